This is an optimization exercise on Yosys and OpenROAD, whose aim is small area and a short achievable clock period, not a production implementation.
RTL that was checked went through simulation tests only; none was proved equivalent to the original.
Order is by start time. A run may have started before the one above it ended, and the first run may already hold edits.
Some runs may be left out. An edit can pass the tests and still lose a function that they never use.
No functional check of the RTL was part of runs 2 to 9, 11, 19 and 24.

==> flow/design.v <==
package iq_upconv_pkg;
  localparam int LUT_SIZE = 16;
  localparam int PHASE_W  = $clog2(4 * LUT_SIZE);
  localparam int QTR_W    = $clog2(LUT_SIZE);
  localparam int LUT_W    = 12;
  localparam int DATA_W   = 12;
  localparam int OUT_W    = 12;
  localparam int PROD_W   = DATA_W + LUT_W;
  typedef enum logic [1:0] {
    QUAD_0,
    QUAD_1,
    QUAD_2,
    QUAD_3
  } quadrant_e;
  localparam logic [LUT_SIZE*LUT_W-1:0] QUARTER_SINE = {
    12'd2045,
    12'd2025,
    12'd1986,
    12'd1927,
    12'd1850,
    12'd1756,
    12'd1644,
    12'd1517,
    12'd1375,
    12'd1219,
    12'd1052,
    12'd875,
    12'd690,
    12'd497,
    12'd300,
    12'd100
  };   
endpackage
`timescale 1ns/1ps
import iq_upconv_pkg::*;
module sin_cos_iq_gen (
  input  logic                     clk,
  input  logic                     rstn,
  input  logic                     en,
  input  logic signed [DATA_W-1:0] i_data,
  input  logic signed [DATA_W-1:0] q_data,
  output logic                     gen_valid,
  output logic signed [LUT_W-1:0]  gen_sin,
  output logic signed [LUT_W-1:0]  gen_cos,
  output logic signed [DATA_W-1:0] gen_i,
  output logic signed [DATA_W-1:0] gen_q
);
  logic [PHASE_W-1:0]      phase;
  logic [PHASE_W-1:0]      cos_phase;
  logic [1:0]              sin_quad;   
  logic [1:0]              cos_quad;
  logic [QTR_W-1:0]        sin_idx;
  logic [QTR_W-1:0]        cos_idx;
  logic signed [LUT_W-1:0] sin_entry;
  logic signed [LUT_W-1:0] cos_entry;
  logic signed [LUT_W-1:0] sin_val;
  logic signed [LUT_W-1:0] cos_val;
  assign cos_phase = phase + PHASE_W'(LUT_SIZE);   
  always_comb begin
    sin_quad = phase[PHASE_W-1:QTR_W];
    cos_quad = cos_phase[PHASE_W-1:QTR_W];
    sin_idx  = sin_quad[0] ? ~phase[QTR_W-1:0] : phase[QTR_W-1:0];
    cos_idx  = cos_quad[0] ? ~cos_phase[QTR_W-1:0] : cos_phase[QTR_W-1:0];
    sin_entry = iq_upconv_pkg::QUARTER_SINE[sin_idx*LUT_W +: LUT_W];
    cos_entry = iq_upconv_pkg::QUARTER_SINE[cos_idx*LUT_W +: LUT_W];
    sin_val  = sin_quad[1] ? -sin_entry : sin_entry;
    cos_val  = cos_quad[1] ? -cos_entry : cos_entry;
  end
  always_ff @(posedge clk or negedge rstn) begin
    if (!rstn) begin
      phase <= '0;
    end else if (en) begin
      phase <= phase + 1'b1;   
    end
  end
  always_ff @(posedge clk or negedge rstn) begin
    if (!rstn) begin
      gen_valid <= 1'b0;
      gen_sin   <= '0;
      gen_cos   <= '0;
      gen_i     <= '0;
      gen_q     <= '0;
    end else begin
      gen_valid <= en;
      if (en) begin
        gen_sin <= sin_val;
        gen_cos <= cos_val;
        gen_i   <= i_data;   
        gen_q   <= q_data;
      end
    end
  end
endmodule
`timescale 1ns/1ps
import iq_upconv_pkg::*;
module iq_mixer (
  input  logic                     clk,
  input  logic                     rstn,
  input  logic                     gen_valid,
  input  logic signed [LUT_W-1:0]  gen_sin,
  input  logic signed [LUT_W-1:0]  gen_cos,
  input  logic signed [DATA_W-1:0] gen_i,
  input  logic signed [DATA_W-1:0] gen_q,
  output logic                     mix_valid,
  output logic signed [PROD_W-1:0] prod_ic,
  output logic signed [PROD_W-1:0] prod_qs
);
  logic signed [PROD_W-1:0] ic_full;
  logic signed [PROD_W-1:0] qs_full;
  assign ic_full = gen_i * gen_cos;
  assign qs_full = gen_q * gen_sin;
  always_ff @(posedge clk or negedge rstn) begin
    if (!rstn) begin
      mix_valid <= 1'b0;
    end else begin
      mix_valid <= gen_valid;
    end
  end
  always_ff @(posedge clk or negedge rstn) begin
    if (!rstn) begin
      prod_ic <= '0;
      prod_qs <= '0;
    end else if (gen_valid) begin
      prod_ic <= ic_full;
      prod_qs <= qs_full;
    end
  end
endmodule
`timescale 1ns/1ps
import iq_upconv_pkg::*;
module if_combiner (
  input  logic                     clk,
  input  logic                     rstn,
  input  logic                     mix_valid,
  input  logic signed [PROD_W-1:0] prod_ic,
  input  logic signed [PROD_W-1:0] prod_qs,
  output logic                     if_valid,
  output logic signed [OUT_W-1:0]  if_data
);
  logic signed [PROD_W:0]  diff;
  logic signed [PROD_W:0]  rounded;
  logic signed [PROD_W:0]  scaled;
  logic                    in_range;
  logic signed [OUT_W-1:0] clamped;
  always_comb begin
    diff    = prod_ic - prod_qs;   
    rounded = diff + (PROD_W + 1)'(2 ** (LUT_W - 2));
    scaled  = rounded >>> (LUT_W - 1);
    in_range = (&scaled[PROD_W:OUT_W-1]) || !(|scaled[PROD_W:OUT_W-1]);
    if (in_range) begin
      clamped = scaled[OUT_W-1:0];
    end else if (scaled[PROD_W]) begin
      clamped = {1'b1, {(OUT_W - 1){1'b0}}};   
    end else begin
      clamped = {1'b0, {(OUT_W - 1){1'b1}}};   
    end
  end
  always_ff @(posedge clk or negedge rstn) begin
    if (!rstn) begin
      if_valid <= 1'b0;
      if_data  <= '0;
    end else begin
      if_valid <= mix_valid;
      if (mix_valid) begin
        if_data <= clamped;
      end
    end
  end
endmodule
`timescale 1ns/1ps
import iq_upconv_pkg::*;
module iq_upconverter (
  input  logic                     clk,
  input  logic                     rstn,
  input  logic                     en,
  input  logic signed [DATA_W-1:0] i_data,
  input  logic signed [DATA_W-1:0] q_data,
  output logic                     if_valid,
  output logic signed [OUT_W-1:0]  if_data
);
  logic                     gen_valid;
  logic signed [LUT_W-1:0]  gen_sin;
  logic signed [LUT_W-1:0]  gen_cos;
  logic signed [DATA_W-1:0] gen_i;
  logic signed [DATA_W-1:0] gen_q;
  logic                     mix_valid;
  logic signed [PROD_W-1:0] prod_ic;
  logic signed [PROD_W-1:0] prod_qs;
  sin_cos_iq_gen gen_i0 (
    .clk       (clk),
    .rstn      (rstn),
    .en        (en),
    .i_data    (i_data),
    .q_data    (q_data),
    .gen_valid (gen_valid),
    .gen_sin   (gen_sin),
    .gen_cos   (gen_cos),
    .gen_i     (gen_i),
    .gen_q     (gen_q)
  );
  iq_mixer mixer_i (
    .clk       (clk),
    .rstn      (rstn),
    .gen_valid (gen_valid),
    .gen_sin   (gen_sin),
    .gen_cos   (gen_cos),
    .gen_i     (gen_i),
    .gen_q     (gen_q),
    .mix_valid (mix_valid),
    .prod_ic   (prod_ic),
    .prod_qs   (prod_qs)
  );
  if_combiner combiner_i (
    .clk       (clk),
    .rstn      (rstn),
    .mix_valid (mix_valid),
    .prod_ic   (prod_ic),
    .prod_qs   (prod_qs),
    .if_valid  (if_valid),
    .if_data   (if_data)
  );
endmodule
==> flow/run.sh <==
#!/bin/bash
# synth_recipe.tcl (not shown) runs the flow's synth.tcl, then flattens the netlist and writes it again
# the make line also repeats each setting of config.mk as NAME=value (left out here)
make -C /OpenROAD-flow-scripts/flow DESIGN_CONFIG=/design/flow/config.mk WORK_HOME=/design/flow/orfs CLKGATE_MAP_FILE= SYNTH_SCRIPT=/design/flow/synth_recipe.tcl finish
==> flow/config.mk <==
export PLATFORM = sky130hd
export DESIGN_NAME = iq_upconverter
export DESIGN_NICKNAME = iq_upconverter
export VERILOG_FILES = /design/flow/design.v
export SDC_FILE = /design/flow/constraint.sdc
export NUM_CORES = 4
export LEC_CHECK = 0
export CAP_MARGIN = 20
export CORE_MARGIN = 2
export CORE_UTILIZATION = 40
export SLEW_MARGIN = 20
==> flow/constraint.sdc <==
create_clock -name core_clock -period 6.0 [get_ports {clk}]
set_input_delay 1.2000 -clock core_clock [delete_from_list [all_inputs] [get_ports {clk}]]
set_output_delay 1.2000 -clock core_clock [all_outputs]
set_load 0.01 [all_outputs]
==> results of run 1 <==
[worst paths after layout]
| check | start | end | slack, ns | cells after the start |
|---|---|---|---|---|
| worst max-delay path | gen_i0.gen_sin[0] | mixer_i.prod_qs[23] | 0.37 | 19 |
| worst min-delay path | mixer_i.prod_ic[13] | mixer_i.prod_ic[13] | 0.51 | 1 |
| worst max register to register | gen_i0.gen_sin[0] | mixer_i.prod_qs[23] | 0.37 | 19 |
| worst min register to register | mixer_i.prod_ic[13] | mixer_i.prod_ic[13] | 0.51 | 1 |
| max in group asynchronous | rstn | gen_i0.gen_valid | 4.59 | 2 |
| min in group asynchronous | rstn | gen_i0.gen_q[3] | 0.82 | 2 |
[critical path: stages, from the launching register on]
cell and delay [ns]:
dfrtp_1 0.61, nand2_1 0.14, fa_1 0.55, inv_1 0.04, ha_1 0.29, fa_1 0.50
inv_1 0.05, fa_1 0.50, fa_1 0.55, inv_1 0.04, ha_1 0.33, nor2b_1 0.16
o21ai_2 0.10, nand2b_1 0.12, a311o_1 0.43, a311oi_4 0.45, o21ai_2 0.09, a41oi_2 0.20
xnor2_1 0.08, mux2_2 0.26
[synth_stat cells, drive strengths merged, types with 3 or more instances]
master and n:
a211oi 10, mux2 53, dfrtp 117, o41ai 3, or2 3, a21oi 58, nor3 11, xor2 26
fa 276, or3 4, o21a 5, inv 382, a21o 12, nand4 4, xnor2 66, nand3 16
a31oi 10, nand2 244, o211ai 4, clkbuf 63, nor2 78, a311oi 15, ha 159, o21ai 65
nor2b 6, a31o 3, and2 87, mux2i 6, o31ai 3, o21bai 4, buf 15, nand2b 17
[layout make-up]
cell class              instances  area [um^2]
inverters                     383         1438
multi-input cells            1267        12590
repair buffers                 55        515.5
flip-flops and latches        117         2929
well taps                     585        732.0
fillers                      4186        24090
clock buffers                  18        439.2
clock inverters                14        150.1
[routing by layer]
metal,GRT usage [%],wire length (um),up-vias
met5,0,0,-
met4,3.958,398,0
met3,2.922,1177,28
met2,30.52,17630,164
met1,24.62,17370,5933
li1,-,-,5675
[stage by stage]
stage	worst slack, ns	area, um^2	hold slack (ns)	instances	util (%)
finish	0.3690	18800	0.5091	2439	43.83
global route	0.04630	18800	0.5271	2439	43.83
CTS	0.3578	18800	0.5181	2439	43.83
detailed placement	0.3921	18210	0.5046	2407	42.45
global placement	0.4527	18210	0.4957	2407	42.45
floorplan	0.6898	17270	0.3520	1845	-
[flip-flops by register name, indices dropped and copies added, names as in the netlist]
signal,cells
gen_i0.gen_sin,12
gen_i0.gen_i,12
mixer_i.prod_qs,24
gen_i0.gen_valid,1
combiner_i.if_valid,1
combiner_i.if_data,12
mixer_i.mix_valid,1
gen_i0.phase,6
mixer_i.prod_ic,24
gen_i0.gen_q,12
gen_i0.gen_cos,12
[cells by family (layout without fill, tap and decap cells)]
kind of cell | count (synthesis) | count (layout)
flops | 117 | 117
buf+inv | 461 | 470
compound gates | 206 | 206
fa+ha+maj | 435 | 435
simple gates | 475 | 475
xor+xnor | 92 | 92
mux | 59 | 59
==> results.cfg, run 1 <==
[yosys]
async_reset_ff_share_pct = 100.0
muxShareOfSynthArea_pct = 3.804
synth_nets = 2307
syn_avg_cell_area_um2 = 9.359
yosysTopAreaCellShare_pct = 32.00
yosys_warnings = 3
synth_compound_area_share_pct = 8.354
synthFlopType = dfrtp_1
synthXorXnorAreaFrac_pct = 4.775
syn_area_um2 = 17270
ys_seq_area_share_pct = 16.96
ys_types = 67
ys_seq_elements = 117
synth-simple-area-share_pct = 12.47
synth_edf_count = 0
yosysTopAreaCell = fa_1
synthAdderAreaFrac_pct = 43.52
yosys-top-cells-area = fa_1 (32%), dfrtp_1 (17%), ha_1 (12%)
synth_comb_area_leader = adder cells
netlist_instances = 1845

[layout]
drive_above_1_share_pct = 7.605
nets = 2303
antennaDiodeCount = 0
area_delta_synth_final_pct = 8.862
layout_common_cells = inv_1 (382), fa_1 (276), nand2_1 (243), ha_1 (158), dfrtp_1 (116)
final_common_cell = inv_1

[critical_path]
worstPathRequired_ns = 6.34
path_max_fanout = 13
crit_arrival_ns = 5.97
cp-end-kind = register
cp-start-kind = register
criticalPathCategory = reg -> reg

[global_route]
grt_pass1_vias = 12800
grt_max_degree = 118
track_usage_pct = 18.12
overflow = 0
grt_pass1_wl_um = 64470
antenna_found_initial = 0

[sta]
final_hold_viol_count = 0
max_freq_mhz = 177.6
fin_crit_sh_pct = 93.85
slew_headroom_pct = 29.95
slew_viol_final = 0
fin_tns_setup_ns = 0
min_period_ns = 5.631
grt_setup_unrepaired = no
worst_slew_pin_slew_ns = 1.049
fin_skew_ns = 0.01244
setup_viol = 0

[placed_design]
io_buffer_count = 39
hpwl_um = 29700
place_congestion = 0.8462

[cts]
clock_path_buffers = 2
cts_tree = built
clk_pin_slew_ns = 0.06
cts_root_buffer = clkbuf_16
postCtsHoldBufs = 0
post_cts_resized = 0
cts_buffers = 17
cts_setup_buffers = 0
cts_htree_levels = 4
clock-sinks = 117
clock_latency_ns = 0.45

[floorplanning]
core-area_um2 = 42890
die_h_um = 211.8
initial_core_util_pct = 40.26
die-area_um2 = 44850
dieWidth_um = 211.8
io_pins = 40
rows = 76

[route]
drc_errors = 0
num_vias = 11800
firstDrtPassIters = 5
routed_wl_um = 36570
drt_iter0_drc = 629
antenna_left = 0
avgViaCountPerCell = 4.838
wl_per_cell_um = 14.99

[hold_path]
hold_path_class = reg -> reg

[job]
maxCapViolations = 0

[status]
status = no timing/DRC/antenna violations
Power of run 1 is not shown: default switching activity piles up to over one toggle a cycle in this logic, so the estimate is an artifact.
==> run 2: changes to the inputs <==
==> flow/design.v (replaced) <==
`timescale 1ns/1ps
module iq_upconverter (
  input  logic        clk,
  input  logic        rstn,
  input  logic        en,
  input  logic [11:0] i_data,
  input  logic [11:0] q_data,
  output logic        if_valid,
  output logic [11:0] if_data
);
  logic [5:0]  phase;    
  logic        v1, v2;   
  logic [5:0]  bo0, bt0, bn0, bo1, bt1, bn1;
  logic [23:0] kk;
  logic pp0_0_0;
  logic pp0_0_1;
  logic pp0_0_2;
  logic pp0_0_3;
  logic pp0_0_4;
  logic pp0_0_5;
  logic pp0_0_6;
  logic pp0_0_7;
  logic pp0_0_8;
  logic pp0_0_9;
  logic pp0_0_10;
  logic pp0_0_11;
  logic pp0_0_12;
  logic pp0_1_0;
  logic pp0_1_1;
  logic pp0_1_2;
  logic pp0_1_3;
  logic pp0_1_4;
  logic pp0_1_5;
  logic pp0_1_6;
  logic pp0_1_7;
  logic pp0_1_8;
  logic pp0_1_9;
  logic pp0_1_10;
  logic pp0_1_11;
  logic pp0_1_12;
  logic pp0_2_0;
  logic pp0_2_1;
  logic pp0_2_2;
  logic pp0_2_3;
  logic pp0_2_4;
  logic pp0_2_5;
  logic pp0_2_6;
  logic pp0_2_7;
  logic pp0_2_8;
  logic pp0_2_9;
  logic pp0_2_10;
  logic pp0_2_11;
  logic pp0_2_12;
  logic pp0_3_0;
  logic pp0_3_1;
  logic pp0_3_2;
  logic pp0_3_3;
  logic pp0_3_4;
  logic pp0_3_5;
  logic pp0_3_6;
  logic pp0_3_7;
  logic pp0_3_8;
  logic pp0_3_9;
  logic pp0_3_10;
  logic pp0_3_11;
  logic pp0_3_12;
  logic pp0_4_0;
  logic pp0_4_1;
  logic pp0_4_2;
  logic pp0_4_3;
  logic pp0_4_4;
  logic pp0_4_5;
  logic pp0_4_6;
  logic pp0_4_7;
  logic pp0_4_8;
  logic pp0_4_9;
  logic pp0_4_10;
  logic pp0_4_11;
  logic pp0_4_12;
  logic pp0_5_0;
  logic pp0_5_1;
  logic pp0_5_2;
  logic pp0_5_3;
  logic pp0_5_4;
  logic pp0_5_5;
  logic pp0_5_6;
  logic pp0_5_7;
  logic pp0_5_8;
  logic pp0_5_9;
  logic pp0_5_10;
  logic pp0_5_11;
  logic pp0_5_12;
  logic pp1_0_0;
  logic pp1_0_1;
  logic pp1_0_2;
  logic pp1_0_3;
  logic pp1_0_4;
  logic pp1_0_5;
  logic pp1_0_6;
  logic pp1_0_7;
  logic pp1_0_8;
  logic pp1_0_9;
  logic pp1_0_10;
  logic pp1_0_11;
  logic pp1_0_12;
  logic pp1_1_0;
  logic pp1_1_1;
  logic pp1_1_2;
  logic pp1_1_3;
  logic pp1_1_4;
  logic pp1_1_5;
  logic pp1_1_6;
  logic pp1_1_7;
  logic pp1_1_8;
  logic pp1_1_9;
  logic pp1_1_10;
  logic pp1_1_11;
  logic pp1_1_12;
  logic pp1_2_0;
  logic pp1_2_1;
  logic pp1_2_2;
  logic pp1_2_3;
  logic pp1_2_4;
  logic pp1_2_5;
  logic pp1_2_6;
  logic pp1_2_7;
  logic pp1_2_8;
  logic pp1_2_9;
  logic pp1_2_10;
  logic pp1_2_11;
  logic pp1_2_12;
  logic pp1_3_0;
  logic pp1_3_1;
  logic pp1_3_2;
  logic pp1_3_3;
  logic pp1_3_4;
  logic pp1_3_5;
  logic pp1_3_6;
  logic pp1_3_7;
  logic pp1_3_8;
  logic pp1_3_9;
  logic pp1_3_10;
  logic pp1_3_11;
  logic pp1_3_12;
  logic pp1_4_0;
  logic pp1_4_1;
  logic pp1_4_2;
  logic pp1_4_3;
  logic pp1_4_4;
  logic pp1_4_5;
  logic pp1_4_6;
  logic pp1_4_7;
  logic pp1_4_8;
  logic pp1_4_9;
  logic pp1_4_10;
  logic pp1_4_11;
  logic pp1_4_12;
  logic pp1_5_0;
  logic pp1_5_1;
  logic pp1_5_2;
  logic pp1_5_3;
  logic pp1_5_4;
  logic pp1_5_5;
  logic pp1_5_6;
  logic pp1_5_7;
  logic pp1_5_8;
  logic pp1_5_9;
  logic pp1_5_10;
  logic pp1_5_11;
  logic pp1_5_12;
  logic fs0;
  logic fc0;
  logic fs1;
  logic fc1;
  logic fs2;
  logic fc2;
  logic fs3;
  logic fc3;
  logic fs4;
  logic fc4;
  logic fs5;
  logic fc5;
  logic fs6;
  logic fc6;
  logic fs7;
  logic fc7;
  logic fs8;
  logic fc8;
  logic fs9;
  logic fc9;
  logic fs10;
  logic fc10;
  logic fs11;
  logic fc11;
  logic fs12;
  logic fc12;
  logic fs13;
  logic fc13;
  logic fs14;
  logic fc14;
  logic fs15;
  logic fc15;
  logic fs16;
  logic fc16;
  logic fs17;
  logic fc17;
  logic fs18;
  logic fc18;
  logic fs19;
  logic fc19;
  logic fs20;
  logic fc20;
  logic fs21;
  logic fc21;
  logic fs22;
  logic fc22;
  logic fs23;
  logic fc23;
  logic fs24;
  logic fc24;
  logic fs25;
  logic fc25;
  logic fs26;
  logic fc26;
  logic fs27;
  logic fc27;
  logic fs28;
  logic fc28;
  logic fs29;
  logic fc29;
  logic fs30;
  logic fc30;
  logic fs31;
  logic fc31;
  logic fs32;
  logic fc32;
  logic fs33;
  logic fc33;
  logic fs34;
  logic fc34;
  logic fs35;
  logic fc35;
  logic fs36;
  logic fc36;
  logic fs37;
  logic fc37;
  logic fs38;
  logic fc38;
  logic fs39;
  logic fc39;
  logic fs40;
  logic fc40;
  logic fs41;
  logic fc41;
  logic fs42;
  logic fc42;
  logic fs43;
  logic fc43;
  logic fs44;
  logic fc44;
  logic fs45;
  logic fc45;
  logic fs46;
  logic fc46;
  logic fs47;
  logic fc47;
  logic fs48;
  logic fc48;
  logic fs49;
  logic fc49;
  logic fs50;
  logic fc50;
  logic fs51;
  logic fc51;
  logic fs52;
  logic fc52;
  logic fs53;
  logic fc53;
  logic fs54;
  logic fc54;
  logic fs55;
  logic fc55;
  logic fs56;
  logic fc56;
  logic fs57;
  logic fc57;
  logic fs58;
  logic fc58;
  logic fs59;
  logic fc59;
  logic fs60;
  logic fc60;
  logic fs61;
  logic fc61;
  logic fs62;
  logic fc62;
  logic fs63;
  logic fc63;
  logic fs64;
  logic fc64;
  logic fs65;
  logic fc65;
  logic fs66;
  logic fc66;
  logic fs67;
  logic fc67;
  logic fs68;
  logic fc68;
  logic fs69;
  logic fc69;
  logic fs70;
  logic fc70;
  logic fs71;
  logic fc71;
  logic fs72;
  logic fc72;
  logic fs73;
  logic fc73;
  logic fs74;
  logic fc74;
  logic fs75;
  logic fc75;
  logic fs76;
  logic fc76;
  logic fs77;
  logic fc77;
  logic fs78;
  logic fc78;
  logic fs79;
  logic fc79;
  logic fs80;
  logic fc80;
  logic fs81;
  logic fc81;
  logic fs82;
  logic fc82;
  logic fs83;
  logic fc83;
  logic fs84;
  logic fc84;
  logic fs85;
  logic fc85;
  logic fs86;
  logic fc86;
  logic fs87;
  logic fc87;
  logic fs88;
  logic fc88;
  logic fs89;
  logic fc89;
  logic fs90;
  logic fc90;
  logic fs91;
  logic fc91;
  logic fs92;
  logic fc92;
  logic fs93;
  logic fc93;
  logic fs94;
  logic fc94;
  logic fs95;
  logic fc95;
  logic fs96;
  logic fc96;
  logic fs97;
  logic fc97;
  logic fs98;
  logic fc98;
  logic fs99;
  logic fc99;
  logic fs100;
  logic fc100;
  logic fs101;
  logic fc101;
  logic fs102;
  logic fc102;
  logic fs103;
  logic fc103;
  logic fs104;
  logic fc104;
  logic fs105;
  logic fc105;
  logic fs106;
  logic fc106;
  logic fs107;
  logic fc107;
  logic fs108;
  logic fc108;
  logic fs109;
  logic fc109;
  logic fs110;
  logic fc110;
  logic fs111;
  logic fc111;
  logic fs112;
  logic fc112;
  logic fs113;
  logic fc113;
  logic fs114;
  logic fc114;
  logic fs115;
  logic fc115;
  logic fs116;
  logic fc116;
  logic fs117;
  logic fc117;
  logic fs118;
  logic fc118;
  logic fs119;
  logic fc119;
  logic fs120;
  logic fc120;
  logic fs121;
  logic fc121;
  logic fs122;
  logic fc122;
  logic fs123;
  logic fc123;
  logic fs124;
  logic fc124;
  logic fs125;
  logic fc125;
  logic fs126;
  logic fc126;
  logic fs127;
  logic fc127;
  logic fs128;
  logic fc128;
  logic fs129;
  logic fc129;
  logic fs130;
  logic fc130;
  logic fs131;
  logic fc131;
  logic fs132;
  logic fc132;
  logic fs133;
  logic fc133;
  logic fs134;
  logic fc134;
  logic fs135;
  logic fc135;
  logic fs136;
  logic fc136;
  logic fs137;
  logic fc137;
  logic s1_0_0;
  logic s1_1_0;
  logic s1_1_1;
  logic s1_2_0;
  logic s1_2_1;
  logic s1_3_0;
  logic s1_3_1;
  logic s1_3_2;
  logic s1_4_0;
  logic s1_4_1;
  logic s1_4_2;
  logic s1_5_0;
  logic s1_5_1;
  logic s1_5_2;
  logic s1_5_3;
  logic s1_6_0;
  logic s1_6_1;
  logic s1_7_0;
  logic s1_7_1;
  logic s1_7_2;
  logic s1_7_3;
  logic s1_8_0;
  logic s1_8_1;
  logic s1_8_2;
  logic s1_8_3;
  logic s1_9_0;
  logic s1_9_1;
  logic s1_9_2;
  logic s1_9_3;
  logic s1_9_4;
  logic s1_10_0;
  logic s1_10_1;
  logic s1_10_2;
  logic s1_10_3;
  logic s1_10_4;
  logic s1_11_0;
  logic s1_11_1;
  logic s1_11_2;
  logic s1_11_3;
  logic s1_11_4;
  logic s1_11_5;
  logic s1_12_0;
  logic s1_12_1;
  logic s1_12_2;
  logic s1_12_3;
  logic s1_12_4;
  logic s1_13_0;
  logic s1_13_1;
  logic s1_13_2;
  logic s1_13_3;
  logic s1_13_4;
  logic s1_13_5;
  logic s1_14_0;
  logic s1_14_1;
  logic s1_14_2;
  logic s1_14_3;
  logic s1_14_4;
  logic s1_15_0;
  logic s1_15_1;
  logic s1_15_2;
  logic s1_15_3;
  logic s1_15_4;
  logic s1_15_5;
  logic s1_16_0;
  logic s1_16_1;
  logic s1_16_2;
  logic s1_17_0;
  logic s1_17_1;
  logic s1_17_2;
  logic s1_17_3;
  logic s1_17_4;
  logic s1_18_0;
  logic s1_18_1;
  logic s1_19_0;
  logic s1_19_1;
  logic s1_19_2;
  logic s1_19_3;
  logic s1_20_0;
  logic s1_20_1;
  logic s1_20_2;
  logic s1_21_0;
  logic s1_21_1;
  logic s1_22_0;
  logic s1_22_1;
  logic s1_23_0;
  logic s2_11_0;
  logic s2_11_1;
  logic s2_12_0;
  logic s2_13_0;
  logic s2_13_1;
  logic s2_14_0;
  logic s2_15_0;
  logic s2_15_1;
  logic s2_16_0;
  logic s2_17_0;
  logic s2_17_1;
  logic s2_18_0;
  logic s2_19_0;
  logic s2_19_1;
  logic s2_20_0;
  logic s2_21_0;
  logic s2_21_1;
  logic s2_22_0;
  logic s2_23_0;
  logic s2_23_1;
  always_ff @(posedge clk or negedge rstn) begin
    if (!rstn) begin
      phase    <= 6'd0;
      v1       <= 1'b0;
      v2       <= 1'b0;
      if_valid <= 1'b0;
    end else begin
      if (en) phase <= phase + 6'd1;
      v1       <= en;
      v2       <= v1;
      if_valid <= v2;
    end
  end
  always_comb begin
    case (phase)
      6'd0: begin bo0 = 6'b000011; bt0 = 6'b100000; bn0 = 6'b000010; bo1 = 6'b000010; bt1 = 6'b001100; bn1 = 6'b001010; end
      6'd1: begin bo0 = 6'b000101; bt0 = 6'b100010; bn0 = 6'b000110; bo1 = 6'b011110; bt1 = 6'b000000; bn1 = 6'b011000; end
      6'd2: begin bo0 = 6'b001010; bt0 = 6'b100001; bn0 = 6'b001001; bo1 = 6'b000101; bt1 = 6'b010000; bn1 = 6'b010001; end
      6'd3: begin bo0 = 6'b000001; bt0 = 6'b101010; bn0 = 6'b001001; bo1 = 6'b111100; bt1 = 6'b000001; bn1 = 6'b100001; end
      6'd4: begin bo0 = 6'b011010; bt0 = 6'b100001; bn0 = 6'b010011; bo1 = 6'b110111; bt1 = 6'b001000; bn1 = 6'b101000; end
      6'd5: begin bo0 = 6'b011010; bt0 = 6'b100100; bn0 = 6'b011010; bo1 = 6'b100010; bt1 = 6'b000100; bn1 = 6'b100100; end
      6'd6: begin bo0 = 6'b000110; bt0 = 6'b111000; bn0 = 6'b010110; bo1 = 6'b111011; bt1 = 6'b000000; bn1 = 6'b110010; end
      6'd7: begin bo0 = 6'b100111; bt0 = 6'b010000; bn0 = 6'b000110; bo1 = 6'b111001; bt1 = 6'b000100; bn1 = 6'b111100; end
      6'd8: begin bo0 = 6'b111001; bt0 = 6'b000100; bn0 = 6'b000001; bo1 = 6'b100111; bt1 = 6'b010000; bn1 = 6'b110001; end
      6'd9: begin bo0 = 6'b111011; bt0 = 6'b000000; bn0 = 6'b001001; bo1 = 6'b000110; bt1 = 6'b111000; bn1 = 6'b101000; end
      6'd10: begin bo0 = 6'b100010; bt0 = 6'b000100; bn0 = 6'b000010; bo1 = 6'b011010; bt1 = 6'b100100; bn1 = 6'b100100; end
      6'd11: begin bo0 = 6'b110111; bt0 = 6'b001000; bn0 = 6'b010111; bo1 = 6'b011000; bt1 = 6'b100011; bn1 = 6'b101001; end
      6'd12: begin bo0 = 6'b111110; bt0 = 6'b000001; bn0 = 6'b011101; bo1 = 6'b000001; bt1 = 6'b101010; bn1 = 6'b100010; end
      6'd13: begin bo0 = 6'b000101; bt0 = 6'b010000; bn0 = 6'b000100; bo1 = 6'b001000; bt1 = 6'b100001; bn1 = 6'b100001; end
      6'd14: begin bo0 = 6'b011110; bt0 = 6'b000000; bn0 = 6'b000110; bo1 = 6'b000101; bt1 = 6'b100010; bn1 = 6'b100001; end
      6'd15: begin bo0 = 6'b000010; bt0 = 6'b001100; bn0 = 6'b000100; bo1 = 6'b000011; bt1 = 6'b100000; bn1 = 6'b100001; end
      6'd16: begin bo0 = 6'b000010; bt0 = 6'b001100; bn0 = 6'b001010; bo1 = 6'b000011; bt1 = 6'b100000; bn1 = 6'b100001; end
      6'd17: begin bo0 = 6'b011110; bt0 = 6'b000000; bn0 = 6'b011000; bo1 = 6'b000101; bt1 = 6'b100010; bn1 = 6'b100001; end
      6'd18: begin bo0 = 6'b000101; bt0 = 6'b010000; bn0 = 6'b010001; bo1 = 6'b001000; bt1 = 6'b100001; bn1 = 6'b100001; end
      6'd19: begin bo0 = 6'b111100; bt0 = 6'b000001; bn0 = 6'b100001; bo1 = 6'b000001; bt1 = 6'b101010; bn1 = 6'b100010; end
      6'd20: begin bo0 = 6'b110111; bt0 = 6'b001000; bn0 = 6'b101000; bo1 = 6'b011000; bt1 = 6'b100011; bn1 = 6'b101001; end
      6'd21: begin bo0 = 6'b100010; bt0 = 6'b000100; bn0 = 6'b100100; bo1 = 6'b011010; bt1 = 6'b100100; bn1 = 6'b100100; end
      6'd22: begin bo0 = 6'b111011; bt0 = 6'b000000; bn0 = 6'b110010; bo1 = 6'b000110; bt1 = 6'b111000; bn1 = 6'b101000; end
      6'd23: begin bo0 = 6'b111001; bt0 = 6'b000100; bn0 = 6'b111100; bo1 = 6'b100111; bt1 = 6'b010000; bn1 = 6'b110001; end
      6'd24: begin bo0 = 6'b100111; bt0 = 6'b010000; bn0 = 6'b110001; bo1 = 6'b111001; bt1 = 6'b000100; bn1 = 6'b111100; end
      6'd25: begin bo0 = 6'b000110; bt0 = 6'b111000; bn0 = 6'b101000; bo1 = 6'b111011; bt1 = 6'b000000; bn1 = 6'b110010; end
      6'd26: begin bo0 = 6'b011010; bt0 = 6'b100100; bn0 = 6'b100100; bo1 = 6'b100010; bt1 = 6'b000100; bn1 = 6'b100100; end
      6'd27: begin bo0 = 6'b011000; bt0 = 6'b100011; bn0 = 6'b101001; bo1 = 6'b110111; bt1 = 6'b001000; bn1 = 6'b101000; end
      6'd28: begin bo0 = 6'b000001; bt0 = 6'b101010; bn0 = 6'b100010; bo1 = 6'b111100; bt1 = 6'b000001; bn1 = 6'b100001; end
      6'd29: begin bo0 = 6'b001000; bt0 = 6'b100001; bn0 = 6'b100001; bo1 = 6'b000101; bt1 = 6'b010000; bn1 = 6'b010001; end
      6'd30: begin bo0 = 6'b000101; bt0 = 6'b100010; bn0 = 6'b100001; bo1 = 6'b011110; bt1 = 6'b000000; bn1 = 6'b011000; end
      6'd31: begin bo0 = 6'b000011; bt0 = 6'b100000; bn0 = 6'b100001; bo1 = 6'b000010; bt1 = 6'b001100; bn1 = 6'b001010; end
      6'd32: begin bo0 = 6'b000011; bt0 = 6'b100000; bn0 = 6'b100001; bo1 = 6'b000010; bt1 = 6'b001100; bn1 = 6'b000100; end
      6'd33: begin bo0 = 6'b000101; bt0 = 6'b100010; bn0 = 6'b100001; bo1 = 6'b011110; bt1 = 6'b000000; bn1 = 6'b000110; end
      6'd34: begin bo0 = 6'b001000; bt0 = 6'b100001; bn0 = 6'b100001; bo1 = 6'b000101; bt1 = 6'b010000; bn1 = 6'b000100; end
      6'd35: begin bo0 = 6'b000001; bt0 = 6'b101010; bn0 = 6'b100010; bo1 = 6'b111110; bt1 = 6'b000001; bn1 = 6'b011101; end
      6'd36: begin bo0 = 6'b011000; bt0 = 6'b100011; bn0 = 6'b101001; bo1 = 6'b110111; bt1 = 6'b001000; bn1 = 6'b010111; end
      6'd37: begin bo0 = 6'b011010; bt0 = 6'b100100; bn0 = 6'b100100; bo1 = 6'b100010; bt1 = 6'b000100; bn1 = 6'b000010; end
      6'd38: begin bo0 = 6'b000110; bt0 = 6'b111000; bn0 = 6'b101000; bo1 = 6'b111011; bt1 = 6'b000000; bn1 = 6'b001001; end
      6'd39: begin bo0 = 6'b100111; bt0 = 6'b010000; bn0 = 6'b110001; bo1 = 6'b111001; bt1 = 6'b000100; bn1 = 6'b000001; end
      6'd40: begin bo0 = 6'b111001; bt0 = 6'b000100; bn0 = 6'b111100; bo1 = 6'b100111; bt1 = 6'b010000; bn1 = 6'b000110; end
      6'd41: begin bo0 = 6'b111011; bt0 = 6'b000000; bn0 = 6'b110010; bo1 = 6'b000110; bt1 = 6'b111000; bn1 = 6'b010110; end
      6'd42: begin bo0 = 6'b100010; bt0 = 6'b000100; bn0 = 6'b100100; bo1 = 6'b011010; bt1 = 6'b100100; bn1 = 6'b011010; end
      6'd43: begin bo0 = 6'b110111; bt0 = 6'b001000; bn0 = 6'b101000; bo1 = 6'b011010; bt1 = 6'b100001; bn1 = 6'b010011; end
      6'd44: begin bo0 = 6'b111100; bt0 = 6'b000001; bn0 = 6'b100001; bo1 = 6'b000001; bt1 = 6'b101010; bn1 = 6'b001001; end
      6'd45: begin bo0 = 6'b000101; bt0 = 6'b010000; bn0 = 6'b010001; bo1 = 6'b001010; bt1 = 6'b100001; bn1 = 6'b001001; end
      6'd46: begin bo0 = 6'b011110; bt0 = 6'b000000; bn0 = 6'b011000; bo1 = 6'b000101; bt1 = 6'b100010; bn1 = 6'b000110; end
      6'd47: begin bo0 = 6'b000010; bt0 = 6'b001100; bn0 = 6'b001010; bo1 = 6'b000011; bt1 = 6'b100000; bn1 = 6'b000010; end
      6'd48: begin bo0 = 6'b000010; bt0 = 6'b001100; bn0 = 6'b000100; bo1 = 6'b000011; bt1 = 6'b100000; bn1 = 6'b000010; end
      6'd49: begin bo0 = 6'b011110; bt0 = 6'b000000; bn0 = 6'b000110; bo1 = 6'b000101; bt1 = 6'b100010; bn1 = 6'b000110; end
      6'd50: begin bo0 = 6'b000101; bt0 = 6'b010000; bn0 = 6'b000100; bo1 = 6'b001010; bt1 = 6'b100001; bn1 = 6'b001001; end
      6'd51: begin bo0 = 6'b111110; bt0 = 6'b000001; bn0 = 6'b011101; bo1 = 6'b000001; bt1 = 6'b101010; bn1 = 6'b001001; end
      6'd52: begin bo0 = 6'b110111; bt0 = 6'b001000; bn0 = 6'b010111; bo1 = 6'b011010; bt1 = 6'b100001; bn1 = 6'b010011; end
      6'd53: begin bo0 = 6'b100010; bt0 = 6'b000100; bn0 = 6'b000010; bo1 = 6'b011010; bt1 = 6'b100100; bn1 = 6'b011010; end
      6'd54: begin bo0 = 6'b111011; bt0 = 6'b000000; bn0 = 6'b001001; bo1 = 6'b000110; bt1 = 6'b111000; bn1 = 6'b010110; end
      6'd55: begin bo0 = 6'b111001; bt0 = 6'b000100; bn0 = 6'b000001; bo1 = 6'b100111; bt1 = 6'b010000; bn1 = 6'b000110; end
      6'd56: begin bo0 = 6'b100111; bt0 = 6'b010000; bn0 = 6'b000110; bo1 = 6'b111001; bt1 = 6'b000100; bn1 = 6'b000001; end
      6'd57: begin bo0 = 6'b000110; bt0 = 6'b111000; bn0 = 6'b010110; bo1 = 6'b111011; bt1 = 6'b000000; bn1 = 6'b001001; end
      6'd58: begin bo0 = 6'b011010; bt0 = 6'b100100; bn0 = 6'b011010; bo1 = 6'b100010; bt1 = 6'b000100; bn1 = 6'b000010; end
      6'd59: begin bo0 = 6'b011010; bt0 = 6'b100001; bn0 = 6'b010011; bo1 = 6'b110111; bt1 = 6'b001000; bn1 = 6'b010111; end
      6'd60: begin bo0 = 6'b000001; bt0 = 6'b101010; bn0 = 6'b001001; bo1 = 6'b111110; bt1 = 6'b000001; bn1 = 6'b011101; end
      6'd61: begin bo0 = 6'b001010; bt0 = 6'b100001; bn0 = 6'b001001; bo1 = 6'b000101; bt1 = 6'b010000; bn1 = 6'b000100; end
      6'd62: begin bo0 = 6'b000101; bt0 = 6'b100010; bn0 = 6'b000110; bo1 = 6'b011110; bt1 = 6'b000000; bn1 = 6'b000110; end
      6'd63: begin bo0 = 6'b000011; bt0 = 6'b100000; bn0 = 6'b000010; bo1 = 6'b000010; bt1 = 6'b001100; bn1 = 6'b000100; end
      default: begin bo0 = '0; bt0 = '0; bn0 = '0; bo1 = '0; bt1 = '0; bn1 = '0; end
    endcase
  end
  logic [11:0] kn;
  always_comb begin
    case (phase)
      6'd0: kn = 12'b010001001000;
      6'd1: kn = 12'b010101010100;
      6'd2: kn = 12'b010101000010;
      6'd3: kn = 12'b100001000010;
      6'd4: kn = 12'b100101000101;
      6'd5: kn = 12'b100101010100;
      6'd6: kn = 12'b101000011000;
      6'd7: kn = 12'b100101100100;
      6'd8: kn = 12'b100100000010;
      6'd9: kn = 12'b100010000001;
      6'd10: kn = 12'b100000010100;
      6'd11: kn = 12'b100101010110;
      6'd12: kn = 12'b100101010101;
      6'd13: kn = 12'b100000010001;
      6'd14: kn = 12'b100000010101;
      6'd15: kn = 12'b100000010001;
      6'd16: kn = 12'b100001000101;
      6'd17: kn = 12'b100101000001;
      6'd18: kn = 12'b100100000010;
      6'd19: kn = 12'b110000000101;
      6'd20: kn = 12'b110010000001;
      6'd21: kn = 12'b110000100000;
      6'd22: kn = 12'b110101000100;
      6'd23: kn = 12'b111001010001;
      6'd24: kn = 12'b111001010001;
      6'd25: kn = 12'b110101000100;
      6'd26: kn = 12'b110000100000;
      6'd27: kn = 12'b110010000001;
      6'd28: kn = 12'b110000000101;
      6'd29: kn = 12'b100100000010;
      6'd30: kn = 12'b100101000001;
      6'd31: kn = 12'b100001000101;
      6'd32: kn = 12'b100000010001;
      6'd33: kn = 12'b100000010101;
      6'd34: kn = 12'b100000010001;
      6'd35: kn = 12'b100101010101;
      6'd36: kn = 12'b100101010110;
      6'd37: kn = 12'b100000010100;
      6'd38: kn = 12'b100010000001;
      6'd39: kn = 12'b100100000010;
      6'd40: kn = 12'b100101100100;
      6'd41: kn = 12'b101000011000;
      6'd42: kn = 12'b100101010100;
      6'd43: kn = 12'b100101000101;
      6'd44: kn = 12'b100001000010;
      6'd45: kn = 12'b010101000010;
      6'd46: kn = 12'b010101010100;
      6'd47: kn = 12'b010001001000;
      6'd48: kn = 12'b010000010100;
      6'd49: kn = 12'b010000101000;
      6'd50: kn = 12'b010001010001;
      6'd51: kn = 12'b010110010010;
      6'd52: kn = 12'b011000011010;
      6'd53: kn = 12'b010101001000;
      6'd54: kn = 12'b010101010101;
      6'd55: kn = 12'b010000010101;
      6'd56: kn = 12'b010000010101;
      6'd57: kn = 12'b010101010101;
      6'd58: kn = 12'b010101001000;
      6'd59: kn = 12'b011000011010;
      6'd60: kn = 12'b010110010010;
      6'd61: kn = 12'b010001010001;
      6'd62: kn = 12'b010000101000;
      6'd63: kn = 12'b010000010100;
      default: kn = '0;
    endcase
  end
  assign kk[0] = kn[0];
  assign kk[1] = kn[1];
  assign kk[2] = kn[2];
  assign kk[3] = kn[3];
  assign kk[4] = kn[4];
  assign kk[5] = kn[5];
  assign kk[6] = kn[6];
  assign kk[7] = kn[7];
  assign kk[8] = kn[8];
  assign kk[9] = kn[9];
  assign kk[10] = kn[10];
  assign kk[11] = kn[11];
  assign kk[12] = 1'b0;
  assign kk[13] = 1'b1;
  assign kk[14] = 1'b1;
  assign kk[15] = 1'b0;
  assign kk[16] = 1'b1;
  assign kk[17] = 1'b0;
  assign kk[18] = 1'b1;
  assign kk[19] = 1'b0;
  assign kk[20] = 1'b1;
  assign kk[21] = 1'b0;
  assign kk[22] = 1'b1;
  assign kk[23] = 1'b0;
  assign pp0_0_0 = ((bo0[0] & i_data[0])) ^ bn0[0];
  assign pp0_0_1 = ((bo0[0] & i_data[1]) | (bt0[0] & i_data[0])) ^ bn0[0];
  assign pp0_0_2 = ((bo0[0] & i_data[2]) | (bt0[0] & i_data[1])) ^ bn0[0];
  assign pp0_0_3 = ((bo0[0] & i_data[3]) | (bt0[0] & i_data[2])) ^ bn0[0];
  assign pp0_0_4 = ((bo0[0] & i_data[4]) | (bt0[0] & i_data[3])) ^ bn0[0];
  assign pp0_0_5 = ((bo0[0] & i_data[5]) | (bt0[0] & i_data[4])) ^ bn0[0];
  assign pp0_0_6 = ((bo0[0] & i_data[6]) | (bt0[0] & i_data[5])) ^ bn0[0];
  assign pp0_0_7 = ((bo0[0] & i_data[7]) | (bt0[0] & i_data[6])) ^ bn0[0];
  assign pp0_0_8 = ((bo0[0] & i_data[8]) | (bt0[0] & i_data[7])) ^ bn0[0];
  assign pp0_0_9 = ((bo0[0] & i_data[9]) | (bt0[0] & i_data[8])) ^ bn0[0];
  assign pp0_0_10 = ((bo0[0] & i_data[10]) | (bt0[0] & i_data[9])) ^ bn0[0];
  assign pp0_0_11 = ((bo0[0] & i_data[11]) | (bt0[0] & i_data[10])) ^ bn0[0];
  assign pp0_0_12 = ~(((bo0[0] & i_data[11]) | (bt0[0] & i_data[11])) ^ bn0[0]);
  assign pp0_1_0 = ((bo0[1] & i_data[0])) ^ bn0[1];
  assign pp0_1_1 = ((bo0[1] & i_data[1]) | (bt0[1] & i_data[0])) ^ bn0[1];
  assign pp0_1_2 = ((bo0[1] & i_data[2]) | (bt0[1] & i_data[1])) ^ bn0[1];
  assign pp0_1_3 = ((bo0[1] & i_data[3]) | (bt0[1] & i_data[2])) ^ bn0[1];
  assign pp0_1_4 = ((bo0[1] & i_data[4]) | (bt0[1] & i_data[3])) ^ bn0[1];
  assign pp0_1_5 = ((bo0[1] & i_data[5]) | (bt0[1] & i_data[4])) ^ bn0[1];
  assign pp0_1_6 = ((bo0[1] & i_data[6]) | (bt0[1] & i_data[5])) ^ bn0[1];
  assign pp0_1_7 = ((bo0[1] & i_data[7]) | (bt0[1] & i_data[6])) ^ bn0[1];
  assign pp0_1_8 = ((bo0[1] & i_data[8]) | (bt0[1] & i_data[7])) ^ bn0[1];
  assign pp0_1_9 = ((bo0[1] & i_data[9]) | (bt0[1] & i_data[8])) ^ bn0[1];
  assign pp0_1_10 = ((bo0[1] & i_data[10]) | (bt0[1] & i_data[9])) ^ bn0[1];
  assign pp0_1_11 = ((bo0[1] & i_data[11]) | (bt0[1] & i_data[10])) ^ bn0[1];
  assign pp0_1_12 = ~(((bo0[1] & i_data[11]) | (bt0[1] & i_data[11])) ^ bn0[1]);
  assign pp0_2_0 = ((bo0[2] & i_data[0])) ^ bn0[2];
  assign pp0_2_1 = ((bo0[2] & i_data[1]) | (bt0[2] & i_data[0])) ^ bn0[2];
  assign pp0_2_2 = ((bo0[2] & i_data[2]) | (bt0[2] & i_data[1])) ^ bn0[2];
  assign pp0_2_3 = ((bo0[2] & i_data[3]) | (bt0[2] & i_data[2])) ^ bn0[2];
  assign pp0_2_4 = ((bo0[2] & i_data[4]) | (bt0[2] & i_data[3])) ^ bn0[2];
  assign pp0_2_5 = ((bo0[2] & i_data[5]) | (bt0[2] & i_data[4])) ^ bn0[2];
  assign pp0_2_6 = ((bo0[2] & i_data[6]) | (bt0[2] & i_data[5])) ^ bn0[2];
  assign pp0_2_7 = ((bo0[2] & i_data[7]) | (bt0[2] & i_data[6])) ^ bn0[2];
  assign pp0_2_8 = ((bo0[2] & i_data[8]) | (bt0[2] & i_data[7])) ^ bn0[2];
  assign pp0_2_9 = ((bo0[2] & i_data[9]) | (bt0[2] & i_data[8])) ^ bn0[2];
  assign pp0_2_10 = ((bo0[2] & i_data[10]) | (bt0[2] & i_data[9])) ^ bn0[2];
  assign pp0_2_11 = ((bo0[2] & i_data[11]) | (bt0[2] & i_data[10])) ^ bn0[2];
  assign pp0_2_12 = ~(((bo0[2] & i_data[11]) | (bt0[2] & i_data[11])) ^ bn0[2]);
  assign pp0_3_0 = ((bo0[3] & i_data[0])) ^ bn0[3];
  assign pp0_3_1 = ((bo0[3] & i_data[1]) | (bt0[3] & i_data[0])) ^ bn0[3];
  assign pp0_3_2 = ((bo0[3] & i_data[2]) | (bt0[3] & i_data[1])) ^ bn0[3];
  assign pp0_3_3 = ((bo0[3] & i_data[3]) | (bt0[3] & i_data[2])) ^ bn0[3];
  assign pp0_3_4 = ((bo0[3] & i_data[4]) | (bt0[3] & i_data[3])) ^ bn0[3];
  assign pp0_3_5 = ((bo0[3] & i_data[5]) | (bt0[3] & i_data[4])) ^ bn0[3];
  assign pp0_3_6 = ((bo0[3] & i_data[6]) | (bt0[3] & i_data[5])) ^ bn0[3];
  assign pp0_3_7 = ((bo0[3] & i_data[7]) | (bt0[3] & i_data[6])) ^ bn0[3];
  assign pp0_3_8 = ((bo0[3] & i_data[8]) | (bt0[3] & i_data[7])) ^ bn0[3];
  assign pp0_3_9 = ((bo0[3] & i_data[9]) | (bt0[3] & i_data[8])) ^ bn0[3];
  assign pp0_3_10 = ((bo0[3] & i_data[10]) | (bt0[3] & i_data[9])) ^ bn0[3];
  assign pp0_3_11 = ((bo0[3] & i_data[11]) | (bt0[3] & i_data[10])) ^ bn0[3];
  assign pp0_3_12 = ~(((bo0[3] & i_data[11]) | (bt0[3] & i_data[11])) ^ bn0[3]);
  assign pp0_4_0 = ((bo0[4] & i_data[0])) ^ bn0[4];
  assign pp0_4_1 = ((bo0[4] & i_data[1]) | (bt0[4] & i_data[0])) ^ bn0[4];
  assign pp0_4_2 = ((bo0[4] & i_data[2]) | (bt0[4] & i_data[1])) ^ bn0[4];
  assign pp0_4_3 = ((bo0[4] & i_data[3]) | (bt0[4] & i_data[2])) ^ bn0[4];
  assign pp0_4_4 = ((bo0[4] & i_data[4]) | (bt0[4] & i_data[3])) ^ bn0[4];
  assign pp0_4_5 = ((bo0[4] & i_data[5]) | (bt0[4] & i_data[4])) ^ bn0[4];
  assign pp0_4_6 = ((bo0[4] & i_data[6]) | (bt0[4] & i_data[5])) ^ bn0[4];
  assign pp0_4_7 = ((bo0[4] & i_data[7]) | (bt0[4] & i_data[6])) ^ bn0[4];
  assign pp0_4_8 = ((bo0[4] & i_data[8]) | (bt0[4] & i_data[7])) ^ bn0[4];
  assign pp0_4_9 = ((bo0[4] & i_data[9]) | (bt0[4] & i_data[8])) ^ bn0[4];
  assign pp0_4_10 = ((bo0[4] & i_data[10]) | (bt0[4] & i_data[9])) ^ bn0[4];
  assign pp0_4_11 = ((bo0[4] & i_data[11]) | (bt0[4] & i_data[10])) ^ bn0[4];
  assign pp0_4_12 = ~(((bo0[4] & i_data[11]) | (bt0[4] & i_data[11])) ^ bn0[4]);
  assign pp0_5_0 = ((bo0[5] & i_data[0])) ^ bn0[5];
  assign pp0_5_1 = ((bo0[5] & i_data[1]) | (bt0[5] & i_data[0])) ^ bn0[5];
  assign pp0_5_2 = ((bo0[5] & i_data[2]) | (bt0[5] & i_data[1])) ^ bn0[5];
  assign pp0_5_3 = ((bo0[5] & i_data[3]) | (bt0[5] & i_data[2])) ^ bn0[5];
  assign pp0_5_4 = ((bo0[5] & i_data[4]) | (bt0[5] & i_data[3])) ^ bn0[5];
  assign pp0_5_5 = ((bo0[5] & i_data[5]) | (bt0[5] & i_data[4])) ^ bn0[5];
  assign pp0_5_6 = ((bo0[5] & i_data[6]) | (bt0[5] & i_data[5])) ^ bn0[5];
  assign pp0_5_7 = ((bo0[5] & i_data[7]) | (bt0[5] & i_data[6])) ^ bn0[5];
  assign pp0_5_8 = ((bo0[5] & i_data[8]) | (bt0[5] & i_data[7])) ^ bn0[5];
  assign pp0_5_9 = ((bo0[5] & i_data[9]) | (bt0[5] & i_data[8])) ^ bn0[5];
  assign pp0_5_10 = ((bo0[5] & i_data[10]) | (bt0[5] & i_data[9])) ^ bn0[5];
  assign pp0_5_11 = ((bo0[5] & i_data[11]) | (bt0[5] & i_data[10])) ^ bn0[5];
  assign pp0_5_12 = ~(((bo0[5] & i_data[11]) | (bt0[5] & i_data[11])) ^ bn0[5]);
  assign pp1_0_0 = ((bo1[0] & q_data[0])) ^ bn1[0];
  assign pp1_0_1 = ((bo1[0] & q_data[1]) | (bt1[0] & q_data[0])) ^ bn1[0];
  assign pp1_0_2 = ((bo1[0] & q_data[2]) | (bt1[0] & q_data[1])) ^ bn1[0];
  assign pp1_0_3 = ((bo1[0] & q_data[3]) | (bt1[0] & q_data[2])) ^ bn1[0];
  assign pp1_0_4 = ((bo1[0] & q_data[4]) | (bt1[0] & q_data[3])) ^ bn1[0];
  assign pp1_0_5 = ((bo1[0] & q_data[5]) | (bt1[0] & q_data[4])) ^ bn1[0];
  assign pp1_0_6 = ((bo1[0] & q_data[6]) | (bt1[0] & q_data[5])) ^ bn1[0];
  assign pp1_0_7 = ((bo1[0] & q_data[7]) | (bt1[0] & q_data[6])) ^ bn1[0];
  assign pp1_0_8 = ((bo1[0] & q_data[8]) | (bt1[0] & q_data[7])) ^ bn1[0];
  assign pp1_0_9 = ((bo1[0] & q_data[9]) | (bt1[0] & q_data[8])) ^ bn1[0];
  assign pp1_0_10 = ((bo1[0] & q_data[10]) | (bt1[0] & q_data[9])) ^ bn1[0];
  assign pp1_0_11 = ((bo1[0] & q_data[11]) | (bt1[0] & q_data[10])) ^ bn1[0];
  assign pp1_0_12 = ~(((bo1[0] & q_data[11]) | (bt1[0] & q_data[11])) ^ bn1[0]);
  assign pp1_1_0 = ((bo1[1] & q_data[0])) ^ bn1[1];
  assign pp1_1_1 = ((bo1[1] & q_data[1]) | (bt1[1] & q_data[0])) ^ bn1[1];
  assign pp1_1_2 = ((bo1[1] & q_data[2]) | (bt1[1] & q_data[1])) ^ bn1[1];
  assign pp1_1_3 = ((bo1[1] & q_data[3]) | (bt1[1] & q_data[2])) ^ bn1[1];
  assign pp1_1_4 = ((bo1[1] & q_data[4]) | (bt1[1] & q_data[3])) ^ bn1[1];
  assign pp1_1_5 = ((bo1[1] & q_data[5]) | (bt1[1] & q_data[4])) ^ bn1[1];
  assign pp1_1_6 = ((bo1[1] & q_data[6]) | (bt1[1] & q_data[5])) ^ bn1[1];
  assign pp1_1_7 = ((bo1[1] & q_data[7]) | (bt1[1] & q_data[6])) ^ bn1[1];
  assign pp1_1_8 = ((bo1[1] & q_data[8]) | (bt1[1] & q_data[7])) ^ bn1[1];
  assign pp1_1_9 = ((bo1[1] & q_data[9]) | (bt1[1] & q_data[8])) ^ bn1[1];
  assign pp1_1_10 = ((bo1[1] & q_data[10]) | (bt1[1] & q_data[9])) ^ bn1[1];
  assign pp1_1_11 = ((bo1[1] & q_data[11]) | (bt1[1] & q_data[10])) ^ bn1[1];
  assign pp1_1_12 = ~(((bo1[1] & q_data[11]) | (bt1[1] & q_data[11])) ^ bn1[1]);
  assign pp1_2_0 = ((bo1[2] & q_data[0])) ^ bn1[2];
  assign pp1_2_1 = ((bo1[2] & q_data[1]) | (bt1[2] & q_data[0])) ^ bn1[2];
  assign pp1_2_2 = ((bo1[2] & q_data[2]) | (bt1[2] & q_data[1])) ^ bn1[2];
  assign pp1_2_3 = ((bo1[2] & q_data[3]) | (bt1[2] & q_data[2])) ^ bn1[2];
  assign pp1_2_4 = ((bo1[2] & q_data[4]) | (bt1[2] & q_data[3])) ^ bn1[2];
  assign pp1_2_5 = ((bo1[2] & q_data[5]) | (bt1[2] & q_data[4])) ^ bn1[2];
  assign pp1_2_6 = ((bo1[2] & q_data[6]) | (bt1[2] & q_data[5])) ^ bn1[2];
  assign pp1_2_7 = ((bo1[2] & q_data[7]) | (bt1[2] & q_data[6])) ^ bn1[2];
  assign pp1_2_8 = ((bo1[2] & q_data[8]) | (bt1[2] & q_data[7])) ^ bn1[2];
  assign pp1_2_9 = ((bo1[2] & q_data[9]) | (bt1[2] & q_data[8])) ^ bn1[2];
  assign pp1_2_10 = ((bo1[2] & q_data[10]) | (bt1[2] & q_data[9])) ^ bn1[2];
  assign pp1_2_11 = ((bo1[2] & q_data[11]) | (bt1[2] & q_data[10])) ^ bn1[2];
  assign pp1_2_12 = ~(((bo1[2] & q_data[11]) | (bt1[2] & q_data[11])) ^ bn1[2]);
  assign pp1_3_0 = ((bo1[3] & q_data[0])) ^ bn1[3];
  assign pp1_3_1 = ((bo1[3] & q_data[1]) | (bt1[3] & q_data[0])) ^ bn1[3];
  assign pp1_3_2 = ((bo1[3] & q_data[2]) | (bt1[3] & q_data[1])) ^ bn1[3];
  assign pp1_3_3 = ((bo1[3] & q_data[3]) | (bt1[3] & q_data[2])) ^ bn1[3];
  assign pp1_3_4 = ((bo1[3] & q_data[4]) | (bt1[3] & q_data[3])) ^ bn1[3];
  assign pp1_3_5 = ((bo1[3] & q_data[5]) | (bt1[3] & q_data[4])) ^ bn1[3];
  assign pp1_3_6 = ((bo1[3] & q_data[6]) | (bt1[3] & q_data[5])) ^ bn1[3];
  assign pp1_3_7 = ((bo1[3] & q_data[7]) | (bt1[3] & q_data[6])) ^ bn1[3];
  assign pp1_3_8 = ((bo1[3] & q_data[8]) | (bt1[3] & q_data[7])) ^ bn1[3];
  assign pp1_3_9 = ((bo1[3] & q_data[9]) | (bt1[3] & q_data[8])) ^ bn1[3];
  assign pp1_3_10 = ((bo1[3] & q_data[10]) | (bt1[3] & q_data[9])) ^ bn1[3];
  assign pp1_3_11 = ((bo1[3] & q_data[11]) | (bt1[3] & q_data[10])) ^ bn1[3];
  assign pp1_3_12 = ~(((bo1[3] & q_data[11]) | (bt1[3] & q_data[11])) ^ bn1[3]);
  assign pp1_4_0 = ((bo1[4] & q_data[0])) ^ bn1[4];
  assign pp1_4_1 = ((bo1[4] & q_data[1]) | (bt1[4] & q_data[0])) ^ bn1[4];
  assign pp1_4_2 = ((bo1[4] & q_data[2]) | (bt1[4] & q_data[1])) ^ bn1[4];
  assign pp1_4_3 = ((bo1[4] & q_data[3]) | (bt1[4] & q_data[2])) ^ bn1[4];
  assign pp1_4_4 = ((bo1[4] & q_data[4]) | (bt1[4] & q_data[3])) ^ bn1[4];
  assign pp1_4_5 = ((bo1[4] & q_data[5]) | (bt1[4] & q_data[4])) ^ bn1[4];
  assign pp1_4_6 = ((bo1[4] & q_data[6]) | (bt1[4] & q_data[5])) ^ bn1[4];
  assign pp1_4_7 = ((bo1[4] & q_data[7]) | (bt1[4] & q_data[6])) ^ bn1[4];
  assign pp1_4_8 = ((bo1[4] & q_data[8]) | (bt1[4] & q_data[7])) ^ bn1[4];
  assign pp1_4_9 = ((bo1[4] & q_data[9]) | (bt1[4] & q_data[8])) ^ bn1[4];
  assign pp1_4_10 = ((bo1[4] & q_data[10]) | (bt1[4] & q_data[9])) ^ bn1[4];
  assign pp1_4_11 = ((bo1[4] & q_data[11]) | (bt1[4] & q_data[10])) ^ bn1[4];
  assign pp1_4_12 = ~(((bo1[4] & q_data[11]) | (bt1[4] & q_data[11])) ^ bn1[4]);
  assign pp1_5_0 = ((bo1[5] & q_data[0])) ^ bn1[5];
  assign pp1_5_1 = ((bo1[5] & q_data[1]) | (bt1[5] & q_data[0])) ^ bn1[5];
  assign pp1_5_2 = ((bo1[5] & q_data[2]) | (bt1[5] & q_data[1])) ^ bn1[5];
  assign pp1_5_3 = ((bo1[5] & q_data[3]) | (bt1[5] & q_data[2])) ^ bn1[5];
  assign pp1_5_4 = ((bo1[5] & q_data[4]) | (bt1[5] & q_data[3])) ^ bn1[5];
  assign pp1_5_5 = ((bo1[5] & q_data[5]) | (bt1[5] & q_data[4])) ^ bn1[5];
  assign pp1_5_6 = ((bo1[5] & q_data[6]) | (bt1[5] & q_data[5])) ^ bn1[5];
  assign pp1_5_7 = ((bo1[5] & q_data[7]) | (bt1[5] & q_data[6])) ^ bn1[5];
  assign pp1_5_8 = ((bo1[5] & q_data[8]) | (bt1[5] & q_data[7])) ^ bn1[5];
  assign pp1_5_9 = ((bo1[5] & q_data[9]) | (bt1[5] & q_data[8])) ^ bn1[5];
  assign pp1_5_10 = ((bo1[5] & q_data[10]) | (bt1[5] & q_data[9])) ^ bn1[5];
  assign pp1_5_11 = ((bo1[5] & q_data[11]) | (bt1[5] & q_data[10])) ^ bn1[5];
  assign pp1_5_12 = ~(((bo1[5] & q_data[11]) | (bt1[5] & q_data[11])) ^ bn1[5]);
  assign fs0 = kk[0] ^ pp0_0_0 ^ pp1_0_0;
  assign fc0 = (kk[0] & pp0_0_0) | (kk[0] & pp1_0_0) | (pp0_0_0 & pp1_0_0);
  assign fs1 = kk[1] ^ pp0_0_1 ^ pp1_0_1;
  assign fc1 = (kk[1] & pp0_0_1) | (kk[1] & pp1_0_1) | (pp0_0_1 & pp1_0_1);
  assign fs2 = kk[2] ^ pp0_0_2 ^ pp0_1_0;
  assign fc2 = (kk[2] & pp0_0_2) | (kk[2] & pp0_1_0) | (pp0_0_2 & pp0_1_0);
  assign fs3 = pp1_0_2 ^ pp1_1_0 ^ fc1;
  assign fc3 = (pp1_0_2 & pp1_1_0) | (pp1_0_2 & fc1) | (pp1_1_0 & fc1);
  assign fs4 = kk[3] ^ pp0_0_3 ^ pp0_1_1;
  assign fc4 = (kk[3] & pp0_0_3) | (kk[3] & pp0_1_1) | (pp0_0_3 & pp0_1_1);
  assign fs5 = pp1_0_3 ^ pp1_1_1 ^ fc2;
  assign fc5 = (pp1_0_3 & pp1_1_1) | (pp1_0_3 & fc2) | (pp1_1_1 & fc2);
  assign fs6 = kk[4] ^ pp0_0_4 ^ pp0_1_2;
  assign fc6 = (kk[4] & pp0_0_4) | (kk[4] & pp0_1_2) | (pp0_0_4 & pp0_1_2);
  assign fs7 = pp0_2_0 ^ pp1_0_4 ^ pp1_1_2;
  assign fc7 = (pp0_2_0 & pp1_0_4) | (pp0_2_0 & pp1_1_2) | (pp1_0_4 & pp1_1_2);
  assign fs8 = pp1_2_0 ^ fc4 ^ fs6;
  assign fc8 = (pp1_2_0 & fc4) | (pp1_2_0 & fs6) | (fc4 & fs6);
  assign fs9 = kk[5] ^ pp0_0_5 ^ pp0_1_3;
  assign fc9 = (kk[5] & pp0_0_5) | (kk[5] & pp0_1_3) | (pp0_0_5 & pp0_1_3);
  assign fs10 = pp0_2_1 ^ pp1_0_5 ^ pp1_1_3;
  assign fc10 = (pp0_2_1 & pp1_0_5) | (pp0_2_1 & pp1_1_3) | (pp1_0_5 & pp1_1_3);
  assign fs11 = pp1_2_1 ^ fc6 ^ fc7;
  assign fc11 = (pp1_2_1 & fc6) | (pp1_2_1 & fc7) | (fc6 & fc7);
  assign fs12 = kk[6] ^ pp0_0_6 ^ pp0_1_4;
  assign fc12 = (kk[6] & pp0_0_6) | (kk[6] & pp0_1_4) | (pp0_0_6 & pp0_1_4);
  assign fs13 = pp0_2_2 ^ pp0_3_0 ^ pp1_0_6;
  assign fc13 = (pp0_2_2 & pp0_3_0) | (pp0_2_2 & pp1_0_6) | (pp0_3_0 & pp1_0_6);
  assign fs14 = pp1_1_4 ^ pp1_2_2 ^ pp1_3_0;
  assign fc14 = (pp1_1_4 & pp1_2_2) | (pp1_1_4 & pp1_3_0) | (pp1_2_2 & pp1_3_0);
  assign fs15 = fc9 ^ fc10 ^ fs12;
  assign fc15 = (fc9 & fc10) | (fc9 & fs12) | (fc10 & fs12);
  assign fs16 = fs13 ^ fs14 ^ fc11;
  assign fc16 = (fs13 & fs14) | (fs13 & fc11) | (fs14 & fc11);
  assign fs17 = kk[7] ^ pp0_0_7 ^ pp0_1_5;
  assign fc17 = (kk[7] & pp0_0_7) | (kk[7] & pp0_1_5) | (pp0_0_7 & pp0_1_5);
  assign fs18 = pp0_2_3 ^ pp0_3_1 ^ pp1_0_7;
  assign fc18 = (pp0_2_3 & pp0_3_1) | (pp0_2_3 & pp1_0_7) | (pp0_3_1 & pp1_0_7);
  assign fs19 = pp1_1_5 ^ pp1_2_3 ^ pp1_3_1;
  assign fc19 = (pp1_1_5 & pp1_2_3) | (pp1_1_5 & pp1_3_1) | (pp1_2_3 & pp1_3_1);
  assign fs20 = fc12 ^ fc13 ^ fc14;
  assign fc20 = (fc12 & fc13) | (fc12 & fc14) | (fc13 & fc14);
  assign fs21 = fs17 ^ fs18 ^ fs19;
  assign fc21 = (fs17 & fs18) | (fs17 & fs19) | (fs18 & fs19);
  assign fs22 = kk[8] ^ pp0_0_8 ^ pp0_1_6;
  assign fc22 = (kk[8] & pp0_0_8) | (kk[8] & pp0_1_6) | (pp0_0_8 & pp0_1_6);
  assign fs23 = pp0_2_4 ^ pp0_3_2 ^ pp0_4_0;
  assign fc23 = (pp0_2_4 & pp0_3_2) | (pp0_2_4 & pp0_4_0) | (pp0_3_2 & pp0_4_0);
  assign fs24 = pp1_0_8 ^ pp1_1_6 ^ pp1_2_4;
  assign fc24 = (pp1_0_8 & pp1_1_6) | (pp1_0_8 & pp1_2_4) | (pp1_1_6 & pp1_2_4);
  assign fs25 = pp1_3_2 ^ pp1_4_0 ^ fc17;
  assign fc25 = (pp1_3_2 & pp1_4_0) | (pp1_3_2 & fc17) | (pp1_4_0 & fc17);
  assign fs26 = fc18 ^ fc19 ^ fs22;
  assign fc26 = (fc18 & fc19) | (fc18 & fs22) | (fc19 & fs22);
  assign fs27 = fs23 ^ fs24 ^ fc20;
  assign fc27 = (fs23 & fs24) | (fs23 & fc20) | (fs24 & fc20);
  assign fs28 = kk[9] ^ pp0_0_9 ^ pp0_1_7;
  assign fc28 = (kk[9] & pp0_0_9) | (kk[9] & pp0_1_7) | (pp0_0_9 & pp0_1_7);
  assign fs29 = pp0_2_5 ^ pp0_3_3 ^ pp0_4_1;
  assign fc29 = (pp0_2_5 & pp0_3_3) | (pp0_2_5 & pp0_4_1) | (pp0_3_3 & pp0_4_1);
  assign fs30 = pp1_0_9 ^ pp1_1_7 ^ pp1_2_5;
  assign fc30 = (pp1_0_9 & pp1_1_7) | (pp1_0_9 & pp1_2_5) | (pp1_1_7 & pp1_2_5);
  assign fs31 = pp1_3_3 ^ pp1_4_1 ^ fc22;
  assign fc31 = (pp1_3_3 & pp1_4_1) | (pp1_3_3 & fc22) | (pp1_4_1 & fc22);
  assign fs32 = fc23 ^ fc24 ^ fs28;
  assign fc32 = (fc23 & fc24) | (fc23 & fs28) | (fc24 & fs28);
  assign fs33 = fs29 ^ fs30 ^ fc25;
  assign fc33 = (fs29 & fs30) | (fs29 & fc25) | (fs30 & fc25);
  assign fs34 = kk[10] ^ pp0_0_10 ^ pp0_1_8;
  assign fc34 = (kk[10] & pp0_0_10) | (kk[10] & pp0_1_8) | (pp0_0_10 & pp0_1_8);
  assign fs35 = pp0_2_6 ^ pp0_3_4 ^ pp0_4_2;
  assign fc35 = (pp0_2_6 & pp0_3_4) | (pp0_2_6 & pp0_4_2) | (pp0_3_4 & pp0_4_2);
  assign fs36 = pp0_5_0 ^ pp1_0_10 ^ pp1_1_8;
  assign fc36 = (pp0_5_0 & pp1_0_10) | (pp0_5_0 & pp1_1_8) | (pp1_0_10 & pp1_1_8);
  assign fs37 = pp1_2_6 ^ pp1_3_4 ^ pp1_4_2;
  assign fc37 = (pp1_2_6 & pp1_3_4) | (pp1_2_6 & pp1_4_2) | (pp1_3_4 & pp1_4_2);
  assign fs38 = pp1_5_0 ^ fc28 ^ fc29;
  assign fc38 = (pp1_5_0 & fc28) | (pp1_5_0 & fc29) | (fc28 & fc29);
  assign fs39 = fc30 ^ fs34 ^ fs35;
  assign fc39 = (fc30 & fs34) | (fc30 & fs35) | (fs34 & fs35);
  assign fs40 = fs36 ^ fs37 ^ fc31;
  assign fc40 = (fs36 & fs37) | (fs36 & fc31) | (fs37 & fc31);
  assign fs41 = kk[11] ^ pp0_0_11 ^ pp0_1_9;
  assign fc41 = (kk[11] & pp0_0_11) | (kk[11] & pp0_1_9) | (pp0_0_11 & pp0_1_9);
  assign fs42 = pp0_2_7 ^ pp0_3_5 ^ pp0_4_3;
  assign fc42 = (pp0_2_7 & pp0_3_5) | (pp0_2_7 & pp0_4_3) | (pp0_3_5 & pp0_4_3);
  assign fs43 = pp0_5_1 ^ pp1_0_11 ^ pp1_1_9;
  assign fc43 = (pp0_5_1 & pp1_0_11) | (pp0_5_1 & pp1_1_9) | (pp1_0_11 & pp1_1_9);
  assign fs44 = pp1_2_7 ^ pp1_3_5 ^ pp1_4_3;
  assign fc44 = (pp1_2_7 & pp1_3_5) | (pp1_2_7 & pp1_4_3) | (pp1_3_5 & pp1_4_3);
  assign fs45 = pp1_5_1 ^ fc34 ^ fc35;
  assign fc45 = (pp1_5_1 & fc34) | (pp1_5_1 & fc35) | (fc34 & fc35);
  assign fs46 = fc36 ^ fc37 ^ fs41;
  assign fc46 = (fc36 & fc37) | (fc36 & fs41) | (fc37 & fs41);
  assign fs47 = fs42 ^ fs43 ^ fs44;
  assign fc47 = (fs42 & fs43) | (fs42 & fs44) | (fs43 & fs44);
  assign fs48 = pp0_0_12 ^ pp0_1_10 ^ pp0_2_8;
  assign fc48 = (pp0_0_12 & pp0_1_10) | (pp0_0_12 & pp0_2_8) | (pp0_1_10 & pp0_2_8);
  assign fs49 = pp0_3_6 ^ pp0_4_4 ^ pp0_5_2;
  assign fc49 = (pp0_3_6 & pp0_4_4) | (pp0_3_6 & pp0_5_2) | (pp0_4_4 & pp0_5_2);
  assign fs50 = pp1_0_12 ^ pp1_1_10 ^ pp1_2_8;
  assign fc50 = (pp1_0_12 & pp1_1_10) | (pp1_0_12 & pp1_2_8) | (pp1_1_10 & pp1_2_8);
  assign fs51 = pp1_3_6 ^ pp1_4_4 ^ pp1_5_2;
  assign fc51 = (pp1_3_6 & pp1_4_4) | (pp1_3_6 & pp1_5_2) | (pp1_4_4 & pp1_5_2);
  assign fs52 = fc41 ^ fc42 ^ fc43;
  assign fc52 = (fc41 & fc42) | (fc41 & fc43) | (fc42 & fc43);
  assign fs53 = fc44 ^ fs48 ^ fs49;
  assign fc53 = (fc44 & fs48) | (fc44 & fs49) | (fs48 & fs49);
  assign fs54 = fs50 ^ fs51 ^ fc45;
  assign fc54 = (fs50 & fs51) | (fs50 & fc45) | (fs51 & fc45);
  assign fs55 = 1'b1 ^ pp0_1_11 ^ pp0_2_9;
  assign fc55 = (1'b1 & pp0_1_11) | (1'b1 & pp0_2_9) | (pp0_1_11 & pp0_2_9);
  assign fs56 = pp0_3_7 ^ pp0_4_5 ^ pp0_5_3;
  assign fc56 = (pp0_3_7 & pp0_4_5) | (pp0_3_7 & pp0_5_3) | (pp0_4_5 & pp0_5_3);
  assign fs57 = pp1_1_11 ^ pp1_2_9 ^ pp1_3_7;
  assign fc57 = (pp1_1_11 & pp1_2_9) | (pp1_1_11 & pp1_3_7) | (pp1_2_9 & pp1_3_7);
  assign fs58 = pp1_4_5 ^ pp1_5_3 ^ fc48;
  assign fc58 = (pp1_4_5 & pp1_5_3) | (pp1_4_5 & fc48) | (pp1_5_3 & fc48);
  assign fs59 = fc49 ^ fc50 ^ fc51;
  assign fc59 = (fc49 & fc50) | (fc49 & fc51) | (fc50 & fc51);
  assign fs60 = fs55 ^ fs56 ^ fs57;
  assign fc60 = (fs55 & fs56) | (fs55 & fs57) | (fs56 & fs57);
  assign fs61 = 1'b1 ^ pp0_1_12 ^ pp0_2_10;
  assign fc61 = (1'b1 & pp0_1_12) | (1'b1 & pp0_2_10) | (pp0_1_12 & pp0_2_10);
  assign fs62 = pp0_3_8 ^ pp0_4_6 ^ pp0_5_4;
  assign fc62 = (pp0_3_8 & pp0_4_6) | (pp0_3_8 & pp0_5_4) | (pp0_4_6 & pp0_5_4);
  assign fs63 = pp1_1_12 ^ pp1_2_10 ^ pp1_3_8;
  assign fc63 = (pp1_1_12 & pp1_2_10) | (pp1_1_12 & pp1_3_8) | (pp1_2_10 & pp1_3_8);
  assign fs64 = pp1_4_6 ^ pp1_5_4 ^ fc55;
  assign fc64 = (pp1_4_6 & pp1_5_4) | (pp1_4_6 & fc55) | (pp1_5_4 & fc55);
  assign fs65 = fc56 ^ fc57 ^ fs61;
  assign fc65 = (fc56 & fc57) | (fc56 & fs61) | (fc57 & fs61);
  assign fs66 = fs62 ^ fs63 ^ fc58;
  assign fc66 = (fs62 & fs63) | (fs62 & fc58) | (fs63 & fc58);
  assign fs67 = pp0_2_11 ^ pp0_3_9 ^ pp0_4_7;
  assign fc67 = (pp0_2_11 & pp0_3_9) | (pp0_2_11 & pp0_4_7) | (pp0_3_9 & pp0_4_7);
  assign fs68 = pp0_5_5 ^ pp1_2_11 ^ pp1_3_9;
  assign fc68 = (pp0_5_5 & pp1_2_11) | (pp0_5_5 & pp1_3_9) | (pp1_2_11 & pp1_3_9);
  assign fs69 = pp1_4_7 ^ pp1_5_5 ^ fc61;
  assign fc69 = (pp1_4_7 & pp1_5_5) | (pp1_4_7 & fc61) | (pp1_5_5 & fc61);
  assign fs70 = fc62 ^ fc63 ^ fs67;
  assign fc70 = (fc62 & fc63) | (fc62 & fs67) | (fc63 & fs67);
  assign fs71 = 1'b1 ^ pp0_2_12 ^ pp0_3_10;
  assign fc71 = (1'b1 & pp0_2_12) | (1'b1 & pp0_3_10) | (pp0_2_12 & pp0_3_10);
  assign fs72 = pp0_4_8 ^ pp0_5_6 ^ pp1_2_12;
  assign fc72 = (pp0_4_8 & pp0_5_6) | (pp0_4_8 & pp1_2_12) | (pp0_5_6 & pp1_2_12);
  assign fs73 = pp1_3_10 ^ pp1_4_8 ^ pp1_5_6;
  assign fc73 = (pp1_3_10 & pp1_4_8) | (pp1_3_10 & pp1_5_6) | (pp1_4_8 & pp1_5_6);
  assign fs74 = fc67 ^ fc68 ^ fs71;
  assign fc74 = (fc67 & fc68) | (fc67 & fs71) | (fc68 & fs71);
  assign fs75 = fs72 ^ fs73 ^ fc69;
  assign fc75 = (fs72 & fs73) | (fs72 & fc69) | (fs73 & fc69);
  assign fs76 = pp0_3_11 ^ pp0_4_9 ^ pp0_5_7;
  assign fc76 = (pp0_3_11 & pp0_4_9) | (pp0_3_11 & pp0_5_7) | (pp0_4_9 & pp0_5_7);
  assign fs77 = pp1_3_11 ^ pp1_4_9 ^ pp1_5_7;
  assign fc77 = (pp1_3_11 & pp1_4_9) | (pp1_3_11 & pp1_5_7) | (pp1_4_9 & pp1_5_7);
  assign fs78 = fc71 ^ fc72 ^ fc73;
  assign fc78 = (fc71 & fc72) | (fc71 & fc73) | (fc72 & fc73);
  assign fs79 = 1'b1 ^ pp0_3_12 ^ pp0_4_10;
  assign fc79 = (1'b1 & pp0_3_12) | (1'b1 & pp0_4_10) | (pp0_3_12 & pp0_4_10);
  assign fs80 = pp0_5_8 ^ pp1_3_12 ^ pp1_4_10;
  assign fc80 = (pp0_5_8 & pp1_3_12) | (pp0_5_8 & pp1_4_10) | (pp1_3_12 & pp1_4_10);
  assign fs81 = pp1_5_8 ^ fc76 ^ fc77;
  assign fc81 = (pp1_5_8 & fc76) | (pp1_5_8 & fc77) | (fc76 & fc77);
  assign fs82 = fs79 ^ fs80 ^ fc78;
  assign fc82 = (fs79 & fs80) | (fs79 & fc78) | (fs80 & fc78);
  assign fs83 = pp0_4_11 ^ pp0_5_9 ^ pp1_4_11;
  assign fc83 = (pp0_4_11 & pp0_5_9) | (pp0_4_11 & pp1_4_11) | (pp0_5_9 & pp1_4_11);
  assign fs84 = pp1_5_9 ^ fc79 ^ fc80;
  assign fc84 = (pp1_5_9 & fc79) | (pp1_5_9 & fc80) | (fc79 & fc80);
  assign fs85 = 1'b1 ^ pp0_4_12 ^ pp0_5_10;
  assign fc85 = (1'b1 & pp0_4_12) | (1'b1 & pp0_5_10) | (pp0_4_12 & pp0_5_10);
  assign fs86 = pp1_4_12 ^ pp1_5_10 ^ fc83;
  assign fc86 = (pp1_4_12 & pp1_5_10) | (pp1_4_12 & fc83) | (pp1_5_10 & fc83);
  assign fs87 = pp0_5_11 ^ pp1_5_11 ^ fc85;
  assign fc87 = (pp0_5_11 & pp1_5_11) | (pp0_5_11 & fc85) | (pp1_5_11 & fc85);
  assign fs88 = 1'b1 ^ pp0_5_12 ^ pp1_5_12;
  assign fc88 = (1'b1 & pp0_5_12) | (1'b1 & pp1_5_12) | (pp0_5_12 & pp1_5_12);
  assign fs89 = s1_3_0 ^ s1_3_1 ^ s1_3_2;
  assign fc89 = (s1_3_0 & s1_3_1) | (s1_3_0 & s1_3_2) | (s1_3_1 & s1_3_2);
  assign fs90 = s1_4_0 ^ s1_4_1 ^ s1_4_2;
  assign fc90 = (s1_4_0 & s1_4_1) | (s1_4_0 & s1_4_2) | (s1_4_1 & s1_4_2);
  assign fs91 = s1_5_0 ^ s1_5_1 ^ s1_5_2;
  assign fc91 = (s1_5_0 & s1_5_1) | (s1_5_0 & s1_5_2) | (s1_5_1 & s1_5_2);
  assign fs92 = s1_5_3 ^ fc90 ^ fs91;
  assign fc92 = (s1_5_3 & fc90) | (s1_5_3 & fs91) | (fc90 & fs91);
  assign fs93 = s1_6_0 ^ s1_6_1 ^ fc91;
  assign fc93 = (s1_6_0 & s1_6_1) | (s1_6_0 & fc91) | (s1_6_1 & fc91);
  assign fs94 = s1_7_0 ^ s1_7_1 ^ s1_7_2;
  assign fc94 = (s1_7_0 & s1_7_1) | (s1_7_0 & s1_7_2) | (s1_7_1 & s1_7_2);
  assign fs95 = s1_7_3 ^ fs94 ^ fc93;
  assign fc95 = (s1_7_3 & fs94) | (s1_7_3 & fc93) | (fs94 & fc93);
  assign fs96 = s1_8_0 ^ s1_8_1 ^ s1_8_2;
  assign fc96 = (s1_8_0 & s1_8_1) | (s1_8_0 & s1_8_2) | (s1_8_1 & s1_8_2);
  assign fs97 = s1_8_3 ^ fc94 ^ fs96;
  assign fc97 = (s1_8_3 & fc94) | (s1_8_3 & fs96) | (fc94 & fs96);
  assign fs98 = s1_9_0 ^ s1_9_1 ^ s1_9_2;
  assign fc98 = (s1_9_0 & s1_9_1) | (s1_9_0 & s1_9_2) | (s1_9_1 & s1_9_2);
  assign fs99 = s1_9_3 ^ s1_9_4 ^ fc96;
  assign fc99 = (s1_9_3 & s1_9_4) | (s1_9_3 & fc96) | (s1_9_4 & fc96);
  assign fs100 = fs98 ^ fc97 ^ fs99;
  assign fc100 = (fs98 & fc97) | (fs98 & fs99) | (fc97 & fs99);
  assign fs101 = s1_10_0 ^ s1_10_1 ^ s1_10_2;
  assign fc101 = (s1_10_0 & s1_10_1) | (s1_10_0 & s1_10_2) | (s1_10_1 & s1_10_2);
  assign fs102 = s1_10_3 ^ s1_10_4 ^ fc98;
  assign fc102 = (s1_10_3 & s1_10_4) | (s1_10_3 & fc98) | (s1_10_4 & fc98);
  assign fs103 = fs101 ^ fc99 ^ fs102;
  assign fc103 = (fs101 & fc99) | (fs101 & fs102) | (fc99 & fs102);
  assign fs104 = s1_11_0 ^ s1_11_1 ^ s1_11_2;
  assign fc104 = (s1_11_0 & s1_11_1) | (s1_11_0 & s1_11_2) | (s1_11_1 & s1_11_2);
  assign fs105 = s1_11_3 ^ s1_11_4 ^ s1_11_5;
  assign fc105 = (s1_11_3 & s1_11_4) | (s1_11_3 & s1_11_5) | (s1_11_4 & s1_11_5);
  assign fs106 = fc101 ^ fs104 ^ fs105;
  assign fc106 = (fc101 & fs104) | (fc101 & fs105) | (fs104 & fs105);
  assign fs107 = fc102 ^ fs106 ^ fc103;
  assign fc107 = (fc102 & fs106) | (fc102 & fc103) | (fs106 & fc103);
  assign fs108 = s1_12_0 ^ s1_12_1 ^ s1_12_2;
  assign fc108 = (s1_12_0 & s1_12_1) | (s1_12_0 & s1_12_2) | (s1_12_1 & s1_12_2);
  assign fs109 = s1_12_3 ^ s1_12_4 ^ fc104;
  assign fc109 = (s1_12_3 & s1_12_4) | (s1_12_3 & fc104) | (s1_12_4 & fc104);
  assign fs110 = fc105 ^ fs108 ^ fc106;
  assign fc110 = (fc105 & fs108) | (fc105 & fc106) | (fs108 & fc106);
  assign fs111 = fs109 ^ fs110 ^ fc107;
  assign fc111 = (fs109 & fs110) | (fs109 & fc107) | (fs110 & fc107);
  assign fs112 = s1_13_0 ^ s1_13_1 ^ s1_13_2;
  assign fc112 = (s1_13_0 & s1_13_1) | (s1_13_0 & s1_13_2) | (s1_13_1 & s1_13_2);
  assign fs113 = s1_13_3 ^ s1_13_4 ^ s1_13_5;
  assign fc113 = (s1_13_3 & s1_13_4) | (s1_13_3 & s1_13_5) | (s1_13_4 & s1_13_5);
  assign fs114 = fc108 ^ fs112 ^ fs113;
  assign fc114 = (fc108 & fs112) | (fc108 & fs113) | (fs112 & fs113);
  assign fs115 = fc109 ^ fs114 ^ fc110;
  assign fc115 = (fc109 & fs114) | (fc109 & fc110) | (fs114 & fc110);
  assign fs116 = s1_14_0 ^ s1_14_1 ^ s1_14_2;
  assign fc116 = (s1_14_0 & s1_14_1) | (s1_14_0 & s1_14_2) | (s1_14_1 & s1_14_2);
  assign fs117 = s1_14_3 ^ s1_14_4 ^ fc112;
  assign fc117 = (s1_14_3 & s1_14_4) | (s1_14_3 & fc112) | (s1_14_4 & fc112);
  assign fs118 = fc113 ^ fs116 ^ fc114;
  assign fc118 = (fc113 & fs116) | (fc113 & fc114) | (fs116 & fc114);
  assign fs119 = fs117 ^ fs118 ^ fc115;
  assign fc119 = (fs117 & fs118) | (fs117 & fc115) | (fs118 & fc115);
  assign fs120 = s1_15_0 ^ s1_15_1 ^ s1_15_2;
  assign fc120 = (s1_15_0 & s1_15_1) | (s1_15_0 & s1_15_2) | (s1_15_1 & s1_15_2);
  assign fs121 = s1_15_3 ^ s1_15_4 ^ s1_15_5;
  assign fc121 = (s1_15_3 & s1_15_4) | (s1_15_3 & s1_15_5) | (s1_15_4 & s1_15_5);
  assign fs122 = fc116 ^ fs120 ^ fs121;
  assign fc122 = (fc116 & fs120) | (fc116 & fs121) | (fs120 & fs121);
  assign fs123 = fc117 ^ fs122 ^ fc118;
  assign fc123 = (fc117 & fs122) | (fc117 & fc118) | (fs122 & fc118);
  assign fs124 = s1_16_0 ^ s1_16_1 ^ s1_16_2;
  assign fc124 = (s1_16_0 & s1_16_1) | (s1_16_0 & s1_16_2) | (s1_16_1 & s1_16_2);
  assign fs125 = fc120 ^ fc121 ^ fs124;
  assign fc125 = (fc120 & fc121) | (fc120 & fs124) | (fc121 & fs124);
  assign fs126 = fc122 ^ fs125 ^ fc123;
  assign fc126 = (fc122 & fs125) | (fc122 & fc123) | (fs125 & fc123);
  assign fs127 = s1_17_0 ^ s1_17_1 ^ s1_17_2;
  assign fc127 = (s1_17_0 & s1_17_1) | (s1_17_0 & s1_17_2) | (s1_17_1 & s1_17_2);
  assign fs128 = s1_17_3 ^ s1_17_4 ^ fc124;
  assign fc128 = (s1_17_3 & s1_17_4) | (s1_17_3 & fc124) | (s1_17_4 & fc124);
  assign fs129 = fs127 ^ fc125 ^ fs128;
  assign fc129 = (fs127 & fc125) | (fs127 & fs128) | (fc125 & fs128);
  assign fs130 = s1_18_0 ^ s1_18_1 ^ fc127;
  assign fc130 = (s1_18_0 & s1_18_1) | (s1_18_0 & fc127) | (s1_18_1 & fc127);
  assign fs131 = fc128 ^ fs130 ^ fc129;
  assign fc131 = (fc128 & fs130) | (fc128 & fc129) | (fs130 & fc129);
  assign fs132 = s1_19_0 ^ s1_19_1 ^ s1_19_2;
  assign fc132 = (s1_19_0 & s1_19_1) | (s1_19_0 & s1_19_2) | (s1_19_1 & s1_19_2);
  assign fs133 = s1_19_3 ^ fs132 ^ fc130;
  assign fc133 = (s1_19_3 & fs132) | (s1_19_3 & fc130) | (fs132 & fc130);
  assign fs134 = s1_20_0 ^ s1_20_1 ^ s1_20_2;
  assign fc134 = (s1_20_0 & s1_20_1) | (s1_20_0 & s1_20_2) | (s1_20_1 & s1_20_2);
  assign fs135 = fc132 ^ fs134 ^ fc133;
  assign fc135 = (fc132 & fs134) | (fc132 & fc133) | (fs134 & fc133);
  assign fs136 = s1_21_0 ^ s1_21_1 ^ fc134;
  assign fc136 = (s1_21_0 & s1_21_1) | (s1_21_0 & fc134) | (s1_21_1 & fc134);
  assign fs137 = s1_22_0 ^ s1_22_1 ^ fc136;
  assign fc137 = (s1_22_0 & s1_22_1) | (s1_22_0 & fc136) | (s1_22_1 & fc136);
  logic [11:0] lowsum;
  assign lowsum = {1'b0, fc100, fs100, fs97, fs95, fc92, fs92, fc89, fs89, s1_2_0, s1_1_0, s1_0_0} + {1'b0, fs103, 1'b0, fc95, 1'b0, fs93, 1'b0, fs90, 1'b0, s1_2_1, s1_1_1, 1'b0};
  always_ff @(posedge clk) begin
    s1_0_0 <= fs0;
    s1_1_0 <= fc0;
    s1_1_1 <= fs1;
    s1_2_0 <= fs2;
    s1_2_1 <= fs3;
    s1_3_0 <= fs4;
    s1_3_1 <= fc3;
    s1_3_2 <= fs5;
    s1_4_0 <= fs7;
    s1_4_1 <= fc5;
    s1_4_2 <= fs8;
    s1_5_0 <= fs9;
    s1_5_1 <= fs10;
    s1_5_2 <= fc8;
    s1_5_3 <= fs11;
    s1_6_0 <= fs15;
    s1_6_1 <= fs16;
    s1_7_0 <= fc15;
    s1_7_1 <= fs20;
    s1_7_2 <= fs21;
    s1_7_3 <= fc16;
    s1_8_0 <= fc21;
    s1_8_1 <= fs25;
    s1_8_2 <= fs26;
    s1_8_3 <= fs27;
    s1_9_0 <= fc26;
    s1_9_1 <= fs31;
    s1_9_2 <= fs32;
    s1_9_3 <= fc27;
    s1_9_4 <= fs33;
    s1_10_0 <= fc32;
    s1_10_1 <= fs38;
    s1_10_2 <= fs39;
    s1_10_3 <= fc33;
    s1_10_4 <= fs40;
    s1_11_0 <= fc38;
    s1_11_1 <= fc39;
    s1_11_2 <= fs45;
    s1_11_3 <= fs46;
    s1_11_4 <= fs47;
    s1_11_5 <= fc40;
    s1_12_0 <= fc46;
    s1_12_1 <= fc47;
    s1_12_2 <= fs52;
    s1_12_3 <= fs53;
    s1_12_4 <= fs54;
    s1_13_0 <= fc52;
    s1_13_1 <= fc53;
    s1_13_2 <= fs58;
    s1_13_3 <= fs59;
    s1_13_4 <= fs60;
    s1_13_5 <= fc54;
    s1_14_0 <= fc59;
    s1_14_1 <= fc60;
    s1_14_2 <= fs64;
    s1_14_3 <= fs65;
    s1_14_4 <= fs66;
    s1_15_0 <= fs68;
    s1_15_1 <= fc64;
    s1_15_2 <= fc65;
    s1_15_3 <= fs69;
    s1_15_4 <= fs70;
    s1_15_5 <= fc66;
    s1_16_0 <= fc70;
    s1_16_1 <= fs74;
    s1_16_2 <= fs75;
    s1_17_0 <= fs76;
    s1_17_1 <= fs77;
    s1_17_2 <= fc74;
    s1_17_3 <= fs78;
    s1_17_4 <= fc75;
    s1_18_0 <= fs81;
    s1_18_1 <= fs82;
    s1_19_0 <= fs83;
    s1_19_1 <= fc81;
    s1_19_2 <= fs84;
    s1_19_3 <= fc82;
    s1_20_0 <= fs85;
    s1_20_1 <= fc84;
    s1_20_2 <= fs86;
    s1_21_0 <= fc86;
    s1_21_1 <= fs87;
    s1_22_0 <= fs88;
    s1_22_1 <= fc87;
    s1_23_0 <= fc88;
    s2_11_0 <= fs107;
    s2_11_1 <= lowsum[11];
    s2_12_0 <= fs111;
    s2_13_0 <= fs115;
    s2_13_1 <= fc111;
    s2_14_0 <= fs119;
    s2_15_0 <= fs123;
    s2_15_1 <= fc119;
    s2_16_0 <= fs126;
    s2_17_0 <= fs129;
    s2_17_1 <= fc126;
    s2_18_0 <= fs131;
    s2_19_0 <= fs133;
    s2_19_1 <= fc131;
    s2_20_0 <= fs135;
    s2_21_0 <= fs136;
    s2_21_1 <= fc135;
    s2_22_0 <= fs137;
    s2_23_0 <= s1_23_0;
    s2_23_1 <= fc137;
  end
  logic [23:0] ra, rb;
  assign ra = {s2_23_0, s2_22_0, s2_21_0, s2_20_0, s2_19_0, s2_18_0, s2_17_0, s2_16_0, s2_15_0, s2_14_0, s2_13_0, s2_12_0, s2_11_0, 1'b0, 1'b0, 1'b0, 1'b0, 1'b0, 1'b0, 1'b0, 1'b0, 1'b0, 1'b0, 1'b0};
  assign rb = {s2_23_1, 1'b0, s2_21_1, 1'b0, s2_19_1, 1'b0, s2_17_1, 1'b0, s2_15_1, 1'b0, s2_13_1, 1'b0, s2_11_1, 1'b0, 1'b0, 1'b0, 1'b0, 1'b0, 1'b0, 1'b0, 1'b0, 1'b0, 1'b0, 1'b0};
  logic [23:0] fsum;
  assign fsum = ra + rb;
  logic [12:0] hs;   
  assign hs = fsum[23:11];
  always_ff @(posedge clk) begin
    if_data <= (hs[12] == hs[11]) ? hs[11:0] : {hs[12], {11{~hs[12]}}};
  end
endmodule
--- a/flow/config.mk
+++ b/flow/config.mk
@@ -9,3 +9,4 @@
 export CORE_MARGIN = 2
 export CORE_UTILIZATION = 40
+export SETUP_SLACK_MARGIN = 2.8
 export SLEW_MARGIN = 20
==> run 2 against run 1 <==
Clock skew rose by 0.00092 ns. Final cell count decreased by 30%. Synthesized cell count decreased by 34%. Area after synthesis shrank 33%. Die area fell by 32%. Design area down 17%. Register-to-register slack better by 1.9 ns. Critical path depth is 6 lower. Hold slack worse by 0.17 ns. Still clean on timing, DRC and antenna. Flip-flop and latch count is 8 higher. Highest routed layer is now met5.
==> results.cfg, run 2 <==
[floorplanning]
rows = 62
initial_core_util_pct = 40.51
die-area_um2 = 30370
die_h_um = 174.3
io_pins = 40
dieWidth_um = 174.3
core-area_um2 = 28630

[yosys]
yosysTopAreaCellShare_pct = 22.62
synth.most_common_cell = a22oi_1
ys_seq_area_share_pct = 21.97
synth_nets = 1412
netlist_instances = 1216
async_reset_ff_share_pct = 7.200
ys_types = 67
synth_edf_count = 0
yosys_warnings = 1
ys_seq_elements = 125
yosys-top-cells-area = fa_1 (23%), dfxtp_1 (20%), a22oi_1 (8.7%)
syn_area_um2 = 11600
yosys-top-cells-count = a22oi_1 (135), fa_1 (131), inv_1 (131), dfxtp_1 (116), xor2_1 (92)
synthFlopType = dfxtp_1
yosysTopAreaCell = fa_1
syn_avg_cell_area_um2 = 9.536

[layout]
antennaDiodeCount = 0
layout_common_cells = dfxtp_1 (116), a22oi_1 (108), inv_1 (94), buf_4 (78), xor2_1 (68)
largest_reg_flops = 12
reg_top3 = if_data (12), phase (6)
final_common_cell = dfxtp_1
regMostFlops = if_data
area_delta_synth_final_pct = 35.12
fin_area_um2 = 15670
final.fill_count = 2357
nets = 1511
drive_above_1_share_pct = 35.52

[route]
routed_wl_um = 37880
wl_per_cell_um = 22.15
drt_iter0_drc = 1173
drc_errors = 0
firstDrtPassIters = 6
antenna_left = 0
num_vias = 9989
avgViaCountPerCell = 5.842

[sta]
fin_tns_setup_ns = 0
setup_viol = 0
grt_setup_unrepaired = yes
fin_skew_ns = 0.01335
slew_viol_final = 0
fin_crit_sh_pct = 61.57
worst_slew_pin_slew_ns = 0.7506
max_freq_mhz = 270.7
final_hold_viol_count = 0
min_period_ns = 3.694
slew_headroom_pct = 49.80

[global_route]
track_usage_pct = 24.59
grt_max_degree = 59
grt_pass1_vias = 10110
overflow = 0
grt_pass1_wl_um = 57680
antenna_found_initial = 1

[cts]
cts_buffers = 17
clock_path_buffers = 2
clk_pin_slew_ns = 0.06
clock_latency_ns = 0.43
cts_root_buffer = clkbuf_16
clock-sinks = 125
cts_htree_levels = 4
cts_tree = built

[hold_path]
hold_path_class = reg -> reg

[critical_path]
reg2reg_from = phase[0]
crit_arrival_ns = 3.99
cp-endpoint = s1_14_4
reg2regPathDepth = 13
cp-start-kind = register
criticalPathCategory = reg -> reg
worstPathRequired_ns = 6.29
worstSetupStartpoint = phase[0]
reg2reg_to = s1_14_4
rrSetupSlack_ns = 2.31
cp-end-kind = register
path_max_fanout = 13

[status]
status = no timing/DRC/antenna violations

[job]
maxCapViolations = 0

[placed_design]
io_buffer_count = 39
postPlaceCellArea_um2 = 12290
place_congestion = 1.006
hpwl_um = 25180
==> run 2: cell count changes in the layout (fill, tap and decap cells not counted), moves of 43 or more <==
cell and change:
ha_1 -137, inv_1 -288, mux2_2 -50, and2_1 -86, dfrtp_1 -113, nor2_1 -50, a22oi_1 +108, dfxtp_1 +116
fa_2 +65, nand2_1 -189, fa_1 -210, buf_4 +62, xor2_1 +43
==> run 2: worst min path at each step <==
| stage | slack [ns] | startpoint | endpoint | depth (start not counted) |
|---|---|---|---|---|
| 2_1_floorplan | 0.31 | s1_23_0 | s2_23_0 | 0 |
| 3_3_place_gp | 0.31 | s1_23_0 | s2_23_0 | 0 |
| 3_5_place_dp | 0.31 | s1_23_0 | s2_23_0 | 0 |
| 4_1_cts | 0.34 | s1_23_0 | s2_23_0 | 0 |
| 5_1_grt | 0.36 | s1_23_0 | s2_23_0 | 0 |
| 6_report | 0.34 | s1_23_0 | s2_23_0 | 0 |
==> run 2: kinds of logic after synthesis <==
group           Yosys count  synth area share [%]
fa+ha+maj               173                 27.07
simple gates            167                 6.862
buf+inv                 234                 8.761
mux                      31                 3.679
xor+xnor                171                 12.92
compound gates          315                 18.74
flops                   125                 21.97
==> run 2: layer usage <==
layer	vias to the layer above	GRT usage, %	routed length [um]
met5	-	0	13
met4	2	12.15	1840
met3	182	5.534	3606
met2	667	39.15	17720
met1	4859	31.53	14700
li1	4279	-	-
==> run 2: worst max-delay path, cell delays in order (launching register included) <==
cell,delay [ns]
dfrtp_4,0.48
clkinvlp_4,0.13
buf_6,0.15
ha_4,0.19
and2_4,0.15
nor3_4,0.24
nor2_1,0.12
mux2_4,0.37
a22oi_2,0.35
xor2_4,0.12
fa_2,0.42
fa_2,0.36
inv_2,0.06
fa_1,0.41
==> run 2: metrics by stage <==
step | hold WS, ns | std cells | utilization [%] | setup WS (ns)
final | 0.3407 | 1710 | 54.74 | 2.306
after global placement | 0.3119 | 1566 | 42.93 | 1.706
after CTS | 0.3351 | 1685 | 51.32 | 2.411
after global routing | 0.3558 | 1710 | 54.74 | 2.231
after detailed placement | 0.3136 | 1566 | 42.93 | 1.684
after floorplan | 0.3096 | 1216 | - | 2.577
==> run 2: cell type report <==
type,count,area (um^2),share of cell area (%)
multi-input combinational,857,9539,60.88
sequential,125,2567,16.39
timing repair buffer,181,1996,12.74
inverter,133,523.0,3.338
tap,384,480.5,3.066
clock buffer,19,452.9,2.891
clock inverter,11,110.1,0.7027
==> run 2: what timing repair did <==
action / CTS / global route
pin swaps: 40 / 75
setup buffers: 85 / 24
hold buffers: 0 / 0
endpoints found under the setup margin: 82 / 75
gates cloned: 4 / 1
resized for setup: 213 / 160
Power of run 2 is left out for the same reason.
## Run 3: large edit since run 2, in outline
flow/design.v: 1279 -> 1333 lines; modules unchanged: 0
  iq_upconverter: edited, 1278 -> 1332 lines, shown in part
==> module iq_upconverter, changes in run 3, first 100 of 827 lines <==
@@ -461,12 +461,15 @@
   logic s1_6_0;
   logic s1_6_1;
+  logic s1_6_2;
+  logic s1_6_3;
   logic s1_7_0;
   logic s1_7_1;
   logic s1_7_2;
-  logic s1_7_3;
   logic s1_8_0;
   logic s1_8_1;
   logic s1_8_2;
   logic s1_8_3;
+  logic s1_8_4;
+  logic s1_8_5;
   logic s1_9_0;
   logic s1_9_1;
@@ -474,4 +477,5 @@
   logic s1_9_3;
   logic s1_9_4;
+  logic s1_9_5;
   logic s1_10_0;
   logic s1_10_1;
@@ -479,4 +483,5 @@
   logic s1_10_3;
   logic s1_10_4;
+  logic s1_10_5;
   logic s1_11_0;
   logic s1_11_1;
@@ -484,5 +489,4 @@
   logic s1_11_3;
   logic s1_11_4;
-  logic s1_11_5;
   logic s1_12_0;
   logic s1_12_1;
@@ -490,4 +494,6 @@
   logic s1_12_3;
   logic s1_12_4;
+  logic s1_12_5;
+  logic s1_12_6;
   logic s1_13_0;
   logic s1_13_1;
@@ -495,5 +501,4 @@
   logic s1_13_3;
   logic s1_13_4;
-  logic s1_13_5;
   logic s1_14_0;
   logic s1_14_1;
@@ -501,4 +506,6 @@
   logic s1_14_3;
   logic s1_14_4;
+  logic s1_14_5;
+  logic s1_14_6;
   logic s1_15_0;
   logic s1_15_1;
@@ -506,19 +513,20 @@
   logic s1_15_3;
   logic s1_15_4;
-  logic s1_15_5;
   logic s1_16_0;
   logic s1_16_1;
   logic s1_16_2;
+  logic s1_16_3;
+  logic s1_16_4;
   logic s1_17_0;
   logic s1_17_1;
   logic s1_17_2;
   logic s1_17_3;
-  logic s1_17_4;
   logic s1_18_0;
   logic s1_18_1;
+  logic s1_18_2;
+  logic s1_18_3;
   logic s1_19_0;
   logic s1_19_1;
   logic s1_19_2;
-  logic s1_19_3;
   logic s1_20_0;
   logic s1_20_1;
@@ -529,18 +537,38 @@
   logic s1_22_1;
   logic s1_23_0;
+  logic s2_0_0;
+  logic s2_1_0;
+  logic s2_1_1;
+  logic s2_2_0;
+  logic s2_2_1;
+  logic s2_3_0;
+  logic s2_4_0;
+  logic s2_4_1;
+  logic s2_5_0;
+  logic s2_6_0;
+  logic s2_6_1;
+  logic s2_7_0;
+  logic s2_8_0;
+  logic s2_8_1;
+  logic s2_9_0;
+  logic s2_10_0;
+  logic s2_10_1;
   logic s2_11_0;
--- a/flow/config.mk
+++ b/flow/config.mk
@@ -9,4 +9,4 @@
 export CORE_MARGIN = 2
 export CORE_UTILIZATION = 40
-export SETUP_SLACK_MARGIN = 2.8
+export SETUP_SLACK_MARGIN = 3.2
 export SLEW_MARGIN = 20
==> run 3 against run 2 <==
Register-to-register slack gained 0.26 ns. Still clean. Fmax grew 7.5%. Design area grew 2.9%. Wire length grew 1.7%. Non-clock buffer count grew 7.
==> results.cfg, run 3 <==
[route]
firstDrtPassIters = 6
num_vias = 10060
avgViaCountPerCell = 5.685
antenna_left = 0
wl_per_cell_um = 21.76
drc_errors = 0
routed_wl_um = 38510
drt_iter0_drc = 912

[global_route]
grt_max_degree = 62
overflow = 0
track_usage_pct = 23.39
grt_pass1_vias = 10220
antenna_found_initial = 0
grt_pass1_wl_um = 58970

[hold_path]
min_path_cells = 0
hold_path_class = reg -> reg
hold_start = s1_1_1

[critical_path]
criticalPathCategory = reg -> reg
crit_chain = buf_12 -> ha_4 -> buf_4 -> nor2b_1 -> o31a_1 -> a211oi_2 -> a31oi_4 -> buf_12 -> xor2_4 -> fa_2 -> inv_2 -> fa_1
crit_buf_inv = 4
path_max_fanout = 8
slowest_delay_ns = 0.55
cp-start-kind = register
cp.depth = 12
crit_slowest_cell = fa_2
worstPathRequired_ns = 6.32
worstSetupStartpoint = phase[1]
crit_arrival_ns = 3.76
cp-end-kind = register
cp_top_family = adder cells
cp_common_cell = buf_12
reg2reg_from = phase[1]
rrSetupSlack_ns = 2.56
reg2regPathDepth = 12

[yosys]
ys_seq_elements = 152
ys_seq_area_share_pct = 24.77
yosysTopAreaCell = dfxtp_1
netlist_instances = 1258
synth_edf_count = 0
synth.most_common_cell = dfxtp_1
synth_nets = 1451
syn_avg_cell_area_um2 = 9.910
ys_types = 79
synthFlopType = dfxtp_1
yosys-top-cells-area = dfxtp_1 (23%), fa_1 (21%), a22oi_1 (6.5%)
yosys-top-cells-count = dfxtp_1 (143), fa_1 (131), inv_1 (121), a22oi_1 (108), xnor2_1 (92)
yosysTopAreaCellShare_pct = 22.96
yosys_warnings = 1
syn_area_um2 = 12470
async_reset_ff_share_pct = 5.921

[layout]
reg_top3 = if_data (12), phase (6)
fin_area_um2 = 16120
regMostFlops = if_data
area_delta_synth_final_pct = 29.34
drive_above_1_share_pct = 33.36
nets = 1554
layout_common_cells = dfxtp_1 (143), buf_4 (101), inv_1 (99), a22oi_1 (92), fa_1 (80)
largest_reg_flops = 12
final_common_cell = dfxtp_1

[sta]
fin_crit_sh_pct = 57.26
min_period_ns = 3.435
max_freq_mhz = 291.1
fin_tns_setup_ns = 0
setup_viol = 0
fin_skew_ns = 0.01822
worst_slew_pin_slew_ns = 0.8277
final_hold_viol_count = 0
slew_viol_final = 0
grt_setup_unrepaired = yes
slew_headroom_pct = 44.64

[cts]
cts_root_buffer = clkbuf_16
cts_htree_levels = 4
cts_tree = built
clock_latency_ns = 0.45
cts_buffers = 17
clock-sinks = 152
clk_pin_slew_ns = 0.08
clock_path_buffers = 2
postCtsHoldBufs = 0

[floorplanning]
dieWidth_um = 180.5
io_pins = 40
core-area_um2 = 30670
initial_core_util_pct = 40.65
die-area_um2 = 32590
rows = 64
die_h_um = 180.5

[status]
status = no timing/DRC/antenna violations

[placed_design]
postPlaceCellArea_um2 = 13170
place_congestion = 0.9400
io_buffer_count = 39
hpwl_um = 25470

[job]
maxCapViolations = 0
## run 3: cell type report
cell class                 instances  area (um^2)
clock inverter                    14        163.9
timing repair buffer             188         1942
inverter                         123        481.7
antenna                            1        2.502
clock buffer                      17        425.4
timing repair inverter             1        5.005
multi-input combinational        878         9507
sequential                       152         3102
tap                              396        495.5
fill                            2619        14550
## run 3: timing repair
action	in CTS	in global routing
setup buffers	82	39
pin swaps	31	42
resized for setup	140	112
gates cloned	6	4
endpoints found under the setup margin	103	98
## run 3: layer usage
layer  routed length [um]  global-route usage (%)  vias to the layer above
met1                15960                   30.56                     4908
met2                17530                   37.10                      543
li1                     -                       -                     4481
met5                    0                       0                        -
met4                 1666                   10.77                        0
met3                 3349                   5.093                      130
## run 3: per-stage QoR
step / hold WS [ns] / setup slack [ns] / std cells / util (%)
after floorplan: 0.3096 / 2.701 / 1258 / -
after global placement: 0.3119 / 1.610 / 1607 / 42.90
after detailed placement: 0.3172 / 1.723 / 1607 / 42.94
after CTS: 0.3321 / 2.623 / 1726 / 49.93
after global routing: 0.3369 / 2.469 / 1769 / 52.57
final: 0.3306 / 2.565 / 1770 / 52.57
## run 3: worst reg2reg max path, delay by kind of cell, from the launching register on
family | cells | cell delay, ns
xor gates and xnor gates | 1 | 0.19
adders and majority gates | 3 | 1.23
DFF | 1 | 0.53
AOI/OAI and AO/OA | 3 | 0.67
and+or+nand+nor | 1 | 0.13
buffers and inverters | 4 | 0.57
## run 3: worst paths after layout
path / end
setup / recovery: s1_12_6
hold / removal: s2_1_1
setup reg to reg: s1_12_6
hold reg to reg: s2_1_1
max in group asynchronous: phase[2]
min in group asynchronous: phase[5]
## run 3: kinds of logic (layout without fill, tap and decap cells)
family                     Yosys count  after routing  share of synthesized area (%)
buffers and inverters              231            343                          8.691
other                                0              1                              0
DFF                                152            152                          24.77
xor gates and xnor gates           174            174                          12.53
muxes                               34             36                          3.442
AOI/OAI and AO/OA                  327            328                          19.23
adders and majority gates          167            167                          24.64
and+or+nand+nor                    173            173                          6.704
Power of run 3 is left out for the same reason.
==> run 4: too many edits to list; what changed since run 3 <==
flow/design.v: 1333 -> 1349 lines; modules unchanged: 0
  iq_upconverter: edited, 1332 -> 1348 lines, shown in part
==> module iq_upconverter, changes in run 4, first 98 of 1099 lines <==
@@ -455,15 +455,19 @@
   logic s1_4_1;
   logic s1_4_2;
+  logic s1_4_3;
+  logic s1_4_4;
   logic s1_5_0;
   logic s1_5_1;
   logic s1_5_2;
-  logic s1_5_3;
   logic s1_6_0;
   logic s1_6_1;
   logic s1_6_2;
   logic s1_6_3;
+  logic s1_6_4;
+  logic s1_6_5;
   logic s1_7_0;
   logic s1_7_1;
   logic s1_7_2;
+  logic s1_7_3;
   logic s1_8_0;
   logic s1_8_1;
@@ -472,4 +476,5 @@
   logic s1_8_4;
   logic s1_8_5;
+  logic s1_8_6;
   logic s1_9_0;
   logic s1_9_1;
@@ -478,4 +483,5 @@
   logic s1_9_4;
   logic s1_9_5;
+  logic s1_9_6;
   logic s1_10_0;
   logic s1_10_1;
@@ -484,4 +490,5 @@
   logic s1_10_4;
   logic s1_10_5;
+  logic s1_10_6;
   logic s1_11_0;
   logic s1_11_1;
@@ -489,4 +496,7 @@
   logic s1_11_3;
   logic s1_11_4;
+  logic s1_11_5;
+  logic s1_11_6;
+  logic s1_11_7;
   logic s1_12_0;
   logic s1_12_1;
@@ -501,4 +511,5 @@
   logic s1_13_3;
   logic s1_13_4;
+  logic s1_13_5;
   logic s1_14_0;
   logic s1_14_1;
@@ -508,4 +519,5 @@
   logic s1_14_5;
   logic s1_14_6;
+  logic s1_14_7;
   logic s1_15_0;
   logic s1_15_1;
@@ -513,4 +525,5 @@
   logic s1_15_3;
   logic s1_15_4;
+  logic s1_15_5;
   logic s1_16_0;
   logic s1_16_1;
@@ -518,8 +531,8 @@
   logic s1_16_3;
   logic s1_16_4;
+  logic s1_16_5;
   logic s1_17_0;
   logic s1_17_1;
   logic s1_17_2;
-  logic s1_17_3;
   logic s1_18_0;
   logic s1_18_1;
@@ -555,11 +568,13 @@
   logic s2_10_1;
   logic s2_11_0;
+  logic s2_11_1;
+  logic s2_11_2;
   logic s2_12_0;
   logic s2_12_1;
-  logic s2_12_2;
   logic s2_13_0;
+  logic s2_13_1;
+  logic s2_13_2;
   logic s2_14_0;
   logic s2_14_1;
-  logic s2_14_2;
   logic s2_15_0;
   logic s2_16_0;
@@ -590,124 +605,110 @@
     end
   end
+  logic [3:0] ms, mc;
+  logic       sc, s1;
+  assign ms = phase[3:0] ^ {4{phase[4]}};
+  assign mc = ~ms;
removed: flow/run.sh
==> flow/flow/run.sh (new file) <==
#!/bin/bash
# Layout: the standard ORFS flow (standard.sh), with two changes:
#  - the port buffers are sky130_fd_sc_hd__buf_4 cells instead of the
#    resizer's default choice (a delay cell);
#  - the repair steps may resize a cell to any drive strength, not only to a
#    cell with the same footprint.
# The output of each tool goes to the ORFS logs under orfs/logs; make's own
# output goes to standard.log here.
set -euo pipefail
bash standard.sh MATCH_CELL_FOOTPRINT=0 \
  "BUFFER_PORTS_ARGS=-buffer_cell sky130_fd_sc_hd__buf_4" \
  finish > standard.log 2>&1
==> flow/standard.sh (new file) <==
#!/bin/bash
# synth_recipe.tcl (not shown) runs the flow's synth.tcl, then flattens the netlist and writes it again
# the make line also repeats each setting of config.mk as NAME=value (left out here)
make -C /OpenROAD-flow-scripts/flow DESIGN_CONFIG=/design/flow/config.mk WORK_HOME=/design/flow/orfs CLKGATE_MAP_FILE= SYNTH_SCRIPT=/design/flow/synth_recipe.tcl "${@:-finish}"
==> run 4 against run 3 <==
Clock skew rose by 0.00066 ns. Non-clock buffer count fell by 16. Wire length fell by 7.6%. Fmax rose by 14%. Design area rose by 1.5%. Area after synthesis barely moved. First-iteration DRC count fell by 0.99%. Hold slack got worse by 0.0037 ns. Critical path depth fell by 2. Setup slack improved by 0.43 ns. Register-to-register slack improved by 0.43 ns.
==> results.cfg, run 4 <==
[cts]
cts_root_buffer = clkbuf_16
postCtsHoldBufs = 0
clock-sinks = 167
clock_latency_ns = 0.44
cts_tree = built
clock_path_buffers = 2
cts_buffers = 17
clk_pin_slew_ns = 0.08
cts_htree_levels = 4

[hold_path]
min_path_cells = 0
hold_path_class = reg -> reg

[critical_path]
cp-end-kind = register
path_max_fanout = 12
reg2regPathDepth = 10
cp-start-kind = register
criticalPathCategory = reg -> reg
crit_arrival_ns = 3.37
worstPathRequired_ns = 6.37

[route]
drt_iter0_drc = 903
routed_wl_um = 35580
num_vias = 9500
avgViaCountPerCell = 5.385
wl_per_cell_um = 20.17
drc_errors = 0
antenna_left = 0
firstDrtPassIters = 7

[sta]
fin_tns_setup_ns = 0
fin_crit_sh_pct = 50.02
worst_slack_ns = 2.999
grt_setup_unrepaired = yes
fin_skew_ns = 0.01888
min_period_ns = 3.001
max_freq_mhz = 333.2
slew_viol_final = 0
worst_slew_pin_slew_ns = 1.162
slew_headroom_pct = 22.53
setup_viol = 0
final_hold_viol_count = 0

[job]
maxCapViolations = 0

[yosys]
synth.most_common_cell = dfxtp_1
ys_seq_area_share_pct = 27.17
async_reset_ff_share_pct = 5.389
ys_types = 81
synth_nets = 1448
ys_seq_elements = 167
yosysTopAreaCell = dfxtp_1
yosys_warnings = 1
yosys-top-cells-area = dfxtp_1 (25%), fa_1 (21%), xnor2_1 (7.9%)
syn_avg_cell_area_um2 = 9.857
yosysTopAreaCellShare_pct = 25.37
yosys-top-cells-count = dfxtp_1 (158), inv_1 (152), fa_1 (131), a22oi_1 (127), xnor2_1 (112)
synthFlopType = dfxtp_1
syn_area_um2 = 12470
synth_edf_count = 0
netlist_instances = 1265

[layout]
multi_input_comb_area_um2 = 9452
antennaDiodeCount = 0
final.fill_count = 2620
regMostFlops = if_data
largest_reg_flops = 12
area_delta_synth_final_pct = 31.29
fin_area_um2 = 16370
final_common_cell = dfxtp_1
reg_top3 = if_data (12), phase (6)
nets = 1538
finish.utilization_pct = 53.38
layout_common_cells = dfxtp_1 (156), inv_1 (139), buf_4 (121), a22oi_1 (100), fa_1 (95)
drive_above_1_share_pct = 35.75
regArea_um2 = 3398

[global_route]
grt_pass1_vias = 9839
track_usage_pct = 21.70
grt_max_degree = 39
grt_pass1_wl_um = 55370
antenna_found_initial = 0
overflow = 0

[placed_design]
postPlaceCellArea_um2 = 13100
io_buffer_count = 39
place_congestion = 0.9348
hpwl_um = 24750
place_ws_ns = 2.038

[floorplanning]
die_h_um = 180.6
dieWidth_um = 180.6
rows = 64
initial_core_util_pct = 40.66
io_pins = 40
die-area_um2 = 32600
core-area_um2 = 30670

[status]
status = no timing/DRC/antenna violations
==> run 4: cell count changes in the layout (fill, tap and decap cells not counted), sizes merged, moves of 15 or more <==
cell	previous run	this run
buf	147	168
clkdlybuf4s50	39	0
dfxtp	143	158
inv	128	159
mux2i	24	6
xnor2	97	120
==> run 4: worst max-delay path: stages, from the launching register on <==
cell,delay (ns)
dfrtp_2,0.45
ha_4,0.28
buf_12,0.16
inv_12,0.09
o21ai_1,0.09
a211oi_2,0.37
xnor2_4,0.16
clkbuf_16,0.20
xor2_1,0.17
fa_2,0.38
fa_2,0.58
==> run 4: layout make-up <==
cell class                 count  area share (%)
clock inverter                13          0.9936
inverter                     158           3.883
tap                          396           3.027
multi-input combinational    839           57.73
clock buffer                  19           2.706
timing repair buffer         172           10.90
sequential                   167           20.76
==> run 4: routing by layer <==
layer  vias up  routed length, um  track usage, %
met1      4641              15140           29.48
met5         -                  0               0
li1       4364                  -               -
met4         0               1060           8.065
met2       407              17040           35.15
met3        88               2338           3.213
==> run 4: cell families after synthesis <==
group | share of synthesized area [%]
AO/OA/AOI/OAI | 18.54
buffers and inverters | 9.271
XOR/XNOR | 13.90
flip-flops | 27.17
AND/OR/NAND/NOR | 6.733
adder cells (fa/ha/maj) | 23.63
multiplexers | 0.7526
==> run 4: repair_timing <==
item,in CTS,in global routing
pin swaps,40,60
cloned,3,2
gates resized for setup,184,139
setup endpoints to repair,113,74
setup buffers,79,27
==> run 4: per-stage QoR <==
step	std cells	hold WS (ns)
after global placement	1621	0.3140
after global routing	1764	0.3332
after CTS	1735	0.3278
after detailed placement	1621	0.3121
final	1764	0.3268
after floorplan	1265	0.3096
==> run 4: worst paths after layout <==
check / slack (ns) / to / start
max: 3.00 / s1_7_3 / phase[4]
min: 0.33 / s2_23_0 / s1_23_0
max reg2reg: 3.00 / s1_7_3 / phase[4]
min reg2reg: 0.33 / s2_23_0 / s1_23_0
max in group asynchronous: 5.28 / phase[2] / rstn
min in group asynchronous: 0.57 / phase[0] / rstn
Power of run 4 is left out for the same reason.
==> run 5: changes to the inputs <==
==> flow/run.sh (new file) <==
#!/bin/bash
# synth_recipe.tcl (not shown) runs the flow's synth.tcl, then flattens the netlist and writes it again
# the make line also repeats each setting of config.mk as NAME=value (left out here)
make -C /OpenROAD-flow-scripts/flow DESIGN_CONFIG=/design/flow/config.mk WORK_HOME=/design/flow/orfs CLKGATE_MAP_FILE= SYNTH_SCRIPT=/design/flow/synth_recipe.tcl finish
removed: flow/flow/run.sh
removed: flow/standard.sh
==> run 5 against run 4 <==
Critical path depth up 2. First-iteration DRC count up 16%. Hold slack gained 0.0096 ns. Count of clock-buffer cells in the layout shrank 1. Global-route usage rose by 1.4 points. Register-to-register slack worse by 0.05 ns. Synthesized cell count stayed put. Die area unchanged. Non-clock buffer count grew 38. Fmax decreased by 1.5%. Design area is 2.2% higher.
==> results.cfg, run 5 <==
[cts]
cts_root_buffer = clkbuf_16
clock_path_buffers = 2
clock_latency_ns = 0.44
clock-sinks = 167
cts_buffers = 17
clk_pin_slew_ns = 0.08
cts_tree = built
cts_htree_levels = 4

[layout]
antennaDiodeCount = 0
final_common_cell = dfxtp_1
regMostFlops = if_data
layout_common_cells = dfxtp_1 (157), inv_1 (141), buf_4 (107), fa_1 (97), a22oi_1 (96)
drive_above_1_share_pct = 33.95
largest_reg_flops = 12
reg_top3 = if_data (12), phase (6)
nets = 1579
area_delta_synth_final_pct = 34.24
fin_area_um2 = 16740
layoutNonFillerInstCount = 1804

[hold_path]
hold_path_class = reg -> reg

[sta]
final_hold_viol_count = 0
max_freq_mhz = 328.1
slew_headroom_pct = 43.45
fin_crit_sh_pct = 50.80
worst_slew_pin_slew_ns = 0.8483
fin_tns_setup_ns = 0
slew_viol_final = 0
fin_skew_ns = 0.02099
setup_viol = 0
grt_setup_unrepaired = yes
min_period_ns = 3.048

[placed_design]
hpwl_um = 24530
io_buffer_count = 39
postPlaceCellArea_um2 = 13160
dpl.cell_count = 1619
place_congestion = 0.9063

[yosys]
syn_avg_cell_area_um2 = 9.857
synth_edf_count = 0
yosys-top-cells-area = dfxtp_1 (25%), fa_1 (21%), xnor2_1 (7.9%)
muxShareOfSynthArea_pct = 0.7526
synth-simple-area-share_pct = 6.733
ys_seq_elements = 167
syn_area_um2 = 12470
ys_types = 81
synth_compound_area_share_pct = 18.54
ys_seq_area_share_pct = 27.17
synthXorXnorAreaFrac_pct = 13.90
synth_nets = 1448
yosys-top-cells-count = dfxtp_1 (158), inv_1 (152), fa_1 (131), a22oi_1 (127), xnor2_1 (112)
yosysTopAreaCellShare_pct = 25.37
netlist_instances = 1265
yosys_warnings = 1
yosysTopAreaCell = dfxtp_1
synthFlopType = dfxtp_1
synth.most_common_cell = dfxtp_1
async_reset_ff_share_pct = 5.389
synthAdderAreaFrac_pct = 23.63
synth_comb_area_leader = adder cells

[status]
status = no timing/DRC/antenna violations

[floorplanning]
initial_core_util_pct = 40.66
die_h_um = 180.6
io_pins = 40
dieWidth_um = 180.6
die-area_um2 = 32600
core-area_um2 = 30670
rows = 64

[route]
drt_iter0_drc = 1046
drc_errors = 0
antenna_left = 0
wl_per_cell_um = 21.56
routed_wl_um = 38900
num_vias = 10110
firstDrtPassIters = 6
avgViaCountPerCell = 5.605

[critical_path]
cp_top_family = adder cells
criticalPathCategory = reg -> reg
cp-start-kind = register
path_max_fanout = 6
cp-end-kind = register
crit_chain = ha_4 -> buf_6 -> buf_6 -> nor3_2 -> o21ai_1 -> nand3b_1 -> xor2_4 -> buf_6 -> buf_4 -> buf_4 -> xor2_1 -> fa_2
crit_slowest_cell = fa_2
crit_arrival_ns = 3.34
crit_buf_inv = 5
worstPathRequired_ns = 6.29
slowest_delay_ns = 0.52
cp_common_cell = buf_6

[global_route]
grt_pass1_wl_um = 58540
grt_max_degree = 39
grt_pass1_vias = 10160
antenna_found_initial = 0
track_usage_pct = 23.06
overflow = 0

[job]
maxCapViolations = 0
==> run 5: path summary, 6_finish.rpt <==
kind | slack (ns) | to | start | cells after the start
setup / recovery | 2.95 | s1_13_1 | phase[4] | 12
hold / removal | 0.34 | s2_1_1 | s1_1_1 | 0
setup reg to reg | 2.95 | s1_13_1 | phase[4] | 12
hold reg to reg | 0.34 | s2_1_1 | s1_1_1 | 0
max in group asynchronous | 4.64 | phase[2] | rstn | 1
min in group asynchronous | 1.04 | phase[3] | rstn | 1
==> run 5: worst reg2reg max path: stages, from the launching register on <==
cell	delay, ns
dfrtp_2	0.46
ha_4	0.31
buf_6	0.15
buf_6	0.12
nor3_2	0.22
o21ai_1	0.12
nand3b_1	0.19
xor2_4	0.22
buf_6	0.18
buf_4	0.14
buf_4	0.10
xor2_1	0.19
fa_2	0.52
==> run 5: kinds of logic after synthesis <==
group,after synthesis
AOI/OAI and AO/OA,322
xor gates and xnor gates,188
adders and majority gates,157
buffers and inverters,260
DFF,167
muxes,8
and+or+nand+nor,163
==> run 5: metrics by stage <==
step / setup WS (ns) / hold slack (ns) / util (%)
2_1_floorplan: 3.155 / 0.3096 / -
3_3_place_gp: 2.031 / 0.3133 / 42.92
3_5_place_dp: 2.010 / 0.3151 / 42.92
4_1_cts: 2.993 / 0.3357 / 51.42
5_1_grt: 2.870 / 0.3299 / 54.58
6_report: 2.952 / 0.3364 / 54.58
==> run 5: cell type report <==
type / instances / area (um^2)
fillers: 2535 / 13930
clock inverters: 13 / 140.1
multi-input cells: 842 / 9382
flip-flops and latches: 167 / 3400
repair buffers: 210 / 2277
well taps: 396 / 495.5
inverters: 158 / 615.6
clock buffers: 18 / 429.2
==> run 5: what timing repair did <==
item / CTS / global route
gates cloned: 10 / 3
setup endpoints to repair: 114 / 83
setup buffers: 103 / 38
resized for setup: 204 / 132
hold buffers: 0 / 0
pin swaps: 37 / 75
==> run 5: metal layers <==
layer | global-route usage, % | part of all wire, % | up-vias
met2 | 37.80 | 48 | 521
met4 | 9.161 | 4.2 | 0
met3 | 4.446 | 6.9 | 132
met1 | 30.06 | 41 | 4984
met5 | 0 | 0 | -
li1 | - | - | 4474
Power of run 5 is left out for the same reason.
==> run 6: changes to the inputs <==
--- a/flow/design.v
+++ b/flow/design.v
@@ -9,5 +9,9 @@
   output logic [11:0] if_data
 );
-  logic [5:0]  phase;    
+  logic [1:0]  q;
+  logic [3:0]  ms;
+  logic [5:0]  phase, phase_nx;
+  assign phase    = {q, ms ^ {4{q[0]}}};
+  assign phase_nx = phase + 6'd1;
   logic        v1, v2;   
   logic [5:0]  bo0, bt0, bn0, bo1, bt1, bn1;
@@ -595,10 +599,14 @@
   always_ff @(posedge clk or negedge rstn) begin
     if (!rstn) begin
-      phase    <= 6'd0;
+      q        <= 2'd0;
+      ms       <= 4'd0;
       v1       <= 1'b0;
       v2       <= 1'b0;
       if_valid <= 1'b0;
     end else begin
-      if (en) phase <= phase + 6'd1;
+      if (en) begin
+        q  <= phase_nx[5:4];
+        ms <= phase_nx[3:0] ^ {4{phase_nx[4]}};
+      end
       v1       <= en;
       v2       <= v1;
@@ -606,10 +614,9 @@
     end
   end
-  logic [3:0] ms, mc;
+  logic [3:0] mc;
   logic       sc, s1;
-  assign ms = phase[3:0] ^ {4{phase[4]}};
   assign mc = ~ms;
-  assign sc = phase[5] ^ phase[4];
-  assign s1 = ~phase[5];
+  assign sc = q[1] ^ q[0];
+  assign s1 = ~q[1];
   logic [5:0] mo_c, mt_c, mn_c, mo_s, mt_s, mn_s;
   always_comb begin
==> flow/flow/run.sh (new file) <==
#!/bin/bash
# Layout: the standard ORFS flow (standard.sh), with two changes:
#  - the port buffers are sky130_fd_sc_hd__buf_4 cells instead of the
#    resizer's default choice (a delay cell);
#  - the repair steps may resize a cell to any drive strength, not only to a
#    cell with the same footprint.
# The output of each tool goes to the ORFS logs under orfs/logs; make's own
# output goes to standard.log here.
set -euo pipefail
bash standard.sh MATCH_CELL_FOOTPRINT=0 \
  "BUFFER_PORTS_ARGS=-buffer_cell sky130_fd_sc_hd__buf_4" \
  finish > standard.log 2>&1
==> flow/standard.sh (new file) <==
#!/bin/bash
# synth_recipe.tcl (not shown) runs the flow's synth.tcl, then flattens the netlist and writes it again
# the make line also repeats each setting of config.mk as NAME=value (left out here)
make -C /OpenROAD-flow-scripts/flow DESIGN_CONFIG=/design/flow/config.mk WORK_HOME=/design/flow/orfs CLKGATE_MAP_FILE= SYNTH_SCRIPT=/design/flow/synth_recipe.tcl "${@:-finish}"
removed: flow/run.sh
==> run 6 against run 5 <==
Still clean. Wire length fell by 7.5%. Non-clock buffer count grew 9. First-iteration DRC count decreased by 14%. Core utilization fell by 1.7 points. Largest cell class unchanged.
==> results.cfg, run 6 <==
[sta]
worst_slew_pin_slew_ns = 0.6215
slew_headroom_pct = 58.34
hold_ws_ns = 0.3215
fin_tns_setup_ns = 0
min_period_ns = 2.862
fin_skew_ns = 0.01746
slew_viol_final = 0
setup_viol = 0
grt_setup_unrepaired = yes
final_hold_viol_count = 0
fin_crit_sh_pct = 47.69
max_freq_mhz = 349.5

[placed_design]
dpl.cell_count = 1583
io_buffer_count = 39
hpwl_um = 23420
place_congestion = 0.8760

[layout]
largest_reg_flops = 12
layoutNonFillerInstCount = 1770
finish.utilization_pct = 52.83
area_delta_synth_final_pct = 30.62
multi_input_comb_area_um2 = 8471
final.fill_count = 2585
layout_common_cells = buf_4 (172), dfxtp_1 (156), inv_1 (131), a22oi_1 (112), fa_1 (106)
regMostFlops = if_data
final_common_cell = buf_4
drive_above_1_share_pct = 32.32
reg_top3 = if_data (12), ms (4), q (2)
regArea_um2 = 3402
antennaDiodeCount = 0
nets = 1552

[yosys]
netlist_instances = 1222
synthFlopType = dfxtp_1
synth_nets = 1407
async_reset_ff_share_pct = 5.389
yosys-top-cells-area = dfxtp_1 (26%), fa_1 (22%), xnor2_1 (8.1%)
syn_area_um2 = 11960
yosysTopAreaCellShare_pct = 26.46
yosys-top-cells-count = dfxtp_1 (158), inv_1 (146), fa_1 (131), a22oi_1 (123), xnor2_1 (111)
ys_seq_elements = 167
ys_seq_area_share_pct = 28.34
yosys_warnings = 1
synth_edf_count = 0
yosysTopAreaCell = dfxtp_1
ys_types = 75
syn_avg_cell_area_um2 = 9.783
synth.most_common_cell = dfxtp_1

[critical_path]
worstSetupStartpoint = ms[1]
reg2reg_to = s1_8_6
reg2regPathDepth = 12
rrSetupSlack_ns = 3.14
criticalPathCategory = reg -> reg
cp-end-kind = register
crit_arrival_ns = 3.18
worstPathRequired_ns = 6.32
path_max_fanout = 5
cp-endpoint = s1_8_6
reg2reg_from = ms[1]
cp-start-kind = register

[cts]
postCtsHoldBufs = 0
clock_latency_ns = 0.45
cts_buffers = 17
clock-sinks = 167
cts_htree_levels = 4
cts_root_buffer = clkbuf_16
clk_pin_slew_ns = 0.08
clock_path_buffers = 2
cts_tree = built

[global_route]
use_met3_pct = 3.973
track_usage_pct = 22.61
grt_pass1_wl_um = 53760
antenna_found_initial = 0
grt_max_degree = 40
use_met1_pct = 30.03
grt_busiest_layer = met2
overflow = 0
gr-usage-met2_pct = 37.37
grt_pass1_vias = 9400

[route]
num_vias = 9786
antenna_left = 0
avgViaCountPerCell = 5.529
wl_per_cell_um = 20.33
routed_wl_um = 35990
drt_iter0_drc = 904
drc_errors = 0
firstDrtPassIters = 5

[floorplanning]
rows = 63
io_pins = 40
die-area_um2 = 31290
initial_core_util_pct = 40.44
dieWidth_um = 176.9
die_h_um = 176.9
core-area_um2 = 29560

[job]
maxCapViolations = 0

[hold_path]
hold_path_class = reg -> reg

[status]
status = no timing/DRC/antenna violations
run 6: cell types whose count changed in the layout (fill, tap and decap cells not counted), sizes merged, moves of 11 or more:
cell	previous run	this run
clkdlybuf4s50	15	0
nand2b	18	4
o22ai	18	7
dlygate4sd2	21	0
a22oi	137	124
a21oi	39	54
buf	164	212
run 6: how the worst min path moves through the flow:
| stage | startpoint | endpoint | slack, ns | cells after the start |
|---|---|---|---|---|
| 2_1_floorplan | s1_1_0 | s2_1_0 | 0.31 | 0 |
| 5_1_grt | s1_23_0 | s2_23_0 | 0.33 | 0 |
| 3_5_place_dp | s1_2_1 | s2_2_1 | 0.31 | 0 |
| 4_1_cts | s1_23_0 | s2_23_0 | 0.32 | 0 |
| 3_3_place_gp | s1_2_1 | s2_2_1 | 0.31 | 0 |
| 6_report | s1_23_0 | s2_23_0 | 0.32 | 0 |
run 6: per-stage QoR:
stage | setup slack [ns] | area [um^2]
2_1_floorplan | 3.129 | 12020
3_3_place_gp | 2.258 | 12520
3_5_place_dp | 2.186 | 12520
4_1_cts | 3.112 | 14600
5_1_grt | 3.050 | 15620
6_report | 3.138 | 15620
run 6: layout make-up:
type                    count  area share (%)
flip-flops and latches    167           21.79
clock inverters            15           1.106
repair buffers            219           13.31
well taps                 390           3.125
clock buffers              17           2.724
multi-input cells         813           54.24
inverters                 149           3.710
run 6: kinds of logic (layout without fill, tap and decap cells):
kind of cell / Yosys count / count (layout) / synth area share [%]
DFF: 167 / 167 / 28.34
buffers and inverters: 243 / 400 / 8.571
and+or+nand+nor: 157 / 157 / 6.301
AOI/OAI and AO/OA: 304 / 305 / 17.15
xor gates and xnor gates: 183 / 183 / 13.91
adders and majority gates: 161 / 161 / 25.02
muxes: 7 / 7 / 0.7012
run 6: layer usage:
layer  vias up  share of wire, %
met4         0               3.2
met2       514                47
met3       105               8.2
met1      4829                41
met5         -                 0
li1       4338                 -
run 6: critical path, stage by stage, from the launching register on:
cell and delay [ns]:
dfrtp_2 0.45, buf_4 0.18, xnor2_4 0.29, ha_4 0.20, nor2b_4 0.20, a21oi_4 0.05
o21ai_1 0.13, nor2_1 0.08, a211oi_2 0.22, a21oi_2 0.07, fa_2 0.42, inv_2 0.08
fa_1 0.37
run 6: repair_timing:
item,4_1_cts,5_1_grt
cloned,6,4
setup buffers,90,55
setup endpoints to repair,114,46
pin swaps,33,75
gates resized for setup,151,132
Power of run 6 is left out for the same reason.
==> run 7: changes to the inputs <==
--- a/flow/config.mk
+++ b/flow/config.mk
@@ -9,4 +9,4 @@
 export CORE_MARGIN = 2
 export CORE_UTILIZATION = 40
-export SETUP_SLACK_MARGIN = 3.2
+export SETUP_SLACK_MARGIN = 3.6
 export SLEW_MARGIN = 20
==> run 7 against run 6 <==
Still clean on timing, DRC and antenna. Final cell count grew 1.1%. Non-clock buffer count increased by 17. Synthesized cell count unchanged.
==> results.cfg, run 7 <==
[sta]
fin_tns_setup_ns = 0
max_freq_mhz = 338.6
worst_slew_pin_slew_ns = 0.6451
grt_setup_unrepaired = yes
setup_viol = 0
min_period_ns = 2.953
hold_ws_ns = 0.3286
slew_viol_final = 0
final_hold_viol_count = 0
slew_headroom_pct = 56.54
fin_crit_sh_pct = 49.22
fin_skew_ns = 0.01601

[global_route]
grt_pass1_wl_um = 57370
use_met1_pct = 31.47
use_met3_pct = 4.918
grt_busiest_layer = met2
track_usage_pct = 24.45
gr-usage-met2_pct = 40.10
overflow = 0
grt_max_degree = 37
antenna_found_initial = 0
grt_pass1_vias = 10090

[cts]
clock_latency_ns = 0.45
clock_path_buffers = 2
cts_buffers = 17
cts_root_buffer = clkbuf_16
postCtsHoldBufs = 0
cts_htree_levels = 4
cts_tree = built
clk_pin_slew_ns = 0.08
clock-sinks = 167

[yosys]
synth_edf_count = 0
synth_nets = 1407
yosysTopAreaCell = dfxtp_1
yosys-top-cells-area = dfxtp_1 (26%), fa_1 (22%), xnor2_1 (8.1%)
yosys-top-cells-count = dfxtp_1 (158), inv_1 (146), fa_1 (131), a22oi_1 (123), xnor2_1 (111)
synth.most_common_cell = dfxtp_1
ys_seq_area_share_pct = 28.34
ys_types = 75
synthFlopType = dfxtp_1
async_reset_ff_share_pct = 5.389
syn_area_um2 = 11960
yosysTopAreaCellShare_pct = 26.46
syn_avg_cell_area_um2 = 9.783
ys_seq_elements = 167
netlist_instances = 1222
yosys_warnings = 1

[hold_path]
hold_start = s1_23_0
min_path_cells = 0
hold_path_class = reg -> reg
min_to = s2_23_0

[route]
antenna_left = 0
firstDrtPassIters = 5
wl_per_cell_um = 21.70
num_vias = 9959
drt_iter0_drc = 756
avgViaCountPerCell = 5.567
drc_errors = 0
routed_wl_um = 38810

[layout]
regMostFlops = if_data
reg_top3 = if_data (12), ms (4), q (2)
layout_common_cells = dfxtp_1 (154), buf_4 (153), inv_1 (120), fa_1 (85), xnor2_1 (73)
nets = 1571
final_common_cell = dfxtp_1
area_delta_synth_final_pct = 42.55
largest_reg_flops = 12
antennaDiodeCount = 0
final.fill_count = 2347
drive_above_1_share_pct = 45.96

[critical_path]
cp-end-kind = register
worstPathRequired_ns = 6.31
path_max_fanout = 4
reg2reg_to = s1_8_6
worstSetupStartpoint = ms[3]
reg2reg_from = ms[3]
criticalPathCategory = reg -> reg
reg2regPathDepth = 15
cp-start-kind = register
rrSetupSlack_ns = 3.05
crit_arrival_ns = 3.26

[placed_design]
io_buffer_count = 39
place_congestion = 0.9014
hpwl_um = 24090

[status]
status = no timing/DRC/antenna violations

[floorplanning]
io_pins = 40
rows = 63
initial_core_util_pct = 40.44
core-area_um2 = 29560
dieWidth_um = 176.9
die-area_um2 = 31290
die_h_um = 176.9

[job]
maxCapViolations = 0
==> run 7: cell counts after synthesis <==
No cell type changed its count.
==> run 7: repair_timing <==
| item | 4_1_cts | 5_1_grt |
|---|---|---|
| setup buffers | 140 | 26 |
| gates resized for setup | 284 | 144 |
| setup endpoints to repair | 124 | 120 |
| pin swaps | 92 | 107 |
| gates cloned | 9 | 3 |
==> run 7: worst max-delay path: stages, from the launching register on <==
cell and delay (ns):
dfrtp_2 0.39, buf_12 0.11, clkinvlp_4 0.09, buf_6 0.13
ha_4 0.24, buf_6 0.14, buf_6 0.12, nor2b_4 0.12
a21oi_2 0.05, o21ai_1 0.15, nor2_1 0.08, a211oi_2 0.24
a21oi_2 0.09, fa_2 0.38, inv_2 0.07, fa_1 0.40
==> run 7: per-stage QoR <==
| stage | util, % | worst slack [ns] | cells | instance area [um^2] |
|---|---|---|---|---|
| global placement | 43.84 | 2.102 | 1579 | 12960 |
| finish | 57.66 | 3.047 | 1789 | 17040 |
| CTS | 54.50 | 3.179 | 1760 | 16110 |
| detailed placement | 43.85 | 2.184 | 1579 | 12960 |
| floorplan | - | 3.323 | 1222 | 12740 |
| global route | 57.66 | 3.002 | 1789 | 17040 |
==> run 7: logic make-up after synthesis <==
| kind of cell | count (synthesis) | share of synthesized area (%) |
|---|---|---|
| buffers and inverters | 243 | 8.571 |
| multiplexers | 7 | 0.7012 |
| flip-flops | 167 | 28.34 |
| adder cells (fa/ha/maj) | 161 | 25.02 |
| AND/OR/NAND/NOR | 157 | 6.301 |
| XOR/XNOR | 183 | 13.91 |
| AO/OA/AOI/OAI | 304 | 17.15 |
==> run 7: area by class of cell <==
cell class,instances,area [um^2],area share [%]
repair buffers,236,2355,13.82
well taps,390,488.0,2.863
inverters,149,581.8,3.414
flip-flops and latches,167,3406,19.98
multi-input cells,814,9622,56.46
clock buffers,17,425.4,2.496
repair inverters,1,7.507,0.04405
clock inverters,15,157.7,0.9250
==> run 7: routing by layer <==
layer / vias up / routed length, um
met3: 153 / 2607
met2: 533 / 18460
met4: 0 / 1871
met1: 4902 / 15870
li1: 4371 / -
met5: - / 0
==> run 7: worst max-delay path by stage <==
stage / endpoint / slack (ns) / cells past startpoint
2_1_floorplan: s1_9_6 / 3.32 / 10
3_3_place_gp: s1_18_3 / 2.10 / 9
3_5_place_dp: s1_10_6 / 2.18 / 6
4_1_cts: s1_8_6 / 3.18 / 15
5_1_grt: s1_8_6 / 3.00 / 15
6_report: s1_8_6 / 3.05 / 15
Power of run 7 is left out for the same reason.
--- run 8: outline of the changes from run 7 ---
flow/design.v: 1356 -> 1223 lines; modules unchanged: 0
  iq_upconverter: edited, 1355 -> 1222 lines, shown in part
==> module iq_upconverter, changes in run 8, first 106 of 1160 lines <==
@@ -15,5 +15,4 @@
   logic        v1, v2;   
   logic [5:0]  bo0, bt0, bn0, bo1, bt1, bn1;
-  logic [23:0] kk;
   logic pp0_0_0;
   logic pp0_0_1;
@@ -430,27 +429,58 @@
   logic fs128;
   logic fc128;
-  logic fs129;
-  logic fc129;
-  logic fs130;
-  logic fc130;
-  logic fs131;
-  logic fc131;
-  logic fs132;
-  logic fc132;
-  logic fs133;
-  logic fc133;
-  logic fs134;
-  logic fc134;
-  logic fs135;
-  logic fc135;
+  logic hs129;
+  logic hc129;
+  logic hs130;
+  logic hc130;
+  logic hs131;
+  logic hc131;
+  logic hs132;
+  logic hc132;
+  logic hs133;
+  logic hc133;
+  logic hs134;
+  logic hc134;
+  logic hs135;
+  logic hc135;
   logic fs136;
   logic fc136;
-  logic fs137;
-  logic fc137;
+  logic hs137;
+  logic hc137;
+  logic fs138;
+  logic fc138;
+  logic hs139;
+  logic hc139;
+  logic fs140;
+  logic fc140;
+  logic hs141;
+  logic hc141;
+  logic hs142;
+  logic hc142;
+  logic hs143;
+  logic hc143;
+  logic hs144;
+  logic hc144;
+  logic hs145;
+  logic hc145;
+  logic hs146;
+  logic hc146;
+  logic hs147;
+  logic hc147;
+  logic hs148;
+  logic hc148;
+  logic hs149;
+  logic hc149;
+  logic hs150;
+  logic hc150;
+  logic hs151;
+  logic hc151;
+  logic hs152;
+  logic hc152;
+  logic hs153;
+  logic hc153;
   logic s1_0_0;
+  logic s1_0_1;
   logic s1_1_0;
-  logic s1_1_1;
   logic s1_2_0;
-  logic s1_2_1;
   logic s1_3_0;
   logic s1_3_1;
@@ -458,16 +488,8 @@
   logic s1_4_0;
   logic s1_4_1;
-  logic s1_4_2;
-  logic s1_4_3;
-  logic s1_4_4;
   logic s1_5_0;
   logic s1_5_1;
-  logic s1_5_2;
   logic s1_6_0;
   logic s1_6_1;
-  logic s1_6_2;
-  logic s1_6_3;
-  logic s1_6_4;
-  logic s1_6_5;
   logic s1_7_0;
   logic s1_7_1;
@@ -477,22 +499,11 @@
   logic s1_8_1;
   logic s1_8_2;
-  logic s1_8_3;
-  logic s1_8_4;
-  logic s1_8_5;
--- a/flow/config.mk
+++ b/flow/config.mk
@@ -9,4 +9,4 @@
 export CORE_MARGIN = 2
 export CORE_UTILIZATION = 40
-export SETUP_SLACK_MARGIN = 3.6
+export SETUP_SLACK_MARGIN = 3.0
 export SLEW_MARGIN = 20
==> run 8 against run 7 <==
First-iteration DRC count fell by 3.7%. Synthesized cell count fell by 16%. Non-clock buffer count fell by 71. Sequential share of layout area fell by 2.3 points. Fmax fell by 17%. Still clean on timing, DRC and antenna. Global-route usage fell by 2.9 points. Clock skew fell by 0.0045 ns. Largest cell class unchanged. Via count fell by 21%. Hold slack got worse by 0.0033 ns. Area after synthesis fell by 13%. Highest routed layer unchanged. Wire length fell by 27%. Setup slack got worse by 0.58 ns.
==> results.cfg, run 8 <==
[status]
status = no timing/DRC/antenna violations

[layout]
layoutNonFillerInstCount = 1482
area_delta_synth_final_pct = 30.33
largest_reg_flops = 12
antennaDiodeCount = 0
regMostFlops = if_data
nets = 1347
layout_common_cells = buf_4 (134), inv_1 (119), a22oi_1 (114), dfxtp_1 (108), xnor2_1 (81)
reg_top3 = if_data (12), ms (4), q (2)
finish.utilization_pct = 53.46
final_common_cell = buf_4
drive_above_1_share_pct = 36.63

[critical_path]
cp-start-kind = register
crit_chain = clkinvlp_4 -> ha_4 -> or2_4 -> nand3_2 -> o31ai_4 -> xor2_4 -> buf_4 -> buf_12 -> xor2_2 -> fa_2 -> fa_2 -> inv_1 -> fa_1
criticalPathCategory = reg -> reg
cp-end-kind = register
slowest_delay_ns = 0.53
cp_top_family = adder cells
worstPathRequired_ns = 6.30
worstSetupStartpoint = ms[1]
cp_common_cell = fa_2
rrSetupSlack_ns = 2.46
crit_slowest_cell = fa_2
path_max_fanout = 5
crit_buf_inv = 4
reg2reg_from = ms[1]
crit_arrival_ns = 3.84

[sta]
slew_viol_final = 0
fin_tns_setup_ns = 0
min_period_ns = 3.537
setup_viol = 0
final_hold_viol_count = 0
fin_crit_sh_pct = 58.95
max_freq_mhz = 282.7
worst_slew_pin_slew_ns = 0.9871
grt_setup_unrepaired = yes
fin_skew_ns = 0.01154
slew_headroom_pct = 33.72

[yosys]
synth_nets = 1237
yosysTopAreaCellShare_pct = 24.09
ys_seq_area_share_pct = 22.98
netlist_instances = 1029
async_reset_ff_share_pct = 7.692
synth_edf_count = 0
synth.most_common_cell = inv_1
yosys_warnings = 1
yosys-top-cells-area = fa_1 (24%), dfxtp_1 (21%), a22oi_1 (9.5%)
ys_seq_elements = 117
ys_types = 57
yosysTopAreaCell = fa_1
syn_area_um2 = 10390
yosys-top-cells-count = inv_1 (134), a22oi_1 (132), fa_1 (125), xnor2_1 (109), dfxtp_1 (108)
synthFlopType = dfxtp_1
syn_avg_cell_area_um2 = 10.10

[placed_design]
dpl.cell_count = 1347
hpwl_um = 19360
io_buffer_count = 39
place_congestion = 0.8805

[route]
drt_iter0_drc = 728
drc_errors = 0
num_vias = 7902
firstDrtPassIters = 5
avgViaCountPerCell = 5.332
wl_per_cell_um = 19.23
antenna_left = 0
routed_wl_um = 28500

[floorplanning]
die_h_um = 165.2
initial_core_util_pct = 41.02
dieWidth_um = 165.2
die-area_um2 = 27280
rows = 58
core-area_um2 = 25330
io_pins = 40

[global_route]
grt_pass1_wl_um = 44090
grt_pass1_vias = 8089
overflow = 0
track_usage_pct = 21.53
antenna_found_initial = 0
grt_max_degree = 25

[job]
maxCapViolations = 0

[cts]
cts_root_buffer = clkbuf_16
cts_htree_levels = 4
clock_latency_ns = 0.42
clock-sinks = 117
clk_pin_slew_ns = 0.06
cts_buffers = 17
postCtsHoldBufs = 0
clock_path_buffers = 2
cts_tree = built

[hold_path]
hold_path_class = reg -> reg
hold_start = s1_23_0
## run 8: layer usage
metal / part of all wire, % / up-vias / global-route usage [%]
met2: 47 / 365 / 34.62
li1: - / 3596 / -
met3: 7.6 / 67 / 4.645
met4: 3.7 / 0 / 9.407
met5: 0 / - / 0
met1: 42 / 3874 / 27.97
## run 8: metrics by stage
stage	area, um^2	hold WS [ns]	setup slack (ns)
6_report	13540	0.3252	2.463
5_1_grt	13540	0.3426	2.386
4_1_cts	12970	0.3278	2.536
3_5_place_dp	11070	0.3132	1.665
3_3_place_gp	11070	0.3154	1.681
2_1_floorplan	10590	0.3096	2.432
## run 8: kinds of logic (layout without fill, tap and decap cells)
logic type / after synthesis / in the layout / synth area share [%]
adder cells (fa/ha/maj): 192 / 192 / 32.01
buffers and inverters: 213 / 335 / 8.900
multiplexers: 5 / 5 / 0.4818
AND/OR/NAND/NOR: 93 / 93 / 4.408
AO/OA/AOI/OAI: 226 / 227 / 14.99
XOR/XNOR: 183 / 183 / 16.22
flip-flops: 117 / 117 / 22.98
## run 8: what timing repair did
action / 4_1_cts / 5_1_grt
gates resized for setup: 143 / 86
setup buffers: 76 / 22
pin swaps: 35 / 36
gates cloned: 3 / 2
setup endpoints to repair: 66 / 59
## run 8: path summary, 6_finish.rpt
path                                end  cells after the start
worst min-delay path            s2_23_0                      0
min in group asynchronous            v1                      1
worst max-delay path             s1_6_1                     13
max in group asynchronous         ms[2]                      1
worst max register to register   s1_6_1                     13
worst min register to register  s2_23_0                      0
## run 8: cell type report
class | count | area (um^2)
clock buffers | 17 | 425.4
clock inverters | 15 | 183.9
fillers | 2140 | 11790
inverters | 138 | 543.0
multi-input cells | 700 | 8124
flip-flops and latches | 117 | 2395
well taps | 330 | 412.9
repair buffers | 165 | 1455
Power of run 8 is left out for the same reason.
==> run 9: changes to the inputs <==
--- a/flow/design.v
+++ b/flow/design.v
@@ -14,4 +14,6 @@
   assign phase    = {q, ms ^ {4{q[0]}}};
   assign phase_nx = phase + 6'd1;
+  logic [1:0]  q_n;      
+  logic [3:0]  ms_n;
   logic        v1, v2;   
   logic [5:0]  bo0, bt0, bn0, bo1, bt1, bn1;
@@ -458,53 +460,43 @@
   logic hs142;
   logic hc142;
-  logic hs143;
-  logic hc143;
-  logic hs144;
-  logic hc144;
-  logic hs145;
-  logic hc145;
-  logic hs146;
-  logic hc146;
-  logic hs147;
-  logic hc147;
-  logic hs148;
-  logic hc148;
-  logic hs149;
-  logic hc149;
-  logic hs150;
-  logic hc150;
-  logic hs151;
-  logic hc151;
-  logic hs152;
-  logic hc152;
-  logic hs153;
-  logic hc153;
   logic s1_0_0;
   logic s1_0_1;
   logic s1_1_0;
   logic s1_2_0;
+  logic s1_2_1;
+  logic s1_2_2;
   logic s1_3_0;
   logic s1_3_1;
-  logic s1_3_2;
   logic s1_4_0;
   logic s1_4_1;
+  logic s1_4_2;
+  logic s1_4_3;
   logic s1_5_0;
   logic s1_5_1;
+  logic s1_5_2;
   logic s1_6_0;
   logic s1_6_1;
+  logic s1_6_2;
   logic s1_7_0;
   logic s1_7_1;
   logic s1_7_2;
   logic s1_7_3;
+  logic s1_7_4;
   logic s1_8_0;
   logic s1_8_1;
   logic s1_8_2;
+  logic s1_8_3;
   logic s1_9_0;
   logic s1_9_1;
   logic s1_9_2;
+  logic s1_9_3;
+  logic s1_9_4;
+  logic s1_9_5;
   logic s1_10_0;
   logic s1_10_1;
   logic s1_10_2;
   logic s1_10_3;
+  logic s1_10_4;
+  logic s1_10_5;
   logic s1_11_0;
   logic s1_11_1;
@@ -516,4 +508,7 @@
   logic s1_12_2;
   logic s1_12_3;
+  logic s1_12_4;
+  logic s1_12_5;
+  logic s1_12_6;
   logic s1_13_0;
   logic s1_13_1;
@@ -525,4 +520,7 @@
   logic s1_14_2;
   logic s1_14_3;
+  logic s1_14_4;
+  logic s1_14_5;
+  logic s1_14_6;
   logic s1_15_0;
   logic s1_15_1;
@@ -534,23 +532,44 @@
   logic s1_16_2;
   logic s1_16_3;
+  logic s1_16_4;
   logic s1_17_0;
   logic s1_17_1;
   logic s1_17_2;
+  logic s1_17_3;
   logic s1_18_0;
   logic s1_18_1;
   logic s1_18_2;
+  logic s1_18_3;
   logic s1_19_0;
   logic s1_19_1;
+  logic s1_19_2;
   logic s1_20_0;
   logic s1_20_1;
+  logic s1_20_2;
   logic s1_21_0;
   logic s1_21_1;
-  logic s1_21_2;
   logic s1_22_0;
   logic s1_22_1;
   logic s1_23_0;
+  logic s2_0_0;
+  logic s2_0_1;
+  logic s2_1_0;
+  logic s2_2_0;
+  logic s2_3_0;
+  logic s2_4_0;
+  logic s2_5_0;
+  logic s2_5_1;
+  logic s2_6_0;
+  logic s2_6_1;
+  logic s2_7_0;
+  logic s2_7_1;
+  logic s2_8_0;
+  logic s2_8_1;
+  logic s2_9_0;
+  logic s2_9_1;
+  logic s2_10_0;
+  logic s2_10_1;
   logic s2_11_0;
   logic s2_11_1;
-  logic s2_11_2;
   logic s2_12_0;
   logic s2_12_1;
@@ -584,8 +603,6 @@
       if_valid <= 1'b0;
     end else begin
-      if (en) begin
-        q  <= phase_nx[5:4];
-        ms <= phase_nx[3:0] ^ {4{phase_nx[4]}};
-      end
+      q  <= q_n;
+      ms <= ms_n;
       v1       <= en;
       v2       <= v1;
@@ -593,9 +610,12 @@
     end
   end
-  logic [3:0] mc;
+  assign q_n  = en ? phase_nx[5:4] : q;
+  assign ms_n = en ? (phase_nx[3:0] ^ {4{phase_nx[4]}}) : ms;
+  logic [3:0] mc, mr;
   logic       sc, s1;
-  assign mc = ~ms;
-  assign sc = q[1] ^ q[0];
-  assign s1 = ~q[1];
+  assign mr = ms_n;
+  assign mc = ~ms_n;
+  assign sc = q_n[1] ^ q_n[0];
+  assign s1 = ~q_n[1];
   logic [5:0] mo_c, mt_c, mn_c, mo_s, mt_s, mn_s;
   always_comb begin
@@ -621,5 +641,5 @@
   end
   always_comb begin
-    case (ms)
+    case (mr)
       4'd0: begin mo_s = 6'b000010; mt_s = 6'b001100; mn_s = 6'b000100; end
       4'd1: begin mo_s = 6'b011110; mt_s = 6'b000000; mn_s = 6'b000110; end
@@ -641,10 +661,13 @@
     endcase
   end
-  assign bo0 = mo_c;
-  assign bt0 = mt_c;
-  assign bn0 = mn_c ^ {6{sc}};
-  assign bo1 = mo_s;
-  assign bt1 = mt_s;
-  assign bn1 = mn_s ^ {6{s1}};
+  always_ff @(posedge clk or negedge rstn) begin
+    if (!rstn) begin
+      bo0 <= 6'b000011; bt0 <= 6'b100000; bn0 <= 6'b000010;
+      bo1 <= 6'b000010; bt1 <= 6'b001100; bn1 <= 6'b111011;
+    end else begin
+      bo0 <= mo_c; bt0 <= mt_c; bn0 <= mn_c ^ {6{sc}};
+      bo1 <= mo_s; bt1 <= mt_s; bn1 <= mn_s ^ {6{s1}};
+    end
+  end
   assign pp0_0_0 = ((bo0[0] & i_data[0])) ^ bn0[0];
   assign pp0_0_1 = ((bo0[0] & i_data[1]) | (bt0[0] & i_data[0])) ^ bn0[0];
@@ -969,102 +992,102 @@
   assign fs82 = pp0_5_11 ^ pp1_5_11 ^ fc49;
   assign fc82 = (pp0_5_11 & pp1_5_11) | (pp0_5_11 & fc49) | (pp1_5_11 & fc49);
-  assign fs83 = fs1 ^ fs2 ^ fc51;
-  assign fc83 = (fs1 & fs2) | (fs1 & fc51) | (fs2 & fc51);
-  assign fs84 = fs4 ^ fs5 ^ fc52;
-  assign fc84 = (fs4 & fs5) | (fs4 & fc52) | (fs5 & fc52);
-  assign fs85 = fs7 ^ fc53 ^ fs54;
-  assign fc85 = (fs7 & fc53) | (fs7 & fs54) | (fc53 & fs54);
-  assign fs86 = fc54 ^ fs55 ^ fs56;
-  assign fc86 = (fc54 & fs55) | (fc54 & fs56) | (fs55 & fs56);
-  assign fs87 = fs12 ^ fc55 ^ fc56;
-  assign fc87 = (fs12 & fc55) | (fs12 & fc56) | (fc55 & fc56);
-  assign fs88 = fc57 ^ fc58 ^ fs59;
-  assign fc88 = (fc57 & fc58) | (fc57 & fs59) | (fc58 & fs59);
-  assign fs89 = fs18 ^ fs19 ^ fc59;
-  assign fc89 = (fs18 & fs19) | (fs18 & fc59) | (fs19 & fc59);
-  assign fs90 = fc60 ^ fs61 ^ fs62;
-  assign fc90 = (fc60 & fs61) | (fc60 & fs62) | (fs61 & fs62);
-  assign fs91 = fs23 ^ fs24 ^ fc61;
-  assign fc91 = (fs23 & fs24) | (fs23 & fc61) | (fs24 & fc61);
-  assign fs92 = fc62 ^ fs63 ^ fs64;
-  assign fc92 = (fc62 & fs63) | (fc62 & fs64) | (fs63 & fs64);
-  assign fs93 = fc63 ^ fc64 ^ fs65;
-  assign fc93 = (fc63 & fc64) | (fc63 & fs65) | (fc64 & fs65);
-  assign fs94 = fs31 ^ fs32 ^ fc65;
-  assign fc94 = (fs31 & fs32) | (fs31 & fc65) | (fs32 & fc65);
-  assign fs95 = fc66 ^ fc67 ^ fs68;
-  assign fc95 = (fc66 & fc67) | (fc66 & fs68) | (fc67 & fs68);
-  assign fs96 = fc68 ^ fc69 ^ fs70;
-  assign fc96 = (fc68 & fc69) | (fc68 & fs70) | (fc69 & fs70);
-  assign fs97 = fs37 ^ fs38 ^ fc70;
-  assign fc97 = (fs37 & fs38) | (fs37 & fc70) | (fs38 & fc70);
-  assign fs98 = fc71 ^ fc72 ^ fs73;
-  assign fc98 = (fc71 & fc72) | (fc71 & fs73) | (fc72 & fs73);
-  assign fs99 = fs40 ^ fc73 ^ fc74;
-  assign fc99 = (fs40 & fc73) | (fs40 & fc74) | (fc73 & fc74);
-  assign fs100 = fs42 ^ fs43 ^ fc75;
-  assign fc100 = (fs42 & fs43) | (fs42 & fc75) | (fs43 & fc75);
-  assign fs101 = fs44 ^ fs45 ^ fc77;
-  assign fc101 = (fs44 & fs45) | (fs44 & fc77) | (fs45 & fc77);
-  assign fs102 = fs46 ^ fs47 ^ fc78;
-  assign fc102 = (fs46 & fs47) | (fs46 & fc78) | (fs47 & fc78);
-  assign fs103 = fs48 ^ fc79 ^ fs80;
-  assign fc103 = (fs48 & fc79) | (fs48 & fs80) | (fc79 & fs80);
-  assign fs104 = fs49 ^ fc80 ^ fs81;
-  assign fc104 = (fs49 & fc80) | (fs49 & fs81) | (fc80 & fs81);
-  assign fs105 = s1_3_0 ^ s1_3_1 ^ s1_3_2;
-  assign fc105 = (s1_3_0 & s1_3_1) | (s1_3_0 & s1_3_2) | (s1_3_1 & s1_3_2);
-  assign fs106 = s1_7_0 ^ s1_7_1 ^ s1_7_2;
-  assign fc106 = (s1_7_0 & s1_7_1) | (s1_7_0 & s1_7_2) | (s1_7_1 & s1_7_2);
-  assign fs107 = s1_8_0 ^ s1_8_1 ^ s1_8_2;
-  assign fc107 = (s1_8_0 & s1_8_1) | (s1_8_0 & s1_8_2) | (s1_8_1 & s1_8_2);
-  assign fs108 = s1_9_0 ^ s1_9_1 ^ s1_9_2;
-  assign fc108 = (s1_9_0 & s1_9_1) | (s1_9_0 & s1_9_2) | (s1_9_1 & s1_9_2);
-  assign fs109 = s1_10_0 ^ s1_10_1 ^ s1_10_2;
-  assign fc109 = (s1_10_0 & s1_10_1) | (s1_10_0 & s1_10_2) | (s1_10_1 & s1_10_2);
-  assign fs110 = s1_11_0 ^ s1_11_1 ^ s1_11_2;
-  assign fc110 = (s1_11_0 & s1_11_1) | (s1_11_0 & s1_11_2) | (s1_11_1 & s1_11_2);
-  assign fs111 = s1_12_0 ^ s1_12_1 ^ s1_12_2;
-  assign fc111 = (s1_12_0 & s1_12_1) | (s1_12_0 & s1_12_2) | (s1_12_1 & s1_12_2);
-  assign fs112 = s1_13_0 ^ s1_13_1 ^ s1_13_2;
-  assign fc112 = (s1_13_0 & s1_13_1) | (s1_13_0 & s1_13_2) | (s1_13_1 & s1_13_2);
-  assign fs113 = s1_14_0 ^ s1_14_1 ^ s1_14_2;
-  assign fc113 = (s1_14_0 & s1_14_1) | (s1_14_0 & s1_14_2) | (s1_14_1 & s1_14_2);
-  assign fs114 = s1_15_0 ^ s1_15_1 ^ s1_15_2;
-  assign fc114 = (s1_15_0 & s1_15_1) | (s1_15_0 & s1_15_2) | (s1_15_1 & s1_15_2);
-  assign fs115 = s1_16_0 ^ s1_16_1 ^ s1_16_2;
-  assign fc115 = (s1_16_0 & s1_16_1) | (s1_16_0 & s1_16_2) | (s1_16_1 & s1_16_2);
-  assign fs116 = s1_17_0 ^ s1_17_1 ^ s1_17_2;
-  assign fc116 = (s1_17_0 & s1_17_1) | (s1_17_0 & s1_17_2) | (s1_17_1 & s1_17_2);
-  assign fs117 = s1_18_0 ^ s1_18_1 ^ s1_18_2;
-  assign fc117 = (s1_18_0 & s1_18_1) | (s1_18_0 & s1_18_2) | (s1_18_1 & s1_18_2);
-  assign fs118 = s1_21_0 ^ s1_21_1 ^ s1_21_2;
-  assign fc118 = (s1_21_0 & s1_21_1) | (s1_21_0 & s1_21_2) | (s1_21_1 & s1_21_2);
-  assign fs119 = s1_4_0 ^ s1_4_1 ^ fc105;
-  assign fc119 = (s1_4_0 & s1_4_1) | (s1_4_0 & fc105) | (s1_4_1 & fc105);
-  assign fs120 = s1_10_3 ^ fc108 ^ fs109;
-  assign fc120 = (s1_10_3 & fc108) | (s1_10_3 & fs109) | (fc108 & fs109);
-  assign fs121 = s1_11_3 ^ s1_11_4 ^ fc109;
-  assign fc121 = (s1_11_3 & s1_11_4) | (s1_11_3 & fc109) | (s1_11_4 & fc109);
-  assign fs122 = s1_12_3 ^ fc110 ^ fs111;
-  assign fc122 = (s1_12_3 & fc110) | (s1_12_3 & fs111) | (fc110 & fs111);
-  assign fs123 = s1_13_3 ^ s1_13_4 ^ fc111;
-  assign fc123 = (s1_13_3 & s1_13_4) | (s1_13_3 & fc111) | (s1_13_4 & fc111);
-  assign fs124 = s1_14_3 ^ fc112 ^ fs113;
-  assign fc124 = (s1_14_3 & fc112) | (s1_14_3 & fs113) | (fc112 & fs113);
-  assign fs125 = s1_15_3 ^ s1_15_4 ^ fc113;
-  assign fc125 = (s1_15_3 & s1_15_4) | (s1_15_3 & fc113) | (s1_15_4 & fc113);
-  assign fs126 = s1_16_3 ^ fc114 ^ fs115;
-  assign fc126 = (s1_16_3 & fc114) | (s1_16_3 & fs115) | (fc114 & fs115);
-  assign fs127 = s1_19_0 ^ s1_19_1 ^ fc117;
-  assign fc127 = (s1_19_0 & s1_19_1) | (s1_19_0 & fc117) | (s1_19_1 & fc117);
+  assign fs83 = s1_2_0 ^ s1_2_1 ^ s1_2_2;
+  assign fc83 = (s1_2_0 & s1_2_1) | (s1_2_0 & s1_2_2) | (s1_2_1 & s1_2_2);
+  assign fs84 = s1_4_0 ^ s1_4_1 ^ s1_4_2;
+  assign fc84 = (s1_4_0 & s1_4_1) | (s1_4_0 & s1_4_2) | (s1_4_1 & s1_4_2);
+  assign fs85 = s1_5_0 ^ s1_5_1 ^ s1_5_2;
+  assign fc85 = (s1_5_0 & s1_5_1) | (s1_5_0 & s1_5_2) | (s1_5_1 & s1_5_2);
+  assign fs86 = s1_6_0 ^ s1_6_1 ^ s1_6_2;
+  assign fc86 = (s1_6_0 & s1_6_1) | (s1_6_0 & s1_6_2) | (s1_6_1 & s1_6_2);
+  assign fs87 = s1_7_0 ^ s1_7_1 ^ s1_7_2;
+  assign fc87 = (s1_7_0 & s1_7_1) | (s1_7_0 & s1_7_2) | (s1_7_1 & s1_7_2);
+  assign fs88 = s1_8_0 ^ s1_8_1 ^ s1_8_2;
+  assign fc88 = (s1_8_0 & s1_8_1) | (s1_8_0 & s1_8_2) | (s1_8_1 & s1_8_2);
+  assign fs89 = s1_9_0 ^ s1_9_1 ^ s1_9_2;
+  assign fc89 = (s1_9_0 & s1_9_1) | (s1_9_0 & s1_9_2) | (s1_9_1 & s1_9_2);
+  assign fs90 = s1_9_3 ^ s1_9_4 ^ s1_9_5;
+  assign fc90 = (s1_9_3 & s1_9_4) | (s1_9_3 & s1_9_5) | (s1_9_4 & s1_9_5);
+  assign fs91 = s1_10_0 ^ s1_10_1 ^ s1_10_2;
+  assign fc91 = (s1_10_0 & s1_10_1) | (s1_10_0 & s1_10_2) | (s1_10_1 & s1_10_2);
+  assign fs92 = s1_10_3 ^ s1_10_4 ^ s1_10_5;
+  assign fc92 = (s1_10_3 & s1_10_4) | (s1_10_3 & s1_10_5) | (s1_10_4 & s1_10_5);
+  assign fs93 = s1_11_0 ^ s1_11_1 ^ s1_11_2;
+  assign fc93 = (s1_11_0 & s1_11_1) | (s1_11_0 & s1_11_2) | (s1_11_1 & s1_11_2);
+  assign fs94 = s1_12_0 ^ s1_12_1 ^ s1_12_2;
+  assign fc94 = (s1_12_0 & s1_12_1) | (s1_12_0 & s1_12_2) | (s1_12_1 & s1_12_2);
+  assign fs95 = s1_12_3 ^ s1_12_4 ^ s1_12_5;
+  assign fc95 = (s1_12_3 & s1_12_4) | (s1_12_3 & s1_12_5) | (s1_12_4 & s1_12_5);
+  assign fs96 = s1_13_0 ^ s1_13_1 ^ s1_13_2;
+  assign fc96 = (s1_13_0 & s1_13_1) | (s1_13_0 & s1_13_2) | (s1_13_1 & s1_13_2);
+  assign fs97 = s1_14_0 ^ s1_14_1 ^ s1_14_2;
+  assign fc97 = (s1_14_0 & s1_14_1) | (s1_14_0 & s1_14_2) | (s1_14_1 & s1_14_2);
+  assign fs98 = s1_14_3 ^ s1_14_4 ^ s1_14_5;
+  assign fc98 = (s1_14_3 & s1_14_4) | (s1_14_3 & s1_14_5) | (s1_14_4 & s1_14_5);
+  assign fs99 = s1_15_0 ^ s1_15_1 ^ s1_15_2;
+  assign fc99 = (s1_15_0 & s1_15_1) | (s1_15_0 & s1_15_2) | (s1_15_1 & s1_15_2);
+  assign fs100 = s1_16_0 ^ s1_16_1 ^ s1_16_2;
+  assign fc100 = (s1_16_0 & s1_16_1) | (s1_16_0 & s1_16_2) | (s1_16_1 & s1_16_2);
+  assign fs101 = s1_17_0 ^ s1_17_1 ^ s1_17_2;
+  assign fc101 = (s1_17_0 & s1_17_1) | (s1_17_0 & s1_17_2) | (s1_17_1 & s1_17_2);
+  assign fs102 = s1_18_0 ^ s1_18_1 ^ s1_18_2;
+  assign fc102 = (s1_18_0 & s1_18_1) | (s1_18_0 & s1_18_2) | (s1_18_1 & s1_18_2);
+  assign fs103 = s1_19_0 ^ s1_19_1 ^ s1_19_2;
+  assign fc103 = (s1_19_0 & s1_19_1) | (s1_19_0 & s1_19_2) | (s1_19_1 & s1_19_2);
+  assign fs104 = s1_20_0 ^ s1_20_1 ^ s1_20_2;
+  assign fc104 = (s1_20_0 & s1_20_1) | (s1_20_0 & s1_20_2) | (s1_20_1 & s1_20_2);
+  assign fs105 = s1_3_0 ^ s1_3_1 ^ fc83;
+  assign fc105 = (s1_3_0 & s1_3_1) | (s1_3_0 & fc83) | (s1_3_1 & fc83);
+  assign fs106 = s1_7_3 ^ s1_7_4 ^ fc86;
+  assign fc106 = (s1_7_3 & s1_7_4) | (s1_7_3 & fc86) | (s1_7_4 & fc86);
+  assign fs107 = s1_8_3 ^ fc87 ^ fs88;
+  assign fc107 = (s1_8_3 & fc87) | (s1_8_3 & fs88) | (fc87 & fs88);
+  assign fs108 = fc88 ^ fs89 ^ fs90;
+  assign fc108 = (fc88 & fs89) | (fc88 & fs90) | (fs89 & fs90);
+  assign fs109 = fc89 ^ fc90 ^ fs91;
+  assign fc109 = (fc89 & fc90) | (fc89 & fs91) | (fc90 & fs91);
+  assign fs110 = s1_11_3 ^ s1_11_4 ^ fc91;
+  assign fc110 = (s1_11_3 & s1_11_4) | (s1_11_3 & fc91) | (s1_11_4 & fc91);
+  assign fs111 = s1_12_6 ^ fc93 ^ fs94;
+  assign fc111 = (s1_12_6 & fc93) | (s1_12_6 & fs94) | (fc93 & fs94);
+  assign fs112 = s1_13_3 ^ s1_13_4 ^ fc94;
+  assign fc112 = (s1_13_3 & s1_13_4) | (s1_13_3 & fc94) | (s1_13_4 & fc94);
+  assign fs113 = s1_14_6 ^ fc96 ^ fs97;
+  assign fc113 = (s1_14_6 & fc96) | (s1_14_6 & fs97) | (fc96 & fs97);
+  assign fs114 = s1_15_3 ^ s1_15_4 ^ fc97;
+  assign fc114 = (s1_15_3 & s1_15_4) | (s1_15_3 & fc97) | (s1_15_4 & fc97);
+  assign fs115 = s1_16_3 ^ s1_16_4 ^ fc99;
+  assign fc115 = (s1_16_3 & s1_16_4) | (s1_16_3 & fc99) | (s1_16_4 & fc99);
+  assign fs116 = s1_17_3 ^ fc100 ^ fs101;
+  assign fc116 = (s1_17_3 & fc100) | (s1_17_3 & fs101) | (fc100 & fs101);
+  assign fs117 = s1_18_3 ^ fc101 ^ fs102;
+  assign fc117 = (s1_18_3 & fc101) | (s1_18_3 & fs102) | (fc101 & fs102);
+  assign fs118 = s1_21_0 ^ s1_21_1 ^ fc104;
+  assign fc118 = (s1_21_0 & s1_21_1) | (s1_21_0 & fc104) | (s1_21_1 & fc104);
+  assign fs119 = s1_4_3 ^ fs84 ^ fc105;
+  assign fc119 = (s1_4_3 & fs84) | (s1_4_3 & fc105) | (fs84 & fc105);
+  assign fs120 = fs92 ^ fc108 ^ fs109;
+  assign fc120 = (fs92 & fc108) | (fs92 & fs109) | (fc108 & fs109);
+  assign fs121 = fc92 ^ fs93 ^ fc109;
+  assign fc121 = (fc92 & fs93) | (fc92 & fc109) | (fs93 & fc109);
+  assign fs122 = fs95 ^ fc110 ^ fs111;
+  assign fc122 = (fs95 & fc110) | (fs95 & fs111) | (fc110 & fs111);
+  assign fs123 = fc95 ^ fs96 ^ fc111;
+  assign fc123 = (fc95 & fs96) | (fc95 & fc111) | (fs96 & fc111);
+  assign fs124 = fs98 ^ fc112 ^ fs113;
+  assign fc124 = (fs98 & fc112) | (fs98 & fs113) | (fc112 & fs113);
+  assign fs125 = fc98 ^ fs99 ^ fc113;
+  assign fc125 = (fc98 & fs99) | (fc98 & fc113) | (fs99 & fc113);
+  assign fs126 = fs100 ^ fc114 ^ fs115;
+  assign fc126 = (fs100 & fc114) | (fs100 & fs115) | (fc114 & fs115);
+  assign fs127 = fc102 ^ fs103 ^ fc117;
+  assign fc127 = (fc102 & fs103) | (fc102 & fc117) | (fs103 & fc117);
   assign fs128 = s1_22_0 ^ s1_22_1 ^ fc118;
   assign fc128 = (s1_22_0 & s1_22_1) | (s1_22_0 & fc118) | (s1_22_1 & fc118);
-  assign hs129 = s1_5_0 ^ s1_5_1;
-  assign hc129 = s1_5_0 & s1_5_1;
-  assign hs130 = s1_6_0 ^ s1_6_1;
-  assign hc130 = s1_6_0 & s1_6_1;
-  assign hs131 = s1_7_3 ^ fs106;
-  assign hc131 = s1_7_3 & fs106;
+  assign hs129 = fc84 ^ fs85;
+  assign hc129 = fc84 & fs85;
+  assign hs130 = fc85 ^ fs86;
+  assign hc130 = fc85 & fs86;
+  assign hs131 = fs87 ^ fs106;
+  assign hc131 = fs87 & fs106;
   assign hs132 = fc106 ^ fs107;
   assign hc132 = fc106 & fs107;
@@ -1087,104 +1110,119 @@
   assign hs141 = fc116 ^ fs117;
   assign hc141 = fc116 & fs117;
-  assign hs142 = s1_20_0 ^ s1_20_1;
-  assign hc142 = s1_20_0 & s1_20_1;
-  logic [11:0] lowsum;
-  assign lowsum = {1'b0, fs120, hs133, hs132, hs131, hs130, fc119, fs119, fs105, s1_2_0, s1_1_0, s1_0_0} + {1'b0, hc133, hc132, hc131, hc130, hc129, hs129, 1'b0, 1'b0, 1'b0, 1'b0, s1_0_1};
-  assign hs143 = s2_11_0 ^ s2_11_1;
-  assign hc143 = s2_11_0 & s2_11_1;
-  assign hs144 = s2_12_0 ^ s2_12_1;
-  assign hc144 = s2_12_0 & s2_12_1;
-  assign hs145 = s2_13_0 ^ s2_13_1;
-  assign hc145 = s2_13_0 & s2_13_1;
-  assign hs146 = s2_14_0 ^ s2_14_1;
-  assign hc146 = s2_14_0 & s2_14_1;
-  assign hs147 = s2_15_0 ^ s2_15_1;
-  assign hc147 = s2_15_0 & s2_15_1;
-  assign hs148 = s2_16_0 ^ s2_16_1;
-  assign hc148 = s2_16_0 & s2_16_1;
-  assign hs149 = s2_17_0 ^ s2_17_1;
-  assign hc149 = s2_17_0 & s2_17_1;
-  assign hs150 = s2_18_0 ^ s2_18_1;
-  assign hc150 = s2_18_0 & s2_18_1;
-  assign hs151 = s2_19_0 ^ s2_19_1;
-  assign hc151 = s2_19_0 & s2_19_1;
-  assign hs152 = s2_20_0 ^ s2_20_1;
-  assign hc152 = s2_20_0 & s2_20_1;
-  assign hs153 = s2_21_0 ^ s2_21_1;
-  assign hc153 = s2_21_0 & s2_21_1;
+  assign hs142 = fc103 ^ fs104;
+  assign hc142 = fc103 & fs104;
   always_ff @(posedge clk) begin
     s1_0_0 <= pp1_0_0;
     s1_0_1 <= fs0;
     s1_1_0 <= fs51;
-    s1_2_0 <= fs83;
-    s1_3_0 <= fc83;
+    s1_2_0 <= fc51;
+    s1_2_1 <= fs1;
+    s1_2_2 <= fs2;
+    s1_3_0 <= fs52;
     s1_3_1 <= fs3;
-    s1_3_2 <= fs52;
-    s1_4_0 <= fs84;
+    s1_4_0 <= fc52;
     s1_4_1 <= fs53;
-    s1_5_0 <= fc84;
-    s1_5_1 <= fs85;
-    s1_6_0 <= fc85;
-    s1_6_1 <= fs86;
-    s1_7_0 <= fc86;
-    s1_7_1 <= fs87;
+    s1_4_2 <= fs4;
+    s1_4_3 <= fs5;
+    s1_5_0 <= fc53;
+    s1_5_1 <= fs54;
+    s1_5_2 <= fs7;
+    s1_6_0 <= fc54;
+    s1_6_1 <= fs55;
+    s1_6_2 <= fs56;
+    s1_7_0 <= fc55;
+    s1_7_1 <= fc56;
     s1_7_2 <= fs57;
     s1_7_3 <= fs58;
-    s1_8_0 <= fc87;
-    s1_8_1 <= fs88;
-    s1_8_2 <= fs60;
-    s1_9_0 <= fc88;
-    s1_9_1 <= fs89;
-    s1_9_2 <= fs90;
-    s1_10_0 <= fc89;
-    s1_10_1 <= fc90;
-    s1_10_2 <= fs91;
-    s1_10_3 <= fs92;
-    s1_11_0 <= fc91;
-    s1_11_1 <= fc92;
-    s1_11_2 <= fs93;
+    s1_7_4 <= fs12;
+    s1_8_0 <= fc57;
+    s1_8_1 <= fc58;
+    s1_8_2 <= fs59;
+    s1_8_3 <= fs60;
+    s1_9_0 <= fc59;
+    s1_9_1 <= fc60;
+    s1_9_2 <= fs61;
+    s1_9_3 <= fs62;
+    s1_9_4 <= fs18;
+    s1_9_5 <= fs19;
+    s1_10_0 <= fc61;
+    s1_10_1 <= fc62;
+    s1_10_2 <= fs63;
+    s1_10_3 <= fs64;
+    s1_10_4 <= fs23;
+    s1_10_5 <= fs24;
+    s1_11_0 <= fc63;
+    s1_11_1 <= fc64;
+    s1_11_2 <= fs65;
     s1_11_3 <= fs66;
     s1_11_4 <= fs67;
-    s1_12_0 <= fc93;
-    s1_12_1 <= fs94;
-    s1_12_2 <= fs95;
-    s1_12_3 <= fs69;
-    s1_13_0 <= fc94;
-    s1_13_1 <= fc95;
-    s1_13_2 <= fs96;
+    s1_12_0 <= fc65;
+    s1_12_1 <= fc66;
+    s1_12_2 <= fc67;
+    s1_12_3 <= fs68;
+    s1_12_4 <= fs69;
+    s1_12_5 <= fs31;
+    s1_12_6 <= fs32;
+    s1_13_0 <= fc68;
+    s1_13_1 <= fc69;
+    s1_13_2 <= fs70;
     s1_13_3 <= fs71;
     s1_13_4 <= fs72;
-    s1_14_0 <= fc96;
-    s1_14_1 <= fs97;
-    s1_14_2 <= fs98;
-    s1_14_3 <= fs74;
-    s1_15_0 <= fc97;
-    s1_15_1 <= fc98;
-    s1_15_2 <= fs99;
-    s1_15_3 <= fs75;
-    s1_15_4 <= fs76;
-    s1_16_0 <= fc99;
-    s1_16_1 <= fs100;
-    s1_16_2 <= fc76;
-    s1_16_3 <= fs77;
-    s1_17_0 <= fc100;
-    s1_17_1 <= fs101;
-    s1_17_2 <= fs78;
-    s1_18_0 <= fc101;
-    s1_18_1 <= fs102;
-    s1_18_2 <= fs79;
-    s1_19_0 <= fc102;
-    s1_19_1 <= fs103;
-    s1_20_0 <= fc103;
-    s1_20_1 <= fs104;
-    s1_21_0 <= fc104;
-    s1_21_1 <= fc81;
-    s1_21_2 <= fs82;
-    s1_22_0 <= fs50;
-    s1_22_1 <= fc82;
+    s1_14_0 <= fc70;
+    s1_14_1 <= fc71;
+    s1_14_2 <= fc72;
+    s1_14_3 <= fs73;
+    s1_14_4 <= fs74;
+    s1_14_5 <= fs37;
+    s1_14_6 <= fs38;
+    s1_15_0 <= fc73;
+    s1_15_1 <= fc74;
+    s1_15_2 <= fs75;
+    s1_15_3 <= fs76;
+    s1_15_4 <= fs40;
+    s1_16_0 <= fc75;
+    s1_16_1 <= fc76;
+    s1_16_2 <= fs77;
+    s1_16_3 <= fs42;
+    s1_16_4 <= fs43;
+    s1_17_0 <= fc77;
+    s1_17_1 <= fs78;
+    s1_17_2 <= fs44;
+    s1_17_3 <= fs45;
+    s1_18_0 <= fc78;
+    s1_18_1 <= fs79;
+    s1_18_2 <= fs46;
+    s1_18_3 <= fs47;
+    s1_19_0 <= fc79;
+    s1_19_1 <= fs80;
+    s1_19_2 <= fs48;
+    s1_20_0 <= fc80;
+    s1_20_1 <= fs81;
+    s1_20_2 <= fs49;
+    s1_21_0 <= fc81;
+    s1_21_1 <= fs82;
+    s1_22_0 <= fc82;
+    s1_22_1 <= fs50;
     s1_23_0 <= fc50;
+    s2_0_0 <= s1_0_0;
+    s2_0_1 <= s1_0_1;
+    s2_1_0 <= s1_1_0;
+    s2_2_0 <= fs83;
+    s2_3_0 <= fs105;
+    s2_4_0 <= fs119;
+    s2_5_0 <= fc119;
+    s2_5_1 <= hs129;
+    s2_6_0 <= hs130;
+    s2_6_1 <= hc129;
+    s2_7_0 <= hs131;
+    s2_7_1 <= hc130;
+    s2_8_0 <= hs132;
+    s2_8_1 <= hc131;
+    s2_9_0 <= hs133;
+    s2_9_1 <= hc132;
+    s2_10_0 <= fs120;
+    s2_10_1 <= hc133;
     s2_11_0 <= fs121;
     s2_11_1 <= hs134;
-    s2_11_2 <= lowsum[11];
     s2_12_0 <= hs135;
     s2_12_1 <= hc134;
@@ -1212,6 +1250,6 @@
   end
   logic [23:0] ra, rb;
-  assign ra = {s2_23_0, s2_22_0, hs153, hs152, hs151, hs150, hs149, hs148, hs147, hs146, hs145, hs144, s2_11_2, 1'b0, 1'b0, 1'b0, 1'b0, 1'b0, 1'b0, 1'b0, 1'b0, 1'b0, 1'b0, 1'b0};
-  assign rb = {s2_23_1, hc153, hc152, hc151, hc150, hc149, hc148, hc147, hc146, hc145, hc144, hc143, hs143, 1'b0, 1'b0, 1'b0, 1'b0, 1'b0, 1'b0, 1'b0, 1'b0, 1'b0, 1'b0, 1'b0};
+  assign ra = {s2_23_0, s2_22_0, s2_21_0, s2_20_0, s2_19_0, s2_18_0, s2_17_0, s2_16_0, s2_15_0, s2_14_0, s2_13_0, s2_12_0, s2_11_0, s2_10_0, s2_9_0, s2_8_0, s2_7_0, s2_6_0, s2_5_0, s2_4_0, s2_3_0, s2_2_0, s2_1_0, s2_0_0};
+  assign rb = {s2_23_1, 1'b0, s2_21_1, s2_20_1, s2_19_1, s2_18_1, s2_17_1, s2_16_1, s2_15_1, s2_14_1, s2_13_1, s2_12_1, s2_11_1, s2_10_1, s2_9_1, s2_8_1, s2_7_1, s2_6_1, s2_5_1, 1'b0, 1'b0, 1'b0, 1'b0, s2_0_1};
   logic [23:0] fsum;
   assign fsum = ra + rb;
--- a/flow/config.mk
+++ b/flow/config.mk
@@ -9,4 +9,4 @@
 export CORE_MARGIN = 2
 export CORE_UTILIZATION = 40
-export SETUP_SLACK_MARGIN = 3.0
+export SETUP_SLACK_MARGIN = 3.4
 export SLEW_MARGIN = 20
==> run 9 against run 8 <==
Non-clock buffer count is 109 lower. Count of clock-buffer cells in the layout is the same. Design area is 1.6% higher. Sequential share of layout area increased by 12 points. Global-route usage fell by 2.0 points. Largest cell class unchanged.
==> results.cfg, run 9 <==
[cts]
postCtsHoldBufs = 0
clock-sinks = 192
cts_tree = built
clock_path_buffers = 2
cts_buffers = 17
cts_root_buffer = clkbuf_16
cts_htree_levels = 4
clk_pin_slew_ns = 0.07
clock_latency_ns = 0.45

[sta]
fin_skew_ns = 0.01397
grt_setup_unrepaired = no
setup_viol = 0
final_hold_viol_count = 0
max_freq_mhz = 394.6
min_period_ns = 2.535
slew_headroom_pct = 40.90
fin_tns_setup_ns = 0
fin_crit_sh_pct = 42.24
worst_slew_pin_slew_ns = 0.8835
slew_viol_final = 0

[yosys]
ys_types = 69
yosysTopAreaCellShare_pct = 24.24
yosys-top-cells-area = dfxtp_1 (24%), fa_1 (20%), xnor2_1 (9.2%)
synth_comb_area_leader = adder cells
async_reset_ff_share_pct = 23.44
synth-simple-area-share_pct = 4.792
netlist_instances = 1183
synthAdderAreaFrac_pct = 24.43
synthXorXnorAreaFrac_pct = 13.62
synth.most_common_cell = dfxtp_1
syn_area_um2 = 12140
syn_avg_cell_area_um2 = 10.26
ys_seq_area_share_pct = 33.64
synthFlopType = dfxtp_1
synth_edf_count = 0
ys_seq_elements = 192
yosys-top-cells-count = dfxtp_1 (147), inv_1 (145), a22oi_1 (135), xnor2_1 (128), fa_1 (124)
synth_compound_area_share_pct = 15.10
synth_nets = 1371
yosysTopAreaCell = dfxtp_1
yosys_warnings = 1
muxShareOfSynthArea_pct = 0.7111

[layout]
regMostFlops = if_data
regArea_um2 = 4088
largest_reg_flops = 12
final_common_cell = dfxtp_1
drive_above_1_share_pct = 18.17
area_delta_synth_final_pct = 13.31
layout_common_cells = dfxtp_1 (147), inv_1 (143), xnor2_1 (127), fa_1 (112), a22oi_1 (70)
nets = 1364
multi_input_comb_area_um2 = 7559
final.fill_count = 2770
antennaDiodeCount = 0

[critical_path]
slowest_delay_ns = 0.57
rrSetupSlack_ns = 3.51
crit_slowest_cell = fa_1
criticalPathCategory = in -> reg
worstPathRequired_ns = 6.31
cp-start-kind = input port
reg2regPathDepth = 9
cp-endpoint = s1_7_3
worstSetupStartpoint = i_data[6]
path_max_fanout = 12
cp-end-kind = register
cp.depth = 6
crit_buf_inv = 2
crit_arrival_ns = 2.85
crit_chain = buf_4 -> a22oi_2 -> xor2_1 -> fa_1 -> inv_1 -> fa_1
reg2reg_to = bn0[4]
reg2reg_from = q[0]
cp_top_family = adder cells
cp_common_cell = fa_1

[route]
num_vias = 8222
firstDrtPassIters = 5
drc_errors = 0
antenna_left = 0
wl_per_cell_um = 18.58
drt_iter0_drc = 576
avgViaCountPerCell = 5.207
routed_wl_um = 29330

[global_route]
track_usage_pct = 19.57
grt_pass1_vias = 8574
grt_pass1_wl_um = 47040
overflow = 0
antenna_found_initial = 0
grt_max_degree = 46

[floorplanning]
rows = 63
core-area_um2 = 29800
die-area_um2 = 31760
initial_core_util_pct = 40.74
io_pins = 40
dieWidth_um = 178.2
die_h_um = 178.2

[hold_path]
hold_path_class = reg -> reg

[placed_design]
hpwl_um = 22390
io_buffer_count = 39
place_congestion = 0.8351

[status]
status = no timing/DRC/antenna violations

[job]
maxCapViolations = 0
-- run 9: cell count changes in the layout (fill, tap and decap cells not counted), moves of 19 or more --
cell / change
a21oi_1: +27
inv_1: +24
buf_6: -19
fa_1: +38
dfrtp_1: +25
xnor2_1: +46
fa_2: -39
nand2_1: +25
dfxtp_1: +39
buf_4: -78
a22oi_2: +47
a22oi_1: -44
xnor2_2: -27
-- run 9: final cells by class --
cell class	count	area share, %
repair inverters	1	0.05458
inverters	153	4.220
well taps	390	3.547
multi-input cells	755	54.95
clock buffers	17	3.093
repair buffers	56	3.056
clock inverters	15	1.364
flip-flops and latches	192	29.72
-- run 9: metal layers --
metal	track usage, %	share of wire (%)
met1	25.54	46
met4	6.233	1.9
met5	0	0
met2	33.04	48
met3	3.453	4.0
-- run 9: through the flow --
| stage | instances | setup slack, ns | hold WS, ns | util, % | instance area [um^2] |
|---|---|---|---|---|---|
| after global placement | 1530 | 2.811 | 0.3137 | 43.43 | 12940 |
| final | 1579 | 3.465 | 0.3289 | 46.17 | 13760 |
| after detailed placement | 1530 | 2.774 | 0.3144 | 43.43 | 12940 |
| after floorplan | 1183 | 3.274 | 0.3096 | - | 12710 |
| after global routing | 1579 | 3.410 | 0.3317 | 46.17 | 13760 |
| after CTS | 1569 | 3.409 | 0.3314 | 45.76 | 13630 |
-- run 9: worst min path at each step --
stage | start | endpoint | slack, ns | cells after the start
5_1_grt | s1_0_0 | s2_0_0 | 0.33 | 0
3_3_place_gp | s1_0_1 | s2_0_1 | 0.31 | 0
6_report | s1_0_0 | s2_0_0 | 0.33 | 0
3_5_place_dp | s1_0_0 | s2_0_0 | 0.31 | 0
2_1_floorplan | s1_0_0 | s2_0_0 | 0.31 | 0
4_1_cts | s1_0_0 | s2_0_0 | 0.33 | 0
-- run 9: cells by family after synthesis --
logic type | Yosys count
compound gates | 270
xor+xnor | 188
fa+ha+maj | 163
buf+inv | 236
flops | 192
mux | 8
simple gates | 126
-- run 9: worst register-to-register path, stage by stage (launching register included) --
cell       delay, ns
dfrtp_2         0.45
ha_2            0.44
nand4bb_1       0.18
o221ai_2        0.12
o31a_4          0.40
buf_4           0.17
buf_4           0.13
nor2_1          0.19
a32oi_1         0.15
xnor2_1         0.14
-- run 9: what timing repair did --
| action | CTS | global route |
|---|---|---|
| setup buffers | 7 | 9 |
| setup endpoints to repair | 45 | 28 |
| gates resized for setup | 10 | 13 |
| pin swaps | 2 | 1 |
| gates cloned | 0 | 1 |
Power of run 9 is left out for the same reason.
==> run 10: changes to the inputs <==
--- a/flow/design.v
+++ b/flow/design.v
@@ -14,6 +14,4 @@
   assign phase    = {q, ms ^ {4{q[0]}}};
   assign phase_nx = phase + 6'd1;
-  logic [1:0]  q_n;      
-  logic [3:0]  ms_n;
   logic        v1, v2;   
   logic [5:0]  bo0, bt0, bn0, bo1, bt1, bn1;
@@ -603,6 +601,8 @@
       if_valid <= 1'b0;
     end else begin
-      q  <= q_n;
-      ms <= ms_n;
+      if (en) begin
+        q  <= phase_nx[5:4];
+        ms <= phase_nx[3:0] ^ {4{phase_nx[4]}};
+      end
       v1       <= en;
       v2       <= v1;
@@ -610,12 +610,9 @@
     end
   end
-  assign q_n  = en ? phase_nx[5:4] : q;
-  assign ms_n = en ? (phase_nx[3:0] ^ {4{phase_nx[4]}}) : ms;
-  logic [3:0] mc, mr;
+  logic [3:0] mc;
   logic       sc, s1;
-  assign mr = ms_n;
-  assign mc = ~ms_n;
-  assign sc = q_n[1] ^ q_n[0];
-  assign s1 = ~q_n[1];
+  assign mc = ~ms;
+  assign sc = q[1] ^ q[0];
+  assign s1 = ~q[1];
   logic [5:0] mo_c, mt_c, mn_c, mo_s, mt_s, mn_s;
   always_comb begin
@@ -641,5 +638,5 @@
   end
   always_comb begin
-    case (mr)
+    case (ms)
       4'd0: begin mo_s = 6'b000010; mt_s = 6'b001100; mn_s = 6'b000100; end
       4'd1: begin mo_s = 6'b011110; mt_s = 6'b000000; mn_s = 6'b000110; end
@@ -661,13 +658,10 @@
     endcase
   end
-  always_ff @(posedge clk or negedge rstn) begin
-    if (!rstn) begin
-      bo0 <= 6'b000011; bt0 <= 6'b100000; bn0 <= 6'b000010;
-      bo1 <= 6'b000010; bt1 <= 6'b001100; bn1 <= 6'b111011;
-    end else begin
-      bo0 <= mo_c; bt0 <= mt_c; bn0 <= mn_c ^ {6{sc}};
-      bo1 <= mo_s; bt1 <= mt_s; bn1 <= mn_s ^ {6{s1}};
-    end
-  end
+  assign bo0 = mo_c;
+  assign bt0 = mt_c;
+  assign bn0 = mn_c ^ {6{sc}};
+  assign bo1 = mo_s;
+  assign bt1 = mt_s;
+  assign bn1 = mn_s ^ {6{s1}};
   assign pp0_0_0 = ((bo0[0] & i_data[0])) ^ bn0[0];
   assign pp0_0_1 = ((bo0[0] & i_data[1]) | (bt0[0] & i_data[0])) ^ bn0[0];
--- a/flow/config.mk
+++ b/flow/config.mk
@@ -9,4 +9,4 @@
 export CORE_MARGIN = 2
 export CORE_UTILIZATION = 40
-export SETUP_SLACK_MARGIN = 3.4
+export SETUP_SLACK_MARGIN = 3.3
 export SLEW_MARGIN = 20
==> run 10 against run 9 <==
Non-clock buffer count is 109 higher. Fmax shrank 15%. Area after synthesis down 9.0%. First-iteration DRC count is 51% higher. Core utilization increased by 7.3 points. Flip-flop and latch count fell by 36. Clock skew increased by 0.0077 ns. Via count up 3.8%. Still clean. Setup slack got worse by 0.44 ns. Final cell count is 2.3% lower.
==> results.cfg, run 10 <==
[status]
status = no timing/DRC/antenna violations

[critical_path]
worstPathRequired_ns = 6.31
cp-end-kind = register
criticalPathCategory = reg -> reg
path_max_fanout = 10
cp-start-kind = register
crit_arrival_ns = 3.28

[sta]
fin_tns_setup_ns = 0
slew_headroom_pct = 59.15
fin_skew_ns = 0.02166
slew_viol_final = 0
hold_ws_ns = 0.3277
fin_crit_sh_pct = 49.59
grt_setup_unrepaired = yes
max_freq_mhz = 336.1
final_hold_viol_count = 0
worst_slew_pin_slew_ns = 0.6128
min_period_ns = 2.975
setup_viol = 0

[floorplanning]
initial_core_util_pct = 40.89
rows = 60
core-area_um2 = 27030
die_h_um = 170.2
die-area_um2 = 28970
dieWidth_um = 170.2
io_pins = 40

[cts]
clock-sinks = 156
cts_tree = built
postCtsHoldBufs = 0
cts_htree_levels = 4
clock_path_buffers = 2
clk_pin_slew_ns = 0.08
cts_buffers = 17
clock_latency_ns = 0.44
cts_root_buffer = clkbuf_16

[yosys]
synth_nets = 1273
yosysTopAreaCell = dfxtp_1
synthFlopType = dfxtp_1
async_reset_ff_share_pct = 5.769
syn_avg_cell_area_um2 = 10.18
netlist_instances = 1085
yosysTopAreaCellShare_pct = 26.63
ys_types = 63
syn_area_um2 = 11050
yosys-top-cells-area = dfxtp_1 (27%), fa_1 (22%), a22oi_1 (8.3%)
ys_seq_area_share_pct = 28.67
synth.most_common_cell = dfxtp_1
synth_edf_count = 0
yosys-top-cells-count = dfxtp_1 (147), fa_1 (124), a22oi_1 (122), inv_1 (101), xnor2_1 (100)
yosys_warnings = 1
ys_seq_elements = 156

[route]
drt_iter0_drc = 868
wl_met1_um = 13450
routed_wl_um = 31280
highest_layer = met4
drc_errors = 0
firstDrtPassIters = 5
num_vias = 8532
avgViaCountPerCell = 5.533
routed-wl-met3_um = 2153
wl_per_cell_um = 20.28
antenna_left = 0
wl_met2_um = 14520

[placed_design]
hpwl_um = 20390
dpl.cell_count = 1398
io_buffer_count = 39
place_congestion = 0.8857

[global_route]
track_usage_pct = 22.23
grt_max_degree = 30
grt_pass1_wl_um = 49470
antenna_found_initial = 0
overflow = 0
grt_pass1_vias = 8824

[layout]
nets = 1376
regMostFlops = if_data
drive_above_1_share_pct = 31.47
reg_top3 = if_data (12), ms (4), q (2)
layout_common_cells = dfxtp_1 (147), buf_4 (126), fa_1 (106), inv_1 (94), xnor2_1 (86)
area_delta_synth_final_pct = 30.79
finish.utilization_pct = 53.48
final.fill_count = 2337
layoutNonFillerInstCount = 1542
largest_reg_flops = 12
final_common_cell = dfxtp_1
antennaDiodeCount = 0

[hold_path]
hold_path_class = reg -> reg

[job]
maxCapViolations = 0
==> run 10: per-layer routing <==
layer / vias up / track usage (%)
met5: - / 0
met2: 401 / 35.56
met3: 91 / 4.302
met1: 4199 / 29.96
li1: 3841 / -
met4: 0 / 8.175
==> run 10: worst max-delay path, cell delays in order (launching register included) <==
cell	delay [ns]
dfrtp_4	0.52
buf_12	0.16
or3_4	0.40
a21oi_4	0.17
a31oi_4	0.07
buf_6	0.18
a22oi_2	0.21
xnor2_2	0.11
fa_2	0.59
fa_1	0.42
==> run 10: final cells by class <==
| type | count | area, um^2 | area share [%] |
|---|---|---|---|
| multi-input cells | 742 | 8167 | 56.51 |
| inverters | 106 | 425.4 | 2.943 |
| repair buffers | 165 | 1662 | 11.50 |
| flip-flops and latches | 156 | 3184 | 22.03 |
| clock buffers | 17 | 425.4 | 2.943 |
| clock inverters | 15 | 162.7 | 1.125 |
| well taps | 341 | 426.7 | 2.952 |
==> run 10: cell families (layout without fill, tap and decap cells) <==
kind of cell    after synthesis  count (layout)  synth area share (%)
compound gates              265             265                 16.54
fa+ha+maj                   161             161                 26.65
xor+xnor                    184             184                 15.06
simple gates                127             127                 5.673
flops                       156             156                 28.67
buf+inv                     187             303                 6.839
mux                           5               5                0.5661
==> run 10: worst paths after layout <==
| kind | cells after the start | to | slack, ns | startpoint |
|---|---|---|---|---|
| min in group asynchronous | 1 | q[0] | 0.56 | rstn |
| min reg2reg | 0 | s2_0_0 | 0.33 | s1_0_0 |
| max in group asynchronous | 1 | ms[3] | 5.29 | rstn |
| min | 0 | s2_0_0 | 0.33 | s1_0_0 |
| max | 9 | s1_11_3 | 3.02 | ms[0] |
| max reg2reg | 9 | s1_11_3 | 3.02 | ms[0] |
==> run 10: timing repair <==
action / 4_1_cts / 5_1_grt
pin swaps: 40 / 9
gates cloned: 3 / 1
setup buffers: 74 / 34
resized for setup: 108 / 64
endpoints found under the setup margin: 92 / 71
==> run 10: through the flow <==
stage                     worst slack [ns]  cell area, um^2
after floorplan                      3.263            11630
after global placement               1.879            11890
after detailed placement             1.859            11920
after CTS                            3.116            13860
after global routing                 2.950            14450
final                                3.025            14450
Power of run 10 is left out for the same reason.
==> run 11: changes to the inputs <==
--- a/flow/design.v
+++ b/flow/design.v
@@ -14,4 +14,6 @@
   assign phase    = {q, ms ^ {4{q[0]}}};
   assign phase_nx = phase + 6'd1;
+  logic [1:0]  q_n;      
+  logic [3:0]  ms_n;
   logic        v1, v2;   
   logic [5:0]  bo0, bt0, bn0, bo1, bt1, bn1;
@@ -601,8 +603,6 @@
       if_valid <= 1'b0;
     end else begin
-      if (en) begin
-        q  <= phase_nx[5:4];
-        ms <= phase_nx[3:0] ^ {4{phase_nx[4]}};
-      end
+      q  <= q_n;
+      ms <= ms_n;
       v1       <= en;
       v2       <= v1;
@@ -610,9 +610,12 @@
     end
   end
-  logic [3:0] mc;
+  assign q_n  = en ? phase_nx[5:4] : q;
+  assign ms_n = en ? (phase_nx[3:0] ^ {4{phase_nx[4]}}) : ms;
+  logic [3:0] mc, mr;
   logic       sc, s1;
-  assign mc = ~ms;
-  assign sc = q[1] ^ q[0];
-  assign s1 = ~q[1];
+  assign mr = ms_n;
+  assign mc = ~ms_n;
+  assign sc = q_n[1] ^ q_n[0];
+  assign s1 = ~q_n[1];
   logic [5:0] mo_c, mt_c, mn_c, mo_s, mt_s, mn_s;
   always_comb begin
@@ -638,5 +641,5 @@
   end
   always_comb begin
-    case (ms)
+    case (mr)
       4'd0: begin mo_s = 6'b000010; mt_s = 6'b001100; mn_s = 6'b000100; end
       4'd1: begin mo_s = 6'b011110; mt_s = 6'b000000; mn_s = 6'b000110; end
@@ -658,10 +661,13 @@
     endcase
   end
-  assign bo0 = mo_c;
-  assign bt0 = mt_c;
-  assign bn0 = mn_c ^ {6{sc}};
-  assign bo1 = mo_s;
-  assign bt1 = mt_s;
-  assign bn1 = mn_s ^ {6{s1}};
+  always_ff @(posedge clk or negedge rstn) begin
+    if (!rstn) begin
+      bo0 <= 6'b000011; bt0 <= 6'b100000; bn0 <= 6'b000010;
+      bo1 <= 6'b000010; bt1 <= 6'b001100; bn1 <= 6'b111011;
+    end else begin
+      bo0 <= mo_c; bt0 <= mt_c; bn0 <= mn_c ^ {6{sc}};
+      bo1 <= mo_s; bt1 <= mt_s; bn1 <= mn_s ^ {6{s1}};
+    end
+  end
   assign pp0_0_0 = ((bo0[0] & i_data[0])) ^ bn0[0];
   assign pp0_0_1 = ((bo0[0] & i_data[1]) | (bt0[0] & i_data[0])) ^ bn0[0];
--- a/flow/config.mk
+++ b/flow/config.mk
@@ -9,4 +9,4 @@
 export CORE_MARGIN = 2
 export CORE_UTILIZATION = 40
-export SETUP_SLACK_MARGIN = 3.3
+export SETUP_SLACK_MARGIN = 3.6
 export SLEW_MARGIN = 20
==> run 11 against run 10 <==
Still clean. Critical endpoint is now bo1[3]. Final cell count up 5.1%. Design area grew 3.3%. Flip-flop and latch count is 36 higher. Largest cell class unchanged. Setup slack improved by 0.52 ns. Highest routed layer unchanged. Count of clock-buffer cells in the layout is 2 higher. Wire length fell by 0.89%. Critical path depth up 1.
==> results.cfg, run 11 <==
[hold_path]
hold_path_class = reg -> reg
min_path_cells = 0
hold_start = s1_0_1

[sta]
fin_crit_sh_pct = 40.95
min_period_ns = 2.457
fin_skew_ns = 0.01328
worst_slew_pin_slew_ns = 0.8796
grt_setup_unrepaired = yes
final_hold_viol_count = 0
slew_viol_final = 0
fin_tns_setup_ns = 0
max_freq_mhz = 407.0
hold_ws_ns = 0.3270
slew_headroom_pct = 41.16
setup_viol = 0
worst_slack_ns = 3.543

[floorplanning]
dieWidth_um = 178.2
die_h_um = 178.2
core-area_um2 = 29800
initial_core_util_pct = 40.74
die-area_um2 = 31760
rows = 63
io_pins = 40

[layout]
antennaDiodeCount = 0
regMostFlops = if_data
largest_reg_flops = 12
area_delta_synth_final_pct = 22.95
layoutNonFillerInstCount = 1620
layout_common_cells = dfxtp_1 (143), inv_1 (121), xnor2_1 (116), fa_1 (89), a22oi_2 (79)
nets = 1405
drive_above_1_share_pct = 30.65
final_common_cell = dfxtp_1

[placed_design]
place_ws_ns = 2.750
dpl.cell_count = 1530
place_congestion = 0.8397
io_buffer_count = 39
hpwl_um = 22430

[cts]
cts_htree_levels = 4
cts_buffers = 17
clock-sinks = 192
clock_latency_ns = 0.44
cts_root_buffer = clkbuf_16
clock_path_buffers = 2
cts_tree = built
clk_pin_slew_ns = 0.07

[route]
antenna_left = 0
wl_per_cell_um = 19.14
firstDrtPassIters = 5
drt_iter0_drc = 662
num_vias = 8570
routed_wl_um = 31000
avgViaCountPerCell = 5.290
drc_errors = 0

[global_route]
grt_pass1_wl_um = 48440
track_usage_pct = 20.04
grt_max_degree = 46
grt_pass1_vias = 8829
antenna_found_initial = 0
overflow = 0

[critical_path]
cp-start-kind = register
worstSetupStartpoint = q[0]
reg2reg_from = q[0]
reg2regPathDepth = 10
path_max_fanout = 6
crit_arrival_ns = 2.77
cp-end-kind = register
criticalPathCategory = reg -> reg
worstPathRequired_ns = 6.31

[yosys]
netlist_instances = 1183
yosys-top-cells-area = dfxtp_1 (24%), fa_1 (20%), xnor2_1 (9.2%)
syn_area_um2 = 12140
async_reset_ff_share_pct = 23.44
synth.most_common_cell = dfxtp_1
ys_seq_elements = 192
synthFlopType = dfxtp_1
synth_edf_count = 0
yosys_warnings = 1
yosysTopAreaCell = dfxtp_1
synth_nets = 1371
syn_avg_cell_area_um2 = 10.26
ys_seq_area_share_pct = 33.64
yosysTopAreaCellShare_pct = 24.24
ys_types = 69
yosys-top-cells-count = dfxtp_1 (147), inv_1 (145), a22oi_1 (135), xnor2_1 (128), fa_1 (124)

[status]
status = no timing/DRC/antenna violations

[job]
maxCapViolations = 0
## run 11: cell count changes after synthesis, moves of 12 or more
cell and delta:
o21ai_1 -22, dfrtp_1 +24, a22oi_1 +13, inv_1 +44
buf_2 -12, xor2_1 -18, o21ai_0 +20, dfstp_2 +12
xnor2_1 +28
## run 11: final cells by class
class	count	area, um^2
Fill cell	2741	14870
Multi-Input combinational cell	755	8053
Sequential cell	192	4103
Timing Repair Buffer	97	1117
Inverter	153	598.1
Tap cell	390	488.0
Clock buffer	19	432.9
Clock inverter	13	127.6
Timing Repair inverter	1	7.507
## run 11: logic make-up after synthesis
group	Yosys count	synth area share [%]
compound gates	270	15.10
buf+inv	236	7.709
flops	192	33.64
xor+xnor	188	13.62
fa+ha+maj	163	24.43
simple gates	126	4.793
mux	8	0.7111
## run 11: what timing repair did
| action | 4_1_cts | 5_1_grt |
|---|---|---|
| setup endpoints to repair | 72 | 61 |
| hold buffers | 0 | 0 |
| setup buffers | 23 | 26 |
| resized for setup | 70 | 91 |
| cloned | 1 | 8 |
| pin swaps | 35 | 61 |
## run 11: metal layers
metal	wire length, um	up-vias	GRT usage, %	share of wire, %
li1	-	3942	-	-
met1	13620	4285	26.04	44
met2	14820	275	33.11	48
met3	1582	68	4.092	5.1
met4	977	0	7.317	3.2
met5	0	-	0	0
## run 11: through the flow
step / instance area, um^2 / utilization (%)
CTS: 14180 / 47.60
floorplan: 13040 / -
finish: 14930 / 50.10
global route: 14930 / 50.10
global placement: 13150 / 44.13
detailed placement: 13150 / 44.13
## run 11: worst max-delay path, stage by stage (launching register included)
cell      delay, ns
dfrtp_2        0.47
xor2_1         0.16
ha_2           0.23
or3b_4         0.39
o221ai_4       0.18
o31a_4         0.24
buf_12         0.15
nor2_4         0.05
nand2_2        0.09
a21oi_2        0.07
a221o_1        0.29
## run 11: final timing paths
kind / end / slack (ns)
worst max-delay path: bo1[3] / 3.54
worst min-delay path: s2_0_1 / 0.33
worst max register to register: bo1[3] / 3.54
worst min register to register: s2_0_1 / 0.33
max in group asynchronous: ms[1] / 4.84
min in group asynchronous: bn0[5] / 0.74
Power of run 11 is left out for the same reason.
==> run 12: changes to the inputs <==
--- a/flow/design.v
+++ b/flow/design.v
@@ -1,3 +1,23 @@
 `timescale 1ns/1ps
+module csa_fa (
+  input  logic a,
+  input  logic b,
+  input  logic c,
+  output logic s,
+  output logic co
+);
+  assign s  = a ^ b ^ c;
+  assign co = (a & b) | (a & c) | (b & c);
+endmodule
+module csa_ha (
+  input  logic a,
+  input  logic b,
+  output logic s,
+  output logic co
+);
+  assign s  = a ^ b;
+  assign co = a & b;
+endmodule
+`timescale 1ns/1ps
 module iq_upconverter (
   input  logic        clk,
@@ -826,290 +846,154 @@
   assign pp1_5_11 = ((bo1[5] & q_data[11]) | (bt1[5] & q_data[10])) ^ bn1[5];
   assign pp1_5_12 = ~(((bo1[5] & q_data[11]) | (bt1[5] & q_data[11])) ^ bn1[5]);
-  assign fs0 = bn0[0] ^ bn1[0] ^ pp0_0_0;
-  assign fc0 = (bn0[0] & bn1[0]) | (bn0[0] & pp0_0_0) | (bn1[0] & pp0_0_0);
-  assign fs1 = bn0[1] ^ bn1[1] ^ pp0_0_2;
-  assign fc1 = (bn0[1] & bn1[1]) | (bn0[1] & pp0_0_2) | (bn1[1] & pp0_0_2);
-  assign fs2 = pp0_1_0 ^ pp1_0_2 ^ pp1_1_0;
-  assign fc2 = (pp0_1_0 & pp1_0_2) | (pp0_1_0 & pp1_1_0) | (pp1_0_2 & pp1_1_0);
-  assign fs3 = pp0_0_3 ^ pp0_1_1 ^ pp1_0_3;
-  assign fc3 = (pp0_0_3 & pp0_1_1) | (pp0_0_3 & pp1_0_3) | (pp0_1_1 & pp1_0_3);
-  assign fs4 = bn0[2] ^ bn1[2] ^ pp0_0_4;
-  assign fc4 = (bn0[2] & bn1[2]) | (bn0[2] & pp0_0_4) | (bn1[2] & pp0_0_4);
-  assign fs5 = pp0_1_2 ^ pp0_2_0 ^ pp1_0_4;
-  assign fc5 = (pp0_1_2 & pp0_2_0) | (pp0_1_2 & pp1_0_4) | (pp0_2_0 & pp1_0_4);
-  assign fs6 = pp0_0_5 ^ pp0_1_3 ^ pp0_2_1;
-  assign fc6 = (pp0_0_5 & pp0_1_3) | (pp0_0_5 & pp0_2_1) | (pp0_1_3 & pp0_2_1);
-  assign fs7 = pp1_0_5 ^ pp1_1_3 ^ pp1_2_1;
-  assign fc7 = (pp1_0_5 & pp1_1_3) | (pp1_0_5 & pp1_2_1) | (pp1_1_3 & pp1_2_1);
-  assign fs8 = bn0[3] ^ bn1[3] ^ pp0_0_6;
-  assign fc8 = (bn0[3] & bn1[3]) | (bn0[3] & pp0_0_6) | (bn1[3] & pp0_0_6);
-  assign fs9 = pp0_1_4 ^ pp0_2_2 ^ pp0_3_0;
-  assign fc9 = (pp0_1_4 & pp0_2_2) | (pp0_1_4 & pp0_3_0) | (pp0_2_2 & pp0_3_0);
-  assign fs10 = pp1_0_6 ^ pp1_1_4 ^ pp1_2_2;
-  assign fc10 = (pp1_0_6 & pp1_1_4) | (pp1_0_6 & pp1_2_2) | (pp1_1_4 & pp1_2_2);
-  assign fs11 = pp0_0_7 ^ pp0_1_5 ^ pp0_2_3;
-  assign fc11 = (pp0_0_7 & pp0_1_5) | (pp0_0_7 & pp0_2_3) | (pp0_1_5 & pp0_2_3);
-  assign fs12 = pp0_3_1 ^ pp1_0_7 ^ pp1_1_5;
-  assign fc12 = (pp0_3_1 & pp1_0_7) | (pp0_3_1 & pp1_1_5) | (pp1_0_7 & pp1_1_5);
-  assign fs13 = bn0[4] ^ bn1[4] ^ pp0_0_8;
-  assign fc13 = (bn0[4] & bn1[4]) | (bn0[4] & pp0_0_8) | (bn1[4] & pp0_0_8);
-  assign fs14 = pp0_1_6 ^ pp0_2_4 ^ pp0_3_2;
-  assign fc14 = (pp0_1_6 & pp0_2_4) | (pp0_1_6 & pp0_3_2) | (pp0_2_4 & pp0_3_2);
-  assign fs15 = pp0_4_0 ^ pp1_0_8 ^ pp1_1_6;
-  assign fc15 = (pp0_4_0 & pp1_0_8) | (pp0_4_0 & pp1_1_6) | (pp1_0_8 & pp1_1_6);
-  assign fs16 = pp1_2_4 ^ pp1_3_2 ^ pp1_4_0;
-  assign fc16 = (pp1_2_4 & pp1_3_2) | (pp1_2_4 & pp1_4_0) | (pp1_3_2 & pp1_4_0);
-  assign fs17 = pp0_0_9 ^ pp0_1_7 ^ pp0_2_5;
-  assign fc17 = (pp0_0_9 & pp0_1_7) | (pp0_0_9 & pp0_2_5) | (pp0_1_7 & pp0_2_5);
-  assign fs18 = pp0_3_3 ^ pp0_4_1 ^ pp1_0_9;
-  assign fc18 = (pp0_3_3 & pp0_4_1) | (pp0_3_3 & pp1_0_9) | (pp0_4_1 & pp1_0_9);
-  assign fs19 = pp1_1_7 ^ pp1_2_5 ^ pp1_3_3;
-  assign fc19 = (pp1_1_7 & pp1_2_5) | (pp1_1_7 & pp1_3_3) | (pp1_2_5 & pp1_3_3);
+  csa_fa u_fa0 (.a(bn0[0]), .b(bn1[0]), .c(pp0_0_0), .s(fs0), .co(fc0));
+  csa_fa u_fa1 (.a(bn0[1]), .b(bn1[1]), .c(pp0_0_2), .s(fs1), .co(fc1));
+  csa_fa u_fa2 (.a(pp0_1_0), .b(pp1_0_2), .c(pp1_1_0), .s(fs2), .co(fc2));
+  csa_fa u_fa3 (.a(pp0_0_3), .b(pp0_1_1), .c(pp1_0_3), .s(fs3), .co(fc3));
+  csa_fa u_fa4 (.a(bn0[2]), .b(bn1[2]), .c(pp0_0_4), .s(fs4), .co(fc4));
+  csa_fa u_fa5 (.a(pp0_1_2), .b(pp0_2_0), .c(pp1_0_4), .s(fs5), .co(fc5));
+  csa_fa u_fa6 (.a(pp0_0_5), .b(pp0_1_3), .c(pp0_2_1), .s(fs6), .co(fc6));
+  csa_fa u_fa7 (.a(pp1_0_5), .b(pp1_1_3), .c(pp1_2_1), .s(fs7), .co(fc7));
+  csa_fa u_fa8 (.a(bn0[3]), .b(bn1[3]), .c(pp0_0_6), .s(fs8), .co(fc8));
+  csa_fa u_fa9 (.a(pp0_1_4), .b(pp0_2_2), .c(pp0_3_0), .s(fs9), .co(fc9));
+  csa_fa u_fa10 (.a(pp1_0_6), .b(pp1_1_4), .c(pp1_2_2), .s(fs10), .co(fc10));
+  csa_fa u_fa11 (.a(pp0_0_7), .b(pp0_1_5), .c(pp0_2_3), .s(fs11), .co(fc11));
+  csa_fa u_fa12 (.a(pp0_3_1), .b(pp1_0_7), .c(pp1_1_5), .s(fs12), .co(fc12));
+  csa_fa u_fa13 (.a(bn0[4]), .b(bn1[4]), .c(pp0_0_8), .s(fs13), .co(fc13));
+  csa_fa u_fa14 (.a(pp0_1_6), .b(pp0_2_4), .c(pp0_3_2), .s(fs14), .co(fc14));
+  csa_fa u_fa15 (.a(pp0_4_0), .b(pp1_0_8), .c(pp1_1_6), .s(fs15), .co(fc15));
+  csa_fa u_fa16 (.a(pp1_2_4), .b(pp1_3_2), .c(pp1_4_0), .s(fs16), .co(fc16));
+  csa_fa u_fa17 (.a(pp0_0_9), .b(pp0_1_7), .c(pp0_2_5), .s(fs17), .co(fc17));
+  csa_fa u_fa18 (.a(pp0_3_3), .b(pp0_4_1), .c(pp1_0_9), .s(fs18), .co(fc18));
+  csa_fa u_fa19 (.a(pp1_1_7), .b(pp1_2_5), .c(pp1_3_3), .s(fs19), .co(fc19));
   assign fs20 = 1'b1 ^ bn0[5] ^ bn1[5];
   assign fc20 = (1'b1 & bn0[5]) | (1'b1 & bn1[5]) | (bn0[5] & bn1[5]);
-  assign fs21 = pp0_0_10 ^ pp0_1_8 ^ pp0_2_6;
-  assign fc21 = (pp0_0_10 & pp0_1_8) | (pp0_0_10 & pp0_2_6) | (pp0_1_8 & pp0_2_6);
-  assign fs22 = pp0_3_4 ^ pp0_4_2 ^ pp0_5_0;
-  assign fc22 = (pp0_3_4 & pp0_4_2) | (pp0_3_4 & pp0_5_0) | (pp0_4_2 & pp0_5_0);
-  assign fs23 = pp1_0_10 ^ pp1_1_8 ^ pp1_2_6;
-  assign fc23 = (pp1_0_10 & pp1_1_8) | (pp1_0_10 & pp1_2_6) | (pp1_1_8 & pp1_2_6);
-  assign fs24 = pp1_3_4 ^ pp1_4_2 ^ pp1_5_0;
-  assign fc24 = (pp1_3_4 & pp1_4_2) | (pp1_3_4 & pp1_5_0) | (pp1_4_2 & pp1_5_0);
-  assign fs25 = pp0_0_11 ^ pp0_1_9 ^ pp0_2_7;
-  assign fc25 = (pp0_0_11 & pp0_1_9) | (pp0_0_11 & pp0_2_7) | (pp0_1_9 & pp0_2_7);
-  assign fs26 = pp0_3_5 ^ pp0_4_3 ^ pp0_5_1;
-  assign fc26 = (pp0_3_5 & pp0_4_3) | (pp0_3_5 & pp0_5_1) | (pp0_4_3 & pp0_5_1);
-  assign fs27 = pp1_0_11 ^ pp1_1_9 ^ pp1_2_7;
-  assign fc27 = (pp1_0_11 & pp1_1_9) | (pp1_0_11 & pp1_2_7) | (pp1_1_9 & pp1_2_7);
-  assign fs28 = pp1_3_5 ^ pp1_4_3 ^ pp1_5_1;
-  assign fc28 = (pp1_3_5 & pp1_4_3) | (pp1_3_5 & pp1_5_1) | (pp1_4_3 & pp1_5_1);
-  assign fs29 = pp0_0_12 ^ pp0_1_10 ^ pp0_2_8;
-  assign fc29 = (pp0_0_12 & pp0_1_10) | (pp0_0_12 & pp0_2_8) | (pp0_1_10 & pp0_2_8);
-  assign fs30 = pp0_3_6 ^ pp0_4_4 ^ pp0_5_2;
-  assign fc30 = (pp0_3_6 & pp0_4_4) | (pp0_3_6 & pp0_5_2) | (pp0_4_4 & pp0_5_2);
-  assign fs31 = pp1_0_12 ^ pp1_1_10 ^ pp1_2_8;
-  assign fc31 = (pp1_0_12 & pp1_1_10) | (pp1_0_12 & pp1_2_8) | (pp1_1_10 & pp1_2_8);
-  assign fs32 = pp1_3_6 ^ pp1_4_4 ^ pp1_5_2;
-  assign fc32 = (pp1_3_6 & pp1_4_4) | (pp1_3_6 & pp1_5_2) | (pp1_4_4 & pp1_5_2);
+  csa_fa u_fa21 (.a(pp0_0_10), .b(pp0_1_8), .c(pp0_2_6), .s(fs21), .co(fc21));
+  csa_fa u_fa22 (.a(pp0_3_4), .b(pp0_4_2), .c(pp0_5_0), .s(fs22), .co(fc22));
+  csa_fa u_fa23 (.a(pp1_0_10), .b(pp1_1_8), .c(pp1_2_6), .s(fs23), .co(fc23));
+  csa_fa u_fa24 (.a(pp1_3_4), .b(pp1_4_2), .c(pp1_5_0), .s(fs24), .co(fc24));
+  csa_fa u_fa25 (.a(pp0_0_11), .b(pp0_1_9), .c(pp0_2_7), .s(fs25), .co(fc25));
+  csa_fa u_fa26 (.a(pp0_3_5), .b(pp0_4_3), .c(pp0_5_1), .s(fs26), .co(fc26));
+  csa_fa u_fa27 (.a(pp1_0_11), .b(pp1_1_9), .c(pp1_2_7), .s(fs27), .co(fc27));
+  csa_fa u_fa28 (.a(pp1_3_5), .b(pp1_4_3), .c(pp1_5_1), .s(fs28), .co(fc28));
+  csa_fa u_fa29 (.a(pp0_0_12), .b(pp0_1_10), .c(pp0_2_8), .s(fs29), .co(fc29));
+  csa_fa u_fa30 (.a(pp0_3_6), .b(pp0_4_4), .c(pp0_5_2), .s(fs30), .co(fc30));
+  csa_fa u_fa31 (.a(pp1_0_12), .b(pp1_1_10), .c(pp1_2_8), .s(fs31), .co(fc31));
+  csa_fa u_fa32 (.a(pp1_3_6), .b(pp1_4_4), .c(pp1_5_2), .s(fs32), .co(fc32));
   assign fs33 = 1'b1 ^ pp0_1_11 ^ pp0_2_9;
   assign fc33 = (1'b1 & pp0_1_11) | (1'b1 & pp0_2_9) | (pp0_1_11 & pp0_2_9);
-  assign fs34 = pp0_3_7 ^ pp0_4_5 ^ pp0_5_3;
-  assign fc34 = (pp0_3_7 & pp0_4_5) | (pp0_3_7 & pp0_5_3) | (pp0_4_5 & pp0_5_3);
-  assign fs35 = pp1_1_11 ^ pp1_2_9 ^ pp1_3_7;
-  assign fc35 = (pp1_1_11 & pp1_2_9) | (pp1_1_11 & pp1_3_7) | (pp1_2_9 & pp1_3_7);
+  csa_fa u_fa34 (.a(pp0_3_7), .b(pp0_4_5), .c(pp0_5_3), .s(fs34), .co(fc34));
+  csa_fa u_fa35 (.a(pp1_1_11), .b(pp1_2_9), .c(pp1_3_7), .s(fs35), .co(fc35));
   assign fs36 = 1'b1 ^ pp0_1_12 ^ pp0_2_10;
   assign fc36 = (1'b1 & pp0_1_12) | (1'b1 & pp0_2_10) | (pp0_1_12 & pp0_2_10);
-  assign fs37 = pp0_3_8 ^ pp0_4_6 ^ pp0_5_4;
-  assign fc37 = (pp0_3_8 & pp0_4_6) | (pp0_3_8 & pp0_5_4) | (pp0_4_6 & pp0_5_4);
-  assign fs38 = pp1_1_12 ^ pp1_2_10 ^ pp1_3_8;
-  assign fc38 = (pp1_1_12 & pp1_2_10) | (pp1_1_12 & pp1_3_8) | (pp1_2_10 & pp1_3_8);
-  assign fs39 = pp0_2_11 ^ pp0_3_9 ^ pp0_4_7;
-  assign fc39 = (pp0_2_11 & pp0_3_9) | (pp0_2_11 & pp0_4_7) | (pp0_3_9 & pp0_4_7);
-  assign fs40 = pp0_5_5 ^ pp1_2_11 ^ pp1_3_9;
-  assign fc40 = (pp0_5_5 & pp1_2_11) | (pp0_5_5 & pp1_3_9) | (pp1_2_11 & pp1_3_9);
+  csa_fa u_fa37 (.a(pp0_3_8), .b(pp0_4_6), .c(pp0_5_4), .s(fs37), .co(fc37));
+  csa_fa u_fa38 (.a(pp1_1_12), .b(pp1_2_10), .c(pp1_3_8), .s(fs38), .co(fc38));
+  csa_fa u_fa39 (.a(pp0_2_11), .b(pp0_3_9), .c(pp0_4_7), .s(fs39), .co(fc39));
+  csa_fa u_fa40 (.a(pp0_5_5), .b(pp1_2_11), .c(pp1_3_9), .s(fs40), .co(fc40));
   assign fs41 = 1'b1 ^ pp0_2_12 ^ pp0_3_10;
   assign fc41 = (1'b1 & pp0_2_12) | (1'b1 & pp0_3_10) | (pp0_2_12 & pp0_3_10);
-  assign fs42 = pp0_4_8 ^ pp0_5_6 ^ pp1_2_12;
-  assign fc42 = (pp0_4_8 & pp0_5_6) | (pp0_4_8 & pp1_2_12) | (pp0_5_6 & pp1_2_12);
-  assign fs43 = pp1_3_10 ^ pp1_4_8 ^ pp1_5_6;
-  assign fc43 = (pp1_3_10 & pp1_4_8) | (pp1_3_10 & pp1_5_6) | (pp1_4_8 & pp1_5_6);
-  assign fs44 = pp0_3_11 ^ pp0_4_9 ^ pp0_5_7;
-  assign fc44 = (pp0_3_11 & pp0_4_9) | (pp0_3_11 & pp0_5_7) | (pp0_4_9 & pp0_5_7);
-  assign fs45 = pp1_3_11 ^ pp1_4_9 ^ pp1_5_7;
-  assign fc45 = (pp1_3_11 & pp1_4_9) | (pp1_3_11 & pp1_5_7) | (pp1_4_9 & pp1_5_7);
+  csa_fa u_fa42 (.a(pp0_4_8), .b(pp0_5_6), .c(pp1_2_12), .s(fs42), .co(fc42));
+  csa_fa u_fa43 (.a(pp1_3_10), .b(pp1_4_8), .c(pp1_5_6), .s(fs43), .co(fc43));
+  csa_fa u_fa44 (.a(pp0_3_11), .b(pp0_4_9), .c(pp0_5_7), .s(fs44), .co(fc44));
+  csa_fa u_fa45 (.a(pp1_3_11), .b(pp1_4_9), .c(pp1_5_7), .s(fs45), .co(fc45));
   assign fs46 = 1'b1 ^ pp0_3_12 ^ pp0_4_10;
   assign fc46 = (1'b1 & pp0_3_12) | (1'b1 & pp0_4_10) | (pp0_3_12 & pp0_4_10);
-  assign fs47 = pp0_5_8 ^ pp1_3_12 ^ pp1_4_10;
-  assign fc47 = (pp0_5_8 & pp1_3_12) | (pp0_5_8 & pp1_4_10) | (pp1_3_12 & pp1_4_10);
-  assign fs48 = pp0_4_11 ^ pp0_5_9 ^ pp1_4_11;
-  assign fc48 = (pp0_4_11 & pp0_5_9) | (pp0_4_11 & pp1_4_11) | (pp0_5_9 & pp1_4_11);
+  csa_fa u_fa47 (.a(pp0_5_8), .b(pp1_3_12), .c(pp1_4_10), .s(fs47), .co(fc47));
+  csa_fa u_fa48 (.a(pp0_4_11), .b(pp0_5_9), .c(pp1_4_11), .s(fs48), .co(fc48));
   assign fs49 = 1'b1 ^ pp0_4_12 ^ pp0_5_10;
   assign fc49 = (1'b1 & pp0_4_12) | (1'b1 & pp0_5_10) | (pp0_4_12 & pp0_5_10);
   assign fs50 = 1'b1 ^ pp0_5_12 ^ pp1_5_12;
   assign fc50 = (1'b1 & pp0_5_12) | (1'b1 & pp1_5_12) | (pp0_5_12 & pp1_5_12);
-  assign fs51 = pp0_0_1 ^ pp1_0_1 ^ fc0;
-  assign fc51 = (pp0_0_1 & pp1_0_1) | (pp0_0_1 & fc0) | (pp1_0_1 & fc0);
-  assign fs52 = pp1_1_1 ^ fc1 ^ fc2;
-  assign fc52 = (pp1_1_1 & fc1) | (pp1_1_1 & fc2) | (fc1 & fc2);
-  assign fs53 = pp1_1_2 ^ pp1_2_0 ^ fc3;
-  assign fc53 = (pp1_1_2 & pp1_2_0) | (pp1_1_2 & fc3) | (pp1_2_0 & fc3);
-  assign fs54 = fc4 ^ fc5 ^ fs6;
-  assign fc54 = (fc4 & fc5) | (fc4 & fs6) | (fc5 & fs6);
-  assign fs55 = pp1_3_0 ^ fc6 ^ fc7;
-  assign fc55 = (pp1_3_0 & fc6) | (pp1_3_0 & fc7) | (fc6 & fc7);
-  assign fs56 = fs8 ^ fs9 ^ fs10;
-  assign fc56 = (fs8 & fs9) | (fs8 & fs10) | (fs9 & fs10);
-  assign fs57 = pp1_2_3 ^ pp1_3_1 ^ fc8;
-  assign fc57 = (pp1_2_3 & pp1_3_1) | (pp1_2_3 & fc8) | (pp1_3_1 & fc8);
-  assign fs58 = fc9 ^ fc10 ^ fs11;
-  assign fc58 = (fc9 & fc10) | (fc9 & fs11) | (fc10 & fs11);
-  assign fs59 = fc11 ^ fc12 ^ fs13;
-  assign fc59 = (fc11 & fc12) | (fc11 & fs13) | (fc12 & fs13);
-  assign fs60 = fs14 ^ fs15 ^ fs16;
-  assign fc60 = (fs14 & fs15) | (fs14 & fs16) | (fs15 & fs16);
-  assign fs61 = pp1_4_1 ^ fc13 ^ fc14;
-  assign fc61 = (pp1_4_1 & fc13) | (pp1_4_1 & fc14) | (fc13 & fc14);
-  assign fs62 = fc15 ^ fc16 ^ fs17;
-  assign fc62 = (fc15 & fc16) | (fc15 & fs17) | (fc16 & fs17);
-  assign fs63 = fs20 ^ fc17 ^ fc18;
-  assign fc63 = (fs20 & fc17) | (fs20 & fc18) | (fc17 & fc18);
-  assign fs64 = fc19 ^ fs21 ^ fs22;
-  assign fc64 = (fc19 & fs21) | (fc19 & fs22) | (fs21 & fs22);
-  assign fs65 = fc20 ^ fc21 ^ fc22;
-  assign fc65 = (fc20 & fc21) | (fc20 & fc22) | (fc21 & fc22);
-  assign fs66 = fc23 ^ fc24 ^ fs25;
-  assign fc66 = (fc23 & fc24) | (fc23 & fs25) | (fc24 & fs25);
-  assign fs67 = fs26 ^ fs27 ^ fs28;
-  assign fc67 = (fs26 & fs27) | (fs26 & fs28) | (fs27 & fs28);
-  assign fs68 = fc25 ^ fc26 ^ fc27;
-  assign fc68 = (fc25 & fc26) | (fc25 & fc27) | (fc26 & fc27);
-  assign fs69 = fc28 ^ fs29 ^ fs30;
-  assign fc69 = (fc28 & fs29) | (fc28 & fs30) | (fs29 & fs30);
-  assign fs70 = pp1_4_5 ^ pp1_5_3 ^ fc29;
-  assign fc70 = (pp1_4_5 & pp1_5_3) | (pp1_4_5 & fc29) | (pp1_5_3 & fc29);
-  assign fs71 = fc30 ^ fc31 ^ fc32;
-  assign fc71 = (fc30 & fc31) | (fc30 & fc32) | (fc31 & fc32);
-  assign fs72 = fs33 ^ fs34 ^ fs35;
-  assign fc72 = (fs33 & fs34) | (fs33 & fs35) | (fs34 & fs35);
-  assign fs73 = pp1_4_6 ^ pp1_5_4 ^ fc33;
-  assign fc73 = (pp1_4_6 & pp1_5_4) | (pp1_4_6 & fc33) | (pp1_5_4 & fc33);
-  assign fs74 = fc34 ^ fc35 ^ fs36;
-  assign fc74 = (fc34 & fc35) | (fc34 & fs36) | (fc35 & fs36);
-  assign fs75 = pp1_4_7 ^ pp1_5_5 ^ fc36;
-  assign fc75 = (pp1_4_7 & pp1_5_5) | (pp1_4_7 & fc36) | (pp1_5_5 & fc36);
-  assign fs76 = fc37 ^ fc38 ^ fs39;
-  assign fc76 = (fc37 & fc38) | (fc37 & fs39) | (fc38 & fs39);
-  assign fs77 = fc39 ^ fc40 ^ fs41;
-  assign fc77 = (fc39 & fc40) | (fc39 & fs41) | (fc40 & fs41);
-  assign fs78 = fc41 ^ fc42 ^ fc43;
-  assign fc78 = (fc41 & fc42) | (fc41 & fc43) | (fc42 & fc43);
-  assign fs79 = pp1_5_8 ^ fc44 ^ fc45;
-  assign fc79 = (pp1_5_8 & fc44) | (pp1_5_8 & fc45) | (fc44 & fc45);
-  assign fs80 = pp1_5_9 ^ fc46 ^ fc47;
-  assign fc80 = (pp1_5_9 & fc46) | (pp1_5_9 & fc47) | (fc46 & fc47);
-  assign fs81 = pp1_4_12 ^ pp1_5_10 ^ fc48;
-  assign fc81 = (pp1_4_12 & pp1_5_10) | (pp1_4_12 & fc48) | (pp1_5_10 & fc48);
-  assign fs82 = pp0_5_11 ^ pp1_5_11 ^ fc49;
-  assign fc82 = (pp0_5_11 & pp1_5_11) | (pp0_5_11 & fc49) | (pp1_5_11 & fc49);
-  assign fs83 = s1_2_0 ^ s1_2_1 ^ s1_2_2;
-  assign fc83 = (s1_2_0 & s1_2_1) | (s1_2_0 & s1_2_2) | (s1_2_1 & s1_2_2);
-  assign fs84 = s1_4_0 ^ s1_4_1 ^ s1_4_2;
-  assign fc84 = (s1_4_0 & s1_4_1) | (s1_4_0 & s1_4_2) | (s1_4_1 & s1_4_2);
-  assign fs85 = s1_5_0 ^ s1_5_1 ^ s1_5_2;
-  assign fc85 = (s1_5_0 & s1_5_1) | (s1_5_0 & s1_5_2) | (s1_5_1 & s1_5_2);
-  assign fs86 = s1_6_0 ^ s1_6_1 ^ s1_6_2;
-  assign fc86 = (s1_6_0 & s1_6_1) | (s1_6_0 & s1_6_2) | (s1_6_1 & s1_6_2);
-  assign fs87 = s1_7_0 ^ s1_7_1 ^ s1_7_2;
-  assign fc87 = (s1_7_0 & s1_7_1) | (s1_7_0 & s1_7_2) | (s1_7_1 & s1_7_2);
-  assign fs88 = s1_8_0 ^ s1_8_1 ^ s1_8_2;
-  assign fc88 = (s1_8_0 & s1_8_1) | (s1_8_0 & s1_8_2) | (s1_8_1 & s1_8_2);
-  assign fs89 = s1_9_0 ^ s1_9_1 ^ s1_9_2;
-  assign fc89 = (s1_9_0 & s1_9_1) | (s1_9_0 & s1_9_2) | (s1_9_1 & s1_9_2);
-  assign fs90 = s1_9_3 ^ s1_9_4 ^ s1_9_5;
-  assign fc90 = (s1_9_3 & s1_9_4) | (s1_9_3 & s1_9_5) | (s1_9_4 & s1_9_5);
-  assign fs91 = s1_10_0 ^ s1_10_1 ^ s1_10_2;
-  assign fc91 = (s1_10_0 & s1_10_1) | (s1_10_0 & s1_10_2) | (s1_10_1 & s1_10_2);
-  assign fs92 = s1_10_3 ^ s1_10_4 ^ s1_10_5;
-  assign fc92 = (s1_10_3 & s1_10_4) | (s1_10_3 & s1_10_5) | (s1_10_4 & s1_10_5);
-  assign fs93 = s1_11_0 ^ s1_11_1 ^ s1_11_2;
-  assign fc93 = (s1_11_0 & s1_11_1) | (s1_11_0 & s1_11_2) | (s1_11_1 & s1_11_2);
-  assign fs94 = s1_12_0 ^ s1_12_1 ^ s1_12_2;
-  assign fc94 = (s1_12_0 & s1_12_1) | (s1_12_0 & s1_12_2) | (s1_12_1 & s1_12_2);
-  assign fs95 = s1_12_3 ^ s1_12_4 ^ s1_12_5;
-  assign fc95 = (s1_12_3 & s1_12_4) | (s1_12_3 & s1_12_5) | (s1_12_4 & s1_12_5);
-  assign fs96 = s1_13_0 ^ s1_13_1 ^ s1_13_2;
-  assign fc96 = (s1_13_0 & s1_13_1) | (s1_13_0 & s1_13_2) | (s1_13_1 & s1_13_2);
-  assign fs97 = s1_14_0 ^ s1_14_1 ^ s1_14_2;
-  assign fc97 = (s1_14_0 & s1_14_1) | (s1_14_0 & s1_14_2) | (s1_14_1 & s1_14_2);
-  assign fs98 = s1_14_3 ^ s1_14_4 ^ s1_14_5;
-  assign fc98 = (s1_14_3 & s1_14_4) | (s1_14_3 & s1_14_5) | (s1_14_4 & s1_14_5);
-  assign fs99 = s1_15_0 ^ s1_15_1 ^ s1_15_2;
-  assign fc99 = (s1_15_0 & s1_15_1) | (s1_15_0 & s1_15_2) | (s1_15_1 & s1_15_2);
-  assign fs100 = s1_16_0 ^ s1_16_1 ^ s1_16_2;
-  assign fc100 = (s1_16_0 & s1_16_1) | (s1_16_0 & s1_16_2) | (s1_16_1 & s1_16_2);
-  assign fs101 = s1_17_0 ^ s1_17_1 ^ s1_17_2;
-  assign fc101 = (s1_17_0 & s1_17_1) | (s1_17_0 & s1_17_2) | (s1_17_1 & s1_17_2);
-  assign fs102 = s1_18_0 ^ s1_18_1 ^ s1_18_2;
-  assign fc102 = (s1_18_0 & s1_18_1) | (s1_18_0 & s1_18_2) | (s1_18_1 & s1_18_2);
-  assign fs103 = s1_19_0 ^ s1_19_1 ^ s1_19_2;
-  assign fc103 = (s1_19_0 & s1_19_1) | (s1_19_0 & s1_19_2) | (s1_19_1 & s1_19_2);
-  assign fs104 = s1_20_0 ^ s1_20_1 ^ s1_20_2;
-  assign fc104 = (s1_20_0 & s1_20_1) | (s1_20_0 & s1_20_2) | (s1_20_1 & s1_20_2);
-  assign fs105 = s1_3_0 ^ s1_3_1 ^ fc83;
-  assign fc105 = (s1_3_0 & s1_3_1) | (s1_3_0 & fc83) | (s1_3_1 & fc83);
-  assign fs106 = s1_7_3 ^ s1_7_4 ^ fc86;
-  assign fc106 = (s1_7_3 & s1_7_4) | (s1_7_3 & fc86) | (s1_7_4 & fc86);
-  assign fs107 = s1_8_3 ^ fc87 ^ fs88;
-  assign fc107 = (s1_8_3 & fc87) | (s1_8_3 & fs88) | (fc87 & fs88);
-  assign fs108 = fc88 ^ fs89 ^ fs90;
-  assign fc108 = (fc88 & fs89) | (fc88 & fs90) | (fs89 & fs90);
-  assign fs109 = fc89 ^ fc90 ^ fs91;
-  assign fc109 = (fc89 & fc90) | (fc89 & fs91) | (fc90 & fs91);
-  assign fs110 = s1_11_3 ^ s1_11_4 ^ fc91;
-  assign fc110 = (s1_11_3 & s1_11_4) | (s1_11_3 & fc91) | (s1_11_4 & fc91);
-  assign fs111 = s1_12_6 ^ fc93 ^ fs94;
-  assign fc111 = (s1_12_6 & fc93) | (s1_12_6 & fs94) | (fc93 & fs94);
-  assign fs112 = s1_13_3 ^ s1_13_4 ^ fc94;
-  assign fc112 = (s1_13_3 & s1_13_4) | (s1_13_3 & fc94) | (s1_13_4 & fc94);
-  assign fs113 = s1_14_6 ^ fc96 ^ fs97;
-  assign fc113 = (s1_14_6 & fc96) | (s1_14_6 & fs97) | (fc96 & fs97);
-  assign fs114 = s1_15_3 ^ s1_15_4 ^ fc97;
-  assign fc114 = (s1_15_3 & s1_15_4) | (s1_15_3 & fc97) | (s1_15_4 & fc97);
-  assign fs115 = s1_16_3 ^ s1_16_4 ^ fc99;
-  assign fc115 = (s1_16_3 & s1_16_4) | (s1_16_3 & fc99) | (s1_16_4 & fc99);
-  assign fs116 = s1_17_3 ^ fc100 ^ fs101;
-  assign fc116 = (s1_17_3 & fc100) | (s1_17_3 & fs101) | (fc100 & fs101);
-  assign fs117 = s1_18_3 ^ fc101 ^ fs102;
-  assign fc117 = (s1_18_3 & fc101) | (s1_18_3 & fs102) | (fc101 & fs102);
-  assign fs118 = s1_21_0 ^ s1_21_1 ^ fc104;
-  assign fc118 = (s1_21_0 & s1_21_1) | (s1_21_0 & fc104) | (s1_21_1 & fc104);
-  assign fs119 = s1_4_3 ^ fs84 ^ fc105;
-  assign fc119 = (s1_4_3 & fs84) | (s1_4_3 & fc105) | (fs84 & fc105);
-  assign fs120 = fs92 ^ fc108 ^ fs109;
-  assign fc120 = (fs92 & fc108) | (fs92 & fs109) | (fc108 & fs109);
-  assign fs121 = fc92 ^ fs93 ^ fc109;
-  assign fc121 = (fc92 & fs93) | (fc92 & fc109) | (fs93 & fc109);
-  assign fs122 = fs95 ^ fc110 ^ fs111;
-  assign fc122 = (fs95 & fc110) | (fs95 & fs111) | (fc110 & fs111);
-  assign fs123 = fc95 ^ fs96 ^ fc111;
-  assign fc123 = (fc95 & fs96) | (fc95 & fc111) | (fs96 & fc111);
-  assign fs124 = fs98 ^ fc112 ^ fs113;
-  assign fc124 = (fs98 & fc112) | (fs98 & fs113) | (fc112 & fs113);
-  assign fs125 = fc98 ^ fs99 ^ fc113;
-  assign fc125 = (fc98 & fs99) | (fc98 & fc113) | (fs99 & fc113);
-  assign fs126 = fs100 ^ fc114 ^ fs115;
-  assign fc126 = (fs100 & fc114) | (fs100 & fs115) | (fc114 & fs115);
-  assign fs127 = fc102 ^ fs103 ^ fc117;
-  assign fc127 = (fc102 & fs103) | (fc102 & fc117) | (fs103 & fc117);
-  assign fs128 = s1_22_0 ^ s1_22_1 ^ fc118;
-  assign fc128 = (s1_22_0 & s1_22_1) | (s1_22_0 & fc118) | (s1_22_1 & fc118);
-  assign hs129 = fc84 ^ fs85;
-  assign hc129 = fc84 & fs85;
-  assign hs130 = fc85 ^ fs86;
-  assign hc130 = fc85 & fs86;
-  assign hs131 = fs87 ^ fs106;
-  assign hc131 = fs87 & fs106;
-  assign hs132 = fc106 ^ fs107;
-  assign hc132 = fc106 & fs107;
-  assign hs133 = fc107 ^ fs108;
-  assign hc133 = fc107 & fs108;
-  assign hs134 = fs110 ^ fc120;
-  assign hc134 = fs110 & fc120;
-  assign hs135 = fc121 ^ fs122;
-  assign hc135 = fc121 & fs122;
-  assign fs136 = fs112 ^ fc122 ^ fs123;
-  assign fc136 = (fs112 & fc122) | (fs112 & fs123) | (fc122 & fs123);
-  assign hs137 = fc123 ^ fs124;
-  assign hc137 = fc123 & fs124;
-  assign fs138 = fs114 ^ fc124 ^ fs125;
-  assign fc138 = (fs114 & fc124) | (fs114 & fs125) | (fc124 & fs125);
-  assign hs139 = fc125 ^ fs126;
-  assign hc139 = fc125 & fs126;
-  assign fs140 = fc115 ^ fs116 ^ fc126;
-  assign fc140 = (fc115 & fs116) | (fc115 & fc126) | (fs116 & fc126);
-  assign hs141 = fc116 ^ fs117;
-  assign hc141 = fc116 & fs117;
-  assign hs142 = fc103 ^ fs104;
-  assign hc142 = fc103 & fs104;
+  csa_fa u_fa51 (.a(pp0_0_1), .b(pp1_0_1), .c(fc0), .s(fs51), .co(fc51));
+  csa_fa u_fa52 (.a(pp1_1_1), .b(fc1), .c(fc2), .s(fs52), .co(fc52));
+  csa_fa u_fa53 (.a(pp1_1_2), .b(pp1_2_0), .c(fc3), .s(fs53), .co(fc53));
+  csa_fa u_fa54 (.a(fc4), .b(fc5), .c(fs6), .s(fs54), .co(fc54));
+  csa_fa u_fa55 (.a(pp1_3_0), .b(fc6), .c(fc7), .s(fs55), .co(fc55));
+  csa_fa u_fa56 (.a(fs8), .b(fs9), .c(fs10), .s(fs56), .co(fc56));
+  csa_fa u_fa57 (.a(pp1_2_3), .b(pp1_3_1), .c(fc8), .s(fs57), .co(fc57));
+  csa_fa u_fa58 (.a(fc9), .b(fc10), .c(fs11), .s(fs58), .co(fc58));
+  csa_fa u_fa59 (.a(fc11), .b(fc12), .c(fs13), .s(fs59), .co(fc59));
+  csa_fa u_fa60 (.a(fs14), .b(fs15), .c(fs16), .s(fs60), .co(fc60));
+  csa_fa u_fa61 (.a(pp1_4_1), .b(fc13), .c(fc14), .s(fs61), .co(fc61));
+  csa_fa u_fa62 (.a(fc15), .b(fc16), .c(fs17), .s(fs62), .co(fc62));
+  csa_fa u_fa63 (.a(fs20), .b(fc17), .c(fc18), .s(fs63), .co(fc63));
+  csa_fa u_fa64 (.a(fc19), .b(fs21), .c(fs22), .s(fs64), .co(fc64));
+  csa_fa u_fa65 (.a(fc20), .b(fc21), .c(fc22), .s(fs65), .co(fc65));
+  csa_fa u_fa66 (.a(fc23), .b(fc24), .c(fs25), .s(fs66), .co(fc66));
+  csa_fa u_fa67 (.a(fs26), .b(fs27), .c(fs28), .s(fs67), .co(fc67));
+  csa_fa u_fa68 (.a(fc25), .b(fc26), .c(fc27), .s(fs68), .co(fc68));
+  csa_fa u_fa69 (.a(fc28), .b(fs29), .c(fs30), .s(fs69), .co(fc69));
+  csa_fa u_fa70 (.a(pp1_4_5), .b(pp1_5_3), .c(fc29), .s(fs70), .co(fc70));
+  csa_fa u_fa71 (.a(fc30), .b(fc31), .c(fc32), .s(fs71), .co(fc71));
+  csa_fa u_fa72 (.a(fs33), .b(fs34), .c(fs35), .s(fs72), .co(fc72));
+  csa_fa u_fa73 (.a(pp1_4_6), .b(pp1_5_4), .c(fc33), .s(fs73), .co(fc73));
+  csa_fa u_fa74 (.a(fc34), .b(fc35), .c(fs36), .s(fs74), .co(fc74));
+  csa_fa u_fa75 (.a(pp1_4_7), .b(pp1_5_5), .c(fc36), .s(fs75), .co(fc75));
+  csa_fa u_fa76 (.a(fc37), .b(fc38), .c(fs39), .s(fs76), .co(fc76));
+  csa_fa u_fa77 (.a(fc39), .b(fc40), .c(fs41), .s(fs77), .co(fc77));
+  csa_fa u_fa78 (.a(fc41), .b(fc42), .c(fc43), .s(fs78), .co(fc78));
+  csa_fa u_fa79 (.a(pp1_5_8), .b(fc44), .c(fc45), .s(fs79), .co(fc79));
+  csa_fa u_fa80 (.a(pp1_5_9), .b(fc46), .c(fc47), .s(fs80), .co(fc80));
+  csa_fa u_fa81 (.a(pp1_4_12), .b(pp1_5_10), .c(fc48), .s(fs81), .co(fc81));
+  csa_fa u_fa82 (.a(pp0_5_11), .b(pp1_5_11), .c(fc49), .s(fs82), .co(fc82));
+  csa_fa u_fa83 (.a(s1_2_0), .b(s1_2_1), .c(s1_2_2), .s(fs83), .co(fc83));
+  csa_fa u_fa84 (.a(s1_4_0), .b(s1_4_1), .c(s1_4_2), .s(fs84), .co(fc84));
+  csa_fa u_fa85 (.a(s1_5_0), .b(s1_5_1), .c(s1_5_2), .s(fs85), .co(fc85));
+  csa_fa u_fa86 (.a(s1_6_0), .b(s1_6_1), .c(s1_6_2), .s(fs86), .co(fc86));
+  csa_fa u_fa87 (.a(s1_7_0), .b(s1_7_1), .c(s1_7_2), .s(fs87), .co(fc87));
+  csa_fa u_fa88 (.a(s1_8_0), .b(s1_8_1), .c(s1_8_2), .s(fs88), .co(fc88));
+  csa_fa u_fa89 (.a(s1_9_0), .b(s1_9_1), .c(s1_9_2), .s(fs89), .co(fc89));
+  csa_fa u_fa90 (.a(s1_9_3), .b(s1_9_4), .c(s1_9_5), .s(fs90), .co(fc90));
+  csa_fa u_fa91 (.a(s1_10_0), .b(s1_10_1), .c(s1_10_2), .s(fs91), .co(fc91));
+  csa_fa u_fa92 (.a(s1_10_3), .b(s1_10_4), .c(s1_10_5), .s(fs92), .co(fc92));
+  csa_fa u_fa93 (.a(s1_11_0), .b(s1_11_1), .c(s1_11_2), .s(fs93), .co(fc93));
+  csa_fa u_fa94 (.a(s1_12_0), .b(s1_12_1), .c(s1_12_2), .s(fs94), .co(fc94));
+  csa_fa u_fa95 (.a(s1_12_3), .b(s1_12_4), .c(s1_12_5), .s(fs95), .co(fc95));
+  csa_fa u_fa96 (.a(s1_13_0), .b(s1_13_1), .c(s1_13_2), .s(fs96), .co(fc96));
+  csa_fa u_fa97 (.a(s1_14_0), .b(s1_14_1), .c(s1_14_2), .s(fs97), .co(fc97));
+  csa_fa u_fa98 (.a(s1_14_3), .b(s1_14_4), .c(s1_14_5), .s(fs98), .co(fc98));
+  csa_fa u_fa99 (.a(s1_15_0), .b(s1_15_1), .c(s1_15_2), .s(fs99), .co(fc99));
+  csa_fa u_fa100 (.a(s1_16_0), .b(s1_16_1), .c(s1_16_2), .s(fs100), .co(fc100));
+  csa_fa u_fa101 (.a(s1_17_0), .b(s1_17_1), .c(s1_17_2), .s(fs101), .co(fc101));
+  csa_fa u_fa102 (.a(s1_18_0), .b(s1_18_1), .c(s1_18_2), .s(fs102), .co(fc102));
+  csa_fa u_fa103 (.a(s1_19_0), .b(s1_19_1), .c(s1_19_2), .s(fs103), .co(fc103));
+  csa_fa u_fa104 (.a(s1_20_0), .b(s1_20_1), .c(s1_20_2), .s(fs104), .co(fc104));
+  csa_fa u_fa105 (.a(s1_3_0), .b(s1_3_1), .c(fc83), .s(fs105), .co(fc105));
+  csa_fa u_fa106 (.a(s1_7_3), .b(s1_7_4), .c(fc86), .s(fs106), .co(fc106));
+  csa_fa u_fa107 (.a(s1_8_3), .b(fc87), .c(fs88), .s(fs107), .co(fc107));
+  csa_fa u_fa108 (.a(fc88), .b(fs89), .c(fs90), .s(fs108), .co(fc108));
+  csa_fa u_fa109 (.a(fc89), .b(fc90), .c(fs91), .s(fs109), .co(fc109));
+  csa_fa u_fa110 (.a(s1_11_3), .b(s1_11_4), .c(fc91), .s(fs110), .co(fc110));
+  csa_fa u_fa111 (.a(s1_12_6), .b(fc93), .c(fs94), .s(fs111), .co(fc111));
+  csa_fa u_fa112 (.a(s1_13_3), .b(s1_13_4), .c(fc94), .s(fs112), .co(fc112));
+  csa_fa u_fa113 (.a(s1_14_6), .b(fc96), .c(fs97), .s(fs113), .co(fc113));
+  csa_fa u_fa114 (.a(s1_15_3), .b(s1_15_4), .c(fc97), .s(fs114), .co(fc114));
+  csa_fa u_fa115 (.a(s1_16_3), .b(s1_16_4), .c(fc99), .s(fs115), .co(fc115));
+  csa_fa u_fa116 (.a(s1_17_3), .b(fc100), .c(fs101), .s(fs116), .co(fc116));
+  csa_fa u_fa117 (.a(s1_18_3), .b(fc101), .c(fs102), .s(fs117), .co(fc117));
+  csa_fa u_fa118 (.a(s1_21_0), .b(s1_21_1), .c(fc104), .s(fs118), .co(fc118));
+  csa_fa u_fa119 (.a(s1_4_3), .b(fs84), .c(fc105), .s(fs119), .co(fc119));
+  csa_fa u_fa120 (.a(fs92), .b(fc108), .c(fs109), .s(fs120), .co(fc120));
+  csa_fa u_fa121 (.a(fc92), .b(fs93), .c(fc109), .s(fs121), .co(fc121));
+  csa_fa u_fa122 (.a(fs95), .b(fc110), .c(fs111), .s(fs122), .co(fc122));
+  csa_fa u_fa123 (.a(fc95), .b(fs96), .c(fc111), .s(fs123), .co(fc123));
+  csa_fa u_fa124 (.a(fs98), .b(fc112), .c(fs113), .s(fs124), .co(fc124));
+  csa_fa u_fa125 (.a(fc98), .b(fs99), .c(fc113), .s(fs125), .co(fc125));
+  csa_fa u_fa126 (.a(fs100), .b(fc114), .c(fs115), .s(fs126), .co(fc126));
+  csa_fa u_fa127 (.a(fc102), .b(fs103), .c(fc117), .s(fs127), .co(fc127));
+  csa_fa u_fa128 (.a(s1_22_0), .b(s1_22_1), .c(fc118), .s(fs128), .co(fc128));
+  csa_ha u_ha129 (.a(fc84), .b(fs85), .s(hs129), .co(hc129));
+  csa_ha u_ha130 (.a(fc85), .b(fs86), .s(hs130), .co(hc130));
+  csa_ha u_ha131 (.a(fs87), .b(fs106), .s(hs131), .co(hc131));
+  csa_ha u_ha132 (.a(fc106), .b(fs107), .s(hs132), .co(hc132));
+  csa_ha u_ha133 (.a(fc107), .b(fs108), .s(hs133), .co(hc133));
+  csa_ha u_ha134 (.a(fs110), .b(fc120), .s(hs134), .co(hc134));
+  csa_ha u_ha135 (.a(fc121), .b(fs122), .s(hs135), .co(hc135));
+  csa_fa u_fa136 (.a(fs112), .b(fc122), .c(fs123), .s(fs136), .co(fc136));
+  csa_ha u_ha137 (.a(fc123), .b(fs124), .s(hs137), .co(hc137));
+  csa_fa u_fa138 (.a(fs114), .b(fc124), .c(fs125), .s(fs138), .co(fc138));
+  csa_ha u_ha139 (.a(fc125), .b(fs126), .s(hs139), .co(hc139));
+  csa_fa u_fa140 (.a(fc115), .b(fs116), .c(fc126), .s(fs140), .co(fc140));
+  csa_ha u_ha141 (.a(fc116), .b(fs117), .s(hs141), .co(hc141));
+  csa_ha u_ha142 (.a(fc103), .b(fs104), .s(hs142), .co(hc142));
   always_ff @(posedge clk) begin
     s1_0_0 <= pp1_0_0;
--- a/flow/config.mk
+++ b/flow/config.mk
@@ -9,4 +9,5 @@
 export CORE_MARGIN = 2
 export CORE_UTILIZATION = 40
-export SETUP_SLACK_MARGIN = 3.6
+export SETUP_SLACK_MARGIN = 3.45
 export SLEW_MARGIN = 20
+export SYNTH_HIERARCHICAL = 1
==> run 12 against run 11 <==
Core utilization fell by 2.7 points. Die area fell by 6.5%. Critical path depth decreased by 5. Design area decreased by 12%. Final cell count fell by 15%. Global-route usage is 0.51 points lower.
==> results.cfg, run 12 <==
[status]
status = no timing/DRC/antenna violations

[layout]
drive_above_1_share_pct = 24.55
layout_common_cells = xnor2_1 (161), dfxtp_1 (147), fa_1 (103), a22oi_1 (74)
area_delta_synth_final_pct = 16.55
final_common_cell = xnor2_1
finish.utilization_pct = 47.41
layoutNonFillerInstCount = 1380
nets = 1178
largest_reg_flops = 12
regMostFlops = if_data
antennaDiodeCount = 0

[global_route]
overflow = 0
track_usage_pct = 19.53
antenna_found_initial = 0
grt_max_degree = 46
grt_pass1_wl_um = 43450
grt_pass1_vias = 7578

[cts]
clock_path_buffers = 2
clk_pin_slew_ns = 0.07
cts_tree = built
cts_buffers = 17
cts_root_buffer = clkbuf_16
cts_htree_levels = 4
clock_latency_ns = 0.43
clock-sinks = 192

[critical_path]
cp-end-kind = register
cp-start-kind = input port
worstPathRequired_ns = 6.30
criticalPathCategory = in -> reg
path_max_fanout = 12
crit_arrival_ns = 2.81

[placed_design]
dpl.cell_count = 1319
place_congestion = 0.8451
hpwl_um = 20080
place_ws_ns = 2.657
io_buffer_count = 39

[sta]
worst_slew_pin_slew_ns = 1.001
slew_headroom_pct = 33.24
grt_setup_unrepaired = yes
worst_slack_ns = 3.488
fin_tns_setup_ns = 0
min_period_ns = 2.512
final_hold_viol_count = 0
setup_viol = 0
slew_viol_final = 0
max_freq_mhz = 398.1
fin_skew_ns = 0.01180
fin_crit_sh_pct = 41.86

[hold_path]
hold_path_class = reg -> reg

[floorplanning]
die-area_um2 = 29690
dieWidth_um = 172.3
initial_core_util_pct = 40.68
core-area_um2 = 27860
rows = 61
io_pins = 40
die_h_um = 172.3

[route]
num_vias = 7321
avgViaCountPerCell = 5.305
drc_errors = 0
wl_per_cell_um = 19.85
firstDrtPassIters = 5
drt_iter0_drc = 469
antenna_left = 0
routed_wl_um = 27390

[yosys]
syn_avg_cell_area_um2 = 11.50
yosys-top-cells-count = xnor2_1 (164), dfxtp_1 (147), a22oi_1 (135), fa_1 (125), clkbuf_1 (55)
netlist_instances = 985
synthFlopType = dfxtp_1
synth_edf_count = 0
ys_types = 62
ys_seq_area_share_pct = 36.04
yosysTopAreaCellShare_pct = 25.97
yosys-top-cells-area = dfxtp_1 (26%), fa_1 (22%), xnor2_1 (13%)
syn_area_um2 = 11330
synth.most_common_cell = xnor2_1
synth_nets = 1174
yosysTopAreaCell = dfxtp_1
ys_seq_elements = 192
yosys_warnings = 7
async_reset_ff_share_pct = 23.44

[job]
maxCapViolations = 0
run 12: worst paths after layout:
check,startpoint,endpoint,slack [ns],cells past startpoint
max,i_data[4],s1_13_4,3.49,5
min,s1_1_0,s2_1_0,0.33,0
max reg2reg,q[0],bn0[0],3.55,10
min reg2reg,s1_1_0,s2_1_0,0.33,0
max in group asynchronous,rstn,q[0],4.86,1
min in group asynchronous,rstn,ms[1],0.75,1
run 12: layout make-up:
class,count,area [um^2]
Multi-Input combinational cell,683,7407
Fill cell,2528,14650
Clock inverter,12,101.3
Tap cell,378,473.0
Sequential cell,192,4085
Inverter,26,116.4
Timing Repair Buffer,67,554.3
Clock buffer,20,457.9
Timing Repair inverter,2,12.51
run 12: timing repair:
action	4_1_cts	5_1_grt
gates cloned	1	2
endpoints found under the hold margin	0	0
endpoints found under the setup margin	46	40
hold buffers	0	0
resized for setup	20	37
pin swaps	5	12
setup buffers	16	10
run 12: modules after synthesis (local to each module, per instance):
module | flops+latches | times used | cells inside | area, um^2
csa_ha | 0 | 11 | 1 | 12.51
iq_upconverter | 192 | 1 | 849 | 8692
csa_fa | 0 | 125 | 1 | 20.02
run 12: metrics by stage:
stage	cell area, um^2	hold slack, ns
after global placement	12130	0.3115
after global routing	13210	0.3416
after CTS	12960	0.3289
after floorplan	11920	0.3096
after detailed placement	12130	0.3121
final	13210	0.3287
run 12: cell families after synthesis:
logic type | count (synthesis) | synth area share (%)
compound gates | 233 | 14.68
flops | 192 | 36.04
xor+xnor | 187 | 14.75
fa+ha+maj | 162 | 26.17
buf+inv | 110 | 3.908
simple gates | 97 | 3.975
mux | 4 | 0.4748
run 12: worst max-delay path: stages:
cell	delay (ns)
buf_4	0.18
a22oi_1	0.26
xnor2_1	0.18
fa_1	0.48
fa_1	0.50
run 12: layer usage:
layer  wire [um]  up-vias  track usage (%)
met5           0        -                0
li1            -     3353                -
met1       12320     3675            26.82
met4         526        0            6.321
met2       12870      262            31.53
met3        1680       31            3.342
Power of run 12 is left out for the same reason.
==> run 13: changes to the inputs <==
==> flow/flow/run.sh (replaced) <==
#!/bin/bash
# Layout: the standard ORFS flow (standard.sh), with two changes:
#  - the port buffers are sky130_fd_sc_hd__buf_2 cells instead of the
#    resizer's default choice (a delay cell);
#  - the repair steps may resize a cell to any drive strength, not only to a
#    cell with the same footprint.
# The output of each tool goes to the ORFS logs under orfs/logs; make's own
# output goes to standard.log here.
set -euo pipefail
bash standard.sh MATCH_CELL_FOOTPRINT=0 \
  "BUFFER_PORTS_ARGS=-buffer_cell sky130_fd_sc_hd__buf_2" \
  finish > standard.log 2>&1
--- a/flow/config.mk
+++ b/flow/config.mk
@@ -8,5 +8,5 @@
 export CAP_MARGIN = 20
 export CORE_MARGIN = 2
-export CORE_UTILIZATION = 40
+export CORE_UTILIZATION = 60
 export SETUP_SLACK_MARGIN = 3.45
 export SLEW_MARGIN = 20
==> run 13 against run 12 <==
Fmax fell by 0.87%. Sequential share of layout area about the same. Count of clock-buffer cells in the layout is 3 lower. Via count up 4.2%. Flip-flop and latch count is the same. Still clean on timing, DRC and antenna. Global-route usage grew 9.4 points. Hold slack gained 0.0047 ns. Die area is 33% lower.
==> results.cfg, run 13 <==
[status]
status = no timing/DRC/antenna violations

[sta]
slew_headroom_pct = 36.06
worst_slew_pin_slew_ns = 0.9592
grt_setup_unrepaired = yes
final_hold_viol_count = 0
fin_tns_setup_ns = 0
slew_viol_final = 0
setup_viol = 0
min_period_ns = 2.534
fin_crit_sh_pct = 42.23
fin_skew_ns = 0.01235
max_freq_mhz = 394.7

[yosys]
yosys-top-cells-count = xnor2_1 (164), dfxtp_1 (147), a22oi_1 (135), fa_1 (125), clkbuf_1 (55)
syn_area_um2 = 11330
synth.most_common_cell = xnor2_1
yosysTopAreaCell = dfxtp_1
synth_comb_area_leader = adder cells
synthXorXnorAreaFrac_pct = 14.75
synthFlopType = dfxtp_1
synth-simple-area-share_pct = 3.975
muxShareOfSynthArea_pct = 0.4748
ys_seq_elements = 192
async_reset_ff_share_pct = 23.44
synth_compound_area_share_pct = 14.68
syn_avg_cell_area_um2 = 11.50
synthAdderAreaFrac_pct = 26.17
synth_edf_count = 0
ys_types = 62
yosysTopAreaCellShare_pct = 25.97
netlist_instances = 985
yosys_warnings = 7
synth_nets = 1174
ys_seq_area_share_pct = 36.04
yosys-top-cells-area = dfxtp_1 (26%), fa_1 (22%), xnor2_1 (13%)

[hold_path]
hold_start = s1_0_0
min_path_cells = 0
min_to = s2_0_0
hold_path_class = reg -> reg

[global_route]
gr-usage-met2_pct = 48.06
overflow = 0
grt_pass1_wl_um = 43880
use_met3_pct = 4.927
grt_pass1_vias = 7937
track_usage_pct = 28.91
grt_busiest_layer = met2
antenna_found_initial = 0
use_met1_pct = 38.89
grt_max_degree = 46

[job]
maxCapViolations = 0

[route]
routed_wl_um = 28010
wl_per_cell_um = 22.59
drt_iter0_drc = 503
num_vias = 7631
avgViaCountPerCell = 6.154
antenna_left = 0
firstDrtPassIters = 5
drc_errors = 0

[floorplanning]
core-area_um2 = 18640
initial_core_util_pct = 60.79
die-area_um2 = 20000
rows = 50
io_pins = 40
die_h_um = 141.4
dieWidth_um = 141.4

[cts]
cts_htree_levels = 4
clock_path_buffers = 2
cts_buffers = 17
clock-sinks = 192
clock_latency_ns = 0.44
cts_root_buffer = clkbuf_16
cts_tree = built
clk_pin_slew_ns = 0.07
postCtsHoldBufs = 0

[critical_path]
crit_arrival_ns = 2.84
crit_slowest_cell = fa_1
criticalPathCategory = in -> reg
cp-end-kind = register
worstPathRequired_ns = 6.31
path_max_fanout = 12
slowest_delay_ns = 0.50
cp-start-kind = input port
crit_chain = clkbuf_4 -> a22oi_1 -> xnor2_1 -> fa_1 -> fa_1
reg2regPathDepth = 11
rrSetupSlack_ns = 3.48
cp_common_cell = fa_1
reg2reg_to = if_data[2]
reg2reg_from = s2_7_1

[placed_design]
place_congestion = 0.8920
hpwl_um = 19880
io_buffer_count = 39

[layout]
largest_reg_flops = 12
regMostFlops = if_data
antennaDiodeCount = 0
drive_above_1_share_pct = 27.44
final_common_cell = xnor2_1
layout_common_cells = xnor2_1 (158), dfxtp_1 (144), fa_1 (103), a22oi_1 (72), a22oi_2 (63)
area_delta_synth_final_pct = 16.66
nets = 1182
## run 13: cell counts after synthesis
No cell type changed its count.
## run 13: kinds of logic after synthesis
family,Yosys count
XOR/XNOR,187
flip-flops,192
AND/OR/NAND/NOR,97
adder cells (fa/ha/maj),162
multiplexers,4
buffers and inverters,110
AO/OA/AOI/OAI,233
## run 13: how the worst max path moves through the flow
| stage | depth (start not counted) | slack, ns | start | endpoint |
|---|---|---|---|---|
| 2_1_floorplan | 5 | 3.31 | q_data[3] | s1_8_3 |
| 3_3_place_gp | 9 | 2.66 | en | bn0[4] |
| 3_5_place_dp | 9 | 2.58 | en | bn0[4] |
| 4_1_cts | 9 | 3.40 | en | bn1[4] |
| 5_1_grt | 11 | 3.37 | s2_7_1 | if_data[9] |
| 6_report | 5 | 3.47 | i_data[4] | s1_13_4 |
## run 13: layout make-up
class / count / area, um^2
Multi-Input combinational cell: 684 / 7547
Sequential cell: 192 / 4090
Clock buffer: 17 / 425.4
Clock inverter: 15 / 171.4
Tap cell: 234 / 292.8
Timing Repair Buffer: 70 / 558.0
Inverter: 26 / 121.4
Timing Repair inverter: 2 / 13.76
Fill cell: 1306 / 5423
## run 13: timing repair
item | CTS | global route
setup buffers | 12 | 16
endpoints found under the setup margin | 51 | 50
resized for setup | 31 | 77
cloned | 2 | 3
pin swaps | 6 | 26
## run 13: through the flow
step / worst slack [ns] / hold WS, ns / cell area [um^2] / cells / util (%)
floorplan: 3.308 / 0.3096 / 11920 / 985 / -
global placement: 2.662 / 0.3128 / 11850 / 1175 / 63.57
detailed placement: 2.584 / 0.3121 / 11850 / 1175 / 63.57
CTS: 3.404 / 0.3337 / 12710 / 1221 / 68.19
global route: 3.371 / 0.3470 / 13220 / 1240 / 70.91
finish: 3.466 / 0.3334 / 13220 / 1240 / 70.91
## run 13: Yosys stat by module, one instance, submodules excluded
module | cell area [um^2] | flops+latches | times used | cells inside
iq_upconverter | 8692 | 192 | 1 | 849
csa_ha | 12.51 | 0 | 11 | 1
csa_fa | 20.02 | 0 | 125 | 1
## run 13: metal layers
metal / vias up / share of wire, %
li1: 3370 / -
met1: 3945 / 42
met2: 272 / 50
met3: 44 / 5.2
met4: 0 / 2.3
met5: - / 0
## run 13: worst max-delay path: cells and delay by family
kind / cells / cell delay, ns
fa+ha+maj: 2 / 0.99
buf+inv: 1 / 0.21
xor+xnor: 1 / 0.18
compound gates: 1 / 0.25
Power of run 13 is left out for the same reason.
==> run 14: changes to the inputs <==
==> flow/flow/run.sh (replaced) <==
#!/bin/bash
# Layout: the standard ORFS flow (standard.sh), with two changes:
#  - the port buffers are sky130_fd_sc_hd__buf_4 cells instead of the
#    resizer's default choice (a delay cell);
#  - the repair steps may resize a cell to any drive strength, not only to a
#    cell with the same footprint.
# The output of each tool goes to the ORFS logs under orfs/logs; make's own
# output goes to standard.log here.
set -euo pipefail
bash standard.sh MATCH_CELL_FOOTPRINT=0 \
  "BUFFER_PORTS_ARGS=-buffer_cell sky130_fd_sc_hd__buf_4" \
  finish > standard.log 2>&1
==> run 14 against run 13 <==
Via count fell by 1.2%. Setup slack lost 0.068 ns. Critical path type is now reg -> reg. Clock skew down 0.0023 ns. Register-to-register slack worse by 0.08 ns. Synthesized cell count is the same. Area after synthesis unchanged. Flip-flop and latch count stayed put. Non-clock buffer count grew 7. Still clean on timing, DRC and antenna. Sequential share of layout area decreased by 0.10 points.
==> results.cfg, run 14 <==
[yosys]
synth.most_common_cell = xnor2_1
ys_seq_area_share_pct = 36.04
yosys_warnings = 7
synthXorXnorAreaFrac_pct = 14.75
synth_nets = 1174
synthAdderAreaFrac_pct = 26.17
async_reset_ff_share_pct = 23.44
yosysTopAreaCell = dfxtp_1
syn_avg_cell_area_um2 = 11.50
yosysTopAreaCellShare_pct = 25.97
synth_compound_area_share_pct = 14.68
syn_area_um2 = 11330
synth-simple-area-share_pct = 3.975
netlist_instances = 985
synth_edf_count = 0
synth_comb_area_leader = adder cells
muxShareOfSynthArea_pct = 0.4748
yosys-top-cells-area = dfxtp_1 (26%), fa_1 (22%), xnor2_1 (13%)
synthFlopType = dfxtp_1
ys_types = 62
yosys-top-cells-count = xnor2_1 (164), dfxtp_1 (147), a22oi_1 (135), fa_1 (125), clkbuf_1 (55)
ys_seq_elements = 192

[critical_path]
crit_chain = xor2_1 -> ha_2 -> and3b_2 -> buf_4 -> a21oi_2 -> xnor2_2 -> mux2i_4 -> buf_6 -> buf_4 -> nand2_1 -> a21oi_2 -> nor2_1 -> xor2_1
cp-end-kind = register
reg2regPathDepth = 13
worstPathRequired_ns = 6.31
rrSetupSlack_ns = 3.40
crit_slowest_cell = dfrtp_2
crit_arrival_ns = 2.91
cp-start-kind = register
path_max_fanout = 9
slowest_delay_ns = 0.47
criticalPathCategory = reg -> reg

[layout]
final_common_cell = xnor2_1
regMostFlops = if_data
layout_common_cells = xnor2_1 (159), dfxtp_1 (144), fa_1 (104), a22oi_1 (74), buf_4 (67)
nets = 1188
area_delta_synth_final_pct = 17.05
drive_above_1_share_pct = 27.08
largest_reg_flops = 12
final.fill_count = 1350
antennaDiodeCount = 0

[sta]
final_hold_viol_count = 0
max_freq_mhz = 384.4
setup_viol = 0
slew_headroom_pct = 39.77
worst_slew_pin_slew_ns = 0.9034
fin_skew_ns = 0.01005
fin_tns_setup_ns = 0
min_period_ns = 2.602
grt_setup_unrepaired = yes
slew_viol_final = 0
fin_crit_sh_pct = 43.36

[route]
drt_iter0_drc = 560
antenna_left = 0
drc_errors = 0
wl_per_cell_um = 21.95
firstDrtPassIters = 5
num_vias = 7536
avgViaCountPerCell = 6.048
routed_wl_um = 27350

[floorplanning]
core-area_um2 = 18640
io_pins = 40
dieWidth_um = 141.4
die-area_um2 = 20000
initial_core_util_pct = 60.79
rows = 50
die_h_um = 141.4

[cts]
cts_root_buffer = clkbuf_16
cts_buffers = 17
cts_htree_levels = 4
clock_path_buffers = 2
clock-sinks = 192
clock_latency_ns = 0.44
postCtsHoldBufs = 0
cts_tree = built
clk_pin_slew_ns = 0.07

[hold_path]
hold_path_class = reg -> reg
min_path_cells = 0

[status]
status = no timing/DRC/antenna violations

[global_route]
grt_pass1_vias = 7802
grt_max_degree = 46
track_usage_pct = 28.56
overflow = 0
antenna_found_initial = 0
grt_pass1_wl_um = 43300

[placed_design]
io_buffer_count = 39
hpwl_um = 19520
place_congestion = 0.9085

[job]
maxCapViolations = 0
run 14: Yosys stat by module, one instance, submodules excluded:
module	copies in the design	cell area, um^2	cells inside
iq_upconverter	1	8692	849
csa_ha	11	12.51	1
csa_fa	125	20.02	1
run 14: critical path: cells and delay by family (launching register included):
family / cells / cell delay (ns)
xor gates and xnor gates: 3 / 0.41
AOI/OAI and AO/OA: 2 / 0.32
adders and majority gates: 1 / 0.21
muxes: 1 / 0.21
and+or+nand+nor: 3 / 0.37
DFF: 1 / 0.47
buffers and inverters: 3 / 0.47
run 14: final cells by class:
type                       instances  area (um^2)  share of cell area [%]
tap                              234        292.8                   2.207
timing repair buffer              77        649.4                   4.896
timing repair inverter             2        12.51                 0.09433
clock buffer                      19        464.2                   3.500
clock inverter                    13        138.9                   1.047
multi-input combinational        683         7495                   56.50
sequential                       192         4090                   30.84
inverter                          26        121.4                  0.9150
run 14: through the flow:
stage / std cells / area (um^2) / utilization [%] / hold slack (ns) / worst slack [ns]
3_3_place_gp: 1175 / 11950 / 64.09 / 0.3127 / 2.687
3_5_place_dp: 1175 / 11950 / 64.09 / 0.3153 / 2.553
2_1_floorplan: 985 / 11920 / - / 0.3096 / 3.308
5_1_grt: 1246 / 13260 / 71.15 / 0.3362 / 3.319
4_1_cts: 1224 / 12810 / 68.74 / 0.3331 / 3.454
6_report: 1246 / 13260 / 71.15 / 0.3296 / 3.398
run 14: worst paths after layout:
check,startpoint,to
setup reg to reg,q[0],bn0[2]
hold reg to reg,s1_23_0,s2_23_0
max in group asynchronous,rstn,q[0]
min in group asynchronous,rstn,bn0[5]
hold / removal,s1_23_0,s2_23_0
setup / recovery,q[0],bn0[2]
run 14: kinds of logic (layout without fill, tap and decap cells):
kind of cell               after synthesis  in the layout
buffers and inverters                  110            137
DFF                                    192            192
AOI/OAI and AO/OA                      233            233
muxes                                    4              4
xor gates and xnor gates               187            187
adders and majority gates              162            162
and+or+nand+nor                         97             97
run 14: metal layers:
layer,vias to the layer above,track usage (%),wire [um]
li1,3383,-,-
met1,3842,40.55,11910
met3,41,4.455,1580
met5,-,0,0
met4,0,7.579,528
met2,270,46.37,13330
run 14: timing repair:
item,4_1_cts,5_1_grt
pin swaps,5,18
hold endpoints to repair,0,0
endpoints found under the setup margin,46,43
cloned,2,2
setup buffers,15,20
resized for setup,25,59
Power of run 14 is left out for the same reason.
==> run 15: changes to the inputs <==
==> flow/flow/run.sh (replaced) <==
#!/bin/bash
# Layout: the standard ORFS flow (standard.sh), with two changes:
#  - the port buffers are sky130_fd_sc_hd__buf_2 cells instead of the
#    resizer's default choice (a delay cell);
#  - the repair steps may resize a cell to any drive strength, not only to a
#    cell with the same footprint.
# The output of each tool goes to the ORFS logs under orfs/logs; make's own
# output goes to standard.log here.
set -euo pipefail
bash standard.sh MATCH_CELL_FOOTPRINT=0 \
  "BUFFER_PORTS_ARGS=-buffer_cell sky130_fd_sc_hd__buf_2" \
  finish > standard.log 2>&1
--- a/flow/config.mk
+++ b/flow/config.mk
@@ -8,5 +8,5 @@
 export CAP_MARGIN = 20
 export CORE_MARGIN = 2
-export CORE_UTILIZATION = 60
+export CORE_UTILIZATION = 40
 export SETUP_SLACK_MARGIN = 3.45
 export SLEW_MARGIN = 20
==> run 15 against run 14 <==
Wire length rose by 0.18%. Critical path depth fell by 3. Via count fell by 2.5%. Register-to-register slack improved by 0.07 ns. Sequential share of layout area rose by 0.16 points. Design area fell by 0.50%. Flip-flop and latch count did not move. Global-route usage fell by 9.1 points. Count of clock-buffer cells in the layout rose by 1. Non-clock buffer count fell by 16. Die area rose by 48%. Critical endpoint is now if_data[9].
==> results.cfg, run 15 <==
[status]
status = no timing/DRC/antenna violations

[route]
wl_per_cell_um = 19.92
avgViaCountPerCell = 5.344
firstDrtPassIters = 6
drt_iter0_drc = 560
drc_errors = 0
num_vias = 7348
routed_wl_um = 27400
antenna_left = 0

[yosys]
synth.most_common_cell = xnor2_1
synth_comb_area_leader = adder cells
muxShareOfSynthArea_pct = 0.4748
synthFlopType = dfxtp_1
yosys_warnings = 7
yosysTopAreaCellShare_pct = 25.97
synthXorXnorAreaFrac_pct = 14.75
syn_area_um2 = 11330
syn_avg_cell_area_um2 = 11.50
ys_seq_area_share_pct = 36.04
synth_compound_area_share_pct = 14.68
async_reset_ff_share_pct = 23.44
ys_seq_elements = 192
yosys-top-cells-count = xnor2_1 (164), dfxtp_1 (147), a22oi_1 (135), fa_1 (125), clkbuf_1 (55)
synthAdderAreaFrac_pct = 26.17
ys_types = 62
synth-simple-area-share_pct = 3.975
synth_edf_count = 0
synth_nets = 1174
yosys-top-cells-area = dfxtp_1 (26%), fa_1 (22%), xnor2_1 (13%)
yosysTopAreaCell = dfxtp_1
netlist_instances = 985

[placed_design]
place_congestion = 0.8446
dpl.cell_count = 1319
io_buffer_count = 39
hpwl_um = 19990

[critical_path]
crit_arrival_ns = 2.87
reg2regPathDepth = 10
slowest_delay_ns = 0.45
cp.depth = 10
crit_buf_inv = 1
cp_top_family = compound AO/OA/AOI/OAI gates
cp-start-kind = register
criticalPathCategory = reg -> reg
worstPathRequired_ns = 6.33
cp-end-kind = register
crit_slowest_cell = a2111oi_4
path_max_fanout = 5
crit_chain = ha_1 -> a21oi_2 -> nor2b_1 -> o21ai_0 -> a21oi_1 -> a2111oi_4 -> o21ba_4 -> mux2i_4 -> clkbuf_16 -> a21o_1

[layout]
layoutNonFillerInstCount = 1375
area_delta_synth_final_pct = 16.46
final.fill_count = 2522
layout_common_cells = xnor2_1 (158), dfxtp_1 (143), fa_1 (102), a22oi_1 (72), a22oi_2 (63)
largest_reg_flops = 12
multi_input_comb_area_um2 = 7480
regMostFlops = if_data
drive_above_1_share_pct = 25.78
antennaDiodeCount = 0
regArea_um2 = 4091
nets = 1173
final_common_cell = xnor2_1

[cts]
cts_tree = built
clock-sinks = 192
cts_root_buffer = clkbuf_16
clock_path_buffers = 2
postCtsHoldBufs = 0
clk_pin_slew_ns = 0.08
clock_latency_ns = 0.44
cts_buffers = 17
cts_htree_levels = 4

[global_route]
grt_max_degree = 46
grt_pass1_vias = 7509
antenna_found_initial = 0
overflow = 0
grt_pass1_wl_um = 43440
track_usage_pct = 19.45

[sta]
fin_crit_sh_pct = 42.21
slew_headroom_pct = 37.08
setup_viol = 0
slew_viol_final = 0
fin_skew_ns = 0.01443
fin_tns_setup_ns = 0
min_period_ns = 2.533
final_hold_viol_count = 0
worst_slew_pin_slew_ns = 0.9438
max_freq_mhz = 394.8
grt_setup_unrepaired = yes
hold_ws_ns = 0.3300

[floorplanning]
die_h_um = 172.3
dieWidth_um = 172.3
io_pins = 40
core-area_um2 = 27860
initial_core_util_pct = 40.68
rows = 61
die-area_um2 = 29690

[hold_path]
hold_path_class = reg -> reg
min_path_cells = 0

[job]
maxCapViolations = 0
[run 15: cell counts after synthesis]
No cell type changed its count.
[run 15: final timing paths]
check / start / end / slack [ns]
max: s2_15_1 / if_data[9] / 3.47
min: s1_1_0 / s2_1_0 / 0.33
max reg2reg: s2_15_1 / if_data[9] / 3.47
min reg2reg: s1_1_0 / s2_1_0 / 0.33
max in group asynchronous: rstn / q[0] / 4.46
min in group asynchronous: rstn / bo1[4] / 0.91
[run 15: kinds of logic after synthesis]
kind of cell               count (synthesis)
AOI/OAI and AO/OA                        233
DFF                                      192
muxes                                      4
and+or+nand+nor                           97
adders and majority gates                162
xor gates and xnor gates                 187
buffers and inverters                    110
[run 15: per-module statistics from Yosys, one instance, submodules excluded]
module          cells  times used
csa_fa              1         125
csa_ha              1          11
iq_upconverter    849           1
[run 15: cell type report]
class | instances | share of cell area, %
Tap cell | 378 | 3.584
Clock inverter | 12 | 0.8532
Timing Repair Buffer | 61 | 3.470
Timing Repair inverter | 2 | 0.09480
Inverter | 26 | 0.8627
Sequential cell | 192 | 31.00
Multi-Input combinational cell | 684 | 56.67
Clock buffer | 20 | 3.460
[run 15: repair_timing]
| action | CTS | global route |
|---|---|---|
| pin swaps | 2 | 21 |
| cloned | 3 | 2 |
| endpoints found under the setup margin | 53 | 52 |
| gates resized for setup | 30 | 66 |
| setup buffers | 9 | 10 |
[run 15: metrics by stage]
step | worst slack [ns] | area (um^2) | utilization (%)
final | 3.467 | 13200 | 47.37
after global routing | 3.382 | 13200 | 47.37
after global placement | 2.636 | 12030 | 43.19
after floorplan | 3.308 | 11920 | -
after CTS | 3.451 | 12820 | 46.00
after detailed placement | 2.628 | 12030 | 43.19
[run 15: metal layers]
layer  routed length [um]  vias up  part of all wire (%)  track usage, %
li1                     -     3349                     -               -
met1                13010     3778                    47           27.67
met2                12990      191                    47           31.41
met3                 1022       30                   3.7           2.380
met4                  373        0                   1.4           5.407
met5                    0        -                     0               0
Power of run 15 is left out for the same reason.
==> run 16: changes to the inputs <==
==> flow/flow/run.sh (replaced) <==
#!/bin/bash
# Layout: the standard ORFS flow (standard.sh), with two changes:
#  - the port buffers are sky130_fd_sc_hd__buf_4 cells instead of the
#    resizer's default choice (a delay cell);
#  - the repair steps may resize a cell to any drive strength, not only to a
#    cell with the same footprint.
# The output of each tool goes to the ORFS logs under orfs/logs; make's own
# output goes to standard.log here.
set -euo pipefail
bash standard.sh MATCH_CELL_FOOTPRINT=0 \
  "BUFFER_PORTS_ARGS=-buffer_cell sky130_fd_sc_hd__buf_4" \
  finish > standard.log 2>&1
--- a/flow/config.mk
+++ b/flow/config.mk
@@ -9,4 +9,5 @@
 export CORE_MARGIN = 2
 export CORE_UTILIZATION = 40
+export CTS_BUF_LIST = sky130_fd_sc_hd__clkbuf_4 sky130_fd_sc_hd__clkbuf_8
 export SETUP_SLACK_MARGIN = 3.45
 export SLEW_MARGIN = 20
==> run 16 against run 15 <==
Design area shrank 1.0%. Area after synthesis is the same. Wire length shrank 0.31%. First-iteration DRC count shrank 19%. Critical path depth shrank 5. Final cell count grew 0.51%. Non-clock buffer count grew 8. Flip-flop and latch count is the same. Core utilization shrank 0.47 points. Clock skew grew 0.0079 ns. Count of clock-buffer cells in the layout shrank 1. Still clean. Synthesized cell count is the same.
==> results.cfg, run 16 <==
[yosys]
synth-simple-area-share_pct = 3.975
yosysTopAreaCellShare_pct = 25.97
ys_seq_elements = 192
synth_nets = 1174
yosys_warnings = 7
netlist_instances = 985
ys_seq_area_share_pct = 36.04
synth.most_common_cell = xnor2_1
synth_comb_area_leader = adder cells
synthFlopType = dfxtp_1
ys_types = 62
muxShareOfSynthArea_pct = 0.4748
syn_area_um2 = 11330
synth_compound_area_share_pct = 14.68
synth_edf_count = 0
yosys-top-cells-area = dfxtp_1 (26%), fa_1 (22%), xnor2_1 (13%)
yosysTopAreaCell = dfxtp_1
synthXorXnorAreaFrac_pct = 14.75
syn_avg_cell_area_um2 = 11.50
synthAdderAreaFrac_pct = 26.17
async_reset_ff_share_pct = 23.44
yosys-top-cells-count = xnor2_1 (164), dfxtp_1 (147), a22oi_1 (135), fa_1 (125), clkbuf_1 (55)

[cts]
clock-sinks = 192
clock_latency_ns = 0.47
cts_buffers = 17
cts_htree_levels = 4
clk_pin_slew_ns = 0.09
cts_tree = built
clock_path_buffers = 2
cts_root_buffer = clkbuf_8

[critical_path]
rrSetupSlack_ns = 3.52
reg2regPathDepth = 11
path_max_fanout = 12
crit_arrival_ns = 2.85
criticalPathCategory = in -> reg
cp-endpoint = s1_12_4
worstSetupStartpoint = i_data[8]
worstPathRequired_ns = 6.34
reg2reg_from = q[0]
cp-start-kind = input port
cp-end-kind = register
reg2reg_to = bn0[4]

[sta]
setup_viol = 0
fin_tns_setup_ns = 0
min_period_ns = 2.509
final_hold_viol_count = 0
worst_slew_pin_slew_ns = 0.9931
grt_setup_unrepaired = yes
fin_skew_ns = 0.02234
fin_crit_sh_pct = 41.81
max_freq_mhz = 398.6
slew_viol_final = 0
slew_headroom_pct = 33.79

[global_route]
grt_pass1_vias = 7514
track_usage_pct = 19.43
antenna_found_initial = 0
grt_max_degree = 46
grt_pass1_wl_um = 43350
overflow = 0

[layout]
area_delta_synth_final_pct = 15.30
drive_above_1_share_pct = 25.00
final_common_cell = xnor2_1
largest_reg_flops = 12
layoutNonFillerInstCount = 1382
antennaDiodeCount = 0
final.fill_count = 2536
regMostFlops = if_data
nets = 1180
layout_common_cells = xnor2_1 (162), dfxtp_1 (147), fa_1 (104), a22oi_1 (74)

[route]
num_vias = 7359
firstDrtPassIters = 5
routed_wl_um = 27310
wl_per_cell_um = 19.76
drt_iter0_drc = 455
drc_errors = 0
avgViaCountPerCell = 5.325
antenna_left = 0

[placed_design]
place_congestion = 0.8451
dpl.cell_count = 1319
hpwl_um = 20080
io_buffer_count = 39

[hold_path]
hold_path_class = reg -> reg

[job]
maxCapViolations = 0

[floorplanning]
core-area_um2 = 27860
rows = 61
io_pins = 40
die_h_um = 172.3
dieWidth_um = 172.3
initial_core_util_pct = 40.68
die-area_um2 = 29690

[status]
status = no timing/DRC/antenna violations
[run 16: changes by cell type in the layout (fill, tap and decap cells not counted), sizes merged]
cell and change:
buf +20, clkbuf -13, inv -5, clkinv +4, bufinv +1, clkinvlp +1
mux2i -1
[run 16: layer usage]
layer,GRT usage [%],up-vias,wire (um)
li1,-,3357,-
met1,26.98,3726,12390
met2,31.50,240,12850
met3,3.136,36,1562
met4,5.590,0,514
met5,0,-,0
[run 16: critical path, stage by stage]
cell,delay (ns)
buf_4,0.18
a22oi_2,0.20
xnor2_1,0.12
fa_1,0.68
fa_2,0.47
[run 16: worst min path at each step]
stage | startpoint | end | slack, ns | depth (start not counted)
2_1_floorplan | s1_0_0 | s2_0_0 | 0.31 | 0
3_3_place_gp | s1_0_0 | s2_0_0 | 0.31 | 0
3_5_place_dp | s1_1_0 | s2_1_0 | 0.31 | 0
4_1_cts | s1_1_0 | s2_1_0 | 0.34 | 0
5_1_grt | s1_1_0 | s2_1_0 | 0.35 | 0
6_report | s1_1_0 | s2_1_0 | 0.34 | 0
[run 16: kinds of logic after synthesis]
family	after synthesis
compound gates	233
flops	192
xor+xnor	187
fa+ha+maj	162
buf+inv	110
simple gates	97
mux	4
[run 16: per-stage QoR]
step	instance area [um^2]	worst slack (ns)	hold WS [ns]	util [%]
floorplan	11920	3.308	0.3096	-
global placement	12130	2.676	0.3115	43.54
detailed placement	12130	2.657	0.3121	43.54
CTS	12770	3.440	0.3362	45.83
global route	13070	3.359	0.3491	46.90
finish	13070	3.491	0.3353	46.90
[run 16: modules after synthesis, one instance, submodules excluded]
module | flops+latches | copies in the design | cells | cell area [um^2]
csa_ha | 0 | 11 | 1 | 12.51
iq_upconverter | 192 | 1 | 849 | 8692
csa_fa | 0 | 125 | 1 | 20.02
[run 16: area by class of cell]
class                           instances  area (um^2)  area share, %
Sequential cell                       192         4085          31.26
Timing Repair inverter                  2        12.51        0.09576
Tap cell                              378        473.0          3.620
Timing Repair Buffer                   69        590.6          4.520
Clock inverter                         13        131.4          1.005
Inverter                               26        116.4         0.8906
Clock buffer                           19        249.0          1.906
Multi-Input combinational cell        683         7408          56.70
[run 16: timing repair]
action,in CTS,in global routing
hold buffers,0,0
pin swaps,5,16
cloned,1,3
resized for setup,21,39
setup buffers,15,12
setup endpoints to repair,46,39
Power of run 16 is left out for the same reason.
==> run 17: changes to the inputs <==
--- a/flow/design.v
+++ b/flow/design.v
@@ -480,4 +480,28 @@
   logic hs142;
   logic hc142;
+  logic hs143;
+  logic hc143;
+  logic hs144;
+  logic hc144;
+  logic hs145;
+  logic hc145;
+  logic hs146;
+  logic hc146;
+  logic hs147;
+  logic hc147;
+  logic hs148;
+  logic hc148;
+  logic hs149;
+  logic hc149;
+  logic hs150;
+  logic hc150;
+  logic hs151;
+  logic hc151;
+  logic hs152;
+  logic hc152;
+  logic hs153;
+  logic hc153;
+  logic hs154;
+  logic hc154;
   logic s1_0_0;
   logic s1_0_1;
@@ -572,22 +596,7 @@
   logic s1_22_1;
   logic s1_23_0;
-  logic s2_0_0;
-  logic s2_0_1;
-  logic s2_1_0;
-  logic s2_2_0;
-  logic s2_3_0;
-  logic s2_4_0;
-  logic s2_5_0;
-  logic s2_5_1;
-  logic s2_6_0;
-  logic s2_6_1;
-  logic s2_7_0;
-  logic s2_7_1;
-  logic s2_8_0;
-  logic s2_8_1;
-  logic s2_9_0;
-  logic s2_9_1;
   logic s2_10_0;
   logic s2_10_1;
+  logic s2_10_2;
   logic s2_11_0;
   logic s2_11_1;
@@ -996,4 +1005,18 @@
   csa_ha u_ha141 (.a(fc116), .b(fs117), .s(hs141), .co(hc141));
   csa_ha u_ha142 (.a(fc103), .b(fs104), .s(hs142), .co(hc142));
+  logic [10:0] lowsum;
+  assign lowsum = {1'b0, hs133, hs132, hs131, hs130, fc119, fs119, fs105, fs83, s1_1_0, s1_0_0} + {1'b0, hc132, hc131, hc130, hc129, hs129, 1'b0, 1'b0, 1'b0, 1'b0, s1_0_1};
+  csa_ha u_ha143 (.a(s2_10_0), .b(s2_10_1), .s(hs143), .co(hc143));
+  csa_ha u_ha144 (.a(s2_11_0), .b(s2_11_1), .s(hs144), .co(hc144));
+  csa_ha u_ha145 (.a(s2_12_0), .b(s2_12_1), .s(hs145), .co(hc145));
+  csa_ha u_ha146 (.a(s2_13_0), .b(s2_13_1), .s(hs146), .co(hc146));
+  csa_ha u_ha147 (.a(s2_14_0), .b(s2_14_1), .s(hs147), .co(hc147));
+  csa_ha u_ha148 (.a(s2_15_0), .b(s2_15_1), .s(hs148), .co(hc148));
+  csa_ha u_ha149 (.a(s2_16_0), .b(s2_16_1), .s(hs149), .co(hc149));
+  csa_ha u_ha150 (.a(s2_17_0), .b(s2_17_1), .s(hs150), .co(hc150));
+  csa_ha u_ha151 (.a(s2_18_0), .b(s2_18_1), .s(hs151), .co(hc151));
+  csa_ha u_ha152 (.a(s2_19_0), .b(s2_19_1), .s(hs152), .co(hc152));
+  csa_ha u_ha153 (.a(s2_20_0), .b(s2_20_1), .s(hs153), .co(hc153));
+  csa_ha u_ha154 (.a(s2_21_0), .b(s2_21_1), .s(hs154), .co(hc154));
   always_ff @(posedge clk) begin
     s1_0_0 <= pp1_0_0;
@@ -1089,22 +1112,7 @@
     s1_22_1 <= fs50;
     s1_23_0 <= fc50;
-    s2_0_0 <= s1_0_0;
-    s2_0_1 <= s1_0_1;
-    s2_1_0 <= s1_1_0;
-    s2_2_0 <= fs83;
-    s2_3_0 <= fs105;
-    s2_4_0 <= fs119;
-    s2_5_0 <= fc119;
-    s2_5_1 <= hs129;
-    s2_6_0 <= hs130;
-    s2_6_1 <= hc129;
-    s2_7_0 <= hs131;
-    s2_7_1 <= hc130;
-    s2_8_0 <= hs132;
-    s2_8_1 <= hc131;
-    s2_9_0 <= hs133;
-    s2_9_1 <= hc132;
     s2_10_0 <= fs120;
     s2_10_1 <= hc133;
+    s2_10_2 <= lowsum[10];
     s2_11_0 <= fs121;
     s2_11_1 <= hs134;
@@ -1134,6 +1142,6 @@
   end
   logic [23:0] ra, rb;
-  assign ra = {s2_23_0, s2_22_0, s2_21_0, s2_20_0, s2_19_0, s2_18_0, s2_17_0, s2_16_0, s2_15_0, s2_14_0, s2_13_0, s2_12_0, s2_11_0, s2_10_0, s2_9_0, s2_8_0, s2_7_0, s2_6_0, s2_5_0, s2_4_0, s2_3_0, s2_2_0, s2_1_0, s2_0_0};
-  assign rb = {s2_23_1, 1'b0, s2_21_1, s2_20_1, s2_19_1, s2_18_1, s2_17_1, s2_16_1, s2_15_1, s2_14_1, s2_13_1, s2_12_1, s2_11_1, s2_10_1, s2_9_1, s2_8_1, s2_7_1, s2_6_1, s2_5_1, 1'b0, 1'b0, 1'b0, 1'b0, s2_0_1};
+  assign ra = {s2_23_0, s2_22_0, hs154, hs153, hs152, hs151, hs150, hs149, hs148, hs147, hs146, hs145, hs144, s2_10_2, 1'b0, 1'b0, 1'b0, 1'b0, 1'b0, 1'b0, 1'b0, 1'b0, 1'b0, 1'b0};
+  assign rb = {s2_23_1, hc154, hc153, hc152, hc151, hc150, hc149, hc148, hc147, hc146, hc145, hc144, hc143, hs143, 1'b0, 1'b0, 1'b0, 1'b0, 1'b0, 1'b0, 1'b0, 1'b0, 1'b0, 1'b0};
   logic [23:0] fsum;
   assign fsum = ra + rb;
--- a/flow/config.mk
+++ b/flow/config.mk
@@ -9,5 +9,4 @@
 export CORE_MARGIN = 2
 export CORE_UTILIZATION = 40
-export CTS_BUF_LIST = sky130_fd_sc_hd__clkbuf_4 sky130_fd_sc_hd__clkbuf_8
 export SETUP_SLACK_MARGIN = 3.45
 export SLEW_MARGIN = 20
==> run 17 against run 16 <==
Register-to-register slack worse by 0.02 ns. First-iteration DRC count up 5.7%. Die area down 1.3%. Still clean on timing, DRC and antenna. Final cell count down 0.36%.
==> results.cfg, run 17 <==
[status]
status = no timing/DRC/antenna violations

[floorplanning]
die_h_um = 171.2
die-area_um2 = 29310
core-area_um2 = 27630
dieWidth_um = 171.2
rows = 61
initial_core_util_pct = 40.47
io_pins = 40

[layout]
drive_above_1_share_pct = 27.03
largest_reg_flops = 12
regMostFlops = if_data
layout_common_cells = xnor2_1 (159), dfxtp_1 (126), fa_1 (100), a22oi_1 (69), buf_4 (64)
antennaDiodeCount = 0
area_delta_synth_final_pct = 17.48
final_common_cell = xnor2_1
nets = 1187

[yosys]
ys_seq_area_share_pct = 33.84
yosys-top-cells-area = dfxtp_1 (24%), fa_1 (23%), xnor2_1 (13%)
yosys-top-cells-count = xnor2_1 (161), a22oi_1 (132), dfxtp_1 (132), fa_1 (126), clkbuf_1 (51)
syn_area_um2 = 11180
muxShareOfSynthArea_pct = 0.08952
ys_seq_elements = 177
synth.most_common_cell = xnor2_1
ys_types = 64
synthFlopType = dfxtp_1
yosysTopAreaCellShare_pct = 23.63
synthXorXnorAreaFrac_pct = 14.56
async_reset_ff_share_pct = 25.42
yosysTopAreaCell = dfxtp_1
synth_comb_area_leader = adder cells
synth-simple-area-share_pct = 4.319
netlist_instances = 985
synth_nets = 1186
yosys_warnings = 7
syn_avg_cell_area_um2 = 11.35
synth_compound_area_share_pct = 14.87
synth_edf_count = 0
synthAdderAreaFrac_pct = 28.21

[critical_path]
cp_top_family = compound AO/OA/AOI/OAI gates
crit_slowest_cell = a2111o_1
criticalPathCategory = reg -> reg
reg2regPathDepth = 9
reg2reg_to = if_data[6]
worstPathRequired_ns = 6.34
cp-endpoint = if_data[6]
crit_arrival_ns = 2.84
rrSetupSlack_ns = 3.50
cp-start-kind = register
reg2reg_from = s2_17_0
crit_chain = ha_1 -> ha_4 -> nand2_1 -> o21ai_2 -> a2111o_1 -> a31o_1 -> a21o_1 -> and2_4 -> maj3_2
cp.depth = 9
worstSetupStartpoint = s2_17_0
slowest_delay_ns = 0.37
path_max_fanout = 6
crit_buf_inv = 0
cp-end-kind = register

[placed_design]
place_congestion = 0.8699
io_buffer_count = 39
hpwl_um = 19790

[sta]
fin_tns_setup_ns = 0
min_period_ns = 2.503
max_freq_mhz = 399.6
slew_headroom_pct = 38.01
worst_slew_pin_slew_ns = 0.9298
grt_setup_unrepaired = yes
slew_viol_final = 0
fin_skew_ns = 0.02156
setup_viol = 0
final_hold_viol_count = 0
fin_crit_sh_pct = 41.71

[route]
routed_wl_um = 28080
drt_iter0_drc = 481
avgViaCountPerCell = 5.392
drc_errors = 0
wl_per_cell_um = 20.40
firstDrtPassIters = 5
antenna_left = 0
num_vias = 7425

[cts]
clock-sinks = 177
postCtsHoldBufs = 0
cts_htree_levels = 4
clock_latency_ns = 0.45
clock_path_buffers = 2
cts_buffers = 17
cts_tree = built
clk_pin_slew_ns = 0.08
cts_root_buffer = clkbuf_16

[global_route]
antenna_found_initial = 0
grt_pass1_vias = 7692
grt_pass1_wl_um = 44860
overflow = 0
grt_max_degree = 46
track_usage_pct = 20.33

[hold_path]
hold_path_class = reg -> reg

[job]
maxCapViolations = 0
==> run 17: cell types whose count changed after synthesis, sizes merged, moves of 7 or more <==
cell   change
buf        +7
dfxtp     -15
ha        +11
a21oi     +14
o21ai      +9
==> run 17: per-layer routing <==
layer	global-route usage, %	up-vias	wire, um
met2	33.13	184	13480
met4	5.011	0	372
met3	2.968	32	1102
met1	28.64	3842	13130
li1	-	3367	-
met5	0	-	0
==> run 17: per-module statistics from Yosys (local to each module, per instance) <==
module          area [um^2]  times used  flops+latches  cells
iq_upconverter         8392           1            177    837
csa_ha                12.51          23              0      1
csa_fa                20.02         125              0      1
==> run 17: logic make-up after synthesis <==
kind of cell | Yosys count
flip-flops | 177
XOR/XNOR | 182
AND/OR/NAND/NOR | 96
buffers and inverters | 112
multiplexers | 1
adder cells (fa/ha/maj) | 177
AO/OA/AOI/OAI | 240
==> run 17: how the worst min path moves through the flow <==
stage	slack, ns	start	depth (start not counted)	to
6_report	0.33	s1_23_0	0	s2_23_0
5_1_grt	0.35	s1_23_0	0	s2_23_0
4_1_cts	0.33	s1_23_0	0	s2_23_0
3_5_place_dp	0.32	s1_23_0	0	s2_23_0
3_3_place_gp	0.31	s1_23_0	0	s2_23_0
2_1_floorplan	0.31	s1_23_0	0	s2_23_0
==> run 17: worst reg2reg max path, delay by kind of cell, from the launching register on <==
kind / cells / cell delay (ns)
AOI/OAI and AO/OA: 4 / 0.92
adders and majority gates: 3 / 0.89
DFF: 1 / 0.32
and+or+nand+nor: 2 / 0.28
==> run 17: layout make-up <==
class / instances / area [um^2]
fillers: 2565 / 14490
multi-input cells: 698 / 7685
flip-flops and latches: 177 / 3792
repair buffers: 66 / 496.7
well taps: 378 / 473.0
clock buffers: 18 / 429.2
clock inverters: 14 / 143.9
inverters: 25 / 111.4
repair inverters: 1 / 5.005
==> run 17: per-stage QoR <==
step	util [%]	instances	area [um^2]	hold slack [ns]	worst slack, ns
3_5_place_dp	43.33	1315	11970	0.3154	2.312
3_3_place_gp	43.33	1315	11970	0.3122	2.320
4_1_cts	46.60	1364	12870	0.3339	3.454
6_report	47.55	1377	13140	0.3308	3.497
5_1_grt	47.55	1377	13140	0.3465	3.382
2_1_floorplan	-	985	11780	0.3096	3.308
==> run 17: timing repair <==
action	4_1_cts	5_1_grt
gates cloned	3	0
endpoints found under the setup margin	49	35
setup buffers	14	13
resized for setup	40	32
pin swaps	16	9
Power of run 17 is left out for the same reason.
==> run 18: changes to the inputs <==
--- a/flow/config.mk
+++ b/flow/config.mk
@@ -9,5 +9,6 @@
 export CORE_MARGIN = 2
 export CORE_UTILIZATION = 40
-export SETUP_SLACK_MARGIN = 3.45
+export CTS_BUF_LIST = sky130_fd_sc_hd__clkbuf_4 sky130_fd_sc_hd__clkbuf_8
+export SETUP_SLACK_MARGIN = 3.55
 export SLEW_MARGIN = 20
 export SYNTH_HIERARCHICAL = 1
==> run 18 against run 17 <==
Area after synthesis is the same. Count of clock-buffer cells in the layout shrank 1. Final cell count grew 0.58%. Clock skew is essentially flat. Synthesized cell count is the same. First-iteration DRC count grew 5.0%. Core utilization grew 0.49 points. Die area is the same. Design area grew 1.0%. Non-clock buffer count grew 6. Critical endpoint is now if_data[10]. Flip-flop and latch count is the same. Still clean. Highest routed layer unchanged.
==> results.cfg, run 18 <==
[yosys]
ys_seq_elements = 177
yosysTopAreaCellShare_pct = 23.63
synthFlopType = dfxtp_1
yosys-top-cells-area = dfxtp_1 (24%), fa_1 (23%), xnor2_1 (13%)
synth_edf_count = 0
syn_avg_cell_area_um2 = 11.35
synth_nets = 1186
netlist_instances = 985
syn_area_um2 = 11180
async_reset_ff_share_pct = 25.42
ys_types = 64
synth.most_common_cell = xnor2_1
yosys_warnings = 7
yosysTopAreaCell = dfxtp_1
yosys-top-cells-count = xnor2_1 (161), a22oi_1 (132), dfxtp_1 (132), fa_1 (126), clkbuf_1 (51)
ys_seq_area_share_pct = 33.84

[critical_path]
crit_arrival_ns = 2.90
path_max_fanout = 5
worstPathRequired_ns = 6.42
criticalPathCategory = reg -> reg
cp-start-kind = register
cp-end-kind = register

[layout]
regMostFlops = if_data
nets = 1194
drive_above_1_share_pct = 31.24
largest_reg_flops = 12
area_delta_synth_final_pct = 18.69
final_common_cell = xnor2_1
layout_common_cells = xnor2_1 (156), dfxtp_1 (122), fa_1 (98), a22oi_2 (68), buf_4 (65)
finish.utilization_pct = 48.03
final.fill_count = 2567

[sta]
fin_tns_setup_ns = 0
grt_setup_unrepaired = yes
final_hold_viol_count = 0
max_freq_mhz = 404.4
slew_viol_final = 0
min_period_ns = 2.473
setup_viol = 0
worst_slew_pin_slew_ns = 0.9465
slew_headroom_pct = 36.90
fin_crit_sh_pct = 41.21
fin_skew_ns = 0.02178

[route]
antenna_left = 0
routed_wl_um = 28750
avgViaCountPerCell = 5.428
num_vias = 7518
firstDrtPassIters = 5
drc_errors = 0
wl_per_cell_um = 20.76
drt_iter0_drc = 505

[cts]
clk_pin_slew_ns = 0.11
cts_buffers = 17
cts_root_buffer = clkbuf_8
cts_htree_levels = 4
clock-sinks = 177
postCtsHoldBufs = 0
cts_tree = built
clock_latency_ns = 0.48
clock_path_buffers = 2

[job]
maxCapViolations = 0

[global_route]
antenna_found_initial = 2
grt_pass1_vias = 7843
track_usage_pct = 20.38
grt_max_degree = 46
grt_pass1_wl_um = 45110
overflow = 0

[placed_design]
io_buffer_count = 39
hpwl_um = 19950
place_congestion = 0.8367

[floorplanning]
rows = 61
core-area_um2 = 27630
initial_core_util_pct = 40.47
die-area_um2 = 29310
die_h_um = 171.2
dieWidth_um = 171.2
io_pins = 40

[status]
status = no timing/DRC/antenna violations

[hold_path]
hold_path_class = reg -> reg
[run 18: changes by cell type in the layout (fill, tap and decap cells not counted), sizes merged]
cell / delta
inv: -1
diode: +2
clkinv: -3
bufinv: +5
clkbuf: -2
buf: +7
[run 18: repair_timing]
action                                  4_1_cts  5_1_grt
endpoints found under the setup margin       48       38
pin swaps                                    28       25
gates resized for setup                      64       28
setup buffers                                22       10
cloned                                        3        1
[run 18: worst paths after layout]
| check | startpoint | end | slack (ns) | depth (start not counted) |
|---|---|---|---|---|
| max reg2reg | s2_10_1 | if_data[10] | 3.53 | 10 |
| max in group asynchronous | rstn | bt1[4] | 4.89 | 1 |
| min | s1_23_0 | s2_23_0 | 0.34 | 0 |
| min reg2reg | s1_23_0 | s2_23_0 | 0.34 | 0 |
| max | s2_10_1 | if_data[10] | 3.53 | 10 |
| min in group asynchronous | rstn | bn0[0] | 0.70 | 1 |
[run 18: modules after synthesis, one instance, submodules excluded]
| module | cell area (um^2) | flops+latches | cells inside |
|---|---|---|---|
| iq_upconverter | 8392 | 177 | 837 |
| csa_fa | 20.02 | 0 | 1 |
| csa_ha | 12.51 | 0 | 1 |
[run 18: logic make-up after synthesis]
logic type,Yosys count,share of synthesized area (%)
adder cells (fa/ha/maj),177,28.21
AO/OA/AOI/OAI,240,14.87
XOR/XNOR,182,14.56
buffers and inverters,112,4.118
flip-flops,177,33.84
multiplexers,1,0.08952
AND/OR/NAND/NOR,96,4.319
[run 18: area by class of cell]
| type | count | area (um^2) | area share [%] |
|---|---|---|---|
| Multi-Input combinational cell | 698 | 7846 | 59.12 |
| Sequential cell | 177 | 3802 | 28.65 |
| Timing Repair Buffer | 72 | 566.8 | 4.271 |
| Tap cell | 378 | 473.0 | 3.564 |
| Clock buffer | 17 | 234.0 | 1.763 |
| Clock inverter | 14 | 227.7 | 1.716 |
| Inverter | 25 | 106.4 | 0.8014 |
| Timing Repair inverter | 2 | 10.01 | 0.07542 |
| Antenna cell | 2 | 5.005 | 0.03771 |
[run 18: critical path: stages (launching register included)]
cell and delay [ns]:
dfxtp_2 0.34, ha_4 0.23, and2_4 0.15, fa_2 0.37, a211oi_2 0.22, nor2_2 0.08
a41oi_2 0.24, o21ai_2 0.14, xor2_4 0.34, nand3_4 0.18, a21oi_2 0.15
[run 18: through the flow]
step                      std cells  setup slack, ns  hold slack (ns)  area [um^2]
after floorplan                 985            3.308           0.3096        11920
after global placement         1316            2.445           0.3119        12090
after detailed placement       1316            2.414           0.3154        12090
after CTS                      1372            3.497           0.3412        13080
after global routing           1384            3.422           0.3568        13270
final                          1385            3.527           0.3370        13270
[run 18: per-layer routing]
layer / track usage (%) / wire [um]
met5: 0 / 0
met4: 5.453 / 467
met3: 4.556 / 1349
met2: 32.40 / 13680
met1: 28.19 / 13250
Power of run 18 is left out for the same reason.
==> run 19: changes to the inputs <==
--- a/flow/design.v
+++ b/flow/design.v
@@ -1148,6 +1148,6 @@
   logic [12:0] hs;   
   assign hs = fsum[23:11];
-  always_ff @(posedge clk) begin
-    if_data <= (hs[12] == hs[11]) ? hs[11:0] : {hs[12], {11{~hs[12]}}};
-  end
+  logic [12:0] r3;
+  always_ff @(posedge clk) r3 <= hs;
+  assign if_data = (r3[12] == r3[11]) ? r3[11:0] : {r3[12], {11{~r3[12]}}};
 endmodule
--- a/flow/config.mk
+++ b/flow/config.mk
@@ -10,5 +10,5 @@
 export CORE_UTILIZATION = 40
 export CTS_BUF_LIST = sky130_fd_sc_hd__clkbuf_4 sky130_fd_sc_hd__clkbuf_8
-export SETUP_SLACK_MARGIN = 3.55
+export SETUP_SLACK_MARGIN = 3.45
 export SLEW_MARGIN = 20
 export SYNTH_HIERARCHICAL = 1
==> run 19 against run 18 <==
Still clean. Register-to-register slack better by 0.04 ns. Clock skew up 0.0096 ns. Via count shrank 0.55%. Area after synthesis rose by 1.7%. Highest routed layer unchanged.
==> results.cfg, run 19 <==
[critical_path]
reg2regPathDepth = 7
criticalPathCategory = reg -> out
cp-start-kind = register
path_max_fanout = 8
crit_arrival_ns = 1.58
worstPathRequired_ns = 4.80
reg2reg_to = bn1[4]
rrSetupSlack_ns = 3.57
cp-end-kind = output port
reg2reg_from = ms[1]

[yosys]
synth_comb_area_leader = adder cells
syn_area_um2 = 11370
synthFlopType = dfxtp_1
muxShareOfSynthArea_pct = 0.08800
synth.most_common_cell = xnor2_1
ys_types = 64
synthXorXnorAreaFrac_pct = 14.44
synthAdderAreaFrac_pct = 27.68
yosys-top-cells-count = xnor2_1 (167), a22oi_1 (133), dfxtp_1 (133), fa_1 (126), clkbuf_1 (55)
synth-simple-area-share_pct = 4.411
ys_seq_elements = 178
async_reset_ff_share_pct = 25.28
yosys_warnings = 7
yosysTopAreaCell = dfxtp_1
netlist_instances = 1004
synth_edf_count = 0
yosysTopAreaCellShare_pct = 23.41
synth_nets = 1207
ys_seq_area_share_pct = 33.44
syn_avg_cell_area_um2 = 11.33
synth_compound_area_share_pct = 15.50
yosys-top-cells-area = dfxtp_1 (23%), fa_1 (22%), xnor2_1 (13%)

[floorplanning]
initial_core_util_pct = 40.83
core-area_um2 = 27860
dieWidth_um = 172.6
rows = 61
die-area_um2 = 29800
io_pins = 40
die_h_um = 172.6

[route]
avgViaCountPerCell = 5.438
antenna_left = 0
drt_iter0_drc = 520
drc_errors = 0
routed_wl_um = 27800
firstDrtPassIters = 5
wl_per_cell_um = 20.22
num_vias = 7477

[placed_design]
place_congestion = 0.8601
io_buffer_count = 39
hpwl_um = 19860
postPlaceCellArea_um2 = 12140

[sta]
grt_setup_unrepaired = yes
max_freq_mhz = 359.9
fin_crit_sh_pct = 46.31
fin_tns_setup_ns = 0
slew_headroom_pct = 42.33
slew_viol_final = 0
worst_slew_pin_slew_ns = 0.8651
min_period_ns = 2.779
final_hold_viol_count = 0
fin_skew_ns = 0.03133
setup_viol = 0

[layout]
fin_area_um2 = 12900
layout_common_cells = xnor2_1 (165), dfxtp_1 (131), fa_1 (102), a22oi_1 (71), a22oi_2 (62)
antennaDiodeCount = 0
regMostFlops = r3
largest_reg_flops = 13
area_delta_synth_final_pct = 13.43
drive_above_1_share_pct = 23.27
nets = 1187
final_common_cell = xnor2_1
final.fill_count = 2524

[hold_path]
hold_path_class = reg -> reg
min_path_cells = 0
hold_start = s1_23_0
min_to = s2_23_0

[job]
maxCapViolations = 0

[global_route]
track_usage_pct = 19.20
grt_pass1_vias = 7757
overflow = 0
grt_max_degree = 46
grt_pass1_wl_um = 44860
antenna_found_initial = 0

[cts]
cts_tree = built
clock_latency_ns = 0.49
clock-sinks = 178
cts_buffers = 17
postCtsHoldBufs = 0
cts_htree_levels = 4
cts_root_buffer = clkbuf_8
clk_pin_slew_ns = 0.10
clock_path_buffers = 2

[status]
status = no timing/DRC/antenna violations
-- run 19: changes by cell type after synthesis, moves of 6 or more --
cell,before,now
nand3_1,3,14
o21ai_0,33,23
a21o_1,8,17
a21oi_1,37,28
nor2_1,26,17
nand2_1,36,28
xnor2_1,161,167
-- run 19: Yosys stat by module (local to each module, per instance) --
module / cell area, um^2 / cells
csa_fa: 20.02 / 1
iq_upconverter: 8584 / 856
csa_ha: 12.51 / 1
-- run 19: kinds of logic after synthesis --
| kind of cell | Yosys count |
|---|---|
| AO/OA/AOI/OAI | 247 |
| XOR/XNOR | 185 |
| adder cells (fa/ha/maj) | 176 |
| buffers and inverters | 120 |
| flip-flops | 178 |
| multiplexers | 1 |
| AND/OR/NAND/NOR | 97 |
-- run 19: repair_timing --
action	4_1_cts	5_1_grt
pin swaps	7	6
gates resized for setup	35	15
endpoints found under the setup margin	51	31
cloned	4	1
setup buffers	9	2
-- run 19: cell type report --
| class | instances | area (um^2) | share of cell area (%) |
|---|---|---|---|
| flip-flops and latches | 178 | 3811 | 29.54 |
| repair buffers | 50 | 461.7 | 3.578 |
| inverters | 26 | 107.6 | 0.8340 |
| clock buffers | 22 | 290.3 | 2.250 |
| well taps | 378 | 473.0 | 3.666 |
| multi-input cells | 711 | 7662 | 59.39 |
| clock inverters | 10 | 96.34 | 0.7467 |
-- run 19: critical path: stages, from the launching register on --
cell and delay, ns:
dfxtp_2 0.35, inv_2 0.04, ha_4 0.28, buf_12 0.14
a21o_1 0.16, buf_6 0.12
-- run 19: how the worst max path moves through the flow --
stage / startpoint / endpoint / slack [ns] / cells after the start
after floorplan: q_data[3] / s1_8_3 / 3.31 / 5
after global placement: en / bn0[2] / 2.51 / 8
after detailed placement: q[0] / bn1[3] / 2.47 / 8
after CTS: r3[11] / if_data[7] / 3.18 / 5
after global routing: r3[11] / if_data[4] / 3.13 / 5
final: r3[11] / if_data[4] / 3.22 / 5
-- run 19: per-layer routing --
layer / GRT usage, % / share of wire [%] / vias to the layer above
li1: - / - / 3409
met1: 27.05 / 47 / 3813
met2: 30.69 / 47 / 219
met3: 2.836 / 4.2 / 36
met4: 5.769 / 1.6 / 0
met5: 0 / 0 / -
-- run 19: through the flow --
step                      hold WS, ns  cells  utilization [%]  setup WS (ns)
after floorplan                0.3096   1004                -          3.308
after global placement         0.3114   1327            43.57          2.511
after detailed placement       0.3121   1327            43.57          2.471
after CTS                      0.3349   1372            45.92          3.184
after global routing           0.3408   1375            46.31          3.129
final                          0.3340   1375            46.31          3.221
Power of run 19 is left out for the same reason.
==> run 20: changes to the inputs <==
--- a/flow/design.v
+++ b/flow/design.v
@@ -1148,6 +1148,6 @@
   logic [12:0] hs;   
   assign hs = fsum[23:11];
-  logic [12:0] r3;
-  always_ff @(posedge clk) r3 <= hs;
-  assign if_data = (r3[12] == r3[11]) ? r3[11:0] : {r3[12], {11{~r3[12]}}};
+  always_ff @(posedge clk) begin
+    if_data <= (hs[12] == hs[11]) ? hs[11:0] : {hs[12], {11{~hs[12]}}};
+  end
 endmodule
--- a/flow/config.mk
+++ b/flow/config.mk
@@ -13,2 +13,3 @@
 export SLEW_MARGIN = 20
 export SYNTH_HIERARCHICAL = 1
+export TNS_END_PERCENT = 10
==> run 20 against run 19 <==
Register-to-register slack worse by 0.15 ns. Non-clock buffer count is 7 higher. Flip-flop and latch count is 1 lower.
==> results.cfg, run 20 <==
[global_route]
grt_pass1_vias = 7642
track_usage_pct = 19.86
antenna_found_initial = 1
grt_max_degree = 46
overflow = 0
grt_pass1_wl_um = 43840

[yosys]
yosysTopAreaCellShare_pct = 23.63
yosys_warnings = 7
synth_edf_count = 0
yosysTopAreaCell = dfxtp_1
synth_nets = 1186
netlist_instances = 985
ys_types = 64
syn_area_um2 = 11180
syn_avg_cell_area_um2 = 11.35
synth.most_common_cell = xnor2_1
synthFlopType = dfxtp_1
ys_seq_elements = 177
yosys-top-cells-count = xnor2_1 (161), a22oi_1 (132), dfxtp_1 (132), fa_1 (126), clkbuf_1 (51)
ys_seq_area_share_pct = 33.84
async_reset_ff_share_pct = 25.42
yosys-top-cells-area = dfxtp_1 (24%), fa_1 (23%), xnor2_1 (13%)

[layout]
final_common_cell = xnor2_1
area_delta_synth_final_pct = 13.24
nets = 1178
final.fill_count = 2592
drive_above_1_share_pct = 21.41
largest_reg_flops = 12
layout_common_cells = xnor2_1 (160), dfxtp_1 (132), fa_1 (119), a22oi_1 (84), buf_4 (54)
regMostFlops = if_data

[placed_design]
io_buffer_count = 39
place_ws_ns = 2.493
hpwl_um = 19780
place_congestion = 0.8534

[critical_path]
crit_arrival_ns = 2.96
cp-end-kind = register
reg2reg_from = s2_20_0
criticalPathCategory = reg -> reg
cp-endpoint = if_data[5]
reg2reg_to = if_data[5]
worstPathRequired_ns = 6.38
rrSetupSlack_ns = 3.42
path_max_fanout = 5
cp-start-kind = register
reg2regPathDepth = 9
worstSetupStartpoint = s2_20_0

[cts]
cts_buffers = 17
clock_path_buffers = 2
cts_htree_levels = 4
postCtsHoldBufs = 0
clk_pin_slew_ns = 0.11
cts_root_buffer = clkbuf_8
clock-sinks = 177
clock_latency_ns = 0.48
cts_tree = built

[route]
wl_per_cell_um = 20.08
avgViaCountPerCell = 5.310
firstDrtPassIters = 5
num_vias = 7269
routed_wl_um = 27490
drt_iter0_drc = 403
drc_errors = 0
antenna_left = 0

[sta]
final_hold_viol_count = 0
slew_viol_final = 0
setup_viol = 0
slew_headroom_pct = 39.14
grt_setup_unrepaired = yes
fin_tns_setup_ns = 0
min_period_ns = 2.582
worst_slew_pin_slew_ns = 0.9129
fin_crit_sh_pct = 43.03
max_freq_mhz = 387.3
worst_slack_ns = 3.418
fin_skew_ns = 0.01963

[floorplanning]
initial_core_util_pct = 40.47
dieWidth_um = 171.2
core-area_um2 = 27630
rows = 61
die_h_um = 171.2
io_pins = 40
die-area_um2 = 29310

[status]
status = no timing/DRC/antenna violations

[job]
maxCapViolations = 0

[hold_path]
hold_path_class = reg -> reg
==> run 20: what timing repair did <==
action,4_1_cts,5_1_grt
pin swaps,11,2
hold endpoints to repair,0,0
gates resized for setup,40,11
setup buffers,11,5
gates cloned,2,1
setup endpoints to repair,45,33
==> run 20: critical path, stage by stage (launching register included) <==
cell,delay [ns]
dfxtp_1,0.39
ha_4,0.23
ha_4,0.24
a21oi_2,0.17
nor2_1,0.08
a2111o_1,0.40
a31o_1,0.21
a21o_1,0.24
and2_4,0.19
maj3_1,0.33
==> run 20: cell families (layout without fill, tap and decap cells) <==
kind of cell    count (synthesis)  after routing  synth area share, %
compound gates                240            240                14.87
xor+xnor                      182            182                14.56
fa+ha+maj                     177            177                28.21
flops                         177            177                33.84
buf+inv                       112            116                4.118
simple gates                   96             97                4.319
mux                             1              1              0.08952
other cells                     0              1                    0
==> run 20: layer usage <==
layer  vias up  track usage (%)  routed length (um)
met2       177            31.38               12670
li1       3342                -                   -
met4         0            5.711                 466
met5         -                0                   0
met3        31            3.912                1206
met1      3719            27.80               13140
==> run 20: layout make-up <==
type,count,area (um^2),area share [%]
inverters,25,116.4,0.9190
multi-input cells,697,7415,58.56
clock inverters,14,165.2,1.304
diodes,1,2.502,0.01976
repair inverters,2,10.01,0.07905
repair buffers,57,447.9,3.538
flip-flops and latches,177,3785,29.89
clock buffers,18,247.7,1.957
well taps,378,473.0,3.735
==> run 20: per-module statistics from Yosys (local to each module, per instance) <==
module	flip-flops and latches	cells
iq_upconverter	177	837
csa_ha	0	1
csa_fa	0	1
==> run 20: through the flow <==
step	hold slack [ns]	util, %	area (um^2)	std cells
6_report	0.3381	45.83	12660	1369
2_1_floorplan	0.3096	-	11610	985
3_3_place_gp	0.3128	42.91	11860	1317
4_1_cts	0.3411	45.43	12550	1362
3_5_place_dp	0.3157	42.91	11860	1317
5_1_grt	0.3578	45.83	12660	1369
==> run 20: how the worst min path moves through the flow <==
| stage | from | endpoint | slack [ns] | cells past startpoint |
|---|---|---|---|---|
| after floorplan | s1_23_0 | s2_23_0 | 0.31 | 0 |
| after global placement | s1_23_0 | s2_23_0 | 0.31 | 0 |
| after global routing | s1_23_0 | s2_23_0 | 0.36 | 0 |
| final | s1_23_0 | s2_23_0 | 0.34 | 0 |
| after CTS | s1_23_0 | s2_23_0 | 0.34 | 0 |
| after detailed placement | s1_23_0 | s2_23_0 | 0.32 | 0 |
Power of run 20 is left out for the same reason.
==> run 21: changes to the inputs <==
--- a/flow/config.mk
+++ b/flow/config.mk
@@ -13,3 +13,2 @@
 export SLEW_MARGIN = 20
 export SYNTH_HIERARCHICAL = 1
-export TNS_END_PERCENT = 10
==> run 21 against run 20 <==
Still clean. Synthesized cell count unchanged. Flip-flop and latch count unchanged. First-iteration DRC count is 10% higher. Register-to-register slack gained 0.08 ns. Global-route usage rose by 0.40 points. Die area stayed put. Non-clock buffer count rose by 9. Fmax rose by 3.4%. Core utilization up 1.1 points. Design area increased by 2.3%. Setup slack better by 0.084 ns. Area after synthesis unchanged. Critical path type unchanged. Highest routed layer unchanged.
==> results.cfg, run 21 <==
[status]
status = no timing/DRC/antenna violations

[sta]
fin_tns_setup_ns = 0
final_hold_viol_count = 0
fin_skew_ns = 0.02636
max_freq_mhz = 400.3
grt_setup_unrepaired = yes
setup_viol = 0
fin_crit_sh_pct = 41.63
worst_slew_pin_slew_ns = 0.9529
min_period_ns = 2.498
worst_slack_ns = 3.502
slew_viol_final = 0
slew_headroom_pct = 36.47

[floorplanning]
dieWidth_um = 171.2
initial_core_util_pct = 40.47
die_h_um = 171.2
core-area_um2 = 27630
die-area_um2 = 29310
io_pins = 40
rows = 61

[yosys]
synth-simple-area-share_pct = 4.319
async_reset_ff_share_pct = 25.42
syn_avg_cell_area_um2 = 11.35
syn_area_um2 = 11180
ys_seq_area_share_pct = 33.84
synthFlopType = dfxtp_1
yosys-top-cells-count = xnor2_1 (161), a22oi_1 (132), dfxtp_1 (132), fa_1 (126), clkbuf_1 (51)
yosys_warnings = 7
yosysTopAreaCellShare_pct = 23.63
yosysTopAreaCell = dfxtp_1
synth_edf_count = 0
muxShareOfSynthArea_pct = 0.08952
synthAdderAreaFrac_pct = 28.21
ys_types = 64
synth_compound_area_share_pct = 14.87
synthXorXnorAreaFrac_pct = 14.56
synth_nets = 1186
ys_seq_elements = 177
synth.most_common_cell = xnor2_1
netlist_instances = 985
yosys-top-cells-area = dfxtp_1 (24%), fa_1 (23%), xnor2_1 (13%)
synth_comb_area_leader = adder cells

[layout]
final.fill_count = 2585
area_delta_synth_final_pct = 15.87
layout_common_cells = xnor2_1 (159), dfxtp_1 (125), fa_1 (101), a22oi_1 (70), buf_4 (64)
nets = 1187
drive_above_1_share_pct = 27.13
final_common_cell = xnor2_1
antennaDiodeCount = 0
largest_reg_flops = 12
regMostFlops = if_data

[placed_design]
place_ws_ns = 2.312
io_buffer_count = 39
place_congestion = 0.8699
hpwl_um = 19790

[critical_path]
cp-start-kind = register
crit_arrival_ns = 2.87
worstPathRequired_ns = 6.37
path_max_fanout = 6
cp-end-kind = register
criticalPathCategory = reg -> reg
reg2regPathDepth = 9

[route]
antenna_left = 0
firstDrtPassIters = 5
drc_errors = 0
avgViaCountPerCell = 5.351
routed_wl_um = 27950
num_vias = 7368
drt_iter0_drc = 444
wl_per_cell_um = 20.30

[global_route]
antenna_found_initial = 0
grt_pass1_vias = 7676
grt_pass1_wl_um = 44740
overflow = 0
track_usage_pct = 20.26
grt_max_degree = 46

[hold_path]
hold_path_class = reg -> reg
min_path_cells = 0

[cts]
cts_root_buffer = clkbuf_8
clock-sinks = 177
clock_latency_ns = 0.48
cts_tree = built
cts_buffers = 17
clk_pin_slew_ns = 0.11
cts_htree_levels = 4
clock_path_buffers = 2

[job]
maxCapViolations = 0
-- run 21: cell count changes in the layout (fill, tap and decap cells not counted), sizes merged, moves of 2 or more --
cell,change
bufinv,-2
clkinv,+7
clkinvlp,-3
inv,-3
buf,+8
-- run 21: critical path, cell delays in order, from the launching register on --
cell	delay [ns]
dfxtp_1	0.33
ha_1	0.34
ha_4	0.26
nand2_1	0.09
o21ai_2	0.07
a2111o_1	0.36
a31o_1	0.23
a21o_1	0.25
and2_4	0.19
maj3_2	0.29
-- run 21: what timing repair did --
item | in CTS | in global routing
gates resized for setup | 41 | 30
pin swaps | 17 | 9
setup buffers | 15 | 12
gates cloned | 3 | 0
endpoints found under the setup margin | 49 | 36
hold buffers | 0 | 0
-- run 21: path summary, 6_finish.rpt --
kind | from | end | slack (ns)
worst min-delay path | s1_23_0 | s2_23_0 | 0.34
min in group asynchronous | rstn | bt1[5] | 0.70
worst max-delay path | s2_17_0 | if_data[6] | 3.50
worst min register to register | s1_23_0 | s2_23_0 | 0.34
worst max register to register | s2_17_0 | if_data[6] | 3.50
max in group asynchronous | rstn | bo1[1] | 4.89
-- run 21: area by class of cell --
| type | instances | area [um^2] | share of cell area [%] |
|---|---|---|---|
| Inverter | 25 | 111.4 | 0.8595 |
| Multi-Input combinational cell | 698 | 7691 | 59.36 |
| Tap cell | 378 | 473.0 | 3.650 |
| Sequential cell | 177 | 3794 | 29.28 |
| Timing Repair inverter | 1 | 5.005 | 0.03863 |
| Clock inverter | 14 | 143.9 | 1.111 |
| Timing Repair Buffer | 66 | 496.7 | 3.834 |
| Clock buffer | 18 | 241.5 | 1.864 |
-- run 21: kinds of logic (layout without fill, tap and decap cells) --
group / count (synthesis) / in the layout
compound gates: 240 / 241
xor+xnor: 182 / 182
fa+ha+maj: 177 / 177
flops: 177 / 177
buf+inv: 112 / 124
simple gates: 96 / 97
mux: 1 / 1
-- run 21: per-module statistics from Yosys, one instance, submodules excluded --
module          flip-flops and latches  copies in the design
csa_ha                               0                    23
csa_fa                               0                   125
iq_upconverter                     177                     1
-- run 21: through the flow --
stage          area, um^2  instances  utilization (%)  hold slack, ns
5_1_grt             12960       1377            46.89          0.3535
6_report            12960       1377            46.89          0.3379
3_3_place_gp        11970       1315            43.33          0.3122
3_5_place_dp        11970       1315            43.33          0.3154
4_1_cts             12710       1365            45.99          0.3423
2_1_floorplan       11780        985                -          0.3096
-- run 21: metal layers --
metal / routed length, um / vias to the layer above / track usage, % / part of all wire (%)
met1: 13020 / 3784 / 28.33 / 47
li1: - / 3360 / - / -
met2: 13440 / 199 / 33.06 / 48
met3: 1117 / 25 / 2.738 / 4.0
met5: 0 / - / 0 / 0
met4: 378 / 0 / 5.785 / 1.4
Power of run 21 is left out for the same reason.
==> run 22: changes to the inputs <==
--- a/flow/config.mk
+++ b/flow/config.mk
@@ -10,5 +10,5 @@
 export CORE_UTILIZATION = 40
 export CTS_BUF_LIST = sky130_fd_sc_hd__clkbuf_4 sky130_fd_sc_hd__clkbuf_8
-export SETUP_SLACK_MARGIN = 3.45
+export SETUP_SLACK_MARGIN = 3.35
 export SLEW_MARGIN = 20
 export SYNTH_HIERARCHICAL = 1
==> run 22 against run 21 <==
Non-clock buffer count down 9. Critical path depth unchanged. Final cell count shrank 0.65%. Global-route usage shrank 0.70 points. Register-to-register slack lost 0.06 ns. Critical endpoint unchanged. Via count fell by 0.27%. Setup slack got worse by 0.063 ns. Sequential share of layout area is 0.50 points higher. Fmax is 2.5% lower. Flip-flop and latch count unchanged. Synthesized cell count stayed put. Still clean.
==> results.cfg, run 22 <==
[cts]
cts_tree = built
clock_path_buffers = 2
postCtsHoldBufs = 0
clk_pin_slew_ns = 0.11
cts_htree_levels = 4
clock_latency_ns = 0.48
cts_root_buffer = clkbuf_8
cts_buffers = 17
clock-sinks = 177

[route]
wl_per_cell_um = 19.97
drt_iter0_drc = 495
antenna_left = 0
avgViaCountPerCell = 5.371
drc_errors = 0
routed_wl_um = 27320
num_vias = 7348
firstDrtPassIters = 5

[global_route]
antenna_found_initial = 0
grt_max_degree = 46
grt_pass1_wl_um = 43260
track_usage_pct = 19.57
overflow = 0
grt_pass1_vias = 7448

[layout]
final_common_cell = xnor2_1
multi_input_comb_area_um2 = 7502
final.fill_count = 2628
drive_above_1_share_pct = 22.22
area_delta_synth_final_pct = 13.84
layout_common_cells = xnor2_1 (160), dfxtp_1 (127), fa_1 (118), a22oi_1 (80), buf_4 (56)
largest_reg_flops = 12
regMostFlops = if_data
finish.utilization_pct = 46.07
regArea_um2 = 3791
antennaDiodeCount = 0
nets = 1178

[critical_path]
cp.depth = 9
slowest_delay_ns = 0.42
crit_arrival_ns = 2.94
cp-start-kind = register
cp_common_cell = ha_4
reg2regPathDepth = 9
path_max_fanout = 5
crit_chain = ha_4 -> ha_4 -> a21oi_4 -> nor2_1 -> a2111o_1 -> a31o_1 -> a21o_1 -> and2_4 -> maj3_1
crit_slowest_cell = dfxtp_1
crit_buf_inv = 0
criticalPathCategory = reg -> reg
cp-end-kind = register
worstPathRequired_ns = 6.38
cp_top_family = compound AO/OA/AOI/OAI gates

[sta]
min_period_ns = 2.561
worst_slack_ns = 3.439
setup_viol = 0
fin_tns_setup_ns = 0
fin_skew_ns = 0.02539
slew_viol_final = 0
final_hold_viol_count = 0
slew_headroom_pct = 38.74
fin_crit_sh_pct = 42.69
worst_slew_pin_slew_ns = 0.9189
max_freq_mhz = 390.4
grt_setup_unrepaired = no

[yosys]
yosys-top-cells-area = dfxtp_1 (24%), fa_1 (23%), xnor2_1 (13%)
synthFlopType = dfxtp_1
async_reset_ff_share_pct = 25.42
netlist_instances = 985
yosysTopAreaCell = dfxtp_1
yosysTopAreaCellShare_pct = 23.63
synth.most_common_cell = xnor2_1
synth_edf_count = 0
ys_seq_area_share_pct = 33.84
syn_area_um2 = 11180
yosys_warnings = 7
syn_avg_cell_area_um2 = 11.35
ys_seq_elements = 177
yosys-top-cells-count = xnor2_1 (161), a22oi_1 (132), dfxtp_1 (132), fa_1 (126), clkbuf_1 (51)
synth_nets = 1186
ys_types = 64

[floorplanning]
io_pins = 40
die_h_um = 171.2
die-area_um2 = 29310
initial_core_util_pct = 40.47
dieWidth_um = 171.2
core-area_um2 = 27630
rows = 61

[hold_path]
min_path_cells = 0
hold_path_class = reg -> reg

[job]
maxCapViolations = 0

[placed_design]
place_congestion = 0.8526
io_buffer_count = 39
hpwl_um = 19680
place_ws_ns = 2.295

[status]
status = no timing/DRC/antenna violations
-- run 22: final timing paths --
check / from / endpoint / slack (ns)
setup / recovery: s2_20_0 / if_data[6] / 3.44
hold / removal: s1_23_0 / s2_23_0 / 0.34
setup reg to reg: s2_20_0 / if_data[6] / 3.44
hold reg to reg: s1_23_0 / s2_23_0 / 0.34
max in group asynchronous: rstn / bo1[1] / 4.90
min in group asynchronous: rstn / bo1[5] / 0.70
-- run 22: area by class of cell --
cell class	count	share of cell area, %
Clock buffer	18	1.946
Clock inverter	14	1.327
Inverter	25	0.8453
Multi-Input combinational cell	698	58.93
Sequential cell	177	29.78
Tap cell	378	3.715
Timing Repair Buffer	57	3.391
Timing Repair inverter	1	0.05897
-- run 22: per-module statistics from Yosys (local to each module, per instance) --
module	flops+latches	times used	cells	area (um^2)
csa_fa	0	125	1	20.02
csa_ha	0	23	1	12.51
iq_upconverter	177	1	837	8392
-- run 22: kinds of logic (layout without fill, tap and decap cells) --
group                      after synthesis  after routing  share of synthesized area (%)
muxes                                    1              1                        0.08952
xor gates and xnor gates               182            182                          14.56
AOI/OAI and AO/OA                      240            241                          14.87
and+or+nand+nor                         96             97                          4.319
buffers and inverters                  112            115                          4.118
adders and majority gates              177            177                          28.21
DFF                                    177            177                          33.84
-- run 22: repair_timing --
item / in CTS / in global routing
setup buffers: 10 / 8
resized for setup: 23 / 34
pin swaps: 7 / 15
setup endpoints to repair: 49 / 25
cloned: 3 / 0
-- run 22: routing by layer --
metal	track usage, %	share of wire, %	vias up
li1	-	-	3340
met4	5.122	1.4	0
met3	3.060	4.7	29
met1	28.15	47	3795
met2	30.89	47	184
met5	0	0	-
-- run 22: stage by stage --
stage	cells	hold WS (ns)	area (um^2)
global placement	1315	0.3128	11860
detailed placement	1315	0.3168	11860
global route	1368	0.3552	12730
CTS	1360	0.3405	12480
floorplan	985	0.3096	11660
finish	1368	0.3367	12730
Power of run 22 is left out for the same reason.
==> run 23: changes to the inputs <==
--- a/flow/config.mk
+++ b/flow/config.mk
@@ -6,9 +6,10 @@
 export NUM_CORES = 4
 export LEC_CHECK = 0
+export ABC_AREA = 1
 export CAP_MARGIN = 20
 export CORE_MARGIN = 2
 export CORE_UTILIZATION = 40
 export CTS_BUF_LIST = sky130_fd_sc_hd__clkbuf_4 sky130_fd_sc_hd__clkbuf_8
-export SETUP_SLACK_MARGIN = 3.35
+export SETUP_SLACK_MARGIN = 3.45
 export SLEW_MARGIN = 20
 export SYNTH_HIERARCHICAL = 1
==> run 23 against run 22 <==
Via count increased by 5.7%. Final cell count grew 9.9%. Setup slack improved by 0.026 ns. Fmax up 1.0%. Core utilization fell by 0.13 points. Design area grew 0.27%. Global-route usage grew 1.1 points. Register-to-register slack better by 0.09 ns. Area after synthesis rose by 0.68%. Critical path type is now in -> reg. Highest routed layer unchanged.
==> results.cfg, run 23 <==
[yosys]
synth.most_common_cell = nand2_1
async_reset_ff_share_pct = 25.42
syn_area_um2 = 11260
synth_nets = 1323
synth_edf_count = 0
ys_seq_area_share_pct = 33.61
yosysTopAreaCellShare_pct = 23.47
synthFlopType = dfxtp_1
syn_avg_cell_area_um2 = 10.03
ys_types = 44
ys_seq_elements = 177
netlist_instances = 1122
yosys-top-cells-area = dfxtp_1 (23%), fa_1 (22%), xor2_1 (12%)
yosysTopAreaCell = dfxtp_1
yosys-top-cells-count = nand2_1 (170), xor2_1 (158), o22ai_1 (133), dfxtp_1 (132), fa_1 (126)
yosys_warnings = 7

[floorplanning]
rows = 61
die-area_um2 = 29500
die_h_um = 171.8
dieWidth_um = 171.8
io_pins = 40
initial_core_util_pct = 40.52
core-area_um2 = 27780

[critical_path]
reg2regPathDepth = 11
crit_chain = buf_4 -> clkinv_2 -> o22ai_2 -> xor2_1 -> fa_2 -> fa_1
crit_slowest_cell = fa_2
path_max_fanout = 12
criticalPathCategory = in -> reg
crit_buf_inv = 2
worstPathRequired_ns = 6.34
cp_top_family = adder cells
crit_arrival_ns = 2.87
slowest_delay_ns = 0.49
cp-start-kind = input port
reg2reg_from = s1_2_0
reg2reg_to = s2_10_2
rrSetupSlack_ns = 3.53
cp-end-kind = register

[global_route]
grt_pass1_wl_um = 45520
grt_pass1_vias = 7808
track_usage_pct = 20.65
overflow = 0
grt_max_degree = 46
antenna_found_initial = 0

[hold_path]
min_to = s2_23_0
hold_start = s1_23_0
min_path_cells = 0
hold_path_class = reg -> reg

[route]
drc_errors = 0
firstDrtPassIters = 6
wl_per_cell_um = 19.24
antenna_left = 0
num_vias = 7765
drt_iter0_drc = 747
avgViaCountPerCell = 5.166
routed_wl_um = 28920

[sta]
grt_setup_unrepaired = yes
min_period_ns = 2.536
worst_slew_pin_slew_ns = 0.9427
final_hold_viol_count = 0
setup_viol = 0
fin_tns_setup_ns = 0
slew_viol_final = 0
slew_headroom_pct = 37.15
fin_crit_sh_pct = 42.26
fin_skew_ns = 0.01881
max_freq_mhz = 394.4

[cts]
clk_pin_slew_ns = 0.11
clock_latency_ns = 0.47
cts_htree_levels = 4
cts_root_buffer = clkbuf_8
cts_tree = built
cts_buffers = 17
clock-sinks = 177
clock_path_buffers = 2

[layout]
nets = 1313
area_delta_synth_final_pct = 13.38
largest_reg_flops = 12
final_common_cell = nand2_1
drive_above_1_share_pct = 20.27
regMostFlops = if_data
layout_common_cells = nand2_1 (170), xor2_1 (156), dfxtp_1 (132), fa_1 (93), o22ai_1 (80)
antennaDiodeCount = 0

[job]
maxCapViolations = 0

[placed_design]
place_congestion = 0.9132
io_buffer_count = 39
hpwl_um = 22500

[status]
status = no timing/DRC/antenna violations
## run 23: worst max-delay path by stage
| stage | from | end | slack (ns) | cells past startpoint |
|---|---|---|---|---|
| after floorplan | q_data[4] | s1_6_2 | 3.27 | 6 |
| after global placement | i_data[11] | s1_11_3 | 3.01 | 6 |
| after detailed placement | i_data[8] | s1_9_3 | 2.98 | 6 |
| after CTS | s1_2_0 | s2_10_2 | 3.29 | 11 |
| after global routing | s1_2_0 | s2_10_2 | 3.36 | 11 |
| final | i_data[8] | s1_9_0 | 3.46 | 6 |
## run 23: area by class of cell
| cell class | count | area, um^2 |
|---|---|---|
| Inverter | 104 | 561.8 |
| Timing Repair Buffer | 40 | 300.3 |
| Multi-Input combinational cell | 772 | 7253 |
| Tap cell | 378 | 473.0 |
| Clock inverter | 13 | 133.9 |
| Sequential cell | 177 | 3787 |
| Clock buffer | 19 | 255.2 |
| Fill cell | 2661 | 15020 |
## run 23: repair_timing
item,CTS,global route
endpoints found under the setup margin,4,23
resized for setup,3,14
setup buffers,0,1
pin swaps,0,3
gates cloned,0,1
hold buffers,0,0
## run 23: metal layers
metal / part of all wire [%] / routed length (um) / track usage (%) / up-vias
li1: - / - / - / 3630
met5: 0 / 0 / 0 / -
met4: 1.8 / 509 / 4.859 / 0
met3: 6.9 / 1994 / 3.843 / 31
met1: 47 / 13490 / 30.41 / 3811
met2: 45 / 12930 / 31.48 / 293
## run 23: cells by family after synthesis
group	count (synthesis)	synth area share, %
AOI/OAI and AO/OA	184	10.18
and+or+nand+nor	243	9.013
xor gates and xnor gates	170	13.36
DFF	177	33.61
adders and majority gates	174	27.74
buffers and inverters	174	6.101
## run 23: modules after synthesis (local to each module, per instance)
module / copies in the design / cells inside / flops+latches
iq_upconverter: 1 / 974 / 177
csa_fa: 125 / 1 / 0
csa_ha: 23 / 1 / 0
## run 23: metrics by stage
stage,util [%],setup WS (ns),hold slack [ns],cell area [um^2],std cells
floorplan,-,3.272,0.3096,12010,1122
global placement,44.29,3.014,0.3123,12300,1469
detailed placement,44.29,2.978,0.3143,12300,1469
CTS,45.70,3.288,0.3394,12700,1501
global route,45.95,3.360,0.3490,12760,1503
finish,45.95,3.464,0.3382,12760,1503
Power of run 23 is left out for the same reason.
==> run 24: changes to the inputs <==
--- a/flow/design.v
+++ b/flow/design.v
@@ -480,28 +480,4 @@
   logic hs142;
   logic hc142;
-  logic hs143;
-  logic hc143;
-  logic hs144;
-  logic hc144;
-  logic hs145;
-  logic hc145;
-  logic hs146;
-  logic hc146;
-  logic hs147;
-  logic hc147;
-  logic hs148;
-  logic hc148;
-  logic hs149;
-  logic hc149;
-  logic hs150;
-  logic hc150;
-  logic hs151;
-  logic hc151;
-  logic hs152;
-  logic hc152;
-  logic hs153;
-  logic hc153;
-  logic hs154;
-  logic hc154;
   logic s1_0_0;
   logic s1_0_1;
@@ -1007,16 +983,4 @@
   logic [10:0] lowsum;
   assign lowsum = {1'b0, hs133, hs132, hs131, hs130, fc119, fs119, fs105, fs83, s1_1_0, s1_0_0} + {1'b0, hc132, hc131, hc130, hc129, hs129, 1'b0, 1'b0, 1'b0, 1'b0, s1_0_1};
-  csa_ha u_ha143 (.a(s2_10_0), .b(s2_10_1), .s(hs143), .co(hc143));
-  csa_ha u_ha144 (.a(s2_11_0), .b(s2_11_1), .s(hs144), .co(hc144));
-  csa_ha u_ha145 (.a(s2_12_0), .b(s2_12_1), .s(hs145), .co(hc145));
-  csa_ha u_ha146 (.a(s2_13_0), .b(s2_13_1), .s(hs146), .co(hc146));
-  csa_ha u_ha147 (.a(s2_14_0), .b(s2_14_1), .s(hs147), .co(hc147));
-  csa_ha u_ha148 (.a(s2_15_0), .b(s2_15_1), .s(hs148), .co(hc148));
-  csa_ha u_ha149 (.a(s2_16_0), .b(s2_16_1), .s(hs149), .co(hc149));
-  csa_ha u_ha150 (.a(s2_17_0), .b(s2_17_1), .s(hs150), .co(hc150));
-  csa_ha u_ha151 (.a(s2_18_0), .b(s2_18_1), .s(hs151), .co(hc151));
-  csa_ha u_ha152 (.a(s2_19_0), .b(s2_19_1), .s(hs152), .co(hc152));
-  csa_ha u_ha153 (.a(s2_20_0), .b(s2_20_1), .s(hs153), .co(hc153));
-  csa_ha u_ha154 (.a(s2_21_0), .b(s2_21_1), .s(hs154), .co(hc154));
   always_ff @(posedge clk) begin
     s1_0_0 <= pp1_0_0;
@@ -1142,8 +1106,8 @@
   end
   logic [23:0] ra, rb;
-  assign ra = {s2_23_0, s2_22_0, hs154, hs153, hs152, hs151, hs150, hs149, hs148, hs147, hs146, hs145, hs144, s2_10_2, 1'b0, 1'b0, 1'b0, 1'b0, 1'b0, 1'b0, 1'b0, 1'b0, 1'b0, 1'b0};
-  assign rb = {s2_23_1, hc154, hc153, hc152, hc151, hc150, hc149, hc148, hc147, hc146, hc145, hc144, hc143, hs143, 1'b0, 1'b0, 1'b0, 1'b0, 1'b0, 1'b0, 1'b0, 1'b0, 1'b0, 1'b0};
+  assign ra = {s2_23_0, s2_22_0, s2_21_0, s2_20_0, s2_19_0, s2_18_0, s2_17_0, s2_16_0, s2_15_0, s2_14_0, s2_13_0, s2_12_0, s2_11_0, s2_10_0, 1'b0, 1'b0, 1'b0, 1'b0, 1'b0, 1'b0, 1'b0, 1'b0, 1'b0, 1'b0};
+  assign rb = {s2_23_1, 1'b0, s2_21_1, s2_20_1, s2_19_1, s2_18_1, s2_17_1, s2_16_1, s2_15_1, s2_14_1, s2_13_1, s2_12_1, s2_11_1, s2_10_1, 1'b0, 1'b0, 1'b0, 1'b0, 1'b0, 1'b0, 1'b0, 1'b0, 1'b0, 1'b0};
   logic [23:0] fsum;
-  assign fsum = ra + rb;
+  assign fsum = {ra[23:10] + rb[23:10] + {13'd0, s2_10_2}, 10'd0};
   logic [12:0] hs;   
   assign hs = fsum[23:11];
--- a/flow/config.mk
+++ b/flow/config.mk
@@ -6,9 +6,9 @@
 export NUM_CORES = 4
 export LEC_CHECK = 0
-export ABC_AREA = 1
 export CAP_MARGIN = 20
 export CORE_MARGIN = 2
 export CORE_UTILIZATION = 40
 export CTS_BUF_LIST = sky130_fd_sc_hd__clkbuf_4 sky130_fd_sc_hd__clkbuf_8
+export PLACE_DENSITY = 0.75
 export SETUP_SLACK_MARGIN = 3.45
 export SLEW_MARGIN = 20
==> run 24 against run 23 <==
Still clean. Synthesized cell count decreased by 14%. Hold slack improved by 0.0073 ns. Die area decreased by 2.1%. Non-clock buffer count increased by 31. Wire length shrank 7.7%. Core utilization grew 1.1 points. Clock skew increased by 0.0018 ns. Global-route usage down 1.4 points. Register-to-register slack lost 0.14 ns. Area after synthesis fell by 2.1%. Critical path type is now reg -> reg. Highest routed layer unchanged.
==> results.cfg, run 24 <==
[status]
status = no timing/DRC/antenna violations

[cts]
cts_htree_levels = 4
cts_buffers = 17
clock_latency_ns = 0.49
clk_pin_slew_ns = 0.11
cts_tree = built
postCtsHoldBufs = 0
cts_root_buffer = clkbuf_8
clock-sinks = 177
clock_path_buffers = 2

[sta]
hold_ws_ns = 0.3455
grt_setup_unrepaired = yes
slew_headroom_pct = 39.20
slew_viol_final = 0
setup_viol = 0
final_hold_viol_count = 0
worst_slew_pin_slew_ns = 0.9120
fin_skew_ns = 0.02065
fin_tns_setup_ns = 0
min_period_ns = 2.609
fin_crit_sh_pct = 43.49
max_freq_mhz = 383.2

[job]
maxCapViolations = 0

[route]
avgViaCountPerCell = 5.553
routed_wl_um = 26680
wl_per_cell_um = 20.11
num_vias = 7369
drc_errors = 0
firstDrtPassIters = 7
antenna_left = 0
drt_iter0_drc = 512

[layout]
final.fill_count = 2382
final_common_cell = xnor2_1
layout_common_cells = xnor2_1 (165), dfxtp_1 (128), fa_1 (101), a22oi_1 (70), buf_4 (65)
regMostFlops = if_data
antennaDiodeCount = 0
area_delta_synth_final_pct = 15.41
fin_area_um2 = 12720
largest_reg_flops = 12
nets = 1163
drive_above_1_share_pct = 26.88

[global_route]
grt_pass1_vias = 7595
grt_max_degree = 46
antenna_found_initial = 0
track_usage_pct = 19.25
grt_pass1_wl_um = 42640
overflow = 0

[floorplanning]
initial_core_util_pct = 40.77
dieWidth_um = 170.0
rows = 60
die_h_um = 170.0
io_pins = 40
die-area_um2 = 28890
core-area_um2 = 27030

[yosys]
syn_area_um2 = 11020
syn_avg_cell_area_um2 = 11.36
synthFlopType = dfxtp_1
yosysTopAreaCell = dfxtp_1
async_reset_ff_share_pct = 25.42
yosys_warnings = 7
yosysTopAreaCellShare_pct = 23.98
yosys-top-cells-area = dfxtp_1 (24%), fa_1 (23%), xnor2_1 (13%)
netlist_instances = 970
synth.most_common_cell = xnor2_1
synth_nets = 1160
synth_edf_count = 0
ys_seq_elements = 177
ys_seq_area_share_pct = 34.34
yosys-top-cells-count = xnor2_1 (169), a22oi_1 (133), dfxtp_1 (132), fa_1 (126), clkbuf_1 (61)
ys_types = 56

[critical_path]
worstPathRequired_ns = 6.40
cp-start-kind = register
criticalPathCategory = reg -> reg
crit_arrival_ns = 3.01
path_max_fanout = 6
cp-end-kind = register

[hold_path]
hold_path_class = reg -> reg

[placed_design]
io_buffer_count = 39
hpwl_um = 18990
postPlaceCellArea_um2 = 11790
place_congestion = 0.9200
==> run 24: worst paths after layout <==
| kind | startpoint | to | slack, ns | cells after the start |
|---|---|---|---|---|
| setup / recovery | s2_10_1 | if_data[7] | 3.39 | 11 |
| min in group asynchronous | rstn | bt1[5] | 0.68 | 1 |
| hold / removal | s1_23_0 | s2_23_0 | 0.35 | 0 |
| setup reg to reg | s2_10_1 | if_data[7] | 3.39 | 11 |
| hold reg to reg | s1_23_0 | s2_23_0 | 0.35 | 0 |
| max in group asynchronous | rstn | q[0] | 4.90 | 1 |
==> run 24: final cells by class <==
type / count / area [um^2] / share of cell area, %
Timing Repair inverter: 1 / 5.005 / 0.03935
Multi-Input combinational cell: 680 / 7406 / 58.23
Inverter: 25 / 112.6 / 0.8855
Clock inverter: 15 / 183.9 / 1.446
Timing Repair Buffer: 71 / 558.0 / 4.388
Sequential cell: 177 / 3791 / 29.81
Clock buffer: 17 / 234.0 / 1.840
Tap cell: 341 / 426.7 / 3.355
==> run 24: cells by family after synthesis <==
family	synth area share [%]
compound gates	14.16
xor+xnor	15.01
fa+ha+maj	28.19
buf+inv	4.178
flops	34.34
mux	0.4882
simple gates	3.634
==> run 24: per-layer routing <==
| metal | vias to the layer above | global-route usage, % | wire (um) |
|---|---|---|---|
| met5 | - | 0 | 0 |
| met1 | 3801 | 26.70 | 11990 |
| met3 | 43 | 3.628 | 1472 |
| met4 | 0 | 6.169 | 523 |
| li1 | 3280 | - | - |
| met2 | 245 | 30.58 | 12700 |
==> run 24: critical path: stages (launching register included) <==
cell      delay, ns
dfxtp_2        0.34
ha_4           0.23
a21o_1         0.17
fa_2           0.36
a211oi_2       0.26
nor2_2         0.09
a41oi_2        0.20
o31ai_2        0.10
a21oi_2        0.19
buf_4          0.16
xnor2_4        0.10
maj3_2         0.33
==> run 24: what timing repair did <==
item,in CTS,in global routing
pin swaps,15,25
endpoints found under the hold margin,0,0
gates resized for setup,33,31
setup buffers,18,12
gates cloned,2,1
endpoints found under the setup margin,48,41
==> run 24: Yosys stat by module (local to each module, per instance) <==
| module | flops+latches | cell area [um^2] | cells | times used |
|---|---|---|---|---|
| iq_upconverter | 177 | 8379 | 834 | 1 |
| csa_fa | 0 | 20.02 | 1 | 125 |
| csa_ha | 0 | 12.51 | 1 | 11 |
==> run 24: stage by stage <==
stage          cells  worst slack (ns)  utilization [%]
3_3_place_gp    1262             2.837            43.63
5_1_grt         1327             3.312            47.06
2_1_floorplan    970             3.308                -
3_5_place_dp    1262             2.763            43.63
4_1_cts         1314             3.400            46.23
6_report        1327             3.391            47.06
Power of run 24 is left out for the same reason.
==> run 25: changes to the inputs <==
==> flow/design.v: back to that of run 17 <==
--- a/flow/config.mk
+++ b/flow/config.mk
@@ -10,5 +10,5 @@
 export CORE_UTILIZATION = 40
 export CTS_BUF_LIST = sky130_fd_sc_hd__clkbuf_4 sky130_fd_sc_hd__clkbuf_8
-export PLACE_DENSITY = 0.75
+export PLACE_DENSITY = 0.85
 export SETUP_SLACK_MARGIN = 3.45
 export SLEW_MARGIN = 20
==> run 25 against run 24 <==
Still clean on timing, DRC and antenna. Area after synthesis increased by 1.5%. First-iteration DRC count grew 44%. Synthesized cell count is 1.5% higher. Clock skew rose by 0.00071 ns.
==> results.cfg, run 25 <==
[status]
status = no timing/DRC/antenna violations

[yosys]
yosys-top-cells-area = dfxtp_1 (24%), fa_1 (23%), xnor2_1 (13%)
synth_edf_count = 0
ys_seq_elements = 177
synthFlopType = dfxtp_1
syn_avg_cell_area_um2 = 11.35
yosysTopAreaCellShare_pct = 23.63
yosysTopAreaCell = dfxtp_1
yosys_warnings = 7
netlist_instances = 985
syn_area_um2 = 11180
yosys-top-cells-count = xnor2_1 (161), a22oi_1 (132), dfxtp_1 (132), fa_1 (126), clkbuf_1 (51)
synth.most_common_cell = xnor2_1
ys_seq_area_share_pct = 33.84
synth_nets = 1186
async_reset_ff_share_pct = 25.42
ys_types = 64

[critical_path]
crit_arrival_ns = 2.92
cp-start-kind = register
slowest_delay_ns = 0.37
crit_buf_inv = 0
reg2regPathDepth = 9
cp_common_cell = ha_4
cp-end-kind = register
crit_chain = ha_4 -> ha_4 -> a21oi_2 -> o21ai_2 -> a2111o_1 -> a31o_1 -> a21o_1 -> and2_4 -> maj3_1
worstPathRequired_ns = 6.38
cp.depth = 9
criticalPathCategory = reg -> reg
crit_slowest_cell = a2111o_1
cp_top_family = compound AO/OA/AOI/OAI gates
path_max_fanout = 6

[cts]
clk_pin_slew_ns = 0.11
clock-sinks = 177
postCtsHoldBufs = 0
clock_path_buffers = 2
cts_root_buffer = clkbuf_8
clock_latency_ns = 0.49
cts_buffers = 17
cts_tree = built
cts_htree_levels = 4

[hold_path]
hold_path_class = reg -> reg
min_path_cells = 0

[layout]
nets = 1192
drive_above_1_share_pct = 28.09
area_delta_synth_final_pct = 16.68
final_common_cell = xnor2_1
final.fill_count = 2374
regMostFlops = if_data
layout_common_cells = xnor2_1 (160), dfxtp_1 (122), fa_1 (101), a22oi_1 (70), buf_4 (69)
fin_area_um2 = 13050
largest_reg_flops = 12
antennaDiodeCount = 0

[sta]
setup_viol = 0
fin_skew_ns = 0.02136
grt_setup_unrepaired = yes
worst_slew_pin_slew_ns = 0.8689
final_hold_viol_count = 0
min_period_ns = 2.539
fin_crit_sh_pct = 42.32
slew_viol_final = 0
max_freq_mhz = 393.8
slew_headroom_pct = 42.08
fin_tns_setup_ns = 0

[route]
drc_errors = 0
antenna_left = 0
wl_per_cell_um = 20.24
drt_iter0_drc = 738
avgViaCountPerCell = 5.609
routed_wl_um = 27970
firstDrtPassIters = 8
num_vias = 7752

[global_route]
overflow = 0
grt_pass1_wl_um = 43530
antenna_found_initial = 0
grt_pass1_vias = 7898
track_usage_pct = 19.22
grt_max_degree = 46

[placed_design]
postPlaceCellArea_um2 = 11970
io_buffer_count = 39
hpwl_um = 19280
place_congestion = 0.9021

[floorplanning]
io_pins = 40
dieWidth_um = 171.2
initial_core_util_pct = 40.47
rows = 61
die-area_um2 = 29310
die_h_um = 171.2
core-area_um2 = 27630

[job]
maxCapViolations = 0
run 25: cell count changes in the layout (fill, tap and decap cells not counted), sizes merged, moves of 5 or more:
| cell | before | now |
|---|---|---|
| maj3 | 12 | 3 |
| xnor2 | 171 | 164 |
| o21ai | 28 | 37 |
| ha | 37 | 48 |
| nor2 | 34 | 29 |
| a21oi | 23 | 39 |
run 25: cell families (layout without fill, tap and decap cells):
family                   Yosys count  count (layout)  synth area share, %
buffers and inverters            112             129                4.118
XOR/XNOR                         182             182                14.56
AO/OA/AOI/OAI                    240             241                14.87
AND/OR/NAND/NOR                   96              97                4.319
multiplexers                       1               1              0.08952
adder cells (fa/ha/maj)          177             177                28.21
flip-flops                       177             177                33.84
run 25: final timing paths:
check	end	slack, ns	from
max reg2reg	if_data[5]	3.46	s2_16_1
min	s2_23_0	0.34	s1_23_0
max	if_data[5]	3.46	s2_16_1
min in group asynchronous	bt1[4]	0.70	rstn
min reg2reg	s2_23_0	0.34	s1_23_0
max in group asynchronous	q[0]	4.89	rstn
run 25: stage by stage:
stage | std cells | setup slack, ns | utilization [%] | hold slack, ns
after global routing | 1382 | 3.405 | 47.22 | 0.3556
after CTS | 1365 | 3.453 | 46.23 | 0.3378
after global placement | 1315 | 2.198 | 43.33 | 0.3121
final | 1382 | 3.461 | 47.22 | 0.3385
after floorplan | 985 | 3.308 | - | 0.3096
after detailed placement | 1315 | 2.212 | 43.33 | 0.3121
run 25: per-module statistics from Yosys (local to each module, per instance):
| module | flip-flops and latches | cells inside | times used |
|---|---|---|---|
| csa_fa | 0 | 1 | 125 |
| csa_ha | 0 | 1 | 23 |
| iq_upconverter | 177 | 837 | 1 |
run 25: cell type report:
cell class	count	area (um^2)	area share, %
Timing Repair Buffer	70	538.0	4.124
Clock inverter	14	167.7	1.285
Tap cell	378	473.0	3.625
Clock buffer	18	247.7	1.899
Timing Repair inverter	2	10.01	0.07672
Inverter	25	108.9	0.8343
Sequential cell	177	3797	29.10
Multi-Input combinational cell	698	7705	59.05
run 25: worst reg2reg max path: stages (launching register included):
cell and delay, ns:
dfxtp_2 0.35, ha_4 0.25, ha_4 0.25, a21oi_2 0.15, o21ai_2 0.08, a2111o_1 0.37, a31o_1 0.23, a21o_1 0.25
and2_4 0.17, maj3_1 0.34
run 25: what timing repair did:
item / 4_1_cts / 5_1_grt
pin swaps: 22 / 19
setup buffers: 15 / 16
endpoints found under the hold margin: 0 / 0
cloned: 3 / 1
resized for setup: 46 / 28
endpoints found under the setup margin: 49 / 37
run 25: per-layer routing:
layer	vias to the layer above	wire length, um	track usage, %
met1	3887	11500	25.63
met3	70	2339	4.257
met2	415	13370	31.01
li1	3380	-	-
met5	-	0	0
met4	0	758	6.559
Power of run 25 is left out for the same reason.
==> run 26: changes to the inputs <==
--- a/flow/config.mk
+++ b/flow/config.mk
@@ -10,5 +10,6 @@
 export CORE_UTILIZATION = 40
 export CTS_BUF_LIST = sky130_fd_sc_hd__clkbuf_4 sky130_fd_sc_hd__clkbuf_8
-export PLACE_DENSITY = 0.85
+export GPL_ROUTABILITY_DRIVEN = 0
+export PLACE_DENSITY = 0.75
 export SETUP_SLACK_MARGIN = 3.45
 export SLEW_MARGIN = 20
==> run 26 against run 25 <==
Register-to-register slack barely moved. Fmax hardly changed. Area after synthesis did not move. Synthesized cell count is the same. Setup slack got worse by 0.0019 ns. Non-clock buffer count down 3.
==> results.cfg, run 26 <==
[hold_path]
hold_start = s1_23_0
hold_path_class = reg -> reg

[job]
maxCapViolations = 0

[route]
wl_per_cell_um = 20.04
drc_errors = 0
avgViaCountPerCell = 5.521
antenna_left = 0
drt_iter0_drc = 809
firstDrtPassIters = 5
routed_wl_um = 27680
num_vias = 7624

[yosys]
ys_seq_area_share_pct = 33.84
synth_nets = 1186
netlist_instances = 985
yosys_warnings = 7
yosys-top-cells-area = dfxtp_1 (24%), fa_1 (23%), xnor2_1 (13%)
ys_seq_elements = 177
yosysTopAreaCellShare_pct = 23.63
syn_avg_cell_area_um2 = 11.35
yosys-top-cells-count = xnor2_1 (161), a22oi_1 (132), dfxtp_1 (132), fa_1 (126), clkbuf_1 (51)
ys_types = 64
synth_edf_count = 0
synth.most_common_cell = xnor2_1
yosysTopAreaCell = dfxtp_1
async_reset_ff_share_pct = 25.42
synthFlopType = dfxtp_1
syn_area_um2 = 11180

[layout]
final_common_cell = xnor2_1
antennaDiodeCount = 0
layout_common_cells = xnor2_1 (160), dfxtp_1 (128), fa_1 (101), a22oi_1 (70), buf_4 (65)
regMostFlops = if_data
drive_above_1_share_pct = 26.62
finish.utilization_pct = 46.78
nets = 1191
area_delta_synth_final_pct = 15.59
final.fill_count = 2481
largest_reg_flops = 12

[critical_path]
reg2reg_from = s2_18_0
cp-end-kind = register
worstPathRequired_ns = 6.37
cp-start-kind = register
path_max_fanout = 6
crit_arrival_ns = 2.91
worstSetupStartpoint = s2_18_0
criticalPathCategory = reg -> reg

[cts]
clock-sinks = 177
cts_buffers = 17
clock_path_buffers = 2
cts_htree_levels = 4
clock_latency_ns = 0.49
cts_tree = built
clk_pin_slew_ns = 0.12
cts_root_buffer = clkbuf_8

[sta]
worst_slew_pin_slew_ns = 0.9257
final_hold_viol_count = 0
slew_headroom_pct = 38.28
worst_slack_ns = 3.459
fin_skew_ns = 0.02890
setup_viol = 0
slew_viol_final = 0
min_period_ns = 2.541
max_freq_mhz = 393.5
fin_crit_sh_pct = 42.36
grt_setup_unrepaired = yes
fin_tns_setup_ns = 0

[floorplanning]
io_pins = 40
die_h_um = 171.2
dieWidth_um = 171.2
core-area_um2 = 27630
rows = 61
die-area_um2 = 29310
initial_core_util_pct = 40.47

[global_route]
grt_max_degree = 46
antenna_found_initial = 0
track_usage_pct = 19.05
grt_pass1_vias = 7697
grt_pass1_wl_um = 42680
overflow = 0

[placed_design]
hpwl_um = 19290
io_buffer_count = 39
place_ws_ns = 2.286

[status]
status = no timing/DRC/antenna violations
## run 26: final timing paths
| kind | slack (ns) | cells past startpoint | to |
|---|---|---|---|
| min in group asynchronous | 0.70 | 1 | bt0[3] |
| setup reg to reg | 3.46 | 10 | if_data[10] |
| hold / removal | 0.34 | 0 | s2_23_0 |
| setup / recovery | 3.46 | 10 | if_data[10] |
| max in group asynchronous | 4.90 | 1 | q[0] |
| hold reg to reg | 0.34 | 0 | s2_23_0 |
## run 26: stage by stage
| stage | hold WS [ns] | cell area (um^2) | std cells |
|---|---|---|---|
| 6_report | 0.3433 | 12920 | 1381 |
| 5_1_grt | 0.3500 | 12920 | 1381 |
| 4_1_cts | 0.3434 | 12650 | 1360 |
| 3_5_place_dp | 0.3143 | 11970 | 1315 |
| 3_3_place_gp | 0.3112 | 11970 | 1315 |
| 2_1_floorplan | 0.3096 | 11780 | 985 |
## run 26: repair_timing
item,4_1_cts,5_1_grt
cloned,3,3
gates resized for setup,31,26
endpoints found under the setup margin,49,35
hold buffers,0,0
setup buffers,10,18
pin swaps,19,13
## run 26: critical path, stage by stage, from the launching register on
cell,delay (ns)
dfxtp_1,0.33
ha_1,0.34
ha_4,0.26
a21oi_1,0.13
o21ai_1,0.11
a2111o_1,0.36
a31o_1,0.22
a21o_1,0.20
buf_4,0.17
a21oi_4,0.24
a21oi_1,0.07
## run 26: metal layers
metal	part of all wire [%]	global-route usage (%)
met4	2.0	5.711
met5	0	0
met1	44	26.32
met2	48	30.54
met3	6.8	3.566
## run 26: kinds of logic (layout without fill, tap and decap cells)
group / Yosys count / after routing / synth area share, %
mux: 1 / 1 / 0.08952
flops: 177 / 177 / 33.84
fa+ha+maj: 177 / 177 / 28.21
simple gates: 96 / 97 / 4.319
compound gates: 240 / 243 / 14.87
xor+xnor: 182 / 182 / 14.56
buf+inv: 112 / 126 / 4.118
## run 26: final cells by class
type                            count  area, um^2  share of cell area (%)
Timing Repair Buffer               67       504.2                   3.901
Sequential cell                   177        3790                   29.32
Inverter                           25       111.4                  0.8616
Tap cell                          378       473.0                   3.659
Multi-Input combinational cell    700        7622                   58.97
Timing Repair inverter              2       10.01                 0.07744
Clock inverter                     15       180.2                   1.394
Clock buffer                       17       234.0                   1.810
## run 26: Yosys stat by module (local to each module, per instance)
module	times used	area (um^2)	flops+latches
csa_fa	125	20.02	0
csa_ha	23	12.51	0
iq_upconverter	1	8392	177
Power of run 26 is left out for the same reason.
==> run 27: changes to the inputs <==
==> flow/flow/run.sh (replaced) <==
#!/bin/bash
# Layout: the standard ORFS flow (standard.sh), with two changes:
#  - the port buffers are sky130_fd_sc_hd__buf_8 cells instead of the
#    resizer's default choice (a delay cell);
#  - the repair steps may resize a cell to any drive strength, not only to a
#    cell with the same footprint.
# The output of each tool goes to the ORFS logs under orfs/logs; make's own
# output goes to standard.log here.
set -euo pipefail
bash standard.sh MATCH_CELL_FOOTPRINT=0 \
  "BUFFER_PORTS_ARGS=-buffer_cell sky130_fd_sc_hd__buf_8" \
  finish > standard.log 2>&1
--- a/flow/config.mk
+++ b/flow/config.mk
@@ -10,5 +10,4 @@
 export CORE_UTILIZATION = 40
 export CTS_BUF_LIST = sky130_fd_sc_hd__clkbuf_4 sky130_fd_sc_hd__clkbuf_8
-export GPL_ROUTABILITY_DRIVEN = 0
 export PLACE_DENSITY = 0.75
 export SETUP_SLACK_MARGIN = 3.45
==> run 27 against run 26 <==
Global-route usage grew 0.48 points. Final cell count grew 0.22%. Still clean on timing, DRC and antenna. Design area grew 3.8%. Critical path depth grew 1. Sequential share of layout area shrank 1.0 points. Core utilization grew 1.8 points. Flip-flop and latch count is the same. Largest cell class unchanged. Register-to-register slack gained 0.04 ns. Via count shrank 0.39%. Fmax grew 1.5%. Hold slack lost 0.0054 ns.
==> results.cfg, run 27 <==
[floorplanning]
rows = 61
initial_core_util_pct = 40.47
die-area_um2 = 29310
dieWidth_um = 171.2
die_h_um = 171.2
io_pins = 40
core-area_um2 = 27630

[global_route]
grt_pass1_wl_um = 43540
overflow = 0
grt_max_degree = 46
grt_pass1_vias = 7743
track_usage_pct = 19.53
antenna_found_initial = 0

[layout]
finish.utilization_pct = 48.58
antennaDiodeCount = 0
nets = 1194
regMostFlops = if_data
drive_above_1_share_pct = 28.43
final_common_cell = xnor2_1
area_delta_synth_final_pct = 20.03
layout_common_cells = xnor2_1 (160), dfxtp_1 (120), fa_1 (101), a22oi_1 (70), a22oi_2 (62)
largest_reg_flops = 12

[route]
firstDrtPassIters = 6
avgViaCountPerCell = 5.487
antenna_left = 0
wl_per_cell_um = 20.12
drc_errors = 0
routed_wl_um = 27850
num_vias = 7594
drt_iter0_drc = 666

[yosys]
netlist_instances = 985
synth_edf_count = 0
synth.most_common_cell = xnor2_1
synth-simple-area-share_pct = 4.319
yosys_warnings = 7
muxShareOfSynthArea_pct = 0.08952
ys_types = 64
synth_comb_area_leader = adder cells
synthFlopType = dfxtp_1
ys_seq_area_share_pct = 33.84
synth_compound_area_share_pct = 14.87
yosysTopAreaCell = dfxtp_1
yosys-top-cells-count = xnor2_1 (161), a22oi_1 (132), dfxtp_1 (132), fa_1 (126), clkbuf_1 (51)
syn_avg_cell_area_um2 = 11.35
syn_area_um2 = 11180
yosysTopAreaCellShare_pct = 23.63
yosys-top-cells-area = dfxtp_1 (24%), fa_1 (23%), xnor2_1 (13%)
synth_nets = 1186
ys_seq_elements = 177
async_reset_ff_share_pct = 25.42
synthAdderAreaFrac_pct = 28.21
synthXorXnorAreaFrac_pct = 14.56

[critical_path]
worstPathRequired_ns = 6.40
path_max_fanout = 4
crit_arrival_ns = 2.90
criticalPathCategory = reg -> reg
cp-start-kind = register
cp-end-kind = register

[placed_design]
io_buffer_count = 39
hpwl_um = 19230
place_congestion = 0.9125
place_ws_ns = 2.310

[sta]
final_hold_viol_count = 0
fin_crit_sh_pct = 41.71
worst_slack_ns = 3.497
fin_skew_ns = 0.02066
grt_setup_unrepaired = yes
fin_tns_setup_ns = 0
max_freq_mhz = 399.6
setup_viol = 0
slew_viol_final = 0
min_period_ns = 2.503
worst_slew_pin_slew_ns = 0.9235
slew_headroom_pct = 38.44

[cts]
clock-sinks = 177
cts_tree = built
cts_root_buffer = clkbuf_8
postCtsHoldBufs = 0
clock_latency_ns = 0.50
cts_htree_levels = 4
clock_path_buffers = 2
cts_buffers = 17
clk_pin_slew_ns = 0.11

[hold_path]
hold_path_class = reg -> reg

[status]
status = no timing/DRC/antenna violations

[job]
maxCapViolations = 0
==> run 27: cell counts after synthesis <==
Identical to the previous run, type by type.
==> run 27: final cells by class <==
| cell class | count | area [um^2] |
|---|---|---|
| clock buffers | 18 | 247.7 |
| multi-input cells | 698 | 7704 |
| repair buffers | 73 | 888.4 |
| repair inverters | 1 | 7.507 |
| clock inverters | 14 | 190.2 |
| flip-flops and latches | 177 | 3800 |
| fillers | 2403 | 14210 |
| well taps | 378 | 473.0 |
| inverters | 25 | 111.4 |
==> run 27: final timing paths <==
kind / start / endpoint / slack (ns) / cells after the start
hold / removal: s1_23_0 / s2_23_0 / 0.34 / 0
max in group asynchronous: rstn / bo0[0] / 5.11 / 1
setup reg to reg: s2_16_0 / if_data[9] / 3.50 / 11
min in group asynchronous: rstn / bn0[4] / 0.57 / 1
setup / recovery: s2_16_0 / if_data[9] / 3.50 / 11
hold reg to reg: s1_23_0 / s2_23_0 / 0.34 / 0
==> run 27: worst max-delay path: stages (launching register included) <==
cell	delay, ns
dfxtp_2	0.35
ha_4	0.24
ha_4	0.26
a21oi_4	0.14
o21ai_2	0.08
a2111o_1	0.36
a31o_1	0.22
a21o_1	0.19
buf_6	0.13
a21oi_4	0.21
clkbuf_16	0.18
a21oi_2	0.03
==> run 27: modules after synthesis (local to each module, per instance) <==
module	area, um^2	flip-flops and latches
csa_fa	20.02	0
csa_ha	12.51	0
iq_upconverter	8392	177
==> run 27: repair_timing <==
| action | in CTS | in global routing |
|---|---|---|
| gates resized for setup | 43 | 40 |
| pin swaps | 20 | 15 |
| hold endpoints to repair | 0 | 0 |
| setup buffers | 13 | 20 |
| setup endpoints to repair | 49 | 33 |
| gates cloned | 3 | 1 |
==> run 27: metal layers <==
layer,up-vias,global-route usage [%],share of wire [%]
li1,3376,-,-
met1,3866,27.35,45
met2,305,30.24,46
met3,47,4.073,6.7
met4,0,6.559,2.2
met5,-,0,0
==> run 27: cells by family (layout without fill, tap and decap cells) <==
kind of cell               after synthesis  after routing
DFF                                    177            177
buffers and inverters                  112            131
AOI/OAI and AO/OA                      240            241
adders and majority gates              177            177
and+or+nand+nor                         96             97
muxes                                    1              1
xor gates and xnor gates               182            182
==> run 27: metrics by stage <==
step / hold WS [ns] / instances / area (um^2)
after floorplan: 0.3096 / 985 / 11780
after global placement: 0.3128 / 1315 / 12260
after detailed placement: 0.3121 / 1315 / 12260
after CTS: 0.3371 / 1363 / 13040
after global routing: 0.3565 / 1384 / 13420
final: 0.3379 / 1384 / 13420
Power of run 27 is left out for the same reason.
==> run 28: changes to the inputs <==
==> flow/flow/run.sh (replaced) <==
#!/bin/bash
# Layout: the standard ORFS flow (standard.sh), with two changes:
#  - the port buffers are sky130_fd_sc_hd__buf_4 cells instead of the
#    resizer's default choice (a delay cell);
#  - the repair steps may resize a cell to any drive strength, not only to a
#    cell with the same footprint.
# The output of each tool goes to the ORFS logs under orfs/logs; make's own
# output goes to standard.log here.
set -euo pipefail
bash standard.sh MATCH_CELL_FOOTPRINT=0 \
  "BUFFER_PORTS_ARGS=-buffer_cell sky130_fd_sc_hd__buf_4" \
  finish > standard.log 2>&1
==> run 28 against run 27 <==
Sequential share of layout area is 1.1 points higher. Design area shrank 3.8%. Final cell count decreased by 0.43%. Clock skew increased by 0.0032 ns. Core utilization decreased by 1.8 points. Largest cell class unchanged.
==> results.cfg, run 28 <==
[route]
drc_errors = 0
drt_iter0_drc = 621
firstDrtPassIters = 7
wl_per_cell_um = 19.80
num_vias = 7608
avgViaCountPerCell = 5.521
antenna_left = 0
routed_wl_um = 27290

[sta]
max_freq_mhz = 399.6
slew_viol_final = 0
worst_slew_pin_slew_ns = 0.9305
min_period_ns = 2.503
worst_slack_ns = 3.497
fin_skew_ns = 0.02384
fin_crit_sh_pct = 41.71
final_hold_viol_count = 0
fin_tns_setup_ns = 0
setup_viol = 0
grt_setup_unrepaired = no
slew_headroom_pct = 37.96

[cts]
clock_path_buffers = 2
clock_latency_ns = 0.49
clk_pin_slew_ns = 0.11
cts_tree = built
cts_htree_levels = 4
clock-sinks = 177
cts_root_buffer = clkbuf_8
postCtsHoldBufs = 0
cts_buffers = 17

[floorplanning]
dieWidth_um = 171.2
initial_core_util_pct = 40.47
die_h_um = 171.2
io_pins = 40
rows = 61
core-area_um2 = 27630
die-area_um2 = 29310

[placed_design]
hpwl_um = 19050
io_buffer_count = 39
place_ws_ns = 2.245
place_congestion = 0.8739
postPlaceCellArea_um2 = 11970

[yosys]
synth_compound_area_share_pct = 14.87
muxShareOfSynthArea_pct = 0.08952
yosys_warnings = 7
synthXorXnorAreaFrac_pct = 14.56
yosysTopAreaCellShare_pct = 23.63
synth.most_common_cell = xnor2_1
ys_seq_area_share_pct = 33.84
syn_area_um2 = 11180
yosys-top-cells-area = dfxtp_1 (24%), fa_1 (23%), xnor2_1 (13%)
syn_avg_cell_area_um2 = 11.35
synthAdderAreaFrac_pct = 28.21
synth_comb_area_leader = adder cells
synth_edf_count = 0
synth_nets = 1186
synthFlopType = dfxtp_1
netlist_instances = 985
yosysTopAreaCell = dfxtp_1
ys_types = 64
synth-simple-area-share_pct = 4.319
yosys-top-cells-count = xnor2_1 (161), a22oi_1 (132), dfxtp_1 (132), fa_1 (126), clkbuf_1 (51)
ys_seq_elements = 177
async_reset_ff_share_pct = 25.42

[global_route]
grt_pass1_wl_um = 42880
grt_pass1_vias = 7664
antenna_found_initial = 0
track_usage_pct = 19.11
overflow = 0
grt_max_degree = 46

[critical_path]
cp-start-kind = register
crit_slowest_cell = a2111o_1
path_max_fanout = 6
cp_common_cell = ha_4
criticalPathCategory = reg -> reg
reg2reg_from = s2_16_1
rrSetupSlack_ns = 3.50
slowest_delay_ns = 0.37
reg2regPathDepth = 9
worstPathRequired_ns = 6.38
reg2reg_to = if_data[5]
crit_arrival_ns = 2.88
cp-end-kind = register
crit_chain = ha_4 -> ha_4 -> a21oi_2 -> o21ai_2 -> a2111o_1 -> a31o_1 -> a21o_1 -> and2_4 -> maj3_2

[layout]
drive_above_1_share_pct = 27.00
antennaDiodeCount = 0
fin_area_um2 = 12920
regArea_um2 = 3794
regMostFlops = if_data
final.fill_count = 2460
finish.utilization_pct = 46.75
multi_input_comb_area_um2 = 7624
area_delta_synth_final_pct = 15.52
final_common_cell = xnor2_1
largest_reg_flops = 12
layout_common_cells = xnor2_1 (160), dfxtp_1 (125), fa_1 (101), a22oi_1 (70), buf_4 (64)
nets = 1188

[hold_path]
min_to = s2_23_0
min_path_cells = 0
hold_path_class = reg -> reg
hold_start = s1_23_0

[status]
status = no timing/DRC/antenna violations

[job]
maxCapViolations = 0
==> run 28: cell counts after synthesis <==
No cell type changed its count.
==> run 28: cell families after synthesis <==
family | after synthesis
multiplexers | 1
adder cells (fa/ha/maj) | 177
buffers and inverters | 112
AO/OA/AOI/OAI | 240
AND/OR/NAND/NOR | 96
flip-flops | 177
XOR/XNOR | 182
==> run 28: how the worst max path moves through the flow <==
stage | startpoint | to | slack [ns] | cells after the start
2_1_floorplan | q_data[3] | s1_8_3 | 3.31 | 5
3_3_place_gp | en | bn0[4] | 2.28 | 8
3_5_place_dp | en | bn0[4] | 2.24 | 8
4_1_cts | s2_10_0 | if_data[10] | 3.46 | 10
5_1_grt | s2_16_0 | if_data[5] | 3.42 | 9
6_report | s2_16_1 | if_data[5] | 3.50 | 9
==> run 28: routing by layer <==
layer	global-route usage (%)	up-vias	part of all wire [%]
met3	3.613	39	5.9
met5	0	-	0
met4	5.527	0	1.7
li1	-	3364	-
met1	26.90	3908	46
met2	30.12	297	47
==> run 28: stage by stage <==
stage / hold slack (ns) / std cells
floorplan: 0.3096 / 985
global placement: 0.3121 / 1315
detailed placement: 0.3150 / 1315
CTS: 0.3379 / 1365
global route: 0.3443 / 1378
finish: 0.3408 / 1378
==> run 28: critical path: cells and delay by family, from the launching register on <==
| family | cells | cell delay, ns |
|---|---|---|
| simple gates | 1 | 0.17 |
| compound gates | 5 | 1.11 |
| flops | 1 | 0.34 |
| fa+ha+maj | 3 | 0.78 |
==> run 28: final cells by class <==
| type | instances | area share, % |
|---|---|---|
| Sequential cell | 177 | 29.37 |
| Clock inverter | 14 | 1.065 |
| Tap cell | 378 | 3.661 |
| Inverter | 25 | 0.8621 |
| Clock buffer | 18 | 1.918 |
| Multi-Input combinational cell | 698 | 59.02 |
| Timing Repair inverter | 2 | 0.07749 |
| Timing Repair Buffer | 66 | 4.029 |
==> run 28: what timing repair did <==
item	in CTS	in global routing
setup buffers	15	12
endpoints found under the setup margin	49	31
pin swaps	18	14
gates cloned	3	1
resized for setup	40	24
hold endpoints to repair	0	0
==> run 28: modules after synthesis, one instance, submodules excluded <==
module | flip-flops and latches | cells | area [um^2]
iq_upconverter | 177 | 837 | 8392
csa_ha | 0 | 1 | 12.51
csa_fa | 0 | 1 | 20.02
Power of run 28 is left out for the same reason.
==> run 29: changes to the inputs <==
==> flow/design.v: back to that of run 12 <==
==> flow/flow/run.sh (replaced) <==
#!/bin/bash
# Layout: the standard ORFS flow (standard.sh), with two changes:
#  - the port buffers are sky130_fd_sc_hd__buf_8 cells instead of the
#    resizer's default choice (a delay cell);
#  - the repair steps may resize a cell to any drive strength, not only to a
#    cell with the same footprint.
# The output of each tool goes to the ORFS logs under orfs/logs; make's own
# output goes to standard.log here.
set -euo pipefail
bash standard.sh MATCH_CELL_FOOTPRINT=0 \
  "BUFFER_PORTS_ARGS=-buffer_cell sky130_fd_sc_hd__buf_8" \
  finish > standard.log 2>&1
--- a/flow/config.mk
+++ b/flow/config.mk
@@ -11,5 +11,5 @@
 export CTS_BUF_LIST = sky130_fd_sc_hd__clkbuf_4 sky130_fd_sc_hd__clkbuf_8
 export PLACE_DENSITY = 0.75
-export SETUP_SLACK_MARGIN = 3.45
+export SETUP_SLACK_MARGIN = 3.55
 export SLEW_MARGIN = 20
 export SYNTH_HIERARCHICAL = 1
==> run 29 against run 28 <==
Hold slack lost 0.0057 ns. Wire length up 1.4%. Register-to-register slack lost 0.06 ns. Area after synthesis grew 1.3%. Flip-flop and latch count up 15. Fmax down 2.3%. Core utilization grew 2.5 points. Design area increased by 6.2%. Sequential share of layout area increased by 0.45 points. Count of clock-buffer cells in the layout up 2. Global-route usage increased by 0.50 points. Largest cell class unchanged.
==> results.cfg, run 29 <==
[status]
status = no timing/DRC/antenna violations

[yosys]
yosys-top-cells-area = dfxtp_1 (26%), fa_1 (22%), xnor2_1 (13%)
ys_types = 62
yosys-top-cells-count = xnor2_1 (164), dfxtp_1 (147), a22oi_1 (135), fa_1 (125), clkbuf_1 (55)
yosysTopAreaCellShare_pct = 25.97
yosys_warnings = 7
synth.most_common_cell = xnor2_1
synth_edf_count = 0
netlist_instances = 985
ys_seq_elements = 192
async_reset_ff_share_pct = 23.44
synthFlopType = dfxtp_1
syn_avg_cell_area_um2 = 11.50
synth_nets = 1174
ys_seq_area_share_pct = 36.04
syn_area_um2 = 11330
yosysTopAreaCell = dfxtp_1

[layout]
layout_common_cells = xnor2_1 (162), dfxtp_1 (144), fa_1 (101), a22oi_2 (68), a22oi_1 (67)
area_delta_synth_final_pct = 21.00
multi_input_comb_area_um2 = 7546
final_common_cell = xnor2_1
regMostFlops = if_data
antennaDiodeCount = 0
nets = 1199
final.fill_count = 2380
regArea_um2 = 4089
drive_above_1_share_pct = 29.13
largest_reg_flops = 12

[placed_design]
hpwl_um = 19510
io_buffer_count = 39
place_congestion = 0.8889

[sta]
slew_viol_final = 0
max_freq_mhz = 390.3
min_period_ns = 2.562
worst_slew_pin_slew_ns = 0.8873
grt_setup_unrepaired = yes
slew_headroom_pct = 40.85
fin_skew_ns = 0.02030
setup_viol = 0
final_hold_viol_count = 0
fin_crit_sh_pct = 42.70
fin_tns_setup_ns = 0

[global_route]
antenna_found_initial = 0
grt_pass1_vias = 7932
track_usage_pct = 19.60
grt_pass1_wl_um = 44140
grt_max_degree = 46
use_met1_pct = 26.44
overflow = 0
gr-usage-met2_pct = 31.66
grt_busiest_layer = met2
use_met3_pct = 4.097

[route]
wl_per_cell_um = 19.76
num_vias = 7605
routed_wl_um = 27680
drc_errors = 0
firstDrtPassIters = 5
avgViaCountPerCell = 5.428
drt_iter0_drc = 515
antenna_left = 0

[critical_path]
reg2regPathDepth = 12
path_max_fanout = 7
reg2reg_from = q[0]
worstPathRequired_ns = 6.37
crit_arrival_ns = 2.93
rrSetupSlack_ns = 3.44
cp-end-kind = register
cp-start-kind = register
worstSetupStartpoint = q[0]
criticalPathCategory = reg -> reg
reg2reg_to = bn0[4]

[cts]
clock-sinks = 192
clock_path_buffers = 2
cts_tree = built
cts_htree_levels = 4
cts_buffers = 17
clk_pin_slew_ns = 0.10
cts_root_buffer = clkbuf_8
clock_latency_ns = 0.49

[floorplanning]
rows = 61
dieWidth_um = 172.3
initial_core_util_pct = 40.68
die_h_um = 172.3
die-area_um2 = 29690
core-area_um2 = 27860
io_pins = 40

[hold_path]
min_path_cells = 0
hold_start = s1_0_0
hold_path_class = reg -> reg
min_to = s2_0_0

[job]
maxCapViolations = 0
## run 29: per-stage QoR
step / setup slack (ns) / util (%) / std cells / hold slack [ns] / cell area [um^2]
after floorplan: 3.308 / - / 985 / 0.3096 / 12030
after global placement: 2.693 / 44.93 / 1319 / 0.3102 / 12520
after detailed placement: 2.669 / 44.93 / 1319 / 0.3179 / 12520
after CTS: 3.514 / 48.61 / 1389 / 0.3405 / 13540
after global routing: 3.353 / 49.22 / 1401 / 0.3440 / 13710
final: 3.438 / 49.22 / 1401 / 0.3351 / 13710
## run 29: timing repair
action	4_1_cts	5_1_grt
setup buffers	35	11
hold buffers	0	0
endpoints found under the setup margin	48	43
pin swaps	21	18
gates resized for setup	54	27
endpoints found under the hold margin	0	0
gates cloned	3	1
## run 29: worst max path at each step
stage	endpoint	slack, ns	cells after the start
floorplan	s1_8_3	3.31	5
global placement	bn1[3]	2.69	11
detailed placement	bn1[3]	2.67	11
CTS	bn0[4]	3.51	12
global route	bn0[4]	3.35	12
finish	bn0[4]	3.44	12
## run 29: per-layer routing
metal	up-vias	wire length (um)
met5	-	0
met4	0	633
met3	48	1796
met2	303	13330
met1	3864	11910
li1	3390	-
## run 29: cell families (layout without fill, tap and decap cells)
group,count (synthesis),after routing,synth area share (%)
muxes,4,4,0.4748
buffers and inverters,110,148,3.908
xor gates and xnor gates,187,187,14.75
and+or+nand+nor,97,97,3.975
AOI/OAI and AO/OA,233,233,14.68
DFF,192,192,36.04
adders and majority gates,162,162,26.17
## run 29: final cells by class
type | count | area share, %
Clock buffer | 20 | 1.916
Clock inverter | 12 | 1.241
Inverter | 26 | 0.8851
Multi-Input combinational cell | 683 | 55.03
Sequential cell | 192 | 29.82
Tap cell | 378 | 3.449
Timing Repair Buffer | 87 | 7.492
Timing Repair inverter | 3 | 0.1642
## run 29: worst max-delay path, stage by stage, from the launching register on
cell     delay, ns
dfrtp_2       0.46
buf_4         0.16
ha_4          0.29
and3b_2       0.24
a21oi_4       0.14
xnor2_2       0.15
mux2i_4       0.14
buf_12        0.16
buf_6         0.12
buf_6         0.11
nor2_4        0.16
a32oi_2       0.15
xnor2_1       0.16
## run 29: per-module statistics from Yosys (local to each module, per instance)
module	cells	cell area, um^2	times used
csa_fa	1	20.02	125
csa_ha	1	12.51	11
iq_upconverter	849	8692	1
Power of run 29 is left out for the same reason.
==> run 30: changes to the inputs <==
==> flow/flow/run.sh (replaced) <==
#!/bin/bash
# Layout: the standard ORFS flow (standard.sh), with two changes:
#  - the port buffers are sky130_fd_sc_hd__buf_4 cells instead of the
#    resizer's default choice (a delay cell);
#  - the repair steps may resize a cell to any drive strength, not only to a
#    cell with the same footprint.
# The output of each tool goes to the ORFS logs under orfs/logs; make's own
# output goes to standard.log here.
set -euo pipefail
bash standard.sh MATCH_CELL_FOOTPRINT=0 \
  "BUFFER_PORTS_ARGS=-buffer_cell sky130_fd_sc_hd__buf_4" \
  finish > standard.log 2>&1
--- a/flow/config.mk
+++ b/flow/config.mk
@@ -11,5 +11,5 @@
 export CTS_BUF_LIST = sky130_fd_sc_hd__clkbuf_4 sky130_fd_sc_hd__clkbuf_8
 export PLACE_DENSITY = 0.75
-export SETUP_SLACK_MARGIN = 3.55
+export SETUP_SLACK_MARGIN = 3.5
 export SLEW_MARGIN = 20
 export SYNTH_HIERARCHICAL = 1
==> run 30 against run 29 <==
Largest cell class unchanged. Clock skew increased by 0.0013 ns. Core utilization decreased by 1.4 points. Hold slack got worse by 0.0039 ns. Sequential share of layout area increased by 0.85 points. Critical path type unchanged. Critical path depth decreased by 2. Fmax increased by 1.9%. Register-to-register slack improved by 0.05 ns. Wire length increased by 2.2%. Global-route usage decreased by 0.25 points. Via count increased by 1.2%. Critical endpoint is now if_data[2]. Still clean. Flip-flop and latch count unchanged. First-iteration DRC count increased by 7.4%.
==> results.cfg, run 30 <==
[status]
status = no timing/DRC/antenna violations

[critical_path]
crit_buf_inv = 1
crit_slowest_cell = a2111oi_4
reg2regPathDepth = 10
cp_top_family = compound AO/OA/AOI/OAI gates
criticalPathCategory = reg -> reg
cp.depth = 10
crit_chain = ha_4 -> a21oi_2 -> o21a_1 -> a2bb2oi_2 -> o31ai_4 -> a2111oi_4 -> o21ba_4 -> mux2i_4 -> clkbuf_16 -> a21o_1
cp-start-kind = register
crit_arrival_ns = 2.89
cp-end-kind = register
rrSetupSlack_ns = 3.48
path_max_fanout = 5
reg2reg_from = s2_13_0
reg2reg_to = if_data[2]
worstPathRequired_ns = 6.37
slowest_delay_ns = 0.46

[yosys]
yosysTopAreaCell = dfxtp_1
ys_types = 62
async_reset_ff_share_pct = 23.44
synth_edf_count = 0
syn_avg_cell_area_um2 = 11.50
yosys-top-cells-count = xnor2_1 (164), dfxtp_1 (147), a22oi_1 (135), fa_1 (125), clkbuf_1 (55)
ys_seq_area_share_pct = 36.04
yosysTopAreaCellShare_pct = 25.97
ys_seq_elements = 192
synthFlopType = dfxtp_1
synth.most_common_cell = xnor2_1
yosys_warnings = 7
yosys-top-cells-area = dfxtp_1 (26%), fa_1 (22%), xnor2_1 (13%)
syn_area_um2 = 11330
synth_nets = 1174
netlist_instances = 985

[floorplanning]
rows = 61
core-area_um2 = 27860
io_pins = 40
initial_core_util_pct = 40.68
die_h_um = 172.3
die-area_um2 = 29690
dieWidth_um = 172.3

[job]
maxCapViolations = 0

[cts]
cts_root_buffer = clkbuf_8
clock_latency_ns = 0.47
clock_path_buffers = 2
cts_buffers = 17
clock-sinks = 192
clk_pin_slew_ns = 0.10
postCtsHoldBufs = 0
cts_tree = built
cts_htree_levels = 4

[layout]
regArea_um2 = 4088
regMostFlops = if_data
fin_area_um2 = 13330
layoutNonFillerInstCount = 1392
layout_common_cells = xnor2_1 (161), dfxtp_1 (145), fa_1 (102), a22oi_1 (68), buf_4 (68)
nets = 1190
drive_above_1_share_pct = 27.91
final_common_cell = xnor2_1
area_delta_synth_final_pct = 17.60
antennaDiodeCount = 0
largest_reg_flops = 12
final.fill_count = 2404
multi_input_comb_area_um2 = 7553

[global_route]
grt_max_degree = 46
antenna_found_initial = 0
overflow = 0
grt_pass1_vias = 7870
grt_pass1_wl_um = 43480
track_usage_pct = 19.35

[sta]
grt_setup_unrepaired = yes
worst_slew_pin_slew_ns = 0.8868
setup_viol = 0
slew_headroom_pct = 40.88
max_freq_mhz = 397.6
fin_tns_setup_ns = 0
min_period_ns = 2.515
fin_skew_ns = 0.02156
hold_ws_ns = 0.3312
slew_viol_final = 0
fin_crit_sh_pct = 41.92
final_hold_viol_count = 0

[hold_path]
min_path_cells = 0
min_to = s2_0_1
hold_path_class = reg -> reg
hold_start = s1_0_1

[route]
drc_errors = 0
num_vias = 7695
antenna_left = 0
routed_wl_um = 28290
drt_iter0_drc = 553
wl_per_cell_um = 20.33
firstDrtPassIters = 6
avgViaCountPerCell = 5.528

[placed_design]
io_buffer_count = 39
postPlaceCellArea_um2 = 12190
dpl.cell_count = 1319
place_congestion = 0.9086
hpwl_um = 19500
## run 30: per-layer routing
layer,track usage [%],vias up,wire [um]
met5,0,-,0
met4,5.261,0,447
li1,-,3375,-
met3,2.953,42,1614
met2,32.41,349,13810
met1,26.25,3929,12420
## run 30: how the worst max path moves through the flow
stage,slack (ns),from,endpoint
2_1_floorplan,3.31,q_data[3],s1_8_3
3_3_place_gp,2.74,q[0],bn1[3]
3_5_place_dp,2.60,q[0],bn1[3]
4_1_cts,3.50,q[0],bn1[3]
5_1_grt,3.40,s2_5_0,if_data[4]
6_report,3.48,s2_13_0,if_data[2]
## run 30: logic make-up after synthesis
group                      count (synthesis)  share of synthesized area [%]
AOI/OAI and AO/OA                        233                          14.68
xor gates and xnor gates                 187                          14.75
adders and majority gates                162                          26.17
buffers and inverters                    110                          3.908
DFF                                      192                          36.04
muxes                                      4                         0.4748
and+or+nand+nor                           97                          3.975
## run 30: through the flow
stage | util (%) | setup slack, ns
floorplan | - | 3.308
global placement | 43.75 | 2.738
detailed placement | 43.75 | 2.604
CTS | 46.41 | 3.498
global route | 47.84 | 3.396
finish | 47.84 | 3.485
## run 30: repair_timing
item / CTS / global route
gates cloned: 3 / 1
endpoints found under the hold margin: 0 / 0
setup endpoints to repair: 46 / 33
pin swaps: 7 / 22
gates resized for setup: 28 / 56
setup buffers: 20 / 17
## run 30: final cells by class
| cell class | count | share of cell area (%) |
|---|---|---|
| sequential | 192 | 30.67 |
| timing repair inverter | 2 | 0.09389 |
| clock inverter | 11 | 1.136 |
| tap | 378 | 3.549 |
| clock buffer | 21 | 1.981 |
| inverter | 26 | 0.8732 |
| timing repair buffer | 79 | 5.014 |
| multi-input combinational | 683 | 56.68 |
## run 30: Yosys stat by module, one instance, submodules excluded
module / cells / cell area, um^2
iq_upconverter: 849 / 8692
csa_ha: 1 / 12.51
csa_fa: 1 / 20.02
Power of run 30 is left out for the same reason.
==> run 31: changes to the inputs <==
==> flow/design.v: back to that of run 17 <==
--- a/flow/config.mk
+++ b/flow/config.mk
@@ -11,5 +11,6 @@
 export CTS_BUF_LIST = sky130_fd_sc_hd__clkbuf_4 sky130_fd_sc_hd__clkbuf_8
 export PLACE_DENSITY = 0.75
-export SETUP_SLACK_MARGIN = 3.5
+export SETUP_SLACK_MARGIN = 3.45
 export SLEW_MARGIN = 20
 export SYNTH_HIERARCHICAL = 1
+export TNS_END_PERCENT = 50
==> run 31 against run 30 <==
Still clean on timing, DRC and antenna. Sequential share of layout area is 1.4 points lower. Clock skew is 0.0013 ns higher. Hold slack worse by 0.0052 ns. Largest cell class unchanged. Highest routed layer unchanged.
==> results.cfg, run 31 <==
[status]
status = no timing/DRC/antenna violations

[critical_path]
cp-end-kind = register
reg2reg_to = bn1[3]
rrSetupSlack_ns = 3.51
crit_arrival_ns = 2.86
criticalPathCategory = in -> reg
worstPathRequired_ns = 6.36
cp-start-kind = input port
path_max_fanout = 12
reg2regPathDepth = 9
reg2reg_from = q[0]

[yosys]
ys_seq_elements = 177
ys_seq_area_share_pct = 33.84
yosys_warnings = 7
yosys-top-cells-area = dfxtp_1 (24%), fa_1 (23%), xnor2_1 (13%)
synth_nets = 1186
synth_edf_count = 0
netlist_instances = 985
syn_avg_cell_area_um2 = 11.35
ys_types = 64
yosys-top-cells-count = xnor2_1 (161), a22oi_1 (132), dfxtp_1 (132), fa_1 (126), clkbuf_1 (51)
yosysTopAreaCellShare_pct = 23.63
synthFlopType = dfxtp_1
async_reset_ff_share_pct = 25.42
yosysTopAreaCell = dfxtp_1
syn_area_um2 = 11180
synth.most_common_cell = xnor2_1

[route]
routed_wl_um = 27200
wl_per_cell_um = 19.63
drt_iter0_drc = 622
antenna_left = 0
avgViaCountPerCell = 5.470
num_vias = 7581
drc_errors = 0
firstDrtPassIters = 5

[global_route]
grt_pass1_wl_um = 42460
antenna_found_initial = 0
overflow = 0
track_usage_pct = 19.12
grt_max_degree = 46
grt_pass1_vias = 7550

[hold_path]
min_to = s2_23_0
hold_path_class = reg -> reg
min_path_cells = 0
hold_start = s1_23_0

[floorplanning]
die_h_um = 171.2
core-area_um2 = 27630
rows = 61
io_pins = 40
initial_core_util_pct = 40.47
die-area_um2 = 29310
dieWidth_um = 171.2

[cts]
cts_htree_levels = 4
clock_path_buffers = 2
cts_root_buffer = clkbuf_8
clock_latency_ns = 0.49
clock-sinks = 177
clk_pin_slew_ns = 0.11
postCtsHoldBufs = 0
cts_tree = built
cts_buffers = 17

[sta]
fin_skew_ns = 0.02284
slew_headroom_pct = 38.92
worst_slew_pin_slew_ns = 0.9162
fin_tns_setup_ns = 0
final_hold_viol_count = 0
fin_crit_sh_pct = 41.77
slew_viol_final = 0
worst_slack_ns = 3.494
max_freq_mhz = 399.0
setup_viol = 0
min_period_ns = 2.506
grt_setup_unrepaired = yes

[layout]
nets = 1196
largest_reg_flops = 12
layout_common_cells = xnor2_1 (160), dfxtp_1 (127), fa_1 (103), buf_4 (71), a22oi_1 (70)
antennaDiodeCount = 0
area_delta_synth_final_pct = 15.83
final_common_cell = xnor2_1
drive_above_1_share_pct = 26.88
regMostFlops = if_data

[placed_design]
hpwl_um = 19370
place_congestion = 0.8683
io_buffer_count = 39
place_ws_ns = 2.458

[job]
maxCapViolations = 0
run 31: changes by cell type in the layout (fill, tap and decap cells not counted), sizes merged, moves of 9 or more:
cell / previous run / this run
o21ai: 28 / 37
ha: 37 / 48
a21oi: 25 / 39
dfxtp: 147 / 132
run 31: metrics by stage:
stage / cell area, um^2 / hold slack, ns / utilization, % / instances
6_report: 12950 / 0.3260 / 46.88 / 1386
5_1_grt: 12950 / 0.3326 / 46.88 / 1386
4_1_cts: 12690 / 0.3251 / 45.92 / 1370
3_5_place_dp: 11960 / 0.3121 / 43.28 / 1316
3_3_place_gp: 11960 / 0.3125 / 43.28 / 1316
2_1_floorplan: 11760 / 0.3096 / - / 985
run 31: worst max-delay path by stage:
stage,start,end,slack (ns),depth (start not counted)
floorplan,q_data[3],s1_8_3,3.31,5
global placement,en,bn0[4],2.41,8
detailed placement,en,bn0[4],2.46,8
CTS,s2_16_0,if_data[6],3.43,9
global route,q[0],bn1[3],3.39,9
finish,i_data[10],s1_10_3,3.49,5
run 31: per-module statistics from Yosys, one instance, submodules excluded:
module / copies in the design / flip-flops and latches / cells / cell area [um^2]
csa_fa: 125 / 0 / 1 / 20.02
csa_ha: 23 / 0 / 1 / 12.51
iq_upconverter: 1 / 177 / 837 / 8392
run 31: worst max-delay path, stage by stage:
cell and delay, ns:
buf_4 0.18, a22oi_2 0.22, xnor2_1 0.12, fa_1 0.67, fa_2 0.47
run 31: metal layers:
metal / part of all wire, % / global-route usage [%] / up-vias
met3: 7.4 / 3.866 / 55
met2: 47 / 30.33 / 335
met5: 0 / 0 / -
met4: 2.6 / 6.559 / 0
li1: - / - / 3376
met1: 43 / 26.18 / 3815
run 31: logic make-up (layout without fill, tap and decap cells):
kind of cell | Yosys count | after routing | share of synthesized area (%)
and+or+nand+nor | 96 | 97 | 4.319
adders and majority gates | 177 | 177 | 28.21
xor gates and xnor gates | 182 | 182 | 14.56
AOI/OAI and AO/OA | 240 | 241 | 14.87
DFF | 177 | 177 | 33.84
buffers and inverters | 112 | 133 | 4.118
muxes | 1 | 1 | 0.08952
run 31: area by class of cell:
type / count / area (um^2)
Fill cell: 2461 / 14680
Multi-Input combinational cell: 698 / 7584
Sequential cell: 177 / 3794
Timing Repair Buffer: 74 / 584.3
Tap cell: 378 / 473.0
Clock buffer: 19 / 261.5
Clock inverter: 13 / 135.1
Inverter: 25 / 108.9
Timing Repair inverter: 2 / 12.51
run 31: repair_timing:
action,in CTS,in global routing
resized for setup,34,27
cloned,3,1
setup endpoints to repair,47,30
setup buffers,19,15
pin swaps,13,13
Power of run 31 is left out for the same reason.
==> run 32: changes to the inputs <==
--- a/flow/config.mk
+++ b/flow/config.mk
@@ -10,7 +10,7 @@
 export CORE_UTILIZATION = 40
 export CTS_BUF_LIST = sky130_fd_sc_hd__clkbuf_4 sky130_fd_sc_hd__clkbuf_8
+export GPL_TIMING_DRIVEN = 0
 export PLACE_DENSITY = 0.75
 export SETUP_SLACK_MARGIN = 3.45
 export SLEW_MARGIN = 20
 export SYNTH_HIERARCHICAL = 1
-export TNS_END_PERCENT = 50
==> run 32 against run 31 <==
Final cell count is 4.3% higher. Area after synthesis unchanged. Setup slack lost 0.084 ns. Fmax shrank 3.3%. Sequential share of layout area shrank 0.99 points. Clock skew is 0.0085 ns lower. Core utilization up 1.6 points. Register-to-register slack lost 0.10 ns. Design area up 3.4%. First-iteration DRC count down 16%.
==> results.cfg, run 32 <==
[status]
status = no timing/DRC/antenna violations

[placed_design]
io_buffer_count = 39
hpwl_um = 21770
place_congestion = 0.9406
place_ws_ns = 2.983

[yosys]
yosys_warnings = 7
netlist_instances = 985
synth_nets = 1186
yosysTopAreaCell = dfxtp_1
syn_area_um2 = 11180
yosys-top-cells-count = xnor2_1 (161), a22oi_1 (132), dfxtp_1 (132), fa_1 (126), clkbuf_1 (51)
async_reset_ff_share_pct = 25.42
synthFlopType = dfxtp_1
syn_avg_cell_area_um2 = 11.35
yosysTopAreaCellShare_pct = 23.63
synth_edf_count = 0
yosys-top-cells-area = dfxtp_1 (24%), fa_1 (23%), xnor2_1 (13%)
ys_types = 64
ys_seq_elements = 177
ys_seq_area_share_pct = 33.84
synth.most_common_cell = xnor2_1

[global_route]
overflow = 0
antenna_found_initial = 0
grt_pass1_wl_um = 43440
grt_max_degree = 46
track_usage_pct = 19.36
grt_pass1_vias = 7931

[route]
avgViaCountPerCell = 5.266
firstDrtPassIters = 5
num_vias = 7609
routed_wl_um = 27370
drc_errors = 0
wl_per_cell_um = 18.94
antenna_left = 0
drt_iter0_drc = 520

[layout]
area_delta_synth_final_pct = 19.79
final_common_cell = xnor2_1
largest_reg_flops = 12
antennaDiodeCount = 0
layout_common_cells = xnor2_1 (159), dfxtp_1 (127), fa_1 (101), a22oi_1 (70), a22oi_2 (62)
drive_above_1_share_pct = 29.33
final.fill_count = 2491
regMostFlops = if_data
nets = 1255

[sta]
setup_viol = 0
worst_slack_ns = 3.409
slew_viol_final = 0
fin_skew_ns = 0.01430
final_hold_viol_count = 0
grt_setup_unrepaired = yes
hold_ws_ns = 0.3380
min_period_ns = 2.591
max_freq_mhz = 386.0
slew_headroom_pct = 56.89
worst_slew_pin_slew_ns = 0.6466
fin_crit_sh_pct = 43.18
fin_tns_setup_ns = 0

[critical_path]
cp-start-kind = register
path_max_fanout = 5
criticalPathCategory = reg -> reg
cp-end-kind = register
crit_arrival_ns = 3.00
worstPathRequired_ns = 6.41

[floorplanning]
core-area_um2 = 27630
die_h_um = 171.2
io_pins = 40
dieWidth_um = 171.2
initial_core_util_pct = 40.47
die-area_um2 = 29310
rows = 61

[cts]
postCtsHoldBufs = 0
cts_buffers = 17
cts_tree = built
clock_latency_ns = 0.47
clock-sinks = 177
cts_root_buffer = clkbuf_8
clock_path_buffers = 2
clk_pin_slew_ns = 0.11
cts_htree_levels = 4

[job]
maxCapViolations = 0

[hold_path]
hold_path_class = reg -> reg
==> run 32: final timing paths <==
check                              from  cells after the start          to  slack (ns)
worst max-delay path            s2_10_1                     10  if_data[7]        3.41
worst min-delay path            s1_23_0                      0     s2_23_0        0.34
worst max register to register  s2_10_1                     10  if_data[7]        3.41
worst min register to register  s1_23_0                      0     s2_23_0        0.34
max in group asynchronous          rstn                      1        q[0]        4.89
min in group asynchronous          rstn                      1      bo1[4]        0.71
==> run 32: cell type report <==
class	count	area, um^2	area share, %
clock inverter	13	156.4	1.168
sequential	177	3791	28.30
multi-input combinational	698	7631	56.97
clock buffer	19	261.5	1.952
inverter	25	98.84	0.7379
timing repair buffer	48	364.1	2.718
tap	378	473.0	3.531
buffer	87	619.3	4.624
==> run 32: per-layer routing <==
metal	up-vias	global-route usage [%]	wire, um
met3	33	3.037	1354
met5	-	0	0
met4	0	5.453	524
met2	220	32.00	13160
li1	3504	-	-
met1	3852	26.46	12330
==> run 32: kinds of logic (layout without fill, tap and decap cells) <==
group	count (synthesis)	in the layout	share of synthesized area, %
AOI/OAI and AO/OA	240	241	14.87
xor gates and xnor gates	182	182	14.56
adders and majority gates	177	177	28.21
DFF	177	177	33.84
buffers and inverters	112	192	4.118
and+or+nand+nor	96	97	4.319
muxes	1	1	0.08952
==> run 32: critical path: stages (launching register included) <==
cell,delay [ns]
dfxtp_2,0.35
ha_4,0.23
and2_4,0.15
fa_2,0.38
a211oi_4,0.26
nor2_2,0.08
a41oi_2,0.23
o21ai_2,0.15
xor2_4,0.35
nand3_4,0.20
a21oi_2,0.16
==> run 32: Yosys stat by module, one instance, submodules excluded <==
module | area [um^2] | flip-flops and latches | copies in the design | cells
iq_upconverter | 8392 | 177 | 1 | 837
csa_fa | 20.02 | 0 | 125 | 1
csa_ha | 12.51 | 0 | 23 | 1
==> run 32: what timing repair did <==
item	CTS	global route
endpoints found under the setup margin	80	42
hold endpoints to repair	0	0
resized for setup	54	52
setup buffers	7	2
pin swaps	12	9
gates cloned	1	1
==> run 32: stage by stage <==
stage	cells	instance area (um^2)	utilization, %
2_1_floorplan	985	11780	-
3_3_place_gp	1402	12550	45.42
3_5_place_dp	1402	12550	45.42
4_1_cts	1442	13180	47.71
5_1_grt	1445	13400	48.48
6_report	1445	13400	48.48
Power of run 32 is left out for the same reason.
==> run 33: changes to the inputs <==
--- a/flow/config.mk
+++ b/flow/config.mk
@@ -6,9 +6,9 @@
 export NUM_CORES = 4
 export LEC_CHECK = 0
+export ABC_CLOCK_PERIOD_IN_PS = 2500
 export CAP_MARGIN = 20
 export CORE_MARGIN = 2
 export CORE_UTILIZATION = 40
 export CTS_BUF_LIST = sky130_fd_sc_hd__clkbuf_4 sky130_fd_sc_hd__clkbuf_8
-export GPL_TIMING_DRIVEN = 0
 export PLACE_DENSITY = 0.75
 export SETUP_SLACK_MARGIN = 3.45
==> run 33 against run 32 <==
Flip-flop and latch count stayed put. Global-route usage down 0.25 points. Hold slack gained 0.0027 ns. Die area unchanged. Core utilization is 1.7 points lower. Area after synthesis did not move. Via count about the same. Sequential share of layout area rose by 1.1 points. First-iteration DRC count up 19%. Still clean on timing, DRC and antenna. Synthesized cell count stayed put.
==> results.cfg, run 33 <==
[sta]
worst_slew_pin_slew_ns = 0.9305
slew_viol_final = 0
grt_setup_unrepaired = no
fin_skew_ns = 0.02384
fin_tns_setup_ns = 0
setup_viol = 0
slew_headroom_pct = 37.96
max_freq_mhz = 399.6
final_hold_viol_count = 0
fin_crit_sh_pct = 41.71
min_period_ns = 2.503

[yosys]
syn_area_um2 = 11180
synthFlopType = dfxtp_1
yosysTopAreaCellShare_pct = 23.63
async_reset_ff_share_pct = 25.42
yosys_warnings = 7
ys_seq_area_share_pct = 33.84
synth_edf_count = 0
ys_seq_elements = 177
yosys-top-cells-count = xnor2_1 (161), a22oi_1 (132), dfxtp_1 (132), fa_1 (126), clkbuf_1 (51)
netlist_instances = 985
synth_nets = 1186
ys_types = 64
synth.most_common_cell = xnor2_1
syn_avg_cell_area_um2 = 11.35
yosys-top-cells-area = dfxtp_1 (24%), fa_1 (23%), xnor2_1 (13%)
yosysTopAreaCell = dfxtp_1

[critical_path]
worstPathRequired_ns = 6.38
cp-start-kind = register
reg2reg_to = if_data[5]
reg2regPathDepth = 9
path_max_fanout = 6
cp-end-kind = register
criticalPathCategory = reg -> reg
reg2reg_from = s2_16_1
crit_arrival_ns = 2.88
rrSetupSlack_ns = 3.50

[floorplanning]
core-area_um2 = 27630
die-area_um2 = 29310
io_pins = 40
dieWidth_um = 171.2
rows = 61
die_h_um = 171.2
initial_core_util_pct = 40.47

[global_route]
gr-usage-met2_pct = 30.12
grt_max_degree = 46
grt_busiest_layer = met2
use_met1_pct = 26.90
grt_pass1_wl_um = 42880
overflow = 0
antenna_found_initial = 0
grt_pass1_vias = 7664
track_usage_pct = 19.11
use_met3_pct = 3.613

[layout]
nets = 1188
regMostFlops = if_data
largest_reg_flops = 12
area_delta_synth_final_pct = 15.52
drive_above_1_share_pct = 27.00
layout_common_cells = xnor2_1 (160), dfxtp_1 (125), fa_1 (101), a22oi_1 (70), buf_4 (64)
final_common_cell = xnor2_1
antennaDiodeCount = 0

[hold_path]
min_to = s2_23_0
hold_start = s1_23_0
min_path_cells = 0
hold_path_class = reg -> reg

[route]
wl_per_cell_um = 19.80
firstDrtPassIters = 7
antenna_left = 0
drt_iter0_drc = 621
num_vias = 7608
drc_errors = 0
avgViaCountPerCell = 5.521
routed_wl_um = 27290

[cts]
cts_root_buffer = clkbuf_8
cts_buffers = 17
clock_latency_ns = 0.49
clock_path_buffers = 2
clk_pin_slew_ns = 0.11
postCtsHoldBufs = 0
cts_htree_levels = 4
clock-sinks = 177
cts_tree = built

[job]
maxCapViolations = 0

[placed_design]
hpwl_um = 19050
io_buffer_count = 39
place_congestion = 0.8739

[status]
status = no timing/DRC/antenna violations
-- run 33: cell types whose count changed in the layout (fill, tap and decap cells not counted), moves of 4 or more --
cell and change:
a21oi_1 +4, a21oi_2 -5, buf_1 -6, buf_2 -8, buf_4 +7, buf_6 -14, buf_8 -5, clkbuf_1 -18
clkbuf_2 -19, clkbuf_4 -5, inv_6 +6, inv_8 -5
-- run 33: worst max-delay path by stage --
stage                   start     endpoint  slack [ns]  cells after the start
floorplan           q_data[3]       s1_8_3        3.31                      5
global placement           en       bn0[4]        2.28                      8
detailed placement         en       bn0[4]        2.24                      8
CTS                   s2_10_0  if_data[10]        3.46                     10
global route          s2_16_0   if_data[5]        3.42                      9
finish                s2_16_1   if_data[5]        3.50                      9
-- run 33: metrics by stage --
| step | cells | setup WS (ns) | hold WS, ns | util [%] | area (um^2) |
|---|---|---|---|---|---|
| 2_1_floorplan | 985 | 3.308 | 0.3096 | - | 11780 |
| 3_3_place_gp | 1315 | 2.284 | 0.3121 | 43.33 | 11970 |
| 3_5_place_dp | 1315 | 2.245 | 0.3150 | 43.33 | 11970 |
| 4_1_cts | 1365 | 3.461 | 0.3379 | 45.84 | 12660 |
| 5_1_grt | 1378 | 3.418 | 0.3443 | 46.75 | 12920 |
| 6_report | 1378 | 3.497 | 0.3408 | 46.75 | 12920 |
-- run 33: layout make-up --
type                    instances  area, um^2
fillers                      2460       14710
inverters                      25       111.4
clock buffers                  18       247.7
clock inverters                14       137.6
repair inverters                2       10.01
repair buffers                 66       520.5
flip-flops and latches        177        3794
well taps                     378       473.0
multi-input cells             698        7624
-- run 33: what timing repair did --
action	CTS	global route
resized for setup	40	24
setup buffers	15	12
gates cloned	3	1
endpoints found under the setup margin	49	31
pin swaps	18	14
-- run 33: per-module statistics from Yosys (local to each module, per instance) --
module / copies in the design / flops+latches
iq_upconverter: 1 / 177
csa_fa: 125 / 0
csa_ha: 23 / 0
-- run 33: critical path, stage by stage, from the launching register on --
cell      delay (ns)
dfxtp_2         0.34
ha_4            0.27
ha_4            0.21
a21oi_2         0.16
o21ai_2         0.09
a2111o_1        0.37
a31o_1          0.24
a21o_1          0.25
and2_4          0.17
maj3_2          0.30
-- run 33: layer usage --
layer,up-vias,wire length (um),part of all wire [%]
met1,3908,12420,46
met2,297,12800,47
met5,-,0,0
met4,0,476,1.7
met3,39,1598,5.9
li1,3364,-,-
-- run 33: cell families after synthesis --
family	share of synthesized area (%)
AO/OA/AOI/OAI	14.87
XOR/XNOR	14.56
adder cells (fa/ha/maj)	28.21
flip-flops	33.84
buffers and inverters	4.118
AND/OR/NAND/NOR	4.319
multiplexers	0.08952
Power of run 33 is left out for the same reason.

==> re-timing with driven ports <==
Ports are ideal in the flow. The routed layouts listed here were re-timed in OpenROAD. Step 1, drivers: a clkbuf_16 drives clk and a buf_2 each remaining input, both assumed. Step 2 adds t to the input delays and takes it off the output delays; t is the mean of the earliest and latest rising clock arrival at the registers after step 1. Input paths then give back, and output paths get back, about the clock's delay inside the block. Slacks: ideal ports / drivers / drivers and shift; pairs: ideal ports / drivers.
| run | t (ns) | setup slack, ns | latest minus earliest clock arrival (ns) | slew at the worst register clock pin (ns) | worst slew at a driven data input, ns |
|---|---|---|---|---|---|
| run 1 | 0.497 | 0.369 / 0.369 / 0.369 | 0.014 / 0.014 | 0.07 / 0.07 | 0.03 |
| run 2 | 0.473 | 2.306 / 2.306 / 1.996 | 0.014 / 0.014 | 0.07 / 0.07 | 0.06 |
| run 3 | 0.490 | 2.565 / 2.565 / 2.177 | 0.020 / 0.020 | 0.08 / 0.08 | 0.06 |
| run 4 | 0.478 | 2.999 / 2.999 / 2.731 | 0.019 / 0.019 | 0.08 / 0.08 | 0.07 |
| run 5 | 0.485 | 2.952 / 2.952 / 2.531 | 0.021 / 0.021 | 0.09 / 0.09 | 0.06 |
| run 6 | 0.493 | 3.138 / 3.138 / 2.946 | 0.018 / 0.018 | 0.08 / 0.08 | 0.07 |
| run 7 | 0.489 | 3.047 / 3.047 / 2.957 | 0.016 / 0.016 | 0.08 / 0.08 | 0.08 |
| run 8 | 0.466 | 2.463 / 2.463 / 2.462 | 0.011 / 0.011 | 0.07 / 0.07 | 0.04 |
| run 9 | 0.493 | 3.465 / 3.487 / 2.993 | 0.017 / 0.017 | 0.08 / 0.08 | 0.05 |
| run 10 | 0.482 | 3.025 / 3.025 / 2.799 | 0.021 / 0.021 | 0.08 / 0.08 | 0.06 |
| run 11 | 0.484 | 3.543 / 3.475 / 2.991 | 0.013 / 0.014 | 0.08 / 0.08 | 0.18 |
| run 12 | 0.475 | 3.488 / 3.479 / 3.003 | 0.012 / 0.013 | 0.08 / 0.08 | 0.07 |
| run 13 | 0.485 | 3.466 / 3.476 / 3.006 | 0.014 / 0.015 | 0.08 / 0.08 | 0.07 |
| run 14 | 0.475 | 3.398 / 3.398 / 3.040 | 0.011 / 0.010 | 0.07 / 0.07 | 0.07 |
| run 15 | 0.479 | 3.467 / 3.467 / 3.009 | 0.015 / 0.015 | 0.08 / 0.08 | 0.08 |
| run 16 | 0.501 | 3.491 / 3.478 / 2.977 | 0.023 / 0.024 | 0.11 / 0.11 | 0.07 |
| run 17 | 0.483 | 3.497 / 3.487 / 3.004 | 0.021 / 0.022 | 0.08 / 0.08 | 0.08 |
| run 18 | 0.516 | 3.527 / 3.501 / 2.985 | 0.022 / 0.022 | 0.11 / 0.11 | 0.09 |
| run 19 | 0.514 | 3.221 / 3.177 / 2.982 | 0.031 / 0.031 | 0.11 / 0.11 | 0.07 |
| run 20 | 0.522 | 3.418 / 3.418 / 3.027 | 0.022 / 0.022 | 0.11 / 0.11 | 0.08 |
| run 21 | 0.507 | 3.502 / 3.502 / 3.005 | 0.026 / 0.026 | 0.12 / 0.12 | 0.09 |
| run 22 | 0.510 | 3.439 / 3.439 / 3.024 | 0.025 / 0.025 | 0.11 / 0.11 | 0.07 |
| run 23 | 0.504 | 3.464 / 3.483 / 2.979 | 0.020 / 0.019 | 0.11 / 0.11 | 0.06 |
| run 24 | 0.527 | 3.391 / 3.391 / 3.006 | 0.021 / 0.022 | 0.11 / 0.11 | 0.08 |
| run 25 | 0.515 | 3.461 / 3.461 / 2.964 | 0.021 / 0.022 | 0.11 / 0.11 | 0.08 |
| run 26 | 0.514 | 3.459 / 3.459 / 2.970 | 0.029 / 0.029 | 0.12 / 0.12 | 0.08 |
| run 27 | 0.534 | 3.497 / 3.497 / 3.065 | 0.022 / 0.022 | 0.11 / 0.11 | 0.07 |
| run 28 | 0.520 | 3.497 / 3.497 / 2.988 | 0.024 / 0.024 | 0.11 / 0.11 | 0.07 |
| run 29 | 0.524 | 3.438 / 3.438 / 3.096 | 0.022 / 0.023 | 0.11 / 0.11 | 0.06 |
| run 30 | 0.498 | 3.485 / 3.485 / 3.039 | 0.022 / 0.022 | 0.11 / 0.11 | 0.07 |
| run 31 | 0.519 | 3.494 / 3.507 / 2.988 | 0.023 / 0.024 | 0.11 / 0.11 | 0.07 |
| run 32 | 0.503 | 3.409 / 3.409 / 2.971 | 0.015 / 0.016 | 0.11 / 0.11 | 0.05 |
| run 33 | 0.520 | 3.497 / 3.497 / 2.988 | 0.024 / 0.024 | 0.11 / 0.11 | 0.07 |
After both steps setup and hold are still met in every run listed. For run 11, which loses most, drivers alone change the setup slack by -0.068 ns; drivers and shift together by -0.552 ns.
